What follows belongs to an exercise in optimizing a design on an open flow for small area and a short achievable clock period; a production flow would make more cautious choices. Where RTL was checked, it was by simulation tests only, not by an equivalence proof against the original. Runs are listed by start time; runs that overlapped did not see each other's results, and the first one shown may already differ from the original design. Not every run is shown, and edits may drop behaviour that the tests do not exercise. No functional check of the RTL was part of runs 2 to 6. Power figures rest on the tool's default switching activity, not on a simulated workload.

File: flow/design.v
package mul_pkg;
    localparam int OPERAND_W = 32;
    localparam int PRODUCT_W = 2 * OPERAND_W;
    localparam int NUM_ROWS = OPERAND_W;
endpackage
module pp_gen
(
    input  logic                                          clk,
    input  logic                                          arst_n,
    input  logic                                          in_valid,
    input  logic [mul_pkg::OPERAND_W-1:0]                 a,
    input  logic [mul_pkg::OPERAND_W-1:0]                 b,
    output logic [mul_pkg::NUM_ROWS*mul_pkg::PRODUCT_W-1:0] rows,
    output logic                                          rows_valid
);
    localparam int OW = mul_pkg::OPERAND_W;
    localparam int PW = mul_pkg::PRODUCT_W;
    logic [OW-1:0] a_q;
    logic [OW-1:0] b_q;
    always_ff @(posedge clk or negedge arst_n)
    begin
        if (!arst_n)
        begin
            a_q <= '0;
            b_q <= '0;
        end
        else if (in_valid)
        begin
            a_q <= a;
            b_q <= b;
        end
    end
    always_ff @(posedge clk or negedge arst_n)
    begin
        if (!arst_n)
        begin
            rows_valid <= 1'b0;
        end
        else
        begin
            rows_valid <= in_valid;
        end
    end
    for (genvar i = 0; i < mul_pkg::NUM_ROWS; i++)
    begin : g_row
        logic [PW-1:0] masked;
        assign masked = {{(PW-OW){1'b0}}, a_q & {OW{b_q[i]}}};
        assign rows[i*PW +: PW] = masked << i;
    end
endmodule
module wallace_reduce
(
    input  logic                                            clk,
    input  logic                                            arst_n,
    input  logic [mul_pkg::NUM_ROWS*mul_pkg::PRODUCT_W-1:0] rows,
    input  logic                                            rows_valid,
    output logic [mul_pkg::PRODUCT_W-1:0]                   cs_sum,
    output logic [mul_pkg::PRODUCT_W-1:0]                   cs_carry,
    output logic                                            cs_valid
);
    localparam int PW = mul_pkg::PRODUCT_W;
    localparam int NR = mul_pkg::NUM_ROWS;
    function automatic int rows_at(int layer);
        int n;
        n = NR;
        for (int l = 0; l < layer; l++)
        begin
            n = 2 * (n / 3) + n % 3;
        end
        rows_at = n;
    endfunction
    function automatic int layers_needed(int rows_in);
        int n;
        int l;
        n = rows_in;
        l = 0;
        for (int k = 0; k < rows_in; k++)
        begin
            if (n > 2)
            begin
                n = 2 * (n / 3) + n % 3;
                l = l + 1;
            end
        end
        layers_needed = l;
    endfunction
    localparam int NUM_LAYERS = layers_needed(NR);
    logic [(NUM_LAYERS+1)*NR*PW-1:0] tree;
    assign tree[NR*PW-1:0] = rows;
    for (genvar l = 0; l < NUM_LAYERS; l++)
    begin : g_layer
        localparam int N_IN   = rows_at(l);
        localparam int N_OUT  = rows_at(l + 1);
        localparam int N_GRP  = N_IN / 3;
        localparam int N_LEFT = N_IN % 3;
        for (genvar g = 0; g < N_GRP; g++)
        begin : g_csa
            logic [PW-1:0] x;
            logic [PW-1:0] y;
            logic [PW-1:0] z;
            logic [PW-1:0] maj;
            assign x = tree[(l*NR + 3*g)*PW +: PW];
            assign y = tree[(l*NR + 3*g+1)*PW +: PW];
            assign z = tree[(l*NR + 3*g+2)*PW +: PW];
            assign maj = (x & y) | (x & z) | (y & z);
            assign tree[((l+1)*NR + 2*g)*PW +: PW]   = x ^ y ^ z;
            assign tree[((l+1)*NR + 2*g+1)*PW +: PW] = maj << 1;
        end
        for (genvar r = 0; r < N_LEFT; r++)
        begin : g_pass
            assign tree[((l+1)*NR + 2*N_GRP+r)*PW +: PW] = tree[(l*NR + 3*N_GRP+r)*PW +: PW];
        end
        for (genvar u = N_OUT; u < NR; u++)
        begin : g_tie
            assign tree[((l+1)*NR + u)*PW +: PW] = '0;
        end
    end
    always_ff @(posedge clk or negedge arst_n)
    begin
        if (!arst_n)
        begin
            cs_sum   <= '0;
            cs_carry <= '0;
        end
        else if (rows_valid)
        begin
            cs_sum   <= tree[(NUM_LAYERS*NR)*PW +: PW];
            cs_carry <= tree[(NUM_LAYERS*NR + 1)*PW +: PW];
        end
    end
    always_ff @(posedge clk or negedge arst_n)
    begin
        if (!arst_n)
        begin
            cs_valid <= 1'b0;
        end
        else
        begin
            cs_valid <= rows_valid;
        end
    end
endmodule
module prefix_adder
#(
    parameter int WIDTH = mul_pkg::PRODUCT_W
)
(
    input  logic             clk,
    input  logic             arst_n,
    input  logic [WIDTH-1:0] cs_sum,
    input  logic [WIDTH-1:0] cs_carry,
    input  logic             cs_valid,
    output logic [WIDTH-1:0] product,
    output logic             out_valid
);
    localparam int LEVELS = $clog2(WIDTH);
    logic [WIDTH-1:0] a_in;
    logic [WIDTH-1:0] b_in;
    logic [WIDTH-1:0] carry_in;
    logic [WIDTH-1:0] sum_w;
    logic [(LEVELS+1)*WIDTH-1:0] lvl_g;
    logic [(LEVELS+1)*WIDTH-1:0] lvl_p;
    assign a_in = cs_sum;
    assign b_in = cs_carry;
    assign lvl_g[0] = a_in[0] & b_in[0];
    assign lvl_p[0] = a_in[0] & b_in[0];
    for (genvar i = 1; i < WIDTH; i++)
    begin : g_code
        assign lvl_g[i] = a_in[i] & b_in[i];
        assign lvl_p[i] = a_in[i] | b_in[i];
    end
    for (genvar k = 0; k < LEVELS; k++)
    begin : g_level
        localparam int SPAN = 1 << k;
        for (genvar i = 0; i < WIDTH; i++)
        begin : g_pos
            if (i < SPAN)
            begin : g_keep
                assign lvl_g[(k+1)*WIDTH + i] = lvl_g[k*WIDTH + i];
                assign lvl_p[(k+1)*WIDTH + i] = lvl_p[k*WIDTH + i];
            end
            else
            begin : g_comb
                assign lvl_g[(k+1)*WIDTH + i] = lvl_g[k*WIDTH + i]
                    | (lvl_p[k*WIDTH + i] & lvl_g[k*WIDTH + i - SPAN]);
                assign lvl_p[(k+1)*WIDTH + i] = lvl_g[k*WIDTH + i]
                    | (lvl_p[k*WIDTH + i] & lvl_p[k*WIDTH + i - SPAN]);
            end
        end
    end
    assign carry_in[0] = 1'b0;
    for (genvar i = 1; i < WIDTH; i++)
    begin : g_carry
        assign carry_in[i] = lvl_p[LEVELS*WIDTH + i - 1];
    end
    assign sum_w = a_in ^ b_in ^ carry_in;
    always_ff @(posedge clk or negedge arst_n)
    begin
        if (!arst_n)
        begin
            product <= '0;
        end
        else if (cs_valid)
        begin
            product <= sum_w;
        end
    end
    always_ff @(posedge clk or negedge arst_n)
    begin
        if (!arst_n)
        begin
            out_valid <= 1'b0;
        end
        else
        begin
            out_valid <= cs_valid;
        end
    end
endmodule
module wallace_mul
(
    input  logic                          clk,
    input  logic                          arst_n,
    input  logic                          in_valid,
    input  logic [mul_pkg::OPERAND_W-1:0] a,
    input  logic [mul_pkg::OPERAND_W-1:0] b,
    output logic                          out_valid,
    output logic [mul_pkg::PRODUCT_W-1:0] product
);
    logic [mul_pkg::NUM_ROWS*mul_pkg::PRODUCT_W-1:0] rows;
    logic                                            rows_valid;
    logic [mul_pkg::PRODUCT_W-1:0]                   cs_sum;
    logic [mul_pkg::PRODUCT_W-1:0]                   cs_carry;
    logic                                            cs_valid;
    pp_gen u_pp_gen (
        .clk        (clk),
        .arst_n     (arst_n),
        .in_valid   (in_valid),
        .a          (a),
        .b          (b),
        .rows       (rows),
        .rows_valid (rows_valid)
    );
    wallace_reduce u_wallace_reduce (
        .clk        (clk),
        .arst_n     (arst_n),
        .rows       (rows),
        .rows_valid (rows_valid),
        .cs_sum     (cs_sum),
        .cs_carry   (cs_carry),
        .cs_valid   (cs_valid)
    );
    prefix_adder #(
        .WIDTH (mul_pkg::PRODUCT_W)
    ) u_prefix_adder (
        .clk       (clk),
        .arst_n    (arst_n),
        .cs_sum    (cs_sum),
        .cs_carry  (cs_carry),
        .cs_valid  (cs_valid),
        .product   (product),
        .out_valid (out_valid)
    );
endmodule
File: flow/run.sh
#!/bin/bash
# synth_recipe.tcl (not shown) runs the flow's synth.tcl, then flattens the netlist and writes it again
# the make line also repeats each setting of config.mk as NAME=value (left out here)
make -C /OpenROAD-flow-scripts/flow DESIGN_CONFIG=/design/flow/config.mk WORK_HOME=/design/flow/orfs CLKGATE_MAP_FILE= SYNTH_SCRIPT=/design/flow/synth_recipe.tcl finish
File: flow/config.mk
export PLATFORM = sky130hd
export DESIGN_NAME = wallace_mul
export DESIGN_NICKNAME = wallace_mul
export VERILOG_FILES = /design/flow/design.v
export SDC_FILE = /design/flow/constraint.sdc
export NUM_CORES = 4
export LEC_CHECK = 0
export CAP_MARGIN = 20
export CORE_MARGIN = 2
export CORE_UTILIZATION = 40
export SLEW_MARGIN = 20
File: flow/constraint.sdc
create_clock -name core_clock -period 5.7 [get_ports {clk}]
set_input_delay 1.1400 -clock core_clock [delete_from_list [all_inputs] [get_ports {clk}]]
set_output_delay 1.1400 -clock core_clock [all_outputs]
set_load 0.01 [all_outputs]
==> metrics.md, run 1 <==
| Metric | Value |
|---|---|
| Buffers on Ports | 131 |
| H-tree Lvls | 2 |
| Layout area overhead | 10.7% |
| Placed Cells | 5,925 |
| Fin. Hold Viols | 0 |
| Top FF cell, synth | dfrtp_1 |
| CP endpoint kind | flop |
| Fillers | 10,400 |
| Num CTS Buffers | 37 |
| Antenna viol nets, final | 0 |
| # clock sinks | 249 |
| CTS tree | built |
| Post-synth cell types | 67 |
| Hold WC Path Type | reg2reg |
| Routed length on met2 | 60,900 um |
| Post-Route WL | 113,000 um |
| Setup-failing EPs final | 0 |
| CP Data Required Time | 6.14 ns |
| Final net count | 5,803 |
| Vias per cell | 4.99 |
| Clock latency (worst-skew pair) | 0.59 ns |
| Critical path class | reg2reg |
| EDFF count, synth | 0 |
| Top sig layer | met5 |
| Critical Path Start Type | flop |
| GP Congestion | 0.893 |
| Final hold slack | 0.491 ns |
| Initial Utilization | 40.3% |
| Worst Skew | 0.0212 ns |
| Crit path max fanout | 17 |
| Most frequent cells in the layout | inv_1 (984), fa_1 (908), and2_1 (632) |
| CTS clk-pin slew, worst paths | 0.06 ns |
| Root buf cell | clkbuf_16 |
| Grt ovf | 0 |
| # hold bufs at CTS | 0 |
| Status | complete, no violations |
| Vias in the first global route | 32,800 |
| Register Area | 6250 sq um |
| Met3 wire len | 3830 um |
| Die X | 332 um |
| Ys async rst share | 100% |
| GRT Util Overall | 21.3% |
| First-pass GRT wire length | 185,000 um |
| CP arrival | 5.97 ns |
| Syn Std Cell Area | 43,100 sq um |
| Largest net degree at the start of global routing | 169 |
| Syn_area_per_cell | 9.58 sq um |
| Number of synthesized register bits | 249 |
| Syn Inst Count | 4,501 |
| Met1 WL | 44,100 um |
| Post-DP HPWL | 93,100 um |
| Yosys warnings | 3 |
| Starting DRT DRC Count | 1,544 |
| Antenna violations before repair | 3 |
| Number of max-cap violations | 0 |
| Min cycle time layout | 5.52 ns |
| Post-CTS Setup Repair Bufs | 0 |
| Die Y | 332 um |
| Max-slew violations | 0 |
| 1st-pass router iterations | 5 |
| Wirelength per Cell | 18.8 um |
| Clock Path Buffers | 3 |
| DRC Markers | 0 |
| Seq/Total Area, Yosys | 14.4% |
| I/O pins | 132 |
| Slew HR | 40.4% |
| Fmax | 0.181 GHz |
| Worst-margin pin slew | 0.891 ns |
| Final worst path period share | 96.9% |
| Vias | 29,900 |
| RSZ-0062 raised after global routing | false |
| CTS resizes | 0 |
| Most common cell after layout, fill and taps aside | inv_1 |
| Layout cell share with drive strength beyond 1 | 7.39% |
| Site row count | 120 |
| Setup TNS Final | 0 ns |
| Core area | 107,000 sq um |
| Post-Layout Cell Count | 5,992 |
| Die area | 110,000 sq um |
| Multi-input logic area | 32,300 sq um |
cell usage after synthesis, types with 6 or more instances:
| library cell | number | share of area, % |
|---|---|---|
| a31oi_1 | 11 | 0.16 |
| o21ai_0 | 155 | 1.8 |
| and2_1 | 632 | 9.2 |
| nand2b_1 | 11 | 0.16 |
| fa_1 | 908 | 42 |
| o21bai_1 | 26 | 0.45 |
| nand2_1 | 535 | 4.7 |
| nor2_1 | 78 | 0.68 |
| o21a_1 | 9 | 0.16 |
| mux2_2 | 122 | 3.2 |
| dfrtp_1 | 249 | 14 |
| o211ai_1 | 7 | 0.12 |
| nor2b_1 | 17 | 0.25 |
| ha_1 | 267 | 7.7 |
| clkbuf_1 | 233 | 2.0 |
| inv_1 | 984 | 8.6 |
| a211oi_1 | 6 | 0.10 |
| a21oi_1 | 89 | 1.0 |
| o31ai_1 | 27 | 0.47 |
| xor2_1 | 23 | 0.47 |
| xnor2_1 | 22 | 0.45 |
stage by stage:
step	utilization, %	instance area (sq um)	worst slack [ns]
3_3_place_gp	43.4	46500	0.101
6_report	44.6	47800	0.178
3_5_place_dp	43.4	46500	0.0775
5_1_grt	44.6	47800	0.00600
2_1_floorplan	-	43100	0.483
4_1_cts	44.6	47800	0.0832
worst max-delay path, stage by stage (launching register included):
cell	delay, ns
dfrtp_1	0.84
nand2_1	0.17
fa_1	0.59
fa_1	0.44
fa_1	0.51
inv_1	0.05
fa_1	0.53
inv_1	0.09
fa_1	0.53
fa_1	0.43
fa_1	0.49
inv_1	0.05
fa_1	0.48
nand2_1	0.09
o21ai_0	0.08
worst paths after layout:
path	start	endpoint	slack [ns]	cells after the start
max reg2reg	u_pp_gen.b_q[11]	u_wallace_reduce.cs_sum[37]	0.18	14
min	u_prefix_adder.product[29]	u_prefix_adder.product[29]	0.49	2
min reg2reg	u_prefix_adder.product[29]	u_prefix_adder.product[29]	0.49	2
max	u_pp_gen.b_q[11]	u_wallace_reduce.cs_sum[37]	0.18	14
min in group asynchronous	arst_n	u_prefix_adder.product[16]	0.65	1
max in group asynchronous	arst_n	u_pp_gen.a_q[20]	3.83	2
sequential cells by signal, summed over array words and instances (netlist names):
signal                     cells
u_prefix_adder.product        64
u_wallace_reduce.cs_valid      1
u_pp_gen.rows_valid            1
u_wallace_reduce.cs_sum       63
u_prefix_adder.out_valid       1
u_wallace_reduce.cs_carry     55
u_pp_gen.b_q                  32
u_pp_gen.a_q                  32
cells by family (layout without fill, tap and decap cells):
group / Yosys count / after routing / share of synthesized area, %
simple gates: 1309 / 1309 / 15.5
buf+inv: 1218 / 1305 / 10.6
fa+ha+maj: 1175 / 1175 / 49.9
compound gates: 381 / 381 / 5.41
flops: 249 / 249 / 14.4
mux: 124 / 124 / 3.24
xor+xnor: 45 / 45 / 0.914
other cells: 0 / 1 / 0
area by class of cell:
| type | instances | area share (%) |
|---|---|---|
| Multi-Input combinational cell | 3034 | 67.7 |
| Sequential cell | 249 | 13.1 |
| Inverter | 984 | 7.73 |
| Timing Repair Buffer | 255 | 5.22 |
| Tap cell | 1403 | 3.67 |
| Clock buffer | 49 | 2.12 |
| Clock inverter | 17 | 0.479 |
| Antenna cell | 1 | 0.00524 |
per-layer routing:
metal	track usage (%)	up-vias
met5	0	-
met2	39.3	564
met4	6.72	2
met3	2.15	162
li1	-	13400
met1	26.1	15800
Power of run 1 is not shown: default switching activity piles up to over one toggle a cycle in this logic, so the estimate is an artifact.
## Run 2: large edit since run 1, in outline
flow/design.v: 264 -> 4650 lines; modules unchanged: 0
  bsel: new, 11 lines
  bsel_aoi: new, 10 lines
  bsel_xnor: new, 8 lines
  fa: new, 11 lines
  ha: new, 10 lines
  wallace_mul: edited, 45 -> 4595 lines, shown in part
  removed: pp_gen, wallace_reduce, prefix_adder
==> module bsel as of run 2 <==
module bsel
(
    input  logic one,
    input  logic two,
    input  logic neg,
    input  logic a1,
    input  logic a0,
    output logic pp
);
    assign pp = ((one & a1) | (two & a0)) ^ neg;
endmodule
==> module bsel_aoi as of run 2 <==
module bsel_aoi
(
    input  logic one,
    input  logic two,
    input  logic a1,
    input  logic a0,
    output logic xn
);
    assign xn = ~((one & a1) | (two & a0));
endmodule
==> module bsel_xnor as of run 2 <==
module bsel_xnor
(
    input  logic xn,
    input  logic neg,
    output logic pp
);
    assign pp = ~(xn ^ neg);
endmodule
==> module fa as of run 2 <==
module fa
(
    input  logic x,
    input  logic y,
    input  logic z,
    output logic s,
    output logic c
);
    assign s = x ^ y ^ z;
    assign c = (x & y) | (x & z) | (y & z);
endmodule
==> module ha as of run 2 <==
module ha
(
    input  logic x,
    input  logic y,
    output logic s,
    output logic c
);
    assign s = x ^ y;
    assign c = x & y;
endmodule
==> module wallace_mul, changes in run 2, first 70 of 4622 lines <==
@@ -9,37 +9,4587 @@
     output logic [mul_pkg::PRODUCT_W-1:0] product
 );
-    logic [mul_pkg::NUM_ROWS*mul_pkg::PRODUCT_W-1:0] rows;
-    logic                                            rows_valid;
-    logic [mul_pkg::PRODUCT_W-1:0]                   cs_sum;
-    logic [mul_pkg::PRODUCT_W-1:0]                   cs_carry;
-    logic                                            cs_valid;
-    pp_gen u_pp_gen (
-        .clk        (clk),
-        .arst_n     (arst_n),
-        .in_valid   (in_valid),
-        .a          (a),
-        .b          (b),
-        .rows       (rows),
-        .rows_valid (rows_valid)
-    );
-    wallace_reduce u_wallace_reduce (
-        .clk        (clk),
-        .arst_n     (arst_n),
-        .rows       (rows),
-        .rows_valid (rows_valid),
-        .cs_sum     (cs_sum),
-        .cs_carry   (cs_carry),
-        .cs_valid   (cs_valid)
-    );
-    prefix_adder #(
-        .WIDTH (mul_pkg::PRODUCT_W)
-    ) u_prefix_adder (
-        .clk       (clk),
-        .arst_n    (arst_n),
-        .cs_sum    (cs_sum),
-        .cs_carry  (cs_carry),
-        .cs_valid  (cs_valid),
-        .product   (product),
-        .out_valid (out_valid)
-    );
+    wire [31:0] a_q, b_q;
+    wire bo0;
+    wire bt0;
+    wire bn0;
+    wire pp0_0;
+    wire pp0_1;
+    wire pp0_2;
+    wire pp0_3;
+    wire pp0_4;
+    wire pp0_5;
+    wire pp0_6;
+    wire pp0_7;
+    wire pp0_8;
+    wire pp0_9;
+    wire pp0_10;
+    wire pp0_11;
+    wire pp0_12;
+    wire pp0_13;
+    wire pp0_14;
+    wire pp0_15;
+    wire pp0_16;
+    wire pp0_17;
+    wire pp0_18;
+    wire pp0_19;
+    wire pp0_20;
+    wire pp0_21;
+    wire pp0_22;
+    wire pp0_23;
+    wire pp0_24;
+    wire pp0_25;
+    wire pp0_26;
+    wire pp0_27;
+    wire pp0_28;
--- a/flow/config.mk
+++ b/flow/config.mk
@@ -6,6 +6,9 @@
 export NUM_CORES = 4
 export LEC_CHECK = 0
+export ABC_AREA = 1
 export CAP_MARGIN = 20
 export CORE_MARGIN = 2
 export CORE_UTILIZATION = 40
+export SETUP_SLACK_MARGIN = 2.5
 export SLEW_MARGIN = 20
+export SYNTH_HIERARCHICAL = 1
==> run 2 against run 1 <==
Global-route usage up 4.1 points; area after synthesis down 17%; via count down 16%; cell area down 14%; core utilization up 1.7 points; highest routed layer unchanged; still clean.
==> metrics.md, run 2 <==
| Metric | Value |
|---|---|
| Clock latency (worst-skew pair) | 0.65 ns (+0.06 ns) |
| Worst Skew | 0.0326 ns (+0.0113 ns) |
| Die area | 92,300 sq um (-16%) |
| Vias | 25,300 (-16%) |
| Synth area leaders | dfxtp_1 (28%), fa_1 (26%), xor2_1 (12%), o22ai_2 (8.4%), ha_1 (5.2%) |
| Max-slew violations | 0 (unchanged) |
| Post-layout util | 46.3% (+1.7 points) |
| Root buf cell | clkbuf_16 |
| Adder-Cell Fraction of Synth Area | 31.5% (-18 points) |
| Multiplexer share of the synthesized area | 0% (-3.2 points) |
| Post-synth cell types | 34 (-49%) |
| Fin. Hold Viols | 0 (unchanged) |
| GP Congestion | 0.868 (-2.8%) |
| GRT Max-Usage Layer | met2 |
| Die Y | 304 um (-8.6%) |
| H-tree Lvls | 2 (unchanged) |
| Critical Path Start Type | input port |
| First-pass GRT wire length | 174,000 um (-5.8%) |
| Compound-cell area share of the yosys netlist | 13.9% (+8.5 points) |
| Maximum vdd ir drop | 311 uV |
| Status | complete, no violations |
| Grt ovf | 0 (unchanged) |
| Most frequent cells in the layout | dfxtp_1 (507), xor2_1 (503), fa_1 (471) |
| Largest area contributor in the netlist | dfxtp_1 |
| P_sw | 11.4 mW |
| CP Data Required Time | 6.20 ns (+0.06 ns) |
| Top FF cell, synth | dfxtp_1 |
| Syn_area_per_cell | 11.0 sq um (+15%) |
| Core area | 88,800 sq um (-17%) |
| Setup ws final | 2.48 ns (+2.30 ns) |
| Max reg flops | 64 (unchanged) |
| CP dominant cell by count | fa_1 |
| Layout cell share with drive strength beyond 1 | 17.7% (+10 points) |
| Hold WC Path Type | reg2reg |
| RSZ-0062 raised after global routing | true |
| CP arrival | 3.72 ns (-2.25 ns) |
| XOR/XNOR Fraction of Synth Area | 13.2% (+12 points) |
| Post-Route WL | 123,000 um (+8.8%) |
| Largest family of logic cells by synthesized area | adder cells |
| Wirelength per Cell | 27.0 um (+44%) |
| CTS clk-pin slew, worst paths | 0.06 ns (about the same) |
| GR Util met1 | 32.5% (+6.4 points) |
| EDFF count, synth | 0 (unchanged) |
| CP max stage delay | 0.68 ns (-0.16 ns) |
| # clock sinks | 510 (+100%) |
| Switching part of the total | 45.1% |
| Post-DP HPWL | 77,700 um (-17%) |
| I/O pins | 132 (unchanged) |
| Met2 usage | 39.2% (-0.080 points) |
| Pwr dens | 615 nW/um^2 |
| Most common cell after layout, fill and taps aside | dfxtp_1 |
| Final worst path period share | 56.5% (-40 points) |
| Clk pwr share | 15.6% |
| Seq/Total Area, Yosys | 28.4% (+14 points) |
| Number of max-cap violations | 0 (unchanged) |
| Count leader, synth | xor2_1 |
| Syn Std Cell Area | 36,000 sq um (-17%) |
| Crit path max fanout | 32 (+15) |
| Largest net degree at the start of global routing | 40 (-76%) |
| Antenna viol nets, final | 0 (unchanged) |
| Worst-margin pin slew | 0.843 ns (-0.0483 ns) |
| Placed Cells | 4,386 (-26%) |
| GRT Util Overall | 25.4% (+4.1 points) |
| Syn Inst Count | 3,275 (-27%) |
| Buffers on Ports | 131 (unchanged) |
| P_leak | 17.6 nW |
| Critical path class | in2reg |
| Combinational Power Share | 58.9% |
| Final hold slack | 0.321 ns (-0.170 ns) |
| Vias per cell | 5.57 (+12%) |
| Slew HR | 43.8% (+3.4 points) |
| Sequential power share | 25.5% |
| Antenna violations before repair | 9 (+6) |
| Final net count | 4,010 (-31%) |
| Initial Utilization | 40.5% (+0.20 points) |
| Ys async rst share | 0.588% (-99 points) |
| Yosys warnings | 7 (+4) |
| Crit-path cells | clkdlybuf4s50_1 > inv_4 > o22ai_1 > xor2_1 > fa_1 > fa_1 |
| DRC Markers | 0 (unchanged) |
| Die X | 304 um (-8.6%) |
| # hold bufs at CTS | 0 (unchanged) |
| Internal power | 13.9 mW |
| Grt met3 use | 6.65% (+4.5 points) |
| Vias in the first global route | 26,100 (-20%) |
| Site row count | 109 (-9.2%) |
| Starting DRT DRC Count | 2,580 (+67%) |
| Fmax | 0.311 GHz (+72%) |
| Setup WS pre-CTS | 1.32 ns (+1.25 ns) |
| Post-synth top area share | 28.2% (-14 points) |
| Top Registers | p_q (64), vq (3) |
| Number of synthesized register bits | 510 (+100%) |
| Crit-path slowest cell | fa_1 |
| Simple-gate area share of the yosys netlist | 5.82% (-9.7 points) |
| Layout area overhead | 14.3% |
| Post-Layout Cell Count | 4,535 (-24%) |
| Num CTS Buffers | 58 (+57%) |
| Register with the most flip-flops | p_q |
| Setup-failing EPs final | 0 (unchanged) |
| CTS tree | built |
| CP endpoint kind | flop |
| 1st-pass router iterations | 8 (+3) |
| Min cycle time layout | 3.22 ns (-2.30 ns) |
| Clock Path Buffers | 3 (unchanged) |
| Synth top cells by count | xor2_1 (512), dfxtp_1 (507), fa_1 (472) |
| Setup TNS Final | 0 ns (unchanged) |
## run 2: cell count changes in the layout (fill, tap and decap cells not counted), sizes merged, moves of 46 or more
cell | previous run | this run
mux2 | 123 | 0
o22ai | 3 | 496
and2 | 632 | 0
dfrtp | 249 | 3
nor2 | 78 | 124
nand2 | 535 | 361
xor2 | 23 | 512
dfxtp | 0 | 507
fa | 908 | 472
clkbuf | 49 | 96
a21oi | 90 | 37
ha | 267 | 150
inv | 986 | 269
o21ai | 159 | 18
## run 2: path summary, 6_finish.rpt
check                              start  slack (ns)  cells past startpoint           to
worst max-delay path               a[12]        2.48                      6      r1_s427
worst min-delay path            r1_pp0_1        0.32                      0  r2_r1_pp0_1
worst max register to register   r2_s853        2.68                     13      p_q[49]
worst min register to register  r1_pp0_1        0.32                      0  r2_r1_pp0_1
max in group asynchronous         arst_n        4.87                      1        vq[1]
min in group asynchronous         arst_n        0.69                      1        vq[0]
## run 2: cell type report
class | instances | area [sq um]
clock buffers | 86 | 1790
multi-input cells | 2245 | 23700
repair buffers | 237 | 2610
diodes | 3 | 7.51
flip-flops and latches | 510 | 10200
inverters | 269 | 1080
fillers | 7951 | 47700
well taps | 1165 | 1460
clock inverters | 20 | 240
## run 2: per-module statistics from Yosys (local to each module, per instance)
module       cells inside  flops+latches  times used
wallace_mul          2701            510           1
fa                      1              0         472
ha                      1              0         102
## run 2: cell families after synthesis
kind of cell               Yosys count
buffers and inverters              530
and+or+nand+nor                    513
xor gates and xnor gates           543
DFF                                510
adders and majority gates          622
AOI/OAI and AO/OA                  556
other                                1
## run 2: per-stage QoR
stage	power, mW	cell area, sq um
floorplan	15.0	36000
global placement	20.9	37700
CTS	25.1	40400
detailed placement	21.0	37700
finish	25.3	41100
global route	27.3	41100
## run 2: power by group through the flow
| stage | Combinational, mW | Sequential, mW | Clock (mW) |
|---|---|---|---|
| 3_5_place_dp | 14.5 | 6.52 | 0 |
| 3_3_place_gp | 14.4 | 6.49 | 0 |
| 6_report | 14.9 | 6.44 | 3.95 |
| 4_1_cts | 14.6 | 6.46 | 4.00 |
| 2_1_floorplan | 8.61 | 6.40 | 0 |
| 5_1_grt | 16.6 | 6.61 | 4.14 |
## run 2: timing repair
action	4_1_cts	5_1_grt
resized for setup	100	92
cloned	1	10
setup endpoints to repair	223	113
setup buffers	19	10
pin swaps	0	10
## run 2: layer usage
metal,share of wire (%),up-vias,routed length [um]
met5,0.048,-,59
met3,10,417,12800
li1,-,10800,-
met2,44,1553,54500
met1,39,12500,48300
met4,5.6,12,6880
## run 2: worst max-delay path: cells and delay by family
family / cells / cell delay, ns
buffers and inverters: 2 / 1.01
XOR/XNOR: 1 / 0.20
AO/OA/AOI/OAI: 1 / 0.20
adder cells (fa/ha/maj): 2 / 1.12
==> inputs of run 3 (changes only) <==
--- a/flow/config.mk
+++ b/flow/config.mk
@@ -11,4 +11,4 @@
 export CORE_UTILIZATION = 40
 export SETUP_SLACK_MARGIN = 2.5
-export SLEW_MARGIN = 20
+export SLEW_MARGIN = 80
 export SYNTH_HIERARCHICAL = 1
==> run 3 against run 2 <==
Area after synthesis did not move; count of clock-buffer cells in the layout fell by 8; synthesized cell count did not move; combinational power rose by 3%; worst setup slack improved by 0.026 ns; non-clock buffer count rose by 73; critical path depth rose by 4.
==> metrics.md, run 3 <==
| Metric | Value |
|---|---|
| Status | complete, no violations |
| Core area | 88,800 sq um (unchanged) |
| Max-slew violations | 0 (unchanged) |
| Layout area overhead | 20.3% |
| Hold WC Path Type | reg2reg |
| Die area | 92,300 sq um (unchanged) |
| CP dominant cell by count | fa_1 |
| Die X | 304 um (unchanged) |
| Final worst path period share | 56.0% (-0.45 points) |
| Sequential power share | 25.1% (-0.4 points) |
| Fmax | 0.313 GHz (+0.81%) |
| Pwr dens | 594 nW/um^2 (-3.6%) |
| Max reg flops | 64 (unchanged) |
| Post-DP HPWL | 89,900 um (+16%) |
| Seq/Total Area, Yosys | 28.4% (unchanged) |
| Post-synth top area share | 28.2% (unchanged) |
| Setup TNS Final | 0 ns (unchanged) |
| # hold bufs at CTS | 0 (unchanged) |
| DRC Markers | 0 (unchanged) |
| Buffers on Ports | 131 (unchanged) |
| Critical path class | in2reg |
| Register Area | 10,200 sq um (unchanged) |
| I/O pins | 132 (unchanged) |
| Design Power | 25.7 mW (+1.5%) |
| H-tree Lvls | 2 (unchanged) |
| Clk pwr share | 15.4% (-0.2 points) |
| Crit path max fanout | 21 (-34%) |
| EDFF count, synth | 0 (unchanged) |
| Min cycle time layout | 3.19 ns (-0.0258 ns) |
| Setup-failing EPs final | 0 (unchanged) |
| Starting DRT DRC Count | 2,268 (-12%) |
| Initial Utilization | 40.5% (unchanged) |
| First-pass GRT wire length | 177,000 um (+1.9%) |
| Vias | 25,300 (+0.079%) |
| Vias per cell | 5.49 (-1.4%) |
| Clock latency (worst-skew pair) | 0.65 ns (about the same) |
| Maximum vdd ir drop | 286 uV (-7.9%) |
| Syn Inst Count | 3,275 (unchanged) |
| P_leak | 18.5 nW (+5.5%) |
| Placed cell areas | 40,600 sq um (+7.5%) |
| Placed Cells | 4,481 (+2.2%) |
| Top FF cell, synth | dfxtp_1 |
| Final instance area | 43,200 sq um (+5.2%) |
| Die Y | 304 um (unchanged) |
| Layout cell share with drive strength beyond 1 | 20.7% (+2.9 points) |
| P_sw | 11.5 mW (+1.0%) |
| Antenna viol nets, final | 0 (unchanged) |
| 1st-pass router iterations | 5 (-3) |
| Fin. Hold Viols | 0 (unchanged) |
| Register with the most flip-flops | p_q |
| Internal power | 14.1 mW (+1.8%) |
| RSZ-0062 raised after global routing | true |
| Combinational Power Share | 59.6% (+0.7 points) |
| CP Data Required Time | 6.22 ns (+0.02 ns) |
| Synth top cells by count | xor2_1 (512), dfxtp_1 (507), fa_1 (472) |
| Wirelength per Cell | 26.1 um (-3.4%) |
| Synth area leaders | dfxtp_1 (28%), fa_1 (26%), xor2_1 (12%), o22ai_2 (8.4%), ha_1 (5.2%) |
| Post-synth cell types | 34 (unchanged) |
| Grt ovf | 0 (unchanged) |
| Syn Std Cell Area | 36,000 sq um (unchanged) |
| Critical Path Start Type | input port |
| Post-Layout Cell Count | 4,604 (+1.5%) |
| Clock Path Buffers | 3 (unchanged) |
| Crit-path slowest cell | fa_1 |
| Largest net degree at the start of global routing | 34 (-15%) |
| Antenna violations before repair | 9 (unchanged) |
| Buf/Inv on CP | 3 (+1) |
| # clock sinks | 510 (unchanged) |
| Yosys warnings | 7 (unchanged) |
| Syn_area_per_cell | 11.0 sq um (unchanged) |
| Number of max-cap violations | 0 (unchanged) |
| Top Registers | p_q (64), vq (3) |
| Post-Route WL | 120,000 um (-2.0%) |
| Vias in the first global route | 26,900 (+3.1%) |
| CTS tree | built |
| Switching part of the total | 44.9% (-0.19 points) |
| Fillers | 7,750 (-2.5%) |
| Multi-input logic area | 23,900 sq um (+1.1%) |
| Largest area contributor in the netlist | dfxtp_1 |
| Root buf cell | clkbuf_16 |
| Most common cell after layout, fill and taps aside | dfxtp_1 |
| CP arrival | 3.71 ns (about the same) |
| Number of synthesized register bits | 510 (unchanged) |
| Ys async rst share | 0.588% (unchanged) |
| GP Congestion | 0.868 (unchanged) |
| GRT Util Overall | 25.9% (+0.45 points) |
| CP endpoint kind | flop |
| Crit-path cells | clkdlybuf4s50_1 > nand2_2 > nor2_2 > a21oi_2 > buf_8 > buf_16 > o22ai_2 > xor2_1 > fa_1 > fa_1 |
| Crit path max-delay family | adder cells |
| Num CTS Buffers | 59 (+1.7%) |
| Site row count | 109 (unchanged) |
| Count leader, synth | xor2_1 |
| Final net count | 4,083 (+1.8%) |
| Worst Skew | 0.0246 ns (-0.00793 ns) |
| Most frequent cells in the layout | dfxtp_1 (507), xor2_1 (497), fa_1 (469) |
| CP max stage delay | 0.61 ns (-0.07 ns) |
| CTS clk-pin slew, worst paths | 0.06 ns (about the same) |
==> run 3: cell counts after synthesis <==
Identical to the previous run, type by type.
==> run 3: layout make-up <==
cell class | count | area share [%]
multi-input cells | 2244 | 55.4
diodes | 2 | 0.0116
flip-flops and latches | 510 | 23.6
clock buffers | 78 | 3.79
inverters | 269 | 2.76
well taps | 1165 | 3.37
clock inverters | 26 | 0.836
repair buffers | 310 | 10.2
==> run 3: cell families after synthesis <==
family | Yosys count | synth area share [%]
other | 1 | 0.0104
buffers and inverters | 530 | 7.08
DFF | 510 | 28.4
xor gates and xnor gates | 543 | 13.2
adders and majority gates | 622 | 31.5
AOI/OAI and AO/OA | 556 | 13.9
and+or+nand+nor | 513 | 5.82
==> run 3: routing by layer <==
| layer | GRT usage, % | part of all wire [%] | vias to the layer above |
|---|---|---|---|
| li1 | - | - | 10900 |
| met5 | 0 | 0.048 | - |
| met2 | 40.5 | 45 | 1444 |
| met1 | 32.6 | 39 | 12600 |
| met3 | 7.40 | 10 | 395 |
| met4 | 13.4 | 5.5 | 10 |
==> run 3: final timing paths <==
kind | depth (start not counted) | from | end | slack [ns]
min reg2reg | 0 | r1_s369 | r2_r1_s369 | 0.33
max | 10 | b[4] | r1_s463 | 2.51
max in group asynchronous | 1 | arst_n | vq[1] | 4.87
min in group asynchronous | 1 | arst_n | vq[0] | 0.69
min | 0 | r1_s369 | r2_r1_s369 | 0.33
max reg2reg | 13 | r2_s805 | p_q[47] | 2.73
==> run 3: what timing repair did <==
action | CTS | global route
gates resized for setup | 39 | 53
gates cloned | 2 | 0
pin swaps | 7 | 36
setup buffers | 2 | 7
hold endpoints to repair | 0 | 0
endpoints found under the setup margin | 120 | 108
==> run 3: metrics by stage <==
| stage | util (%) | worst slack [ns] | hold slack, ns |
|---|---|---|---|
| final | 48.7 | 2.51 | 0.325 |
| after global routing | 48.7 | 2.48 | 0.327 |
| after CTS | 48.1 | 2.47 | 0.311 |
| after detailed placement | 45.7 | 1.44 | 0.312 |
| after global placement | 42.5 | 1.38 | 0.310 |
| after floorplan | - | 2.56 | 0.310 |
==> run 3: Yosys stat by module, one instance, submodules excluded <==
module       copies in the design  flops+latches  area [sq um]  cells
fa                            472              0          20.0      1
ha                            102              0          12.5      1
wallace_mul                     1            510         25200   2701
==> run 3: power groups by stage <==
stage | sequential (mW) | combinational (mW) | clock, mW
2_1_floorplan | 6.40 | 8.61 | 0
6_report | 6.44 | 15.3 | 3.94
4_1_cts | 6.45 | 15.1 | 4.02
5_1_grt | 6.60 | 17.0 | 4.16
3_3_place_gp | 6.49 | 14.4 | 0
3_5_place_dp | 6.52 | 15.0 | 0
==> inputs of run 4 (changes only) <==
==> flow/flow/run.sh (new file) <==
#!/bin/bash
set -e
export BUFFER_PORTS_ARGS="-buffer_cell sky130_fd_sc_hd__buf_4"
bash standard.sh > standard.log 2>&1
==> flow/standard.sh (new file) <==
#!/bin/bash
# synth_recipe.tcl (not shown) runs the flow's synth.tcl, then flattens the netlist and writes it again
# the make line also repeats each setting of config.mk as NAME=value (left out here)
make -C /OpenROAD-flow-scripts/flow DESIGN_CONFIG=/design/flow/config.mk WORK_HOME=/design/flow/orfs CLKGATE_MAP_FILE= SYNTH_SCRIPT=/design/flow/synth_recipe.tcl "${@:-finish}"
--- a/flow/config.mk
+++ b/flow/config.mk
@@ -11,4 +11,4 @@
 export CORE_UTILIZATION = 40
 export SETUP_SLACK_MARGIN = 2.5
-export SLEW_MARGIN = 80
+export SLEW_MARGIN = 20
 export SYNTH_HIERARCHICAL = 1
removed: flow/run.sh
==> run 4 against run 3 <==
Still clean; clock power is 5% higher; sequential cell count stayed put; hold slack worse by 0.055 ns; synthesized cell count stayed put; global-route usage is 1.2 points lower; first-iteration DRC count is 4.8% higher; area after synthesis stayed put; maximum frequency is 0.20% higher; clock skew is 0.0020 ns higher; cell area is 7.6% lower; sequential power hardly changed; via count is 2.3% lower; largest power group unchanged.
==> metrics.md, run 4 <==
| Metric | Value |
|---|---|
| Hold WC Path Type | in2async |
| Top Registers | p_q (64), vq (3) |
| GRT Util Overall | 24.7% (-1.2 points) |
| Final worst path period share | 55.9% (-0.11 points) |
| P_sw | 11.2 mW (-2.5%) |
| Buffers on Ports | 131 (unchanged) |
| Slew HR | 24.0% |
| Setup-failing EPs final | 0 (unchanged) |
| R2R cell count | 13 (unchanged) |
| Syn Std Cell Area | 36,000 sq um (unchanged) |
| Grt ovf | 0 (unchanged) |
| Vias in the first global route | 25,900 (-3.9%) |
| Num CTS Buffers | 60 (+1.7%) |
| CTS tree | built |
| Clock latency (worst-skew pair) | 0.67 ns (+0.02 ns) |
| Yosys warnings | 7 (unchanged) |
| Vias | 24,700 (-2.3%) |
| Crit-path cells | buf_4 > buf_12 > nor2_1 > a21oi_2 > buf_4 > o22ai_1 > xor2_1 > fa_1 > fa_1 |
| Sequential power share | 25.7% (+0.6 points) |
| Max-slew violations | 0 (unchanged) |
| Synth top cells by count | xor2_1 (512), dfxtp_1 (507), fa_1 (472) |
| # clock sinks | 510 (unchanged) |
| Core area | 88,800 sq um (unchanged) |
| CP max stage delay | 0.55 ns (-0.06 ns) |
| Post-synth top area share | 28.2% (unchanged) |
| Layout area overhead | 11.1% |
| Worst R2R Start | r2_s853 |
| Register with the most flip-flops | p_q |
| CTS clk-pin slew, worst paths | 0.06 ns (about the same) |
| Count leader, synth | xor2_1 |
| Worst-margin pin slew | 1.14 ns |
| Crit-path slowest cell | fa_1 |
| Switching part of the total | 44.8% (-0.16 points) |
| GP Congestion | 0.889 (+2.4%) |
| CP Data Required Time | 6.21 ns (about the same) |
| Worst Skew | 0.0266 ns (+0.00198 ns) |
| Critical path class | in2reg |
| Final net count | 3,978 (-2.6%) |
| Layout cell share with drive strength beyond 1 | 19.1% (-1.6 points) |
| Post-DP HPWL | 78,400 um (-13%) |
| Die X | 304 um (unchanged) |
| Fmax | 0.314 GHz (+0.20%) |
| I/O pins | 132 (unchanged) |
| CP arrival | 3.70 ns (about the same) |
| Syn Inst Count | 3,275 (unchanged) |
| Ys async rst share | 0.588% (unchanged) |
| Combinational Power Share | 57.8% (-1.8 points) |
| Number of max-cap violations | 0 (unchanged) |
| Min cycle time layout | 3.19 ns (-0.00640 ns) |
| # hold bufs at CTS | 0 (unchanged) |
| Largest area contributor in the netlist | dfxtp_1 |
| Syn_area_per_cell | 11.0 sq um (unchanged) |
| Most frequent cells in the layout | xor2_1 (512), dfxtp_1 (507), fa_1 (471) |
| Largest net degree at the start of global routing | 40 (+18%) |
| H-tree Lvls | 2 (unchanged) |
| 1st-pass router iterations | 5 (unchanged) |
| Crit path launch | b[13] |
| Max reg flops | 64 (unchanged) |
| Starting DRT DRC Count | 2,376 (+4.8%) |
| Most common cell after layout, fill and taps aside | xor2_1 |
| Fin. Hold Viols | 0 (unchanged) |
| ANT cells | 0 (-2) |
| Initial Utilization | 40.5% (unchanged) |
| Root buf cell | clkbuf_16 |
| P_leak | 17.3 nW (-6.6%) |
| Seq/Total Area, Yosys | 28.4% (unchanged) |
| Clk pwr share | 16.5% (+1.1 points) |
| Antenna viol nets, final | 0 (unchanged) |
| Die area | 92,300 sq um (unchanged) |
| First-pass GRT wire length | 170,000 um (-3.9%) |
| Maximum vdd ir drop | 318 uV (+11%) |
| Synth area leaders | dfxtp_1 (28%), fa_1 (26%), xor2_1 (12%), o22ai_2 (8.4%), ha_1 (5.2%) |
| CP endpoint kind | flop |
| Site row count | 109 (unchanged) |
| Crit path max fanout | 37 (+76%) |
| Post-synth cell types | 34 (unchanged) |
| Number of synthesized register bits | 510 (unchanged) |
| Design Power | 25.1 mW (-2.1%) |
| Internal power | 13.9 mW (-1.8%) |
| DRC Markers | 0 (unchanged) |
| Status | complete, no violations |
| Clock Path Buffers | 3 (unchanged) |
| Vias per cell | 5.49 (about the same) |
| Setup TNS Final | 0 ns (unchanged) |
| Critical Path Start Type | input port |
| Top FF cell, synth | dfxtp_1 |
| Die Y | 304 um (unchanged) |
| Post-Route WL | 115,000 um (-4.6%) |
| Pwr dens | 629 nW/um^2 (+5.9%) |
| Wirelength per Cell | 25.4 um (-2.5%) |
| RSZ-0062 raised after global routing | true |
| Antenna violations before repair | 4 (-5) |
| EDFF count, synth | 0 (unchanged) |
## run 4: metrics by stage
stage               hold slack [ns]  utilization [%]  instances  setup WS (ns)  area [sq um]
global placement              0.311             42.2       4378           1.40         37400
CTS                           0.238             44.8       4496           2.49         39800
detailed placement            0.314             42.2       4378           1.35         37400
finish                        0.271             45.0       4503           2.51         40000
floorplan                     0.310                -       3283           2.56         36000
global route                  0.244             45.0       4503           2.47         40000
## run 4: cell type report
cell class              count  area (sq um)
flip-flops and latches    510         10200
well taps                1165          1460
multi-input cells        2243         23400
inverters                 269          1010
clock buffers              84          1730
clock inverters            27           422
fillers                  8207         48800
repair buffers            205          1750
## run 4: critical path, delay by kind of cell
family                     cells  cell delay, ns
and+or+nand+nor                1            0.13
adders and majority gates      2            1.05
buffers and inverters          3            0.80
AOI/OAI and AO/OA              2            0.27
xor gates and xnor gates       1            0.22
## run 4: what timing repair did
item | 4_1_cts | 5_1_grt
setup buffers | 7 | 7
pin swaps | 2 | 0
resized for setup | 31 | 28
endpoints found under the setup margin | 199 | 110
## run 4: path summary, 6_finish.rpt
path	slack [ns]	to
worst max-delay path	2.51	r1_s451
worst min-delay path	0.27	vq[2]
worst max register to register	2.68	p_q[49]
worst min register to register	0.31	r2_r1_pp0_1
max in group asynchronous	5.34	vq[0]
min in group core_clock	0.31	r2_r1_pp0_1
## run 4: kinds of logic after synthesis
logic type                 synth area share [%]
DFF                                        28.4
adders and majority gates                  31.5
xor gates and xnor gates                   13.2
AOI/OAI and AO/OA                          13.9
and+or+nand+nor                            5.82
other                                    0.0104
buffers and inverters                      7.08
## run 4: metal layers
metal	wire length, um	vias to the layer above	track usage [%]
li1	-	10700	-
met1	47100	12400	32.6
met2	52100	1289	39.2
met3	10700	318	5.87
met4	4670	6	9.63
met5	40	-	0
## run 4: Yosys stat by module (local to each module, per instance)
| module | cell area, sq um | copies in the design | flops+latches | cells |
|---|---|---|---|---|
| ha | 12.5 | 102 | 0 | 1 |
| wallace_mul | 25200 | 1 | 510 | 2701 |
| fa | 20.0 | 472 | 0 | 1 |
## run 4: power groups by stage
stage	logic [mW]	registers (mW)	clock network [mW]
after global routing	16.3	6.62	4.37
after floorplan	8.61	6.40	0
final	14.5	6.46	4.14
after detailed placement	14.4	6.55	0
after global placement	14.2	6.52	0
after CTS	14.5	6.48	4.21
==> inputs of run 5 (changes only) <==
--- a/flow/design.v
+++ b/flow/design.v
@@ -1953,141 +1953,4 @@
     wire s957;
     wire c958;
-    reg r2_r1_bn0;
-    reg r2_r1_pp0_0;
-    reg r2_r1_pp0_1;
-    reg r2_r1_s1;
-    reg r2_r1_s363;
-    reg r2_s603;
-    reg r2_s767;
-    reg r2_s887;
-    reg r2_r1_s367;
-    reg r2_r1_c366;
-    reg r2_c888;
-    reg r2_r1_s369;
-    reg r2_r1_c368;
-    reg r2_r1_c370;
-    reg r2_s605;
-    reg r2_c606;
-    reg r2_s607;
-    reg r2_c608;
-    reg r2_s609;
-    reg r2_c610;
-    reg r2_s611;
-    reg r2_s613;
-    reg r2_s769;
-    reg r2_c770;
-    reg r2_s771;
-    reg r2_c772;
-    reg r2_s773;
-    reg r2_c774;
-    reg r2_s775;
-    reg r2_c776;
-    reg r2_s777;
-    reg r2_c778;
-    reg r2_s779;
-    reg r2_s889;
-    reg r2_c780;
-    reg r2_s891;
-    reg r2_c890;
-    reg r2_s893;
-    reg r2_c892;
-    reg r2_s895;
-    reg r2_c894;
-    reg r2_s897;
-    reg r2_c896;
-    reg r2_s899;
-    reg r2_c898;
-    reg r2_s901;
-    reg r2_c900;
-    reg r2_s903;
-    reg r2_c902;
-    reg r2_s905;
-    reg r2_c904;
-    reg r2_s907;
-    reg r2_c800;
-    reg r2_c906;
-    reg r2_s909;
-    reg r2_s805;
-    reg r2_c908;
-    reg r2_s911;
-    reg r2_s809;
-    reg r2_c910;
-    reg r2_s913;
-    reg r2_s813;
-    reg r2_c912;
-    reg r2_s915;
-    reg r2_s819;
-    reg r2_c914;
-    reg r2_s917;
-    reg r2_c820;
-    reg r2_c916;
-    reg r2_s919;
-    reg r2_s827;
-    reg r2_c918;
-    reg r2_s921;
-    reg r2_s831;
-    reg r2_c920;
-    reg r2_s923;
-    reg r2_s835;
-    reg r2_c922;
-    reg r2_s925;
-    reg r2_s839;
-    reg r2_c924;
-    reg r2_s927;
-    reg r2_c840;
-    reg r2_c926;
-    reg r2_s929;
-    reg r2_s847;
-    reg r2_c928;
-    reg r2_s931;
-    reg r2_c848;
-    reg r2_c930;
-    reg r2_s933;
-    reg r2_s853;
-    reg r2_c932;
-    reg r2_s935;
-    reg r2_c934;
-    reg r2_s937;
-    reg r2_s857;
-    reg r2_c936;
-    reg r2_s939;
-    reg r2_c938;
-    reg r2_s941;
-    reg r2_c860;
-    reg r2_c940;
-    reg r2_s943;
-    reg r2_c942;
-    reg r2_s945;
-    reg r2_c864;
-    reg r2_c944;
-    reg r2_s947;
-    reg r2_c946;
-    reg r2_c868;
-    reg r2_s869;
-    reg r2_c948;
-    reg r2_c870;
-    reg r2_s871;
-    reg r2_s949;
-    reg r2_c874;
-    reg r2_s875;
-    reg r2_c950;
-    reg r2_s951;
-    reg r2_c878;
-    reg r2_s879;
-    reg r2_c952;
-    reg r2_s953;
-    reg r2_c758;
-    reg r2_s759;
-    reg r2_c954;
-    reg r2_s881;
-    reg r2_s955;
-    reg r2_s883;
-    reg r2_c956;
-    reg r2_s957;
-    reg r2_s765;
-    reg r2_c958;
-    reg r2_s885;
-    reg r2_r1_s601;
-    reg r2_c886;
     wire s959;
     wire c960;
@@ -2184,4 +2047,119 @@
     wire s1051;
     wire c1052;
+    reg r2_r1_bn0;
+    reg r2_r1_pp0_0;
+    reg r2_r1_pp0_1;
+    reg r2_r1_s1;
+    reg r2_r1_s363;
+    reg r2_s603;
+    reg r2_s767;
+    reg r2_s887;
+    reg r2_s959;
+    reg r2_s961;
+    reg r2_c960;
+    reg r2_s963;
+    reg r2_c962;
+    reg r2_s965;
+    reg r2_c964;
+    reg r2_s967;
+    reg r2_c966;
+    reg r2_s969;
+    reg r2_c968;
+    reg r2_s971;
+    reg r2_c970;
+    reg r2_s973;
+    reg r2_c972;
+    reg r2_s975;
+    reg r2_c974;
+    reg r2_s977;
+    reg r2_c976;
+    reg r2_s979;
+    reg r2_c978;
+    reg r2_s981;
+    reg r2_c980;
+    reg r2_s983;
+    reg r2_c982;
+    reg r2_s985;
+    reg r2_c984;
+    reg r2_s987;
+    reg r2_c986;
+    reg r2_s989;
+    reg r2_c988;
+    reg r2_s991;
+    reg r2_c990;
+    reg r2_s993;
+    reg r2_c992;
+    reg r2_s995;
+    reg r2_c994;
+    reg r2_s997;
+    reg r2_c996;
+    reg r2_s999;
+    reg r2_c998;
+    reg r2_s1001;
+    reg r2_c1000;
+    reg r2_s1003;
+    reg r2_c1002;
+    reg r2_s1005;
+    reg r2_c1004;
+    reg r2_s1007;
+    reg r2_c1006;
+    reg r2_s1009;
+    reg r2_c1008;
+    reg r2_s1011;
+    reg r2_c1010;
+    reg r2_s1013;
+    reg r2_c1012;
+    reg r2_s1015;
+    reg r2_c1014;
+    reg r2_s1017;
+    reg r2_c1016;
+    reg r2_s1019;
+    reg r2_c1018;
+    reg r2_s1021;
+    reg r2_c1020;
+    reg r2_s1023;
+    reg r2_c1022;
+    reg r2_s1025;
+    reg r2_c1024;
+    reg r2_s1027;
+    reg r2_c1026;
+    reg r2_s1029;
+    reg r2_c1028;
+    reg r2_s1031;
+    reg r2_c1030;
+    reg r2_s1033;
+    reg r2_c1032;
+    reg r2_s1035;
+    reg r2_c1034;
+    reg r2_s1037;
+    reg r2_c1036;
+    reg r2_s1039;
+    reg r2_c1038;
+    reg r2_s1041;
+    reg r2_c1040;
+    reg r2_s1043;
+    reg r2_c1042;
+    reg r2_s1045;
+    reg r2_c1044;
+    reg r2_s949;
+    reg r2_c1046;
+    reg r2_s1047;
+    reg r2_s951;
+    reg r2_c1048;
+    reg r2_s1049;
+    reg r2_s953;
+    reg r2_c1050;
+    reg r2_s1051;
+    reg r2_s881;
+    reg r2_c1052;
+    reg r2_s955;
+    reg r2_s883;
+    reg r2_c956;
+    reg r2_s957;
+    reg r2_s765;
+    reg r2_c958;
+    reg r2_s885;
+    reg r2_r1_s601;
+    reg r2_c886;
     wire [63:0] fx, fy, fsum;
     reg [2:0] vq;
@@ -3315,51 +3293,51 @@
     fa u_s955 (.x(c762), .y(s763), .z(c882), .s(s955), .c(c956));
     fa u_s957 (.x(r1_s599), .y(r1_c598), .z(c884), .s(s957), .c(c958));
-    ha u_s959 (.x(r2_r1_s367), .y(r2_r1_c366), .s(s959), .c(c960));
-    ha u_s961 (.x(r2_r1_s369), .y(r2_r1_c368), .s(s961), .c(c962));
-    ha u_s963 (.x(r2_r1_c370), .y(r2_s605), .s(s963), .c(c964));
-    ha u_s965 (.x(r2_c606), .y(r2_s607), .s(s965), .c(c966));
-    ha u_s967 (.x(r2_c608), .y(r2_s609), .s(s967), .c(c968));
-    ha u_s969 (.x(r2_c610), .y(r2_s611), .s(s969), .c(c970));
-    ha u_s971 (.x(r2_s613), .y(r2_s769), .s(s971), .c(c972));
-    ha u_s973 (.x(r2_c770), .y(r2_s771), .s(s973), .c(c974));
-    ha u_s975 (.x(r2_c772), .y(r2_s773), .s(s975), .c(c976));
-    ha u_s977 (.x(r2_c774), .y(r2_s775), .s(s977), .c(c978));
-    ha u_s979 (.x(r2_c776), .y(r2_s777), .s(s979), .c(c980));
-    ha u_s981 (.x(r2_c778), .y(r2_s779), .s(s981), .c(c982));
-    ha u_s983 (.x(r2_s889), .y(r2_c780), .s(s983), .c(c984));
-    ha u_s985 (.x(r2_s891), .y(r2_c890), .s(s985), .c(c986));
-    ha u_s987 (.x(r2_s893), .y(r2_c892), .s(s987), .c(c988));
-    ha u_s989 (.x(r2_s895), .y(r2_c894), .s(s989), .c(c990));
-    ha u_s991 (.x(r2_s897), .y(r2_c896), .s(s991), .c(c992));
-    ha u_s993 (.x(r2_s899), .y(r2_c898), .s(s993), .c(c994));
-    ha u_s995 (.x(r2_s901), .y(r2_c900), .s(s995), .c(c996));
-    ha u_s997 (.x(r2_s903), .y(r2_c902), .s(s997), .c(c998));
-    ha u_s999 (.x(r2_s905), .y(r2_c904), .s(s999), .c(c1000));
-    fa u_s1001 (.x(r2_s907), .y(r2_c800), .z(r2_c906), .s(s1001), .c(c1002));
-    fa u_s1003 (.x(r2_s909), .y(r2_s805), .z(r2_c908), .s(s1003), .c(c1004));
-    fa u_s1005 (.x(r2_s911), .y(r2_s809), .z(r2_c910), .s(s1005), .c(c1006));
-    fa u_s1007 (.x(r2_s913), .y(r2_s813), .z(r2_c912), .s(s1007), .c(c1008));
-    fa u_s1009 (.x(r2_s915), .y(r2_s819), .z(r2_c914), .s(s1009), .c(c1010));
-    fa u_s1011 (.x(r2_s917), .y(r2_c820), .z(r2_c916), .s(s1011), .c(c1012));
-    fa u_s1013 (.x(r2_s919), .y(r2_s827), .z(r2_c918), .s(s1013), .c(c1014));
-    fa u_s1015 (.x(r2_s921), .y(r2_s831), .z(r2_c920), .s(s1015), .c(c1016));
-    fa u_s1017 (.x(r2_s923), .y(r2_s835), .z(r2_c922), .s(s1017), .c(c1018));
-    fa u_s1019 (.x(r2_s925), .y(r2_s839), .z(r2_c924), .s(s1019), .c(c1020));
-    fa u_s1021 (.x(r2_s927), .y(r2_c840), .z(r2_c926), .s(s1021), .c(c1022));
-    fa u_s1023 (.x(r2_s929), .y(r2_s847), .z(r2_c928), .s(s1023), .c(c1024));
-    fa u_s1025 (.x(r2_s931), .y(r2_c848), .z(r2_c930), .s(s1025), .c(c1026));
-    fa u_s1027 (.x(r2_s933), .y(r2_s853), .z(r2_c932), .s(s1027), .c(c1028));
-    ha u_s1029 (.x(r2_s935), .y(r2_c934), .s(s1029), .c(c1030));
-    fa u_s1031 (.x(r2_s937), .y(r2_s857), .z(r2_c936), .s(s1031), .c(c1032));
-    ha u_s1033 (.x(r2_s939), .y(r2_c938), .s(s1033), .c(c1034));
-    fa u_s1035 (.x(r2_s941), .y(r2_c860), .z(r2_c940), .s(s1035), .c(c1036));
-    ha u_s1037 (.x(r2_s943), .y(r2_c942), .s(s1037), .c(c1038));
-    fa u_s1039 (.x(r2_s945), .y(r2_c864), .z(r2_c944), .s(s1039), .c(c1040));
-    ha u_s1041 (.x(r2_s947), .y(r2_c946), .s(s1041), .c(c1042));
-    fa u_s1043 (.x(r2_c868), .y(r2_s869), .z(r2_c948), .s(s1043), .c(c1044));
-    ha u_s1045 (.x(r2_c870), .y(r2_s871), .s(s1045), .c(c1046));
-    ha u_s1047 (.x(r2_c874), .y(r2_s875), .s(s1047), .c(c1048));
-    ha u_s1049 (.x(r2_c878), .y(r2_s879), .s(s1049), .c(c1050));
-    ha u_s1051 (.x(r2_c758), .y(r2_s759), .s(s1051), .c(c1052));
+    fa u_s959 (.x(r1_s367), .y(r1_c366), .z(c888), .s(s959), .c(c960));
+    ha u_s961 (.x(r1_s369), .y(r1_c368), .s(s961), .c(c962));
+    ha u_s963 (.x(r1_c370), .y(s605), .s(s963), .c(c964));
+    ha u_s965 (.x(c606), .y(s607), .s(s965), .c(c966));
+    ha u_s967 (.x(c608), .y(s609), .s(s967), .c(c968));
+    ha u_s969 (.x(c610), .y(s611), .s(s969), .c(c970));
+    ha u_s971 (.x(s613), .y(s769), .s(s971), .c(c972));
+    ha u_s973 (.x(c770), .y(s771), .s(s973), .c(c974));
+    ha u_s975 (.x(c772), .y(s773), .s(s975), .c(c976));
+    ha u_s977 (.x(c774), .y(s775), .s(s977), .c(c978));
+    ha u_s979 (.x(c776), .y(s777), .s(s979), .c(c980));
+    ha u_s981 (.x(c778), .y(s779), .s(s981), .c(c982));
+    ha u_s983 (.x(c780), .y(s889), .s(s983), .c(c984));
+    ha u_s985 (.x(c890), .y(s891), .s(s985), .c(c986));
+    ha u_s987 (.x(c892), .y(s893), .s(s987), .c(c988));
+    ha u_s989 (.x(c894), .y(s895), .s(s989), .c(c990));
+    ha u_s991 (.x(c896), .y(s897), .s(s991), .c(c992));
+    ha u_s993 (.x(c898), .y(s899), .s(s993), .c(c994));
+    ha u_s995 (.x(c900), .y(s901), .s(s995), .c(c996));
+    ha u_s997 (.x(c902), .y(s903), .s(s997), .c(c998));
+    ha u_s999 (.x(c904), .y(s905), .s(s999), .c(c1000));
+    fa u_s1001 (.x(c800), .y(c906), .z(s907), .s(s1001), .c(c1002));
+    fa u_s1003 (.x(s805), .y(c908), .z(s909), .s(s1003), .c(c1004));
+    fa u_s1005 (.x(s809), .y(c910), .z(s911), .s(s1005), .c(c1006));
+    fa u_s1007 (.x(s813), .y(c912), .z(s913), .s(s1007), .c(c1008));
+    fa u_s1009 (.x(s819), .y(c914), .z(s915), .s(s1009), .c(c1010));
+    fa u_s1011 (.x(c820), .y(c916), .z(s917), .s(s1011), .c(c1012));
+    fa u_s1013 (.x(s827), .y(c918), .z(s919), .s(s1013), .c(c1014));
+    fa u_s1015 (.x(s831), .y(c920), .z(s921), .s(s1015), .c(c1016));
+    fa u_s1017 (.x(s835), .y(c922), .z(s923), .s(s1017), .c(c1018));
+    fa u_s1019 (.x(s839), .y(s925), .z(c924), .s(s1019), .c(c1020));
+    fa u_s1021 (.x(c840), .y(c926), .z(s927), .s(s1021), .c(c1022));
+    fa u_s1023 (.x(s847), .y(c928), .z(s929), .s(s1023), .c(c1024));
+    fa u_s1025 (.x(c848), .y(c930), .z(s931), .s(s1025), .c(c1026));
+    fa u_s1027 (.x(s853), .y(s933), .z(c932), .s(s1027), .c(c1028));
+    ha u_s1029 (.x(c934), .y(s935), .s(s1029), .c(c1030));
+    fa u_s1031 (.x(s857), .y(s937), .z(c936), .s(s1031), .c(c1032));
+    ha u_s1033 (.x(c938), .y(s939), .s(s1033), .c(c1034));
+    fa u_s1035 (.x(c860), .y(s941), .z(c940), .s(s1035), .c(c1036));
+    ha u_s1037 (.x(c942), .y(s943), .s(s1037), .c(c1038));
+    fa u_s1039 (.x(c864), .y(s945), .z(c944), .s(s1039), .c(c1040));
+    ha u_s1041 (.x(c946), .y(s947), .s(s1041), .c(c1042));
+    fa u_s1043 (.x(c868), .y(s869), .z(c948), .s(s1043), .c(c1044));
+    ha u_s1045 (.x(c870), .y(s871), .s(s1045), .c(c1046));
+    fa u_s1047 (.x(c874), .y(s875), .z(c950), .s(s1047), .c(c1048));
+    fa u_s1049 (.x(c878), .y(s879), .z(c952), .s(s1049), .c(c1050));
+    fa u_s1051 (.x(c758), .y(s759), .z(c954), .s(s1051), .c(c1052));
     assign fx[0] = r2_r1_bn0;
     assign fy[0] = r2_r1_pp0_0;
@@ -3376,106 +3354,106 @@
     assign fx[6] = r2_s887;
     assign fy[6] = 1'b0;
-    assign fx[7] = s959;
-    assign fy[7] = r2_c888;
-    assign fx[8] = s961;
-    assign fy[8] = c960;
-    assign fx[9] = s963;
-    assign fy[9] = c962;
-    assign fx[10] = s965;
-    assign fy[10] = c964;
-    assign fx[11] = s967;
-    assign fy[11] = c966;
-    assign fx[12] = s969;
-    assign fy[12] = c968;
-    assign fx[13] = s971;
-    assign fy[13] = c970;
-    assign fx[14] = s973;
-    assign fy[14] = c972;
-    assign fx[15] = s975;
-    assign fy[15] = c974;
-    assign fx[16] = s977;
-    assign fy[16] = c976;
-    assign fx[17] = s979;
-    assign fy[17] = c978;
-    assign fx[18] = s981;
-    assign fy[18] = c980;
-    assign fx[19] = s983;
-    assign fy[19] = c982;
-    assign fx[20] = s985;
-    assign fy[20] = c984;
-    assign fx[21] = s987;
-    assign fy[21] = c986;
-    assign fx[22] = s989;
-    assign fy[22] = c988;
-    assign fx[23] = s991;
-    assign fy[23] = c990;
-    assign fx[24] = s993;
-    assign fy[24] = c992;
-    assign fx[25] = s995;
-    assign fy[25] = c994;
-    assign fx[26] = s997;
-    assign fy[26] = c996;
-    assign fx[27] = s999;
-    assign fy[27] = c998;
-    assign fx[28] = s1001;
-    assign fy[28] = c1000;
-    assign fx[29] = s1003;
-    assign fy[29] = c1002;
-    assign fx[30] = s1005;
-    assign fy[30] = c1004;
-    assign fx[31] = s1007;
-    assign fy[31] = c1006;
-    assign fx[32] = s1009;
-    assign fy[32] = c1008;
-    assign fx[33] = s1011;
-    assign fy[33] = c1010;
-    assign fx[34] = s1013;
-    assign fy[34] = c1012;
-    assign fx[35] = s1015;
-    assign fy[35] = c1014;
-    assign fx[36] = s1017;
-    assign fy[36] = c1016;
-    assign fx[37] = s1019;
-    assign fy[37] = c1018;
-    assign fx[38] = s1021;
-    assign fy[38] = c1020;
-    assign fx[39] = s1023;
-    assign fy[39] = c1022;
-    assign fx[40] = s1025;
-    assign fy[40] = c1024;
-    assign fx[41] = s1027;
-    assign fy[41] = c1026;
-    assign fx[42] = s1029;
-    assign fy[42] = c1028;
-    assign fx[43] = s1031;
-    assign fy[43] = c1030;
-    assign fx[44] = s1033;
-    assign fy[44] = c1032;
-    assign fx[45] = s1035;
-    assign fy[45] = c1034;
-    assign fx[46] = s1037;
-    assign fy[46] = c1036;
-    assign fx[47] = s1039;
-    assign fy[47] = c1038;
-    assign fx[48] = s1041;
-    assign fy[48] = c1040;
-    assign fx[49] = s1043;
-    assign fy[49] = c1042;
-    assign fx[50] = s1045;
-    assign fy[50] = c1044;
+    assign fx[7] = r2_s959;
+    assign fy[7] = 1'b0;
+    assign fx[8] = r2_s961;
+    assign fy[8] = r2_c960;
+    assign fx[9] = r2_s963;
+    assign fy[9] = r2_c962;
+    assign fx[10] = r2_s965;
+    assign fy[10] = r2_c964;
+    assign fx[11] = r2_s967;
+    assign fy[11] = r2_c966;
+    assign fx[12] = r2_s969;
+    assign fy[12] = r2_c968;
+    assign fx[13] = r2_s971;
+    assign fy[13] = r2_c970;
+    assign fx[14] = r2_s973;
+    assign fy[14] = r2_c972;
+    assign fx[15] = r2_s975;
+    assign fy[15] = r2_c974;
+    assign fx[16] = r2_s977;
+    assign fy[16] = r2_c976;
+    assign fx[17] = r2_s979;
+    assign fy[17] = r2_c978;
+    assign fx[18] = r2_s981;
+    assign fy[18] = r2_c980;
+    assign fx[19] = r2_s983;
+    assign fy[19] = r2_c982;
+    assign fx[20] = r2_s985;
+    assign fy[20] = r2_c984;
+    assign fx[21] = r2_s987;
+    assign fy[21] = r2_c986;
+    assign fx[22] = r2_s989;
+    assign fy[22] = r2_c988;
+    assign fx[23] = r2_s991;
+    assign fy[23] = r2_c990;
+    assign fx[24] = r2_s993;
+    assign fy[24] = r2_c992;
+    assign fx[25] = r2_s995;
+    assign fy[25] = r2_c994;
+    assign fx[26] = r2_s997;
+    assign fy[26] = r2_c996;
+    assign fx[27] = r2_s999;
+    assign fy[27] = r2_c998;
+    assign fx[28] = r2_s1001;
+    assign fy[28] = r2_c1000;
+    assign fx[29] = r2_s1003;
+    assign fy[29] = r2_c1002;
+    assign fx[30] = r2_s1005;
+    assign fy[30] = r2_c1004;
+    assign fx[31] = r2_s1007;
+    assign fy[31] = r2_c1006;
+    assign fx[32] = r2_s1009;
+    assign fy[32] = r2_c1008;
+    assign fx[33] = r2_s1011;
+    assign fy[33] = r2_c1010;
+    assign fx[34] = r2_s1013;
+    assign fy[34] = r2_c1012;
+    assign fx[35] = r2_s1015;
+    assign fy[35] = r2_c1014;
+    assign fx[36] = r2_s1017;
+    assign fy[36] = r2_c1016;
+    assign fx[37] = r2_s1019;
+    assign fy[37] = r2_c1018;
+    assign fx[38] = r2_s1021;
+    assign fy[38] = r2_c1020;
+    assign fx[39] = r2_s1023;
+    assign fy[39] = r2_c1022;
+    assign fx[40] = r2_s1025;
+    assign fy[40] = r2_c1024;
+    assign fx[41] = r2_s1027;
+    assign fy[41] = r2_c1026;
+    assign fx[42] = r2_s1029;
+    assign fy[42] = r2_c1028;
+    assign fx[43] = r2_s1031;
+    assign fy[43] = r2_c1030;
+    assign fx[44] = r2_s1033;
+    assign fy[44] = r2_c1032;
+    assign fx[45] = r2_s1035;
+    assign fy[45] = r2_c1034;
+    assign fx[46] = r2_s1037;
+    assign fy[46] = r2_c1036;
+    assign fx[47] = r2_s1039;
+    assign fy[47] = r2_c1038;
+    assign fx[48] = r2_s1041;
+    assign fy[48] = r2_c1040;
+    assign fx[49] = r2_s1043;
+    assign fy[49] = r2_c1042;
+    assign fx[50] = r2_s1045;
+    assign fy[50] = r2_c1044;
     assign fx[51] = r2_s949;
-    assign fy[51] = c1046;
-    assign fx[52] = s1047;
-    assign fy[52] = r2_c950;
+    assign fy[51] = r2_c1046;
+    assign fx[52] = r2_s1047;
+    assign fy[52] = 1'b0;
     assign fx[53] = r2_s951;
-    assign fy[53] = c1048;
-    assign fx[54] = s1049;
-    assign fy[54] = r2_c952;
+    assign fy[53] = r2_c1048;
+    assign fx[54] = r2_s1049;
+    assign fy[54] = 1'b0;
     assign fx[55] = r2_s953;
-    assign fy[55] = c1050;
-    assign fx[56] = s1051;
-    assign fy[56] = r2_c954;
+    assign fy[55] = r2_c1050;
+    assign fx[56] = r2_s1051;
+    assign fy[56] = 1'b0;
     assign fx[57] = r2_s881;
-    assign fy[57] = c1052;
+    assign fy[57] = r2_c1052;
     assign fx[58] = r2_s955;
     assign fy[58] = 1'b0;
@@ -4514,124 +4492,102 @@
         r2_s767 <= s767;
         r2_s887 <= s887;
-        r2_r1_s367 <= r1_s367;
-        r2_r1_c366 <= r1_c366;
-        r2_c888 <= c888;
-        r2_r1_s369 <= r1_s369;
-        r2_r1_c368 <= r1_c368;
-        r2_r1_c370 <= r1_c370;
-        r2_s605 <= s605;
-        r2_c606 <= c606;
-        r2_s607 <= s607;
-        r2_c608 <= c608;
-        r2_s609 <= s609;
-        r2_c610 <= c610;
-        r2_s611 <= s611;
-        r2_s613 <= s613;
-        r2_s769 <= s769;
-        r2_c770 <= c770;
-        r2_s771 <= s771;
-        r2_c772 <= c772;
-        r2_s773 <= s773;
-        r2_c774 <= c774;
-        r2_s775 <= s775;
-        r2_c776 <= c776;
-        r2_s777 <= s777;
-        r2_c778 <= c778;
-        r2_s779 <= s779;
-        r2_s889 <= s889;
-        r2_c780 <= c780;
-        r2_s891 <= s891;
-        r2_c890 <= c890;
-        r2_s893 <= s893;
-        r2_c892 <= c892;
-        r2_s895 <= s895;
-        r2_c894 <= c894;
-        r2_s897 <= s897;
-        r2_c896 <= c896;
-        r2_s899 <= s899;
-        r2_c898 <= c898;
-        r2_s901 <= s901;
-        r2_c900 <= c900;
-        r2_s903 <= s903;
-        r2_c902 <= c902;
-        r2_s905 <= s905;
-        r2_c904 <= c904;
-        r2_s907 <= s907;
-        r2_c800 <= c800;
-        r2_c906 <= c906;
-        r2_s909 <= s909;
-        r2_s805 <= s805;
-        r2_c908 <= c908;
-        r2_s911 <= s911;
-        r2_s809 <= s809;
-        r2_c910 <= c910;
-        r2_s913 <= s913;
-        r2_s813 <= s813;
-        r2_c912 <= c912;
-        r2_s915 <= s915;
-        r2_s819 <= s819;
-        r2_c914 <= c914;
-        r2_s917 <= s917;
-        r2_c820 <= c820;
-        r2_c916 <= c916;
-        r2_s919 <= s919;
-        r2_s827 <= s827;
-        r2_c918 <= c918;
-        r2_s921 <= s921;
-        r2_s831 <= s831;
-        r2_c920 <= c920;
-        r2_s923 <= s923;
-        r2_s835 <= s835;
-        r2_c922 <= c922;
-        r2_s925 <= s925;
-        r2_s839 <= s839;
-        r2_c924 <= c924;
-        r2_s927 <= s927;
-        r2_c840 <= c840;
-        r2_c926 <= c926;
-        r2_s929 <= s929;
-        r2_s847 <= s847;
-        r2_c928 <= c928;
-        r2_s931 <= s931;
-        r2_c848 <= c848;
-        r2_c930 <= c930;
-        r2_s933 <= s933;
-        r2_s853 <= s853;
-        r2_c932 <= c932;
-        r2_s935 <= s935;
-        r2_c934 <= c934;
-        r2_s937 <= s937;
-        r2_s857 <= s857;
-        r2_c936 <= c936;
-        r2_s939 <= s939;
-        r2_c938 <= c938;
-        r2_s941 <= s941;
-        r2_c860 <= c860;
-        r2_c940 <= c940;
-        r2_s943 <= s943;
-        r2_c942 <= c942;
-        r2_s945 <= s945;
-        r2_c864 <= c864;
-        r2_c944 <= c944;
-        r2_s947 <= s947;
-        r2_c946 <= c946;
-        r2_c868 <= c868;
-        r2_s869 <= s869;
-        r2_c948 <= c948;
-        r2_c870 <= c870;
-        r2_s871 <= s871;
+        r2_s959 <= s959;
+        r2_s961 <= s961;
+        r2_c960 <= c960;
+        r2_s963 <= s963;
+        r2_c962 <= c962;
+        r2_s965 <= s965;
+        r2_c964 <= c964;
+        r2_s967 <= s967;
+        r2_c966 <= c966;
+        r2_s969 <= s969;
+        r2_c968 <= c968;
+        r2_s971 <= s971;
+        r2_c970 <= c970;
+        r2_s973 <= s973;
+        r2_c972 <= c972;
+        r2_s975 <= s975;
+        r2_c974 <= c974;
+        r2_s977 <= s977;
+        r2_c976 <= c976;
+        r2_s979 <= s979;
+        r2_c978 <= c978;
+        r2_s981 <= s981;
+        r2_c980 <= c980;
+        r2_s983 <= s983;
+        r2_c982 <= c982;
+        r2_s985 <= s985;
+        r2_c984 <= c984;
+        r2_s987 <= s987;
+        r2_c986 <= c986;
+        r2_s989 <= s989;
+        r2_c988 <= c988;
+        r2_s991 <= s991;
+        r2_c990 <= c990;
+        r2_s993 <= s993;
+        r2_c992 <= c992;
+        r2_s995 <= s995;
+        r2_c994 <= c994;
+        r2_s997 <= s997;
+        r2_c996 <= c996;
+        r2_s999 <= s999;
+        r2_c998 <= c998;
+        r2_s1001 <= s1001;
+        r2_c1000 <= c1000;
+        r2_s1003 <= s1003;
+        r2_c1002 <= c1002;
+        r2_s1005 <= s1005;
+        r2_c1004 <= c1004;
+        r2_s1007 <= s1007;
+        r2_c1006 <= c1006;
+        r2_s1009 <= s1009;
+        r2_c1008 <= c1008;
+        r2_s1011 <= s1011;
+        r2_c1010 <= c1010;
+        r2_s1013 <= s1013;
+        r2_c1012 <= c1012;
+        r2_s1015 <= s1015;
+        r2_c1014 <= c1014;
+        r2_s1017 <= s1017;
+        r2_c1016 <= c1016;
+        r2_s1019 <= s1019;
+        r2_c1018 <= c1018;
+        r2_s1021 <= s1021;
+        r2_c1020 <= c1020;
+        r2_s1023 <= s1023;
+        r2_c1022 <= c1022;
+        r2_s1025 <= s1025;
+        r2_c1024 <= c1024;
+        r2_s1027 <= s1027;
+        r2_c1026 <= c1026;
+        r2_s1029 <= s1029;
+        r2_c1028 <= c1028;
+        r2_s1031 <= s1031;
+        r2_c1030 <= c1030;
+        r2_s1033 <= s1033;
+        r2_c1032 <= c1032;
+        r2_s1035 <= s1035;
+        r2_c1034 <= c1034;
+        r2_s1037 <= s1037;
+        r2_c1036 <= c1036;
+        r2_s1039 <= s1039;
+        r2_c1038 <= c1038;
+        r2_s1041 <= s1041;
+        r2_c1040 <= c1040;
+        r2_s1043 <= s1043;
+        r2_c1042 <= c1042;
+        r2_s1045 <= s1045;
+        r2_c1044 <= c1044;
         r2_s949 <= s949;
-        r2_c874 <= c874;
-        r2_s875 <= s875;
-        r2_c950 <= c950;
+        r2_c1046 <= c1046;
+        r2_s1047 <= s1047;
         r2_s951 <= s951;
-        r2_c878 <= c878;
-        r2_s879 <= s879;
-        r2_c952 <= c952;
+        r2_c1048 <= c1048;
+        r2_s1049 <= s1049;
         r2_s953 <= s953;
-        r2_c758 <= c758;
-        r2_s759 <= s759;
-        r2_c954 <= c954;
+        r2_c1050 <= c1050;
+        r2_s1051 <= s1051;
         r2_s881 <= s881;
+        r2_c1052 <= c1052;
         r2_s955 <= s955;
         r2_s883 <= s883;
--- a/flow/config.mk
+++ b/flow/config.mk
@@ -10,5 +10,5 @@
 export CORE_MARGIN = 2
 export CORE_UTILIZATION = 40
-export SETUP_SLACK_MARGIN = 2.5
+export SETUP_SLACK_MARGIN = 2.6
 export SLEW_MARGIN = 20
 export SYNTH_HIERARCHICAL = 1
==> run 5 against run 4 <==
Largest power group unchanged; register-to-register slack better by 0.25 ns; area after synthesis down 1.1%; sequential power decreased by 3%; maximum frequency is 1.2% higher; still clean; cell count decreased by 0.78%; clock skew up 0.0042 ns; synthesized cell count down 0.67%; critical path depth fell by 3.
==> metrics.md, run 5 <==
| Metric | Value |
|---|---|
| Initial Utilization | 40.3% (-0.21 points) |
| Die X | 302 um (-0.56%) |
| Sequential power share | 25.9% (+0.2 points) |
| Maximum vdd ir drop | 511 uV (+61%) |
| Worst-margin pin slew | 1.14 ns (+0.00192 ns) |
| Max-slew violations | 0 (unchanged) |
| Root buf cell | clkbuf_16 |
| CTS clk-pin slew, worst paths | 0.06 ns (about the same) |
| ANT cells | 0 (unchanged) |
| Core area | 88,200 sq um (-0.61%) |
| Top Registers | p_q (64), vq (3) |
| Register with the most flip-flops | p_q |
| R2R setup slack | 2.93 ns (+0.25 ns) |
| CP endpoint kind | flop |
| Number of max-cap violations | 0 (unchanged) |
| First-pass GRT wire length | 170,000 um (about the same) |
| Grt ovf | 0 (unchanged) |
| Syn Inst Count | 3,253 (-0.67%) |
| CP Data Required Time | 6.20 ns (about the same) |
| Top FF cell, synth | dfxtp_1 |
| Hold WC Path Type | in2async |
| Post-Route WL | 116,000 um (+1.4%) |
| Vias | 24,400 (-1.3%) |
| CTS tree | built |
| Setup ws final | 2.55 ns (+0.0386 ns) |
| Largest net degree at the start of global routing | 57 (+43%) |
| Crit path max fanout | 32 (-14%) |
| Switching part of the total | 43.4% (-1.3 points) |
| P_sw | 10.5 mW (-6.2%) |
| Clock latency (worst-skew pair) | 0.65 ns (-0.02 ns) |
| Post-DP HPWL | 78,100 um (-0.44%) |
| Setup-failing EPs final | 0 (unchanged) |
| Wirelength per Cell | 26.0 um (+2.2%) |
| Post-synth cell types | 34 (unchanged) |
| Antenna viol nets, final | 0 (unchanged) |
| GP Congestion | 0.884 (-0.62%) |
| DRC Markers | 0 (unchanged) |
| I/O pins | 132 (unchanged) |
| EDFF count, synth | 0 (unchanged) |
| GRT Util Overall | 25.4% (+0.71 points) |
| Die area | 91,300 sq um (-1.1%) |
| Synth area leaders | dfxtp_1 (27%), fa_1 (27%), xor2_1 (13%), o22ai_2 (8.5%), ha_1 (5.1%) |
| Synth top cells by count | xor2_1 (512), dfxtp_1 (485), fa_1 (476) |
| Max reg flops | 64 (unchanged) |
| Min cycle time layout | 3.15 ns (-0.0386 ns) |
| Final net count | 3,946 (-0.80%) |
| Die Y | 302 um (-0.56%) |
| Count leader, synth | xor2_1 |
| Clock Path Buffers | 3 (unchanged) |
| Syn Std Cell Area | 35,500 sq um (-1.1%) |
| RSZ-0062 raised after global routing | false |
| Most frequent cells in the layout | xor2_1 (512), dfxtp_1 (485), fa_1 (476) |
| Antenna violations before repair | 1 (-3) |
| Site row count | 109 (unchanged) |
| Critical Path Start Type | input port |
| Clk pwr share | 16.7% (+0.2 points) |
| Slew HR | 23.8% (-0.13 points) |
| Worst Skew | 0.0308 ns (+0.00416 ns) |
| Layout cell share with drive strength beyond 1 | 19.1% (about the same) |
| Crit path launch | a[14] |
| Setup TNS Final | 0 ns (unchanged) |
| Internal power | 13.7 mW (-1.1%) |
| Combinational Power Share | 57.4% (-0.4 points) |
| Layout area overhead | 11.1% (about the same) |
| Buffers on Ports | 131 (unchanged) |
| Status | complete, no violations |
| Starting DRT DRC Count | 2,386 (+0.42%) |
| Critical path class | in2reg |
| Ys async rst share | 0.615% (+0.027 points) |
| # hold bufs at CTS | 0 (unchanged) |
| Worst R2R Start | r2_r1_pp0_1 |
| Fmax | 0.318 GHz (+1.2%) |
| Most common cell after layout, fill and taps aside | xor2_1 |
| P_leak | 17.1 nW (-1.4%) |
| Seq/Total Area, Yosys | 27.5% (-0.91 points) |
| Yosys warnings | 7 (unchanged) |
| Post-Layout Cell Count | 4,468 (-0.78%) |
| Design Power | 24.3 mW (-3.4%) |
| Setup WS pre-CTS | 1.36 ns (+0.00614 ns) |
| Largest area contributor in the netlist | dfxtp_1 |
| Vias in the first global route | 25,400 (-1.7%) |
| Syn_area_per_cell | 10.9 sq um (-0.47%) |
| Fin. Hold Viols | 0 (unchanged) |
| 1st-pass router iterations | 5 (unchanged) |
| Num CTS Buffers | 54 (-10%) |
| Pwr dens | 614 nW/um^2 (-2.3%) |
| FF-to-FF End | p_q[49] |
| H-tree Lvls | 2 (unchanged) |
| Number of synthesized register bits | 488 (-4.3%) |
| R2R cell count | 15 (+2) |
| Post-synth top area share | 27.3% (-0.91 points) |
| Final worst path period share | 55.2% (-0.68 points) |
| Vias per cell | 5.46 (-0.50%) |
| Placed Cells | 4,358 (-0.46%) |
| Worst Setup EP | r1_s485 |
| CP arrival | 3.65 ns (-0.05 ns) |
| # clock sinks | 488 (-4.3%) |
[run 5: cell types whose count changed in the layout (fill, tap and decap cells not counted), sizes merged, moves of 3 or more]
cell and delta:
ha -4, bufinv +5, buf -13, fa +4, clkbuf -16, dfxtp -22
clkinv +9, inv -3, conb +4
[run 5: worst min-delay path by stage]
| stage | startpoint | depth (start not counted) | slack (ns) | to |
|---|---|---|---|---|
| floorplan | r1_bn0 | 0 | 0.31 | r2_r1_bn0 |
| global placement | r1_pp0_1 | 0 | 0.31 | r2_r1_pp0_1 |
| detailed placement | r1_bn0 | 0 | 0.31 | r2_r1_bn0 |
| CTS | arst_n | 1 | 0.26 | vq[2] |
| global route | arst_n | 1 | 0.26 | vq[2] |
| finish | arst_n | 1 | 0.30 | vq[1] |
[run 5: final cells by class]
class                   count  area, sq um
fillers                  8149        48700
clock buffers              65         1440
clock inverters            37          602
flip-flops and latches    488         9780
well taps                1165         1460
repair buffers            195         1710
inverters                 269         1030
multi-input cells        2249        23500
[run 5: what timing repair did]
action	CTS	global route
setup buffers	6	0
gates resized for setup	45	34
pin swaps	1	1
endpoints found under the setup margin	235	131
gates cloned	1	1
[run 5: kinds of logic after synthesis]
kind of cell / after synthesis / share of synthesized area (%)
XOR/XNOR: 543 / 13.4
adder cells (fa/ha/maj): 622 / 32.0
AND/OR/NAND/NOR: 513 / 5.89
AO/OA/AOI/OAI: 556 / 14.1
flip-flops: 488 / 27.5
other: 1 / 0.0106
buffers and inverters: 530 / 7.16
[run 5: modules after synthesis (local to each module, per instance)]
module / flops+latches / times used / cells
fa: 0 / 476 / 1
ha: 0 / 98 / 1
wallace_mul: 488 / 1 / 2679
[run 5: routing by layer]
metal  track usage (%)  vias up  wire [um]  part of all wire (%)
met5                 0        -         13                 0.011
met4              10.1        2       4650                   4.0
met3              6.25      274      10500                   9.0
met2              39.5     1265      52400                    45
met1              34.0    12300      48600                    42
li1                  -    10600          -                     -
[run 5: worst max-delay path, cell delays in order]
cell and delay (ns):
buf_4 0.12, inv_2 0.78, o22ai_1 0.24, xor2_1 0.23, fa_1 0.66, fa_1 0.45
[run 5: power by group through the flow]
stage               Sequential [mW]  Clock, mW  Combinational [mW]
global route                   6.42       4.24                15.7
finish                         6.29       4.05                13.9
global placement               6.33          0                13.5
CTS                            6.28       4.11                13.9
floorplan                      6.13          0                8.56
detailed placement             6.34          0                13.8
[run 5: stage by stage]
stage / util [%] / cell area (sq um) / hold WS [ns]
after floorplan: - / 35600 / 0.310
after global placement: 42.0 / 37000 / 0.312
after detailed placement: 42.0 / 37000 / 0.312
after CTS: 44.6 / 39300 / 0.256
after global routing: 44.8 / 39500 / 0.263
final: 44.8 / 39500 / 0.299
==> inputs of run 6 (changes only) <==
--- a/flow/design.v
+++ b/flow/design.v
@@ -64,8 +64,8 @@
     output logic [mul_pkg::PRODUCT_W-1:0] product
 );
-    wire [31:0] a_q, b_q;
-    wire bo0;
-    wire bt0;
-    wire bn0;
+    reg [31:0] a_q;
+    reg bo0;
+    reg bt0;
+    reg bn0;
     wire pp0_0;
     wire pp0_1;
@@ -102,7 +102,7 @@
     wire pp0_32;
     wire bnn0;
-    wire bo1;
-    wire bt1;
-    wire bn1;
+    reg bo1;
+    reg bt1;
+    reg bn1;
     wire pp1_0;
     wire pp1_1;
@@ -139,7 +139,7 @@
     wire pp1_32;
     wire bnn1;
-    wire bo2;
-    wire bt2;
-    wire bn2;
+    reg bo2;
+    reg bt2;
+    reg bn2;
     wire pp2_0;
     wire pp2_1;
@@ -176,7 +176,7 @@
     wire pp2_32;
     wire bnn2;
-    wire bo3;
-    wire bt3;
-    wire bn3;
+    reg bo3;
+    reg bt3;
+    reg bn3;
     wire pp3_0;
     wire pp3_1;
@@ -213,7 +213,7 @@
     wire pp3_32;
     wire bnn3;
-    wire bo4;
-    wire bt4;
-    wire bn4;
+    reg bo4;
+    reg bt4;
+    reg bn4;
     wire pp4_0;
     wire pp4_1;
@@ -250,7 +250,7 @@
     wire pp4_32;
     wire bnn4;
-    wire bo5;
-    wire bt5;
-    wire bn5;
+    reg bo5;
+    reg bt5;
+    reg bn5;
     wire pp5_0;
     wire pp5_1;
@@ -287,7 +287,7 @@
     wire pp5_32;
     wire bnn5;
-    wire bo6;
-    wire bt6;
-    wire bn6;
+    reg bo6;
+    reg bt6;
+    reg bn6;
     wire pp6_0;
     wire pp6_1;
@@ -324,7 +324,7 @@
     wire pp6_32;
     wire bnn6;
-    wire bo7;
-    wire bt7;
-    wire bn7;
+    reg bo7;
+    reg bt7;
+    reg bn7;
     wire pp7_0;
     wire pp7_1;
@@ -361,7 +361,7 @@
     wire pp7_32;
     wire bnn7;
-    wire bo8;
-    wire bt8;
-    wire bn8;
+    reg bo8;
+    reg bt8;
+    reg bn8;
     wire pp8_0;
     wire pp8_1;
@@ -398,7 +398,7 @@
     wire pp8_32;
     wire bnn8;
-    wire bo9;
-    wire bt9;
-    wire bn9;
+    reg bo9;
+    reg bt9;
+    reg bn9;
     wire pp9_0;
     wire pp9_1;
@@ -435,7 +435,7 @@
     wire pp9_32;
     wire bnn9;
-    wire bo10;
-    wire bt10;
-    wire bn10;
+    reg bo10;
+    reg bt10;
+    reg bn10;
     wire pp10_0;
     wire pp10_1;
@@ -472,7 +472,7 @@
     wire pp10_32;
     wire bnn10;
-    wire bo11;
-    wire bt11;
-    wire bn11;
+    reg bo11;
+    reg bt11;
+    reg bn11;
     wire pp11_0;
     wire pp11_1;
@@ -509,7 +509,7 @@
     wire pp11_32;
     wire bnn11;
-    wire bo12;
-    wire bt12;
-    wire bn12;
+    reg bo12;
+    reg bt12;
+    reg bn12;
     wire pp12_0;
     wire pp12_1;
@@ -546,7 +546,7 @@
     wire pp12_32;
     wire bnn12;
-    wire bo13;
-    wire bt13;
-    wire bn13;
+    reg bo13;
+    reg bt13;
+    reg bn13;
     wire pp13_0;
     wire pp13_1;
@@ -583,7 +583,7 @@
     wire pp13_32;
     wire bnn13;
-    wire bo14;
-    wire bt14;
-    wire bn14;
+    reg bo14;
+    reg bt14;
+    reg bn14;
     wire pp14_0;
     wire pp14_1;
@@ -620,7 +620,7 @@
     wire pp14_32;
     wire bnn14;
-    wire bo15;
-    wire bt15;
-    wire bn15;
+    reg bo15;
+    reg bt15;
+    reg bn15;
     wire pp15_0;
     wire pp15_1;
@@ -1291,310 +1291,4 @@
     wire s601;
     wire c602;
-    reg r1_bn0;
-    reg r1_pp0_0;
-    reg r1_pp0_1;
-    reg r1_s1;
-    reg r1_s363;
-    reg r1_pp2_0;
-    reg r1_s3;
-    reg r1_c364;
-    reg r1_c4;
-    reg r1_s5;
-    reg r1_s365;
-    reg r1_s7;
-    reg r1_s367;
-    reg r1_c366;
-    reg r1_s369;
-    reg r1_c368;
-    reg r1_s371;
-    reg r1_c14;
-    reg r1_s15;
-    reg r1_c370;
-    reg r1_s373;
-    reg r1_s19;
-    reg r1_c372;
-    reg r1_s375;
-    reg r1_s23;
-    reg r1_c374;
-    reg r1_s377;
-    reg r1_s379;
-    reg r1_c376;
-    reg r1_s381;
-    reg r1_s29;
-    reg r1_s31;
-    reg r1_c378;
-    reg r1_c380;
-    reg r1_s383;
-    reg r1_s35;
-    reg r1_s37;
-    reg r1_c382;
-    reg r1_s385;
-    reg r1_s387;
-    reg r1_s41;
-    reg r1_c384;
-    reg r1_s389;
-    reg r1_s391;
-    reg r1_c386;
-    reg r1_c388;
-    reg r1_s393;
-    reg r1_s395;
-    reg r1_c390;
-    reg r1_c392;
-    reg r1_s397;
-    reg r1_s399;
-    reg r1_s57;
-    reg r1_s59;
-    reg r1_c394;
-    reg r1_c396;
-    reg r1_s401;
-    reg r1_s403;
-    reg r1_s65;
-    reg r1_c398;
-    reg r1_c400;
-    reg r1_s405;
-    reg r1_s407;
-    reg r1_s73;
-    reg r1_c402;
-    reg r1_c404;
-    reg r1_s409;
-    reg r1_s411;
-    reg r1_s413;
-    reg r1_c406;
-    reg r1_c408;
-    reg r1_s415;
-    reg r1_s417;
-    reg r1_s85;
-    reg r1_s87;
-    reg r1_c410;
-    reg r1_c412;
-    reg r1_c414;
-    reg r1_s419;
-    reg r1_s421;
-    reg r1_s93;
-    reg r1_s95;
-    reg r1_c416;
-    reg r1_c418;
-    reg r1_s423;
-    reg r1_s425;
-    reg r1_s427;
-    reg r1_s103;
-    reg r1_c420;
-    reg r1_c422;
-    reg r1_s429;
-    reg r1_s431;
-    reg r1_s433;
-    reg r1_c424;
-    reg r1_c426;
-    reg r1_c428;
-    reg r1_s435;
-    reg r1_s437;
-    reg r1_s439;
-    reg r1_c430;
-    reg r1_c432;
-    reg r1_c434;
-    reg r1_s441;
-    reg r1_s443;
-    reg r1_s445;
-    reg r1_s127;
-    reg r1_s129;
-    reg r1_c436;
-    reg r1_c438;
-    reg r1_c440;
-    reg r1_s447;
-    reg r1_s449;
-    reg r1_s451;
-    reg r1_s139;
-    reg r1_c442;
-    reg r1_c444;
-    reg r1_c446;
-    reg r1_s453;
-    reg r1_s455;
-    reg r1_s457;
-    reg r1_s149;
-    reg r1_c448;
-    reg r1_c450;
-    reg r1_c452;
-    reg r1_s459;
-    reg r1_s461;
-    reg r1_s463;
-    reg r1_s465;
-    reg r1_c454;
-    reg r1_c456;
-    reg r1_c458;
-    reg r1_s467;
-    reg r1_s469;
-    reg r1_s471;
-    reg r1_s167;
-    reg r1_s169;
-    reg r1_c460;
-    reg r1_c462;
-    reg r1_c464;
-    reg r1_c466;
-    reg r1_s473;
-    reg r1_s475;
-    reg r1_s477;
-    reg r1_s479;
-    reg r1_c468;
-    reg r1_c470;
-    reg r1_c472;
-    reg r1_s481;
-    reg r1_s483;
-    reg r1_s485;
-    reg r1_s189;
-    reg r1_s191;
-    reg r1_c474;
-    reg r1_c476;
-    reg r1_c478;
-    reg r1_c480;
-    reg r1_s487;
-    reg r1_s489;
-    reg r1_s491;
-    reg r1_s493;
-    reg r1_s201;
-    reg r1_c482;
-    reg r1_c484;
-    reg r1_c486;
-    reg r1_s495;
-    reg r1_s497;
-    reg r1_s499;
-    reg r1_s209;
-    reg r1_s211;
-    reg r1_c488;
-    reg r1_c490;
-    reg r1_c492;
-    reg r1_c494;
-    reg r1_s501;
-    reg r1_s503;
-    reg r1_s505;
-    reg r1_s219;
-    reg r1_s221;
-    reg r1_c496;
-    reg r1_c498;
-    reg r1_c500;
-    reg r1_s507;
-    reg r1_s509;
-    reg r1_s511;
-    reg r1_s231;
-    reg r1_c502;
-    reg r1_c504;
-    reg r1_c506;
-    reg r1_s513;
-    reg r1_s515;
-    reg r1_s517;
-    reg r1_s241;
-    reg r1_c508;
-    reg r1_c510;
-    reg r1_c512;
-    reg r1_s519;
-    reg r1_s521;
-    reg r1_s523;
-    reg r1_s247;
-    reg r1_s249;
-    reg r1_c514;
-    reg r1_c516;
-    reg r1_c518;
-    reg r1_s525;
-    reg r1_s527;
-    reg r1_s529;
-    reg r1_s257;
-    reg r1_c520;
-    reg r1_c522;
-    reg r1_c524;
-    reg r1_s531;
-    reg r1_s533;
-    reg r1_s535;
-    reg r1_c526;
-    reg r1_c528;
-    reg r1_c530;
-    reg r1_s537;
-    reg r1_s539;
-    reg r1_s541;
-    reg r1_c532;
-    reg r1_c534;
-    reg r1_c536;
-    reg r1_s543;
-    reg r1_s545;
-    reg r1_s279;
-    reg r1_s281;
-    reg r1_c538;
-    reg r1_c540;
-    reg r1_c542;
-    reg r1_s547;
-    reg r1_s549;
-    reg r1_s287;
-    reg r1_s289;
-    reg r1_c544;
-    reg r1_c546;
-    reg r1_s551;
-    reg r1_s553;
-    reg r1_s555;
-    reg r1_c548;
-    reg r1_c550;
-    reg r1_s557;
-    reg r1_s559;
-    reg r1_s299;
-    reg r1_s301;
-    reg r1_c552;
-    reg r1_c554;
-    reg r1_c556;
-    reg r1_s561;
-    reg r1_s563;
-    reg r1_s307;
-    reg r1_c558;
-    reg r1_c560;
-    reg r1_s565;
-    reg r1_s567;
-    reg r1_s313;
-    reg r1_c562;
-    reg r1_c564;
-    reg r1_s569;
-    reg r1_s571;
-    reg r1_c566;
-    reg r1_c568;
-    reg r1_s573;
-    reg r1_s575;
-    reg r1_c570;
-    reg r1_c572;
-    reg r1_s577;
-    reg r1_s579;
-    reg r1_s329;
-    reg r1_c574;
-    reg r1_c576;
-    reg r1_s581;
-    reg r1_s583;
-    reg r1_c578;
-    reg r1_c580;
-    reg r1_s585;
-    reg r1_c334;
-    reg r1_s337;
-    reg r1_c582;
-    reg r1_c584;
-    reg r1_s587;
-    reg r1_c338;
-    reg r1_s341;
-    reg r1_c586;
-    reg r1_s589;
-    reg r1_s345;
-    reg r1_c588;
-    reg r1_s591;
-    reg r1_s349;
-    reg r1_c590;
-    reg r1_s593;
-    reg r1_s351;
-    reg r1_c350;
-    reg r1_c592;
-    reg r1_s595;
-    reg r1_c352;
-    reg r1_c594;
-    reg r1_s597;
-    reg r1_c596;
-    reg r1_s599;
-    reg r1_c598;
-    reg r1_c358;
-    reg r1_s359;
-    reg r1_c600;
-    reg r1_s361;
-    reg r1_c360;
-    reg r1_s601;
     wire s603;
     wire c604;
@@ -1761,4 +1455,230 @@
     wire s765;
     wire c766;
+    reg r1_bn0;
+    reg r1_pp0_0;
+    reg r1_pp0_1;
+    reg r1_s1;
+    reg r1_s363;
+    reg r1_s603;
+    reg r1_c4;
+    reg r1_s5;
+    reg r1_c604;
+    reg r1_s7;
+    reg r1_s365;
+    reg r1_c366;
+    reg r1_s367;
+    reg r1_c368;
+    reg r1_s369;
+    reg r1_s605;
+    reg r1_c370;
+    reg r1_s607;
+    reg r1_c606;
+    reg r1_s609;
+    reg r1_c608;
+    reg r1_s611;
+    reg r1_c610;
+    reg r1_s613;
+    reg r1_s381;
+    reg r1_c380;
+    reg r1_c612;
+    reg r1_s615;
+    reg r1_s383;
+    reg r1_c614;
+    reg r1_s617;
+    reg r1_s387;
+    reg r1_c616;
+    reg r1_s619;
+    reg r1_s391;
+    reg r1_c618;
+    reg r1_s621;
+    reg r1_s395;
+    reg r1_c620;
+    reg r1_s623;
+    reg r1_s625;
+    reg r1_c622;
+    reg r1_s627;
+    reg r1_s401;
+    reg r1_s403;
+    reg r1_c624;
+    reg r1_c626;
+    reg r1_s629;
+    reg r1_c404;
+    reg r1_s407;
+    reg r1_c628;
+    reg r1_s631;
+    reg r1_c408;
+    reg r1_s413;
+    reg r1_c630;
+    reg r1_s633;
+    reg r1_s635;
+    reg r1_s417;
+    reg r1_c632;
+    reg r1_s637;
+    reg r1_s639;
+    reg r1_c634;
+    reg r1_c636;
+    reg r1_s641;
+    reg r1_s643;
+    reg r1_c638;
+    reg r1_c640;
+    reg r1_s645;
+    reg r1_s647;
+    reg r1_c642;
+    reg r1_c644;
+    reg r1_s649;
+    reg r1_s651;
+    reg r1_c646;
+    reg r1_c648;
+    reg r1_s653;
+    reg r1_s655;
+    reg r1_c440;
+    reg r1_s445;
+    reg r1_c650;
+    reg r1_c652;
+    reg r1_s657;
+    reg r1_s659;
+    reg r1_s451;
+    reg r1_c654;
+    reg r1_c656;
+    reg r1_s661;
+    reg r1_s663;
+    reg r1_s457;
+    reg r1_c658;
+    reg r1_c660;
+    reg r1_s665;
+    reg r1_s667;
+    reg r1_s465;
+    reg r1_c662;
+    reg r1_c664;
+    reg r1_s669;
+    reg r1_s671;
+    reg r1_s673;
+    reg r1_c666;
+    reg r1_c668;
+    reg r1_s675;
+    reg r1_s677;
+    reg r1_s479;
+    reg r1_c670;
+    reg r1_c672;
+    reg r1_c674;
+    reg r1_s679;
+    reg r1_s681;
+    reg r1_s683;
+    reg r1_c676;
+    reg r1_c678;
+    reg r1_s685;
+    reg r1_s687;
+    reg r1_s689;
+    reg r1_c680;
+    reg r1_c682;
+    reg r1_c684;
+    reg r1_s691;
+    reg r1_s693;
+    reg r1_s695;
+    reg r1_c686;
+    reg r1_c688;
+    reg r1_c690;
+    reg r1_s697;
+    reg r1_s699;
+    reg r1_s701;
+    reg r1_c692;
+    reg r1_c694;
+    reg r1_c696;
+    reg r1_s703;
+    reg r1_s705;
+    reg r1_s511;
+    reg r1_c698;
+    reg r1_c700;
+    reg r1_c702;
+    reg r1_s707;
+    reg r1_s709;
+    reg r1_s517;
+    reg r1_c704;
+    reg r1_c706;
+    reg r1_s711;
+    reg r1_s713;
+    reg r1_s523;
+    reg r1_c518;
+    reg r1_c708;
+    reg r1_c710;
+    reg r1_s715;
+    reg r1_s717;
+    reg r1_s529;
+    reg r1_c712;
+    reg r1_c714;
+    reg r1_s719;
+    reg r1_s721;
+    reg r1_c716;
+    reg r1_c718;
+    reg r1_s723;
+    reg r1_s725;
+    reg r1_c720;
+    reg r1_c722;
+    reg r1_s727;
+    reg r1_s729;
+    reg r1_c542;
+    reg r1_c724;
+    reg r1_c726;
+    reg r1_s731;
+    reg r1_s733;
+    reg r1_c728;
+    reg r1_c730;
+    reg r1_s735;
+    reg r1_s553;
+    reg r1_s555;
+    reg r1_c732;
+    reg r1_c734;
+    reg r1_s737;
+    reg r1_s739;
+    reg r1_c556;
+    reg r1_c736;
+    reg r1_s741;
+    reg r1_c560;
+    reg r1_s563;
+    reg r1_c738;
+    reg r1_c740;
+    reg r1_s743;
+    reg r1_c564;
+    reg r1_s567;
+    reg r1_c742;
+    reg r1_s745;
+    reg r1_s571;
+    reg r1_c744;
+    reg r1_s747;
+    reg r1_s575;
+    reg r1_c746;
+    reg r1_s749;
+    reg r1_s579;
+    reg r1_c576;
+    reg r1_c748;
+    reg r1_s751;
+    reg r1_s583;
+    reg r1_c750;
+    reg r1_s753;
+    reg r1_s585;
+    reg r1_c584;
+    reg r1_c752;
+    reg r1_s755;
+    reg r1_s587;
+    reg r1_c754;
+    reg r1_s757;
+    reg r1_c756;
+    reg r1_s759;
+    reg r1_c758;
+    reg r1_s761;
+    reg r1_c592;
+    reg r1_c760;
+    reg r1_s763;
+    reg r1_c762;
+    reg r1_c596;
+    reg r1_s597;
+    reg r1_c764;
+    reg r1_c598;
+    reg r1_s599;
+    reg r1_s765;
+    reg r1_s361;
+    reg r1_c360;
+    reg r1_c766;
+    reg r1_s601;
     wire s767;
     wire c768;
@@ -2052,5 +1972,5 @@
     reg r2_r1_s1;
     reg r2_r1_s363;
-    reg r2_s603;
+    reg r2_r1_s603;
     reg r2_s767;
     reg r2_s887;
@@ -2157,5 +2077,5 @@
     reg r2_c956;
     reg r2_s957;
-    reg r2_s765;
+    reg r2_r1_s765;
     reg r2_c958;
     reg r2_s885;
@@ -2163,7 +2083,57 @@
     reg r2_c886;
     wire [63:0] fx, fy, fsum;
-    reg [2:0] vq;
-    assign a_q = a;
-    assign b_q = b;
+    reg [3:0] vq;
+    always_ff @(posedge clk)
+    begin
+        a_q <= a;
+        bo0 <= b[0] ^ 1'b0;
+        bt0 <= (b[1] & ~b[0] & ~1'b0) | (~b[1] & b[0] & 1'b0);
+        bn0 <= b[1];
+        bo1 <= b[2] ^ b[1];
+        bt1 <= (b[3] & ~b[2] & ~b[1]) | (~b[3] & b[2] & b[1]);
+        bn1 <= b[3];
+        bo2 <= b[4] ^ b[3];
+        bt2 <= (b[5] & ~b[4] & ~b[3]) | (~b[5] & b[4] & b[3]);
+        bn2 <= b[5];
+        bo3 <= b[6] ^ b[5];
+        bt3 <= (b[7] & ~b[6] & ~b[5]) | (~b[7] & b[6] & b[5]);
+        bn3 <= b[7];
+        bo4 <= b[8] ^ b[7];
+        bt4 <= (b[9] & ~b[8] & ~b[7]) | (~b[9] & b[8] & b[7]);
+        bn4 <= b[9];
+        bo5 <= b[10] ^ b[9];
+        bt5 <= (b[11] & ~b[10] & ~b[9]) | (~b[11] & b[10] & b[9]);
+        bn5 <= b[11];
+        bo6 <= b[12] ^ b[11];
+        bt6 <= (b[13] & ~b[12] & ~b[11]) | (~b[13] & b[12] & b[11]);
+        bn6 <= b[13];
+        bo7 <= b[14] ^ b[13];
+        bt7 <= (b[15] & ~b[14] & ~b[13]) | (~b[15] & b[14] & b[13]);
+        bn7 <= b[15];
+        bo8 <= b[16] ^ b[15];
+        bt8 <= (b[17] & ~b[16] & ~b[15]) | (~b[17] & b[16] & b[15]);
+        bn8 <= b[17];
+        bo9 <= b[18] ^ b[17];
+        bt9 <= (b[19] & ~b[18] & ~b[17]) | (~b[19] & b[18] & b[17]);
+        bn9 <= b[19];
+        bo10 <= b[20] ^ b[19];
+        bt10 <= (b[21] & ~b[20] & ~b[19]) | (~b[21] & b[20] & b[19]);
+        bn10 <= b[21];
+        bo11 <= b[22] ^ b[21];
+        bt11 <= (b[23] & ~b[22] & ~b[21]) | (~b[23] & b[22] & b[21]);
+        bn11 <= b[23];
+        bo12 <= b[24] ^ b[23];
+        bt12 <= (b[25] & ~b[24] & ~b[23]) | (~b[25] & b[24] & b[23]);
+        bn12 <= b[25];
+        bo13 <= b[26] ^ b[25];
+        bt13 <= (b[27] & ~b[26] & ~b[25]) | (~b[27] & b[26] & b[25]);
+        bn13 <= b[27];
+        bo14 <= b[28] ^ b[27];
+        bt14 <= (b[29] & ~b[28] & ~b[27]) | (~b[29] & b[28] & b[27]);
+        bn14 <= b[29];
+        bo15 <= b[30] ^ b[29];
+        bt15 <= (b[31] & ~b[30] & ~b[29]) | (~b[31] & b[30] & b[29]);
+        bn15 <= b[31];
+    end
     always_ff @(posedge clk or negedge arst_n)
     begin
@@ -2171,10 +2141,7 @@
             vq <= '0;
         else
-            vq <= {vq[1:0], in_valid};
+            vq <= {vq[2:0], in_valid};
     end
-    assign out_valid = vq[2];
-    assign bo0 = b_q[0] ^ 1'b0;
-    assign bt0 = (b_q[1] & ~b_q[0] & ~1'b0) | (~b_q[1] & b_q[0] & 1'b0);
-    assign bn0 = b_q[1];
+    assign out_valid = vq[3];
     assign pp0_0 = ((bo0 & a_q[0])) ^ bn0;
     assign pp0_1 = ((bo0 & a_q[1]) | (bt0 & a_q[0])) ^ bn0;
@@ -2211,7 +2178,4 @@
     assign pp0_32 = ((bt0 & a_q[31])) ^ bn0;
     assign bnn0 = ~bn0;
-    assign bo1 = b_q[2] ^ b_q[1];
-    assign bt1 = (b_q[3] & ~b_q[2] & ~b_q[1]) | (~b_q[3] & b_q[2] & b_q[1]);
-    assign bn1 = b_q[3];
     assign pp1_0 = ((bo1 & a_q[0])) ^ bn1;
     assign pp1_1 = ((bo1 & a_q[1]) | (bt1 & a_q[0])) ^ bn1;
@@ -2248,7 +2212,4 @@
     assign pp1_32 = ((bt1 & a_q[31])) ^ bn1;
     assign bnn1 = ~bn1;
-    assign bo2 = b_q[4] ^ b_q[3];
-    assign bt2 = (b_q[5] & ~b_q[4] & ~b_q[3]) | (~b_q[5] & b_q[4] & b_q[3]);
-    assign bn2 = b_q[5];
     assign pp2_0 = ((bo2 & a_q[0])) ^ bn2;
     assign pp2_1 = ((bo2 & a_q[1]) | (bt2 & a_q[0])) ^ bn2;
@@ -2285,7 +2246,4 @@
     assign pp2_32 = ((bt2 & a_q[31])) ^ bn2;
     assign bnn2 = ~bn2;
-    assign bo3 = b_q[6] ^ b_q[5];
-    assign bt3 = (b_q[7] & ~b_q[6] & ~b_q[5]) | (~b_q[7] & b_q[6] & b_q[5]);
-    assign bn3 = b_q[7];
     assign pp3_0 = ((bo3 & a_q[0])) ^ bn3;
     assign pp3_1 = ((bo3 & a_q[1]) | (bt3 & a_q[0])) ^ bn3;
@@ -2322,7 +2280,4 @@
     assign pp3_32 = ((bt3 & a_q[31])) ^ bn3;
     assign bnn3 = ~bn3;
-    assign bo4 = b_q[8] ^ b_q[7];
-    assign bt4 = (b_q[9] & ~b_q[8] & ~b_q[7]) | (~b_q[9] & b_q[8] & b_q[7]);
-    assign bn4 = b_q[9];
     assign pp4_0 = ((bo4 & a_q[0])) ^ bn4;
     assign pp4_1 = ((bo4 & a_q[1]) | (bt4 & a_q[0])) ^ bn4;
@@ -2359,7 +2314,4 @@
     assign pp4_32 = ((bt4 & a_q[31])) ^ bn4;
     assign bnn4 = ~bn4;
-    assign bo5 = b_q[10] ^ b_q[9];
-    assign bt5 = (b_q[11] & ~b_q[10] & ~b_q[9]) | (~b_q[11] & b_q[10] & b_q[9]);
-    assign bn5 = b_q[11];
     assign pp5_0 = ((bo5 & a_q[0])) ^ bn5;
     assign pp5_1 = ((bo5 & a_q[1]) | (bt5 & a_q[0])) ^ bn5;
@@ -2396,7 +2348,4 @@
     assign pp5_32 = ((bt5 & a_q[31])) ^ bn5;
     assign bnn5 = ~bn5;
-    assign bo6 = b_q[12] ^ b_q[11];
-    assign bt6 = (b_q[13] & ~b_q[12] & ~b_q[11]) | (~b_q[13] & b_q[12] & b_q[11]);
-    assign bn6 = b_q[13];
     assign pp6_0 = ((bo6 & a_q[0])) ^ bn6;
     assign pp6_1 = ((bo6 & a_q[1]) | (bt6 & a_q[0])) ^ bn6;
@@ -2433,7 +2382,4 @@
     assign pp6_32 = ((bt6 & a_q[31])) ^ bn6;
     assign bnn6 = ~bn6;
-    assign bo7 = b_q[14] ^ b_q[13];
-    assign bt7 = (b_q[15] & ~b_q[14] & ~b_q[13]) | (~b_q[15] & b_q[14] & b_q[13]);
-    assign bn7 = b_q[15];
     assign pp7_0 = ((bo7 & a_q[0])) ^ bn7;
     assign pp7_1 = ((bo7 & a_q[1]) | (bt7 & a_q[0])) ^ bn7;
@@ -2470,7 +2416,4 @@
     assign pp7_32 = ((bt7 & a_q[31])) ^ bn7;
     assign bnn7 = ~bn7;
-    assign bo8 = b_q[16] ^ b_q[15];
-    assign bt8 = (b_q[17] & ~b_q[16] & ~b_q[15]) | (~b_q[17] & b_q[16] & b_q[15]);
-    assign bn8 = b_q[17];
     assign pp8_0 = ((bo8 & a_q[0])) ^ bn8;
     assign pp8_1 = ((bo8 & a_q[1]) | (bt8 & a_q[0])) ^ bn8;
@@ -2507,7 +2450,4 @@
     assign pp8_32 = ((bt8 & a_q[31])) ^ bn8;
     assign bnn8 = ~bn8;
-    assign bo9 = b_q[18] ^ b_q[17];
-    assign bt9 = (b_q[19] & ~b_q[18] & ~b_q[17]) | (~b_q[19] & b_q[18] & b_q[17]);
-    assign bn9 = b_q[19];
     assign pp9_0 = ((bo9 & a_q[0])) ^ bn9;
     assign pp9_1 = ((bo9 & a_q[1]) | (bt9 & a_q[0])) ^ bn9;
@@ -2544,7 +2484,4 @@
     assign pp9_32 = ((bt9 & a_q[31])) ^ bn9;
     assign bnn9 = ~bn9;
-    assign bo10 = b_q[20] ^ b_q[19];
-    assign bt10 = (b_q[21] & ~b_q[20] & ~b_q[19]) | (~b_q[21] & b_q[20] & b_q[19]);
-    assign bn10 = b_q[21];
     assign pp10_0 = ((bo10 & a_q[0])) ^ bn10;
     assign pp10_1 = ((bo10 & a_q[1]) | (bt10 & a_q[0])) ^ bn10;
@@ -2581,7 +2518,4 @@
     assign pp10_32 = ((bt10 & a_q[31])) ^ bn10;
     assign bnn10 = ~bn10;
-    assign bo11 = b_q[22] ^ b_q[21];
-    assign bt11 = (b_q[23] & ~b_q[22] & ~b_q[21]) | (~b_q[23] & b_q[22] & b_q[21]);
-    assign bn11 = b_q[23];
     assign pp11_0 = ((bo11 & a_q[0])) ^ bn11;
     assign pp11_1 = ((bo11 & a_q[1]) | (bt11 & a_q[0])) ^ bn11;
@@ -2618,7 +2552,4 @@
     assign pp11_32 = ((bt11 & a_q[31])) ^ bn11;
     assign bnn11 = ~bn11;
-    assign bo12 = b_q[24] ^ b_q[23];
-    assign bt12 = (b_q[25] & ~b_q[24] & ~b_q[23]) | (~b_q[25] & b_q[24] & b_q[23]);
-    assign bn12 = b_q[25];
     assign pp12_0 = ((bo12 & a_q[0])) ^ bn12;
     assign pp12_1 = ((bo12 & a_q[1]) | (bt12 & a_q[0])) ^ bn12;
@@ -2655,7 +2586,4 @@
     assign pp12_32 = ((bt12 & a_q[31])) ^ bn12;
     assign bnn12 = ~bn12;
-    assign bo13 = b_q[26] ^ b_q[25];
-    assign bt13 = (b_q[27] & ~b_q[26] & ~b_q[25]) | (~b_q[27] & b_q[26] & b_q[25]);
-    assign bn13 = b_q[27];
     assign pp13_0 = ((bo13 & a_q[0])) ^ bn13;
     assign pp13_1 = ((bo13 & a_q[1]) | (bt13 & a_q[0])) ^ bn13;
@@ -2692,7 +2620,4 @@
     assign pp13_32 = ((bt13 & a_q[31])) ^ bn13;
     assign bnn13 = ~bn13;
-    assign bo14 = b_q[28] ^ b_q[27];
-    assign bt14 = (b_q[29] & ~b_q[28] & ~b_q[27]) | (~b_q[29] & b_q[28] & b_q[27]);
-    assign bn14 = b_q[29];
     assign pp14_0 = ((bo14 & a_q[0])) ^ bn14;
     assign pp14_1 = ((bo14 & a_q[1]) | (bt14 & a_q[0])) ^ bn14;
@@ -2729,7 +2654,4 @@
     assign pp14_32 = ((bt14 & a_q[31])) ^ bn14;
     assign bnn14 = ~bn14;
-    assign bo15 = b_q[30] ^ b_q[29];
-    assign bt15 = (b_q[31] & ~b_q[30] & ~b_q[29]) | (~b_q[31] & b_q[30] & b_q[29]);
-    assign bn15 = b_q[31];
     assign pp15_0 = ((bo15 & a_q[0])) ^ bn15;
     assign pp15_1 = ((bo15 & a_q[1]) | (bt15 & a_q[0])) ^ bn15;
@@ -2766,36 +2688,36 @@
     assign pp15_32 = ((bt15 & a_q[31])) ^ bn15;
     assign bnn15 = ~bn15;
-    assign pp16_0 = a_q[0] & b_q[31];
-    assign pp16_1 = a_q[1] & b_q[31];
-    assign pp16_2 = a_q[2] & b_q[31];
-    assign pp16_3 = a_q[3] & b_q[31];
-    assign pp16_4 = a_q[4] & b_q[31];
-    assign pp16_5 = a_q[5] & b_q[31];
-    assign pp16_6 = a_q[6] & b_q[31];
-    assign pp16_7 = a_q[7] & b_q[31];
-    assign pp16_8 = a_q[8] & b_q[31];
-    assign pp16_9 = a_q[9] & b_q[31];
-    assign pp16_10 = a_q[10] & b_q[31];
-    assign pp16_11 = a_q[11] & b_q[31];
-    assign pp16_12 = a_q[12] & b_q[31];
-    assign pp16_13 = a_q[13] & b_q[31];
-    assign pp16_14 = a_q[14] & b_q[31];
-    assign pp16_15 = a_q[15] & b_q[31];
-    assign pp16_16 = a_q[16] & b_q[31];
-    assign pp16_17 = a_q[17] & b_q[31];
-    assign pp16_18 = a_q[18] & b_q[31];
-    assign pp16_19 = a_q[19] & b_q[31];
-    assign pp16_20 = a_q[20] & b_q[31];
-    assign pp16_21 = a_q[21] & b_q[31];
-    assign pp16_22 = a_q[22] & b_q[31];
-    assign pp16_23 = a_q[23] & b_q[31];
-    assign pp16_24 = a_q[24] & b_q[31];
-    assign pp16_25 = a_q[25] & b_q[31];
-    assign pp16_26 = a_q[26] & b_q[31];
-    assign pp16_27 = a_q[27] & b_q[31];
-    assign pp16_28 = a_q[28] & b_q[31];
-    assign pp16_29 = a_q[29] & b_q[31];
-    assign pp16_30 = a_q[30] & b_q[31];
-    assign pp16_31 = a_q[31] & b_q[31];
+    assign pp16_0 = a_q[0] & bn15;
+    assign pp16_1 = a_q[1] & bn15;
+    assign pp16_2 = a_q[2] & bn15;
+    assign pp16_3 = a_q[3] & bn15;
+    assign pp16_4 = a_q[4] & bn15;
+    assign pp16_5 = a_q[5] & bn15;
+    assign pp16_6 = a_q[6] & bn15;
+    assign pp16_7 = a_q[7] & bn15;
+    assign pp16_8 = a_q[8] & bn15;
+    assign pp16_9 = a_q[9] & bn15;
+    assign pp16_10 = a_q[10] & bn15;
+    assign pp16_11 = a_q[11] & bn15;
+    assign pp16_12 = a_q[12] & bn15;
+    assign pp16_13 = a_q[13] & bn15;
+    assign pp16_14 = a_q[14] & bn15;
+    assign pp16_15 = a_q[15] & bn15;
+    assign pp16_16 = a_q[16] & bn15;
+    assign pp16_17 = a_q[17] & bn15;
+    assign pp16_18 = a_q[18] & bn15;
+    assign pp16_19 = a_q[19] & bn15;
+    assign pp16_20 = a_q[20] & bn15;
+    assign pp16_21 = a_q[21] & bn15;
+    assign pp16_22 = a_q[22] & bn15;
+    assign pp16_23 = a_q[23] & bn15;
+    assign pp16_24 = a_q[24] & bn15;
+    assign pp16_25 = a_q[25] & bn15;
+    assign pp16_26 = a_q[26] & bn15;
+    assign pp16_27 = a_q[27] & bn15;
+    assign pp16_28 = a_q[28] & bn15;
+    assign pp16_29 = a_q[29] & bn15;
+    assign pp16_30 = a_q[30] & bn15;
+    assign pp16_31 = a_q[31] & bn15;
     fa u_s1 (.x(bn1), .y(pp0_2), .z(pp1_0), .s(s1), .c(c2));
     fa u_s3 (.x(bn2), .y(pp0_4), .z(pp1_2), .s(s3), .c(c4));
@@ -3115,189 +3037,189 @@
     fa u_s599 (.x(pp15_30), .y(s357), .z(c356), .s(s599), .c(c600));
     fa u_s601 (.x(bnn15), .y(pp16_31), .z(c362), .s(s601), .c(c602));
-    fa u_s603 (.x(r1_pp2_0), .y(r1_s3), .z(r1_c364), .s(s603), .c(c604));
-    fa u_s605 (.x(r1_s371), .y(r1_c14), .z(r1_s15), .s(s605), .c(c606));
-    fa u_s607 (.x(r1_s373), .y(r1_s19), .z(r1_c372), .s(s607), .c(c608));
-    fa u_s609 (.x(r1_s375), .y(r1_s23), .z(r1_c374), .s(s609), .c(c610));
-    fa u_s611 (.x(r1_s377), .y(r1_s379), .z(r1_c376), .s(s611), .c(c612));
-    fa u_s613 (.x(r1_s381), .y(r1_s29), .z(r1_s31), .s(s613), .c(c614));
-    fa u_s615 (.x(r1_s383), .y(r1_s35), .z(r1_s37), .s(s615), .c(c616));
-    fa u_s617 (.x(r1_s385), .y(r1_s387), .z(r1_s41), .s(s617), .c(c618));
-    fa u_s619 (.x(r1_s389), .y(r1_s391), .z(r1_c386), .s(s619), .c(c620));
-    fa u_s621 (.x(r1_s393), .y(r1_s395), .z(r1_c390), .s(s621), .c(c622));
-    fa u_s623 (.x(r1_s397), .y(r1_s399), .z(r1_s57), .s(s623), .c(c624));
-    fa u_s625 (.x(r1_s59), .y(r1_c394), .z(r1_c396), .s(s625), .c(c626));
-    fa u_s627 (.x(r1_s401), .y(r1_s403), .z(r1_s65), .s(s627), .c(c628));
-    fa u_s629 (.x(r1_s405), .y(r1_s407), .z(r1_s73), .s(s629), .c(c630));
-    fa u_s631 (.x(r1_s409), .y(r1_s411), .z(r1_s413), .s(s631), .c(c632));
-    fa u_s633 (.x(r1_s415), .y(r1_s417), .z(r1_s85), .s(s633), .c(c634));
-    fa u_s635 (.x(r1_s87), .y(r1_c410), .z(r1_c412), .s(s635), .c(c636));
-    fa u_s637 (.x(r1_s419), .y(r1_s421), .z(r1_s93), .s(s637), .c(c638));
-    fa u_s639 (.x(r1_s95), .y(r1_c416), .z(r1_c418), .s(s639), .c(c640));
-    fa u_s641 (.x(r1_s423), .y(r1_s425), .z(r1_s427), .s(s641), .c(c642));
-    fa u_s643 (.x(r1_s103), .y(r1_c420), .z(r1_c422), .s(s643), .c(c644));
-    fa u_s645 (.x(r1_s429), .y(r1_s431), .z(r1_s433), .s(s645), .c(c646));
-    fa u_s647 (.x(r1_c424), .y(r1_c426), .z(r1_c428), .s(s647), .c(c648));
-    fa u_s649 (.x(r1_s435), .y(r1_s437), .z(r1_s439), .s(s649), .c(c650));
-    fa u_s651 (.x(r1_c430), .y(r1_c432), .z(r1_c434), .s(s651), .c(c652));
-    fa u_s653 (.x(r1_s441), .y(r1_s443), .z(r1_s445), .s(s653), .c(c654));
-    fa u_s655 (.x(r1_s127), .y(r1_s129), .z(r1_c436), .s(s655), .c(c656));
-    fa u_s657 (.x(r1_s447), .y(r1_s449), .z(r1_s451), .s(s657), .c(c658));
-    fa u_s659 (.x(r1_s139), .y(r1_c442), .z(r1_c444), .s(s659), .c(c660));
-    fa u_s661 (.x(r1_s453), .y(r1_s455), .z(r1_s457), .s(s661), .c(c662));
-    fa u_s663 (.x(r1_s149), .y(r1_c448), .z(r1_c450), .s(s663), .c(c664));
-    fa u_s665 (.x(r1_s459), .y(r1_s461), .z(r1_s463), .s(s665), .c(c666));
-    fa u_s667 (.x(r1_s465), .y(r1_c454), .z(r1_c456), .s(s667), .c(c668));
-    fa u_s669 (.x(r1_s467), .y(r1_s469), .z(r1_s471), .s(s669), .c(c670));
-    fa u_s671 (.x(r1_s167), .y(r1_s169), .z(r1_c460), .s(s671), .c(c672));
-    fa u_s673 (.x(r1_c462), .y(r1_c464), .z(r1_c466), .s(s673), .c(c674));
-    fa u_s675 (.x(r1_s473), .y(r1_s475), .z(r1_s477), .s(s675), .c(c676));
-    fa u_s677 (.x(r1_s479), .y(r1_c468), .z(r1_c470), .s(s677), .c(c678));
-    fa u_s679 (.x(r1_s481), .y(r1_s483), .z(r1_s485), .s(s679), .c(c680));
-    fa u_s681 (.x(r1_s189), .y(r1_s191), .z(r1_c474), .s(s681), .c(c682));
-    fa u_s683 (.x(r1_c476), .y(r1_c478), .z(r1_c480), .s(s683), .c(c684));
-    fa u_s685 (.x(r1_s487), .y(r1_s489), .z(r1_s491), .s(s685), .c(c686));
-    fa u_s687 (.x(r1_s493), .y(r1_s201), .z(r1_c482), .s(s687), .c(c688));
-    ha u_s689 (.x(r1_c484), .y(r1_c486), .s(s689), .c(c690));
-    fa u_s691 (.x(r1_s495), .y(r1_s497), .z(r1_s499), .s(s691), .c(c692));
-    fa u_s693 (.x(r1_s209), .y(r1_s211), .z(r1_c488), .s(s693), .c(c694));
-    fa u_s695 (.x(r1_c490), .y(r1_c492), .z(r1_c494), .s(s695), .c(c696));
-    fa u_s697 (.x(r1_s501), .y(r1_s503), .z(r1_s505), .s(s697), .c(c698));
-    fa u_s699 (.x(r1_s219), .y(r1_s221), .z(r1_c496), .s(s699), .c(c700));
-    ha u_s701 (.x(r1_c498), .y(r1_c500), .s(s701), .c(c702));
-    fa u_s703 (.x(r1_s507), .y(r1_s509), .z(r1_s511), .s(s703), .c(c704));
-    fa u_s705 (.x(r1_s231), .y(r1_c502), .z(r1_c504), .s(s705), .c(c706));
-    fa u_s707 (.x(r1_s513), .y(r1_s515), .z(r1_s517), .s(s707), .c(c708));
-    fa u_s709 (.x(r1_s241), .y(r1_c508), .z(r1_c510), .s(s709), .c(c710));
-    fa u_s711 (.x(r1_s519), .y(r1_s521), .z(r1_s523), .s(s711), .c(c712));
-    fa u_s713 (.x(r1_s247), .y(r1_s249), .z(r1_c514), .s(s713), .c(c714));
-    fa u_s715 (.x(r1_s525), .y(r1_s527), .z(r1_s529), .s(s715), .c(c716));
-    fa u_s717 (.x(r1_s257), .y(r1_c520), .z(r1_c522), .s(s717), .c(c718));
-    fa u_s719 (.x(r1_s531), .y(r1_s533), .z(r1_s535), .s(s719), .c(c720));
-    fa u_s721 (.x(r1_c526), .y(r1_c528), .z(r1_c530), .s(s721), .c(c722));
-    fa u_s723 (.x(r1_s537), .y(r1_s539), .z(r1_s541), .s(s723), .c(c724));
-    fa u_s725 (.x(r1_c532), .y(r1_c534), .z(r1_c536), .s(s725), .c(c726));
-    fa u_s727 (.x(r1_s543), .y(r1_s545), .z(r1_s279), .s(s727), .c(c728));
-    fa u_s729 (.x(r1_s281), .y(r1_c538), .z(r1_c540), .s(s729), .c(c730));
-    fa u_s731 (.x(r1_s547), .y(r1_s549), .z(r1_s287), .s(s731), .c(c732));
-    fa u_s733 (.x(r1_s289), .y(r1_c544), .z(r1_c546), .s(s733), .c(c734));
-    fa u_s735 (.x(r1_s551), .y(r1_s553), .z(r1_s555), .s(s735), .c(c736));
-    fa u_s737 (.x(r1_s557), .y(r1_s559), .z(r1_s299), .s(s737), .c(c738));
-    fa u_s739 (.x(r1_s301), .y(r1_c552), .z(r1_c554), .s(s739), .c(c740));
-    fa u_s741 (.x(r1_s561), .y(r1_s563), .z(r1_s307), .s(s741), .c(c742));
-    fa u_s743 (.x(r1_s565), .y(r1_s567), .z(r1_s313), .s(s743), .c(c744));
-    fa u_s745 (.x(r1_s569), .y(r1_s571), .z(r1_c566), .s(s745), .c(c746));
-    fa u_s747 (.x(r1_s573), .y(r1_s575), .z(r1_c570), .s(s747), .c(c748));
-    fa u_s749 (.x(r1_s577), .y(r1_s579), .z(r1_s329), .s(s749), .c(c750));
-    fa u_s751 (.x(r1_s581), .y(r1_s583), .z(r1_c578), .s(s751), .c(c752));
-    fa u_s753 (.x(r1_s585), .y(r1_c334), .z(r1_s337), .s(s753), .c(c754));
-    fa u_s755 (.x(r1_s587), .y(r1_c338), .z(r1_s341), .s(s755), .c(c756));
-    fa u_s757 (.x(r1_s589), .y(r1_s345), .z(r1_c588), .s(s757), .c(c758));
-    fa u_s759 (.x(r1_s591), .y(r1_s349), .z(r1_c590), .s(s759), .c(c760));
-    fa u_s761 (.x(r1_s593), .y(r1_s351), .z(r1_c350), .s(s761), .c(c762));
-    fa u_s763 (.x(r1_s595), .y(r1_c352), .z(r1_c594), .s(s763), .c(c764));
-    fa u_s765 (.x(r1_c358), .y(r1_s359), .z(r1_c600), .s(s765), .c(c766));
-    fa u_s767 (.x(r1_c4), .y(r1_s5), .z(c604), .s(s767), .c(c768));
-    fa u_s769 (.x(r1_c378), .y(r1_c380), .z(c612), .s(s769), .c(c770));
-    fa u_s771 (.x(r1_c382), .y(c614), .z(s615), .s(s771), .c(c772));
-    fa u_s773 (.x(r1_c384), .y(c616), .z(s617), .s(s773), .c(c774));
-    fa u_s775 (.x(r1_c388), .y(c618), .z(s619), .s(s775), .c(c776));
-    fa u_s777 (.x(r1_c392), .y(c620), .z(s621), .s(s777), .c(c778));
-    fa u_s779 (.x(c622), .y(s623), .z(s625), .s(s779), .c(c780));
-    fa u_s781 (.x(r1_c398), .y(r1_c400), .z(c624), .s(s781), .c(c782));
-    fa u_s783 (.x(r1_c402), .y(r1_c404), .z(c628), .s(s783), .c(c784));
-    fa u_s785 (.x(r1_c406), .y(r1_c408), .z(c630), .s(s785), .c(c786));
-    fa u_s787 (.x(r1_c414), .y(c632), .z(s633), .s(s787), .c(c788));
-    fa u_s789 (.x(c634), .y(c636), .z(s637), .s(s789), .c(c790));
-    fa u_s791 (.x(c638), .y(c640), .z(s641), .s(s791), .c(c792));
-    fa u_s793 (.x(c642), .y(c644), .z(s645), .s(s793), .c(c794));
-    fa u_s795 (.x(c646), .y(c648), .z(s649), .s(s795), .c(c796));
-    fa u_s797 (.x(r1_c438), .y(r1_c440), .z(c650), .s(s797), .c(c798));
-    fa u_s799 (.x(c652), .y(s653), .z(s655), .s(s799), .c(c800));
-    fa u_s801 (.x(r1_c446), .y(c654), .z(c656), .s(s801), .c(c802));
-    ha u_s803 (.x(s657), .y(s659), .s(s803), .c(c804));
-    fa u_s805 (.x(r1_c452), .y(c658), .z(c660), .s(s805), .c(c806));
-    ha u_s807 (.x(s661), .y(s663), .s(s807), .c(c808));
-    fa u_s809 (.x(r1_c458), .y(c662), .z(c664), .s(s809), .c(c810));
-    ha u_s811 (.x(s665), .y(s667), .s(s811), .c(c812));
-    fa u_s813 (.x(c666), .y(c668), .z(s669), .s(s813), .c(c814));
-    ha u_s815 (.x(s671), .y(s673), .s(s815), .c(c816));
-    fa u_s817 (.x(r1_c472), .y(c670), .z(c672), .s(s817), .c(c818));
-    fa u_s819 (.x(c674), .y(s675), .z(s677), .s(s819), .c(c820));
-    fa u_s821 (.x(c676), .y(c678), .z(s679), .s(s821), .c(c822));
-    ha u_s823 (.x(s681), .y(s683), .s(s823), .c(c824));
-    fa u_s825 (.x(s689), .y(c680), .z(c682), .s(s825), .c(c826));
-    fa u_s827 (.x(c684), .y(s685), .z(s687), .s(s827), .c(c828));
-    fa u_s829 (.x(c690), .y(c686), .z(c688), .s(s829), .c(c830));
-    fa u_s831 (.x(s691), .y(s693), .z(s695), .s(s831), .c(c832));
-    fa u_s833 (.x(s701), .y(c692), .z(c694), .s(s833), .c(c834));
-    fa u_s835 (.x(c696), .y(s697), .z(s699), .s(s835), .c(c836));
-    fa u_s837 (.x(r1_c506), .y(c702), .z(c698), .s(s837), .c(c838));
-    fa u_s839 (.x(c700), .y(s703), .z(s705), .s(s839), .c(c840));
-    fa u_s841 (.x(r1_c512), .y(c704), .z(c706), .s(s841), .c(c842));
-    ha u_s843 (.x(s707), .y(s709), .s(s843), .c(c844));
-    fa u_s845 (.x(r1_c516), .y(r1_c518), .z(c708), .s(s845), .c(c846));
-    fa u_s847 (.x(c710), .y(s711), .z(s713), .s(s847), .c(c848));
-    fa u_s849 (.x(r1_c524), .y(c712), .z(c714), .s(s849), .c(c850));
-    ha u_s851 (.x(s715), .y(s717), .s(s851), .c(c852));
-    fa u_s853 (.x(c716), .y(c718), .z(s719), .s(s853), .c(c854));
-    fa u_s855 (.x(c720), .y(c722), .z(s723), .s(s855), .c(c856));
-    fa u_s857 (.x(r1_c542), .y(c724), .z(c726), .s(s857), .c(c858));
-    fa u_s859 (.x(c728), .y(c730), .z(s731), .s(s859), .c(c860));
-    fa u_s861 (.x(r1_c548), .y(r1_c550), .z(c732), .s(s861), .c(c862));
-    fa u_s863 (.x(r1_c556), .y(c736), .z(s737), .s(s863), .c(c864));
-    fa u_s865 (.x(r1_c558), .y(r1_c560), .z(c738), .s(s865), .c(c866));
-    fa u_s867 (.x(r1_c562), .y(r1_c564), .z(c742), .s(s867), .c(c868));
-    fa u_s869 (.x(r1_c568), .y(c744), .z(s745), .s(s869), .c(c870));
-    fa u_s871 (.x(r1_c572), .y(c746), .z(s747), .s(s871), .c(c872));
-    fa u_s873 (.x(r1_c574), .y(r1_c576), .z(c748), .s(s873), .c(c874));
-    fa u_s875 (.x(r1_c580), .y(c750), .z(s751), .s(s875), .c(c876));
-    fa u_s877 (.x(r1_c582), .y(r1_c584), .z(c752), .s(s877), .c(c878));
-    fa u_s879 (.x(r1_c586), .y(c754), .z(s755), .s(s879), .c(c880));
-    fa u_s881 (.x(r1_c592), .y(c760), .z(s761), .s(s881), .c(c882));
-    fa u_s883 (.x(r1_s597), .y(r1_c596), .z(c764), .s(s883), .c(c884));
-    fa u_s885 (.x(r1_s361), .y(r1_c360), .z(c766), .s(s885), .c(c886));
-    fa u_s887 (.x(r1_s365), .y(r1_s7), .z(c768), .s(s887), .c(c888));
-    fa u_s889 (.x(c626), .y(s627), .z(s781), .s(s889), .c(c890));
-    fa u_s891 (.x(s629), .y(c782), .z(s783), .s(s891), .c(c892));
-    fa u_s893 (.x(s631), .y(c784), .z(s785), .s(s893), .c(c894));
-    fa u_s895 (.x(s635), .y(c786), .z(s787), .s(s895), .c(c896));
-    fa u_s897 (.x(s639), .y(c788), .z(s789), .s(s897), .c(c898));
-    fa u_s899 (.x(s643), .y(c790), .z(s791), .s(s899), .c(c900));
-    fa u_s901 (.x(s647), .y(c792), .z(s793), .s(s901), .c(c902));
-    fa u_s903 (.x(s651), .y(c794), .z(s795), .s(s903), .c(c904));
-    fa u_s905 (.x(s797), .y(c796), .z(s799), .s(s905), .c(c906));
-    fa u_s907 (.x(c798), .y(s803), .z(s801), .s(s907), .c(c908));
+    fa u_s603 (.x(pp2_0), .y(s3), .z(c364), .s(s603), .c(c604));
+    fa u_s605 (.x(c14), .y(s15), .z(s371), .s(s605), .c(c606));
+    fa u_s607 (.x(s19), .y(c372), .z(s373), .s(s607), .c(c608));
+    fa u_s609 (.x(s23), .y(c374), .z(s375), .s(s609), .c(c610));
+    fa u_s611 (.x(s377), .y(c376), .z(s379), .s(s611), .c(c612));
+    fa u_s613 (.x(s29), .y(s31), .z(c378), .s(s613), .c(c614));
+    fa u_s615 (.x(s35), .y(s37), .z(c382), .s(s615), .c(c616));
+    fa u_s617 (.x(s41), .y(s385), .z(c384), .s(s617), .c(c618));
+    fa u_s619 (.x(c386), .y(c388), .z(s389), .s(s619), .c(c620));
+    fa u_s621 (.x(c390), .y(s393), .z(c392), .s(s621), .c(c622));
+    fa u_s623 (.x(s57), .y(s59), .z(s397), .s(s623), .c(c624));
+    fa u_s625 (.x(c394), .y(s399), .z(c396), .s(s625), .c(c626));
+    fa u_s627 (.x(s65), .y(c398), .z(c400), .s(s627), .c(c628));
+    fa u_s629 (.x(s73), .y(c402), .z(s405), .s(s629), .c(c630));
+    fa u_s631 (.x(s409), .y(c406), .z(s411), .s(s631), .c(c632));
+    fa u_s633 (.x(s85), .y(s87), .z(c410), .s(s633), .c(c634));
+    fa u_s635 (.x(c412), .y(s415), .z(c414), .s(s635), .c(c636));
+    fa u_s637 (.x(s93), .y(s95), .z(c416), .s(s637), .c(c638));
+    fa u_s639 (.x(s419), .y(c418), .z(s421), .s(s639), .c(c640));
+    fa u_s641 (.x(s103), .y(s423), .z(c420), .s(s641), .c(c642));
+    fa u_s643 (.x(s425), .y(c422), .z(s427), .s(s643), .c(c644));
+    fa u_s645 (.x(c424), .y(c426), .z(s429), .s(s645), .c(c646));
+    fa u_s647 (.x(s431), .y(c428), .z(s433), .s(s647), .c(c648));
+    fa u_s649 (.x(c430), .y(c432), .z(s435), .s(s649), .c(c650));
+    fa u_s651 (.x(c434), .y(s437), .z(s439), .s(s651), .c(c652));
+    fa u_s653 (.x(s127), .y(s129), .z(s441), .s(s653), .c(c654));
+    fa u_s655 (.x(c436), .y(s443), .z(c438), .s(s655), .c(c656));
+    fa u_s657 (.x(s139), .y(c442), .z(c444), .s(s657), .c(c658));
+    fa u_s659 (.x(s447), .y(s449), .z(c446), .s(s659), .c(c660));
+    fa u_s661 (.x(s149), .y(c448), .z(c450), .s(s661), .c(c662));
+    fa u_s663 (.x(s453), .y(s455), .z(c452), .s(s663), .c(c664));
+    fa u_s665 (.x(s459), .y(c454), .z(c456), .s(s665), .c(c666));
+    fa u_s667 (.x(s461), .y(c458), .z(s463), .s(s667), .c(c668));
+    fa u_s669 (.x(s167), .y(s169), .z(c460), .s(s669), .c(c670));
+    fa u_s671 (.x(c462), .y(s467), .z(s469), .s(s671), .c(c672));
+    fa u_s673 (.x(c464), .y(c466), .z(s471), .s(s673), .c(c674));
+    fa u_s675 (.x(s473), .y(c468), .z(c470), .s(s675), .c(c676));
+    fa u_s677 (.x(s475), .y(c472), .z(s477), .s(s677), .c(c678));
+    fa u_s679 (.x(s189), .y(s191), .z(c474), .s(s679), .c(c680));
+    fa u_s681 (.x(c476), .y(s481), .z(s483), .s(s681), .c(c682));
+    fa u_s683 (.x(c478), .y(c480), .z(s485), .s(s683), .c(c684));
+    fa u_s685 (.x(s487), .y(s201), .z(c482), .s(s685), .c(c686));
+    fa u_s687 (.x(c484), .y(s489), .z(s491), .s(s687), .c(c688));
+    ha u_s689 (.x(c486), .y(s493), .s(s689), .c(c690));
+    fa u_s691 (.x(c488), .y(s209), .z(s211), .s(s691), .c(c692));
+    fa u_s693 (.x(s495), .y(c490), .z(c492), .s(s693), .c(c694));
+    fa u_s695 (.x(s497), .y(c494), .z(s499), .s(s695), .c(c696));
+    fa u_s697 (.x(s219), .y(s221), .z(c496), .s(s697), .c(c698));
+    fa u_s699 (.x(s501), .y(c498), .z(s503), .s(s699), .c(c700));
+    ha u_s701 (.x(c500), .y(s505), .s(s701), .c(c702));
+    fa u_s703 (.x(s231), .y(c502), .z(s507), .s(s703), .c(c704));
+    fa u_s705 (.x(c504), .y(s509), .z(c506), .s(s705), .c(c706));
+    fa u_s707 (.x(s241), .y(s513), .z(c508), .s(s707), .c(c708));
+    fa u_s709 (.x(c510), .y(s515), .z(c512), .s(s709), .c(c710));
+    fa u_s711 (.x(s247), .y(s249), .z(s519), .s(s711), .c(c712));
+    fa u_s713 (.x(c514), .y(c516), .z(s521), .s(s713), .c(c714));
+    fa u_s715 (.x(s257), .y(c520), .z(s525), .s(s715), .c(c716));
+    fa u_s717 (.x(c522), .y(c524), .z(s527), .s(s717), .c(c718));
+    fa u_s719 (.x(c526), .y(s531), .z(c528), .s(s719), .c(c720));
+    fa u_s721 (.x(s533), .y(c530), .z(s535), .s(s721), .c(c722));
+    fa u_s723 (.x(c532), .y(s537), .z(c534), .s(s723), .c(c724));
+    fa u_s725 (.x(s539), .y(c536), .z(s541), .s(s725), .c(c726));
+    fa u_s727 (.x(s279), .y(s281), .z(c538), .s(s727), .c(c728));
+    fa u_s729 (.x(s543), .y(c540), .z(s545), .s(s729), .c(c730));
+    fa u_s731 (.x(s287), .y(s289), .z(s547), .s(s731), .c(c732));
+    fa u_s733 (.x(c544), .y(c546), .z(s549), .s(s733), .c(c734));
+    fa u_s735 (.x(s551), .y(c548), .z(c550), .s(s735), .c(c736));
+    fa u_s737 (.x(s299), .y(s301), .z(c552), .s(s737), .c(c738));
+    fa u_s739 (.x(s557), .y(c554), .z(s559), .s(s739), .c(c740));
+    fa u_s741 (.x(s307), .y(c558), .z(s561), .s(s741), .c(c742));
+    fa u_s743 (.x(s313), .y(c562), .z(s565), .s(s743), .c(c744));
+    fa u_s745 (.x(c566), .y(s569), .z(c568), .s(s745), .c(c746));
+    fa u_s747 (.x(s573), .y(c570), .z(c572), .s(s747), .c(c748));
+    fa u_s749 (.x(s329), .y(s577), .z(c574), .s(s749), .c(c750));
+    fa u_s751 (.x(c578), .y(s581), .z(c580), .s(s751), .c(c752));
+    fa u_s753 (.x(c334), .y(s337), .z(c582), .s(s753), .c(c754));
+    fa u_s755 (.x(c338), .y(s341), .z(c586), .s(s755), .c(c756));
+    fa u_s757 (.x(s345), .y(c588), .z(s589), .s(s757), .c(c758));
+    fa u_s759 (.x(s349), .y(s591), .z(c590), .s(s759), .c(c760));
+    fa u_s761 (.x(s351), .y(c350), .z(s593), .s(s761), .c(c762));
+    fa u_s763 (.x(c352), .y(c594), .z(s595), .s(s763), .c(c764));
+    fa u_s765 (.x(c358), .y(s359), .z(c600), .s(s765), .c(c766));
+    fa u_s767 (.x(r1_c4), .y(r1_s5), .z(r1_c604), .s(s767), .c(c768));
+    fa u_s769 (.x(r1_s613), .y(r1_s381), .z(r1_c380), .s(s769), .c(c770));
+    fa u_s771 (.x(r1_s615), .y(r1_s383), .z(r1_c614), .s(s771), .c(c772));
+    fa u_s773 (.x(r1_s617), .y(r1_s387), .z(r1_c616), .s(s773), .c(c774));
+    fa u_s775 (.x(r1_s619), .y(r1_s391), .z(r1_c618), .s(s775), .c(c776));
+    fa u_s777 (.x(r1_s621), .y(r1_s395), .z(r1_c620), .s(s777), .c(c778));
+    fa u_s779 (.x(r1_s623), .y(r1_s625), .z(r1_c622), .s(s779), .c(c780));
+    fa u_s781 (.x(r1_s627), .y(r1_s401), .z(r1_s403), .s(s781), .c(c782));
+    fa u_s783 (.x(r1_s629), .y(r1_c404), .z(r1_s407), .s(s783), .c(c784));
+    fa u_s785 (.x(r1_s631), .y(r1_c408), .z(r1_s413), .s(s785), .c(c786));
+    fa u_s787 (.x(r1_s633), .y(r1_s635), .z(r1_s417), .s(s787), .c(c788));
+    fa u_s789 (.x(r1_s637), .y(r1_s639), .z(r1_c634), .s(s789), .c(c790));
+    fa u_s791 (.x(r1_s641), .y(r1_s643), .z(r1_c638), .s(s791), .c(c792));
+    fa u_s793 (.x(r1_s645), .y(r1_s647), .z(r1_c642), .s(s793), .c(c794));
+    fa u_s795 (.x(r1_s649), .y(r1_s651), .z(r1_c646), .s(s795), .c(c796));
+    fa u_s797 (.x(r1_s653), .y(r1_s655), .z(r1_c440), .s(s797), .c(c798));
+    fa u_s799 (.x(r1_s445), .y(r1_c650), .z(r1_c652), .s(s799), .c(c800));
+    fa u_s801 (.x(r1_s657), .y(r1_s659), .z(r1_s451), .s(s801), .c(c802));
+    ha u_s803 (.x(r1_c654), .y(r1_c656), .s(s803), .c(c804));
+    fa u_s805 (.x(r1_s661), .y(r1_s663), .z(r1_s457), .s(s805), .c(c806));
+    ha u_s807 (.x(r1_c658), .y(r1_c660), .s(s807), .c(c808));
+    fa u_s809 (.x(r1_s665), .y(r1_s667), .z(r1_s465), .s(s809), .c(c810));
+    ha u_s811 (.x(r1_c662), .y(r1_c664), .s(s811), .c(c812));
+    fa u_s813 (.x(r1_s669), .y(r1_s671), .z(r1_s673), .s(s813), .c(c814));
+    ha u_s815 (.x(r1_c666), .y(r1_c668), .s(s815), .c(c816));
+    fa u_s817 (.x(r1_s675), .y(r1_s677), .z(r1_s479), .s(s817), .c(c818));
+    fa u_s819 (.x(r1_c670), .y(r1_c672), .z(r1_c674), .s(s819), .c(c820));
+    fa u_s821 (.x(r1_s679), .y(r1_s681), .z(r1_s683), .s(s821), .c(c822));
+    ha u_s823 (.x(r1_c676), .y(r1_c678), .s(s823), .c(c824));
+    fa u_s825 (.x(r1_s685), .y(r1_s687), .z(r1_s689), .s(s825), .c(c826));
+    fa u_s827 (.x(r1_c680), .y(r1_c682), .z(r1_c684), .s(s827), .c(c828));
+    fa u_s829 (.x(r1_s691), .y(r1_s693), .z(r1_s695), .s(s829), .c(c830));
+    fa u_s831 (.x(r1_c686), .y(r1_c688), .z(r1_c690), .s(s831), .c(c832));
+    fa u_s833 (.x(r1_s697), .y(r1_s699), .z(r1_s701), .s(s833), .c(c834));
+    fa u_s835 (.x(r1_c692), .y(r1_c694), .z(r1_c696), .s(s835), .c(c836));
+    fa u_s837 (.x(r1_s703), .y(r1_s705), .z(r1_s511), .s(s837), .c(c838));
+    fa u_s839 (.x(r1_c698), .y(r1_c700), .z(r1_c702), .s(s839), .c(c840));
+    fa u_s841 (.x(r1_s707), .y(r1_s709), .z(r1_s517), .s(s841), .c(c842));
+    ha u_s843 (.x(r1_c704), .y(r1_c706), .s(s843), .c(c844));
+    fa u_s845 (.x(r1_s711), .y(r1_s713), .z(r1_s523), .s(s845), .c(c846));
+    fa u_s847 (.x(r1_c518), .y(r1_c708), .z(r1_c710), .s(s847), .c(c848));
+    fa u_s849 (.x(r1_s715), .y(r1_s717), .z(r1_s529), .s(s849), .c(c850));
+    ha u_s851 (.x(r1_c712), .y(r1_c714), .s(s851), .c(c852));
+    fa u_s853 (.x(r1_s719), .y(r1_s721), .z(r1_c716), .s(s853), .c(c854));
+    fa u_s855 (.x(r1_s723), .y(r1_s725), .z(r1_c720), .s(s855), .c(c856));
+    fa u_s857 (.x(r1_s727), .y(r1_s729), .z(r1_c542), .s(s857), .c(c858));
+    fa u_s859 (.x(r1_s731), .y(r1_s733), .z(r1_c728), .s(s859), .c(c860));
+    fa u_s861 (.x(r1_s735), .y(r1_s553), .z(r1_s555), .s(s861), .c(c862));
+    fa u_s863 (.x(r1_s737), .y(r1_s739), .z(r1_c556), .s(s863), .c(c864));
+    fa u_s865 (.x(r1_s741), .y(r1_c560), .z(r1_s563), .s(s865), .c(c866));
+    fa u_s867 (.x(r1_s743), .y(r1_c564), .z(r1_s567), .s(s867), .c(c868));
+    fa u_s869 (.x(r1_s745), .y(r1_s571), .z(r1_c744), .s(s869), .c(c870));
+    fa u_s871 (.x(r1_s747), .y(r1_s575), .z(r1_c746), .s(s871), .c(c872));
+    fa u_s873 (.x(r1_s749), .y(r1_s579), .z(r1_c576), .s(s873), .c(c874));
+    fa u_s875 (.x(r1_s751), .y(r1_s583), .z(r1_c750), .s(s875), .c(c876));
+    fa u_s877 (.x(r1_s753), .y(r1_s585), .z(r1_c584), .s(s877), .c(c878));
+    fa u_s879 (.x(r1_s755), .y(r1_s587), .z(r1_c754), .s(s879), .c(c880));
+    fa u_s881 (.x(r1_s761), .y(r1_c592), .z(r1_c760), .s(s881), .c(c882));
+    fa u_s883 (.x(r1_c596), .y(r1_s597), .z(r1_c764), .s(s883), .c(c884));
+    fa u_s885 (.x(r1_s361), .y(r1_c360), .z(r1_c766), .s(s885), .c(c886));
+    fa u_s887 (.x(r1_s7), .y(r1_s365), .z(c768), .s(s887), .c(c888));
+    fa u_s889 (.x(r1_c624), .y(r1_c626), .z(c780), .s(s889), .c(c890));
+    fa u_s891 (.x(r1_c628), .y(c782), .z(s783), .s(s891), .c(c892));
+    fa u_s893 (.x(r1_c630), .y(c784), .z(s785), .s(s893), .c(c894));
+    fa u_s895 (.x(r1_c632), .y(c786), .z(s787), .s(s895), .c(c896));
+    fa u_s897 (.x(r1_c636), .y(c788), .z(s789), .s(s897), .c(c898));
+    fa u_s899 (.x(r1_c640), .y(c790), .z(s791), .s(s899), .c(c900));
+    fa u_s901 (.x(r1_c644), .y(c792), .z(s793), .s(s901), .c(c902));
+    fa u_s903 (.x(r1_c648), .y(c794), .z(s795), .s(s903), .c(c904));
+    fa u_s905 (.x(c796), .y(s797), .z(s799), .s(s905), .c(c906));
+    fa u_s907 (.x(s803), .y(c798), .z(c800), .s(s907), .c(c908));
     fa u_s909 (.x(c804), .y(s807), .z(c802), .s(s909), .c(c910));
     fa u_s911 (.x(c808), .y(s811), .z(c806), .s(s911), .c(c912));
     fa u_s913 (.x(c812), .y(s815), .z(c810), .s(s913), .c(c914));
     fa u_s915 (.x(c816), .y(c814), .z(s817), .s(s915), .c(c916));
-    fa u_s917 (.x(s823), .y(c818), .z(s821), .s(s917), .c(c918));
+    fa u_s917 (.x(s823), .y(c818), .z(c820), .s(s917), .c(c918));
     fa u_s919 (.x(c824), .y(c822), .z(s825), .s(s919), .c(c920));
-    fa u_s921 (.x(c826), .y(s829), .z(c828), .s(s921), .c(c922));
-    fa u_s923 (.x(c830), .y(s833), .z(c832), .s(s923), .c(c924));
-    fa u_s925 (.x(s837), .y(c834), .z(c836), .s(s925), .c(c926));
-    fa u_s927 (.x(c838), .y(s843), .z(s841), .s(s927), .c(c928));
-    fa u_s929 (.x(c844), .y(s845), .z(c842), .s(s929), .c(c930));
-    fa u_s931 (.x(c846), .y(s851), .z(s849), .s(s931), .c(c932));
-    fa u_s933 (.x(s721), .y(c852), .z(c850), .s(s933), .c(c934));
-    fa u_s935 (.x(s725), .y(c854), .z(s855), .s(s935), .c(c936));
-    fa u_s937 (.x(s727), .y(s729), .z(c856), .s(s937), .c(c938));
-    fa u_s939 (.x(s733), .y(c858), .z(s859), .s(s939), .c(c940));
-    fa u_s941 (.x(c734), .y(s735), .z(s861), .s(s941), .c(c942));
-    fa u_s943 (.x(s739), .y(c862), .z(s863), .s(s943), .c(c944));
-    fa u_s945 (.x(c740), .y(s741), .z(s865), .s(s945), .c(c946));
-    fa u_s947 (.x(s743), .y(c866), .z(s867), .s(s947), .c(c948));
-    fa u_s949 (.x(s749), .y(s873), .z(c872), .s(s949), .c(c950));
-    fa u_s951 (.x(s753), .y(s877), .z(c876), .s(s951), .c(c952));
-    fa u_s953 (.x(c756), .y(s757), .z(c880), .s(s953), .c(c954));
-    fa u_s955 (.x(c762), .y(s763), .z(c882), .s(s955), .c(c956));
-    fa u_s957 (.x(r1_s599), .y(r1_c598), .z(c884), .s(s957), .c(c958));
-    fa u_s959 (.x(r1_s367), .y(r1_c366), .z(c888), .s(s959), .c(c960));
-    ha u_s961 (.x(r1_s369), .y(r1_c368), .s(s961), .c(c962));
-    ha u_s963 (.x(r1_c370), .y(s605), .s(s963), .c(c964));
-    ha u_s965 (.x(c606), .y(s607), .s(s965), .c(c966));
-    ha u_s967 (.x(c608), .y(s609), .s(s967), .c(c968));
-    ha u_s969 (.x(c610), .y(s611), .s(s969), .c(c970));
-    ha u_s971 (.x(s613), .y(s769), .s(s971), .c(c972));
+    fa u_s921 (.x(c826), .y(c828), .z(s829), .s(s921), .c(c922));
+    fa u_s923 (.x(c830), .y(c832), .z(s833), .s(s923), .c(c924));
+    fa u_s925 (.x(c834), .y(c836), .z(s837), .s(s925), .c(c926));
+    fa u_s927 (.x(s843), .y(c838), .z(c840), .s(s927), .c(c928));
+    fa u_s929 (.x(c844), .y(c842), .z(s845), .s(s929), .c(c930));
+    fa u_s931 (.x(s851), .y(c846), .z(c848), .s(s931), .c(c932));
+    fa u_s933 (.x(r1_c718), .y(c852), .z(c850), .s(s933), .c(c934));
+    fa u_s935 (.x(r1_c722), .y(c854), .z(s855), .s(s935), .c(c936));
+    fa u_s937 (.x(r1_c724), .y(r1_c726), .z(c856), .s(s937), .c(c938));
+    fa u_s939 (.x(r1_c730), .y(c858), .z(s859), .s(s939), .c(c940));
+    fa u_s941 (.x(r1_c732), .y(r1_c734), .z(c860), .s(s941), .c(c942));
+    fa u_s943 (.x(r1_c736), .y(c862), .z(s863), .s(s943), .c(c944));
+    fa u_s945 (.x(r1_c738), .y(r1_c740), .z(c864), .s(s945), .c(c946));
+    fa u_s947 (.x(r1_c742), .y(c866), .z(s867), .s(s947), .c(c948));
+    fa u_s949 (.x(r1_c748), .y(c872), .z(s873), .s(s949), .c(c950));
+    fa u_s951 (.x(r1_c752), .y(c876), .z(s877), .s(s951), .c(c952));
+    fa u_s953 (.x(r1_s757), .y(r1_c756), .z(c880), .s(s953), .c(c954));
+    fa u_s955 (.x(r1_s763), .y(r1_c762), .z(c882), .s(s955), .c(c956));
+    fa u_s957 (.x(r1_c598), .y(r1_s599), .z(c884), .s(s957), .c(c958));
+    fa u_s959 (.x(r1_c366), .y(r1_s367), .z(c888), .s(s959), .c(c960));
+    ha u_s961 (.x(r1_c368), .y(r1_s369), .s(s961), .c(c962));
+    ha u_s963 (.x(r1_s605), .y(r1_c370), .s(s963), .c(c964));
+    ha u_s965 (.x(r1_s607), .y(r1_c606), .s(s965), .c(c966));
+    ha u_s967 (.x(r1_s609), .y(r1_c608), .s(s967), .c(c968));
+    ha u_s969 (.x(r1_s611), .y(r1_c610), .s(s969), .c(c970));
+    ha u_s971 (.x(r1_c612), .y(s769), .s(s971), .c(c972));
     ha u_s973 (.x(c770), .y(s771), .s(s973), .c(c974));
     ha u_s975 (.x(c772), .y(s773), .s(s975), .c(c976));
@@ -3305,5 +3227,5 @@
     ha u_s979 (.x(c776), .y(s777), .s(s979), .c(c980));
     ha u_s981 (.x(c778), .y(s779), .s(s981), .c(c982));
-    ha u_s983 (.x(c780), .y(s889), .s(s983), .c(c984));
+    ha u_s983 (.x(s781), .y(s889), .s(s983), .c(c984));
     ha u_s985 (.x(c890), .y(s891), .s(s985), .c(c986));
     ha u_s987 (.x(c892), .y(s893), .s(s987), .c(c988));
@@ -3314,24 +3236,24 @@
     ha u_s997 (.x(c902), .y(s903), .s(s997), .c(c998));
     ha u_s999 (.x(c904), .y(s905), .s(s999), .c(c1000));
-    fa u_s1001 (.x(c800), .y(c906), .z(s907), .s(s1001), .c(c1002));
-    fa u_s1003 (.x(s805), .y(c908), .z(s909), .s(s1003), .c(c1004));
+    fa u_s1001 (.x(s801), .y(s907), .z(c906), .s(s1001), .c(c1002));
+    fa u_s1003 (.x(s805), .y(s909), .z(c908), .s(s1003), .c(c1004));
     fa u_s1005 (.x(s809), .y(c910), .z(s911), .s(s1005), .c(c1006));
     fa u_s1007 (.x(s813), .y(c912), .z(s913), .s(s1007), .c(c1008));
     fa u_s1009 (.x(s819), .y(c914), .z(s915), .s(s1009), .c(c1010));
-    fa u_s1011 (.x(c820), .y(c916), .z(s917), .s(s1011), .c(c1012));
+    fa u_s1011 (.x(s821), .y(c916), .z(s917), .s(s1011), .c(c1012));
     fa u_s1013 (.x(s827), .y(c918), .z(s919), .s(s1013), .c(c1014));
     fa u_s1015 (.x(s831), .y(c920), .z(s921), .s(s1015), .c(c1016));
     fa u_s1017 (.x(s835), .y(c922), .z(s923), .s(s1017), .c(c1018));
-    fa u_s1019 (.x(s839), .y(s925), .z(c924), .s(s1019), .c(c1020));
-    fa u_s1021 (.x(c840), .y(c926), .z(s927), .s(s1021), .c(c1022));
+    fa u_s1019 (.x(s839), .y(c924), .z(s925), .s(s1019), .c(c1020));
+    fa u_s1021 (.x(s841), .y(c926), .z(s927), .s(s1021), .c(c1022));
     fa u_s1023 (.x(s847), .y(c928), .z(s929), .s(s1023), .c(c1024));
-    fa u_s1025 (.x(c848), .y(c930), .z(s931), .s(s1025), .c(c1026));
+    fa u_s1025 (.x(s849), .y(c930), .z(s931), .s(s1025), .c(c1026));
     fa u_s1027 (.x(s853), .y(s933), .z(c932), .s(s1027), .c(c1028));
     ha u_s1029 (.x(c934), .y(s935), .s(s1029), .c(c1030));
     fa u_s1031 (.x(s857), .y(s937), .z(c936), .s(s1031), .c(c1032));
     ha u_s1033 (.x(c938), .y(s939), .s(s1033), .c(c1034));
-    fa u_s1035 (.x(c860), .y(s941), .z(c940), .s(s1035), .c(c1036));
+    fa u_s1035 (.x(s861), .y(s941), .z(c940), .s(s1035), .c(c1036));
     ha u_s1037 (.x(c942), .y(s943), .s(s1037), .c(c1038));
-    fa u_s1039 (.x(c864), .y(s945), .z(c944), .s(s1039), .c(c1040));
+    fa u_s1039 (.x(s865), .y(s945), .z(c944), .s(s1039), .c(c1040));
     ha u_s1041 (.x(c946), .y(s947), .s(s1041), .c(c1042));
     fa u_s1043 (.x(c868), .y(s869), .z(c948), .s(s1043), .c(c1044));
@@ -3339,5 +3261,5 @@
     fa u_s1047 (.x(c874), .y(s875), .z(c950), .s(s1047), .c(c1048));
     fa u_s1049 (.x(c878), .y(s879), .z(c952), .s(s1049), .c(c1050));
-    fa u_s1051 (.x(c758), .y(s759), .z(c954), .s(s1051), .c(c1052));
+    fa u_s1051 (.x(r1_s759), .y(r1_c758), .z(c954), .s(s1051), .c(c1052));
     assign fx[0] = r2_r1_bn0;
     assign fy[0] = r2_r1_pp0_0;
@@ -3348,5 +3270,5 @@
     assign fx[3] = r2_r1_s363;
     assign fy[3] = 1'b0;
-    assign fx[4] = r2_s603;
+    assign fx[4] = r2_r1_s603;
     assign fy[4] = 1'b0;
     assign fx[5] = r2_s767;
@@ -3462,5 +3384,5 @@
     assign fx[60] = r2_s957;
     assign fy[60] = 1'b0;
-    assign fx[61] = r2_s765;
+    assign fx[61] = r2_r1_s765;
     assign fy[61] = r2_c958;
     assign fx[62] = r2_s885;
@@ -4183,304 +4105,224 @@
         r1_s1 <= s1;
         r1_s363 <= s363;
-        r1_pp2_0 <= pp2_0;
-        r1_s3 <= s3;
-        r1_c364 <= c364;
+        r1_s603 <= s603;
         r1_c4 <= c4;
         r1_s5 <= s5;
-        r1_s365 <= s365;
+        r1_c604 <= c604;
         r1_s7 <= s7;
-        r1_s367 <= s367;
+        r1_s365 <= s365;
         r1_c366 <= c366;
-        r1_s369 <= s369;
+        r1_s367 <= s367;
         r1_c368 <= c368;
-        r1_s371 <= s371;
-        r1_c14 <= c14;
-        r1_s15 <= s15;
+        r1_s369 <= s369;
+        r1_s605 <= s605;
         r1_c370 <= c370;
-        r1_s373 <= s373;
-        r1_s19 <= s19;
-        r1_c372 <= c372;
-        r1_s375 <= s375;
-        r1_s23 <= s23;
-        r1_c374 <= c374;
-        r1_s377 <= s377;
-        r1_s379 <= s379;
-        r1_c376 <= c376;
+        r1_s607 <= s607;
+        r1_c606 <= c606;
+        r1_s609 <= s609;
+        r1_c608 <= c608;
+        r1_s611 <= s611;
+        r1_c610 <= c610;
+        r1_s613 <= s613;
         r1_s381 <= s381;
-        r1_s29 <= s29;
-        r1_s31 <= s31;
-        r1_c378 <= c378;
         r1_c380 <= c380;
+        r1_c612 <= c612;
+        r1_s615 <= s615;
         r1_s383 <= s383;
-        r1_s35 <= s35;
-        r1_s37 <= s37;
-        r1_c382 <= c382;
-        r1_s385 <= s385;
+        r1_c614 <= c614;
+        r1_s617 <= s617;
         r1_s387 <= s387;
-        r1_s41 <= s41;
-        r1_c384 <= c384;
-        r1_s389 <= s389;
+        r1_c616 <= c616;
+        r1_s619 <= s619;
         r1_s391 <= s391;
-        r1_c386 <= c386;
-        r1_c388 <= c388;
-        r1_s393 <= s393;
+        r1_c618 <= c618;
+        r1_s621 <= s621;
         r1_s395 <= s395;
-        r1_c390 <= c390;
-        r1_c392 <= c392;
-        r1_s397 <= s397;
-        r1_s399 <= s399;
-        r1_s57 <= s57;
-        r1_s59 <= s59;
-        r1_c394 <= c394;
-        r1_c396 <= c396;
+        r1_c620 <= c620;
+        r1_s623 <= s623;
+        r1_s625 <= s625;
+        r1_c622 <= c622;
+        r1_s627 <= s627;
         r1_s401 <= s401;
         r1_s403 <= s403;
-        r1_s65 <= s65;
-        r1_c398 <= c398;
-        r1_c400 <= c400;
-        r1_s405 <= s405;
-        r1_s407 <= s407;
-        r1_s73 <= s73;
-        r1_c402 <= c402;
+        r1_c624 <= c624;
+        r1_c626 <= c626;
+        r1_s629 <= s629;
         r1_c404 <= c404;
-        r1_s409 <= s409;
-        r1_s411 <= s411;
-        r1_s413 <= s413;
-        r1_c406 <= c406;
+        r1_s407 <= s407;
+        r1_c628 <= c628;
+        r1_s631 <= s631;
         r1_c408 <= c408;
-        r1_s415 <= s415;
+        r1_s413 <= s413;
+        r1_c630 <= c630;
+        r1_s633 <= s633;
+        r1_s635 <= s635;
         r1_s417 <= s417;
-        r1_s85 <= s85;
-        r1_s87 <= s87;
-        r1_c410 <= c410;
-        r1_c412 <= c412;
-        r1_c414 <= c414;
-        r1_s419 <= s419;
-        r1_s421 <= s421;
-        r1_s93 <= s93;
-        r1_s95 <= s95;
-        r1_c416 <= c416;
-        r1_c418 <= c418;
-        r1_s423 <= s423;
-        r1_s425 <= s425;
-        r1_s427 <= s427;
-        r1_s103 <= s103;
-        r1_c420 <= c420;
-        r1_c422 <= c422;
-        r1_s429 <= s429;
-        r1_s431 <= s431;
-        r1_s433 <= s433;
-        r1_c424 <= c424;
-        r1_c426 <= c426;
-        r1_c428 <= c428;
-        r1_s435 <= s435;
-        r1_s437 <= s437;
-        r1_s439 <= s439;
-        r1_c430 <= c430;
-        r1_c432 <= c432;
-        r1_c434 <= c434;
-        r1_s441 <= s441;
-        r1_s443 <= s443;
-        r1_s445 <= s445;
-        r1_s127 <= s127;
-        r1_s129 <= s129;
-        r1_c436 <= c436;
-        r1_c438 <= c438;
+        r1_c632 <= c632;
+        r1_s637 <= s637;
+        r1_s639 <= s639;
+        r1_c634 <= c634;
+        r1_c636 <= c636;
+        r1_s641 <= s641;
+        r1_s643 <= s643;
+        r1_c638 <= c638;
+        r1_c640 <= c640;
+        r1_s645 <= s645;
+        r1_s647 <= s647;
+        r1_c642 <= c642;
+        r1_c644 <= c644;
+        r1_s649 <= s649;
+        r1_s651 <= s651;
+        r1_c646 <= c646;
+        r1_c648 <= c648;
+        r1_s653 <= s653;
+        r1_s655 <= s655;
         r1_c440 <= c440;
-        r1_s447 <= s447;
-        r1_s449 <= s449;
+        r1_s445 <= s445;
+        r1_c650 <= c650;
+        r1_c652 <= c652;
+        r1_s657 <= s657;
+        r1_s659 <= s659;
         r1_s451 <= s451;
-        r1_s139 <= s139;
-        r1_c442 <= c442;
-        r1_c444 <= c444;
-        r1_c446 <= c446;
-        r1_s453 <= s453;
-        r1_s455 <= s455;
+        r1_c654 <= c654;
+        r1_c656 <= c656;
+        r1_s661 <= s661;
+        r1_s663 <= s663;
         r1_s457 <= s457;
-        r1_s149 <= s149;
-        r1_c448 <= c448;
-        r1_c450 <= c450;
-        r1_c452 <= c452;
-        r1_s459 <= s459;
-        r1_s461 <= s461;
-        r1_s463 <= s463;
+        r1_c658 <= c658;
+        r1_c660 <= c660;
+        r1_s665 <= s665;
+        r1_s667 <= s667;
         r1_s465 <= s465;
-        r1_c454 <= c454;
-        r1_c456 <= c456;
-        r1_c458 <= c458;
-        r1_s467 <= s467;
-        r1_s469 <= s469;
-        r1_s471 <= s471;
-        r1_s167 <= s167;
-        r1_s169 <= s169;
-        r1_c460 <= c460;
-        r1_c462 <= c462;
-        r1_c464 <= c464;
-        r1_c466 <= c466;
-        r1_s473 <= s473;
-        r1_s475 <= s475;
-        r1_s477 <= s477;
+        r1_c662 <= c662;
+        r1_c664 <= c664;
+        r1_s669 <= s669;
+        r1_s671 <= s671;
+        r1_s673 <= s673;
+        r1_c666 <= c666;
+        r1_c668 <= c668;
+        r1_s675 <= s675;
+        r1_s677 <= s677;
         r1_s479 <= s479;
-        r1_c468 <= c468;
-        r1_c470 <= c470;
-        r1_c472 <= c472;
-        r1_s481 <= s481;
-        r1_s483 <= s483;
-        r1_s485 <= s485;
-        r1_s189 <= s189;
-        r1_s191 <= s191;
-        r1_c474 <= c474;
-        r1_c476 <= c476;
-        r1_c478 <= c478;
-        r1_c480 <= c480;
-        r1_s487 <= s487;
-        r1_s489 <= s489;
-        r1_s491 <= s491;
-        r1_s493 <= s493;
-        r1_s201 <= s201;
-        r1_c482 <= c482;
-        r1_c484 <= c484;
-        r1_c486 <= c486;
-        r1_s495 <= s495;
-        r1_s497 <= s497;
-        r1_s499 <= s499;
-        r1_s209 <= s209;
-        r1_s211 <= s211;
-        r1_c488 <= c488;
-        r1_c490 <= c490;
-        r1_c492 <= c492;
-        r1_c494 <= c494;
-        r1_s501 <= s501;
-        r1_s503 <= s503;
-        r1_s505 <= s505;
-        r1_s219 <= s219;
-        r1_s221 <= s221;
-        r1_c496 <= c496;
-        r1_c498 <= c498;
-        r1_c500 <= c500;
-        r1_s507 <= s507;
-        r1_s509 <= s509;
+        r1_c670 <= c670;
+        r1_c672 <= c672;
+        r1_c674 <= c674;
+        r1_s679 <= s679;
+        r1_s681 <= s681;
+        r1_s683 <= s683;
+        r1_c676 <= c676;
+        r1_c678 <= c678;
+        r1_s685 <= s685;
+        r1_s687 <= s687;
+        r1_s689 <= s689;
+        r1_c680 <= c680;
+        r1_c682 <= c682;
+        r1_c684 <= c684;
+        r1_s691 <= s691;
+        r1_s693 <= s693;
+        r1_s695 <= s695;
+        r1_c686 <= c686;
+        r1_c688 <= c688;
+        r1_c690 <= c690;
+        r1_s697 <= s697;
+        r1_s699 <= s699;
+        r1_s701 <= s701;
+        r1_c692 <= c692;
+        r1_c694 <= c694;
+        r1_c696 <= c696;
+        r1_s703 <= s703;
+        r1_s705 <= s705;
         r1_s511 <= s511;
-        r1_s231 <= s231;
-        r1_c502 <= c502;
-        r1_c504 <= c504;
-        r1_c506 <= c506;
-        r1_s513 <= s513;
-        r1_s515 <= s515;
+        r1_c698 <= c698;
+        r1_c700 <= c700;
+        r1_c702 <= c702;
+        r1_s707 <= s707;
+        r1_s709 <= s709;
         r1_s517 <= s517;
-        r1_s241 <= s241;
-        r1_c508 <= c508;
-        r1_c510 <= c510;
-        r1_c512 <= c512;
-        r1_s519 <= s519;
-        r1_s521 <= s521;
+        r1_c704 <= c704;
+        r1_c706 <= c706;
+        r1_s711 <= s711;
+        r1_s713 <= s713;
         r1_s523 <= s523;
-        r1_s247 <= s247;
-        r1_s249 <= s249;
-        r1_c514 <= c514;
-        r1_c516 <= c516;
         r1_c518 <= c518;
-        r1_s525 <= s525;
-        r1_s527 <= s527;
+        r1_c708 <= c708;
+        r1_c710 <= c710;
+        r1_s715 <= s715;
+        r1_s717 <= s717;
         r1_s529 <= s529;
-        r1_s257 <= s257;
-        r1_c520 <= c520;
-        r1_c522 <= c522;
-        r1_c524 <= c524;
-        r1_s531 <= s531;
-        r1_s533 <= s533;
-        r1_s535 <= s535;
-        r1_c526 <= c526;
-        r1_c528 <= c528;
-        r1_c530 <= c530;
-        r1_s537 <= s537;
-        r1_s539 <= s539;
-        r1_s541 <= s541;
-        r1_c532 <= c532;
-        r1_c534 <= c534;
-        r1_c536 <= c536;
-        r1_s543 <= s543;
-        r1_s545 <= s545;
-        r1_s279 <= s279;
-        r1_s281 <= s281;
-        r1_c538 <= c538;
-        r1_c540 <= c540;
+        r1_c712 <= c712;
+        r1_c714 <= c714;
+        r1_s719 <= s719;
+        r1_s721 <= s721;
+        r1_c716 <= c716;
+        r1_c718 <= c718;
+        r1_s723 <= s723;
+        r1_s725 <= s725;
+        r1_c720 <= c720;
+        r1_c722 <= c722;
+        r1_s727 <= s727;
+        r1_s729 <= s729;
         r1_c542 <= c542;
-        r1_s547 <= s547;
-        r1_s549 <= s549;
-        r1_s287 <= s287;
-        r1_s289 <= s289;
-        r1_c544 <= c544;
-        r1_c546 <= c546;
-        r1_s551 <= s551;
+        r1_c724 <= c724;
+        r1_c726 <= c726;
+        r1_s731 <= s731;
+        r1_s733 <= s733;
+        r1_c728 <= c728;
+        r1_c730 <= c730;
+        r1_s735 <= s735;
         r1_s553 <= s553;
         r1_s555 <= s555;
-        r1_c548 <= c548;
-        r1_c550 <= c550;
-        r1_s557 <= s557;
-        r1_s559 <= s559;
-        r1_s299 <= s299;
-        r1_s301 <= s301;
-        r1_c552 <= c552;
-        r1_c554 <= c554;
+        r1_c732 <= c732;
+        r1_c734 <= c734;
+        r1_s737 <= s737;
+        r1_s739 <= s739;
         r1_c556 <= c556;
-        r1_s561 <= s561;
-        r1_s563 <= s563;
-        r1_s307 <= s307;
-        r1_c558 <= c558;
+        r1_c736 <= c736;
+        r1_s741 <= s741;
         r1_c560 <= c560;
-        r1_s565 <= s565;
-        r1_s567 <= s567;
-        r1_s313 <= s313;
-        r1_c562 <= c562;
+        r1_s563 <= s563;
+        r1_c738 <= c738;
+        r1_c740 <= c740;
+        r1_s743 <= s743;
         r1_c564 <= c564;
-        r1_s569 <= s569;
+        r1_s567 <= s567;
+        r1_c742 <= c742;
+        r1_s745 <= s745;
         r1_s571 <= s571;
-        r1_c566 <= c566;
-        r1_c568 <= c568;
-        r1_s573 <= s573;
+        r1_c744 <= c744;
+        r1_s747 <= s747;
         r1_s575 <= s575;
-        r1_c570 <= c570;
-        r1_c572 <= c572;
-        r1_s577 <= s577;
+        r1_c746 <= c746;
+        r1_s749 <= s749;
         r1_s579 <= s579;
-        r1_s329 <= s329;
-        r1_c574 <= c574;
         r1_c576 <= c576;
-        r1_s581 <= s581;
+        r1_c748 <= c748;
+        r1_s751 <= s751;
         r1_s583 <= s583;
-        r1_c578 <= c578;
-        r1_c580 <= c580;
+        r1_c750 <= c750;
+        r1_s753 <= s753;
         r1_s585 <= s585;
-        r1_c334 <= c334;
-        r1_s337 <= s337;
-        r1_c582 <= c582;
         r1_c584 <= c584;
+        r1_c752 <= c752;
+        r1_s755 <= s755;
         r1_s587 <= s587;
-        r1_c338 <= c338;
-        r1_s341 <= s341;
-        r1_c586 <= c586;
-        r1_s589 <= s589;
-        r1_s345 <= s345;
-        r1_c588 <= c588;
-        r1_s591 <= s591;
-        r1_s349 <= s349;
-        r1_c590 <= c590;
-        r1_s593 <= s593;
-        r1_s351 <= s351;
-        r1_c350 <= c350;
+        r1_c754 <= c754;
+        r1_s757 <= s757;
+        r1_c756 <= c756;
+        r1_s759 <= s759;
+        r1_c758 <= c758;
+        r1_s761 <= s761;
         r1_c592 <= c592;
-        r1_s595 <= s595;
-        r1_c352 <= c352;
-        r1_c594 <= c594;
-        r1_s597 <= s597;
+        r1_c760 <= c760;
+        r1_s763 <= s763;
+        r1_c762 <= c762;
         r1_c596 <= c596;
-        r1_s599 <= s599;
+        r1_s597 <= s597;
+        r1_c764 <= c764;
         r1_c598 <= c598;
-        r1_c358 <= c358;
-        r1_s359 <= s359;
-        r1_c600 <= c600;
+        r1_s599 <= s599;
+        r1_s765 <= s765;
         r1_s361 <= s361;
         r1_c360 <= c360;
+        r1_c766 <= c766;
         r1_s601 <= s601;
         r2_r1_bn0 <= r1_bn0;
@@ -4489,5 +4331,5 @@
         r2_r1_s1 <= r1_s1;
         r2_r1_s363 <= r1_s363;
-        r2_s603 <= s603;
+        r2_r1_s603 <= r1_s603;
         r2_s767 <= s767;
         r2_s887 <= s887;
@@ -4594,5 +4436,5 @@
         r2_c956 <= c956;
         r2_s957 <= s957;
-        r2_s765 <= s765;
+        r2_r1_s765 <= r1_s765;
         r2_c958 <= c958;
         r2_s885 <= s885;
--- a/flow/config.mk
+++ b/flow/config.mk
@@ -10,5 +10,5 @@
 export CORE_MARGIN = 2
 export CORE_UTILIZATION = 40
-export SETUP_SLACK_MARGIN = 2.6
+export SETUP_SLACK_MARGIN = 2.9
 export SLEW_MARGIN = 20
 export SYNTH_HIERARCHICAL = 1
==> run 6 against run 5 <==
Critical endpoint is now r1_s639; clock skew grew 0.011 ns; sequential cell count grew 1; power shrank 9.5%; non-clock buffer count grew 119; combinational power shrank 14%; maximum frequency grew 8.5%; clock power shrank 4%; register-to-register slack lost 0.13 ns; via count grew 4.6%.
==> metrics.md, run 6 <==
| Metric | Value |
|---|---|
| Vias per cell | 5.67 (+3.8%) |
| H-tree Lvls | 2 (unchanged) |
| Synth top cells by count | xor2_1 (527), o22ai_1 (496), dfxtp_1 (485) |
| Number of max-cap violations | 0 (unchanged) |
| EDFF count, synth | 0 (unchanged) |
| Antenna violations before repair | 7 (+6) |
| Buf/Inv on CP | 2 (unchanged) |
| CP endpoint kind | flop |
| Pwr dens | 551 nW/um^2 (-10%) |
| Buffers on Ports | 131 (unchanged) |
| RSZ-0062 raised after global routing | true |
| FF-to-FF End | r1_s639 |
| Worst Skew | 0.0414 ns (+0.0106 ns) |
| CP max stage delay | 0.57 ns (-0.21 ns) |
| Layout area overhead | 18.4% |
| Syn Inst Count | 3,242 (-0.34%) |
| Post-DP HPWL | 78,800 um (+0.88%) |
| Maximum vdd ir drop | 283 uV (-45%) |
| Root buf cell | clkbuf_16 |
| Critical Path Start Type | flop |
| Combinational Power Share | 54.6% (-2.8 points) |
| Min cycle time layout | 2.90 ns (-0.246 ns) |
| CTS clk-pin slew, worst paths | 0.06 ns (about the same) |
| Number of synthesized register bits | 489 (+0.20%) |
| P_leak | 17.3 nW (+1.5%) |
| Syn Std Cell Area | 33,700 sq um (-5.3%) |
| Clock Path Buffers | 3 (unchanged) |
| Critical path class | reg2reg |
| Slew HR | 42.6% (+19 points) |
| Setup-failing EPs final | 0 (unchanged) |
| CTS tree | built |
| Site row count | 106 (-2.8%) |
| Post-Route WL | 119,000 um (+2.0%) |
| Fin. Hold Viols | 0 (unchanged) |
| Post-synth cell types | 32 (-5.9%) |
| Post-Layout Cell Count | 4,503 (+0.78%) |
| Count leader, synth | xor2_1 |
| GP Congestion | 0.955 (+8.1%) |
| Max reg flops | 64 (unchanged) |
| CP Data Required Time | 6.20 ns (about the same) |
| Layout cell share with drive strength beyond 1 | 19.1% (about the same) |
| Ys async rst share | 0.818% (+0.20 points) |
| GRT Util Overall | 27.0% (+1.6 points) |
| Register with the most flip-flops | p_q |
| Top Registers | p_q (64), a_q (32), vq (4) |
| Syn_area_per_cell | 10.4 sq um (-5.0%) |
| Initial Utilization | 40.3% (about the same) |
| Most frequent cells in the layout | xor2_1 (517), o22ai_1 (458), dfxtp_1 (444) |
| Worst path depth | 7 (+1) |
| Grt ovf | 0 (unchanged) |
| Yosys warnings | 7 (unchanged) |
| Worst-margin pin slew | 0.858 ns (-0.283 ns) |
| Max-slew violations | 0 (unchanged) |
| Status | complete, no violations |
| Vias | 25,500 (+4.6%) |
| Crit-path slowest cell | fa_1 |
| CP dominant cell by count | fa_1 |
| Sequential power share | 27.8% (+1.9 points) |
| Die Y | 294 um (-2.6%) |
| Most common cell after layout, fill and taps aside | xor2_1 |
| # clock sinks | 489 (+0.20%) |
| Crit path max fanout | 11 (-66%) |
| Final worst path period share | 50.9% (-4.3 points) |
| Starting DRT DRC Count | 2,954 (+24%) |
| R2R setup slack | 2.80 ns (-0.13 ns) |
| Clk pwr share | 17.7% (+1.0 points) |
| Internal power | 12.6 mW (-8.4%) |
| Top FF cell, synth | dfxtp_1 |
| I/O pins | 132 (unchanged) |
| Largest area contributor in the netlist | dfxtp_1 |
| Crit-path cells | clkinvlp_4 > buf_12 > o22ai_1 > xor2_1 > fa_1 > fa_1 > fa_2 |
| Core area | 83,600 sq um (-5.3%) |
| Post-synth top area share | 28.8% (+1.5 points) |
| Seq/Total Area, Yosys | 29.1% (+1.6 points) |
| R2R cell count | 7 (-8) |
| Die area | 86,500 sq um (-5.2%) |
| Antenna viol nets, final | 0 (unchanged) |
| DRC Markers | 0 (unchanged) |
| Hold WC Path Type | in2async |
| P_sw | 9.39 mW (-11%) |
| Wirelength per Cell | 26.3 um (+1.2%) |
| 1st-pass router iterations | 7 (+2) |
| CP arrival | 3.40 ns (-0.25 ns) |
| Placed Cells | 4,285 (-1.7%) |
| Num CTS Buffers | 55 (+1.9%) |
| Setup TNS Final | 0 ns (unchanged) |
| Largest net degree at the start of global routing | 36 (-37%) |
| Synth area leaders | dfxtp_1 (29%), fa_1 (28%), xor2_1 (14%), o22ai_1 (9.2%), ha_1 (5.4%) |
| Switching part of the total | 42.8% (-0.69 points) |
| Clock latency (worst-skew pair) | 0.66 ns (about the same) |
| Final net count | 4,064 (+3.0%) |
| Fmax | 0.345 GHz (+8.5%) |
| Worst R2R Start | a_q[22] |
| Vias in the first global route | 25,600 (+0.61%) |
| Crit path max-delay family | adder cells |
| Die X | 294 um (-2.6%) |
| First-pass GRT wire length | 171,000 um (+0.62%) |
==> run 6: cell type report <==
| cell class | instances | area [sq um] |
|---|---|---|
| antenna | 1 | 2.50 |
| clock buffer | 69 | 1520 |
| clock inverter | 35 | 488 |
| fill | 7629 | 43700 |
| inverter | 288 | 1230 |
| multi-input combinational | 2218 | 22200 |
| sequential | 489 | 9910 |
| tap | 1080 | 1350 |
| timing repair buffer | 314 | 3080 |
| timing repair inverter | 9 | 67.6 |
==> run 6: worst max path at each step <==
stage	start	to	slack [ns]
6_report	a_q[22]	r1_s639	2.80
5_1_grt	a_q[11]	r1_s643	2.81
4_1_cts	a_q[9]	r1_s651	2.86
3_5_place_dp	a_q[0]	r1_s667	2.08
3_3_place_gp	a_q[0]	r1_s667	2.12
2_1_floorplan	a_q[31]	r1_s703	3.08
==> run 6: cells by family after synthesis <==
family          Yosys count  share of synthesized area, %
fa+ha+maj               622                          33.7
xor+xnor                558                          14.5
flops                   489                          29.1
buf+inv                 547                          6.36
mux                      15                         0.502
compound gates          527                          9.72
other cells               1                        0.0111
simple gates            483                          6.02
==> run 6: what timing repair did <==
action,CTS,global route
pin swaps,20,46
setup buffers,73,28
gates cloned,10,2
gates resized for setup,161,131
setup endpoints to repair,204,99
hold buffers,0,0
==> run 6: worst register-to-register path: stages (launching register included) <==
cell and delay [ns]:
dfxtp_4 0.40, clkinvlp_4 0.22, buf_12 0.23, o22ai_1 0.16, xor2_1 0.24, fa_1 0.50, fa_1 0.57, fa_2 0.44
==> run 6: power groups by stage <==
stage / clock network [mW] / registers, mW / logic (mW)
floorplan: 0 / 5.94 / 7.20
global placement: 0 / 6.12 / 11.4
detailed placement: 0 / 6.16 / 11.6
CTS: 3.97 / 6.09 / 11.8
global route: 4.11 / 6.23 / 13.4
finish: 3.88 / 6.10 / 12.0
==> run 6: modules after synthesis (local to each module, per instance) <==
module	cell area, sq um	cells
fa	20.0	1
wallace_mul	22900	2668
ha	12.5	1
==> run 6: layer usage <==
layer	vias to the layer above	part of all wire [%]	GRT usage (%)
li1	10800	-	-
met1	12300	38	34.4
met2	1918	42	39.2
met3	484	14	11.2
met4	8	6.5	13.9
met5	-	0.039	0
==> run 6: through the flow <==
step	power, mW	area (sq um)	utilization [%]	hold WS, ns	setup WS (ns)
after detailed placement	17.8	35600	42.6	0.312	2.08
after floorplan	13.1	33700	-	0.310	3.08
after CTS	21.9	39000	46.6	0.243	2.86
after global routing	23.8	39800	47.7	0.250	2.81
after global placement	17.5	35600	42.6	0.313	2.12
final	22.0	39900	47.7	0.289	2.80
==> inputs of run 7 (changes only) <==
--- a/flow/design.v
+++ b/flow/design.v
@@ -1291,4 +1291,310 @@
     wire s601;
     wire c602;
+    reg r1_bn0;
+    reg r1_pp0_0;
+    reg r1_pp0_1;
+    reg r1_s1;
+    reg r1_s363;
+    reg r1_pp2_0;
+    reg r1_s3;
+    reg r1_c364;
+    reg r1_c4;
+    reg r1_s5;
+    reg r1_s365;
+    reg r1_s7;
+    reg r1_s367;
+    reg r1_c366;
+    reg r1_s369;
+    reg r1_c368;
+    reg r1_s371;
+    reg r1_c14;
+    reg r1_s15;
+    reg r1_c370;
+    reg r1_s373;
+    reg r1_s19;
+    reg r1_c372;
+    reg r1_s375;
+    reg r1_s23;
+    reg r1_c374;
+    reg r1_s377;
+    reg r1_s379;
+    reg r1_c376;
+    reg r1_s381;
+    reg r1_s29;
+    reg r1_s31;
+    reg r1_c378;
+    reg r1_c380;
+    reg r1_s383;
+    reg r1_s35;
+    reg r1_s37;
+    reg r1_c382;
+    reg r1_s385;
+    reg r1_s387;
+    reg r1_s41;
+    reg r1_c384;
+    reg r1_s389;
+    reg r1_s391;
+    reg r1_c386;
+    reg r1_c388;
+    reg r1_s393;
+    reg r1_s395;
+    reg r1_c390;
+    reg r1_c392;
+    reg r1_s397;
+    reg r1_s399;
+    reg r1_s57;
+    reg r1_s59;
+    reg r1_c394;
+    reg r1_c396;
+    reg r1_s401;
+    reg r1_s403;
+    reg r1_s65;
+    reg r1_c398;
+    reg r1_c400;
+    reg r1_s405;
+    reg r1_s407;
+    reg r1_s73;
+    reg r1_c402;
+    reg r1_c404;
+    reg r1_s409;
+    reg r1_s411;
+    reg r1_s413;
+    reg r1_c406;
+    reg r1_c408;
+    reg r1_s415;
+    reg r1_s417;
+    reg r1_s85;
+    reg r1_s87;
+    reg r1_c410;
+    reg r1_c412;
+    reg r1_c414;
+    reg r1_s419;
+    reg r1_s421;
+    reg r1_s93;
+    reg r1_s95;
+    reg r1_c416;
+    reg r1_c418;
+    reg r1_s423;
+    reg r1_s425;
+    reg r1_s427;
+    reg r1_s103;
+    reg r1_c420;
+    reg r1_c422;
+    reg r1_s429;
+    reg r1_s431;
+    reg r1_s433;
+    reg r1_c424;
+    reg r1_c426;
+    reg r1_c428;
+    reg r1_s435;
+    reg r1_s437;
+    reg r1_s439;
+    reg r1_c430;
+    reg r1_c432;
+    reg r1_c434;
+    reg r1_s441;
+    reg r1_s443;
+    reg r1_s445;
+    reg r1_s127;
+    reg r1_s129;
+    reg r1_c436;
+    reg r1_c438;
+    reg r1_c440;
+    reg r1_s447;
+    reg r1_s449;
+    reg r1_s451;
+    reg r1_s139;
+    reg r1_c442;
+    reg r1_c444;
+    reg r1_c446;
+    reg r1_s453;
+    reg r1_s455;
+    reg r1_s457;
+    reg r1_s149;
+    reg r1_c448;
+    reg r1_c450;
+    reg r1_c452;
+    reg r1_s459;
+    reg r1_s461;
+    reg r1_s463;
+    reg r1_s465;
+    reg r1_c454;
+    reg r1_c456;
+    reg r1_c458;
+    reg r1_s467;
+    reg r1_s469;
+    reg r1_s471;
+    reg r1_s167;
+    reg r1_s169;
+    reg r1_c460;
+    reg r1_c462;
+    reg r1_c464;
+    reg r1_c466;
+    reg r1_s473;
+    reg r1_s475;
+    reg r1_s477;
+    reg r1_s479;
+    reg r1_c468;
+    reg r1_c470;
+    reg r1_c472;
+    reg r1_s481;
+    reg r1_s483;
+    reg r1_s485;
+    reg r1_s189;
+    reg r1_s191;
+    reg r1_c474;
+    reg r1_c476;
+    reg r1_c478;
+    reg r1_c480;
+    reg r1_s487;
+    reg r1_s489;
+    reg r1_s491;
+    reg r1_s493;
+    reg r1_s201;
+    reg r1_c482;
+    reg r1_c484;
+    reg r1_c486;
+    reg r1_s495;
+    reg r1_s497;
+    reg r1_s499;
+    reg r1_s209;
+    reg r1_s211;
+    reg r1_c488;
+    reg r1_c490;
+    reg r1_c492;
+    reg r1_c494;
+    reg r1_s501;
+    reg r1_s503;
+    reg r1_s505;
+    reg r1_s219;
+    reg r1_s221;
+    reg r1_c496;
+    reg r1_c498;
+    reg r1_c500;
+    reg r1_s507;
+    reg r1_s509;
+    reg r1_s511;
+    reg r1_s231;
+    reg r1_c502;
+    reg r1_c504;
+    reg r1_c506;
+    reg r1_s513;
+    reg r1_s515;
+    reg r1_s517;
+    reg r1_s241;
+    reg r1_c508;
+    reg r1_c510;
+    reg r1_c512;
+    reg r1_s519;
+    reg r1_s521;
+    reg r1_s523;
+    reg r1_s247;
+    reg r1_s249;
+    reg r1_c514;
+    reg r1_c516;
+    reg r1_c518;
+    reg r1_s525;
+    reg r1_s527;
+    reg r1_s529;
+    reg r1_s257;
+    reg r1_c520;
+    reg r1_c522;
+    reg r1_c524;
+    reg r1_s531;
+    reg r1_s533;
+    reg r1_s535;
+    reg r1_c526;
+    reg r1_c528;
+    reg r1_c530;
+    reg r1_s537;
+    reg r1_s539;
+    reg r1_s541;
+    reg r1_c532;
+    reg r1_c534;
+    reg r1_c536;
+    reg r1_s543;
+    reg r1_s545;
+    reg r1_s279;
+    reg r1_s281;
+    reg r1_c538;
+    reg r1_c540;
+    reg r1_c542;
+    reg r1_s547;
+    reg r1_s549;
+    reg r1_s287;
+    reg r1_s289;
+    reg r1_c544;
+    reg r1_c546;
+    reg r1_s551;
+    reg r1_s553;
+    reg r1_s555;
+    reg r1_c548;
+    reg r1_c550;
+    reg r1_s557;
+    reg r1_s559;
+    reg r1_s299;
+    reg r1_s301;
+    reg r1_c552;
+    reg r1_c554;
+    reg r1_c556;
+    reg r1_s561;
+    reg r1_s563;
+    reg r1_s307;
+    reg r1_c558;
+    reg r1_c560;
+    reg r1_s565;
+    reg r1_s567;
+    reg r1_s313;
+    reg r1_c562;
+    reg r1_c564;
+    reg r1_s569;
+    reg r1_s571;
+    reg r1_c566;
+    reg r1_c568;
+    reg r1_s573;
+    reg r1_s575;
+    reg r1_c570;
+    reg r1_c572;
+    reg r1_s577;
+    reg r1_s579;
+    reg r1_s329;
+    reg r1_c574;
+    reg r1_c576;
+    reg r1_s581;
+    reg r1_s583;
+    reg r1_c578;
+    reg r1_c580;
+    reg r1_s585;
+    reg r1_c334;
+    reg r1_s337;
+    reg r1_c582;
+    reg r1_c584;
+    reg r1_s587;
+    reg r1_c338;
+    reg r1_s341;
+    reg r1_c586;
+    reg r1_s589;
+    reg r1_s345;
+    reg r1_c588;
+    reg r1_s591;
+    reg r1_s349;
+    reg r1_c590;
+    reg r1_s593;
+    reg r1_s351;
+    reg r1_c350;
+    reg r1_c592;
+    reg r1_s595;
+    reg r1_c352;
+    reg r1_c594;
+    reg r1_s597;
+    reg r1_c596;
+    reg r1_s599;
+    reg r1_c598;
+    reg r1_c358;
+    reg r1_s359;
+    reg r1_c600;
+    reg r1_s361;
+    reg r1_c360;
+    reg r1_s601;
     wire s603;
     wire c604;
@@ -1455,230 +1761,4 @@
     wire s765;
     wire c766;
-    reg r1_bn0;
-    reg r1_pp0_0;
-    reg r1_pp0_1;
-    reg r1_s1;
-    reg r1_s363;
-    reg r1_s603;
-    reg r1_c4;
-    reg r1_s5;
-    reg r1_c604;
-    reg r1_s7;
-    reg r1_s365;
-    reg r1_c366;
-    reg r1_s367;
-    reg r1_c368;
-    reg r1_s369;
-    reg r1_s605;
-    reg r1_c370;
-    reg r1_s607;
-    reg r1_c606;
-    reg r1_s609;
-    reg r1_c608;
-    reg r1_s611;
-    reg r1_c610;
-    reg r1_s613;
-    reg r1_s381;
-    reg r1_c380;
-    reg r1_c612;
-    reg r1_s615;
-    reg r1_s383;
-    reg r1_c614;
-    reg r1_s617;
-    reg r1_s387;
-    reg r1_c616;
-    reg r1_s619;
-    reg r1_s391;
-    reg r1_c618;
-    reg r1_s621;
-    reg r1_s395;
-    reg r1_c620;
-    reg r1_s623;
-    reg r1_s625;
-    reg r1_c622;
-    reg r1_s627;
-    reg r1_s401;
-    reg r1_s403;
-    reg r1_c624;
-    reg r1_c626;
-    reg r1_s629;
-    reg r1_c404;
-    reg r1_s407;
-    reg r1_c628;
-    reg r1_s631;
-    reg r1_c408;
-    reg r1_s413;
-    reg r1_c630;
-    reg r1_s633;
-    reg r1_s635;
-    reg r1_s417;
-    reg r1_c632;
-    reg r1_s637;
-    reg r1_s639;
-    reg r1_c634;
-    reg r1_c636;
-    reg r1_s641;
-    reg r1_s643;
-    reg r1_c638;
-    reg r1_c640;
-    reg r1_s645;
-    reg r1_s647;
-    reg r1_c642;
-    reg r1_c644;
-    reg r1_s649;
-    reg r1_s651;
-    reg r1_c646;
-    reg r1_c648;
-    reg r1_s653;
-    reg r1_s655;
-    reg r1_c440;
-    reg r1_s445;
-    reg r1_c650;
-    reg r1_c652;
-    reg r1_s657;
-    reg r1_s659;
-    reg r1_s451;
-    reg r1_c654;
-    reg r1_c656;
-    reg r1_s661;
-    reg r1_s663;
-    reg r1_s457;
-    reg r1_c658;
-    reg r1_c660;
-    reg r1_s665;
-    reg r1_s667;
-    reg r1_s465;
-    reg r1_c662;
-    reg r1_c664;
-    reg r1_s669;
-    reg r1_s671;
-    reg r1_s673;
-    reg r1_c666;
-    reg r1_c668;
-    reg r1_s675;
-    reg r1_s677;
-    reg r1_s479;
-    reg r1_c670;
-    reg r1_c672;
-    reg r1_c674;
-    reg r1_s679;
-    reg r1_s681;
-    reg r1_s683;
-    reg r1_c676;
-    reg r1_c678;
-    reg r1_s685;
-    reg r1_s687;
-    reg r1_s689;
-    reg r1_c680;
-    reg r1_c682;
-    reg r1_c684;
-    reg r1_s691;
-    reg r1_s693;
-    reg r1_s695;
-    reg r1_c686;
-    reg r1_c688;
-    reg r1_c690;
-    reg r1_s697;
-    reg r1_s699;
-    reg r1_s701;
-    reg r1_c692;
-    reg r1_c694;
-    reg r1_c696;
-    reg r1_s703;
-    reg r1_s705;
-    reg r1_s511;
-    reg r1_c698;
-    reg r1_c700;
-    reg r1_c702;
-    reg r1_s707;
-    reg r1_s709;
-    reg r1_s517;
-    reg r1_c704;
-    reg r1_c706;
-    reg r1_s711;
-    reg r1_s713;
-    reg r1_s523;
-    reg r1_c518;
-    reg r1_c708;
-    reg r1_c710;
-    reg r1_s715;
-    reg r1_s717;
-    reg r1_s529;
-    reg r1_c712;
-    reg r1_c714;
-    reg r1_s719;
-    reg r1_s721;
-    reg r1_c716;
-    reg r1_c718;
-    reg r1_s723;
-    reg r1_s725;
-    reg r1_c720;
-    reg r1_c722;
-    reg r1_s727;
-    reg r1_s729;
-    reg r1_c542;
-    reg r1_c724;
-    reg r1_c726;
-    reg r1_s731;
-    reg r1_s733;
-    reg r1_c728;
-    reg r1_c730;
-    reg r1_s735;
-    reg r1_s553;
-    reg r1_s555;
-    reg r1_c732;
-    reg r1_c734;
-    reg r1_s737;
-    reg r1_s739;
-    reg r1_c556;
-    reg r1_c736;
-    reg r1_s741;
-    reg r1_c560;
-    reg r1_s563;
-    reg r1_c738;
-    reg r1_c740;
-    reg r1_s743;
-    reg r1_c564;
-    reg r1_s567;
-    reg r1_c742;
-    reg r1_s745;
-    reg r1_s571;
-    reg r1_c744;
-    reg r1_s747;
-    reg r1_s575;
-    reg r1_c746;
-    reg r1_s749;
-    reg r1_s579;
-    reg r1_c576;
-    reg r1_c748;
-    reg r1_s751;
-    reg r1_s583;
-    reg r1_c750;
-    reg r1_s753;
-    reg r1_s585;
-    reg r1_c584;
-    reg r1_c752;
-    reg r1_s755;
-    reg r1_s587;
-    reg r1_c754;
-    reg r1_s757;
-    reg r1_c756;
-    reg r1_s759;
-    reg r1_c758;
-    reg r1_s761;
-    reg r1_c592;
-    reg r1_c760;
-    reg r1_s763;
-    reg r1_c762;
-    reg r1_c596;
-    reg r1_s597;
-    reg r1_c764;
-    reg r1_c598;
-    reg r1_s599;
-    reg r1_s765;
-    reg r1_s361;
-    reg r1_c360;
-    reg r1_c766;
-    reg r1_s601;
     wire s767;
     wire c768;
@@ -1972,5 +2052,5 @@
     reg r2_r1_s1;
     reg r2_r1_s363;
-    reg r2_r1_s603;
+    reg r2_s603;
     reg r2_s767;
     reg r2_s887;
@@ -2077,5 +2157,5 @@
     reg r2_c956;
     reg r2_s957;
-    reg r2_r1_s765;
+    reg r2_s765;
     reg r2_c958;
     reg r2_s885;
@@ -3037,189 +3117,189 @@
     fa u_s599 (.x(pp15_30), .y(s357), .z(c356), .s(s599), .c(c600));
     fa u_s601 (.x(bnn15), .y(pp16_31), .z(c362), .s(s601), .c(c602));
-    fa u_s603 (.x(pp2_0), .y(s3), .z(c364), .s(s603), .c(c604));
-    fa u_s605 (.x(c14), .y(s15), .z(s371), .s(s605), .c(c606));
-    fa u_s607 (.x(s19), .y(c372), .z(s373), .s(s607), .c(c608));
-    fa u_s609 (.x(s23), .y(c374), .z(s375), .s(s609), .c(c610));
-    fa u_s611 (.x(s377), .y(c376), .z(s379), .s(s611), .c(c612));
-    fa u_s613 (.x(s29), .y(s31), .z(c378), .s(s613), .c(c614));
-    fa u_s615 (.x(s35), .y(s37), .z(c382), .s(s615), .c(c616));
-    fa u_s617 (.x(s41), .y(s385), .z(c384), .s(s617), .c(c618));
-    fa u_s619 (.x(c386), .y(c388), .z(s389), .s(s619), .c(c620));
-    fa u_s621 (.x(c390), .y(s393), .z(c392), .s(s621), .c(c622));
-    fa u_s623 (.x(s57), .y(s59), .z(s397), .s(s623), .c(c624));
-    fa u_s625 (.x(c394), .y(s399), .z(c396), .s(s625), .c(c626));
-    fa u_s627 (.x(s65), .y(c398), .z(c400), .s(s627), .c(c628));
-    fa u_s629 (.x(s73), .y(c402), .z(s405), .s(s629), .c(c630));
-    fa u_s631 (.x(s409), .y(c406), .z(s411), .s(s631), .c(c632));
-    fa u_s633 (.x(s85), .y(s87), .z(c410), .s(s633), .c(c634));
-    fa u_s635 (.x(c412), .y(s415), .z(c414), .s(s635), .c(c636));
-    fa u_s637 (.x(s93), .y(s95), .z(c416), .s(s637), .c(c638));
-    fa u_s639 (.x(s419), .y(c418), .z(s421), .s(s639), .c(c640));
-    fa u_s641 (.x(s103), .y(s423), .z(c420), .s(s641), .c(c642));
-    fa u_s643 (.x(s425), .y(c422), .z(s427), .s(s643), .c(c644));
-    fa u_s645 (.x(c424), .y(c426), .z(s429), .s(s645), .c(c646));
-    fa u_s647 (.x(s431), .y(c428), .z(s433), .s(s647), .c(c648));
-    fa u_s649 (.x(c430), .y(c432), .z(s435), .s(s649), .c(c650));
-    fa u_s651 (.x(c434), .y(s437), .z(s439), .s(s651), .c(c652));
-    fa u_s653 (.x(s127), .y(s129), .z(s441), .s(s653), .c(c654));
-    fa u_s655 (.x(c436), .y(s443), .z(c438), .s(s655), .c(c656));
-    fa u_s657 (.x(s139), .y(c442), .z(c444), .s(s657), .c(c658));
-    fa u_s659 (.x(s447), .y(s449), .z(c446), .s(s659), .c(c660));
-    fa u_s661 (.x(s149), .y(c448), .z(c450), .s(s661), .c(c662));
-    fa u_s663 (.x(s453), .y(s455), .z(c452), .s(s663), .c(c664));
-    fa u_s665 (.x(s459), .y(c454), .z(c456), .s(s665), .c(c666));
-    fa u_s667 (.x(s461), .y(c458), .z(s463), .s(s667), .c(c668));
-    fa u_s669 (.x(s167), .y(s169), .z(c460), .s(s669), .c(c670));
-    fa u_s671 (.x(c462), .y(s467), .z(s469), .s(s671), .c(c672));
-    fa u_s673 (.x(c464), .y(c466), .z(s471), .s(s673), .c(c674));
-    fa u_s675 (.x(s473), .y(c468), .z(c470), .s(s675), .c(c676));
-    fa u_s677 (.x(s475), .y(c472), .z(s477), .s(s677), .c(c678));
-    fa u_s679 (.x(s189), .y(s191), .z(c474), .s(s679), .c(c680));
-    fa u_s681 (.x(c476), .y(s481), .z(s483), .s(s681), .c(c682));
-    fa u_s683 (.x(c478), .y(c480), .z(s485), .s(s683), .c(c684));
-    fa u_s685 (.x(s487), .y(s201), .z(c482), .s(s685), .c(c686));
-    fa u_s687 (.x(c484), .y(s489), .z(s491), .s(s687), .c(c688));
-    ha u_s689 (.x(c486), .y(s493), .s(s689), .c(c690));
-    fa u_s691 (.x(c488), .y(s209), .z(s211), .s(s691), .c(c692));
-    fa u_s693 (.x(s495), .y(c490), .z(c492), .s(s693), .c(c694));
-    fa u_s695 (.x(s497), .y(c494), .z(s499), .s(s695), .c(c696));
-    fa u_s697 (.x(s219), .y(s221), .z(c496), .s(s697), .c(c698));
-    fa u_s699 (.x(s501), .y(c498), .z(s503), .s(s699), .c(c700));
-    ha u_s701 (.x(c500), .y(s505), .s(s701), .c(c702));
-    fa u_s703 (.x(s231), .y(c502), .z(s507), .s(s703), .c(c704));
-    fa u_s705 (.x(c504), .y(s509), .z(c506), .s(s705), .c(c706));
-    fa u_s707 (.x(s241), .y(s513), .z(c508), .s(s707), .c(c708));
-    fa u_s709 (.x(c510), .y(s515), .z(c512), .s(s709), .c(c710));
-    fa u_s711 (.x(s247), .y(s249), .z(s519), .s(s711), .c(c712));
-    fa u_s713 (.x(c514), .y(c516), .z(s521), .s(s713), .c(c714));
-    fa u_s715 (.x(s257), .y(c520), .z(s525), .s(s715), .c(c716));
-    fa u_s717 (.x(c522), .y(c524), .z(s527), .s(s717), .c(c718));
-    fa u_s719 (.x(c526), .y(s531), .z(c528), .s(s719), .c(c720));
-    fa u_s721 (.x(s533), .y(c530), .z(s535), .s(s721), .c(c722));
-    fa u_s723 (.x(c532), .y(s537), .z(c534), .s(s723), .c(c724));
-    fa u_s725 (.x(s539), .y(c536), .z(s541), .s(s725), .c(c726));
-    fa u_s727 (.x(s279), .y(s281), .z(c538), .s(s727), .c(c728));
-    fa u_s729 (.x(s543), .y(c540), .z(s545), .s(s729), .c(c730));
-    fa u_s731 (.x(s287), .y(s289), .z(s547), .s(s731), .c(c732));
-    fa u_s733 (.x(c544), .y(c546), .z(s549), .s(s733), .c(c734));
-    fa u_s735 (.x(s551), .y(c548), .z(c550), .s(s735), .c(c736));
-    fa u_s737 (.x(s299), .y(s301), .z(c552), .s(s737), .c(c738));
-    fa u_s739 (.x(s557), .y(c554), .z(s559), .s(s739), .c(c740));
-    fa u_s741 (.x(s307), .y(c558), .z(s561), .s(s741), .c(c742));
-    fa u_s743 (.x(s313), .y(c562), .z(s565), .s(s743), .c(c744));
-    fa u_s745 (.x(c566), .y(s569), .z(c568), .s(s745), .c(c746));
-    fa u_s747 (.x(s573), .y(c570), .z(c572), .s(s747), .c(c748));
-    fa u_s749 (.x(s329), .y(s577), .z(c574), .s(s749), .c(c750));
-    fa u_s751 (.x(c578), .y(s581), .z(c580), .s(s751), .c(c752));
-    fa u_s753 (.x(c334), .y(s337), .z(c582), .s(s753), .c(c754));
-    fa u_s755 (.x(c338), .y(s341), .z(c586), .s(s755), .c(c756));
-    fa u_s757 (.x(s345), .y(c588), .z(s589), .s(s757), .c(c758));
-    fa u_s759 (.x(s349), .y(s591), .z(c590), .s(s759), .c(c760));
-    fa u_s761 (.x(s351), .y(c350), .z(s593), .s(s761), .c(c762));
-    fa u_s763 (.x(c352), .y(c594), .z(s595), .s(s763), .c(c764));
-    fa u_s765 (.x(c358), .y(s359), .z(c600), .s(s765), .c(c766));
-    fa u_s767 (.x(r1_c4), .y(r1_s5), .z(r1_c604), .s(s767), .c(c768));
-    fa u_s769 (.x(r1_s613), .y(r1_s381), .z(r1_c380), .s(s769), .c(c770));
-    fa u_s771 (.x(r1_s615), .y(r1_s383), .z(r1_c614), .s(s771), .c(c772));
-    fa u_s773 (.x(r1_s617), .y(r1_s387), .z(r1_c616), .s(s773), .c(c774));
-    fa u_s775 (.x(r1_s619), .y(r1_s391), .z(r1_c618), .s(s775), .c(c776));
-    fa u_s777 (.x(r1_s621), .y(r1_s395), .z(r1_c620), .s(s777), .c(c778));
-    fa u_s779 (.x(r1_s623), .y(r1_s625), .z(r1_c622), .s(s779), .c(c780));
-    fa u_s781 (.x(r1_s627), .y(r1_s401), .z(r1_s403), .s(s781), .c(c782));
-    fa u_s783 (.x(r1_s629), .y(r1_c404), .z(r1_s407), .s(s783), .c(c784));
-    fa u_s785 (.x(r1_s631), .y(r1_c408), .z(r1_s413), .s(s785), .c(c786));
-    fa u_s787 (.x(r1_s633), .y(r1_s635), .z(r1_s417), .s(s787), .c(c788));
-    fa u_s789 (.x(r1_s637), .y(r1_s639), .z(r1_c634), .s(s789), .c(c790));
-    fa u_s791 (.x(r1_s641), .y(r1_s643), .z(r1_c638), .s(s791), .c(c792));
-    fa u_s793 (.x(r1_s645), .y(r1_s647), .z(r1_c642), .s(s793), .c(c794));
-    fa u_s795 (.x(r1_s649), .y(r1_s651), .z(r1_c646), .s(s795), .c(c796));
-    fa u_s797 (.x(r1_s653), .y(r1_s655), .z(r1_c440), .s(s797), .c(c798));
-    fa u_s799 (.x(r1_s445), .y(r1_c650), .z(r1_c652), .s(s799), .c(c800));
-    fa u_s801 (.x(r1_s657), .y(r1_s659), .z(r1_s451), .s(s801), .c(c802));
-    ha u_s803 (.x(r1_c654), .y(r1_c656), .s(s803), .c(c804));
-    fa u_s805 (.x(r1_s661), .y(r1_s663), .z(r1_s457), .s(s805), .c(c806));
-    ha u_s807 (.x(r1_c658), .y(r1_c660), .s(s807), .c(c808));
-    fa u_s809 (.x(r1_s665), .y(r1_s667), .z(r1_s465), .s(s809), .c(c810));
-    ha u_s811 (.x(r1_c662), .y(r1_c664), .s(s811), .c(c812));
-    fa u_s813 (.x(r1_s669), .y(r1_s671), .z(r1_s673), .s(s813), .c(c814));
-    ha u_s815 (.x(r1_c666), .y(r1_c668), .s(s815), .c(c816));
-    fa u_s817 (.x(r1_s675), .y(r1_s677), .z(r1_s479), .s(s817), .c(c818));
-    fa u_s819 (.x(r1_c670), .y(r1_c672), .z(r1_c674), .s(s819), .c(c820));
-    fa u_s821 (.x(r1_s679), .y(r1_s681), .z(r1_s683), .s(s821), .c(c822));
-    ha u_s823 (.x(r1_c676), .y(r1_c678), .s(s823), .c(c824));
-    fa u_s825 (.x(r1_s685), .y(r1_s687), .z(r1_s689), .s(s825), .c(c826));
-    fa u_s827 (.x(r1_c680), .y(r1_c682), .z(r1_c684), .s(s827), .c(c828));
-    fa u_s829 (.x(r1_s691), .y(r1_s693), .z(r1_s695), .s(s829), .c(c830));
-    fa u_s831 (.x(r1_c686), .y(r1_c688), .z(r1_c690), .s(s831), .c(c832));
-    fa u_s833 (.x(r1_s697), .y(r1_s699), .z(r1_s701), .s(s833), .c(c834));
-    fa u_s835 (.x(r1_c692), .y(r1_c694), .z(r1_c696), .s(s835), .c(c836));
-    fa u_s837 (.x(r1_s703), .y(r1_s705), .z(r1_s511), .s(s837), .c(c838));
-    fa u_s839 (.x(r1_c698), .y(r1_c700), .z(r1_c702), .s(s839), .c(c840));
-    fa u_s841 (.x(r1_s707), .y(r1_s709), .z(r1_s517), .s(s841), .c(c842));
-    ha u_s843 (.x(r1_c704), .y(r1_c706), .s(s843), .c(c844));
-    fa u_s845 (.x(r1_s711), .y(r1_s713), .z(r1_s523), .s(s845), .c(c846));
-    fa u_s847 (.x(r1_c518), .y(r1_c708), .z(r1_c710), .s(s847), .c(c848));
-    fa u_s849 (.x(r1_s715), .y(r1_s717), .z(r1_s529), .s(s849), .c(c850));
-    ha u_s851 (.x(r1_c712), .y(r1_c714), .s(s851), .c(c852));
-    fa u_s853 (.x(r1_s719), .y(r1_s721), .z(r1_c716), .s(s853), .c(c854));
-    fa u_s855 (.x(r1_s723), .y(r1_s725), .z(r1_c720), .s(s855), .c(c856));
-    fa u_s857 (.x(r1_s727), .y(r1_s729), .z(r1_c542), .s(s857), .c(c858));
-    fa u_s859 (.x(r1_s731), .y(r1_s733), .z(r1_c728), .s(s859), .c(c860));
-    fa u_s861 (.x(r1_s735), .y(r1_s553), .z(r1_s555), .s(s861), .c(c862));
-    fa u_s863 (.x(r1_s737), .y(r1_s739), .z(r1_c556), .s(s863), .c(c864));
-    fa u_s865 (.x(r1_s741), .y(r1_c560), .z(r1_s563), .s(s865), .c(c866));
-    fa u_s867 (.x(r1_s743), .y(r1_c564), .z(r1_s567), .s(s867), .c(c868));
-    fa u_s869 (.x(r1_s745), .y(r1_s571), .z(r1_c744), .s(s869), .c(c870));
-    fa u_s871 (.x(r1_s747), .y(r1_s575), .z(r1_c746), .s(s871), .c(c872));
-    fa u_s873 (.x(r1_s749), .y(r1_s579), .z(r1_c576), .s(s873), .c(c874));
-    fa u_s875 (.x(r1_s751), .y(r1_s583), .z(r1_c750), .s(s875), .c(c876));
-    fa u_s877 (.x(r1_s753), .y(r1_s585), .z(r1_c584), .s(s877), .c(c878));
-    fa u_s879 (.x(r1_s755), .y(r1_s587), .z(r1_c754), .s(s879), .c(c880));
-    fa u_s881 (.x(r1_s761), .y(r1_c592), .z(r1_c760), .s(s881), .c(c882));
-    fa u_s883 (.x(r1_c596), .y(r1_s597), .z(r1_c764), .s(s883), .c(c884));
-    fa u_s885 (.x(r1_s361), .y(r1_c360), .z(r1_c766), .s(s885), .c(c886));
-    fa u_s887 (.x(r1_s7), .y(r1_s365), .z(c768), .s(s887), .c(c888));
-    fa u_s889 (.x(r1_c624), .y(r1_c626), .z(c780), .s(s889), .c(c890));
-    fa u_s891 (.x(r1_c628), .y(c782), .z(s783), .s(s891), .c(c892));
-    fa u_s893 (.x(r1_c630), .y(c784), .z(s785), .s(s893), .c(c894));
-    fa u_s895 (.x(r1_c632), .y(c786), .z(s787), .s(s895), .c(c896));
-    fa u_s897 (.x(r1_c636), .y(c788), .z(s789), .s(s897), .c(c898));
-    fa u_s899 (.x(r1_c640), .y(c790), .z(s791), .s(s899), .c(c900));
-    fa u_s901 (.x(r1_c644), .y(c792), .z(s793), .s(s901), .c(c902));
-    fa u_s903 (.x(r1_c648), .y(c794), .z(s795), .s(s903), .c(c904));
-    fa u_s905 (.x(c796), .y(s797), .z(s799), .s(s905), .c(c906));
-    fa u_s907 (.x(s803), .y(c798), .z(c800), .s(s907), .c(c908));
+    fa u_s603 (.x(r1_pp2_0), .y(r1_s3), .z(r1_c364), .s(s603), .c(c604));
+    fa u_s605 (.x(r1_s371), .y(r1_c14), .z(r1_s15), .s(s605), .c(c606));
+    fa u_s607 (.x(r1_s373), .y(r1_s19), .z(r1_c372), .s(s607), .c(c608));
+    fa u_s609 (.x(r1_s375), .y(r1_s23), .z(r1_c374), .s(s609), .c(c610));
+    fa u_s611 (.x(r1_s377), .y(r1_s379), .z(r1_c376), .s(s611), .c(c612));
+    fa u_s613 (.x(r1_s381), .y(r1_s29), .z(r1_s31), .s(s613), .c(c614));
+    fa u_s615 (.x(r1_s383), .y(r1_s35), .z(r1_s37), .s(s615), .c(c616));
+    fa u_s617 (.x(r1_s385), .y(r1_s387), .z(r1_s41), .s(s617), .c(c618));
+    fa u_s619 (.x(r1_s389), .y(r1_s391), .z(r1_c386), .s(s619), .c(c620));
+    fa u_s621 (.x(r1_s393), .y(r1_s395), .z(r1_c390), .s(s621), .c(c622));
+    fa u_s623 (.x(r1_s397), .y(r1_s399), .z(r1_s57), .s(s623), .c(c624));
+    fa u_s625 (.x(r1_s59), .y(r1_c394), .z(r1_c396), .s(s625), .c(c626));
+    fa u_s627 (.x(r1_s401), .y(r1_s403), .z(r1_s65), .s(s627), .c(c628));
+    fa u_s629 (.x(r1_s405), .y(r1_s407), .z(r1_s73), .s(s629), .c(c630));
+    fa u_s631 (.x(r1_s409), .y(r1_s411), .z(r1_s413), .s(s631), .c(c632));
+    fa u_s633 (.x(r1_s415), .y(r1_s417), .z(r1_s85), .s(s633), .c(c634));
+    fa u_s635 (.x(r1_s87), .y(r1_c410), .z(r1_c412), .s(s635), .c(c636));
+    fa u_s637 (.x(r1_s419), .y(r1_s421), .z(r1_s93), .s(s637), .c(c638));
+    fa u_s639 (.x(r1_s95), .y(r1_c416), .z(r1_c418), .s(s639), .c(c640));
+    fa u_s641 (.x(r1_s423), .y(r1_s425), .z(r1_s427), .s(s641), .c(c642));
+    fa u_s643 (.x(r1_s103), .y(r1_c420), .z(r1_c422), .s(s643), .c(c644));
+    fa u_s645 (.x(r1_s429), .y(r1_s431), .z(r1_s433), .s(s645), .c(c646));
+    fa u_s647 (.x(r1_c424), .y(r1_c426), .z(r1_c428), .s(s647), .c(c648));
+    fa u_s649 (.x(r1_s435), .y(r1_s437), .z(r1_s439), .s(s649), .c(c650));
+    fa u_s651 (.x(r1_c430), .y(r1_c432), .z(r1_c434), .s(s651), .c(c652));
+    fa u_s653 (.x(r1_s441), .y(r1_s443), .z(r1_s445), .s(s653), .c(c654));
+    fa u_s655 (.x(r1_s127), .y(r1_s129), .z(r1_c436), .s(s655), .c(c656));
+    fa u_s657 (.x(r1_s447), .y(r1_s449), .z(r1_s451), .s(s657), .c(c658));
+    fa u_s659 (.x(r1_s139), .y(r1_c442), .z(r1_c444), .s(s659), .c(c660));
+    fa u_s661 (.x(r1_s453), .y(r1_s455), .z(r1_s457), .s(s661), .c(c662));
+    fa u_s663 (.x(r1_s149), .y(r1_c448), .z(r1_c450), .s(s663), .c(c664));
+    fa u_s665 (.x(r1_s459), .y(r1_s461), .z(r1_s463), .s(s665), .c(c666));
+    fa u_s667 (.x(r1_s465), .y(r1_c454), .z(r1_c456), .s(s667), .c(c668));
+    fa u_s669 (.x(r1_s467), .y(r1_s469), .z(r1_s471), .s(s669), .c(c670));
+    fa u_s671 (.x(r1_s167), .y(r1_s169), .z(r1_c460), .s(s671), .c(c672));
+    fa u_s673 (.x(r1_c462), .y(r1_c464), .z(r1_c466), .s(s673), .c(c674));
+    fa u_s675 (.x(r1_s473), .y(r1_s475), .z(r1_s477), .s(s675), .c(c676));
+    fa u_s677 (.x(r1_s479), .y(r1_c468), .z(r1_c470), .s(s677), .c(c678));
+    fa u_s679 (.x(r1_s481), .y(r1_s483), .z(r1_s485), .s(s679), .c(c680));
+    fa u_s681 (.x(r1_s189), .y(r1_s191), .z(r1_c474), .s(s681), .c(c682));
+    fa u_s683 (.x(r1_c476), .y(r1_c478), .z(r1_c480), .s(s683), .c(c684));
+    fa u_s685 (.x(r1_s487), .y(r1_s489), .z(r1_s491), .s(s685), .c(c686));
+    fa u_s687 (.x(r1_s493), .y(r1_s201), .z(r1_c482), .s(s687), .c(c688));
+    ha u_s689 (.x(r1_c484), .y(r1_c486), .s(s689), .c(c690));
+    fa u_s691 (.x(r1_s495), .y(r1_s497), .z(r1_s499), .s(s691), .c(c692));
+    fa u_s693 (.x(r1_s209), .y(r1_s211), .z(r1_c488), .s(s693), .c(c694));
+    fa u_s695 (.x(r1_c490), .y(r1_c492), .z(r1_c494), .s(s695), .c(c696));
+    fa u_s697 (.x(r1_s501), .y(r1_s503), .z(r1_s505), .s(s697), .c(c698));
+    fa u_s699 (.x(r1_s219), .y(r1_s221), .z(r1_c496), .s(s699), .c(c700));
+    ha u_s701 (.x(r1_c498), .y(r1_c500), .s(s701), .c(c702));
+    fa u_s703 (.x(r1_s507), .y(r1_s509), .z(r1_s511), .s(s703), .c(c704));
+    fa u_s705 (.x(r1_s231), .y(r1_c502), .z(r1_c504), .s(s705), .c(c706));
+    fa u_s707 (.x(r1_s513), .y(r1_s515), .z(r1_s517), .s(s707), .c(c708));
+    fa u_s709 (.x(r1_s241), .y(r1_c508), .z(r1_c510), .s(s709), .c(c710));
+    fa u_s711 (.x(r1_s519), .y(r1_s521), .z(r1_s523), .s(s711), .c(c712));
+    fa u_s713 (.x(r1_s247), .y(r1_s249), .z(r1_c514), .s(s713), .c(c714));
+    fa u_s715 (.x(r1_s525), .y(r1_s527), .z(r1_s529), .s(s715), .c(c716));
+    fa u_s717 (.x(r1_s257), .y(r1_c520), .z(r1_c522), .s(s717), .c(c718));
+    fa u_s719 (.x(r1_s531), .y(r1_s533), .z(r1_s535), .s(s719), .c(c720));
+    fa u_s721 (.x(r1_c526), .y(r1_c528), .z(r1_c530), .s(s721), .c(c722));
+    fa u_s723 (.x(r1_s537), .y(r1_s539), .z(r1_s541), .s(s723), .c(c724));
+    fa u_s725 (.x(r1_c532), .y(r1_c534), .z(r1_c536), .s(s725), .c(c726));
+    fa u_s727 (.x(r1_s543), .y(r1_s545), .z(r1_s279), .s(s727), .c(c728));
+    fa u_s729 (.x(r1_s281), .y(r1_c538), .z(r1_c540), .s(s729), .c(c730));
+    fa u_s731 (.x(r1_s547), .y(r1_s549), .z(r1_s287), .s(s731), .c(c732));
+    fa u_s733 (.x(r1_s289), .y(r1_c544), .z(r1_c546), .s(s733), .c(c734));
+    fa u_s735 (.x(r1_s551), .y(r1_s553), .z(r1_s555), .s(s735), .c(c736));
+    fa u_s737 (.x(r1_s557), .y(r1_s559), .z(r1_s299), .s(s737), .c(c738));
+    fa u_s739 (.x(r1_s301), .y(r1_c552), .z(r1_c554), .s(s739), .c(c740));
+    fa u_s741 (.x(r1_s561), .y(r1_s563), .z(r1_s307), .s(s741), .c(c742));
+    fa u_s743 (.x(r1_s565), .y(r1_s567), .z(r1_s313), .s(s743), .c(c744));
+    fa u_s745 (.x(r1_s569), .y(r1_s571), .z(r1_c566), .s(s745), .c(c746));
+    fa u_s747 (.x(r1_s573), .y(r1_s575), .z(r1_c570), .s(s747), .c(c748));
+    fa u_s749 (.x(r1_s577), .y(r1_s579), .z(r1_s329), .s(s749), .c(c750));
+    fa u_s751 (.x(r1_s581), .y(r1_s583), .z(r1_c578), .s(s751), .c(c752));
+    fa u_s753 (.x(r1_s585), .y(r1_c334), .z(r1_s337), .s(s753), .c(c754));
+    fa u_s755 (.x(r1_s587), .y(r1_c338), .z(r1_s341), .s(s755), .c(c756));
+    fa u_s757 (.x(r1_s589), .y(r1_s345), .z(r1_c588), .s(s757), .c(c758));
+    fa u_s759 (.x(r1_s591), .y(r1_s349), .z(r1_c590), .s(s759), .c(c760));
+    fa u_s761 (.x(r1_s593), .y(r1_s351), .z(r1_c350), .s(s761), .c(c762));
+    fa u_s763 (.x(r1_s595), .y(r1_c352), .z(r1_c594), .s(s763), .c(c764));
+    fa u_s765 (.x(r1_c358), .y(r1_s359), .z(r1_c600), .s(s765), .c(c766));
+    fa u_s767 (.x(r1_c4), .y(r1_s5), .z(c604), .s(s767), .c(c768));
+    fa u_s769 (.x(r1_c378), .y(r1_c380), .z(c612), .s(s769), .c(c770));
+    fa u_s771 (.x(r1_c382), .y(c614), .z(s615), .s(s771), .c(c772));
+    fa u_s773 (.x(r1_c384), .y(c616), .z(s617), .s(s773), .c(c774));
+    fa u_s775 (.x(r1_c388), .y(c618), .z(s619), .s(s775), .c(c776));
+    fa u_s777 (.x(r1_c392), .y(c620), .z(s621), .s(s777), .c(c778));
+    fa u_s779 (.x(c622), .y(s623), .z(s625), .s(s779), .c(c780));
+    fa u_s781 (.x(r1_c398), .y(r1_c400), .z(c624), .s(s781), .c(c782));
+    fa u_s783 (.x(r1_c402), .y(r1_c404), .z(c628), .s(s783), .c(c784));
+    fa u_s785 (.x(r1_c406), .y(r1_c408), .z(c630), .s(s785), .c(c786));
+    fa u_s787 (.x(r1_c414), .y(c632), .z(s633), .s(s787), .c(c788));
+    fa u_s789 (.x(c634), .y(c636), .z(s637), .s(s789), .c(c790));
+    fa u_s791 (.x(c638), .y(c640), .z(s641), .s(s791), .c(c792));
+    fa u_s793 (.x(c642), .y(c644), .z(s645), .s(s793), .c(c794));
+    fa u_s795 (.x(c646), .y(c648), .z(s649), .s(s795), .c(c796));
+    fa u_s797 (.x(r1_c438), .y(r1_c440), .z(c650), .s(s797), .c(c798));
+    fa u_s799 (.x(c652), .y(s653), .z(s655), .s(s799), .c(c800));
+    fa u_s801 (.x(r1_c446), .y(c654), .z(c656), .s(s801), .c(c802));
+    ha u_s803 (.x(s657), .y(s659), .s(s803), .c(c804));
+    fa u_s805 (.x(r1_c452), .y(c658), .z(c660), .s(s805), .c(c806));
+    ha u_s807 (.x(s661), .y(s663), .s(s807), .c(c808));
+    fa u_s809 (.x(r1_c458), .y(c662), .z(c664), .s(s809), .c(c810));
+    ha u_s811 (.x(s665), .y(s667), .s(s811), .c(c812));
+    fa u_s813 (.x(c666), .y(c668), .z(s669), .s(s813), .c(c814));
+    ha u_s815 (.x(s671), .y(s673), .s(s815), .c(c816));
+    fa u_s817 (.x(r1_c472), .y(c670), .z(c672), .s(s817), .c(c818));
+    fa u_s819 (.x(c674), .y(s675), .z(s677), .s(s819), .c(c820));
+    fa u_s821 (.x(c676), .y(c678), .z(s679), .s(s821), .c(c822));
+    ha u_s823 (.x(s681), .y(s683), .s(s823), .c(c824));
+    fa u_s825 (.x(s689), .y(c680), .z(c682), .s(s825), .c(c826));
+    fa u_s827 (.x(c684), .y(s685), .z(s687), .s(s827), .c(c828));
+    fa u_s829 (.x(c690), .y(c686), .z(c688), .s(s829), .c(c830));
+    fa u_s831 (.x(s691), .y(s693), .z(s695), .s(s831), .c(c832));
+    fa u_s833 (.x(s701), .y(c692), .z(c694), .s(s833), .c(c834));
+    fa u_s835 (.x(c696), .y(s697), .z(s699), .s(s835), .c(c836));
+    fa u_s837 (.x(r1_c506), .y(c702), .z(c698), .s(s837), .c(c838));
+    fa u_s839 (.x(c700), .y(s703), .z(s705), .s(s839), .c(c840));
+    fa u_s841 (.x(r1_c512), .y(c704), .z(c706), .s(s841), .c(c842));
+    ha u_s843 (.x(s707), .y(s709), .s(s843), .c(c844));
+    fa u_s845 (.x(r1_c516), .y(r1_c518), .z(c708), .s(s845), .c(c846));
+    fa u_s847 (.x(c710), .y(s711), .z(s713), .s(s847), .c(c848));
+    fa u_s849 (.x(r1_c524), .y(c712), .z(c714), .s(s849), .c(c850));
+    ha u_s851 (.x(s715), .y(s717), .s(s851), .c(c852));
+    fa u_s853 (.x(c716), .y(c718), .z(s719), .s(s853), .c(c854));
+    fa u_s855 (.x(c720), .y(c722), .z(s723), .s(s855), .c(c856));
+    fa u_s857 (.x(r1_c542), .y(c724), .z(c726), .s(s857), .c(c858));
+    fa u_s859 (.x(c728), .y(c730), .z(s731), .s(s859), .c(c860));
+    fa u_s861 (.x(r1_c548), .y(r1_c550), .z(c732), .s(s861), .c(c862));
+    fa u_s863 (.x(r1_c556), .y(c736), .z(s737), .s(s863), .c(c864));
+    fa u_s865 (.x(r1_c558), .y(r1_c560), .z(c738), .s(s865), .c(c866));
+    fa u_s867 (.x(r1_c562), .y(r1_c564), .z(c742), .s(s867), .c(c868));
+    fa u_s869 (.x(r1_c568), .y(c744), .z(s745), .s(s869), .c(c870));
+    fa u_s871 (.x(r1_c572), .y(c746), .z(s747), .s(s871), .c(c872));
+    fa u_s873 (.x(r1_c574), .y(r1_c576), .z(c748), .s(s873), .c(c874));
+    fa u_s875 (.x(r1_c580), .y(c750), .z(s751), .s(s875), .c(c876));
+    fa u_s877 (.x(r1_c582), .y(r1_c584), .z(c752), .s(s877), .c(c878));
+    fa u_s879 (.x(r1_c586), .y(c754), .z(s755), .s(s879), .c(c880));
+    fa u_s881 (.x(r1_c592), .y(c760), .z(s761), .s(s881), .c(c882));
+    fa u_s883 (.x(r1_s597), .y(r1_c596), .z(c764), .s(s883), .c(c884));
+    fa u_s885 (.x(r1_s361), .y(r1_c360), .z(c766), .s(s885), .c(c886));
+    fa u_s887 (.x(r1_s365), .y(r1_s7), .z(c768), .s(s887), .c(c888));
+    fa u_s889 (.x(c626), .y(s627), .z(s781), .s(s889), .c(c890));
+    fa u_s891 (.x(s629), .y(c782), .z(s783), .s(s891), .c(c892));
+    fa u_s893 (.x(s631), .y(c784), .z(s785), .s(s893), .c(c894));
+    fa u_s895 (.x(s635), .y(c786), .z(s787), .s(s895), .c(c896));
+    fa u_s897 (.x(s639), .y(c788), .z(s789), .s(s897), .c(c898));
+    fa u_s899 (.x(s643), .y(c790), .z(s791), .s(s899), .c(c900));
+    fa u_s901 (.x(s647), .y(c792), .z(s793), .s(s901), .c(c902));
+    fa u_s903 (.x(s651), .y(c794), .z(s795), .s(s903), .c(c904));
+    fa u_s905 (.x(s797), .y(c796), .z(s799), .s(s905), .c(c906));
+    fa u_s907 (.x(c798), .y(s803), .z(s801), .s(s907), .c(c908));
     fa u_s909 (.x(c804), .y(s807), .z(c802), .s(s909), .c(c910));
     fa u_s911 (.x(c808), .y(s811), .z(c806), .s(s911), .c(c912));
     fa u_s913 (.x(c812), .y(s815), .z(c810), .s(s913), .c(c914));
     fa u_s915 (.x(c816), .y(c814), .z(s817), .s(s915), .c(c916));
-    fa u_s917 (.x(s823), .y(c818), .z(c820), .s(s917), .c(c918));
+    fa u_s917 (.x(s823), .y(c818), .z(s821), .s(s917), .c(c918));
     fa u_s919 (.x(c824), .y(c822), .z(s825), .s(s919), .c(c920));
-    fa u_s921 (.x(c826), .y(c828), .z(s829), .s(s921), .c(c922));
-    fa u_s923 (.x(c830), .y(c832), .z(s833), .s(s923), .c(c924));
-    fa u_s925 (.x(c834), .y(c836), .z(s837), .s(s925), .c(c926));
-    fa u_s927 (.x(s843), .y(c838), .z(c840), .s(s927), .c(c928));
-    fa u_s929 (.x(c844), .y(c842), .z(s845), .s(s929), .c(c930));
-    fa u_s931 (.x(s851), .y(c846), .z(c848), .s(s931), .c(c932));
-    fa u_s933 (.x(r1_c718), .y(c852), .z(c850), .s(s933), .c(c934));
-    fa u_s935 (.x(r1_c722), .y(c854), .z(s855), .s(s935), .c(c936));
-    fa u_s937 (.x(r1_c724), .y(r1_c726), .z(c856), .s(s937), .c(c938));
-    fa u_s939 (.x(r1_c730), .y(c858), .z(s859), .s(s939), .c(c940));
-    fa u_s941 (.x(r1_c732), .y(r1_c734), .z(c860), .s(s941), .c(c942));
-    fa u_s943 (.x(r1_c736), .y(c862), .z(s863), .s(s943), .c(c944));
-    fa u_s945 (.x(r1_c738), .y(r1_c740), .z(c864), .s(s945), .c(c946));
-    fa u_s947 (.x(r1_c742), .y(c866), .z(s867), .s(s947), .c(c948));
-    fa u_s949 (.x(r1_c748), .y(c872), .z(s873), .s(s949), .c(c950));
-    fa u_s951 (.x(r1_c752), .y(c876), .z(s877), .s(s951), .c(c952));
-    fa u_s953 (.x(r1_s757), .y(r1_c756), .z(c880), .s(s953), .c(c954));
-    fa u_s955 (.x(r1_s763), .y(r1_c762), .z(c882), .s(s955), .c(c956));
-    fa u_s957 (.x(r1_c598), .y(r1_s599), .z(c884), .s(s957), .c(c958));
-    fa u_s959 (.x(r1_c366), .y(r1_s367), .z(c888), .s(s959), .c(c960));
-    ha u_s961 (.x(r1_c368), .y(r1_s369), .s(s961), .c(c962));
-    ha u_s963 (.x(r1_s605), .y(r1_c370), .s(s963), .c(c964));
-    ha u_s965 (.x(r1_s607), .y(r1_c606), .s(s965), .c(c966));
-    ha u_s967 (.x(r1_s609), .y(r1_c608), .s(s967), .c(c968));
-    ha u_s969 (.x(r1_s611), .y(r1_c610), .s(s969), .c(c970));
-    ha u_s971 (.x(r1_c612), .y(s769), .s(s971), .c(c972));
+    fa u_s921 (.x(c826), .y(s829), .z(c828), .s(s921), .c(c922));
+    fa u_s923 (.x(c830), .y(s833), .z(c832), .s(s923), .c(c924));
+    fa u_s925 (.x(s837), .y(c834), .z(c836), .s(s925), .c(c926));
+    fa u_s927 (.x(c838), .y(s843), .z(s841), .s(s927), .c(c928));
+    fa u_s929 (.x(c844), .y(s845), .z(c842), .s(s929), .c(c930));
+    fa u_s931 (.x(c846), .y(s851), .z(s849), .s(s931), .c(c932));
+    fa u_s933 (.x(s721), .y(c852), .z(c850), .s(s933), .c(c934));
+    fa u_s935 (.x(s725), .y(c854), .z(s855), .s(s935), .c(c936));
+    fa u_s937 (.x(s727), .y(s729), .z(c856), .s(s937), .c(c938));
+    fa u_s939 (.x(s733), .y(c858), .z(s859), .s(s939), .c(c940));
+    fa u_s941 (.x(c734), .y(s735), .z(s861), .s(s941), .c(c942));
+    fa u_s943 (.x(s739), .y(c862), .z(s863), .s(s943), .c(c944));
+    fa u_s945 (.x(c740), .y(s741), .z(s865), .s(s945), .c(c946));
+    fa u_s947 (.x(s743), .y(c866), .z(s867), .s(s947), .c(c948));
+    fa u_s949 (.x(s749), .y(s873), .z(c872), .s(s949), .c(c950));
+    fa u_s951 (.x(s753), .y(s877), .z(c876), .s(s951), .c(c952));
+    fa u_s953 (.x(c756), .y(s757), .z(c880), .s(s953), .c(c954));
+    fa u_s955 (.x(c762), .y(s763), .z(c882), .s(s955), .c(c956));
+    fa u_s957 (.x(r1_s599), .y(r1_c598), .z(c884), .s(s957), .c(c958));
+    fa u_s959 (.x(r1_s367), .y(r1_c366), .z(c888), .s(s959), .c(c960));
+    ha u_s961 (.x(r1_s369), .y(r1_c368), .s(s961), .c(c962));
+    ha u_s963 (.x(r1_c370), .y(s605), .s(s963), .c(c964));
+    ha u_s965 (.x(c606), .y(s607), .s(s965), .c(c966));
+    ha u_s967 (.x(c608), .y(s609), .s(s967), .c(c968));
+    ha u_s969 (.x(c610), .y(s611), .s(s969), .c(c970));
+    ha u_s971 (.x(s613), .y(s769), .s(s971), .c(c972));
     ha u_s973 (.x(c770), .y(s771), .s(s973), .c(c974));
     ha u_s975 (.x(c772), .y(s773), .s(s975), .c(c976));
@@ -3227,5 +3307,5 @@
     ha u_s979 (.x(c776), .y(s777), .s(s979), .c(c980));
     ha u_s981 (.x(c778), .y(s779), .s(s981), .c(c982));
-    ha u_s983 (.x(s781), .y(s889), .s(s983), .c(c984));
+    ha u_s983 (.x(c780), .y(s889), .s(s983), .c(c984));
     ha u_s985 (.x(c890), .y(s891), .s(s985), .c(c986));
     ha u_s987 (.x(c892), .y(s893), .s(s987), .c(c988));
@@ -3236,24 +3316,24 @@
     ha u_s997 (.x(c902), .y(s903), .s(s997), .c(c998));
     ha u_s999 (.x(c904), .y(s905), .s(s999), .c(c1000));
-    fa u_s1001 (.x(s801), .y(s907), .z(c906), .s(s1001), .c(c1002));
-    fa u_s1003 (.x(s805), .y(s909), .z(c908), .s(s1003), .c(c1004));
+    fa u_s1001 (.x(c800), .y(c906), .z(s907), .s(s1001), .c(c1002));
+    fa u_s1003 (.x(s805), .y(c908), .z(s909), .s(s1003), .c(c1004));
     fa u_s1005 (.x(s809), .y(c910), .z(s911), .s(s1005), .c(c1006));
     fa u_s1007 (.x(s813), .y(c912), .z(s913), .s(s1007), .c(c1008));
     fa u_s1009 (.x(s819), .y(c914), .z(s915), .s(s1009), .c(c1010));
-    fa u_s1011 (.x(s821), .y(c916), .z(s917), .s(s1011), .c(c1012));
+    fa u_s1011 (.x(c820), .y(c916), .z(s917), .s(s1011), .c(c1012));
     fa u_s1013 (.x(s827), .y(c918), .z(s919), .s(s1013), .c(c1014));
     fa u_s1015 (.x(s831), .y(c920), .z(s921), .s(s1015), .c(c1016));
     fa u_s1017 (.x(s835), .y(c922), .z(s923), .s(s1017), .c(c1018));
-    fa u_s1019 (.x(s839), .y(c924), .z(s925), .s(s1019), .c(c1020));
-    fa u_s1021 (.x(s841), .y(c926), .z(s927), .s(s1021), .c(c1022));
+    fa u_s1019 (.x(s839), .y(s925), .z(c924), .s(s1019), .c(c1020));
+    fa u_s1021 (.x(c840), .y(c926), .z(s927), .s(s1021), .c(c1022));
     fa u_s1023 (.x(s847), .y(c928), .z(s929), .s(s1023), .c(c1024));
-    fa u_s1025 (.x(s849), .y(c930), .z(s931), .s(s1025), .c(c1026));
+    fa u_s1025 (.x(c848), .y(c930), .z(s931), .s(s1025), .c(c1026));
     fa u_s1027 (.x(s853), .y(s933), .z(c932), .s(s1027), .c(c1028));
     ha u_s1029 (.x(c934), .y(s935), .s(s1029), .c(c1030));
     fa u_s1031 (.x(s857), .y(s937), .z(c936), .s(s1031), .c(c1032));
     ha u_s1033 (.x(c938), .y(s939), .s(s1033), .c(c1034));
-    fa u_s1035 (.x(s861), .y(s941), .z(c940), .s(s1035), .c(c1036));
+    fa u_s1035 (.x(c860), .y(s941), .z(c940), .s(s1035), .c(c1036));
     ha u_s1037 (.x(c942), .y(s943), .s(s1037), .c(c1038));
-    fa u_s1039 (.x(s865), .y(s945), .z(c944), .s(s1039), .c(c1040));
+    fa u_s1039 (.x(c864), .y(s945), .z(c944), .s(s1039), .c(c1040));
     ha u_s1041 (.x(c946), .y(s947), .s(s1041), .c(c1042));
     fa u_s1043 (.x(c868), .y(s869), .z(c948), .s(s1043), .c(c1044));
@@ -3261,5 +3341,5 @@
     fa u_s1047 (.x(c874), .y(s875), .z(c950), .s(s1047), .c(c1048));
     fa u_s1049 (.x(c878), .y(s879), .z(c952), .s(s1049), .c(c1050));
-    fa u_s1051 (.x(r1_s759), .y(r1_c758), .z(c954), .s(s1051), .c(c1052));
+    fa u_s1051 (.x(c758), .y(s759), .z(c954), .s(s1051), .c(c1052));
     assign fx[0] = r2_r1_bn0;
     assign fy[0] = r2_r1_pp0_0;
@@ -3270,5 +3350,5 @@
     assign fx[3] = r2_r1_s363;
     assign fy[3] = 1'b0;
-    assign fx[4] = r2_r1_s603;
+    assign fx[4] = r2_s603;
     assign fy[4] = 1'b0;
     assign fx[5] = r2_s767;
@@ -3384,5 +3464,5 @@
     assign fx[60] = r2_s957;
     assign fy[60] = 1'b0;
-    assign fx[61] = r2_r1_s765;
+    assign fx[61] = r2_s765;
     assign fy[61] = r2_c958;
     assign fx[62] = r2_s885;
@@ -4105,224 +4185,304 @@
         r1_s1 <= s1;
         r1_s363 <= s363;
-        r1_s603 <= s603;
+        r1_pp2_0 <= pp2_0;
+        r1_s3 <= s3;
+        r1_c364 <= c364;
         r1_c4 <= c4;
         r1_s5 <= s5;
-        r1_c604 <= c604;
-        r1_s7 <= s7;
         r1_s365 <= s365;
-        r1_c366 <= c366;
+        r1_s7 <= s7;
         r1_s367 <= s367;
-        r1_c368 <= c368;
+        r1_c366 <= c366;
         r1_s369 <= s369;
-        r1_s605 <= s605;
+        r1_c368 <= c368;
+        r1_s371 <= s371;
+        r1_c14 <= c14;
+        r1_s15 <= s15;
         r1_c370 <= c370;
-        r1_s607 <= s607;
-        r1_c606 <= c606;
-        r1_s609 <= s609;
-        r1_c608 <= c608;
-        r1_s611 <= s611;
-        r1_c610 <= c610;
-        r1_s613 <= s613;
+        r1_s373 <= s373;
+        r1_s19 <= s19;
+        r1_c372 <= c372;
+        r1_s375 <= s375;
+        r1_s23 <= s23;
+        r1_c374 <= c374;
+        r1_s377 <= s377;
+        r1_s379 <= s379;
+        r1_c376 <= c376;
         r1_s381 <= s381;
+        r1_s29 <= s29;
+        r1_s31 <= s31;
+        r1_c378 <= c378;
         r1_c380 <= c380;
-        r1_c612 <= c612;
-        r1_s615 <= s615;
         r1_s383 <= s383;
-        r1_c614 <= c614;
-        r1_s617 <= s617;
+        r1_s35 <= s35;
+        r1_s37 <= s37;
+        r1_c382 <= c382;
+        r1_s385 <= s385;
         r1_s387 <= s387;
-        r1_c616 <= c616;
-        r1_s619 <= s619;
+        r1_s41 <= s41;
+        r1_c384 <= c384;
+        r1_s389 <= s389;
         r1_s391 <= s391;
-        r1_c618 <= c618;
-        r1_s621 <= s621;
+        r1_c386 <= c386;
+        r1_c388 <= c388;
+        r1_s393 <= s393;
         r1_s395 <= s395;
-        r1_c620 <= c620;
-        r1_s623 <= s623;
-        r1_s625 <= s625;
-        r1_c622 <= c622;
-        r1_s627 <= s627;
+        r1_c390 <= c390;
+        r1_c392 <= c392;
+        r1_s397 <= s397;
+        r1_s399 <= s399;
+        r1_s57 <= s57;
+        r1_s59 <= s59;
+        r1_c394 <= c394;
+        r1_c396 <= c396;
         r1_s401 <= s401;
         r1_s403 <= s403;
-        r1_c624 <= c624;
-        r1_c626 <= c626;
-        r1_s629 <= s629;
-        r1_c404 <= c404;
+        r1_s65 <= s65;
+        r1_c398 <= c398;
+        r1_c400 <= c400;
+        r1_s405 <= s405;
         r1_s407 <= s407;
-        r1_c628 <= c628;
-        r1_s631 <= s631;
-        r1_c408 <= c408;
+        r1_s73 <= s73;
+        r1_c402 <= c402;
+        r1_c404 <= c404;
+        r1_s409 <= s409;
+        r1_s411 <= s411;
         r1_s413 <= s413;
-        r1_c630 <= c630;
-        r1_s633 <= s633;
-        r1_s635 <= s635;
+        r1_c406 <= c406;
+        r1_c408 <= c408;
+        r1_s415 <= s415;
         r1_s417 <= s417;
-        r1_c632 <= c632;
-        r1_s637 <= s637;
-        r1_s639 <= s639;
-        r1_c634 <= c634;
-        r1_c636 <= c636;
-        r1_s641 <= s641;
-        r1_s643 <= s643;
-        r1_c638 <= c638;
-        r1_c640 <= c640;
-        r1_s645 <= s645;
-        r1_s647 <= s647;
-        r1_c642 <= c642;
-        r1_c644 <= c644;
-        r1_s649 <= s649;
-        r1_s651 <= s651;
-        r1_c646 <= c646;
-        r1_c648 <= c648;
-        r1_s653 <= s653;
-        r1_s655 <= s655;
-        r1_c440 <= c440;
+        r1_s85 <= s85;
+        r1_s87 <= s87;
+        r1_c410 <= c410;
+        r1_c412 <= c412;
+        r1_c414 <= c414;
+        r1_s419 <= s419;
+        r1_s421 <= s421;
+        r1_s93 <= s93;
+        r1_s95 <= s95;
+        r1_c416 <= c416;
+        r1_c418 <= c418;
+        r1_s423 <= s423;
+        r1_s425 <= s425;
+        r1_s427 <= s427;
+        r1_s103 <= s103;
+        r1_c420 <= c420;
+        r1_c422 <= c422;
+        r1_s429 <= s429;
+        r1_s431 <= s431;
+        r1_s433 <= s433;
+        r1_c424 <= c424;
+        r1_c426 <= c426;
+        r1_c428 <= c428;
+        r1_s435 <= s435;
+        r1_s437 <= s437;
+        r1_s439 <= s439;
+        r1_c430 <= c430;
+        r1_c432 <= c432;
+        r1_c434 <= c434;
+        r1_s441 <= s441;
+        r1_s443 <= s443;
         r1_s445 <= s445;
-        r1_c650 <= c650;
-        r1_c652 <= c652;
-        r1_s657 <= s657;
-        r1_s659 <= s659;
+        r1_s127 <= s127;
+        r1_s129 <= s129;
+        r1_c436 <= c436;
+        r1_c438 <= c438;
+        r1_c440 <= c440;
+        r1_s447 <= s447;
+        r1_s449 <= s449;
         r1_s451 <= s451;
-        r1_c654 <= c654;
-        r1_c656 <= c656;
-        r1_s661 <= s661;
-        r1_s663 <= s663;
+        r1_s139 <= s139;
+        r1_c442 <= c442;
+        r1_c444 <= c444;
+        r1_c446 <= c446;
+        r1_s453 <= s453;
+        r1_s455 <= s455;
         r1_s457 <= s457;
-        r1_c658 <= c658;
-        r1_c660 <= c660;
-        r1_s665 <= s665;
-        r1_s667 <= s667;
+        r1_s149 <= s149;
+        r1_c448 <= c448;
+        r1_c450 <= c450;
+        r1_c452 <= c452;
+        r1_s459 <= s459;
+        r1_s461 <= s461;
+        r1_s463 <= s463;
         r1_s465 <= s465;
-        r1_c662 <= c662;
-        r1_c664 <= c664;
-        r1_s669 <= s669;
-        r1_s671 <= s671;
-        r1_s673 <= s673;
-        r1_c666 <= c666;
-        r1_c668 <= c668;
-        r1_s675 <= s675;
-        r1_s677 <= s677;
+        r1_c454 <= c454;
+        r1_c456 <= c456;
+        r1_c458 <= c458;
+        r1_s467 <= s467;
+        r1_s469 <= s469;
+        r1_s471 <= s471;
+        r1_s167 <= s167;
+        r1_s169 <= s169;
+        r1_c460 <= c460;
+        r1_c462 <= c462;
+        r1_c464 <= c464;
+        r1_c466 <= c466;
+        r1_s473 <= s473;
+        r1_s475 <= s475;
+        r1_s477 <= s477;
         r1_s479 <= s479;
-        r1_c670 <= c670;
-        r1_c672 <= c672;
-        r1_c674 <= c674;
-        r1_s679 <= s679;
-        r1_s681 <= s681;
-        r1_s683 <= s683;
-        r1_c676 <= c676;
-        r1_c678 <= c678;
-        r1_s685 <= s685;
-        r1_s687 <= s687;
-        r1_s689 <= s689;
-        r1_c680 <= c680;
-        r1_c682 <= c682;
-        r1_c684 <= c684;
-        r1_s691 <= s691;
-        r1_s693 <= s693;
-        r1_s695 <= s695;
-        r1_c686 <= c686;
-        r1_c688 <= c688;
-        r1_c690 <= c690;
-        r1_s697 <= s697;
-        r1_s699 <= s699;
-        r1_s701 <= s701;
-        r1_c692 <= c692;
-        r1_c694 <= c694;
-        r1_c696 <= c696;
-        r1_s703 <= s703;
-        r1_s705 <= s705;
+        r1_c468 <= c468;
+        r1_c470 <= c470;
+        r1_c472 <= c472;
+        r1_s481 <= s481;
+        r1_s483 <= s483;
+        r1_s485 <= s485;
+        r1_s189 <= s189;
+        r1_s191 <= s191;
+        r1_c474 <= c474;
+        r1_c476 <= c476;
+        r1_c478 <= c478;
+        r1_c480 <= c480;
+        r1_s487 <= s487;
+        r1_s489 <= s489;
+        r1_s491 <= s491;
+        r1_s493 <= s493;
+        r1_s201 <= s201;
+        r1_c482 <= c482;
+        r1_c484 <= c484;
+        r1_c486 <= c486;
+        r1_s495 <= s495;
+        r1_s497 <= s497;
+        r1_s499 <= s499;
+        r1_s209 <= s209;
+        r1_s211 <= s211;
+        r1_c488 <= c488;
+        r1_c490 <= c490;
+        r1_c492 <= c492;
+        r1_c494 <= c494;
+        r1_s501 <= s501;
+        r1_s503 <= s503;
+        r1_s505 <= s505;
+        r1_s219 <= s219;
+        r1_s221 <= s221;
+        r1_c496 <= c496;
+        r1_c498 <= c498;
+        r1_c500 <= c500;
+        r1_s507 <= s507;
+        r1_s509 <= s509;
         r1_s511 <= s511;
-        r1_c698 <= c698;
-        r1_c700 <= c700;
-        r1_c702 <= c702;
-        r1_s707 <= s707;
-        r1_s709 <= s709;
+        r1_s231 <= s231;
+        r1_c502 <= c502;
+        r1_c504 <= c504;
+        r1_c506 <= c506;
+        r1_s513 <= s513;
+        r1_s515 <= s515;
         r1_s517 <= s517;
-        r1_c704 <= c704;
-        r1_c706 <= c706;
-        r1_s711 <= s711;
-        r1_s713 <= s713;
+        r1_s241 <= s241;
+        r1_c508 <= c508;
+        r1_c510 <= c510;
+        r1_c512 <= c512;
+        r1_s519 <= s519;
+        r1_s521 <= s521;
         r1_s523 <= s523;
+        r1_s247 <= s247;
+        r1_s249 <= s249;
+        r1_c514 <= c514;
+        r1_c516 <= c516;
         r1_c518 <= c518;
-        r1_c708 <= c708;
-        r1_c710 <= c710;
-        r1_s715 <= s715;
-        r1_s717 <= s717;
+        r1_s525 <= s525;
+        r1_s527 <= s527;
         r1_s529 <= s529;
-        r1_c712 <= c712;
-        r1_c714 <= c714;
-        r1_s719 <= s719;
-        r1_s721 <= s721;
-        r1_c716 <= c716;
-        r1_c718 <= c718;
-        r1_s723 <= s723;
-        r1_s725 <= s725;
-        r1_c720 <= c720;
-        r1_c722 <= c722;
-        r1_s727 <= s727;
-        r1_s729 <= s729;
+        r1_s257 <= s257;
+        r1_c520 <= c520;
+        r1_c522 <= c522;
+        r1_c524 <= c524;
+        r1_s531 <= s531;
+        r1_s533 <= s533;
+        r1_s535 <= s535;
+        r1_c526 <= c526;
+        r1_c528 <= c528;
+        r1_c530 <= c530;
+        r1_s537 <= s537;
+        r1_s539 <= s539;
+        r1_s541 <= s541;
+        r1_c532 <= c532;
+        r1_c534 <= c534;
+        r1_c536 <= c536;
+        r1_s543 <= s543;
+        r1_s545 <= s545;
+        r1_s279 <= s279;
+        r1_s281 <= s281;
+        r1_c538 <= c538;
+        r1_c540 <= c540;
         r1_c542 <= c542;
-        r1_c724 <= c724;
-        r1_c726 <= c726;
-        r1_s731 <= s731;
-        r1_s733 <= s733;
-        r1_c728 <= c728;
-        r1_c730 <= c730;
-        r1_s735 <= s735;
+        r1_s547 <= s547;
+        r1_s549 <= s549;
+        r1_s287 <= s287;
+        r1_s289 <= s289;
+        r1_c544 <= c544;
+        r1_c546 <= c546;
+        r1_s551 <= s551;
         r1_s553 <= s553;
         r1_s555 <= s555;
-        r1_c732 <= c732;
-        r1_c734 <= c734;
-        r1_s737 <= s737;
-        r1_s739 <= s739;
+        r1_c548 <= c548;
+        r1_c550 <= c550;
+        r1_s557 <= s557;
+        r1_s559 <= s559;
+        r1_s299 <= s299;
+        r1_s301 <= s301;
+        r1_c552 <= c552;
+        r1_c554 <= c554;
         r1_c556 <= c556;
-        r1_c736 <= c736;
-        r1_s741 <= s741;
-        r1_c560 <= c560;
+        r1_s561 <= s561;
         r1_s563 <= s563;
-        r1_c738 <= c738;
-        r1_c740 <= c740;
-        r1_s743 <= s743;
-        r1_c564 <= c564;
+        r1_s307 <= s307;
+        r1_c558 <= c558;
+        r1_c560 <= c560;
+        r1_s565 <= s565;
         r1_s567 <= s567;
-        r1_c742 <= c742;
-        r1_s745 <= s745;
+        r1_s313 <= s313;
+        r1_c562 <= c562;
+        r1_c564 <= c564;
+        r1_s569 <= s569;
         r1_s571 <= s571;
-        r1_c744 <= c744;
-        r1_s747 <= s747;
+        r1_c566 <= c566;
+        r1_c568 <= c568;
+        r1_s573 <= s573;
         r1_s575 <= s575;
-        r1_c746 <= c746;
-        r1_s749 <= s749;
+        r1_c570 <= c570;
+        r1_c572 <= c572;
+        r1_s577 <= s577;
         r1_s579 <= s579;
+        r1_s329 <= s329;
+        r1_c574 <= c574;
         r1_c576 <= c576;
-        r1_c748 <= c748;
-        r1_s751 <= s751;
+        r1_s581 <= s581;
         r1_s583 <= s583;
-        r1_c750 <= c750;
-        r1_s753 <= s753;
+        r1_c578 <= c578;
+        r1_c580 <= c580;
         r1_s585 <= s585;
+        r1_c334 <= c334;
+        r1_s337 <= s337;
+        r1_c582 <= c582;
         r1_c584 <= c584;
-        r1_c752 <= c752;
-        r1_s755 <= s755;
         r1_s587 <= s587;
-        r1_c754 <= c754;
-        r1_s757 <= s757;
-        r1_c756 <= c756;
-        r1_s759 <= s759;
-        r1_c758 <= c758;
-        r1_s761 <= s761;
+        r1_c338 <= c338;
+        r1_s341 <= s341;
+        r1_c586 <= c586;
+        r1_s589 <= s589;
+        r1_s345 <= s345;
+        r1_c588 <= c588;
+        r1_s591 <= s591;
+        r1_s349 <= s349;
+        r1_c590 <= c590;
+        r1_s593 <= s593;
+        r1_s351 <= s351;
+        r1_c350 <= c350;
         r1_c592 <= c592;
-        r1_c760 <= c760;
-        r1_s763 <= s763;
-        r1_c762 <= c762;
-        r1_c596 <= c596;
+        r1_s595 <= s595;
+        r1_c352 <= c352;
+        r1_c594 <= c594;
         r1_s597 <= s597;
-        r1_c764 <= c764;
-        r1_c598 <= c598;
+        r1_c596 <= c596;
         r1_s599 <= s599;
-        r1_s765 <= s765;
+        r1_c598 <= c598;
+        r1_c358 <= c358;
+        r1_s359 <= s359;
+        r1_c600 <= c600;
         r1_s361 <= s361;
         r1_c360 <= c360;
-        r1_c766 <= c766;
         r1_s601 <= s601;
         r2_r1_bn0 <= r1_bn0;
@@ -4331,5 +4491,5 @@
         r2_r1_s1 <= r1_s1;
         r2_r1_s363 <= r1_s363;
-        r2_r1_s603 <= r1_s603;
+        r2_s603 <= s603;
         r2_s767 <= s767;
         r2_s887 <= s887;
@@ -4436,5 +4596,5 @@
         r2_c956 <= c956;
         r2_s957 <= s957;
-        r2_r1_s765 <= r1_s765;
+        r2_s765 <= s765;
         r2_c958 <= c958;
         r2_s885 <= s885;
--- a/flow/config.mk
+++ b/flow/config.mk
@@ -10,5 +10,5 @@
 export CORE_MARGIN = 2
 export CORE_UTILIZATION = 40
-export SETUP_SLACK_MARGIN = 2.9
+export SETUP_SLACK_MARGIN = 3.1
 export SLEW_MARGIN = 20
 export SYNTH_HIERARCHICAL = 1
==> run 7 against run 6 <==
Still clean on timing, DRC and antenna; critical path depth down 2; combinational power is 16% higher; synthesized cell count increased by 2.5%; power increased by 16%; count of clock-buffer cells in the layout up 19; cell area is 0.15% higher; cell count grew 1.6%; non-clock buffer count decreased by 92; core utilization shrank 1.8 points; maximum frequency is 12% higher; sequential cell count increased by 80; worst setup slack gained 0.31 ns; largest cell class unchanged.
==> metrics.md, run 7 <==
| Metric | Value |
|---|---|
| Layout cell share with drive strength beyond 1 | 13.1% (-6.0 points) |
| Ys async rst share | 0.703% (-0.12 points) |
| Top FF cell, synth | dfxtp_1 |
| Most common cell after layout, fill and taps aside | dfxtp_1 |
| Crit path max fanout | 20 (+9) |
| Min cycle time layout | 2.59 ns (-0.308 ns) |
| Crit path launch | bn10 |
| GRT Util Overall | 26.0% (-1.0 points) |
| Number of synthesized register bits | 569 (+16%) |
| CP dominant cell by count | fa_1 |
| Grt ovf | 0 (unchanged) |
| Worst-margin pin slew | 0.875 ns (+0.0176 ns) |
| Fin. Hold Viols | 0 (unchanged) |
| EDFF count, synth | 0 (unchanged) |
| Synth top cells by count | dfxtp_1 (565), xor2_1 (527), o22ai_1 (496) |
| Clock latency (worst-skew pair) | 0.64 ns (-0.02 ns) |
| Crit-path cells | buf_6 > inv_1 > xor2_2 > fa_1 > fa_1 |
| CP arrival | 3.09 ns (-0.31 ns) |
| Critical Path Start Type | flop |
| Setup WS pre-CTS | 2.84 ns (+0.755 ns) |
| Root buf cell | clkbuf_16 |
| Vias in the first global route | 26,300 (+2.9%) |
| # clock sinks | 569 (+16%) |
| GP Congestion | 0.889 (-6.9%) |
| Count leader, synth | dfxtp_1 |
| Register with the most flip-flops | p_q |
| Yosys warnings | 7 (unchanged) |
| Largest net degree at the start of global routing | 66 (+83%) |
| Wirelength per Cell | 25.8 um (-2.0%) |
| P_leak | 17.4 nW (+0.79%) |
| Clock Path Buffers | 3 (unchanged) |
| Buffers on Ports | 131 (unchanged) |
| Post-Route WL | 118,000 um (-0.37%) |
| Synth area leaders | dfxtp_1 (32%), fa_1 (27%), xor2_1 (13%), o22ai_1 (8.8%), ha_1 (5.2%) |
| Die Y | 301 um (+2.3%) |
| Die X | 301 um (+2.3%) |
| 1st-pass router iterations | 6 (-1) |
| CP Data Required Time | 6.19 ns (about the same) |
| DRC Markers | 0 (unchanged) |
| Fmax | 0.385 GHz (+12%) |
| RSZ-0062 raised after global routing | false |
| First-pass GRT wire length | 173,000 um (+1.1%) |
| Maximum vdd ir drop | 271 uV (-4.4%) |
| Final worst path period share | 45.5% (-5.4 points) |
| Worst R2R Start | bn10 |
| CP max stage delay | 0.66 ns (+0.09 ns) |
| Core area | 87,000 sq um (+4.2%) |
| Most frequent cells in the layout | dfxtp_1 (547), xor2_1 (523), o22ai_1 (496) |
| Largest area contributor in the netlist | dfxtp_1 |
| H-tree Lvls | 3 (+1) |
| Top Registers | p_q (64), a_q (32), vq (4) |
| Post-synth top area share | 32.1% (+3.2 points) |
| Post-synth cell types | 32 (unchanged) |
| CP endpoint kind | flop |
| CTS clk-pin slew, worst paths | 0.06 ns (about the same) |
| Pwr dens | 638 nW/um^2 (+16%) |
| Syn Std Cell Area | 35,300 sq um (+4.8%) |
| CTS tree | built |
| Layout area overhead | 13.2% |
| Die area | 90,600 sq um (+4.7%) |
| Setup ws final | 3.11 ns (+0.308 ns) |
| Max reg flops | 64 (unchanged) |
| Crit-path slowest cell | dfxtp_2 |
| Antenna viol nets, final | 0 (unchanged) |
| Antenna violations before repair | 12 (+5) |
| Starting DRT DRC Count | 2,906 (-1.6%) |
| Syn Inst Count | 3,322 (+2.5%) |
| I/O pins | 132 (unchanged) |
| Slew HR | 41.6% (-0.98 points) |
| R2R cell count | 5 (-2) |
| Setup TNS Final | 0 ns (unchanged) |
| Seq/Total Area, Yosys | 32.4% (+3.2 points) |
| Hold WC Path Type | in2async |
| Site row count | 108 (+1.9%) |
| Max-slew violations | 0 (unchanged) |
| Syn_area_per_cell | 10.6 sq um (+2.2%) |
| Critical path class | reg2reg |
| Number of max-cap violations | 0 (unchanged) |
| Num CTS Buffers | 68 (+24%) |
| Setup-failing EPs final | 0 (unchanged) |
| Vias per cell | 5.56 (-1.9%) |
| Vias | 25,400 (-0.27%) |
| Final net count | 4,056 (-0.20%) |
| Status | complete, no violations |
| Worst Skew | 0.0421 ns (+0.000713 ns) |
| Initial Utilization | 40.5% (+0.23 points) |
| Post-DP HPWL | 78,900 um (+0.21%) |
-- run 7: cell type report --
type	instances	area, sq um
Fill cell	8077	47100
Multi-Input combinational cell	2218	21800
Sequential cell	569	11400
Clock buffer	88	1890
Timing Repair Buffer	222	1720
Tap cell	1155	1450
Inverter	288	1110
Clock inverter	34	475
Antenna cell	2	5.00
-- run 7: what timing repair did --
| action | 4_1_cts | 5_1_grt |
|---|---|---|
| hold buffers | 0 | 0 |
| gates resized for setup | 18 | 21 |
| setup endpoints to repair | 70 | 49 |
| setup buffers | 9 | 7 |
-- run 7: metrics by stage --
stage,area (sq um),utilization (%),hold slack [ns],power (mW),std cells
after floorplan,35300,-,0.310,15.3,3334
after global placement,37300,42.8,0.310,20.5,4436
after detailed placement,37300,42.8,0.312,20.8,4436
after CTS,39800,45.7,0.269,25.5,4567
after global routing,39900,45.9,0.285,27.8,4574
final,39900,45.9,0.306,25.4,4576
-- run 7: per-module statistics from Yosys (local to each module, per instance) --
module       flip-flops and latches  cells inside
wallace_mul                     569          2748
fa                                0             1
ha                                0             1
-- run 7: cells by family after synthesis --
kind of cell / Yosys count / share of synthesized area, %
adder cells (fa/ha/maj): 622 / 32.2
flip-flops: 569 / 32.4
XOR/XNOR: 558 / 13.9
buffers and inverters: 547 / 6.07
AO/OA/AOI/OAI: 527 / 9.27
AND/OR/NAND/NOR: 483 / 5.75
multiplexers: 15 / 0.479
other: 1 / 0.0106
-- run 7: worst paths after layout --
kind                                to  slack [ns]
min                              vq[2]        0.31
max reg2reg                    r1_s411        3.11
max in group asynchronous        vq[3]        5.29
max                            r1_s411        3.11
min reg2reg                r2_r1_pp0_1        0.32
min in group core_clock    r2_r1_pp0_1        0.32
-- run 7: worst max-delay path: cells and delay by family, from the launching register on --
family | cells | cell delay (ns)
buffers and inverters | 2 | 0.54
XOR/XNOR | 1 | 0.26
flip-flops | 1 | 0.66
adder cells (fa/ha/maj) | 2 | 0.96
-- run 7: layer usage --
layer	part of all wire (%)	vias up	GRT usage, %
li1	-	10800	-
met1	40	12500	34.1
met2	42	1758	37.7
met3	13	362	9.72
met4	4.9	6	12.6
met5	0.069	-	0
-- run 7: report_power, final --
part,switching (mW),internal [mW]
combinational,8.07,5.85
sequential,0.928,6.02
clock,1.80,2.77
total,10.8,14.6
==> inputs of run 8 (changes only) <==
==> flow/flow/run.sh (replaced) <==
#!/bin/bash
set -e
export BUFFER_PORTS_ARGS="-buffer_cell sky130_fd_sc_hd__buf_2"
bash standard.sh > standard.log 2>&1
--- a/flow/config.mk
+++ b/flow/config.mk
@@ -9,5 +9,5 @@
 export CAP_MARGIN = 20
 export CORE_MARGIN = 2
-export CORE_UTILIZATION = 40
+export CORE_UTILIZATION = 55
 export SETUP_SLACK_MARGIN = 3.1
 export SLEW_MARGIN = 20
==> run 8 against run 7 <==
Non-clock buffer count increased by 4; highest routed layer unchanged; clock power decreased by 4%; largest power group unchanged; still clean; first-iteration DRC count increased by 5.3%; synthesized cell count unchanged.
==> metrics.md, run 8 <==
| Metric | Value |
|---|---|
| Maximum vdd ir drop | 571 uV (+110%) |
| Vias per cell | 6.10 (+9.6%) |
| Num CTS Buffers | 66 (-2.9%) |
| Layout area overhead | 10.9% |
| Syn_area_per_cell | 10.6 sq um (unchanged) |
| Sequential power share | 26.5% (-0.8 points) |
| Register Area | 11,400 sq um (unchanged) |
| Largest net degree at the start of global routing | 36 (-45%) |
| Post-synth top area share | 32.1% (unchanged) |
| # hold bufs at CTS | 0 (unchanged) |
| Worst Skew | 0.0319 ns (-0.0102 ns) |
| Ys async rst share | 0.703% (unchanged) |
| Antenna violations before repair | 10 (-2) |
| Number of synthesized register bits | 569 (unchanged) |
| Syn Std Cell Area | 35,300 sq um (unchanged) |
| DRC Markers | 0 (unchanged) |
| Setup TNS Final | 0 ns (unchanged) |
| P_leak | 17.3 nW (-0.67%) |
| Max-slew violations | 0 (unchanged) |
| Switching part of the total | 43.9% (+1.5 points) |
| Register with the most flip-flops | p_q |
| Core area | 63,200 sq um (-27%) |
| Fmax | 0.383 GHz (-0.59%) |
| Slew HR | 41.3% (-0.29 points) |
| Design Power | 26.1 mW (+2.7%) |
| EDFF count, synth | 0 (unchanged) |
| Status | complete, no violations |
| H-tree Lvls | 3 (unchanged) |
| Final net count | 4,058 (+0.049%) |
| P_sw | 11.5 mW (+6.3%) |
| Vias in the first global route | 27,000 (+2.4%) |
| Combinational Power Share | 56.7% (+2.0 points) |
| 1st-pass router iterations | 8 (+2) |
| Layout cell share with drive strength beyond 1 | 13.2% (+0.11 points) |
| Post-DP HPWL | 78,600 um (-0.37%) |
| Most frequent cells in the layout | dfxtp_1 (545), xor2_1 (526), o22ai_1 (496) |
| Worst-margin pin slew | 0.880 ns (+0.00441 ns) |
| I/O pins | 132 (unchanged) |
| Pwr dens | 668 nW/um^2 (+4.8%) |
| CTS clk-pin slew, worst paths | 0.06 ns (about the same) |
| Crit path launch | bn8 |
| Die X | 257 um (-15%) |
| Worst R2R Start | bn8 |
| Initial Utilization | 55.8% (+15 points) |
| Min cycle time layout | 2.61 ns (+0.0154 ns) |
| Fillers | 5,132 (-36%) |
| CP endpoint kind | flop |
| Hold WC Path Type | in2async |
| Count leader, synth | dfxtp_1 |
| Synth area leaders | dfxtp_1 (32%), fa_1 (27%), xor2_1 (13%), o22ai_1 (8.8%), ha_1 (5.2%) |
| CP Data Required Time | 6.19 ns (about the same) |
| Setup-failing EPs final | 0 (unchanged) |
| Most common cell after layout, fill and taps aside | dfxtp_1 |
| CTS tree | built |
| Vias | 26,000 (+2.3%) |
| Clock Path Buffers | 3 (unchanged) |
| Die area | 66,200 sq um (-27%) |
| Multi-input logic area | 21,800 sq um (-0.19%) |
| Post-layout util | 61.9% (+16 points) |
| Synth top cells by count | dfxtp_1 (565), xor2_1 (527), o22ai_1 (496) |
| Seq/Total Area, Yosys | 32.4% (unchanged) |
| # clock sinks | 569 (unchanged) |
| Post-Route WL | 119,000 um (+0.37%) |
| Critical Path Start Type | flop |
| Syn Inst Count | 3,322 (unchanged) |
| Clock latency (worst-skew pair) | 0.63 ns (about the same) |
| Internal power | 14.7 mW (+0.14%) |
| Grt ovf | 0 (unchanged) |
| Starting DRT DRC Count | 3,059 (+5.3%) |
| Root buf cell | clkbuf_16 |
| CP arrival | 3.10 ns (about the same) |
| Final worst path period share | 45.8% (+0.27 points) |
| Number of max-cap violations | 0 (unchanged) |
| Final hold slack | 0.323 ns (+0.0174 ns) |
| Largest area contributor in the netlist | dfxtp_1 |
| Post-synth cell types | 32 (unchanged) |
| Critical path class | reg2reg |
| Site row count | 92 (-15%) |
| GRT Util Overall | 35.9% (+9.9 points) |
| Wirelength per Cell | 27.7 um (+7.5%) |
| Top FF cell, synth | dfxtp_1 |
| Max reg flops | 64 (unchanged) |
| Yosys warnings | 7 (unchanged) |
| Die Y | 257 um (-15%) |
| First-pass GRT wire length | 174,000 um (+0.71%) |
| RSZ-0062 raised after global routing | false |
| Fin. Hold Viols | 0 (unchanged) |
| GP Congestion | 0.927 (+4.3%) |
| Buffers on Ports | 131 (unchanged) |
| Crit path max fanout | 34 (+70%) |
| Top Registers | p_q (64), a_q (32), vq (4) |
| Antenna viol nets, final | 0 (unchanged) |
| Clk pwr share | 16.9% (-1.1 points) |
run 8: cell counts after synthesis:
Identical to the previous run, type by type.
run 8: repair_timing:
item                       in CTS  in global routing
gates resized for setup        22                 11
cloned                          0                  0
pin swaps                       0                  1
hold endpoints to repair        0                  0
setup endpoints to repair     177                 39
setup buffers                  16                  4
run 8: final cells by class:
| cell class | count | area share, % |
|---|---|---|
| clock buffer | 84 | 4.76 |
| antenna | 4 | 0.0256 |
| tap | 846 | 2.71 |
| inverter | 288 | 2.87 |
| multi-input combinational | 2218 | 55.7 |
| clock inverter | 36 | 1.06 |
| timing repair buffer | 226 | 3.66 |
| sequential | 569 | 29.3 |
run 8: layer usage:
layer  vias to the layer above  GRT usage [%]  share of wire, %
met5                         -           1.61             0.039
met4                         6           15.8               4.8
met3                       461           15.5                16
met2                      2067           50.4                41
met1                     12600           48.0                39
li1                      10900              -                 -
run 8: cells by family after synthesis:
family | after synthesis | share of synthesized area, %
compound gates | 527 | 9.27
xor+xnor | 558 | 13.9
fa+ha+maj | 622 | 32.2
buf+inv | 547 | 6.07
flops | 569 | 32.4
mux | 15 | 0.479
other cells | 1 | 0.0106
simple gates | 483 | 5.75
run 8: power groups by stage:
stage	combinational, mW	sequential [mW]	clock (mW)
2_1_floorplan	8.56	6.78	0
3_3_place_gp	14.1	6.94	0
3_5_place_dp	14.5	6.97	0
4_1_cts	14.7	6.89	4.47
5_1_grt	16.6	7.05	4.64
6_report	14.8	6.91	4.41
run 8: path summary, 6_finish.rpt:
path	endpoint	slack, ns	cells past startpoint
setup reg to reg	r1_s389	3.09	4
hold / removal	vq[1]	0.32	1
max in group asynchronous	vq[3]	5.26	1
setup / recovery	r1_s389	3.09	4
hold reg to reg	r2_r1_s1	0.33	0
min in group core_clock	r2_r1_s1	0.33	0
run 8: worst max-delay path, stage by stage (launching register included):
cell     delay [ns]
dfxtp_2        0.31
buf_4          0.67
inv_1          0.32
xor2_1         0.64
fa_1           0.53
run 8: through the flow:
| step | cells | cell area, sq um | worst slack, ns |
|---|---|---|---|
| final | 4271 | 39100 | 3.09 |
| after global routing | 4269 | 39100 | 3.10 |
| after CTS | 4263 | 39000 | 3.10 |
| after detailed placement | 4127 | 36600 | 2.82 |
| after global placement | 4126 | 36500 | 2.88 |
| after floorplan | 3334 | 35300 | 3.35 |
run 8: modules after synthesis, one instance, submodules excluded:
module	cell area, sq um	flip-flops and latches	cells inside
ha	12.5	0	1
fa	20.0	0	1
wallace_mul	24500	569	2748
==> inputs of run 9 (changes only) <==
--- a/flow/config.mk
+++ b/flow/config.mk
@@ -10,5 +10,5 @@
 export CORE_MARGIN = 2
 export CORE_UTILIZATION = 55
-export SETUP_SLACK_MARGIN = 3.1
+export SETUP_SLACK_MARGIN = 3.4
 export SLEW_MARGIN = 20
 export SYNTH_HIERARCHICAL = 1
==> run 9 against run 8 <==
Still clean; sequential share of layout area down 1.5 points; power grew 3.5%; worst setup slack improved by 0.17 ns; non-clock buffer count increased by 40; critical path type unchanged.
==> metrics.md, run 9 <==
| Metric | Value |
|---|---|
| Status | complete, no violations |
| Syn Inst Count | 3,322 (unchanged) |
| Fillers | 4,850 (-5.5%) |
| Worst Setup EP | r2_s1011 |
| Post-synth top area share | 32.1% (unchanged) |
| Wirelength per Cell | 28.2 um (+1.6%) |
| Ys async rst share | 0.703% (unchanged) |
| H-tree Lvls | 3 (unchanged) |
| Vias in the first global route | 27,300 (+1.1%) |
| Setup-failing EPs final | 0 (unchanged) |
| Post-DP HPWL | 79,100 um (+0.54%) |
| Fin. Hold Viols | 0 (unchanged) |
| # clock sinks | 569 (unchanged) |
| RSZ-0062 raised after global routing | true |
| Site row count | 92 (unchanged) |
| Antenna viol nets, final | 0 (unchanged) |
| Most frequent cells in the layout | xor2_1 (502), dfxtp_1 (499), o22ai_1 (411) |
| Max reg flops | 64 (unchanged) |
| P_leak | 18.0 nW (+3.9%) |
| DRC Markers | 0 (unchanged) |
| Initial Utilization | 55.8% (unchanged) |
| Max-slew violations | 0 (unchanged) |
| Vias | 26,400 (+1.5%) |
| CTS tree | built |
| Slew HR | 53.4% (+12 points) |
| FF-to-FF End | r2_s1011 |
| Crit path max fanout | 1 (-97%) |
| Num CTS Buffers | 67 (+1.5%) |
| Setup TNS Final | 0 ns (unchanged) |
| Grt ovf | 0 (unchanged) |
| Seq/Total Area, Yosys | 32.4% (unchanged) |
| Register Area | 11,500 sq um (+0.68%) |
| Critical Path Start Type | flop |
| Count leader, synth | dfxtp_1 |
| R2R setup slack | 3.26 ns (+0.17 ns) |
| First-pass GRT wire length | 175,000 um (+0.51%) |
| Post-Route WL | 121,000 um (+2.5%) |
| Number of max-cap violations | 0 (unchanged) |
| Syn_area_per_cell | 10.6 sq um (unchanged) |
| Die X | 257 um (unchanged) |
| Vias per cell | 6.14 (+0.72%) |
| Clock latency (worst-skew pair) | 0.62 ns (about the same) |
| Largest area contributor in the netlist | dfxtp_1 |
| Final net count | 4,099 (+1.0%) |
| Worst-margin pin slew | 0.696 ns (-0.183 ns) |
| Synth top cells by count | dfxtp_1 (565), xor2_1 (527), o22ai_1 (496) |
| CP Data Required Time | 6.18 ns (about the same) |
| Post-synth cell types | 32 (unchanged) |
| Min cycle time layout | 2.44 ns (-0.167 ns) |
| Worst Skew | 0.0323 ns (+0.000358 ns) |
| Maximum vdd ir drop | 536 uV (-6.2%) |
| Antenna violations before repair | 11 (+1) |
| Fmax | 0.409 GHz (+6.8%) |
| Syn Std Cell Area | 35,300 sq um (unchanged) |
| Root buf cell | clkbuf_16 |
| Top Registers | p_q (64), a_q (32), vq (4) |
| Core area | 63,200 sq um (unchanged) |
| Top FF cell, synth | dfxtp_1 |
| EDFF count, synth | 0 (unchanged) |
| GRT Util Overall | 36.1% (+0.19 points) |
| Clock Path Buffers | 3 (unchanged) |
| Yosys warnings | 7 (unchanged) |
| Register with the most flip-flops | p_q |
| 1st-pass router iterations | 9 (+1) |
| CTS clk-pin slew, worst paths | 0.06 ns (about the same) |
| Synth area leaders | dfxtp_1 (32%), fa_1 (27%), xor2_1 (13%), o22ai_1 (8.8%), ha_1 (5.2%) |
| Layout area overhead | 17.7% |
| Worst R2R Start | r1_s481 |
| Hold WC Path Type | in2async |
| Pwr dens | 652 nW/um^2 (-2.5%) |
| Number of synthesized register bits | 569 (unchanged) |
| Most common cell after layout, fill and taps aside | xor2_1 |
| Setup ws final | 3.26 ns (+0.167 ns) |
| Post-layout util | 65.7% (+3.8 points) |
| R2R cell count | 4 (unchanged) |
| Die Y | 257 um (unchanged) |
| CP endpoint kind | flop |
| Crit path launch | r1_s481 |
| Largest net degree at the start of global routing | 66 (+83%) |
| Setup WS pre-CTS | 2.84 ns (+0.0151 ns) |
| Starting DRT DRC Count | 3,419 (+12%) |
| Design Power | 27.1 mW (+3.5%) |
| Die area | 66,200 sq um (unchanged) |
| Buffers on Ports | 131 (unchanged) |
| CP arrival | 2.92 ns (-0.18 ns) |
| Layout cell share with drive strength beyond 1 | 22.5% (+9.3 points) |
| Critical path class | reg2reg |
| GP Congestion | 0.941 (+1.5%) |
| Final worst path period share | 42.9% (-2.9 points) |
| Multi-input logic area | 23,100 sq um (+6.0%) |
| I/O pins | 132 (unchanged) |
run 9: through the flow:
| step | cells | area (sq um) | hold slack (ns) |
|---|---|---|---|
| 2_1_floorplan | 3334 | 35300 | 0.310 |
| 3_3_place_gp | 4129 | 36600 | 0.313 |
| 4_1_cts | 4270 | 39800 | 0.307 |
| 5_1_grt | 4303 | 41500 | 0.299 |
| 6_report | 4306 | 41500 | 0.327 |
| 3_5_place_dp | 4129 | 36600 | 0.318 |
run 9: repair_timing:
item                                    in CTS  in global routing
endpoints found under the setup margin     306                191
setup buffers                               25                 29
hold buffers                                 0                  0
resized for setup                          227                314
gates cloned                                 0                  4
pin swaps                                   80                104
run 9: Yosys stat by module (local to each module, per instance):
module       flip-flops and latches  cells  copies in the design  cell area (sq um)
fa                                0      1                   476               20.0
ha                                0      1                    98               12.5
wallace_mul                     569   2748                     1              24500
run 9: layout make-up:
type / instances / share of cell area, %
clock buffers: 90 / 4.61
flip-flops and latches: 569 / 27.7
well taps: 846 / 2.55
inverters: 288 / 2.71
diodes: 3 / 0.0181
repair buffers: 266 / 5.95
clock inverters: 26 / 0.823
multi-input cells: 2218 / 55.6
run 9: report_power, final:
part           internal [mW]  switching (mW)  total (mW)
clock network           2.68            1.75        4.43
registers               6.05           0.940        6.99
logic                   6.63            9.01        15.6
total                   15.4            11.7        27.1
run 9: worst min path at each step:
stage,start,to,slack (ns),cells past startpoint
6_report,arst_n,vq[0],0.33,1
5_1_grt,arst_n,vq[0],0.30,1
4_1_cts,arst_n,vq[0],0.31,1
3_5_place_dp,r1_s601,r2_r1_s601,0.32,0
3_3_place_gp,r1_s601,r2_r1_s601,0.31,0
2_1_floorplan,r1_bn0,r2_r1_bn0,0.31,0
run 9: cells by family (layout without fill, tap and decap cells):
group	after synthesis	count (layout)	share of synthesized area (%)
compound gates	527	527	9.27
xor+xnor	558	558	13.9
fa+ha+maj	622	622	32.2
buf+inv	547	670	6.07
flops	569	569	32.4
mux	15	15	0.479
other cells	1	16	0.0106
simple gates	483	483	5.75
run 9: critical path, cell delays in order (launching register included):
cell and delay (ns):
dfxtp_4 0.37, fa_2 0.55, fa_2 0.45, fa_1 0.52, fa_1 0.41
run 9: per-layer routing:
metal | track usage [%] | vias up | routed length, um
met3 | 15.7 | 517 | 19100
met2 | 50.0 | 2167 | 49600
met4 | 17.8 | 6 | 6570
li1 | - | 10900 | -
met1 | 48.1 | 12800 | 46100
met5 | 0 | - | 41
==> inputs of run 10 (changes only) <==
--- a/flow/config.mk
+++ b/flow/config.mk
@@ -9,6 +9,6 @@
 export CAP_MARGIN = 20
 export CORE_MARGIN = 2
-export CORE_UTILIZATION = 55
-export SETUP_SLACK_MARGIN = 3.4
+export CORE_UTILIZATION = 65
+export SETUP_SLACK_MARGIN = 3.1
 export SLEW_MARGIN = 20
 export SYNTH_HIERARCHICAL = 1
==> run 10 against run 9 <==
Critical path depth did not move; critical endpoint is now r1_s415; cell count fell by 4.5%; synthesized cell count did not move; register-to-register slack got worse by 0.21 ns.
==> metrics.md, run 10 <==
| Metric | Value |
|---|---|
| First-pass GRT wire length | 172,000 um (-1.8%) |
| EDFF count, synth | 0 (unchanged) |
| Clock Path Buffers | 3 (unchanged) |
| Syn Inst Count | 3,322 (unchanged) |
| RSZ-0062 raised after global routing | false |
| Number of synthesized register bits | 569 (unchanged) |
| Max-slew violations | 0 (unchanged) |
| H-tree Lvls | 2 (-1) |
| Combinational Power Share | 56.3% (-1.5 points) |
| CP arrival | 3.16 ns (+0.24 ns) |
| Maximum vdd ir drop | 548 uV (+2.3%) |
| Syn_area_per_cell | 10.6 sq um (unchanged) |
| CP Data Required Time | 6.20 ns (+0.02 ns) |
| Vias | 26,600 (+0.75%) |
| Most common cell after layout, fill and taps aside | dfxtp_1 |
| CTS clk-pin slew, worst paths | 0.07 ns (about the same) |
| Wirelength per Cell | 28.3 um (+0.27%) |
| Crit path max fanout | 34 (+33) |
| Status | complete, no violations |
| Root buf cell | clkbuf_16 |
| Antenna viol nets, final | 0 (unchanged) |
| Post-synth top area share | 32.1% (unchanged) |
| Final net count | 4,053 (-1.1%) |
| Setup ws final | 3.04 ns (-0.214 ns) |
| Max reg flops | 64 (unchanged) |
| Sequential power share | 26.5% (+0.7 points) |
| Critical Path Start Type | flop |
| Die X | 237 um (-7.9%) |
| Worst-margin pin slew | 0.860 ns (+0.164 ns) |
| Syn Std Cell Area | 35,300 sq um (unchanged) |
| Top FF cell, synth | dfxtp_1 |
| Die area | 56,100 sq um (-15%) |
| Layout area overhead | 10.5% |
| Critical path class | reg2reg |
| Setup WS pre-CTS | 2.75 ns (-0.0868 ns) |
| Initial Utilization | 65.7% (+9.9 points) |
| 1st-pass router iterations | 9 (unchanged) |
| Num CTS Buffers | 60 (-10%) |
| Largest net degree at the start of global routing | 41 (-38%) |
| Number of max-cap violations | 0 (unchanged) |
| Site row count | 85 (-7.6%) |
| Post-layout util | 72.6% (+6.9 points) |
| Synth top cells by count | dfxtp_1 (565), xor2_1 (527), o22ai_1 (496) |
| Largest area contributor in the netlist | dfxtp_1 |
| Buffers on Ports | 131 (unchanged) |
| Most frequent cells in the layout | dfxtp_1 (545), xor2_1 (526), o22ai_1 (496) |
| Clk pwr share | 17.2% (+0.8 points) |
| # clock sinks | 569 (unchanged) |
| GRT Util Overall | 41.7% (+5.6 points) |
| P_leak | 17.3 nW (-3.7%) |
| CP endpoint kind | flop |
| Setup-failing EPs final | 0 (unchanged) |
| Switching part of the total | 43.4% (+0.20 points) |
| I/O pins | 132 (unchanged) |
| Post-Route WL | 116,000 um (-4.2%) |
| Min cycle time layout | 2.66 ns (+0.214 ns) |
| Slew HR | 42.4% (-11 points) |
| Worst Skew | 0.0436 ns (+0.0114 ns) |
| CTS tree | built |
| Design Power | 26.2 mW (-3.2%) |
| Synth area leaders | dfxtp_1 (32%), fa_1 (27%), xor2_1 (13%), o22ai_1 (8.8%), ha_1 (5.2%) |
| Hold WC Path Type | in2async |
| Pwr dens | 672 nW/um^2 (+3.2%) |
| Antenna violations before repair | 13 (+2) |
| R2R cell count | 4 (unchanged) |
| Starting DRT DRC Count | 3,679 (+7.6%) |
| Clock latency (worst-skew pair) | 0.65 ns (+0.03 ns) |
| Register with the most flip-flops | p_q |
| GP Congestion | 0.950 (+0.93%) |
| Internal power | 14.8 mW (-3.5%) |
| Fmax | 0.376 GHz (-8.1%) |
| Layout cell share with drive strength beyond 1 | 13.3% (-9.2 points) |
| Yosys warnings | 7 (unchanged) |
| Ys async rst share | 0.703% (unchanged) |
| Grt ovf | 0 (unchanged) |
| DRC Markers | 0 (unchanged) |
| Post-DP HPWL | 78,100 um (-1.3%) |
| Final worst path period share | 46.6% (+3.8 points) |
| Top Registers | p_q (64), a_q (32), vq (4) |
| Post-synth cell types | 32 (unchanged) |
| Vias in the first global route | 28,000 (+2.5%) |
| Fin. Hold Viols | 0 (unchanged) |
| Vias per cell | 6.47 (+5.5%) |
| Core area | 53,700 sq um (-15%) |
| Seq/Total Area, Yosys | 32.4% (unchanged) |
| P_sw | 11.4 mW (-2.7%) |
| Setup TNS Final | 0 ns (unchanged) |
| Count leader, synth | dfxtp_1 |
| Die Y | 237 um (-7.9%) |
run 10: stage by stage:
step,area [sq um],std cells,hold slack [ns]
after floorplan,35300,3334,0.310
after global placement,36400,3980,0.313
after detailed placement,36400,3980,0.314
after CTS,38900,4103,0.296
after global routing,39000,4109,0.301
final,39000,4113,0.321
run 10: power groups by stage:
stage | Sequential (mW) | Combinational [mW] | Clock (mW)
after global routing | 7.06 | 16.4 | 4.69
after global placement | 6.92 | 13.6 | 0
after CTS | 6.91 | 14.4 | 4.53
final | 6.95 | 14.8 | 4.50
after floorplan | 6.78 | 8.56 | 0
after detailed placement | 6.98 | 14.2 | 0
run 10: kinds of logic after synthesis:
kind of cell / after synthesis / synth area share [%]
AO/OA/AOI/OAI: 527 / 9.27
XOR/XNOR: 558 / 13.9
adder cells (fa/ha/maj): 622 / 32.2
buffers and inverters: 547 / 6.07
flip-flops: 569 / 32.4
multiplexers: 15 / 0.479
other: 1 / 0.0106
AND/OR/NAND/NOR: 483 / 5.75
run 10: layout make-up:
type / count / area, sq um
multi-input combinational: 2218 / 21800
fill: 3892 / 14700
sequential: 569 / 11400
clock buffer: 75 / 1710
timing repair buffer: 227 / 1410
inverter: 288 / 1130
tap: 696 / 871
clock inverter: 36 / 599
antenna: 4 / 10.0
run 10: critical path, stage by stage, from the launching register on:
cell and delay [ns]:
dfxtp_2 0.31, buf_4 0.61, inv_1 0.27, xor2_1 0.77, fa_1 0.55
run 10: timing repair:
item	4_1_cts	5_1_grt
gates resized for setup	21	17
hold buffers	0	0
setup buffers	12	6
endpoints found under the setup margin	135	46
run 10: worst paths after layout:
check	slack, ns	endpoint	from
max	3.04	r1_s415	bn11
min	0.32	vq[3]	arst_n
max reg2reg	3.04	r1_s415	bn11
min reg2reg	0.32	r2_r1_s1	r1_s1
max in group asynchronous	5.27	vq[1]	arst_n
min in group core_clock	0.32	r2_r1_s1	r1_s1
run 10: routing by layer:
metal  vias up  global-route usage (%)  part of all wire (%)
met3       649                    21.0                    17
li1      10800                       -                     -
met4        12                    20.9                   6.3
met5         -                       0                 0.072
met2      2316                    58.8                    40
met1     12800                    53.1                    36
run 10: per-module statistics from Yosys, one instance, submodules excluded:
module | copies in the design | cells
ha | 98 | 1
wallace_mul | 1 | 2748
fa | 476 | 1
==> inputs of run 11 (changes only) <==
--- a/flow/config.mk
+++ b/flow/config.mk
@@ -9,6 +9,7 @@
 export CAP_MARGIN = 20
 export CORE_MARGIN = 2
-export CORE_UTILIZATION = 65
-export SETUP_SLACK_MARGIN = 3.1
+export CORE_UTILIZATION = 55
+export CTS_BUF_LIST = sky130_fd_sc_hd__clkbuf_8
+export SETUP_SLACK_MARGIN = 3.4
 export SLEW_MARGIN = 20
 export SYNTH_HIERARCHICAL = 1
==> run 11 against run 10 <==
Still clean; count of clock-buffer cells in the layout grew 48; via count shrank 0.75%; non-clock buffer count rose by 40.
==> metrics.md, run 11 <==
| Metric | Value |
|---|---|
| Max-slew violations | 0 (unchanged) |
| GRT Util Overall | 36.1% (-5.6 points) |
| Yosys warnings | 7 (unchanged) |
| Sequential power share | 26.1% (-0.4 points) |
| 1st-pass router iterations | 8 (-1) |
| Most frequent cells in the layout | xor2_1 (498), dfxtp_1 (481), o22ai_1 (418) |
| Layout cell share with drive strength beyond 1 | 23.9% (+11 points) |
| Antenna violations before repair | 9 (-4) |
| Hold WC Path Type | in2async |
| Crit path launch | r1_s481 |
| Seq/Total Area, Yosys | 32.4% (unchanged) |
| Number of max-cap violations | 0 (unchanged) |
| RSZ-0062 raised after global routing | true |
| Fmax | 0.412 GHz (+9.4%) |
| Met2 usage | 49.9% (-8.9 points) |
| Post-synth top area share | 32.1% (unchanged) |
| # hold bufs at CTS | 0 (unchanged) |
| Worst-margin pin slew | 0.770 ns (-0.0906 ns) |
| Crit path max fanout | 1 (-97%) |
| Max reg flops | 64 (unchanged) |
| Combinational Power Share | 58.6% (+2.3 points) |
| CTS tree | built |
| Status | complete, no violations |
| Pwr dens | 648 nW/um^2 (-3.7%) |
| Die X | 257 um (+8.6%) |
| H-tree Lvls | 3 (+1) |
| Post-synth cell types | 32 (unchanged) |
| Wirelength per Cell | 28.0 um (-1.0%) |
| Layout area overhead | 17.8% |
| Buffers on Ports | 131 (unchanged) |
| Switching part of the total | 43.9% (+0.49 points) |
| Most common cell after layout, fill and taps aside | xor2_1 |
| Synth area leaders | dfxtp_1 (32%), fa_1 (27%), xor2_1 (13%), o22ai_1 (8.8%), ha_1 (5.2%) |
| Multi-input logic area | 23,000 sq um (+5.7%) |
| CP arrival | 3.01 ns (-0.15 ns) |
| Largest net degree at the start of global routing | 66 (+61%) |
| Grt met3 use | 14.8% (-6.2 points) |
| Worst R2R Start | r1_s481 |
| Slew HR | 48.5% (+6.1 points) |
| EDFF count, synth | 0 (unchanged) |
| Syn Std Cell Area | 35,300 sq um (unchanged) |
| Register with the most flip-flops | p_q |
| Setup-failing EPs final | 0 (unchanged) |
| Die area | 66,200 sq um (+18%) |
| Fin. Hold Viols | 0 (unchanged) |
| CTS clk-pin slew, worst paths | 0.07 ns (about the same) |
| DRC Markers | 0 (unchanged) |
| CP Data Required Time | 6.28 ns (+0.08 ns) |
| P_leak | 18.1 nW (+4.4%) |
| Top FF cell, synth | dfxtp_1 |
| Ys async rst share | 0.703% (unchanged) |
| R2R setup slack | 3.27 ns (+0.23 ns) |
| Min cycle time layout | 2.43 ns (-0.228 ns) |
| Worst Skew | 0.0314 ns (-0.0123 ns) |
| Num CTS Buffers | 99 (+65%) |
| Vias per cell | 6.05 (-6.6%) |
| Internal power | 15.1 mW (+1.8%) |
| Post-layout util | 65.7% (-6.8 points) |
| Clock latency (worst-skew pair) | 0.72 ns (+0.07 ns) |
| Top Registers | p_q (64), a_q (32), vq (4) |
| Vias in the first global route | 27,400 (-2.1%) |
| Maximum vdd ir drop | 594 uV (+8.3%) |
| Starting DRT DRC Count | 3,656 (-0.63%) |
| Final worst path period share | 42.6% (-4.0 points) |
| Critical path class | reg2reg |
| Post-Route WL | 122,000 um (+5.2%) |
| Final net count | 4,132 (+1.9%) |
| Post-DP HPWL | 79,100 um (+1.3%) |
| Number of synthesized register bits | 569 (unchanged) |
| Design Power | 26.9 mW (+2.7%) |
| Syn Inst Count | 3,322 (unchanged) |
| I/O pins | 132 (unchanged) |
| P_sw | 11.8 mW (+3.9%) |
| Antenna viol nets, final | 0 (unchanged) |
| Initial Utilization | 55.8% (-9.9 points) |
| Synth top cells by count | dfxtp_1 (565), xor2_1 (527), o22ai_1 (496) |
| Grt ovf | 0 (unchanged) |
| Critical Path Start Type | flop |
| Fillers | 4,933 (+27%) |
| GRT Max-Usage Layer | met2 |
| Clock Path Buffers | 3 (unchanged) |
| Count leader, synth | dfxtp_1 |
| R2R cell count | 4 (unchanged) |
| Vias | 26,400 (-0.75%) |
| Root buf cell | clkbuf_8 |
| Clk pwr share | 15.3% (-1.9 points) |
| First-pass GRT wire length | 175,000 um (+1.9%) |
| GR Util met1 | 48.4% (-4.6 points) |
| FF-to-FF End | r2_s1011 |
| Setup TNS Final | 0 ns (unchanged) |
| Largest area contributor in the netlist | dfxtp_1 |
| GP Congestion | 0.941 (-0.93%) |
| CP endpoint kind | flop |
| Site row count | 92 (+8.2%) |
| Die Y | 257 um (+8.6%) |
| Syn_area_per_cell | 10.6 sq um (unchanged) |
| Core area | 63,200 sq um (+18%) |
| Register Area | 11,500 sq um (+0.85%) |
| # clock sinks | 569 (unchanged) |
## run 11: cell types whose count changed in the layout (fill, tap and decap cells not counted), sizes merged
| cell | previous run | this run |
|---|---|---|
| clkbuf | 75 | 135 |
| inv | 273 | 293 |
| diode | 4 | 2 |
| bufinv | 15 | 8 |
| clkinv | 20 | 29 |
| buf | 227 | 255 |
## run 11: power groups by stage
| stage | registers [mW] | logic [mW] | clock network, mW |
|---|---|---|---|
| 6_report | 7.03 | 15.8 | 4.11 |
| 5_1_grt | 7.16 | 17.4 | 4.36 |
| 4_1_cts | 6.95 | 14.9 | 4.17 |
| 3_5_place_dp | 6.97 | 14.4 | 0 |
| 3_3_place_gp | 6.93 | 14.1 | 0 |
| 2_1_floorplan | 6.78 | 8.57 | 0 |
## run 11: final cells by class
cell class | instances | area share (%)
clock inverters | 58 | 1.18
diodes | 2 | 0.0120
multi-input cells | 2218 | 55.5
repair buffers | 267 | 6.23
well taps | 846 | 2.55
inverters | 288 | 2.71
flip-flops and latches | 569 | 27.8
clock buffers | 123 | 4.08
## run 11: worst max path at each step
stage / endpoint / depth (start not counted) / slack, ns
after global placement: r1_s449 / 5 / 2.88
after global routing: r2_s1011 / 4 / 3.25
final: r2_s1011 / 4 / 3.27
after CTS: r2_s1011 / 4 / 3.29
after floorplan: r2_s1011 / 4 / 3.38
after detailed placement: r1_s395 / 5 / 2.84
## run 11: modules after synthesis (local to each module, per instance)
module,flops+latches,cells
fa,0,1
wallace_mul,569,2748
ha,0,1
## run 11: per-stage QoR
step           cell area (sq um)  setup WS, ns  hold slack (ns)  instances
3_3_place_gp               36600          2.88            0.313       4129
6_report                   41500          3.27            0.229       4371
3_5_place_dp               36600          2.84            0.318       4129
4_1_cts                    39600          3.29            0.170       4330
5_1_grt                    41500          3.25            0.204       4370
2_1_floorplan              35300          3.38            0.310       3334
## run 11: logic make-up after synthesis
logic type	Yosys count	share of synthesized area, %
buffers and inverters	547	6.07
AO/OA/AOI/OAI	527	9.27
other	1	0.0106
AND/OR/NAND/NOR	483	5.75
adder cells (fa/ha/maj)	622	32.2
flip-flops	569	32.4
multiplexers	15	0.479
XOR/XNOR	558	13.9
## run 11: critical path, stage by stage, from the launching register on
cell and delay, ns:
dfxtp_4 0.37, fa_2 0.55, fa_2 0.45, fa_1 0.52, fa_1 0.41
## run 11: per-layer routing
layer / vias to the layer above / wire, um
met2: 2130 / 50200
met3: 457 / 19000
met1: 12900 / 47100
met5: - / 46
li1: 11000 / -
met4: 6 / 6090
## run 11: what timing repair did
action,in CTS,in global routing
endpoints found under the hold margin,0,0
endpoints found under the setup margin,367,217
gates cloned,0,9
pin swaps,71,109
setup buffers,20,30
resized for setup,221,335
## Run 12: large edit since run 11, in outline
flow/design.v: 4608 -> 3503 lines; modules unchanged: 5
  wallace_mul: edited, 4553 -> 3448 lines, shown in part
==> module wallace_mul, changes in run 12, first 109 of 5723 lines <==
@@ -10,6 +10,9 @@
 );
     reg [31:0] a_q;
-    reg bo0;
-    reg bt0;
+    reg [33:0] t_q;
+    reg bs1_0;
+    reg bs2_0;
+    reg bs3_0;
+    reg bs4_0;
     reg bn0;
     wire pp0_0;
@@ -46,7 +49,10 @@
     wire pp0_31;
     wire pp0_32;
+    wire pp0_33;
     wire bnn0;
-    reg bo1;
-    reg bt1;
+    reg bs1_1;
+    reg bs2_1;
+    reg bs3_1;
+    reg bs4_1;
     reg bn1;
     wire pp1_0;
@@ -83,7 +89,10 @@
     wire pp1_31;
     wire pp1_32;
+    wire pp1_33;
     wire bnn1;
-    reg bo2;
-    reg bt2;
+    reg bs1_2;
+    reg bs2_2;
+    reg bs3_2;
+    reg bs4_2;
     reg bn2;
     wire pp2_0;
@@ -120,7 +129,10 @@
     wire pp2_31;
     wire pp2_32;
+    wire pp2_33;
     wire bnn2;
-    reg bo3;
-    reg bt3;
+    reg bs1_3;
+    reg bs2_3;
+    reg bs3_3;
+    reg bs4_3;
     reg bn3;
     wire pp3_0;
@@ -157,7 +169,10 @@
     wire pp3_31;
     wire pp3_32;
+    wire pp3_33;
     wire bnn3;
-    reg bo4;
-    reg bt4;
+    reg bs1_4;
+    reg bs2_4;
+    reg bs3_4;
+    reg bs4_4;
     reg bn4;
     wire pp4_0;
@@ -194,7 +209,10 @@
     wire pp4_31;
     wire pp4_32;
+    wire pp4_33;
     wire bnn4;
-    reg bo5;
-    reg bt5;
+    reg bs1_5;
+    reg bs2_5;
+    reg bs3_5;
+    reg bs4_5;
     reg bn5;
     wire pp5_0;
@@ -231,7 +249,10 @@
     wire pp5_31;
     wire pp5_32;
+    wire pp5_33;
     wire bnn5;
-    reg bo6;
-    reg bt6;
+    reg bs1_6;
+    reg bs2_6;
+    reg bs3_6;
+    reg bs4_6;
     reg bn6;
     wire pp6_0;
@@ -268,7 +289,10 @@
     wire pp6_31;
     wire pp6_32;
+    wire pp6_33;
     wire bnn6;
-    reg bo7;
-    reg bt7;
+    reg bs1_7;
+    reg bs2_7;
+    reg bs3_7;
+    reg bs4_7;
     reg bn7;
     wire pp7_0;
@@ -305,7 +329,10 @@
     wire pp7_31;
     wire pp7_32;
+    wire pp7_33;
     wire bnn7;
-    reg bo8;
--- a/flow/config.mk
+++ b/flow/config.mk
@@ -9,7 +9,6 @@
 export CAP_MARGIN = 20
 export CORE_MARGIN = 2
-export CORE_UTILIZATION = 55
-export CTS_BUF_LIST = sky130_fd_sc_hd__clkbuf_8
-export SETUP_SLACK_MARGIN = 3.4
+export CORE_UTILIZATION = 45
+export SETUP_SLACK_MARGIN = 3.3
 export SLEW_MARGIN = 20
 export SYNTH_HIERARCHICAL = 1
==> run 12 against run 11 <==
Routed wire length grew 6.4%; critical path depth grew 1; clock skew shrank 0.011 ns; area after synthesis shrank 2.4%; register-to-register slack lost 0.05 ns; combinational power shrank 29%; first-iteration DRC count grew 21%; core utilization shrank 13 points; clock power shrank 4%; maximum frequency shrank 1.9%; non-clock buffer count grew 38; largest cell class unchanged.
==> metrics.md, run 12 <==
| Metric | Value |
|---|---|
| Final worst path period share | 43.5% (+0.84 points) |
| Antenna viol nets, final | 0 (unchanged) |
| Final hold slack | 0.311 ns (+0.0812 ns) |
| Min cycle time layout | 2.48 ns (+0.0479 ns) |
| Die X | 281 um (+9.1%) |
| Max-slew violations | 0 (unchanged) |
| P_sw | 9.05 mW (-23%) |
| Worst Skew | 0.0206 ns (-0.0108 ns) |
| Vias in the first global route | 29,200 (+6.4%) |
| Num CTS Buffers | 57 (-42%) |
| Post-DP HPWL | 85,700 um (+8.3%) |
| First-pass GRT wire length | 187,000 um (+6.8%) |
| Vias | 31,100 (+18%) |
| Crit path max fanout | 11 (+10) |
| Combinational Power Share | 52.7% (-5.9 points) |
| Final instance area | 40,200 sq um (-3.3%) |
| Yosys warnings | 7 (unchanged) |
| Ys async rst share | 0.765% (+0.062 points) |
| Setup-failing EPs final | 0 (unchanged) |
| Largest area contributor in the netlist | dfxtp_1 |
| Top Registers | p_q (64), t_q (34), a_q (31) |
| Status | complete, no violations |
| Layout area overhead | 16.8% |
| Layout cell share with drive strength beyond 1 | 16.1% (-7.8 points) |
| RSZ-0062 raised after global routing | true |
| Hold WC Path Type | in2async |
| CP endpoint kind | flop |
| CTS tree | built |
| EDFF count, synth | 0 (unchanged) |
| GP Congestion | 0.985 (+4.6%) |
| Post-synth top area share | 30.2% (-1.9 points) |
| Worst-margin pin slew | 0.825 ns (+0.0550 ns) |
| Root buf cell | clkbuf_16 |
| Pwr dens | 531 nW/um^2 (-18%) |
| Initial Utilization | 45.4% (-10 points) |
| Die area | 78,700 sq um (+19%) |
| CP Data Required Time | 6.20 ns (-0.08 ns) |
| Synth area leaders | dfxtp_1 (30%), fa_1 (16%), o22ai_1 (12%), xor2_1 (9.0%), ha_1 (6.8%) |
| Critical path class | reg2reg |
| Internal power | 12.3 mW (-19%) |
| Grt ovf | 0 (unchanged) |
| Buffers on Ports | 131 (unchanged) |
| Largest net degree at the start of global routing | 34 (-48%) |
| CP arrival | 2.98 ns (-0.03 ns) |
| Core area | 75,800 sq um (+20%) |
| Clk pwr share | 18.5% (+3.2 points) |
| Sequential power share | 28.8% (+2.7 points) |
| Switching part of the total | 42.4% (-1.5 points) |
| GRT Util Overall | 31.8% (-4.3 points) |
| Setup TNS Final | 0 ns (unchanged) |
| DRC Markers | 0 (unchanged) |
| Number of max-cap violations | 0 (unchanged) |
| Wirelength per Cell | 25.3 um (-9.7%) |
| Most frequent cells in the layout | o22ai_1 (641), nand2_1 (520), dfxtp_1 (491) |
| Most common cell after layout, fill and taps aside | o22ai_1 |
| Post-Route WL | 130,000 um (+6.4%) |
| Starting DRT DRC Count | 4,437 (+21%) |
| Post-synth cell types | 37 (+16%) |
| Syn_area_per_cell | 8.55 sq um (-20%) |
| Design Power | 21.3 mW (-21%) |
| Syn Std Cell Area | 34,400 sq um (-2.4%) |
| Top FF cell, synth | dfxtp_1 |
| Critical Path Start Type | flop |
| Vias per cell | 6.03 (-0.22%) |
| Placed cell areas | 35,500 sq um (-2.8%) |
| Slew HR | 44.4% (-4.1 points) |
| Maximum vdd ir drop | 335 uV (-44%) |
| Clock Path Buffers | 3 (unchanged) |
| # clock sinks | 523 (-8.1%) |
| CTS clk-pin slew, worst paths | 0.06 ns (about the same) |
| Register with the most flip-flops | p_q |
| Seq/Total Area, Yosys | 30.5% (-1.9 points) |
| Clock latency (worst-skew pair) | 0.64 ns (-0.08 ns) |
| H-tree Lvls | 2 (-1) |
| Number of synthesized register bits | 523 (-8.1%) |
| Final net count | 4,650 (+13%) |
| Antenna violations before repair | 14 (+5) |
| Site row count | 101 (+9.8%) |
| I/O pins | 132 (unchanged) |
| 1st-pass router iterations | 12 (+4) |
| Fmax | 0.404 GHz (-1.9%) |
| Synth top cells by count | o22ai_1 (650), nand2_1 (530), dfxtp_1 (519) |
| Fin. Hold Viols | 0 (unchanged) |
| Max reg flops | 64 (unchanged) |
| P_leak | 17.7 nW (-2.4%) |
| # hold bufs at CTS | 0 (unchanged) |
| Count leader, synth | o22ai_1 |
| Syn Inst Count | 4,027 (+21%) |
| Die Y | 281 um (+9.1%) |
## run 12: through the flow
step           setup slack (ns)  std cells  util, %
2_1_floorplan              3.30       4039        -
4_1_cts                    3.25       5091     51.0
5_1_grt                    3.21       5142     53.0
3_5_place_dp               2.81       4934     46.9
3_3_place_gp               2.74       4934     46.9
6_report                   3.22       5151     53.0
## run 12: final timing paths
path	slack, ns	cells after the start	from	endpoint
setup / recovery	3.22	5	t_q[32]	r1_s303
hold / removal	0.31	1	arst_n	vq[0]
setup reg to reg	3.22	5	t_q[32]	r1_s303
hold reg to reg	0.33	0	r1_pp0_2	r2_r1_pp0_2
max in group asynchronous	5.28	1	arst_n	vq[1]
min in group core_clock	0.33	0	r1_pp0_2	r2_r1_pp0_2
## run 12: power by group through the flow
| stage | Sequential (mW) | Clock, mW | Combinational [mW] |
|---|---|---|---|
| after floorplan | 6.07 | 0 | 6.56 |
| after global placement | 6.16 | 0 | 10.2 |
| after detailed placement | 6.18 | 0 | 10.4 |
| after CTS | 6.14 | 4.02 | 10.7 |
| after global routing | 6.28 | 4.18 | 12.5 |
| final | 6.15 | 3.95 | 11.2 |
## run 12: cell families after synthesis
| logic type | share of synthesized area, % |
|---|---|
| compound gates | 14.7 |
| xor+xnor | 9.85 |
| fa+ha+maj | 23.0 |
| buf+inv | 8.86 |
| flops | 30.5 |
| other cells | 0.0109 |
| simple gates | 13.1 |
## run 12: critical path, cell delays in order (launching register included)
cell and delay [ns]:
dfxtp_2 0.64, nand2_1 0.19, o221ai_1 0.13, xor2_1 0.30
fa_2 0.58, fa_1 0.48
## run 12: routing by layer
metal,vias up,part of all wire [%],track usage [%]
met5,-,0.21,0.876
met4,22,7.5,17.5
met3,758,15,13.7
met2,2470,39,44.4
met1,14300,38,40.9
li1,13500,-,-
## run 12: what timing repair did
item / 4_1_cts / 5_1_grt
endpoints found under the setup margin: 184 / 133
gates resized for setup: 143 / 228
hold endpoints to repair: 0 / 0
pin swaps: 1 / 45
gates cloned: 4 / 10
setup buffers: 49 / 40
## run 12: modules after synthesis (local to each module, per instance)
module	area [sq um]	cells inside	copies in the design	flops+latches
fa	20.0	1	278	0
wallace_mul	27600	3648	1	523
ha	12.5	1	101	0
## run 12: cell type report
cell class	count	area [sq um]
multi-input cells	2781	21300
clock inverters	24	353
repair inverters	4	30.0
fillers	7041	35600
inverters	446	1920
clock buffers	80	1680
repair buffers	305	3120
diodes	10	25.0
flip-flops and latches	523	10600
well taps	978	1220

port drivers added, routing unchanged:
No port has a modelled driver above. Below, the same layouts with a new extraction and two added sets of constraints. Step 1 sets driving cells, clkbuf_16 on the clock port and buf_2 on the other inputs (assumed; they add their load-dependent delay and slew). Step 2 adds t to the input delays and takes it off the output delays; t is the mean of the earliest and latest rising clock arrival at the registers after step 1. Input paths then give back, and output paths get back, about the clock's delay inside the block. Three values: no drivers, after step 1, after step 2; two values: the first two.
| run | shift t [ns] | setup WS [ns] | hold slack, ns | latest minus earliest clock arrival (ns) |
|---|---|---|---|---|
| run 1 | 0.645 | 0.178 / 0.178 / 0.178 | 0.491 / 0.491 / 0.491 | 0.023 / 0.023 |
| run 2 | 0.703 | 2.481 / 2.526 / 1.823 | 0.321 / 0.321 / 0.321 | 0.038 / 0.039 |
| run 3 | 0.705 | 2.506 / 2.524 / 1.819 | 0.325 / 0.325 / 0.325 | 0.026 / 0.026 |
| run 4 | 0.717 | 2.513 / 2.547 / 1.830 | 0.271 / 0.228 / 0.311 | 0.034 / 0.034 |
| run 5 | 0.699 | 2.551 / 2.591 / 1.892 | 0.299 / 0.259 / 0.327 | 0.032 / 0.032 |
| run 6 | 0.700 | 2.798 / 2.798 / 2.798 | 0.289 / 0.258 / 0.323 | 0.041 / 0.042 |
| run 7 | 0.677 | 3.105 / 3.105 / 3.105 | 0.306 / 0.268 / 0.324 | 0.045 / 0.046 |
| run 8 | 0.676 | 3.090 / 3.090 / 3.090 | 0.323 / 0.282 / 0.326 | 0.034 / 0.034 |
| run 9 | 0.673 | 3.257 / 3.257 / 3.257 | 0.327 / 0.286 / 0.329 | 0.032 / 0.033 |
| run 10 | 0.690 | 3.043 / 3.043 / 3.043 | 0.321 / 0.281 / 0.323 | 0.048 / 0.049 |
| run 11 | 0.762 | 3.270 / 3.270 / 3.270 | 0.229 / 0.195 / 0.328 | 0.040 / 0.040 |
| run 12 | 0.702 | 3.222 / 3.222 / 2.850 | 0.311 / 0.257 / 0.326 | 0.023 / 0.022 |
After both steps every run listed still meets setup and hold. For run 3, which loses most, drivers alone change the setup slack by +0.018 ns; drivers and shift together by -0.687 ns.
